Context: an optimization exercise on an open-source flow, tuned for small area and a short achievable clock period. The choices shown serve that exercise and are no tape-out recipe.
At most, simulation tests tie the RTL to the original design; equivalence was not proved.
The runs stand in the order in which they began. Some may have run side by side, so a run need not build on the results above it, and the first need not be the original design.
The series may have gaps, and a smaller design here may also do less where the tests do not look.
No functional check of the RTL was part of run 3.
Power and IR drop assume default switching activity.

==> design.v <==
`default_nettype none
package core_pkg;
	localparam int xlen = 32;
	localparam int reg_count = 32;
	localparam int reg_idx_w = 5;
	localparam logic [6:0] op_rtype = 7'b0110011;
	localparam logic [6:0] op_itype = 7'b0010011;
	localparam logic [6:0] op_li = 7'b0000111;
	localparam logic [6:0] funct7_base = 7'b0000000;
	localparam logic [6:0] funct7_alt = 7'b0100000;
	localparam logic [6:0] funct7_rot = 7'b0001111;
	localparam logic [6:0] funct7_dotp = 7'b1111111;
	localparam int alu_op_w = 4;
	typedef logic [alu_op_w-1:0] alu_op_t;
	localparam alu_op_t alu_add = 4'b0000;
	localparam alu_op_t alu_sub = 4'b0001;
	localparam alu_op_t alu_sll = 4'b0010;
	localparam alu_op_t alu_slt = 4'b0011;
	localparam alu_op_t alu_sle = 4'b0100;
	localparam alu_op_t alu_xor = 4'b0101;
	localparam alu_op_t alu_sra = 4'b0110;
	localparam alu_op_t alu_srl = 4'b0111;
	localparam alu_op_t alu_lor = 4'b1000;
	localparam alu_op_t alu_land = 4'b1001;
	localparam alu_op_t alu_rotcw = 4'b1011;  
	localparam alu_op_t alu_rotacw = 4'b1100;  
	localparam alu_op_t alu_li = 4'b1101;
	localparam alu_op_t alu_dotp = 4'b1110;
	localparam logic [xlen-1:0] sat_pos = 32'h7fffffff;
	localparam logic [xlen-1:0] sat_neg = 32'h80000001;  
	typedef union packed {
		struct packed {
			logic [6:0] funct7;
			logic [reg_idx_w-1:0] rs2;
			logic [reg_idx_w-1:0] rs1;
			logic [2:0] funct3;
			logic [reg_idx_w-1:0] rd;
			logic [6:0] opcode;
		} r;
		struct packed {
			logic [11:0] imm12;
			logic [reg_idx_w-1:0] rs1;
			logic [2:0] funct3;
			logic [reg_idx_w-1:0] rd;
			logic [6:0] opcode;
		} i;
	} inst_word_t;
endpackage
`default_nettype wire
`timescale 1ns/1ps
`default_nettype none
module inst_decode (
	input wire inst_valid,
	input wire [core_pkg::xlen-1:0] inst_code,
	output logic dec_valid,
	output core_pkg::alu_op_t alu_op,
	output logic use_imm,
	output logic [core_pkg::xlen-1:0] imm,
	output logic [core_pkg::reg_idx_w-1:0] rs1,
	output logic [core_pkg::reg_idx_w-1:0] rs2,
	output logic [core_pkg::reg_idx_w-1:0] rd
);
	core_pkg::inst_word_t iw;
	logic known;
	assign iw = inst_code;
	assign rs1 = iw.r.rs1;
	assign rs2 = iw.r.rs2;
	assign rd = iw.r.rd;
	assign imm = {{(core_pkg::xlen-12){iw.i.imm12[11]}}, iw.i.imm12};
	always_comb
	begin
		known = 1'b0;
		use_imm = 1'b0;
		alu_op = core_pkg::alu_add;
		case (iw.r.opcode)
			core_pkg::op_rtype:
			begin
				known = 1'b1;
				case ({iw.r.funct7, iw.r.funct3})
					{core_pkg::funct7_base, 3'b000}: alu_op = core_pkg::alu_add;
					{core_pkg::funct7_alt, 3'b000}: alu_op = core_pkg::alu_sub;
					{core_pkg::funct7_base, 3'b001}: alu_op = core_pkg::alu_sll;
					{core_pkg::funct7_alt, 3'b010}: alu_op = core_pkg::alu_slt;
					{core_pkg::funct7_base, 3'b011}: alu_op = core_pkg::alu_sle;
					{core_pkg::funct7_base, 3'b100}: alu_op = core_pkg::alu_xor;
					{core_pkg::funct7_base, 3'b101}: alu_op = core_pkg::alu_sra;
					{core_pkg::funct7_alt, 3'b101}: alu_op = core_pkg::alu_srl;
					{core_pkg::funct7_base, 3'b110}: alu_op = core_pkg::alu_lor;
					{core_pkg::funct7_base, 3'b111}: alu_op = core_pkg::alu_land;
					{core_pkg::funct7_rot, 3'b000}: alu_op = core_pkg::alu_rotcw;
					{core_pkg::funct7_rot, 3'b001}: alu_op = core_pkg::alu_rotacw;
					{core_pkg::funct7_dotp, 3'b000}: alu_op = core_pkg::alu_dotp;
					default: known = 1'b0;
				endcase
			end
			core_pkg::op_itype:
			begin
				known = 1'b1;
				use_imm = 1'b1;
				case (iw.i.funct3)
					3'b000: alu_op = core_pkg::alu_add;
					3'b001: alu_op = core_pkg::alu_sll;
					3'b010: alu_op = core_pkg::alu_slt;
					3'b011: alu_op = core_pkg::alu_sle;
					3'b100: alu_op = core_pkg::alu_xor;
					3'b101: alu_op = core_pkg::alu_sra;
					3'b110: alu_op = core_pkg::alu_lor;
					default: alu_op = core_pkg::alu_land;
				endcase
			end
			core_pkg::op_li:
			begin
				known = 1'b1;
				use_imm = 1'b1;
				alu_op = core_pkg::alu_li;
			end
			default: known = 1'b0;
		endcase
	end
	assign dec_valid = inst_valid && known && (rd != '0);
endmodule
`default_nettype wire
`timescale 1ns/1ps
`default_nettype none
module reg_file (
	input wire clk,
	input wire res,
	input wire [core_pkg::reg_idx_w-1:0] rs1,
	input wire [core_pkg::reg_idx_w-1:0] rs2,
	input wire wr_en,
	input wire [core_pkg::reg_idx_w-1:0] wr_reg,
	input wire [core_pkg::xlen-1:0] wr_data,
	output logic [core_pkg::xlen-1:0] rd1_data,
	output logic [core_pkg::xlen-1:0] rd2_data
);
	logic [core_pkg::xlen-1:0] regs [core_pkg::reg_count];
	logic wr_live;
	assign wr_live = wr_en && (wr_reg != '0);
	always_ff @(posedge clk or negedge res)
	begin
		if (!res)
		begin
			for (int n = 0; n < core_pkg::reg_count; n++)
			begin
				regs[n] <= core_pkg::xlen'(n);
			end
		end
		else if (wr_live)
		begin
			regs[wr_reg] <= wr_data;
		end
	end
	assign rd1_data = (wr_live && wr_reg == rs1) ? wr_data : regs[rs1];
	assign rd2_data = (wr_live && wr_reg == rs2) ? wr_data : regs[rs2];
endmodule
`default_nettype wire
`timescale 1ns/1ps
`default_nettype none
module alu (
	input wire [core_pkg::xlen-1:0] a,
	input wire [core_pkg::xlen-1:0] b,
	input wire core_pkg::alu_op_t op,
	output logic [core_pkg::xlen-1:0] result,
	output logic sat
);
	logic [4:0] sh;
	logic [2*core_pkg::xlen-1:0] rot_r;
	logic [2*core_pkg::xlen-1:0] rot_l;
	logic [15:0] p0, p1, p2, p3;
	logic [17:0] dot_sum;
	logic [core_pkg::xlen-1:0] raw;
	logic sat_up;
	logic sat_dn;
	assign sh = b[4:0];
	assign rot_r = {a, a} >> sh;  
	assign rot_l = {a, a} << sh;  
	assign p0 = a[7:0] * b[7:0];
	assign p1 = a[15:8] * b[15:8];
	assign p2 = a[23:16] * b[23:16];
	assign p3 = a[31:24] * b[31:24];
	assign dot_sum = p0 + p1 + p2 + p3;
	always_comb
	begin
		raw = '0;
		case (op)
			core_pkg::alu_add: raw = a + b;
			core_pkg::alu_sub: raw = a - b;
			core_pkg::alu_sll: raw = a << sh;
			core_pkg::alu_slt: raw[0] = $signed(a) < $signed(b);
			core_pkg::alu_sle: raw[0] = $signed(a) <= $signed(b);
			core_pkg::alu_xor: raw = a ^ b;
			core_pkg::alu_sra: raw = $signed(a) >>> sh;
			core_pkg::alu_srl: raw = a >> sh;
			core_pkg::alu_lor: raw[0] = (a != '0) || (b != '0);
			core_pkg::alu_land: raw[0] = (a != '0) && (b != '0);
			core_pkg::alu_rotcw: raw = rot_r[core_pkg::xlen-1:0];
			core_pkg::alu_rotacw: raw = rot_l[2*core_pkg::xlen-1:core_pkg::xlen];
			core_pkg::alu_li: raw = b;
			core_pkg::alu_dotp: raw = {{(core_pkg::xlen-18){1'b0}}, dot_sum};
			default: raw = '0;
		endcase
	end
	assign sat_up = !a[31] && (a != '0) && !b[31] && (b != '0) && raw[31];
	assign sat_dn = a[31] && b[31] && !raw[31] && (raw != '0);
	always_comb
	begin
		if (sat_up)
			result = core_pkg::sat_pos;
		else if (sat_dn)
			result = core_pkg::sat_neg;
		else
			result = raw;
	end
	assign sat = sat_up || sat_dn;
endmodule
`default_nettype wire
`timescale 1ns/1ps
`default_nettype none
module exec_stage (
	input wire clk,
	input wire res,
	input wire dec_valid,
	input wire core_pkg::alu_op_t alu_op,
	input wire use_imm,
	input wire [core_pkg::xlen-1:0] imm,
	input wire [core_pkg::reg_idx_w-1:0] rs1,
	input wire [core_pkg::reg_idx_w-1:0] rs2,
	input wire [core_pkg::reg_idx_w-1:0] rd,
	input wire [core_pkg::xlen-1:0] rd1_data,
	input wire [core_pkg::xlen-1:0] rd2_data,
	output logic wb_valid,
	output logic [core_pkg::reg_idx_w-1:0] wb_reg,
	output logic [core_pkg::xlen-1:0] wb_data,
	output logic wb_sat
);
	logic ex_valid;
	core_pkg::alu_op_t ex_op;
	logic ex_use_imm;
	logic [core_pkg::xlen-1:0] ex_imm;
	logic [core_pkg::reg_idx_w-1:0] ex_rs1;
	logic [core_pkg::reg_idx_w-1:0] ex_rs2;
	logic [core_pkg::reg_idx_w-1:0] ex_rd;
	logic [core_pkg::xlen-1:0] ex_a;
	logic [core_pkg::xlen-1:0] ex_b;
	logic [core_pkg::xlen-1:0] op_a;
	logic [core_pkg::xlen-1:0] op_b_reg;
	logic [core_pkg::xlen-1:0] op_b;
	logic [core_pkg::xlen-1:0] alu_result;
	logic alu_sat;
	always_ff @(posedge clk or negedge res)
	begin
		if (!res)
			ex_valid <= 1'b0;
		else
			ex_valid <= dec_valid;
	end
	always_ff @(posedge clk)
	begin
		ex_op <= alu_op;
		ex_use_imm <= use_imm;
		ex_imm <= imm;
		ex_rs1 <= rs1;
		ex_rs2 <= rs2;
		ex_rd <= rd;
		ex_a <= rd1_data;
		ex_b <= rd2_data;
	end
	assign op_a = (wb_valid && wb_reg == ex_rs1) ? wb_data : ex_a;
	assign op_b_reg = (wb_valid && wb_reg == ex_rs2) ? wb_data : ex_b;
	assign op_b = ex_use_imm ? ex_imm : op_b_reg;
	alu alu_inst (
		.a(op_a),
		.b(op_b),
		.op(ex_op),
		.result(alu_result),
		.sat(alu_sat)
	);
	always_ff @(posedge clk or negedge res)
	begin
		if (!res)
		begin
			wb_valid <= 1'b0;
			wb_sat <= 1'b0;
		end
		else
		begin
			wb_valid <= ex_valid;
			wb_sat <= ex_valid && alu_sat;  
		end
	end
	always_ff @(posedge clk)
	begin
		wb_reg <= ex_rd;
		wb_data <= alu_result;
	end
endmodule
`default_nettype wire
`timescale 1ns/1ps
`default_nettype none
module core_top (
	input wire clk,
	input wire res,
	input wire inst_valid,
	input wire [core_pkg::xlen-1:0] inst_code,
	output logic wb_valid,
	output logic [core_pkg::reg_idx_w-1:0] wb_reg,
	output logic [core_pkg::xlen-1:0] wb_data,
	output logic wb_sat
);
	logic dec_valid;
	core_pkg::alu_op_t alu_op;
	logic use_imm;
	logic [core_pkg::xlen-1:0] imm;
	logic [core_pkg::reg_idx_w-1:0] rs1;
	logic [core_pkg::reg_idx_w-1:0] rs2;
	logic [core_pkg::reg_idx_w-1:0] rd;
	logic [core_pkg::xlen-1:0] rd1_data;
	logic [core_pkg::xlen-1:0] rd2_data;
	inst_decode inst_decode_inst (
		.inst_valid(inst_valid),
		.inst_code(inst_code),
		.dec_valid(dec_valid),
		.alu_op(alu_op),
		.use_imm(use_imm),
		.imm(imm),
		.rs1(rs1),
		.rs2(rs2),
		.rd(rd)
	);
	reg_file reg_file_inst (
		.clk(clk),
		.res(res),
		.rs1(rs1),
		.rs2(rs2),
		.wr_en(wb_valid),
		.wr_reg(wb_reg),
		.wr_data(wb_data),
		.rd1_data(rd1_data),
		.rd2_data(rd2_data)
	);
	exec_stage exec_stage_inst (
		.clk(clk),
		.res(res),
		.dec_valid(dec_valid),
		.alu_op(alu_op),
		.use_imm(use_imm),
		.imm(imm),
		.rs1(rs1),
		.rs2(rs2),
		.rd(rd),
		.rd1_data(rd1_data),
		.rd2_data(rd2_data),
		.wb_valid(wb_valid),
		.wb_reg(wb_reg),
		.wb_data(wb_data),
		.wb_sat(wb_sat)
	);
endmodule
`default_nettype wire
==> run.sh <==
#!/bin/bash
# synth_recipe.tcl (not shown) runs the flow's synth.tcl, then flattens the netlist and writes it again
# the make line also repeats each setting of config.mk as NAME=value (left out here)
make -C /OpenROAD-flow-scripts/flow DESIGN_CONFIG=/design/flow/config.mk WORK_HOME=/design/flow/orfs CLKGATE_MAP_FILE= SYNTH_SCRIPT=/design/flow/synth_recipe.tcl finish
==> config.mk <==
export PLATFORM = sky130hd
export DESIGN_NAME = core_top
export DESIGN_NICKNAME = core_top
export VERILOG_FILES = /design/flow/design.v
export SDC_FILE = /design/flow/constraint.sdc
export NUM_CORES = 4
export LEC_CHECK = 0
export CAP_MARGIN = 20
export CORE_MARGIN = 2
export CORE_UTILIZATION = 30
export PLACE_DENSITY = 0.45
export SLEW_MARGIN = 20
==> constraint.sdc <==
create_clock -name core_clock -period 11.0 [get_ports {clk}]
set_input_delay 2.2000 -clock core_clock [delete_from_list [all_inputs] [get_ports {clk}]]
set_output_delay 2.2000 -clock core_clock [all_outputs]
set_load 0.01 [all_outputs]
==> results of run 1 <==
-- cell usage after synthesis (80+ instances only) --
library cell	count	area share
fa_1	226	0.062
nand4_1	159	0.014
mux2_2	950	0.15
nand3_1	165	0.011
a22o_1	324	0.039
dfstp_2	80	0.029
a22oi_1	341	0.035
nor2_1	473	0.024
inv_1	317	0.016
clkbuf_1	572	0.029
o211ai_1	119	0.012
o21ai_0	299	0.020
nand2_1	402	0.021
a21oi_1	199	0.014
a221oi_1	343	0.041
ha_1	194	0.033
dfxtp_1	128	0.035
dfrtp_1	947	0.32
-- cell type report --
type,instances,area (um2),area share
multi-input cells,5038,42000,0.499
well taps,3202,4010,0.0476
clock buffers,195,3870,0.0459
inverters,334,1260,0.0149
diodes,24,60.1,0.000714
clock inverters,54,815,0.00968
flip-flops and latches,1155,28400,0.337
repair buffers,463,3810,0.0452
-- stage by stage --
stage	power, W	utilization	hold slack (ps)	worst slack [ps]	setup TNS [ps]
6_report	0.0101	0.346	330	381	0
5_1_grt	0.0103	0.346	343	-12.0	-12.0
4_1_cts	0.0101	0.346	334	269	0
3_5_place_dp	0.00532	0.326	319	305	0
3_3_place_gp	0.00532	0.326	318	257	0
2_1_floorplan	0.00475	-	310	647	0
-- critical path, delay by kind of cell, from the launching register on --
| family | cells | cell delay (ps) |
|---|---|---|
| adders and majority gates | 10 | 4240 |
| AOI/OAI and AO/OA | 10 | 2390 |
| xor gates and xnor gates | 2 | 310 |
| and+or+nand+nor | 6 | 1810 |
| buffers and inverters | 10 | 1300 |
| DFF | 1 | 410 |
-- logic make-up after synthesis --
logic type,after synthesis
AND/OR/NAND/NOR,1457
AO/OA/AOI/OAI,2097
flip-flops,1155
XOR/XNOR,51
multiplexers,1012
adder cells (fa/ha/maj),421
buffers and inverters,987
-- metal layers --
layer,vias to the layer above,GRT usage,part of all wire
li1,26900,-,-
met1,36900,0.488,0.41
met2,5786,0.499,0.40
met3,1471,0.121,0.12
met4,28,0.201,0.066
met5,-,0.00367,0.00056
-- cells in the final DEF (no fill, tap or decap), types with 26 or more instances in the layout --
| cell type | synthesis | final |
|---|---|---|
| nand2_1 | 402 | 391 |
| clkbuf_1 | 572 | 36 |
| mux2i_1 | 62 | 61 |
| o21ai_0 | 299 | 296 |
| o211ai_1 | 119 | 119 |
| ha_1 | 194 | 193 |
| clkbuf_16 | 0 | 137 |
| o221ai_1 | 34 | 34 |
| nor2_1 | 473 | 390 |
| inv_1 | 317 | 316 |
| nor2b_1 | 26 | 26 |
| clkdlybuf4s50_1 | 0 | 72 |
| buf_4 | 6 | 379 |
| nor4_1 | 41 | 37 |
| nand3_1 | 165 | 160 |
| o22ai_1 | 67 | 67 |
| o21ai_1 | 26 | 29 |
| nor2_4 | 0 | 80 |
| nand4_1 | 159 | 159 |
| nor3_1 | 53 | 49 |
| a31oi_1 | 27 | 27 |
| dfxtp_1 | 128 | 115 |
| xnor2_1 | 34 | 33 |
| dfstp_2 | 80 | 80 |
| dfrtp_1 | 947 | 947 |
| o32ai_1 | 71 | 67 |
| a22o_1 | 324 | 324 |
| fa_1 | 226 | 226 |
| a221oi_1 | 343 | 342 |
| a21oi_1 | 199 | 198 |
| a22oi_1 | 341 | 341 |
| mux2_2 | 950 | 950 |
| o21a_1 | 33 | 32 |
-- power by group through the flow --
stage	combinational, W	sequential (W)	clock, W
2_1_floorplan	0.000381	0.00437	0
5_1_grt	0.000956	0.00434	0.00501
4_1_cts	0.000898	0.00434	0.00484
3_5_place_dp	0.000895	0.00442	0
6_report	0.000942	0.00435	0.00481
3_3_place_gp	0.000899	0.00442	0
-- final timing paths --
kind                                                   startpoint                                      to
worst max-delay path            exec_stage_inst.wb_reg[2]$_DFF_P_  exec_stage_inst.wb_data[31]$_SDFF_PP0_
worst min-delay path             exec_stage_inst.ex_rd[4]$_DFF_P_       exec_stage_inst.wb_reg[4]$_DFF_P_
worst max register to register  exec_stage_inst.wb_reg[2]$_DFF_P_  exec_stage_inst.wb_data[31]$_SDFF_PP0_
worst min register to register   exec_stage_inst.ex_rd[4]$_DFF_P_       exec_stage_inst.wb_reg[4]$_DFF_P_
max in group asynchronous                                     res   reg_file_inst.regs[20][3]$_DFFE_PN0P_
min in group asynchronous                                     res  reg_file_inst.regs[10][15]$_DFFE_PN0P_
-- repair_timing --
action / CTS / global route
setup buffers: 0 / 1
endpoints found under the setup margin: 0 / 3
gates resized for setup: 0 / 13
==> results_dict.tcl, run 1 <==
set metrics [dict create \
    outcome "finished clean" \
    synth-edff-count 0 \
    gp_congestion 1.03 \
    hold_viol 0 \
    top_register "reg_file_inst.regs" \
    p_per_area_nw_per_um2 120 \
    yosysUniqueCellTypes 102 \
    crit_required_ps 11690 \
    grt_pass1_wl_um 616000 \
    skew_ps 65.8 \
    worst_r2r_path_depth 38 \
    critical_path_class "reg2reg" \
    nNetsFinal 7583 \
    arrival_ps 11310 \
    dp_hpwl_um 306000 \
    clock_latency_ps 860 \
    postRouteAntennaNets 0 \
    syn_to_final_growth_pct 14.8 \
    cts-root-buf "clkbuf_16" \
    crit_path_end_kind "flop" \
    core_um2 243000 \
    pwr-share-comb 0.093 \
    report.final.slew_viol_count 0 \
    cpMostUsedCell "fa_1" \
    postSynthCellCount 7180 \
    relSlewSlack 0.116 \
    p_seq_frac 0.431 \
    max_stage_delay_ps 580 \
    p_switching_w 0.00291 \
    grt_overflow 0 \
    tightest_slew_ps 1320 \
    fmax_mhz 94.2 \
    p_clk_frac 0.476 \
    syn_area_um2 73300 \
    muxShareOfSynthArea 0.154 \
    grt_max_degree 169 \
    place_inst 10200 \
    drcViolationCount 0 \
    clockBufferDepth 3 \
    drt-initial-drc-count 13100 \
    r2r_slack_ps 380 \
    finalCriticalPeriod_ps 10620 \
    fin_area_um2 84100 \
    synthSimpleGateAreaFrac 0.0920 \
    rows 181 \
    via_per_inst 6.80 \
    fin_crit_sh 0.965 \
    p_int_w 0.00719 \
    p_leak_nw 35.5 \
    hold_path.class "reg2reg" \
    cap_violations 0 \
    groute.usage.overall 0.360 \
    dpl_cell_area_um2 79300 \
    stdcell_count 10500 \
    grt_pass1_vias 67800 \
    min_path_cells 0 \
    clkTransAtPathRegs_ps 60 \
    ys.flop_type "dfrtp_1" \
    syn_avg_cell_area_um2 10.2 \
    initial_utilization 0.302 \
    fillers 24500 \
    synth-xor-area-share 0.00609 \
    antenna_found_initial 40 \
    die_w_um 498 \
    cts.sinks 1155 \
    worst_setup_path_start_kind "flop" \
    yosysSeqAreaShare 0.387 \
    synth_seq_cells 1155 \
    synth_compound_area_frac 0.213 \
    first_pass_iters 9 \
    cts_buffers 136 \
    synthAdderAreaFrac 0.0950 \
    setup_viol 0 \
    dieArea_um2 248000 \
    fp.dieH_um 498 \
    ir_drop_mv 0.127 \
    switching_share 0.288 \
    vias 71100 \
    synth_comb_area_leader "compound AO/OA/AOI/OAI gates" \
    crit_path_max_fanout 11 \
    htree_num_levels 4 \
    tritoncts "done" \
    ys_async_sr_fraction 0.889 \
    port_buffers 73 \
    drive_above_1_share 0.251 \
    largest_reg_flops 1024 \
    crit_slowest_cell "fa_1" \
    cts_hold_buf 0 \
    ios 74 \
    wl_per_cell_um 44.3 \
    ys_warn_count 5 \
    routed_wl_um 463000 \
]
==> run 2: changes to the inputs <==
--- a/design.v
+++ b/design.v
@@ -29,21 +29,4 @@
 	localparam logic [xlen-1:0] sat_pos = 32'h7fffffff;
 	localparam logic [xlen-1:0] sat_neg = 32'h80000001;  
-	typedef union packed {
-		struct packed {
-			logic [6:0] funct7;
-			logic [reg_idx_w-1:0] rs2;
-			logic [reg_idx_w-1:0] rs1;
-			logic [2:0] funct3;
-			logic [reg_idx_w-1:0] rd;
-			logic [6:0] opcode;
-		} r;
-		struct packed {
-			logic [11:0] imm12;
-			logic [reg_idx_w-1:0] rs1;
-			logic [2:0] funct3;
-			logic [reg_idx_w-1:0] rd;
-			logic [6:0] opcode;
-		} i;
-	} inst_word_t;
 endpackage
 `default_nettype wire
@@ -61,11 +44,15 @@
 	output logic [core_pkg::reg_idx_w-1:0] rd
 );
-	core_pkg::inst_word_t iw;
+	logic [6:0] opcode;
+	logic [2:0] funct3;
+	logic [6:0] funct7;
 	logic known;
-	assign iw = inst_code;
-	assign rs1 = iw.r.rs1;
-	assign rs2 = iw.r.rs2;
-	assign rd = iw.r.rd;
-	assign imm = {{(core_pkg::xlen-12){iw.i.imm12[11]}}, iw.i.imm12};
+	assign opcode = inst_code[6:0];
+	assign funct3 = inst_code[14:12];
+	assign funct7 = inst_code[31:25];
+	assign rd = inst_code[11:7];
+	assign rs1 = inst_code[19:15];
+	assign rs2 = inst_code[24:20];
+	assign imm = {{(core_pkg::xlen-12){inst_code[31]}}, inst_code[31:20]};
 	always_comb
 	begin
@@ -73,9 +60,9 @@
 		use_imm = 1'b0;
 		alu_op = core_pkg::alu_add;
-		case (iw.r.opcode)
+		case (opcode)
 			core_pkg::op_rtype:
 			begin
 				known = 1'b1;
-				case ({iw.r.funct7, iw.r.funct3})
+				case ({funct7, funct3})
 					{core_pkg::funct7_base, 3'b000}: alu_op = core_pkg::alu_add;
 					{core_pkg::funct7_alt, 3'b000}: alu_op = core_pkg::alu_sub;
@@ -98,5 +85,5 @@
 				known = 1'b1;
 				use_imm = 1'b1;
-				case (iw.i.funct3)
+				case (funct3)
 					3'b000: alu_op = core_pkg::alu_add;
 					3'b001: alu_op = core_pkg::alu_sll;
@@ -134,23 +121,45 @@
 	output logic [core_pkg::xlen-1:0] rd2_data
 );
-	logic [core_pkg::xlen-1:0] regs [core_pkg::reg_count];
-	logic wr_live;
-	assign wr_live = wr_en && (wr_reg != '0);
+	logic [core_pkg::reg_count-1:1][core_pkg::xlen-1:0] regs;
+	logic [core_pkg::reg_count-1:1] written;
+	logic [core_pkg::xlen-1:0] q1, q2;
+	logic w1, w2;
 	always_ff @(posedge clk or negedge res)
 	begin
 		if (!res)
+			written <= '0;
+		else if (wr_en && wr_reg != '0)
+			written[wr_reg] <= 1'b1;
+	end
+	for (genvar n = 1; n < core_pkg::reg_count; n++)
+	begin : g_reg
+		always_ff @(posedge clk)
 		begin
-			for (int n = 0; n < core_pkg::reg_count; n++)
-			begin
-				regs[n] <= core_pkg::xlen'(n);
-			end
+			if (wr_en && wr_reg == n)
+				regs[n] <= wr_data;
 		end
-		else if (wr_live)
+	end
+	always_comb
+	begin
+		q1 = '0;
+		q2 = '0;
+		w1 = 1'b0;
+		w2 = 1'b0;
+		for (int n = 1; n < core_pkg::reg_count; n++)
 		begin
-			regs[wr_reg] <= wr_data;
+			if (rs1 == n[4:0] && written[n])
+			begin
+				q1 = q1 | regs[n];
+				w1 = 1'b1;
+			end
+			if (rs2 == n[4:0] && written[n])
+			begin
+				q2 = q2 | regs[n];
+				w2 = 1'b1;
+			end
 		end
 	end
-	assign rd1_data = (wr_live && wr_reg == rs1) ? wr_data : regs[rs1];
-	assign rd2_data = (wr_live && wr_reg == rs2) ? wr_data : regs[rs2];
+	assign rd1_data = (wr_en && wr_reg == rs1 && rs1 != '0) ? wr_data : (w1 ? q1 : {27'd0, rs1});
+	assign rd2_data = (wr_en && wr_reg == rs2 && rs2 != '0) ? wr_data : (w2 ? q2 : {27'd0, rs2});
 endmodule
 `default_nettype wire
@@ -165,42 +174,129 @@
 );
 	logic [4:0] sh;
-	logic [2*core_pkg::xlen-1:0] rot_r;
-	logic [2*core_pkg::xlen-1:0] rot_l;
-	logic [15:0] p0, p1, p2, p3;
+	logic [4:0] rot_amt;
+	logic left;
+	logic [31:0] rot;
+	logic [31:0] therm;
+	logic [31:0] mask_r;
+	logic [31:0] shifted;
+	logic use_sub;
+	logic [32:0] sum;
+	logic a_nz, b_nz, a_pos, b_pos, both_pos, both_neg;
+	logic eq;
+	logic lt;
+	logic [7:0] bnz;
+	logic dot_nz;
 	logic [17:0] dot_sum;
 	logic [core_pkg::xlen-1:0] raw;
+	logic raw_msb;
+	logic raw_nz;
 	logic sat_up;
 	logic sat_dn;
 	assign sh = b[4:0];
-	assign rot_r = {a, a} >> sh;  
-	assign rot_l = {a, a} << sh;  
-	assign p0 = a[7:0] * b[7:0];
-	assign p1 = a[15:8] * b[15:8];
-	assign p2 = a[23:16] * b[23:16];
-	assign p3 = a[31:24] * b[31:24];
-	assign dot_sum = p0 + p1 + p2 + p3;
+	assign left = (op == core_pkg::alu_sll) || (op == core_pkg::alu_rotacw);
+	assign rot_amt = left ? 5'(-sh) : sh;
+	assign rot = 32'({a, a} >> rot_amt);
+	always_comb
+		for (int k = 0; k < 32; k++)
+			therm[k] = (5'(k) >= sh);
+	always_comb
+		for (int k = 0; k < 32; k++)
+			mask_r[k] = therm[31-k];
+	always_comb
+	begin
+		case (op)
+			core_pkg::alu_sll: shifted = rot & therm;
+			core_pkg::alu_srl: shifted = rot & mask_r;
+			core_pkg::alu_sra: shifted = (rot & mask_r) | ({32{a[31]}} & ~mask_r);
+			default: shifted = rot;
+		endcase
+	end
+	assign use_sub = (op == core_pkg::alu_sub) || (op == core_pkg::alu_slt) || (op == core_pkg::alu_sle);
+	assign sum = {1'b0, a} + {1'b0, b ^ {32{use_sub}}} + 33'(use_sub);
+	assign eq = (a == b);
+	assign lt = (a[31] != b[31]) ? a[31] : sum[31];
+	assign a_nz = (a != '0);
+	assign b_nz = (b != '0);
+	assign a_pos = !a[31] && a_nz;
+	assign b_pos = !b[31] && b_nz;
+	assign both_pos = a_pos && b_pos;
+	assign both_neg = a[31] && b[31];
+	always_comb
+		for (int k = 0; k < 4; k++)
+			bnz[k] = (a[8*k +: 8] != '0) && (b[8*k +: 8] != '0);
+	assign dot_nz = |bnz[3:0];
+	dotp_unit dotp_inst (
+		.a(a),
+		.b(b),
+		.y(dot_sum)
+	);
 	always_comb
 	begin
 		raw = '0;
+		raw_msb = 1'b0;
+		raw_nz = 1'b0;
 		case (op)
-			core_pkg::alu_add: raw = a + b;
-			core_pkg::alu_sub: raw = a - b;
-			core_pkg::alu_sll: raw = a << sh;
-			core_pkg::alu_slt: raw[0] = $signed(a) < $signed(b);
-			core_pkg::alu_sle: raw[0] = $signed(a) <= $signed(b);
-			core_pkg::alu_xor: raw = a ^ b;
-			core_pkg::alu_sra: raw = $signed(a) >>> sh;
-			core_pkg::alu_srl: raw = a >> sh;
-			core_pkg::alu_lor: raw[0] = (a != '0) || (b != '0);
-			core_pkg::alu_land: raw[0] = (a != '0) && (b != '0);
-			core_pkg::alu_rotcw: raw = rot_r[core_pkg::xlen-1:0];
-			core_pkg::alu_rotacw: raw = rot_l[2*core_pkg::xlen-1:core_pkg::xlen];
-			core_pkg::alu_li: raw = b;
-			core_pkg::alu_dotp: raw = {{(core_pkg::xlen-18){1'b0}}, dot_sum};
-			default: raw = '0;
+			core_pkg::alu_add:
+			begin
+				raw = sum[31:0];
+				raw_msb = sum[31];
+				raw_nz = !(a == 32'h80000000 && b == 32'h80000000);
+			end
+			core_pkg::alu_sub:
+			begin
+				raw = sum[31:0];
+				raw_msb = sum[31];
+				raw_nz = !eq;
+			end
+			core_pkg::alu_slt:
+			begin
+				raw[0] = lt;
+				raw_nz = lt;
+			end
+			core_pkg::alu_sle:
+			begin
+				raw[0] = lt || eq;
+				raw_nz = lt || eq;
+			end
+			core_pkg::alu_xor:
+			begin
+				raw = a ^ b;
+				raw_nz = !eq;
+			end
+			core_pkg::alu_lor:
+			begin
+				raw[0] = a_nz || b_nz;
+				raw_nz = a_nz || b_nz;
+			end
+			core_pkg::alu_land:
+			begin
+				raw[0] = a_nz && b_nz;
+				raw_nz = a_nz && b_nz;
+			end
+			core_pkg::alu_sll, core_pkg::alu_sra, core_pkg::alu_srl,
+			core_pkg::alu_rotcw, core_pkg::alu_rotacw:
+			begin
+				raw = shifted;
+				raw_msb = shifted[31];
+				raw_nz = shifted != '0;
+			end
+			core_pkg::alu_li:
+			begin
+				raw = b;
+				raw_msb = b[31];
+				raw_nz = b_nz;
+			end
+			core_pkg::alu_dotp:
+			begin
+				raw = {14'd0, dot_sum};
+				raw_nz = dot_nz;
+			end
+			default:
+			begin
+			end
 		endcase
 	end
-	assign sat_up = !a[31] && (a != '0) && !b[31] && (b != '0) && raw[31];
-	assign sat_dn = a[31] && b[31] && !raw[31] && (raw != '0);
+	assign sat_up = both_pos && raw_msb;
+	assign sat_dn = both_neg && !raw_msb && raw_nz;
 	always_comb
 	begin
@@ -214,4 +310,1197 @@
 	assign sat = sat_up || sat_dn;
 endmodule
+module dotp_unit (
+	input wire [31:0] a,
+	input wire [31:0] b,
+	output logic [17:0] y
+);
+	logic p1, p2, p3, p4, p5, p6, p7, p8, p9, p10, p11, p12, p13, p14, p15, p16;
+	logic p17, p18, p19, p20, p21, p22, p23, p24, p25, p26, p27, p28, p29, p30, p31, p32;
+	logic p33, p34, p35, p36, p37, p38, p39, p40, p41, p42, p43, p44, p45, p46, p47, p48;
+	logic p49, p50, p51, p52, p53, p54, p55, p56, p57, p58, p59, p60, p61, p62, p63, p64;
+	logic p65, p66, p67, p68, p69, p70, p71, p72, p73, p74, p75, p76, p77, p78, p79, p80;
+	logic p81, p82, p83, p84, p85, p86, p87, p88, p89, p90, p91, p92, p93, p94, p95, p96;
+	logic p97, p98, p99, p100, p101, p102, p103, p104, p105, p106, p107, p108, p109, p110, p111, p112;
+	logic p113, p114, p115, p116, p117, p118, p119, p120, p121, p122, p123, p124, p125, p126, p127, p128;
+	logic p129, p130, p131, p132, p133, p134, p135, p136, p137, p138, p139, p140, p141, p142, p143, p144;
+	logic p145, p146, p147, p148, p149, p150, p151, p152, p153, p154, p155, p156, p157, p158, p159, p160;
+	logic p161, p162, p163, p164, p165, p166, p167, p168, p169, p170, p171, p172, p173, p174, p175, p176;
+	logic p177, p178, p179, p180, p181, p182, p183, p184, p185, p186, p187, p188, p189, p190, p191, p192;
+	logic p193, p194, p195, p196, p197, p198, p199, p200, p201, p202, p203, p204, p205, p206, p207, p208;
+	logic p209, p210, p211, p212, p213, p214, p215, p216, p217, p218, p219, p220, p221, p222, p223, p224;
+	logic p225, p226, p227, p228, p229, p230, p231, p232, p233, p234, p235, p236, p237, p238, p239, p240;
+	logic p241, p242, p243, p244, p245, p246, p247, p248, p249, p250, p251, p252, p253, p254, p255, p256;
+	logic x257, x258, c259, x260, x261, c262, x263, x264, c265, x266, x267, c268, x269, c270, x271, x272;
+	logic c273, x274, x275, c276, x277, x278, c279, x280, x281, c282, x283, x284, c285, x286, x287, c288;
+	logic x289, x290, c291, x292, x293, c294, x295, x296, c297, x298, x299, c300, x301, x302, c303, x304;
+	logic x305, c306, x307, x308, c309, x310, x311, c312, x313, x314, c315, x316, x317, c318, x319, x320;
+	logic c321, x322, c323, x324, x325, c326, x327, x328, c329, x330, x331, c332, x333, x334, c335, x336;
+	logic x337, c338, x339, x340, c341, x342, x343, c344, x345, x346, c347, x348, x349, c350, x351, x352;
+	logic c353, x354, x355, c356, x357, x358, c359, x360, x361, c362, x363, x364, c365, x366, c367, x368;
+	logic x369, c370, x371, x372, c373, x374, x375, c376, x377, x378, c379, x380, x381, c382, x383, x384;
+	logic c385, x386, x387, c388, x389, x390, c391, x392, x393, c394, x395, x396, c397, x398, x399, c400;
+	logic x401, x402, c403, x404, x405, c406, x407, x408, c409, x410, x411, c412, x413, x414, c415, x416;
+	logic x417, c418, x419, x420, c421, x422, c423, x424, x425, c426, x427, x428, c429, x430, x431, c432;
+	logic x433, x434, c435, x436, x437, c438, x439, x440, c441, x442, x443, c444, x445, x446, c447, x448;
+	logic x449, c450, x451, x452, c453, x454, x455, c456, x457, x458, c459, x460, x461, c462, x463, x464;
+	logic c465, x466, x467, c468, x469, x470, c471, x472, x473, c474, x475, x476, c477, x478, x479, c480;
+	logic x481, x482, c483, x484, x485, c486, x487, x488, c489, x490, c491, x492, x493, c494, x495, x496;
+	logic c497, x498, x499, c500, x501, x502, c503, x504, x505, c506, x507, x508, c509, x510, x511, c512;
+	logic x513, x514, c515, x516, x517, c518, x519, x520, c521, x522, x523, c524, x525, x526, c527, x528;
+	logic x529, c530, x531, x532, c533, x534, x535, c536, x537, x538, c539, x540, x541, c542, x543, x544;
+	logic c545, x546, x547, c548, x549, x550, c551, x552, x553, c554, x555, x556, c557, x558, x559, c560;
+	logic x561, x562, c563, x564, x565, c566, x567, x568, c569, x570, c571, x572, x573, c574, x575, x576;
+	logic c577, x578, x579, c580, x581, x582, c583, x584, x585, c586, x587, x588, c589, x590, x591, c592;
+	logic x593, x594, c595, x596, x597, c598, x599, x600, c601, x602, x603, c604, x605, x606, c607, x608;
+	logic x609, c610, x611, x612, c613, x614, x615, c616, x617, x618, c619, x620, x621, c622, x623, x624;
+	logic c625, x626, x627, c628, x629, x630, c631, x632, x633, c634, x635, x636, c637, x638, x639, c640;
+	logic x641, x642, c643, x644, x645, c646, x647, x648, c649, x650, c651, x652, x653, c654, x655, x656;
+	logic c657, x658, x659, c660, x661, x662, c663, x664, x665, c666, x667, x668, c669, x670, x671, c672;
+	logic x673, x674, c675, x676, x677, c678, x679, x680, c681, x682, x683, c684, x685, x686, c687, x688;
+	logic x689, c690, x691, x692, c693, x694, x695, c696, x697, x698, c699, x700, x701, c702, x703, x704;
+	logic c705, x706, x707, c708, x709, x710, c711, x712, x713, c714, x715, x716, c717, x718, x719, c720;
+	logic x721, x722, c723, x724, c725, x726, x727, c728, x729, x730, c731, x732, x733, c734, x735, x736;
+	logic c737, x738, x739, c740, x741, x742, c743, x744, x745, c746, x747, x748, c749, x750, x751, c752;
+	logic x753, x754, c755, x756, x757, c758, x759, x760, c761, x762, x763, c764, x765, x766, c767, x768;
+	logic x769, c770, x771, x772, c773, x774, x775, c776, x777, x778, c779, x780, x781, c782, x783, x784;
+	logic c785, x786, x787, c788, x789, c790, x791, x792, c793, x794, x795, c796, x797, x798, c799, x800;
+	logic x801, c802, x803, x804, c805, x806, x807, c808, x809, x810, c811, x812, x813, c814, x815, x816;
+	logic c817, x818, x819, c820, x821, x822, c823, x824, x825, c826, x827, x828, c829, x830, x831, c832;
+	logic x833, x834, c835, x836, x837, c838, x839, x840, c841, x842, x843, c844, x845, x846, c847, x848;
+	logic x849, c850, x851, x852, c853, x854, x855, c856, x857, x858, c859, x860, x861, c862, x863, x864;
+	logic c865, x866, x867, c868, x869, x870, c871, x872, x873, c874, x875, x876, c877, x878, x879, c880;
+	logic x881, x882, c883, x884, x885, c886, x887, x888, c889, x890, x891, c892, x893, x894, c895, x896;
+	logic x897, c898, x899, x900, c901, x902, x903, c904, x905, x906, c907, x908, x909, c910, x911, x912;
+	logic c913, x914, x915, c916, x917, x918, c919, x920, x921, c922, x923, x924, c925, x926, x927, c928;
+	logic x929, x930, c931, x932, x933, c934, x935, x936, c937, x938, x939, c940, x941, g942, x943, g944;
+	logic x945, g946, x947, g948, x949, g950, x951, g952, x953, g954, x955, g956, x957, g958, x959, g960;
+	logic x961, g962, x963, g964, x965, g966, x967, g968, x969, g970, x971, g972, x973, g974, G975, P976;
+	logic G977, P978, G979, P980, G981, P982, G983, P984, G985, P986, G987, P988, G989, P990, G991, P992;
+	logic G993, P994, G995, P996, G997, P998, G999, P1000, G1001, P1002, G1003, P1004, G1005, P1006, G1007, P1008;
+	logic G1009, P1010, G1011, P1012, G1013, P1014, G1015, P1016, G1017, P1018, G1019, P1020, G1021, P1022, G1023, P1024;
+	logic G1025, P1026, G1027, P1028, G1029, P1030, G1031, P1032, G1033, P1034, G1035, P1036, G1037, P1038, G1039, P1040;
+	logic G1041, P1042, G1043, P1044, G1045, P1046, G1047, P1048, G1049, P1050, G1051, P1052, G1053, P1054, G1055, P1056;
+	logic G1057, P1058, G1059, P1060, G1061, P1062, G1063, P1064, G1065, P1066, G1067, P1068, G1069, P1070, G1071, P1072;
+	logic G1073, P1074, G1075, P1076, G1077, P1078, G1079, P1080, G1081, P1082, G1083, P1084, G1085, P1086, G1087, P1088;
+	logic G1089, P1090, G1091, P1092, x1093, x1094, x1095, x1096, x1097, x1098, x1099, x1100, x1101, x1102, x1103, x1104;
+	logic x1105, x1106, x1107, x1108, x1109;
+	assign p1 = a[0] & b[0];
+	assign p2 = a[0] & b[1];
+	assign p3 = a[0] & b[2];
+	assign p4 = a[0] & b[3];
+	assign p5 = a[0] & b[4];
+	assign p6 = a[0] & b[5];
+	assign p7 = a[0] & b[6];
+	assign p8 = a[0] & b[7];
+	assign p9 = a[1] & b[0];
+	assign p10 = a[1] & b[1];
+	assign p11 = a[1] & b[2];
+	assign p12 = a[1] & b[3];
+	assign p13 = a[1] & b[4];
+	assign p14 = a[1] & b[5];
+	assign p15 = a[1] & b[6];
+	assign p16 = a[1] & b[7];
+	assign p17 = a[2] & b[0];
+	assign p18 = a[2] & b[1];
+	assign p19 = a[2] & b[2];
+	assign p20 = a[2] & b[3];
+	assign p21 = a[2] & b[4];
+	assign p22 = a[2] & b[5];
+	assign p23 = a[2] & b[6];
+	assign p24 = a[2] & b[7];
+	assign p25 = a[3] & b[0];
+	assign p26 = a[3] & b[1];
+	assign p27 = a[3] & b[2];
+	assign p28 = a[3] & b[3];
+	assign p29 = a[3] & b[4];
+	assign p30 = a[3] & b[5];
+	assign p31 = a[3] & b[6];
+	assign p32 = a[3] & b[7];
+	assign p33 = a[4] & b[0];
+	assign p34 = a[4] & b[1];
+	assign p35 = a[4] & b[2];
+	assign p36 = a[4] & b[3];
+	assign p37 = a[4] & b[4];
+	assign p38 = a[4] & b[5];
+	assign p39 = a[4] & b[6];
+	assign p40 = a[4] & b[7];
+	assign p41 = a[5] & b[0];
+	assign p42 = a[5] & b[1];
+	assign p43 = a[5] & b[2];
+	assign p44 = a[5] & b[3];
+	assign p45 = a[5] & b[4];
+	assign p46 = a[5] & b[5];
+	assign p47 = a[5] & b[6];
+	assign p48 = a[5] & b[7];
+	assign p49 = a[6] & b[0];
+	assign p50 = a[6] & b[1];
+	assign p51 = a[6] & b[2];
+	assign p52 = a[6] & b[3];
+	assign p53 = a[6] & b[4];
+	assign p54 = a[6] & b[5];
+	assign p55 = a[6] & b[6];
+	assign p56 = a[6] & b[7];
+	assign p57 = a[7] & b[0];
+	assign p58 = a[7] & b[1];
+	assign p59 = a[7] & b[2];
+	assign p60 = a[7] & b[3];
+	assign p61 = a[7] & b[4];
+	assign p62 = a[7] & b[5];
+	assign p63 = a[7] & b[6];
+	assign p64 = a[7] & b[7];
+	assign p65 = a[8] & b[8];
+	assign p66 = a[8] & b[9];
+	assign p67 = a[8] & b[10];
+	assign p68 = a[8] & b[11];
+	assign p69 = a[8] & b[12];
+	assign p70 = a[8] & b[13];
+	assign p71 = a[8] & b[14];
+	assign p72 = a[8] & b[15];
+	assign p73 = a[9] & b[8];
+	assign p74 = a[9] & b[9];
+	assign p75 = a[9] & b[10];
+	assign p76 = a[9] & b[11];
+	assign p77 = a[9] & b[12];
+	assign p78 = a[9] & b[13];
+	assign p79 = a[9] & b[14];
+	assign p80 = a[9] & b[15];
+	assign p81 = a[10] & b[8];
+	assign p82 = a[10] & b[9];
+	assign p83 = a[10] & b[10];
+	assign p84 = a[10] & b[11];
+	assign p85 = a[10] & b[12];
+	assign p86 = a[10] & b[13];
+	assign p87 = a[10] & b[14];
+	assign p88 = a[10] & b[15];
+	assign p89 = a[11] & b[8];
+	assign p90 = a[11] & b[9];
+	assign p91 = a[11] & b[10];
+	assign p92 = a[11] & b[11];
+	assign p93 = a[11] & b[12];
+	assign p94 = a[11] & b[13];
+	assign p95 = a[11] & b[14];
+	assign p96 = a[11] & b[15];
+	assign p97 = a[12] & b[8];
+	assign p98 = a[12] & b[9];
+	assign p99 = a[12] & b[10];
+	assign p100 = a[12] & b[11];
+	assign p101 = a[12] & b[12];
+	assign p102 = a[12] & b[13];
+	assign p103 = a[12] & b[14];
+	assign p104 = a[12] & b[15];
+	assign p105 = a[13] & b[8];
+	assign p106 = a[13] & b[9];
+	assign p107 = a[13] & b[10];
+	assign p108 = a[13] & b[11];
+	assign p109 = a[13] & b[12];
+	assign p110 = a[13] & b[13];
+	assign p111 = a[13] & b[14];
+	assign p112 = a[13] & b[15];
+	assign p113 = a[14] & b[8];
+	assign p114 = a[14] & b[9];
+	assign p115 = a[14] & b[10];
+	assign p116 = a[14] & b[11];
+	assign p117 = a[14] & b[12];
+	assign p118 = a[14] & b[13];
+	assign p119 = a[14] & b[14];
+	assign p120 = a[14] & b[15];
+	assign p121 = a[15] & b[8];
+	assign p122 = a[15] & b[9];
+	assign p123 = a[15] & b[10];
+	assign p124 = a[15] & b[11];
+	assign p125 = a[15] & b[12];
+	assign p126 = a[15] & b[13];
+	assign p127 = a[15] & b[14];
+	assign p128 = a[15] & b[15];
+	assign p129 = a[16] & b[16];
+	assign p130 = a[16] & b[17];
+	assign p131 = a[16] & b[18];
+	assign p132 = a[16] & b[19];
+	assign p133 = a[16] & b[20];
+	assign p134 = a[16] & b[21];
+	assign p135 = a[16] & b[22];
+	assign p136 = a[16] & b[23];
+	assign p137 = a[17] & b[16];
+	assign p138 = a[17] & b[17];
+	assign p139 = a[17] & b[18];
+	assign p140 = a[17] & b[19];
+	assign p141 = a[17] & b[20];
+	assign p142 = a[17] & b[21];
+	assign p143 = a[17] & b[22];
+	assign p144 = a[17] & b[23];
+	assign p145 = a[18] & b[16];
+	assign p146 = a[18] & b[17];
+	assign p147 = a[18] & b[18];
+	assign p148 = a[18] & b[19];
+	assign p149 = a[18] & b[20];
+	assign p150 = a[18] & b[21];
+	assign p151 = a[18] & b[22];
+	assign p152 = a[18] & b[23];
+	assign p153 = a[19] & b[16];
+	assign p154 = a[19] & b[17];
+	assign p155 = a[19] & b[18];
+	assign p156 = a[19] & b[19];
+	assign p157 = a[19] & b[20];
+	assign p158 = a[19] & b[21];
+	assign p159 = a[19] & b[22];
+	assign p160 = a[19] & b[23];
+	assign p161 = a[20] & b[16];
+	assign p162 = a[20] & b[17];
+	assign p163 = a[20] & b[18];
+	assign p164 = a[20] & b[19];
+	assign p165 = a[20] & b[20];
+	assign p166 = a[20] & b[21];
+	assign p167 = a[20] & b[22];
+	assign p168 = a[20] & b[23];
+	assign p169 = a[21] & b[16];
+	assign p170 = a[21] & b[17];
+	assign p171 = a[21] & b[18];
+	assign p172 = a[21] & b[19];
+	assign p173 = a[21] & b[20];
+	assign p174 = a[21] & b[21];
+	assign p175 = a[21] & b[22];
+	assign p176 = a[21] & b[23];
+	assign p177 = a[22] & b[16];
+	assign p178 = a[22] & b[17];
+	assign p179 = a[22] & b[18];
+	assign p180 = a[22] & b[19];
+	assign p181 = a[22] & b[20];
+	assign p182 = a[22] & b[21];
+	assign p183 = a[22] & b[22];
+	assign p184 = a[22] & b[23];
+	assign p185 = a[23] & b[16];
+	assign p186 = a[23] & b[17];
+	assign p187 = a[23] & b[18];
+	assign p188 = a[23] & b[19];
+	assign p189 = a[23] & b[20];
+	assign p190 = a[23] & b[21];
+	assign p191 = a[23] & b[22];
+	assign p192 = a[23] & b[23];
+	assign p193 = a[24] & b[24];
+	assign p194 = a[24] & b[25];
+	assign p195 = a[24] & b[26];
+	assign p196 = a[24] & b[27];
+	assign p197 = a[24] & b[28];
+	assign p198 = a[24] & b[29];
+	assign p199 = a[24] & b[30];
+	assign p200 = a[24] & b[31];
+	assign p201 = a[25] & b[24];
+	assign p202 = a[25] & b[25];
+	assign p203 = a[25] & b[26];
+	assign p204 = a[25] & b[27];
+	assign p205 = a[25] & b[28];
+	assign p206 = a[25] & b[29];
+	assign p207 = a[25] & b[30];
+	assign p208 = a[25] & b[31];
+	assign p209 = a[26] & b[24];
+	assign p210 = a[26] & b[25];
+	assign p211 = a[26] & b[26];
+	assign p212 = a[26] & b[27];
+	assign p213 = a[26] & b[28];
+	assign p214 = a[26] & b[29];
+	assign p215 = a[26] & b[30];
+	assign p216 = a[26] & b[31];
+	assign p217 = a[27] & b[24];
+	assign p218 = a[27] & b[25];
+	assign p219 = a[27] & b[26];
+	assign p220 = a[27] & b[27];
+	assign p221 = a[27] & b[28];
+	assign p222 = a[27] & b[29];
+	assign p223 = a[27] & b[30];
+	assign p224 = a[27] & b[31];
+	assign p225 = a[28] & b[24];
+	assign p226 = a[28] & b[25];
+	assign p227 = a[28] & b[26];
+	assign p228 = a[28] & b[27];
+	assign p229 = a[28] & b[28];
+	assign p230 = a[28] & b[29];
+	assign p231 = a[28] & b[30];
+	assign p232 = a[28] & b[31];
+	assign p233 = a[29] & b[24];
+	assign p234 = a[29] & b[25];
+	assign p235 = a[29] & b[26];
+	assign p236 = a[29] & b[27];
+	assign p237 = a[29] & b[28];
+	assign p238 = a[29] & b[29];
+	assign p239 = a[29] & b[30];
+	assign p240 = a[29] & b[31];
+	assign p241 = a[30] & b[24];
+	assign p242 = a[30] & b[25];
+	assign p243 = a[30] & b[26];
+	assign p244 = a[30] & b[27];
+	assign p245 = a[30] & b[28];
+	assign p246 = a[30] & b[29];
+	assign p247 = a[30] & b[30];
+	assign p248 = a[30] & b[31];
+	assign p249 = a[31] & b[24];
+	assign p250 = a[31] & b[25];
+	assign p251 = a[31] & b[26];
+	assign p252 = a[31] & b[27];
+	assign p253 = a[31] & b[28];
+	assign p254 = a[31] & b[29];
+	assign p255 = a[31] & b[30];
+	assign p256 = a[31] & b[31];
+	xor2_cell u_x257 (.a(p1), .b(p65), .y(x257));
+	xor2_cell u_x258 (.a(x257), .b(p129), .y(x258));
+	assign c259 = x257 ? p129 : p1;
+	xor2_cell u_x260 (.a(p2), .b(p9), .y(x260));
+	xor2_cell u_x261 (.a(x260), .b(p66), .y(x261));
+	assign c262 = x260 ? p66 : p2;
+	xor2_cell u_x263 (.a(p73), .b(p130), .y(x263));
+	xor2_cell u_x264 (.a(x263), .b(p137), .y(x264));
+	assign c265 = x263 ? p137 : p73;
+	xor2_cell u_x266 (.a(p194), .b(p201), .y(x266));
+	xor2_cell u_x267 (.a(x266), .b(x261), .y(x267));
+	assign c268 = x266 ? x261 : p194;
+	xor2_cell u_x269 (.a(x264), .b(c259), .y(x269));
+	assign c270 = x264 & c259;
+	xor2_cell u_x271 (.a(p3), .b(p10), .y(x271));
+	xor2_cell u_x272 (.a(x271), .b(p17), .y(x272));
+	assign c273 = x271 ? p17 : p3;
+	xor2_cell u_x274 (.a(p67), .b(p74), .y(x274));
+	xor2_cell u_x275 (.a(x274), .b(p81), .y(x275));
+	assign c276 = x274 ? p81 : p67;
+	xor2_cell u_x277 (.a(p131), .b(p138), .y(x277));
+	xor2_cell u_x278 (.a(x277), .b(p145), .y(x278));
+	assign c279 = x277 ? p145 : p131;
+	xor2_cell u_x280 (.a(p195), .b(p202), .y(x280));
+	xor2_cell u_x281 (.a(x280), .b(p209), .y(x281));
+	assign c282 = x280 ? p209 : p195;
+	xor2_cell u_x283 (.a(x272), .b(x275), .y(x283));
+	xor2_cell u_x284 (.a(x283), .b(x278), .y(x284));
+	assign c285 = x283 ? x278 : x272;
+	xor2_cell u_x286 (.a(x281), .b(c262), .y(x286));
+	xor2_cell u_x287 (.a(x286), .b(c265), .y(x287));
+	assign c288 = x286 ? c265 : x281;
+	xor2_cell u_x289 (.a(c268), .b(c270), .y(x289));
+	xor2_cell u_x290 (.a(x289), .b(x284), .y(x290));
+	assign c291 = x289 ? x284 : c268;
+	xor2_cell u_x292 (.a(p4), .b(p11), .y(x292));
+	xor2_cell u_x293 (.a(x292), .b(p18), .y(x293));
+	assign c294 = x292 ? p18 : p4;
+	xor2_cell u_x295 (.a(p25), .b(p68), .y(x295));
+	xor2_cell u_x296 (.a(x295), .b(p75), .y(x296));
+	assign c297 = x295 ? p75 : p25;
+	xor2_cell u_x298 (.a(p82), .b(p89), .y(x298));
+	xor2_cell u_x299 (.a(x298), .b(p132), .y(x299));
+	assign c300 = x298 ? p132 : p82;
+	xor2_cell u_x301 (.a(p139), .b(p146), .y(x301));
+	xor2_cell u_x302 (.a(x301), .b(p153), .y(x302));
+	assign c303 = x301 ? p153 : p139;
+	xor2_cell u_x304 (.a(p196), .b(p203), .y(x304));
+	xor2_cell u_x305 (.a(x304), .b(p210), .y(x305));
+	assign c306 = x304 ? p210 : p196;
+	xor2_cell u_x307 (.a(p217), .b(x293), .y(x307));
+	xor2_cell u_x308 (.a(x307), .b(x296), .y(x308));
+	assign c309 = x307 ? x296 : p217;
+	xor2_cell u_x310 (.a(x299), .b(x302), .y(x310));
+	xor2_cell u_x311 (.a(x310), .b(x305), .y(x311));
+	assign c312 = x310 ? x305 : x299;
+	xor2_cell u_x313 (.a(c273), .b(c276), .y(x313));
+	xor2_cell u_x314 (.a(x313), .b(c279), .y(x314));
+	assign c315 = x313 ? c279 : c273;
+	xor2_cell u_x316 (.a(c282), .b(x308), .y(x316));
+	xor2_cell u_x317 (.a(x316), .b(x311), .y(x317));
+	assign c318 = x316 ? x311 : c282;
+	xor2_cell u_x319 (.a(c285), .b(x314), .y(x319));
+	xor2_cell u_x320 (.a(x319), .b(c288), .y(x320));
+	assign c321 = x319 ? c288 : c285;
+	xor2_cell u_x322 (.a(c291), .b(x317), .y(x322));
+	assign c323 = c291 & x317;
+	xor2_cell u_x324 (.a(p5), .b(p12), .y(x324));
+	xor2_cell u_x325 (.a(x324), .b(p19), .y(x325));
+	assign c326 = x324 ? p19 : p5;
+	xor2_cell u_x327 (.a(p26), .b(p33), .y(x327));
+	xor2_cell u_x328 (.a(x327), .b(p69), .y(x328));
+	assign c329 = x327 ? p69 : p26;
+	xor2_cell u_x330 (.a(p76), .b(p83), .y(x330));
+	xor2_cell u_x331 (.a(x330), .b(p90), .y(x331));
+	assign c332 = x330 ? p90 : p76;
+	xor2_cell u_x333 (.a(p97), .b(p133), .y(x333));
+	xor2_cell u_x334 (.a(x333), .b(p140), .y(x334));
+	assign c335 = x333 ? p140 : p97;
+	xor2_cell u_x336 (.a(p147), .b(p154), .y(x336));
+	xor2_cell u_x337 (.a(x336), .b(p161), .y(x337));
+	assign c338 = x336 ? p161 : p147;
+	xor2_cell u_x339 (.a(p197), .b(p204), .y(x339));
+	xor2_cell u_x340 (.a(x339), .b(p211), .y(x340));
+	assign c341 = x339 ? p211 : p197;
+	xor2_cell u_x342 (.a(p218), .b(p225), .y(x342));
+	xor2_cell u_x343 (.a(x342), .b(x325), .y(x343));
+	assign c344 = x342 ? x325 : p218;
+	xor2_cell u_x345 (.a(x328), .b(x331), .y(x345));
+	xor2_cell u_x346 (.a(x345), .b(x334), .y(x346));
+	assign c347 = x345 ? x334 : x328;
+	xor2_cell u_x348 (.a(x337), .b(x340), .y(x348));
+	xor2_cell u_x349 (.a(x348), .b(c294), .y(x349));
+	assign c350 = x348 ? c294 : x337;
+	xor2_cell u_x351 (.a(c297), .b(c300), .y(x351));
+	xor2_cell u_x352 (.a(x351), .b(c303), .y(x352));
+	assign c353 = x351 ? c303 : c297;
+	xor2_cell u_x354 (.a(c306), .b(x343), .y(x354));
+	xor2_cell u_x355 (.a(x354), .b(x346), .y(x355));
+	assign c356 = x354 ? x346 : c306;
+	xor2_cell u_x357 (.a(x349), .b(c309), .y(x357));
+	xor2_cell u_x358 (.a(x357), .b(c312), .y(x358));
+	assign c359 = x357 ? c312 : x349;
+	xor2_cell u_x360 (.a(x352), .b(c315), .y(x360));
+	xor2_cell u_x361 (.a(x360), .b(x355), .y(x361));
+	assign c362 = x360 ? x355 : x352;
+	xor2_cell u_x363 (.a(x358), .b(c318), .y(x363));
+	xor2_cell u_x364 (.a(x363), .b(x361), .y(x364));
+	assign c365 = x363 ? x361 : x358;
+	xor2_cell u_x366 (.a(c321), .b(c323), .y(x366));
+	assign c367 = c321 & c323;
+	xor2_cell u_x368 (.a(p6), .b(p13), .y(x368));
+	xor2_cell u_x369 (.a(x368), .b(p20), .y(x369));
+	assign c370 = x368 ? p20 : p6;
+	xor2_cell u_x371 (.a(p27), .b(p34), .y(x371));
+	xor2_cell u_x372 (.a(x371), .b(p41), .y(x372));
+	assign c373 = x371 ? p41 : p27;
+	xor2_cell u_x374 (.a(p70), .b(p77), .y(x374));
+	xor2_cell u_x375 (.a(x374), .b(p84), .y(x375));
+	assign c376 = x374 ? p84 : p70;
+	xor2_cell u_x377 (.a(p91), .b(p98), .y(x377));
+	xor2_cell u_x378 (.a(x377), .b(p105), .y(x378));
+	assign c379 = x377 ? p105 : p91;
+	xor2_cell u_x380 (.a(p134), .b(p141), .y(x380));
+	xor2_cell u_x381 (.a(x380), .b(p148), .y(x381));
+	assign c382 = x380 ? p148 : p134;
+	xor2_cell u_x383 (.a(p155), .b(p162), .y(x383));
+	xor2_cell u_x384 (.a(x383), .b(p169), .y(x384));
+	assign c385 = x383 ? p169 : p155;
+	xor2_cell u_x386 (.a(p198), .b(p205), .y(x386));
+	xor2_cell u_x387 (.a(x386), .b(p212), .y(x387));
+	assign c388 = x386 ? p212 : p198;
+	xor2_cell u_x389 (.a(p219), .b(p226), .y(x389));
+	xor2_cell u_x390 (.a(x389), .b(p233), .y(x390));
+	assign c391 = x389 ? p233 : p219;
+	xor2_cell u_x392 (.a(x369), .b(x372), .y(x392));
+	xor2_cell u_x393 (.a(x392), .b(x375), .y(x393));
+	assign c394 = x392 ? x375 : x369;
+	xor2_cell u_x395 (.a(x378), .b(x381), .y(x395));
+	xor2_cell u_x396 (.a(x395), .b(x384), .y(x396));
+	assign c397 = x395 ? x384 : x378;
+	xor2_cell u_x398 (.a(x387), .b(x390), .y(x398));
+	xor2_cell u_x399 (.a(x398), .b(c326), .y(x399));
+	assign c400 = x398 ? c326 : x387;
+	xor2_cell u_x401 (.a(c329), .b(c332), .y(x401));
+	xor2_cell u_x402 (.a(x401), .b(c335), .y(x402));
+	assign c403 = x401 ? c335 : c329;
+	xor2_cell u_x404 (.a(c338), .b(c341), .y(x404));
+	xor2_cell u_x405 (.a(x404), .b(c344), .y(x405));
+	assign c406 = x404 ? c344 : c338;
+	xor2_cell u_x407 (.a(x393), .b(x396), .y(x407));
+	xor2_cell u_x408 (.a(x407), .b(x399), .y(x408));
+	assign c409 = x407 ? x399 : x393;
+	xor2_cell u_x410 (.a(c347), .b(c350), .y(x410));
+	xor2_cell u_x411 (.a(x410), .b(x402), .y(x411));
+	assign c412 = x410 ? x402 : c347;
+	xor2_cell u_x413 (.a(x405), .b(c353), .y(x413));
+	xor2_cell u_x414 (.a(x413), .b(c356), .y(x414));
+	assign c415 = x413 ? c356 : x405;
+	xor2_cell u_x416 (.a(x408), .b(x411), .y(x416));
+	xor2_cell u_x417 (.a(x416), .b(c359), .y(x417));
+	assign c418 = x416 ? c359 : x408;
+	xor2_cell u_x419 (.a(x414), .b(c362), .y(x419));
+	xor2_cell u_x420 (.a(x419), .b(c367), .y(x420));
+	assign c421 = x419 ? c367 : x414;
+	xor2_cell u_x422 (.a(x417), .b(c365), .y(x422));
+	assign c423 = x417 & c365;
+	xor2_cell u_x424 (.a(p7), .b(p14), .y(x424));
+	xor2_cell u_x425 (.a(x424), .b(p21), .y(x425));
+	assign c426 = x424 ? p21 : p7;
+	xor2_cell u_x427 (.a(p28), .b(p35), .y(x427));
+	xor2_cell u_x428 (.a(x427), .b(p42), .y(x428));
+	assign c429 = x427 ? p42 : p28;
+	xor2_cell u_x430 (.a(p49), .b(p71), .y(x430));
+	xor2_cell u_x431 (.a(x430), .b(p78), .y(x431));
+	assign c432 = x430 ? p78 : p49;
+	xor2_cell u_x433 (.a(p85), .b(p92), .y(x433));
+	xor2_cell u_x434 (.a(x433), .b(p99), .y(x434));
+	assign c435 = x433 ? p99 : p85;
+	xor2_cell u_x436 (.a(p106), .b(p113), .y(x436));
+	xor2_cell u_x437 (.a(x436), .b(p135), .y(x437));
+	assign c438 = x436 ? p135 : p106;
+	xor2_cell u_x439 (.a(p142), .b(p149), .y(x439));
+	xor2_cell u_x440 (.a(x439), .b(p156), .y(x440));
+	assign c441 = x439 ? p156 : p142;
+	xor2_cell u_x442 (.a(p163), .b(p170), .y(x442));
+	xor2_cell u_x443 (.a(x442), .b(p177), .y(x443));
+	assign c444 = x442 ? p177 : p163;
+	xor2_cell u_x445 (.a(p199), .b(p206), .y(x445));
+	xor2_cell u_x446 (.a(x445), .b(p213), .y(x446));
+	assign c447 = x445 ? p213 : p199;
+	xor2_cell u_x448 (.a(p220), .b(p227), .y(x448));
+	xor2_cell u_x449 (.a(x448), .b(p234), .y(x449));
+	assign c450 = x448 ? p234 : p220;
+	xor2_cell u_x451 (.a(p241), .b(x425), .y(x451));
+	xor2_cell u_x452 (.a(x451), .b(x428), .y(x452));
+	assign c453 = x451 ? x428 : p241;
+	xor2_cell u_x454 (.a(x431), .b(x434), .y(x454));
+	xor2_cell u_x455 (.a(x454), .b(x437), .y(x455));
+	assign c456 = x454 ? x437 : x431;
+	xor2_cell u_x457 (.a(x440), .b(x443), .y(x457));
+	xor2_cell u_x458 (.a(x457), .b(x446), .y(x458));
+	assign c459 = x457 ? x446 : x440;
+	xor2_cell u_x460 (.a(x449), .b(c370), .y(x460));
+	xor2_cell u_x461 (.a(x460), .b(c373), .y(x461));
+	assign c462 = x460 ? c373 : x449;
+	xor2_cell u_x463 (.a(c376), .b(c379), .y(x463));
+	xor2_cell u_x464 (.a(x463), .b(c382), .y(x464));
+	assign c465 = x463 ? c382 : c376;
+	xor2_cell u_x466 (.a(c385), .b(c388), .y(x466));
+	xor2_cell u_x467 (.a(x466), .b(c391), .y(x467));
+	assign c468 = x466 ? c391 : c385;
+	xor2_cell u_x469 (.a(x452), .b(x455), .y(x469));
+	xor2_cell u_x470 (.a(x469), .b(x458), .y(x470));
+	assign c471 = x469 ? x458 : x452;
+	xor2_cell u_x472 (.a(c394), .b(c397), .y(x472));
+	xor2_cell u_x473 (.a(x472), .b(c400), .y(x473));
+	assign c474 = x472 ? c400 : c394;
+	xor2_cell u_x475 (.a(x461), .b(x464), .y(x475));
+	xor2_cell u_x476 (.a(x475), .b(x467), .y(x476));
+	assign c477 = x475 ? x467 : x461;
+	xor2_cell u_x478 (.a(c403), .b(c406), .y(x478));
+	xor2_cell u_x479 (.a(x478), .b(x470), .y(x479));
+	assign c480 = x478 ? x470 : c403;
+	xor2_cell u_x481 (.a(x473), .b(c409), .y(x481));
+	xor2_cell u_x482 (.a(x481), .b(x476), .y(x482));
+	assign c483 = x481 ? x476 : x473;
+	xor2_cell u_x484 (.a(c412), .b(x479), .y(x484));
+	xor2_cell u_x485 (.a(x484), .b(c415), .y(x485));
+	assign c486 = x484 ? c415 : c412;
+	xor2_cell u_x487 (.a(x482), .b(c418), .y(x487));
+	xor2_cell u_x488 (.a(x487), .b(x485), .y(x488));
+	assign c489 = x487 ? x485 : x482;
+	xor2_cell u_x490 (.a(c421), .b(c423), .y(x490));
+	assign c491 = c421 & c423;
+	xor2_cell u_x492 (.a(p8), .b(p15), .y(x492));
+	xor2_cell u_x493 (.a(x492), .b(p22), .y(x493));
+	assign c494 = x492 ? p22 : p8;
+	xor2_cell u_x495 (.a(p29), .b(p36), .y(x495));
+	xor2_cell u_x496 (.a(x495), .b(p43), .y(x496));
+	assign c497 = x495 ? p43 : p29;
+	xor2_cell u_x498 (.a(p50), .b(p57), .y(x498));
+	xor2_cell u_x499 (.a(x498), .b(p72), .y(x499));
+	assign c500 = x498 ? p72 : p50;
+	xor2_cell u_x501 (.a(p79), .b(p86), .y(x501));
+	xor2_cell u_x502 (.a(x501), .b(p93), .y(x502));
+	assign c503 = x501 ? p93 : p79;
+	xor2_cell u_x504 (.a(p100), .b(p107), .y(x504));
+	xor2_cell u_x505 (.a(x504), .b(p114), .y(x505));
+	assign c506 = x504 ? p114 : p100;
+	xor2_cell u_x507 (.a(p121), .b(p136), .y(x507));
+	xor2_cell u_x508 (.a(x507), .b(p143), .y(x508));
+	assign c509 = x507 ? p143 : p121;
+	xor2_cell u_x510 (.a(p150), .b(p157), .y(x510));
+	xor2_cell u_x511 (.a(x510), .b(p164), .y(x511));
+	assign c512 = x510 ? p164 : p150;
+	xor2_cell u_x513 (.a(p171), .b(p178), .y(x513));
+	xor2_cell u_x514 (.a(x513), .b(p185), .y(x514));
+	assign c515 = x513 ? p185 : p171;
+	xor2_cell u_x516 (.a(p200), .b(p207), .y(x516));
+	xor2_cell u_x517 (.a(x516), .b(p214), .y(x517));
+	assign c518 = x516 ? p214 : p200;
+	xor2_cell u_x519 (.a(p221), .b(p228), .y(x519));
+	xor2_cell u_x520 (.a(x519), .b(p235), .y(x520));
+	assign c521 = x519 ? p235 : p221;
+	xor2_cell u_x522 (.a(p242), .b(p249), .y(x522));
+	xor2_cell u_x523 (.a(x522), .b(x493), .y(x523));
+	assign c524 = x522 ? x493 : p242;
+	xor2_cell u_x525 (.a(x496), .b(x499), .y(x525));
+	xor2_cell u_x526 (.a(x525), .b(x502), .y(x526));
+	assign c527 = x525 ? x502 : x496;
+	xor2_cell u_x528 (.a(x505), .b(x508), .y(x528));
+	xor2_cell u_x529 (.a(x528), .b(x511), .y(x529));
+	assign c530 = x528 ? x511 : x505;
+	xor2_cell u_x531 (.a(x514), .b(x517), .y(x531));
+	xor2_cell u_x532 (.a(x531), .b(x520), .y(x532));
+	assign c533 = x531 ? x520 : x514;
+	xor2_cell u_x534 (.a(c426), .b(c429), .y(x534));
+	xor2_cell u_x535 (.a(x534), .b(c432), .y(x535));
+	assign c536 = x534 ? c432 : c426;
+	xor2_cell u_x537 (.a(c435), .b(c438), .y(x537));
+	xor2_cell u_x538 (.a(x537), .b(c441), .y(x538));
+	assign c539 = x537 ? c441 : c435;
+	xor2_cell u_x540 (.a(c444), .b(c447), .y(x540));
+	xor2_cell u_x541 (.a(x540), .b(c450), .y(x541));
+	assign c542 = x540 ? c450 : c444;
+	xor2_cell u_x543 (.a(x523), .b(x526), .y(x543));
+	xor2_cell u_x544 (.a(x543), .b(x529), .y(x544));
+	assign c545 = x543 ? x529 : x523;
+	xor2_cell u_x546 (.a(x532), .b(c453), .y(x546));
+	xor2_cell u_x547 (.a(x546), .b(c456), .y(x547));
+	assign c548 = x546 ? c456 : x532;
+	xor2_cell u_x549 (.a(c459), .b(x535), .y(x549));
+	xor2_cell u_x550 (.a(x549), .b(x538), .y(x550));
+	assign c551 = x549 ? x538 : c459;
+	xor2_cell u_x552 (.a(x541), .b(c462), .y(x552));
+	xor2_cell u_x553 (.a(x552), .b(c465), .y(x553));
+	assign c554 = x552 ? c465 : x541;
+	xor2_cell u_x555 (.a(c468), .b(x544), .y(x555));
+	xor2_cell u_x556 (.a(x555), .b(x547), .y(x556));
+	assign c557 = x555 ? x547 : c468;
+	xor2_cell u_x558 (.a(c471), .b(x550), .y(x558));
+	xor2_cell u_x559 (.a(x558), .b(c474), .y(x559));
+	assign c560 = x558 ? c474 : c471;
+	xor2_cell u_x561 (.a(x553), .b(c477), .y(x561));
+	xor2_cell u_x562 (.a(x561), .b(c480), .y(x562));
+	assign c563 = x561 ? c480 : x553;
+	xor2_cell u_x564 (.a(x556), .b(x559), .y(x564));
+	xor2_cell u_x565 (.a(x564), .b(c483), .y(x565));
+	assign c566 = x564 ? c483 : x556;
+	xor2_cell u_x567 (.a(x562), .b(c486), .y(x567));
+	xor2_cell u_x568 (.a(x567), .b(x565), .y(x568));
+	assign c569 = x567 ? x565 : x562;
+	xor2_cell u_x570 (.a(c491), .b(c489), .y(x570));
+	assign c571 = c491 & c489;
+	xor2_cell u_x572 (.a(p16), .b(p23), .y(x572));
+	xor2_cell u_x573 (.a(x572), .b(p30), .y(x573));
+	assign c574 = x572 ? p30 : p16;
+	xor2_cell u_x575 (.a(p37), .b(p44), .y(x575));
+	xor2_cell u_x576 (.a(x575), .b(p51), .y(x576));
+	assign c577 = x575 ? p51 : p37;
+	xor2_cell u_x578 (.a(p58), .b(p80), .y(x578));
+	xor2_cell u_x579 (.a(x578), .b(p87), .y(x579));
+	assign c580 = x578 ? p87 : p58;
+	xor2_cell u_x581 (.a(p94), .b(p101), .y(x581));
+	xor2_cell u_x582 (.a(x581), .b(p108), .y(x582));
+	assign c583 = x581 ? p108 : p94;
+	xor2_cell u_x584 (.a(p115), .b(p122), .y(x584));
+	xor2_cell u_x585 (.a(x584), .b(p144), .y(x585));
+	assign c586 = x584 ? p144 : p115;
+	xor2_cell u_x587 (.a(p151), .b(p158), .y(x587));
+	xor2_cell u_x588 (.a(x587), .b(p165), .y(x588));
+	assign c589 = x587 ? p165 : p151;
+	xor2_cell u_x590 (.a(p172), .b(p179), .y(x590));
+	xor2_cell u_x591 (.a(x590), .b(p186), .y(x591));
+	assign c592 = x590 ? p186 : p172;
+	xor2_cell u_x593 (.a(p208), .b(p215), .y(x593));
+	xor2_cell u_x594 (.a(x593), .b(p222), .y(x594));
+	assign c595 = x593 ? p222 : p208;
+	xor2_cell u_x596 (.a(p229), .b(p236), .y(x596));
+	xor2_cell u_x597 (.a(x596), .b(p243), .y(x597));
+	assign c598 = x596 ? p243 : p229;
+	xor2_cell u_x599 (.a(p250), .b(x573), .y(x599));
+	xor2_cell u_x600 (.a(x599), .b(x576), .y(x600));
+	assign c601 = x599 ? x576 : p250;
+	xor2_cell u_x602 (.a(x579), .b(x582), .y(x602));
+	xor2_cell u_x603 (.a(x602), .b(x585), .y(x603));
+	assign c604 = x602 ? x585 : x579;
+	xor2_cell u_x605 (.a(x588), .b(x591), .y(x605));
+	xor2_cell u_x606 (.a(x605), .b(x594), .y(x606));
+	assign c607 = x605 ? x594 : x588;
+	xor2_cell u_x608 (.a(x597), .b(c494), .y(x608));
+	xor2_cell u_x609 (.a(x608), .b(c497), .y(x609));
+	assign c610 = x608 ? c497 : x597;
+	xor2_cell u_x611 (.a(c500), .b(c503), .y(x611));
+	xor2_cell u_x612 (.a(x611), .b(c506), .y(x612));
+	assign c613 = x611 ? c506 : c500;
+	xor2_cell u_x614 (.a(c509), .b(c512), .y(x614));
+	xor2_cell u_x615 (.a(x614), .b(c515), .y(x615));
+	assign c616 = x614 ? c515 : c509;
+	xor2_cell u_x617 (.a(c518), .b(c521), .y(x617));
+	xor2_cell u_x618 (.a(x617), .b(c524), .y(x618));
+	assign c619 = x617 ? c524 : c518;
+	xor2_cell u_x620 (.a(x600), .b(x603), .y(x620));
+	xor2_cell u_x621 (.a(x620), .b(x606), .y(x621));
+	assign c622 = x620 ? x606 : x600;
+	xor2_cell u_x623 (.a(c527), .b(c530), .y(x623));
+	xor2_cell u_x624 (.a(x623), .b(c533), .y(x624));
+	assign c625 = x623 ? c533 : c527;
+	xor2_cell u_x626 (.a(x609), .b(x612), .y(x626));
+	xor2_cell u_x627 (.a(x626), .b(x615), .y(x627));
+	assign c628 = x626 ? x615 : x609;
+	xor2_cell u_x629 (.a(x618), .b(c536), .y(x629));
+	xor2_cell u_x630 (.a(x629), .b(c539), .y(x630));
+	assign c631 = x629 ? c539 : x618;
+	xor2_cell u_x632 (.a(c542), .b(x621), .y(x632));
+	xor2_cell u_x633 (.a(x632), .b(x624), .y(x633));
+	assign c634 = x632 ? x624 : c542;
+	xor2_cell u_x635 (.a(c545), .b(x627), .y(x635));
+	xor2_cell u_x636 (.a(x635), .b(c548), .y(x636));
+	assign c637 = x635 ? c548 : c545;
+	xor2_cell u_x638 (.a(x630), .b(c551), .y(x638));
+	xor2_cell u_x639 (.a(x638), .b(c554), .y(x639));
+	assign c640 = x638 ? c554 : x630;
+	xor2_cell u_x641 (.a(x633), .b(c557), .y(x641));
+	xor2_cell u_x642 (.a(x641), .b(x636), .y(x642));
+	assign c643 = x641 ? x636 : x633;
+	xor2_cell u_x644 (.a(c560), .b(x639), .y(x644));
+	xor2_cell u_x645 (.a(x644), .b(c563), .y(x645));
+	assign c646 = x644 ? c563 : c560;
+	xor2_cell u_x647 (.a(x642), .b(c566), .y(x647));
+	xor2_cell u_x648 (.a(x647), .b(x645), .y(x648));
+	assign c649 = x647 ? x645 : x642;
+	xor2_cell u_x650 (.a(c569), .b(c571), .y(x650));
+	assign c651 = c569 & c571;
+	xor2_cell u_x652 (.a(p24), .b(p31), .y(x652));
+	xor2_cell u_x653 (.a(x652), .b(p38), .y(x653));
+	assign c654 = x652 ? p38 : p24;
+	xor2_cell u_x655 (.a(p45), .b(p52), .y(x655));
+	xor2_cell u_x656 (.a(x655), .b(p59), .y(x656));
+	assign c657 = x655 ? p59 : p45;
+	xor2_cell u_x658 (.a(p88), .b(p95), .y(x658));
+	xor2_cell u_x659 (.a(x658), .b(p102), .y(x659));
+	assign c660 = x658 ? p102 : p88;
+	xor2_cell u_x661 (.a(p109), .b(p116), .y(x661));
+	xor2_cell u_x662 (.a(x661), .b(p123), .y(x662));
+	assign c663 = x661 ? p123 : p109;
+	xor2_cell u_x664 (.a(p152), .b(p159), .y(x664));
+	xor2_cell u_x665 (.a(x664), .b(p166), .y(x665));
+	assign c666 = x664 ? p166 : p152;
+	xor2_cell u_x667 (.a(p173), .b(p180), .y(x667));
+	xor2_cell u_x668 (.a(x667), .b(p187), .y(x668));
+	assign c669 = x667 ? p187 : p173;
+	xor2_cell u_x670 (.a(p216), .b(p223), .y(x670));
+	xor2_cell u_x671 (.a(x670), .b(p230), .y(x671));
+	assign c672 = x670 ? p230 : p216;
+	xor2_cell u_x673 (.a(p237), .b(p244), .y(x673));
+	xor2_cell u_x674 (.a(x673), .b(p251), .y(x674));
+	assign c675 = x673 ? p251 : p237;
+	xor2_cell u_x676 (.a(x653), .b(x656), .y(x676));
+	xor2_cell u_x677 (.a(x676), .b(x659), .y(x677));
+	assign c678 = x676 ? x659 : x653;
+	xor2_cell u_x679 (.a(x662), .b(x665), .y(x679));
+	xor2_cell u_x680 (.a(x679), .b(x668), .y(x680));
+	assign c681 = x679 ? x668 : x662;
+	xor2_cell u_x682 (.a(x671), .b(x674), .y(x682));
+	xor2_cell u_x683 (.a(x682), .b(c574), .y(x683));
+	assign c684 = x682 ? c574 : x671;
+	xor2_cell u_x685 (.a(c577), .b(c580), .y(x685));
+	xor2_cell u_x686 (.a(x685), .b(c583), .y(x686));
+	assign c687 = x685 ? c583 : c577;
+	xor2_cell u_x688 (.a(c586), .b(c589), .y(x688));
+	xor2_cell u_x689 (.a(x688), .b(c592), .y(x689));
+	assign c690 = x688 ? c592 : c586;
+	xor2_cell u_x691 (.a(c595), .b(c598), .y(x691));
+	xor2_cell u_x692 (.a(x691), .b(x677), .y(x692));
+	assign c693 = x691 ? x677 : c595;
+	xor2_cell u_x694 (.a(x680), .b(x683), .y(x694));
+	xor2_cell u_x695 (.a(x694), .b(c601), .y(x695));
+	assign c696 = x694 ? c601 : x680;
+	xor2_cell u_x697 (.a(c604), .b(c607), .y(x697));
+	xor2_cell u_x698 (.a(x697), .b(x686), .y(x698));
+	assign c699 = x697 ? x686 : c604;
+	xor2_cell u_x700 (.a(x689), .b(c610), .y(x700));
+	xor2_cell u_x701 (.a(x700), .b(c613), .y(x701));
+	assign c702 = x700 ? c613 : x689;
+	xor2_cell u_x703 (.a(c616), .b(c619), .y(x703));
+	xor2_cell u_x704 (.a(x703), .b(x692), .y(x704));
+	assign c705 = x703 ? x692 : c616;
+	xor2_cell u_x706 (.a(x695), .b(x698), .y(x706));
+	xor2_cell u_x707 (.a(x706), .b(c622), .y(x707));
+	assign c708 = x706 ? c622 : x695;
+	xor2_cell u_x709 (.a(c625), .b(x701), .y(x709));
+	xor2_cell u_x710 (.a(x709), .b(x704), .y(x710));
+	assign c711 = x709 ? x704 : c625;
+	xor2_cell u_x712 (.a(c628), .b(c631), .y(x712));
+	xor2_cell u_x713 (.a(x712), .b(x707), .y(x713));
+	assign c714 = x712 ? x707 : c628;
+	xor2_cell u_x715 (.a(c634), .b(x710), .y(x715));
+	xor2_cell u_x716 (.a(x715), .b(c637), .y(x716));
+	assign c717 = x715 ? c637 : c634;
+	xor2_cell u_x718 (.a(c640), .b(x713), .y(x718));
+	xor2_cell u_x719 (.a(x718), .b(x716), .y(x719));
+	assign c720 = x718 ? x716 : c640;
+	xor2_cell u_x721 (.a(c643), .b(c646), .y(x721));
+	xor2_cell u_x722 (.a(x721), .b(x719), .y(x722));
+	assign c723 = x721 ? x719 : c643;
+	xor2_cell u_x724 (.a(c649), .b(c651), .y(x724));
+	assign c725 = c649 & c651;
+	xor2_cell u_x726 (.a(p32), .b(p39), .y(x726));
+	xor2_cell u_x727 (.a(x726), .b(p46), .y(x727));
+	assign c728 = x726 ? p46 : p32;
+	xor2_cell u_x729 (.a(p53), .b(p60), .y(x729));
+	xor2_cell u_x730 (.a(x729), .b(p96), .y(x730));
+	assign c731 = x729 ? p96 : p53;
+	xor2_cell u_x732 (.a(p103), .b(p110), .y(x732));
+	xor2_cell u_x733 (.a(x732), .b(p117), .y(x733));
+	assign c734 = x732 ? p117 : p103;
+	xor2_cell u_x735 (.a(p124), .b(p160), .y(x735));
+	xor2_cell u_x736 (.a(x735), .b(p167), .y(x736));
+	assign c737 = x735 ? p167 : p124;
+	xor2_cell u_x738 (.a(p174), .b(p181), .y(x738));
+	xor2_cell u_x739 (.a(x738), .b(p188), .y(x739));
+	assign c740 = x738 ? p188 : p174;
+	xor2_cell u_x741 (.a(p224), .b(p231), .y(x741));
+	xor2_cell u_x742 (.a(x741), .b(p238), .y(x742));
+	assign c743 = x741 ? p238 : p224;
+	xor2_cell u_x744 (.a(p245), .b(p252), .y(x744));
+	xor2_cell u_x745 (.a(x744), .b(x727), .y(x745));
+	assign c746 = x744 ? x727 : p245;
+	xor2_cell u_x747 (.a(x730), .b(x733), .y(x747));
+	xor2_cell u_x748 (.a(x747), .b(x736), .y(x748));
+	assign c749 = x747 ? x736 : x730;
+	xor2_cell u_x750 (.a(x739), .b(x742), .y(x750));
+	xor2_cell u_x751 (.a(x750), .b(c654), .y(x751));
+	assign c752 = x750 ? c654 : x739;
+	xor2_cell u_x753 (.a(c657), .b(c660), .y(x753));
+	xor2_cell u_x754 (.a(x753), .b(c663), .y(x754));
+	assign c755 = x753 ? c663 : c657;
+	xor2_cell u_x756 (.a(c666), .b(c669), .y(x756));
+	xor2_cell u_x757 (.a(x756), .b(c672), .y(x757));
+	assign c758 = x756 ? c672 : c666;
+	xor2_cell u_x759 (.a(c675), .b(x745), .y(x759));
+	xor2_cell u_x760 (.a(x759), .b(x748), .y(x760));
+	assign c761 = x759 ? x748 : c675;
+	xor2_cell u_x762 (.a(x751), .b(c678), .y(x762));
+	xor2_cell u_x763 (.a(x762), .b(c681), .y(x763));
+	assign c764 = x762 ? c681 : x751;
+	xor2_cell u_x765 (.a(c684), .b(x754), .y(x765));
+	xor2_cell u_x766 (.a(x765), .b(x757), .y(x766));
+	assign c767 = x765 ? x757 : c684;
+	xor2_cell u_x768 (.a(c687), .b(c690), .y(x768));
+	xor2_cell u_x769 (.a(x768), .b(c693), .y(x769));
+	assign c770 = x768 ? c693 : c687;
+	xor2_cell u_x771 (.a(x760), .b(x763), .y(x771));
+	xor2_cell u_x772 (.a(x771), .b(c696), .y(x772));
+	assign c773 = x771 ? c696 : x760;
+	xor2_cell u_x774 (.a(x766), .b(c699), .y(x774));
+	xor2_cell u_x775 (.a(x774), .b(x769), .y(x775));
+	assign c776 = x774 ? x769 : x766;
+	xor2_cell u_x777 (.a(c702), .b(c705), .y(x777));
+	xor2_cell u_x778 (.a(x777), .b(x772), .y(x778));
+	assign c779 = x777 ? x772 : c702;
+	xor2_cell u_x780 (.a(c708), .b(x775), .y(x780));
+	xor2_cell u_x781 (.a(x780), .b(c711), .y(x781));
+	assign c782 = x780 ? c711 : c708;
+	xor2_cell u_x783 (.a(x778), .b(c714), .y(x783));
+	xor2_cell u_x784 (.a(x783), .b(x781), .y(x784));
+	assign c785 = x783 ? x781 : x778;
+	xor2_cell u_x786 (.a(c717), .b(c720), .y(x786));
+	xor2_cell u_x787 (.a(x786), .b(x784), .y(x787));
+	assign c788 = x786 ? x784 : c717;
+	xor2_cell u_x789 (.a(c723), .b(x787), .y(x789));
+	assign c790 = c723 & x787;
+	xor2_cell u_x791 (.a(p40), .b(p47), .y(x791));
+	xor2_cell u_x792 (.a(x791), .b(p54), .y(x792));
+	assign c793 = x791 ? p54 : p40;
+	xor2_cell u_x794 (.a(p61), .b(p104), .y(x794));
+	xor2_cell u_x795 (.a(x794), .b(p111), .y(x795));
+	assign c796 = x794 ? p111 : p61;
+	xor2_cell u_x797 (.a(p118), .b(p125), .y(x797));
+	xor2_cell u_x798 (.a(x797), .b(p168), .y(x798));
+	assign c799 = x797 ? p168 : p118;
+	xor2_cell u_x800 (.a(p175), .b(p182), .y(x800));
+	xor2_cell u_x801 (.a(x800), .b(p189), .y(x801));
+	assign c802 = x800 ? p189 : p175;
+	xor2_cell u_x803 (.a(p232), .b(p239), .y(x803));
+	xor2_cell u_x804 (.a(x803), .b(p246), .y(x804));
+	assign c805 = x803 ? p246 : p232;
+	xor2_cell u_x806 (.a(p253), .b(x792), .y(x806));
+	xor2_cell u_x807 (.a(x806), .b(x795), .y(x807));
+	assign c808 = x806 ? x795 : p253;
+	xor2_cell u_x809 (.a(x798), .b(x801), .y(x809));
+	xor2_cell u_x810 (.a(x809), .b(x804), .y(x810));
+	assign c811 = x809 ? x804 : x798;
+	xor2_cell u_x812 (.a(c728), .b(c731), .y(x812));
+	xor2_cell u_x813 (.a(x812), .b(c734), .y(x813));
+	assign c814 = x812 ? c734 : c728;
+	xor2_cell u_x815 (.a(c737), .b(c740), .y(x815));
+	xor2_cell u_x816 (.a(x815), .b(c743), .y(x816));
+	assign c817 = x815 ? c743 : c737;
+	xor2_cell u_x818 (.a(c746), .b(x807), .y(x818));
+	xor2_cell u_x819 (.a(x818), .b(x810), .y(x819));
+	assign c820 = x818 ? x810 : c746;
+	xor2_cell u_x821 (.a(c749), .b(c752), .y(x821));
+	xor2_cell u_x822 (.a(x821), .b(x813), .y(x822));
+	assign c823 = x821 ? x813 : c749;
+	xor2_cell u_x824 (.a(x816), .b(c755), .y(x824));
+	xor2_cell u_x825 (.a(x824), .b(c758), .y(x825));
+	assign c826 = x824 ? c758 : x816;
+	xor2_cell u_x827 (.a(c761), .b(x819), .y(x827));
+	xor2_cell u_x828 (.a(x827), .b(x822), .y(x828));
+	assign c829 = x827 ? x822 : c761;
+	xor2_cell u_x830 (.a(c764), .b(x825), .y(x830));
+	xor2_cell u_x831 (.a(x830), .b(c767), .y(x831));
+	assign c832 = x830 ? c767 : c764;
+	xor2_cell u_x833 (.a(c770), .b(x828), .y(x833));
+	xor2_cell u_x834 (.a(x833), .b(c773), .y(x834));
+	assign c835 = x833 ? c773 : c770;
+	xor2_cell u_x836 (.a(x831), .b(c776), .y(x836));
+	xor2_cell u_x837 (.a(x836), .b(c779), .y(x837));
+	assign c838 = x836 ? c779 : x831;
+	xor2_cell u_x839 (.a(x834), .b(c782), .y(x839));
+	xor2_cell u_x840 (.a(x839), .b(x837), .y(x840));
+	assign c841 = x839 ? x837 : x834;
+	xor2_cell u_x842 (.a(c785), .b(x840), .y(x842));
+	xor2_cell u_x843 (.a(x842), .b(c788), .y(x843));
+	assign c844 = x842 ? c788 : c785;
+	xor2_cell u_x845 (.a(p48), .b(p55), .y(x845));
+	xor2_cell u_x846 (.a(x845), .b(p62), .y(x846));
+	assign c847 = x845 ? p62 : p48;
+	xor2_cell u_x848 (.a(p112), .b(p119), .y(x848));
+	xor2_cell u_x849 (.a(x848), .b(p126), .y(x849));
+	assign c850 = x848 ? p126 : p112;
+	xor2_cell u_x851 (.a(p176), .b(p183), .y(x851));
+	xor2_cell u_x852 (.a(x851), .b(p190), .y(x852));
+	assign c853 = x851 ? p190 : p176;
+	xor2_cell u_x854 (.a(p240), .b(p247), .y(x854));
+	xor2_cell u_x855 (.a(x854), .b(p254), .y(x855));
+	assign c856 = x854 ? p254 : p240;
+	xor2_cell u_x857 (.a(x846), .b(x849), .y(x857));
+	xor2_cell u_x858 (.a(x857), .b(x852), .y(x858));
+	assign c859 = x857 ? x852 : x846;
+	xor2_cell u_x860 (.a(x855), .b(c793), .y(x860));
+	xor2_cell u_x861 (.a(x860), .b(c796), .y(x861));
+	assign c862 = x860 ? c796 : x855;
+	xor2_cell u_x863 (.a(c799), .b(c802), .y(x863));
+	xor2_cell u_x864 (.a(x863), .b(c805), .y(x864));
+	assign c865 = x863 ? c805 : c799;
+	xor2_cell u_x866 (.a(x858), .b(c808), .y(x866));
+	xor2_cell u_x867 (.a(x866), .b(c811), .y(x867));
+	assign c868 = x866 ? c811 : x858;
+	xor2_cell u_x869 (.a(x861), .b(x864), .y(x869));
+	xor2_cell u_x870 (.a(x869), .b(c814), .y(x870));
+	assign c871 = x869 ? c814 : x861;
+	xor2_cell u_x872 (.a(c817), .b(x867), .y(x872));
+	xor2_cell u_x873 (.a(x872), .b(c820), .y(x873));
+	assign c874 = x872 ? c820 : c817;
+	xor2_cell u_x875 (.a(x870), .b(c823), .y(x875));
+	xor2_cell u_x876 (.a(x875), .b(c826), .y(x876));
+	assign c877 = x875 ? c826 : x870;
+	xor2_cell u_x878 (.a(x873), .b(c829), .y(x878));
+	xor2_cell u_x879 (.a(x878), .b(x876), .y(x879));
+	assign c880 = x878 ? x876 : x873;
+	xor2_cell u_x881 (.a(c832), .b(c835), .y(x881));
+	xor2_cell u_x882 (.a(x881), .b(x879), .y(x882));
+	assign c883 = x881 ? x879 : c832;
+	xor2_cell u_x884 (.a(c838), .b(x882), .y(x884));
+	xor2_cell u_x885 (.a(x884), .b(c841), .y(x885));
+	assign c886 = x884 ? c841 : c838;
+	xor2_cell u_x887 (.a(p56), .b(p63), .y(x887));
+	xor2_cell u_x888 (.a(x887), .b(p120), .y(x888));
+	assign c889 = x887 ? p120 : p56;
+	xor2_cell u_x890 (.a(p127), .b(p184), .y(x890));
+	xor2_cell u_x891 (.a(x890), .b(p191), .y(x891));
+	assign c892 = x890 ? p191 : p127;
+	xor2_cell u_x893 (.a(p248), .b(p255), .y(x893));
+	xor2_cell u_x894 (.a(x893), .b(x888), .y(x894));
+	assign c895 = x893 ? x888 : p248;
+	xor2_cell u_x896 (.a(x891), .b(c847), .y(x896));
+	xor2_cell u_x897 (.a(x896), .b(c850), .y(x897));
+	assign c898 = x896 ? c850 : x891;
+	xor2_cell u_x899 (.a(c853), .b(c856), .y(x899));
+	xor2_cell u_x900 (.a(x899), .b(x894), .y(x900));
+	assign c901 = x899 ? x894 : c853;
+	xor2_cell u_x902 (.a(c859), .b(x897), .y(x902));
+	xor2_cell u_x903 (.a(x902), .b(x900), .y(x903));
+	assign c904 = x902 ? x900 : c859;
+	xor2_cell u_x905 (.a(c862), .b(c865), .y(x905));
+	xor2_cell u_x906 (.a(x905), .b(x903), .y(x906));
+	assign c907 = x905 ? x903 : c862;
+	xor2_cell u_x908 (.a(c868), .b(c871), .y(x908));
+	xor2_cell u_x909 (.a(x908), .b(x906), .y(x909));
+	assign c910 = x908 ? x906 : c868;
+	xor2_cell u_x911 (.a(c874), .b(x909), .y(x911));
+	xor2_cell u_x912 (.a(x911), .b(c877), .y(x912));
+	assign c913 = x911 ? c877 : c874;
+	xor2_cell u_x914 (.a(c880), .b(x912), .y(x914));
+	xor2_cell u_x915 (.a(x914), .b(c883), .y(x915));
+	assign c916 = x914 ? c883 : c880;
+	xor2_cell u_x917 (.a(p64), .b(p128), .y(x917));
+	xor2_cell u_x918 (.a(x917), .b(p192), .y(x918));
+	assign c919 = x917 ? p192 : p64;
+	xor2_cell u_x920 (.a(p256), .b(x918), .y(x920));
+	xor2_cell u_x921 (.a(x920), .b(c889), .y(x921));
+	assign c922 = x920 ? c889 : p256;
+	xor2_cell u_x923 (.a(c892), .b(c895), .y(x923));
+	xor2_cell u_x924 (.a(x923), .b(x921), .y(x924));
+	assign c925 = x923 ? x921 : c892;
+	xor2_cell u_x926 (.a(c898), .b(c901), .y(x926));
+	xor2_cell u_x927 (.a(x926), .b(x924), .y(x927));
+	assign c928 = x926 ? x924 : c898;
+	xor2_cell u_x929 (.a(x927), .b(c904), .y(x929));
+	xor2_cell u_x930 (.a(x929), .b(c907), .y(x930));
+	assign c931 = x929 ? c907 : x927;
+	xor2_cell u_x932 (.a(x930), .b(c910), .y(x932));
+	xor2_cell u_x933 (.a(x932), .b(c913), .y(x933));
+	assign c934 = x932 ? c913 : x930;
+	xor2_cell u_x935 (.a(c919), .b(c922), .y(x935));
+	xor2_cell u_x936 (.a(x935), .b(c925), .y(x936));
+	assign c937 = x935 ? c925 : c919;
+	xor2_cell u_x938 (.a(x936), .b(c928), .y(x938));
+	xor2_cell u_x939 (.a(x938), .b(c931), .y(x939));
+	assign c940 = x938 ? c931 : x936;
+	xor2_cell u_x941 (.a(p193), .b(x258), .y(x941));
+	assign g942 = p193 & x258;
+	xor2_cell u_x943 (.a(x267), .b(x269), .y(x943));
+	assign g944 = x267 & x269;
+	xor2_cell u_x945 (.a(x287), .b(x290), .y(x945));
+	assign g946 = x287 & x290;
+	xor2_cell u_x947 (.a(x320), .b(x322), .y(x947));
+	assign g948 = x320 & x322;
+	xor2_cell u_x949 (.a(x366), .b(x364), .y(x949));
+	assign g950 = x366 & x364;
+	xor2_cell u_x951 (.a(x420), .b(x422), .y(x951));
+	assign g952 = x420 & x422;
+	xor2_cell u_x953 (.a(x488), .b(x490), .y(x953));
+	assign g954 = x488 & x490;
+	xor2_cell u_x955 (.a(x568), .b(x570), .y(x955));
+	assign g956 = x568 & x570;
+	xor2_cell u_x957 (.a(x648), .b(x650), .y(x957));
+	assign g958 = x648 & x650;
+	xor2_cell u_x959 (.a(x722), .b(x724), .y(x959));
+	assign g960 = x722 & x724;
+	xor2_cell u_x961 (.a(c725), .b(x789), .y(x961));
+	assign g962 = c725 & x789;
+	xor2_cell u_x963 (.a(c790), .b(x843), .y(x963));
+	assign g964 = c790 & x843;
+	xor2_cell u_x965 (.a(x885), .b(c844), .y(x965));
+	assign g966 = x885 & c844;
+	xor2_cell u_x967 (.a(x915), .b(c886), .y(x967));
+	assign g968 = x915 & c886;
+	xor2_cell u_x969 (.a(x933), .b(c916), .y(x969));
+	assign g970 = x933 & c916;
+	xor2_cell u_x971 (.a(x939), .b(c934), .y(x971));
+	assign g972 = x939 & c934;
+	xor2_cell u_x973 (.a(c937), .b(c940), .y(x973));
+	assign g974 = c937 & c940;
+	assign G975 = g944 | (x943 & g942);
+	assign P976 = x943 & x941;
+	assign G977 = g946 | (x945 & g944);
+	assign P978 = x945 & x943;
+	assign G979 = g948 | (x947 & g946);
+	assign P980 = x947 & x945;
+	assign G981 = g950 | (x949 & g948);
+	assign P982 = x949 & x947;
+	assign G983 = g952 | (x951 & g950);
+	assign P984 = x951 & x949;
+	assign G985 = g954 | (x953 & g952);
+	assign P986 = x953 & x951;
+	assign G987 = g956 | (x955 & g954);
+	assign P988 = x955 & x953;
+	assign G989 = g958 | (x957 & g956);
+	assign P990 = x957 & x955;
+	assign G991 = g960 | (x959 & g958);
+	assign P992 = x959 & x957;
+	assign G993 = g962 | (x961 & g960);
+	assign P994 = x961 & x959;
+	assign G995 = g964 | (x963 & g962);
+	assign P996 = x963 & x961;
+	assign G997 = g966 | (x965 & g964);
+	assign P998 = x965 & x963;
+	assign G999 = g968 | (x967 & g966);
+	assign P1000 = x967 & x965;
+	assign G1001 = g970 | (x969 & g968);
+	assign P1002 = x969 & x967;
+	assign G1003 = g972 | (x971 & g970);
+	assign P1004 = x971 & x969;
+	assign G1005 = g974 | (x973 & g972);
+	assign P1006 = x973 & x971;
+	assign G1007 = 1'b0 | (1'b0 & g974);
+	assign P1008 = 1'b0 & x973;
+	assign G1009 = G977 | (P978 & g942);
+	assign P1010 = P978 & x941;
+	assign G1011 = G979 | (P980 & G975);
+	assign P1012 = P980 & P976;
+	assign G1013 = G981 | (P982 & G977);
+	assign P1014 = P982 & P978;
+	assign G1015 = G983 | (P984 & G979);
+	assign P1016 = P984 & P980;
+	assign G1017 = G985 | (P986 & G981);
+	assign P1018 = P986 & P982;
+	assign G1019 = G987 | (P988 & G983);
+	assign P1020 = P988 & P984;
+	assign G1021 = G989 | (P990 & G985);
+	assign P1022 = P990 & P986;
+	assign G1023 = G991 | (P992 & G987);
+	assign P1024 = P992 & P988;
+	assign G1025 = G993 | (P994 & G989);
+	assign P1026 = P994 & P990;
+	assign G1027 = G995 | (P996 & G991);
+	assign P1028 = P996 & P992;
+	assign G1029 = G997 | (P998 & G993);
+	assign P1030 = P998 & P994;
+	assign G1031 = G999 | (P1000 & G995);
+	assign P1032 = P1000 & P996;
+	assign G1033 = G1001 | (P1002 & G997);
+	assign P1034 = P1002 & P998;
+	assign G1035 = G1003 | (P1004 & G999);
+	assign P1036 = P1004 & P1000;
+	assign G1037 = G1005 | (P1006 & G1001);
+	assign P1038 = P1006 & P1002;
+	assign G1039 = G1007 | (P1008 & G1003);
+	assign P1040 = P1008 & P1004;
+	assign G1041 = G1013 | (P1014 & g942);
+	assign P1042 = P1014 & x941;
+	assign G1043 = G1015 | (P1016 & G975);
+	assign P1044 = P1016 & P976;
+	assign G1045 = G1017 | (P1018 & G1009);
+	assign P1046 = P1018 & P1010;
+	assign G1047 = G1019 | (P1020 & G1011);
+	assign P1048 = P1020 & P1012;
+	assign G1049 = G1021 | (P1022 & G1013);
+	assign P1050 = P1022 & P1014;
+	assign G1051 = G1023 | (P1024 & G1015);
+	assign P1052 = P1024 & P1016;
+	assign G1053 = G1025 | (P1026 & G1017);
+	assign P1054 = P1026 & P1018;
+	assign G1055 = G1027 | (P1028 & G1019);
+	assign P1056 = P1028 & P1020;
+	assign G1057 = G1029 | (P1030 & G1021);
+	assign P1058 = P1030 & P1022;
+	assign G1059 = G1031 | (P1032 & G1023);
+	assign P1060 = P1032 & P1024;
+	assign G1061 = G1033 | (P1034 & G1025);
+	assign P1062 = P1034 & P1026;
+	assign G1063 = G1035 | (P1036 & G1027);
+	assign P1064 = P1036 & P1028;
+	assign G1065 = G1037 | (P1038 & G1029);
+	assign P1066 = P1038 & P1030;
+	assign G1067 = G1039 | (P1040 & G1031);
+	assign P1068 = P1040 & P1032;
+	assign G1069 = G1049 | (P1050 & g942);
+	assign P1070 = P1050 & x941;
+	assign G1071 = G1051 | (P1052 & G975);
+	assign P1072 = P1052 & P976;
+	assign G1073 = G1053 | (P1054 & G1009);
+	assign P1074 = P1054 & P1010;
+	assign G1075 = G1055 | (P1056 & G1011);
+	assign P1076 = P1056 & P1012;
+	assign G1077 = G1057 | (P1058 & G1041);
+	assign P1078 = P1058 & P1042;
+	assign G1079 = G1059 | (P1060 & G1043);
+	assign P1080 = P1060 & P1044;
+	assign G1081 = G1061 | (P1062 & G1045);
+	assign P1082 = P1062 & P1046;
+	assign G1083 = G1063 | (P1064 & G1047);
+	assign P1084 = P1064 & P1048;
+	assign G1085 = G1065 | (P1066 & G1049);
+	assign P1086 = P1066 & P1050;
+	assign G1087 = G1067 | (P1068 & G1051);
+	assign P1088 = P1068 & P1052;
+	assign G1089 = G1085 | (P1086 & g942);
+	assign P1090 = P1086 & x941;
+	assign G1091 = G1087 | (P1088 & G975);
+	assign P1092 = P1088 & P976;
+	xor2_cell u_x1093 (.a(x943), .b(g942), .y(x1093));
+	xor2_cell u_x1094 (.a(x945), .b(G975), .y(x1094));
+	xor2_cell u_x1095 (.a(x947), .b(G1009), .y(x1095));
+	xor2_cell u_x1096 (.a(x949), .b(G1011), .y(x1096));
+	xor2_cell u_x1097 (.a(x951), .b(G1041), .y(x1097));
+	xor2_cell u_x1098 (.a(x953), .b(G1043), .y(x1098));
+	xor2_cell u_x1099 (.a(x955), .b(G1045), .y(x1099));
+	xor2_cell u_x1100 (.a(x957), .b(G1047), .y(x1100));
+	xor2_cell u_x1101 (.a(x959), .b(G1069), .y(x1101));
+	xor2_cell u_x1102 (.a(x961), .b(G1071), .y(x1102));
+	xor2_cell u_x1103 (.a(x963), .b(G1073), .y(x1103));
+	xor2_cell u_x1104 (.a(x965), .b(G1075), .y(x1104));
+	xor2_cell u_x1105 (.a(x967), .b(G1077), .y(x1105));
+	xor2_cell u_x1106 (.a(x969), .b(G1079), .y(x1106));
+	xor2_cell u_x1107 (.a(x971), .b(G1081), .y(x1107));
+	xor2_cell u_x1108 (.a(x973), .b(G1083), .y(x1108));
+	xor2_cell u_x1109 (.a(1'b0), .b(G1089), .y(x1109));
+	assign y = {x1109, x1108, x1107, x1106, x1105, x1104, x1103, x1102, x1101, x1100, x1099, x1098, x1097, x1096, x1095, x1094, x1093, x941};
+endmodule
+module xor2_cell (
+	input wire a,
+	input wire b,
+	output logic y
+);
+	assign y = a ^ b;
+endmodule
 `default_nettype wire
 `timescale 1ns/1ps
@@ -236,13 +1525,10 @@
 	logic ex_valid;
 	core_pkg::alu_op_t ex_op;
-	logic ex_use_imm;
-	logic [core_pkg::xlen-1:0] ex_imm;
-	logic [core_pkg::reg_idx_w-1:0] ex_rs1;
-	logic [core_pkg::reg_idx_w-1:0] ex_rs2;
 	logic [core_pkg::reg_idx_w-1:0] ex_rd;
 	logic [core_pkg::xlen-1:0] ex_a;
 	logic [core_pkg::xlen-1:0] ex_b;
+	logic ex_fwd_a;
+	logic ex_fwd_b;
 	logic [core_pkg::xlen-1:0] op_a;
-	logic [core_pkg::xlen-1:0] op_b_reg;
 	logic [core_pkg::xlen-1:0] op_b;
 	logic [core_pkg::xlen-1:0] alu_result;
@@ -258,15 +1544,12 @@
 	begin
 		ex_op <= alu_op;
-		ex_use_imm <= use_imm;
-		ex_imm <= imm;
-		ex_rs1 <= rs1;
-		ex_rs2 <= rs2;
 		ex_rd <= rd;
 		ex_a <= rd1_data;
-		ex_b <= rd2_data;
+		ex_b <= use_imm ? imm : rd2_data;
+		ex_fwd_a <= ex_valid && ex_rd == rs1;
+		ex_fwd_b <= ex_valid && ex_rd == rs2 && !use_imm;
 	end
-	assign op_a = (wb_valid && wb_reg == ex_rs1) ? wb_data : ex_a;
-	assign op_b_reg = (wb_valid && wb_reg == ex_rs2) ? wb_data : ex_b;
-	assign op_b = ex_use_imm ? ex_imm : op_b_reg;
+	assign op_a = ex_fwd_a ? wb_data : ex_a;
+	assign op_b = ex_fwd_b ? wb_data : ex_b;
 	alu alu_inst (
 		.a(op_a),
--- a/config.mk
+++ b/config.mk
@@ -11,2 +11,4 @@
 export PLACE_DENSITY = 0.45
 export SLEW_MARGIN = 20
+export SYNTH_HIERARCHICAL = 1
+export SYNTH_MINIMUM_KEEP_SIZE = 0
==> run 2 against run 1 <==
Against the previous run:
- power increased by 2.1%
- largest power group is now sequential cells
- die area shrank 8.7%
- still clean
- combinational power is 24% higher
- via count is 12% lower
- critical endpoint is now exec_stage_inst.wb_data[17]$_DFF_P_
==> results_dict.tcl, run 2 <==
set metrics [dict create \
    outcome "finished clean" \
    synth_comb_area_leader "compound AO/OA/AOI/OAI gates" \
    clkTransAtPathRegs_ps 70 \
    ys_warn_count 10 \
    ir_drop_mv 0.177 \
    relSlewSlack 0.0857 \
    arrival_ps 9330 \
    largest_reg_flops 992 \
    ys.flop_type "edfxtp_1" \
    dpl_cell_area_um2 71600 \
    postSynthCellCount 6008 \
    cpMostUsedCell "xor2_1" \
    crit_path_end_kind "flop" \
    worst_r2r_path_depth 31 \
    skew_ps 54.7 \
    finalCriticalPeriod_ps 8680 \
    yosysSeqAreaShare 0.492 \
    mostFrequentLayoutCell "edfxtp_1" \
    groute.usage.overall 0.346 \
    cts.sinks 1138 \
    clock_latency_ps 820 \
    fin_util 0.343 \
    fin_area_um2 76000 \
    cts_buffers 130 \
    dp_hpwl_um 257000 \
    yosys-top-cells-area "edfxtp_1 (45%), xor2_1 (7.5%), a22oi_1 (3.9%)" \
    setup_viol 0 \
    port_buffers 73 \
    antenna_found_initial 53 \
    synth.most_common_cell "edfxtp_1" \
    tritoncts "done" \
    synthSimpleGateAreaFrac 0.146 \
    fin_crit_sh 0.789 \
    fmax_mhz 115 \
    dieArea_um2 227000 \
    critPathLaunch "exec_stage_inst.ex_fwd_a$_DFF_P_" \
    nNetsFinal 6096 \
    rsz0062_at_grt "no" \
    r2r_end "exec_stage_inst.wb_data[17]$_DFF_P_" \
    path_delay_family "XOR/XNOR gates" \
    cp_num_buf_inv 0 \
    synth_top_cell_area_share 0.446 \
    max_stage_delay_ps 1080 \
    syn_to_final_growth_pct 13.7 \
    clockBufferDepth 3 \
    critical_path_class "reg2reg" \
    hold_path.class "reg2reg" \
    postRouteAntennaNets 0 \
    synth_compound_area_frac 0.173 \
    postCtsSetupRepairBufs 0 \
    cap_violations 0 \
    holdWs_ps 391 \
    synth_commonest_cells "edfxtp_1 (992), xor2_1 (571), nand3_1 (350), a22oi_1 (344), nand2_1 (338)" \
    cp.depth 31 \
    endpoint "exec_stage_inst.wb_data[17]$_DFF_P_" \
    wl_per_cell_um 44.5 \
    synth-edff-count 992 \
    report.final.slew_viol_count 0 \
    tightest_slew_ps 1370 \
    drive_above_1_share 0.152 \
    finalSetupTns_ps 0 \
    cts-root-buf "clkbuf_16" \
    grt_pass1_vias 57400 \
    grt_max_degree 52 \
    gp_congestion 1.04 \
    hold_viol 0 \
    core_um2 222000 \
    rows 173 \
    r2r_slack_ps 2320 \
    crit_slowest_cell "dfxtp_2" \
    yosysUniqueCellTypes 112 \
    initial_utilization 0.301 \
    die_w_um 476 \
    crit_path_max_fanout 32 \
    via_per_inst 6.88 \
    stdcell_count 9128 \
    yosysTopAreaCell "edfxtp_1" \
    ios 74 \
    place_inst 8852 \
    synth-xor-area-share 0.0809 \
    grt_overflow 0 \
    synthAdderAreaFrac 0.00966 \
    crit_required_ps 11650 \
    mostFrequentLayoutCells "edfxtp_1 (992), xor2_1 (571), nand3_1 (349)" \
    top_register "reg_file_inst.regs" \
    htree_num_levels 4 \
    synth_seq_cells 1138 \
    muxShareOfSynthArea 0.0611 \
    fp.dieH_um 476 \
    cts_resized 0 \
    vias 62800 \
    ys_async_sr_fraction 0.0299 \
    drcViolationCount 0 \
    p_per_area_nw_per_um2 136 \
    syn_avg_cell_area_um2 11.1 \
    r2r-start "exec_stage_inst.ex_fwd_a$_DFF_P_" \
    p_leak_nw 28.1 \
    drt-initial-drc-count 13700 \
    first_pass_iters 9 \
    grt_pass1_wl_um 530000 \
    syn_area_um2 66900 \
    routed_wl_um 406000 \
    cts_hold_buf 0 \
    worst_setup_path_start_kind "flop" \
]
[run 2: final cells by class]
class	instances	area [um2]
inverters	79	297
diodes	40	100
clock buffers	166	3520
well taps	2975	3720
flip-flops and latches	1138	32900
repair buffers	339	2760
multi-input cells	4322	32000
clock inverters	69	692
fillers	22100	146000
[run 2: report_power, final]
part | internal [W] | switching, W | total [W]
clock | 0.00246 | 0.00196 | 0.00442
sequential | 0.00471 | 0.0000156 | 0.00472
combinational | 0.000327 | 0.000846 | 0.00117
[run 2: metrics by stage]
step	setup slack [ps]	total power (W)
global route	1590	0.0105
detailed placement	2330	0.00597
finish	2320	0.0103
global placement	2450	0.00597
CTS	2280	0.0103
floorplan	3550	0.00559
[run 2: worst min-delay path by stage]
| stage | start | end | slack, ps | cells after the start |
|---|---|---|---|---|
| 2_1_floorplan | exec_stage_inst.ex_valid$_DFF_PN0_ | exec_stage_inst.wb_valid$_DFF_PN0_ | 370 | 0 |
| 3_3_place_gp | exec_stage_inst.ex_rd[2]$_DFF_P_ | exec_stage_inst.wb_reg[2]$_DFF_P_ | 390 | 0 |
| 3_5_place_dp | exec_stage_inst.ex_rd[0]$_DFF_P_ | exec_stage_inst.wb_reg[0]$_DFF_P_ | 390 | 0 |
| 4_1_cts | exec_stage_inst.ex_rd[0]$_DFF_P_ | exec_stage_inst.wb_reg[0]$_DFF_P_ | 390 | 0 |
| 5_1_grt | exec_stage_inst.ex_rd[2]$_DFF_P_ | exec_stage_inst.wb_reg[2]$_DFF_P_ | 400 | 0 |
| 6_report | exec_stage_inst.ex_rd[2]$_DFF_P_ | exec_stage_inst.wb_reg[2]$_DFF_P_ | 390 | 0 |
[run 2: kinds of logic after synthesis]
kind of cell	after synthesis
simple gates	1834
compound gates	1518
flops	1138
xor+xnor	617
buf+inv	548
mux	301
fa+ha+maj	51
other cells	1
[run 2: worst register-to-register path: cells and delay by family, from the launching register on]
| family | cells | cell delay [ps] |
|---|---|---|
| flip-flops | 1 | 1080 |
| XOR/XNOR | 13 | 3260 |
| multiplexers | 2 | 940 |
| AO/OA/AOI/OAI | 10 | 2240 |
| AND/OR/NAND/NOR | 6 | 1020 |
[run 2: metal layers]
layer | share of wire | vias to the layer above | track usage
met1 | 0.38 | 31300 | 0.445
met5 | 0.0015 | - | 0.00725
li1 | - | 23600 | -
met2 | 0.40 | 6241 | 0.484
met3 | 0.15 | 1608 | 0.143
met4 | 0.073 | 46 | 0.201
[run 2: Yosys stat by module, one instance, submodules excluded, excerpt]
module | flops+latches | copies in the design | area (um2)
reg_file | 1023 | 1 | 45800
exec_stage | 115 | 1 | 4000
alu | 0 | 1 | 7080
inst_decode | 0 | 1 | 790
dotp_unit | 0 | 1 | 4910
xor2_cell | 0 | 487 | 8.76
==> run 3: changes to the inputs <==
==> design.v (replaced) <==
`default_nettype none
package core_pkg;
	localparam int xlen = 32;
	localparam int reg_count = 32;
	localparam int reg_idx_w = 5;
	localparam logic [6:0] op_rtype = 7'b0110011;
	localparam logic [6:0] op_itype = 7'b0010011;
	localparam logic [6:0] op_li = 7'b0000111;
	localparam logic [6:0] funct7_base = 7'b0000000;
	localparam logic [6:0] funct7_alt = 7'b0100000;
	localparam logic [6:0] funct7_rot = 7'b0001111;
	localparam logic [6:0] funct7_dotp = 7'b1111111;
	localparam int alu_op_w = 4;
	typedef logic [alu_op_w-1:0] alu_op_t;
	localparam alu_op_t alu_add = 4'b0000;
	localparam alu_op_t alu_sub = 4'b0001;
	localparam alu_op_t alu_sll = 4'b0010;
	localparam alu_op_t alu_slt = 4'b0011;
	localparam alu_op_t alu_sle = 4'b0100;
	localparam alu_op_t alu_xor = 4'b0101;
	localparam alu_op_t alu_sra = 4'b0110;
	localparam alu_op_t alu_srl = 4'b0111;
	localparam alu_op_t alu_lor = 4'b1000;
	localparam alu_op_t alu_land = 4'b1001;
	localparam alu_op_t alu_rotcw = 4'b1011;  
	localparam alu_op_t alu_rotacw = 4'b1100;  
	localparam alu_op_t alu_li = 4'b1101;
	localparam alu_op_t alu_dotp = 4'b1110;
	localparam logic [xlen-1:0] sat_pos = 32'h7fffffff;
	localparam logic [xlen-1:0] sat_neg = 32'h80000001;  
endpackage
`default_nettype wire
`timescale 1ns/1ps
`default_nettype none
module inst_decode (
	input wire inst_valid,
	input wire [core_pkg::xlen-1:0] inst_code,
	output logic dec_valid,
	output core_pkg::alu_op_t alu_op,
	output logic use_imm,
	output logic [core_pkg::xlen-1:0] imm,
	output logic [core_pkg::reg_idx_w-1:0] rs1,
	output logic [core_pkg::reg_idx_w-1:0] rs2,
	output logic [core_pkg::reg_idx_w-1:0] rd
);
	logic [6:0] opcode;
	logic [2:0] funct3;
	logic [6:0] funct7;
	logic known;
	assign opcode = inst_code[6:0];
	assign funct3 = inst_code[14:12];
	assign funct7 = inst_code[31:25];
	assign rd = inst_code[11:7];
	assign rs1 = inst_code[19:15];
	assign rs2 = inst_code[24:20];
	assign imm = {{(core_pkg::xlen-12){inst_code[31]}}, inst_code[31:20]};
	always_comb
	begin
		known = 1'b0;
		use_imm = 1'b0;
		alu_op = core_pkg::alu_add;
		case (opcode)
			core_pkg::op_rtype:
			begin
				known = 1'b1;
				case ({funct7, funct3})
					{core_pkg::funct7_base, 3'b000}: alu_op = core_pkg::alu_add;
					{core_pkg::funct7_alt, 3'b000}: alu_op = core_pkg::alu_sub;
					{core_pkg::funct7_base, 3'b001}: alu_op = core_pkg::alu_sll;
					{core_pkg::funct7_alt, 3'b010}: alu_op = core_pkg::alu_slt;
					{core_pkg::funct7_base, 3'b011}: alu_op = core_pkg::alu_sle;
					{core_pkg::funct7_base, 3'b100}: alu_op = core_pkg::alu_xor;
					{core_pkg::funct7_base, 3'b101}: alu_op = core_pkg::alu_sra;
					{core_pkg::funct7_alt, 3'b101}: alu_op = core_pkg::alu_srl;
					{core_pkg::funct7_base, 3'b110}: alu_op = core_pkg::alu_lor;
					{core_pkg::funct7_base, 3'b111}: alu_op = core_pkg::alu_land;
					{core_pkg::funct7_rot, 3'b000}: alu_op = core_pkg::alu_rotcw;
					{core_pkg::funct7_rot, 3'b001}: alu_op = core_pkg::alu_rotacw;
					{core_pkg::funct7_dotp, 3'b000}: alu_op = core_pkg::alu_dotp;
					default: known = 1'b0;
				endcase
			end
			core_pkg::op_itype:
			begin
				known = 1'b1;
				use_imm = 1'b1;
				case (funct3)
					3'b000: alu_op = core_pkg::alu_add;
					3'b001: alu_op = core_pkg::alu_sll;
					3'b010: alu_op = core_pkg::alu_slt;
					3'b011: alu_op = core_pkg::alu_sle;
					3'b100: alu_op = core_pkg::alu_xor;
					3'b101: alu_op = core_pkg::alu_sra;
					3'b110: alu_op = core_pkg::alu_lor;
					default: alu_op = core_pkg::alu_land;
				endcase
			end
			core_pkg::op_li:
			begin
				known = 1'b1;
				use_imm = 1'b1;
				alu_op = core_pkg::alu_li;
			end
			default: known = 1'b0;
		endcase
	end
	assign dec_valid = inst_valid && known && (rd != '0);
endmodule
`default_nettype wire
`timescale 1ns/1ps
`default_nettype none
module reg_file (
	input wire clk,
	input wire res,
	input wire [core_pkg::reg_idx_w-1:0] rs1,
	input wire [core_pkg::reg_idx_w-1:0] rs2,
	input wire wr_en,
	input wire [core_pkg::reg_idx_w-1:0] wr_reg,
	input wire [core_pkg::xlen-1:0] wr_data,
	output logic [core_pkg::xlen-1:0] rd1_data,
	output logic [core_pkg::xlen-1:0] rd2_data
);
	logic [core_pkg::reg_count-1:1][core_pkg::xlen-1:0] regs;
	logic [core_pkg::reg_count-1:1] written;
	always_ff @(posedge clk or negedge res)
	begin
		if (!res)
			written <= '0;
		else if (wr_en && wr_reg != '0)
			written[wr_reg] <= 1'b1;
	end
	for (genvar n = 1; n < core_pkg::reg_count; n++)
	begin : g_reg
		always_ff @(posedge clk)
		begin
			if (wr_en && wr_reg == n)
				regs[n] <= wr_data;
		end
	end
	read_port read_port_1 (
		.rs(rs1),
		.regs(regs),
		.written(written),
		.wr_en(wr_en),
		.wr_reg(wr_reg),
		.wr_data(wr_data),
		.rd_data(rd1_data)
	);
	read_port read_port_2 (
		.rs(rs2),
		.regs(regs),
		.written(written),
		.wr_en(wr_en),
		.wr_reg(wr_reg),
		.wr_data(wr_data),
		.rd_data(rd2_data)
	);
endmodule
module read_port (
	input wire [core_pkg::reg_idx_w-1:0] rs,
	input wire [core_pkg::reg_count-1:1][core_pkg::xlen-1:0] regs,
	input wire [core_pkg::reg_count-1:1] written,
	input wire wr_en,
	input wire [core_pkg::reg_idx_w-1:0] wr_reg,
	input wire [core_pkg::xlen-1:0] wr_data,
	output logic [core_pkg::xlen-1:0] rd_data
);
	logic wt;
	logic [core_pkg::reg_count-1:1] sel;
	logic rst;
	logic [core_pkg::reg_idx_w-1:0] rst_val;
	assign wt = wr_en && wr_reg == rs && rs != '0;
	always_comb
		for (int n = 1; n < core_pkg::reg_count; n++)
			sel[n] = rs == n[4:0] && written[n] && !wt;
	assign rst = !wt && !(|sel);
	assign rst_val = rst ? rs : '0;
	for (genvar i = 0; i < core_pkg::xlen; i++)
	begin : g_bit
		logic [10:0] y;
		for (genvar k = 0; k < 10; k++)
		begin : g_aoi
			a222oi_cell u_aoi (
				.a1(sel[3*k+1]), .a2(regs[3*k+1][i]),
				.b1(sel[3*k+2]), .b2(regs[3*k+2][i]),
				.c1(sel[3*k+3]), .c2(regs[3*k+3][i]),
				.y(y[k])
			);
		end
		if (i < core_pkg::reg_idx_w)
		begin : g_low
			a221oi_cell u_aoi (
				.a1(sel[31]), .a2(regs[31][i]),
				.b1(wt), .b2(wr_data[i]),
				.c1(rst_val[i]),
				.y(y[10])
			);
		end
		else
		begin : g_high
			a22oi_cell u_aoi (
				.a1(sel[31]), .a2(regs[31][i]),
				.b1(wt), .b2(wr_data[i]),
				.y(y[10])
			);
		end
		assign rd_data[i] = !(&y);
	end
endmodule
module a222oi_cell (
	input wire a1,
	input wire a2,
	input wire b1,
	input wire b2,
	input wire c1,
	input wire c2,
	output logic y
);
	assign y = !((a1 && a2) || (b1 && b2) || (c1 && c2));
endmodule
module a221oi_cell (
	input wire a1,
	input wire a2,
	input wire b1,
	input wire b2,
	input wire c1,
	output logic y
);
	assign y = !((a1 && a2) || (b1 && b2) || c1);
endmodule
module a22oi_cell (
	input wire a1,
	input wire a2,
	input wire b1,
	input wire b2,
	output logic y
);
	assign y = !((a1 && a2) || (b1 && b2));
endmodule
`default_nettype wire
`timescale 1ns/1ps
`default_nettype none
module alu (
	input wire [core_pkg::xlen-1:0] a,
	input wire [core_pkg::xlen-1:0] b,
	input wire core_pkg::alu_op_t op,
	output logic [core_pkg::xlen-1:0] result,
	output logic sat
);
	logic [4:0] sh;
	logic [4:0] rot_amt;
	logic left;
	logic [31:0] rot;
	logic [31:0] therm;
	logic [31:0] mask_r;
	logic [31:0] shifted;
	logic use_sub;
	logic [32:0] sum;
	logic a_nz, b_nz, a_pos, b_pos, both_pos, both_neg;
	logic eq;
	logic lt;
	logic [7:0] bnz;
	logic dot_nz;
	logic [17:0] dot_sum;
	logic [core_pkg::xlen-1:0] raw;
	logic raw_msb;
	logic raw_nz;
	logic sat_up;
	logic sat_dn;
	assign sh = b[4:0];
	assign left = (op == core_pkg::alu_sll) || (op == core_pkg::alu_rotacw);
	assign rot_amt = left ? 5'(-sh) : sh;
	assign rot = 32'({a, a} >> rot_amt);
	always_comb
		for (int k = 0; k < 32; k++)
			therm[k] = (5'(k) >= sh);
	always_comb
		for (int k = 0; k < 32; k++)
			mask_r[k] = therm[31-k];
	always_comb
	begin
		case (op)
			core_pkg::alu_sll: shifted = rot & therm;
			core_pkg::alu_srl: shifted = rot & mask_r;
			core_pkg::alu_sra: shifted = (rot & mask_r) | ({32{a[31]}} & ~mask_r);
			default: shifted = rot;
		endcase
	end
	assign use_sub = (op == core_pkg::alu_sub) || (op == core_pkg::alu_slt) || (op == core_pkg::alu_sle);
	assign sum = {1'b0, a} + {1'b0, b ^ {32{use_sub}}} + 33'(use_sub);
	assign eq = (a == b);
	assign lt = (a[31] != b[31]) ? a[31] : sum[31];
	assign a_nz = (a != '0);
	assign b_nz = (b != '0);
	assign a_pos = !a[31] && a_nz;
	assign b_pos = !b[31] && b_nz;
	assign both_pos = a_pos && b_pos;
	assign both_neg = a[31] && b[31];
	always_comb
		for (int k = 0; k < 4; k++)
			bnz[k] = (a[8*k +: 8] != '0) && (b[8*k +: 8] != '0);
	assign dot_nz = |bnz[3:0];
	dotp_unit dotp_inst (
		.a(a),
		.b(b),
		.y(dot_sum)
	);
	always_comb
	begin
		raw = '0;
		raw_msb = 1'b0;
		raw_nz = 1'b0;
		case (op)
			core_pkg::alu_add:
			begin
				raw = sum[31:0];
				raw_msb = sum[31];
				raw_nz = !(a == 32'h80000000 && b == 32'h80000000);
			end
			core_pkg::alu_sub:
			begin
				raw = sum[31:0];
				raw_msb = sum[31];
				raw_nz = !eq;
			end
			core_pkg::alu_slt:
			begin
				raw[0] = lt;
				raw_nz = lt;
			end
			core_pkg::alu_sle:
			begin
				raw[0] = lt || eq;
				raw_nz = lt || eq;
			end
			core_pkg::alu_xor:
			begin
				raw = a ^ b;
				raw_nz = !eq;
			end
			core_pkg::alu_lor:
			begin
				raw[0] = a_nz || b_nz;
				raw_nz = a_nz || b_nz;
			end
			core_pkg::alu_land:
			begin
				raw[0] = a_nz && b_nz;
				raw_nz = a_nz && b_nz;
			end
			core_pkg::alu_sll, core_pkg::alu_sra, core_pkg::alu_srl,
			core_pkg::alu_rotcw, core_pkg::alu_rotacw:
			begin
				raw = shifted;
				raw_msb = shifted[31];
				raw_nz = shifted != '0;
			end
			core_pkg::alu_li:
			begin
				raw = b;
				raw_msb = b[31];
				raw_nz = b_nz;
			end
			core_pkg::alu_dotp:
			begin
				raw = {14'd0, dot_sum};
				raw_nz = dot_nz;
			end
			default:
			begin
			end
		endcase
	end
	assign sat_up = both_pos && raw_msb;
	assign sat_dn = both_neg && !raw_msb && raw_nz;
	always_comb
	begin
		if (sat_up)
			result = core_pkg::sat_pos;
		else if (sat_dn)
			result = core_pkg::sat_neg;
		else
			result = raw;
	end
	assign sat = sat_up || sat_dn;
endmodule
module dotp_unit (
	input wire [31:0] a,
	input wire [31:0] b,
	output logic [17:0] y
);
	logic p1, p2, p3, p4, p5, p6, p7, p8, p9, p10, p11, p12, p13, p14, p15, p16;
	logic p17, p18, p19, p20, p21, p22, p23, p24, p25, p26, p27, p28, p29, p30, p31, p32;
	logic p33, p34, p35, p36, p37, p38, p39, p40, p41, p42, p43, p44, p45, p46, p47, p48;
	logic p49, p50, p51, p52, p53, p54, p55, p56, p57, p58, p59, p60, p61, p62, p63, p64;
	logic p65, p66, p67, p68, p69, p70, p71, p72, p73, p74, p75, p76, p77, p78, p79, p80;
	logic p81, p82, p83, p84, p85, p86, p87, p88, p89, p90, p91, p92, p93, p94, p95, p96;
	logic p97, p98, p99, p100, p101, p102, p103, p104, p105, p106, p107, p108, p109, p110, p111, p112;
	logic p113, p114, p115, p116, p117, p118, p119, p120, p121, p122, p123, p124, p125, p126, p127, p128;
	logic p129, p130, p131, p132, p133, p134, p135, p136, p137, p138, p139, p140, p141, p142, p143, p144;
	logic p145, p146, p147, p148, p149, p150, p151, p152, p153, p154, p155, p156, p157, p158, p159, p160;
	logic p161, p162, p163, p164, p165, p166, p167, p168, p169, p170, p171, p172, p173, p174, p175, p176;
	logic p177, p178, p179, p180, p181, p182, p183, p184, p185, p186, p187, p188, p189, p190, p191, p192;
	logic p193, p194, p195, p196, p197, p198, p199, p200, p201, p202, p203, p204, p205, p206, p207, p208;
	logic p209, p210, p211, p212, p213, p214, p215, p216, p217, p218, p219, p220, p221, p222, p223, p224;
	logic p225, p226, p227, p228, p229, p230, p231, p232, p233, p234, p235, p236, p237, p238, p239, p240;
	logic p241, p242, p243, p244, p245, p246, p247, p248, p249, p250, p251, p252, p253, p254, p255, p256;
	logic x257, x258, c259, x260, x261, c262, x263, x264, c265, x266, x267, c268, x269, c270, x271, x272;
	logic c273, x274, x275, c276, x277, x278, c279, x280, x281, c282, x283, x284, c285, x286, x287, c288;
	logic x289, x290, n291, c292, x293, x294, c295, x296, x297, c298, x299, x300, c301, x302, x303, c304;
	logic x305, x306, c307, x308, x309, c310, x311, x312, c313, x314, x315, c316, x317, x318, c319, x320;
	logic x321, n322, c323, x324, c325, x326, x327, c328, x329, x330, c331, x332, x333, c334, x335, x336;
	logic c337, x338, x339, c340, x341, x342, c343, x344, x345, c346, x347, x348, c349, x350, x351, n352;
	logic c353, x354, x355, c356, x357, x358, c359, x360, x361, c362, x363, x364, c365, x366, x367, c368;
	logic x369, c370, x371, x372, c373, x374, x375, c376, x377, x378, c379, x380, x381, c382, x383, x384;
	logic c385, x386, x387, c388, x389, x390, c391, x392, x393, c394, x395, x396, c397, x398, x399, c400;
	logic x401, x402, n403, c404, x405, x406, c407, x408, x409, c410, x411, x412, n413, c414, x415, x416;
	logic c417, x418, x419, c420, x421, x422, c423, x424, x425, n426, c427, x428, c429, x430, x431, c432;
	logic x433, x434, c435, x436, x437, c438, x439, x440, c441, x442, x443, c444, x445, x446, c447, x448;
	logic x449, c450, x451, x452, c453, x454, x455, c456, x457, x458, c459, x460, x461, c462, x463, x464;
	logic c465, x466, x467, c468, x469, x470, c471, x472, x473, c474, x475, x476, c477, x478, x479, n480;
	logic c481, x482, x483, c484, x485, x486, c487, x488, x489, c490, x491, x492, c493, x494, x495, c496;
	logic x497, c498, x499, x500, c501, x502, x503, c504, x505, x506, c507, x508, x509, c510, x511, x512;
	logic c513, x514, x515, c516, x517, x518, c519, x520, x521, c522, x523, x524, c525, x526, x527, c528;
	logic x529, x530, c531, x532, x533, c534, x535, x536, c537, x538, x539, c540, x541, x542, c543, x544;
	logic x545, c546, x547, x548, c549, x550, x551, c552, x553, x554, c555, x556, x557, c558, x559, x560;
	logic c561, x562, x563, c564, x565, x566, c567, x568, x569, c570, x571, x572, c573, x574, x575, c576;
	logic x577, c578, x579, x580, c581, x582, x583, c584, x585, x586, c587, x588, x589, c590, x591, x592;
	logic c593, x594, x595, c596, x597, x598, c599, x600, x601, c602, x603, x604, c605, x606, x607, c608;
	logic x609, x610, c611, x612, x613, c614, x615, x616, c617, x618, x619, c620, x621, x622, c623, x624;
	logic x625, c626, x627, x628, c629, x630, x631, c632, x633, x634, c635, x636, x637, c638, x639, x640;
	logic n641, c642, x643, x644, c645, x646, x647, c648, x649, x650, c651, x652, x653, c654, x655, x656;
	logic c657, x658, c659, x660, x661, c662, x663, x664, c665, x666, x667, c668, x669, x670, c671, x672;
	logic x673, c674, x675, x676, c677, x678, x679, c680, x681, x682, c683, x684, x685, c686, x687, x688;
	logic c689, x690, x691, n692, c693, x694, x695, c696, x697, x698, c699, x700, x701, n702, c703, x704;
	logic x705, c706, x707, x708, c709, x710, x711, c712, x713, x714, c715, x716, x717, c718, x719, x720;
	logic n721, c722, x723, x724, c725, x726, x727, c728, x729, x730, c731, x732, x733, c734, x735, c736;
	logic x737, x738, c739, x740, x741, c742, x743, x744, c745, x746, x747, c748, x749, x750, c751, x752;
	logic x753, c754, x755, x756, c757, x758, x759, c760, x761, x762, n763, c764, x765, x766, c767, x768;
	logic x769, c770, x771, x772, c773, x774, x775, c776, x777, x778, c779, x780, x781, n782, c783, x784;
	logic x785, n786, c787, x788, x789, n790, c791, x792, x793, n794, c795, x796, x797, c798, x799, x800;
	logic c801, x802, x803, c804, x805, c806, x807, x808, c809, x810, x811, c812, x813, x814, c815, x816;
	logic x817, c818, x819, x820, c821, x822, x823, c824, x825, x826, c827, x828, x829, c830, x831, x832;
	logic c833, x834, x835, c836, x837, x838, c839, x840, x841, c842, x843, x844, n845, c846, x847, x848;
	logic n849, c850, x851, x852, n853, c854, x855, x856, c857, x858, x859, n860, c861, x862, x863, n864;
	logic c865, x866, x867, c868, x869, x870, c871, x872, x873, c874, x875, x876, c877, x878, x879, c880;
	logic x881, x882, c883, x884, x885, c886, x887, x888, c889, x890, x891, c892, x893, x894, n895, c896;
	logic x897, x898, c899, x900, x901, n902, c903, x904, x905, c906, x907, x908, n909, c910, x911, x912;
	logic c913, x914, x915, c916, x917, x918, c919, x920, x921, c922, x923, x924, n925, c926, x927, x928;
	logic c929, x930, x931, n932, c933, x934, x935, c936, x937, x938, c939, x940, x941, c942, x943, x944;
	logic c945, x946, x947, n948, c949, x950, x951, c952, x953, x954, c955, x956, x957, c958, x959, x960;
	logic c961, x962, x963, c964, x965, x966, c967, x968, g969, x970, g971, x972, g973, x974, g975, x976;
	logic g977, x978, g979, x980, g981, x982, g983, x984, g985, x986, g987, x988, g989, x990, g991, x992;
	logic g993, x994, g995, x996, g997, x998, g999, x1000, g1001, G1002, G1003, P1004, G1005, P1006, G1007, P1008;
	logic G1009, P1010, G1011, P1012, G1013, P1014, G1015, P1016, G1017, P1018, G1019, P1020, G1021, P1022, G1023, P1024;
	logic G1025, P1026, G1027, P1028, G1029, P1030, G1031, P1032, G1033, P1034, G1035, G1036, G1037, P1038, G1039, P1040;
	logic G1041, P1042, G1043, P1044, G1045, P1046, G1047, P1048, G1049, P1050, G1051, P1052, G1053, P1054, G1055, P1056;
	logic G1057, P1058, G1059, P1060, G1061, P1062, G1063, P1064, G1065, G1066, G1067, G1068, G1069, P1070, G1071, P1072;
	logic G1073, P1074, G1075, P1076, G1077, P1078, G1079, P1080, G1081, P1082, G1083, P1084, G1085, P1086, G1087, P1088;
	logic G1089, G1090, G1091, G1092, G1093, G1094, G1095, G1096, G1097, P1098, G1099, P1100, G1101, G1102, k1103, s1104;
	logic k1105, s1106, k1107, s1108, k1109, s1110, k1111, s1112, k1113, s1114, k1115, s1116, k1117, s1118, k1119, s1120;
	logic k1121, s1122, k1123, s1124, k1125, s1126, k1127, s1128, k1129, s1130, k1131, s1132, k1133, s1134;
	assign p1 = ~(a[0] & b[0]);
	assign p2 = ~(a[0] & b[1]);
	assign p3 = ~(a[0] & b[2]);
	assign p4 = ~(a[0] & b[3]);
	assign p5 = ~(a[0] & b[4]);
	assign p6 = ~(a[0] & b[5]);
	assign p7 = ~(a[0] & b[6]);
	assign p8 = ~(a[0] & b[7]);
	assign p9 = ~(a[1] & b[0]);
	assign p10 = ~(a[1] & b[1]);
	assign p11 = ~(a[1] & b[2]);
	assign p12 = ~(a[1] & b[3]);
	assign p13 = ~(a[1] & b[4]);
	assign p14 = ~(a[1] & b[5]);
	assign p15 = ~(a[1] & b[6]);
	assign p16 = ~(a[1] & b[7]);
	assign p17 = ~(a[2] & b[0]);
	assign p18 = ~(a[2] & b[1]);
	assign p19 = ~(a[2] & b[2]);
	assign p20 = ~(a[2] & b[3]);
	assign p21 = ~(a[2] & b[4]);
	assign p22 = ~(a[2] & b[5]);
	assign p23 = ~(a[2] & b[6]);
	assign p24 = ~(a[2] & b[7]);
	assign p25 = ~(a[3] & b[0]);
	assign p26 = ~(a[3] & b[1]);
	assign p27 = ~(a[3] & b[2]);
	assign p28 = ~(a[3] & b[3]);
	assign p29 = ~(a[3] & b[4]);
	assign p30 = ~(a[3] & b[5]);
	assign p31 = ~(a[3] & b[6]);
	assign p32 = ~(a[3] & b[7]);
	assign p33 = ~(a[4] & b[0]);
	assign p34 = ~(a[4] & b[1]);
	assign p35 = ~(a[4] & b[2]);
	assign p36 = ~(a[4] & b[3]);
	assign p37 = ~(a[4] & b[4]);
	assign p38 = ~(a[4] & b[5]);
	assign p39 = ~(a[4] & b[6]);
	assign p40 = ~(a[4] & b[7]);
	assign p41 = ~(a[5] & b[0]);
	assign p42 = ~(a[5] & b[1]);
	assign p43 = ~(a[5] & b[2]);
	assign p44 = ~(a[5] & b[3]);
	assign p45 = ~(a[5] & b[4]);
	assign p46 = ~(a[5] & b[5]);
	assign p47 = ~(a[5] & b[6]);
	assign p48 = ~(a[5] & b[7]);
	assign p49 = ~(a[6] & b[0]);
	assign p50 = ~(a[6] & b[1]);
	assign p51 = ~(a[6] & b[2]);
	assign p52 = ~(a[6] & b[3]);
	assign p53 = ~(a[6] & b[4]);
	assign p54 = ~(a[6] & b[5]);
	assign p55 = ~(a[6] & b[6]);
	assign p56 = ~(a[6] & b[7]);
	assign p57 = ~(a[7] & b[0]);
	assign p58 = ~(a[7] & b[1]);
	assign p59 = ~(a[7] & b[2]);
	assign p60 = ~(a[7] & b[3]);
	assign p61 = ~(a[7] & b[4]);
	assign p62 = ~(a[7] & b[5]);
	assign p63 = ~(a[7] & b[6]);
	assign p64 = ~(a[7] & b[7]);
	assign p65 = ~(a[8] & b[8]);
	assign p66 = ~(a[8] & b[9]);
	assign p67 = ~(a[8] & b[10]);
	assign p68 = ~(a[8] & b[11]);
	assign p69 = ~(a[8] & b[12]);
	assign p70 = ~(a[8] & b[13]);
	assign p71 = ~(a[8] & b[14]);
	assign p72 = ~(a[8] & b[15]);
	assign p73 = ~(a[9] & b[8]);
	assign p74 = ~(a[9] & b[9]);
	assign p75 = ~(a[9] & b[10]);
	assign p76 = ~(a[9] & b[11]);
	assign p77 = ~(a[9] & b[12]);
	assign p78 = ~(a[9] & b[13]);
	assign p79 = ~(a[9] & b[14]);
	assign p80 = ~(a[9] & b[15]);
	assign p81 = ~(a[10] & b[8]);
	assign p82 = ~(a[10] & b[9]);
	assign p83 = ~(a[10] & b[10]);
	assign p84 = ~(a[10] & b[11]);
	assign p85 = ~(a[10] & b[12]);
	assign p86 = ~(a[10] & b[13]);
	assign p87 = ~(a[10] & b[14]);
	assign p88 = ~(a[10] & b[15]);
	assign p89 = ~(a[11] & b[8]);
	assign p90 = ~(a[11] & b[9]);
	assign p91 = ~(a[11] & b[10]);
	assign p92 = ~(a[11] & b[11]);
	assign p93 = ~(a[11] & b[12]);
	assign p94 = ~(a[11] & b[13]);
	assign p95 = ~(a[11] & b[14]);
	assign p96 = ~(a[11] & b[15]);
	assign p97 = ~(a[12] & b[8]);
	assign p98 = ~(a[12] & b[9]);
	assign p99 = ~(a[12] & b[10]);
	assign p100 = ~(a[12] & b[11]);
	assign p101 = ~(a[12] & b[12]);
	assign p102 = ~(a[12] & b[13]);
	assign p103 = ~(a[12] & b[14]);
	assign p104 = ~(a[12] & b[15]);
	assign p105 = ~(a[13] & b[8]);
	assign p106 = ~(a[13] & b[9]);
	assign p107 = ~(a[13] & b[10]);
	assign p108 = ~(a[13] & b[11]);
	assign p109 = ~(a[13] & b[12]);
	assign p110 = ~(a[13] & b[13]);
	assign p111 = ~(a[13] & b[14]);
	assign p112 = ~(a[13] & b[15]);
	assign p113 = ~(a[14] & b[8]);
	assign p114 = ~(a[14] & b[9]);
	assign p115 = ~(a[14] & b[10]);
	assign p116 = ~(a[14] & b[11]);
	assign p117 = ~(a[14] & b[12]);
	assign p118 = ~(a[14] & b[13]);
	assign p119 = ~(a[14] & b[14]);
	assign p120 = ~(a[14] & b[15]);
	assign p121 = ~(a[15] & b[8]);
	assign p122 = ~(a[15] & b[9]);
	assign p123 = ~(a[15] & b[10]);
	assign p124 = ~(a[15] & b[11]);
	assign p125 = ~(a[15] & b[12]);
	assign p126 = ~(a[15] & b[13]);
	assign p127 = ~(a[15] & b[14]);
	assign p128 = ~(a[15] & b[15]);
	assign p129 = ~(a[16] & b[16]);
	assign p130 = ~(a[16] & b[17]);
	assign p131 = ~(a[16] & b[18]);
	assign p132 = ~(a[16] & b[19]);
	assign p133 = ~(a[16] & b[20]);
	assign p134 = ~(a[16] & b[21]);
	assign p135 = ~(a[16] & b[22]);
	assign p136 = ~(a[16] & b[23]);
	assign p137 = ~(a[17] & b[16]);
	assign p138 = ~(a[17] & b[17]);
	assign p139 = ~(a[17] & b[18]);
	assign p140 = ~(a[17] & b[19]);
	assign p141 = ~(a[17] & b[20]);
	assign p142 = ~(a[17] & b[21]);
	assign p143 = ~(a[17] & b[22]);
	assign p144 = ~(a[17] & b[23]);
	assign p145 = ~(a[18] & b[16]);
	assign p146 = ~(a[18] & b[17]);
	assign p147 = ~(a[18] & b[18]);
	assign p148 = ~(a[18] & b[19]);
	assign p149 = ~(a[18] & b[20]);
	assign p150 = ~(a[18] & b[21]);
	assign p151 = ~(a[18] & b[22]);
	assign p152 = ~(a[18] & b[23]);
	assign p153 = ~(a[19] & b[16]);
	assign p154 = ~(a[19] & b[17]);
	assign p155 = ~(a[19] & b[18]);
	assign p156 = ~(a[19] & b[19]);
	assign p157 = ~(a[19] & b[20]);
	assign p158 = ~(a[19] & b[21]);
	assign p159 = ~(a[19] & b[22]);
	assign p160 = ~(a[19] & b[23]);
	assign p161 = ~(a[20] & b[16]);
	assign p162 = ~(a[20] & b[17]);
	assign p163 = ~(a[20] & b[18]);
	assign p164 = ~(a[20] & b[19]);
	assign p165 = ~(a[20] & b[20]);
	assign p166 = ~(a[20] & b[21]);
	assign p167 = ~(a[20] & b[22]);
	assign p168 = ~(a[20] & b[23]);
	assign p169 = ~(a[21] & b[16]);
	assign p170 = ~(a[21] & b[17]);
	assign p171 = ~(a[21] & b[18]);
	assign p172 = ~(a[21] & b[19]);
	assign p173 = ~(a[21] & b[20]);
	assign p174 = ~(a[21] & b[21]);
	assign p175 = ~(a[21] & b[22]);
	assign p176 = ~(a[21] & b[23]);
	assign p177 = ~(a[22] & b[16]);
	assign p178 = ~(a[22] & b[17]);
	assign p179 = ~(a[22] & b[18]);
	assign p180 = ~(a[22] & b[19]);
	assign p181 = ~(a[22] & b[20]);
	assign p182 = ~(a[22] & b[21]);
	assign p183 = ~(a[22] & b[22]);
	assign p184 = ~(a[22] & b[23]);
	assign p185 = ~(a[23] & b[16]);
	assign p186 = ~(a[23] & b[17]);
	assign p187 = ~(a[23] & b[18]);
	assign p188 = ~(a[23] & b[19]);
	assign p189 = ~(a[23] & b[20]);
	assign p190 = ~(a[23] & b[21]);
	assign p191 = ~(a[23] & b[22]);
	assign p192 = ~(a[23] & b[23]);
	assign p193 = ~(a[24] & b[24]);
	assign p194 = ~(a[24] & b[25]);
	assign p195 = ~(a[24] & b[26]);
	assign p196 = ~(a[24] & b[27]);
	assign p197 = ~(a[24] & b[28]);
	assign p198 = ~(a[24] & b[29]);
	assign p199 = ~(a[24] & b[30]);
	assign p200 = ~(a[24] & b[31]);
	assign p201 = ~(a[25] & b[24]);
	assign p202 = ~(a[25] & b[25]);
	assign p203 = ~(a[25] & b[26]);
	assign p204 = ~(a[25] & b[27]);
	assign p205 = ~(a[25] & b[28]);
	assign p206 = ~(a[25] & b[29]);
	assign p207 = ~(a[25] & b[30]);
	assign p208 = ~(a[25] & b[31]);
	assign p209 = ~(a[26] & b[24]);
	assign p210 = ~(a[26] & b[25]);
	assign p211 = ~(a[26] & b[26]);
	assign p212 = ~(a[26] & b[27]);
	assign p213 = ~(a[26] & b[28]);
	assign p214 = ~(a[26] & b[29]);
	assign p215 = ~(a[26] & b[30]);
	assign p216 = ~(a[26] & b[31]);
	assign p217 = ~(a[27] & b[24]);
	assign p218 = ~(a[27] & b[25]);
	assign p219 = ~(a[27] & b[26]);
	assign p220 = ~(a[27] & b[27]);
	assign p221 = ~(a[27] & b[28]);
	assign p222 = ~(a[27] & b[29]);
	assign p223 = ~(a[27] & b[30]);
	assign p224 = ~(a[27] & b[31]);
	assign p225 = ~(a[28] & b[24]);
	assign p226 = ~(a[28] & b[25]);
	assign p227 = ~(a[28] & b[26]);
	assign p228 = ~(a[28] & b[27]);
	assign p229 = ~(a[28] & b[28]);
	assign p230 = ~(a[28] & b[29]);
	assign p231 = ~(a[28] & b[30]);
	assign p232 = ~(a[28] & b[31]);
	assign p233 = ~(a[29] & b[24]);
	assign p234 = ~(a[29] & b[25]);
	assign p235 = ~(a[29] & b[26]);
	assign p236 = ~(a[29] & b[27]);
	assign p237 = ~(a[29] & b[28]);
	assign p238 = ~(a[29] & b[29]);
	assign p239 = ~(a[29] & b[30]);
	assign p240 = ~(a[29] & b[31]);
	assign p241 = ~(a[30] & b[24]);
	assign p242 = ~(a[30] & b[25]);
	assign p243 = ~(a[30] & b[26]);
	assign p244 = ~(a[30] & b[27]);
	assign p245 = ~(a[30] & b[28]);
	assign p246 = ~(a[30] & b[29]);
	assign p247 = ~(a[30] & b[30]);
	assign p248 = ~(a[30] & b[31]);
	assign p249 = ~(a[31] & b[24]);
	assign p250 = ~(a[31] & b[25]);
	assign p251 = ~(a[31] & b[26]);
	assign p252 = ~(a[31] & b[27]);
	assign p253 = ~(a[31] & b[28]);
	assign p254 = ~(a[31] & b[29]);
	assign p255 = ~(a[31] & b[30]);
	assign p256 = ~(a[31] & b[31]);
	xor2_cell u_x257 (.a(p1), .b(p65), .y(x257));
	xor2_cell u_x258 (.a(x257), .b(p129), .y(x258));
	mux2i_cell u_c259 (.s(x257), .a0(p1), .a1(p129), .y(c259));
	xor2_cell u_x260 (.a(p2), .b(p9), .y(x260));
	xor2_cell u_x261 (.a(x260), .b(p66), .y(x261));
	mux2i_cell u_c262 (.s(x260), .a0(p2), .a1(p66), .y(c262));
	xor2_cell u_x263 (.a(p73), .b(p130), .y(x263));
	xor2_cell u_x264 (.a(x263), .b(p137), .y(x264));
	mux2i_cell u_c265 (.s(x263), .a0(p73), .a1(p137), .y(c265));
	xor2_cell u_x266 (.a(p194), .b(p201), .y(x266));
	xor2_cell u_x267 (.a(x266), .b(x261), .y(x267));
	mux2i_cell u_c268 (.s(x266), .a0(p194), .a1(x261), .y(c268));
	xor2_cell u_x269 (.a(x264), .b(c259), .y(x269));
	assign c270 = ~x264 & c259;
	xor2_cell u_x271 (.a(p3), .b(p10), .y(x271));
	xor2_cell u_x272 (.a(x271), .b(p17), .y(x272));
	mux2i_cell u_c273 (.s(x271), .a0(p3), .a1(p17), .y(c273));
	xor2_cell u_x274 (.a(p67), .b(p74), .y(x274));
	xor2_cell u_x275 (.a(x274), .b(p81), .y(x275));
	mux2i_cell u_c276 (.s(x274), .a0(p67), .a1(p81), .y(c276));
	xor2_cell u_x277 (.a(p131), .b(p138), .y(x277));
	xor2_cell u_x278 (.a(x277), .b(p145), .y(x278));
	mux2i_cell u_c279 (.s(x277), .a0(p131), .a1(p145), .y(c279));
	xor2_cell u_x280 (.a(p195), .b(p202), .y(x280));
	xor2_cell u_x281 (.a(x280), .b(p209), .y(x281));
	mux2i_cell u_c282 (.s(x280), .a0(p195), .a1(p209), .y(c282));
	xor2_cell u_x283 (.a(x272), .b(x275), .y(x283));
	xor2_cell u_x284 (.a(x283), .b(x278), .y(x284));
	mux2i_cell u_c285 (.s(x283), .a0(x272), .a1(x278), .y(c285));
	xor2_cell u_x286 (.a(x281), .b(c262), .y(x286));
	xor2_cell u_x287 (.a(x286), .b(c265), .y(x287));
	mux2i_cell u_c288 (.s(x286), .a0(c265), .a1(c262), .y(c288));
	xor2_cell u_x289 (.a(c270), .b(c268), .y(x289));
	xor2_cell u_x290 (.a(x289), .b(x284), .y(x290));
	assign n291 = ~c270;
	mux2i_cell u_c292 (.s(x289), .a0(n291), .a1(x284), .y(c292));
	xor2_cell u_x293 (.a(p4), .b(p11), .y(x293));
	xor2_cell u_x294 (.a(x293), .b(p18), .y(x294));
	mux2i_cell u_c295 (.s(x293), .a0(p4), .a1(p18), .y(c295));
	xor2_cell u_x296 (.a(p25), .b(p68), .y(x296));
	xor2_cell u_x297 (.a(x296), .b(p75), .y(x297));
	mux2i_cell u_c298 (.s(x296), .a0(p25), .a1(p75), .y(c298));
	xor2_cell u_x299 (.a(p82), .b(p89), .y(x299));
	xor2_cell u_x300 (.a(x299), .b(p132), .y(x300));
	mux2i_cell u_c301 (.s(x299), .a0(p82), .a1(p132), .y(c301));
	xor2_cell u_x302 (.a(p139), .b(p146), .y(x302));
	xor2_cell u_x303 (.a(x302), .b(p153), .y(x303));
	mux2i_cell u_c304 (.s(x302), .a0(p139), .a1(p153), .y(c304));
	xor2_cell u_x305 (.a(p196), .b(p203), .y(x305));
	xor2_cell u_x306 (.a(x305), .b(p210), .y(x306));
	mux2i_cell u_c307 (.s(x305), .a0(p196), .a1(p210), .y(c307));
	xor2_cell u_x308 (.a(p217), .b(x294), .y(x308));
	xor2_cell u_x309 (.a(x308), .b(x297), .y(x309));
	mux2i_cell u_c310 (.s(x308), .a0(p217), .a1(x297), .y(c310));
	xor2_cell u_x311 (.a(x300), .b(x303), .y(x311));
	xor2_cell u_x312 (.a(x311), .b(x306), .y(x312));
	mux2i_cell u_c313 (.s(x311), .a0(x300), .a1(x306), .y(c313));
	xor2_cell u_x314 (.a(c273), .b(c276), .y(x314));
	xor2_cell u_x315 (.a(x314), .b(c279), .y(x315));
	mux2i_cell u_c316 (.s(x314), .a0(c273), .a1(c279), .y(c316));
	xor2_cell u_x317 (.a(c282), .b(x309), .y(x317));
	xor2_cell u_x318 (.a(x317), .b(x312), .y(x318));
	mux2i_cell u_c319 (.s(x317), .a0(x312), .a1(x309), .y(c319));
	xor2_cell u_x320 (.a(c285), .b(x315), .y(x320));
	xor2_cell u_x321 (.a(x320), .b(c288), .y(x321));
	assign n322 = ~c285;
	mux2i_cell u_c323 (.s(x320), .a0(n322), .a1(c288), .y(c323));
	xor2_cell u_x324 (.a(c292), .b(x318), .y(x324));
	assign c325 = c292 & x318;
	xor2_cell u_x326 (.a(p5), .b(p12), .y(x326));
	xor2_cell u_x327 (.a(x326), .b(p19), .y(x327));
	mux2i_cell u_c328 (.s(x326), .a0(p5), .a1(p19), .y(c328));
	xor2_cell u_x329 (.a(p26), .b(p33), .y(x329));
	xor2_cell u_x330 (.a(x329), .b(p69), .y(x330));
	mux2i_cell u_c331 (.s(x329), .a0(p26), .a1(p69), .y(c331));
	xor2_cell u_x332 (.a(p76), .b(p83), .y(x332));
	xor2_cell u_x333 (.a(x332), .b(p90), .y(x333));
	mux2i_cell u_c334 (.s(x332), .a0(p76), .a1(p90), .y(c334));
	xor2_cell u_x335 (.a(p97), .b(p133), .y(x335));
	xor2_cell u_x336 (.a(x335), .b(p140), .y(x336));
	mux2i_cell u_c337 (.s(x335), .a0(p97), .a1(p140), .y(c337));
	xor2_cell u_x338 (.a(p147), .b(p154), .y(x338));
	xor2_cell u_x339 (.a(x338), .b(p161), .y(x339));
	mux2i_cell u_c340 (.s(x338), .a0(p147), .a1(p161), .y(c340));
	xor2_cell u_x341 (.a(p197), .b(p204), .y(x341));
	xor2_cell u_x342 (.a(x341), .b(p211), .y(x342));
	mux2i_cell u_c343 (.s(x341), .a0(p197), .a1(p211), .y(c343));
	xor2_cell u_x344 (.a(p218), .b(p225), .y(x344));
	xor2_cell u_x345 (.a(x344), .b(x327), .y(x345));
	mux2i_cell u_c346 (.s(x344), .a0(p218), .a1(x327), .y(c346));
	xor2_cell u_x347 (.a(x330), .b(x333), .y(x347));
	xor2_cell u_x348 (.a(x347), .b(x336), .y(x348));
	mux2i_cell u_c349 (.s(x347), .a0(x330), .a1(x336), .y(c349));
	xor2_cell u_x350 (.a(x339), .b(x342), .y(x350));
	xor2_cell u_x351 (.a(x350), .b(c295), .y(x351));
	assign n352 = ~x339;
	mux2i_cell u_c353 (.s(x350), .a0(n352), .a1(c295), .y(c353));
	xor2_cell u_x354 (.a(c298), .b(c301), .y(x354));
	xor2_cell u_x355 (.a(x354), .b(c304), .y(x355));
	mux2i_cell u_c356 (.s(x354), .a0(c298), .a1(c304), .y(c356));
	xor2_cell u_x357 (.a(c307), .b(x345), .y(x357));
	xor2_cell u_x358 (.a(x357), .b(x348), .y(x358));
	mux2i_cell u_c359 (.s(x357), .a0(x348), .a1(x345), .y(c359));
	xor2_cell u_x360 (.a(x351), .b(c310), .y(x360));
	xor2_cell u_x361 (.a(x360), .b(c313), .y(x361));
	mux2i_cell u_c362 (.s(x360), .a0(x351), .a1(c313), .y(c362));
	xor2_cell u_x363 (.a(x355), .b(c316), .y(x363));
	xor2_cell u_x364 (.a(x363), .b(x358), .y(x364));
	mux2i_cell u_c365 (.s(x363), .a0(x358), .a1(x355), .y(c365));
	xor2_cell u_x366 (.a(x361), .b(c319), .y(x366));
	xor2_cell u_x367 (.a(x366), .b(c323), .y(x367));
	mux2i_cell u_c368 (.s(x366), .a0(x361), .a1(c323), .y(c368));
	xor2_cell u_x369 (.a(x364), .b(c325), .y(x369));
	assign c370 = ~x364 & c325;
	xor2_cell u_x371 (.a(p6), .b(p13), .y(x371));
	xor2_cell u_x372 (.a(x371), .b(p20), .y(x372));
	mux2i_cell u_c373 (.s(x371), .a0(p6), .a1(p20), .y(c373));
	xor2_cell u_x374 (.a(p27), .b(p34), .y(x374));
	xor2_cell u_x375 (.a(x374), .b(p41), .y(x375));
	mux2i_cell u_c376 (.s(x374), .a0(p27), .a1(p41), .y(c376));
	xor2_cell u_x377 (.a(p70), .b(p77), .y(x377));
	xor2_cell u_x378 (.a(x377), .b(p84), .y(x378));
	mux2i_cell u_c379 (.s(x377), .a0(p70), .a1(p84), .y(c379));
	xor2_cell u_x380 (.a(p91), .b(p98), .y(x380));
	xor2_cell u_x381 (.a(x380), .b(p105), .y(x381));
	mux2i_cell u_c382 (.s(x380), .a0(p91), .a1(p105), .y(c382));
	xor2_cell u_x383 (.a(p134), .b(p141), .y(x383));
	xor2_cell u_x384 (.a(x383), .b(p148), .y(x384));
	mux2i_cell u_c385 (.s(x383), .a0(p134), .a1(p148), .y(c385));
	xor2_cell u_x386 (.a(p155), .b(p162), .y(x386));
	xor2_cell u_x387 (.a(x386), .b(p169), .y(x387));
	mux2i_cell u_c388 (.s(x386), .a0(p155), .a1(p169), .y(c388));
	xor2_cell u_x389 (.a(p198), .b(p205), .y(x389));
	xor2_cell u_x390 (.a(x389), .b(p212), .y(x390));
	mux2i_cell u_c391 (.s(x389), .a0(p198), .a1(p212), .y(c391));
	xor2_cell u_x392 (.a(p219), .b(p226), .y(x392));
	xor2_cell u_x393 (.a(x392), .b(p233), .y(x393));
	mux2i_cell u_c394 (.s(x392), .a0(p219), .a1(p233), .y(c394));
	xor2_cell u_x395 (.a(x372), .b(x375), .y(x395));
	xor2_cell u_x396 (.a(x395), .b(x378), .y(x396));
	mux2i_cell u_c397 (.s(x395), .a0(x372), .a1(x378), .y(c397));
	xor2_cell u_x398 (.a(x381), .b(x384), .y(x398));
	xor2_cell u_x399 (.a(x398), .b(x387), .y(x399));
	mux2i_cell u_c400 (.s(x398), .a0(x381), .a1(x387), .y(c400));
	xor2_cell u_x401 (.a(x390), .b(x393), .y(x401));
	xor2_cell u_x402 (.a(x401), .b(c328), .y(x402));
	assign n403 = ~x390;
	mux2i_cell u_c404 (.s(x401), .a0(n403), .a1(c328), .y(c404));
	xor2_cell u_x405 (.a(c331), .b(c334), .y(x405));
	xor2_cell u_x406 (.a(x405), .b(c337), .y(x406));
	mux2i_cell u_c407 (.s(x405), .a0(c331), .a1(c337), .y(c407));
	xor2_cell u_x408 (.a(c340), .b(c343), .y(x408));
	xor2_cell u_x409 (.a(x408), .b(c346), .y(x409));
	mux2i_cell u_c410 (.s(x408), .a0(c340), .a1(c346), .y(c410));
	xor2_cell u_x411 (.a(x396), .b(x399), .y(x411));
	xor2_cell u_x412 (.a(x411), .b(x402), .y(x412));
	assign n413 = ~x396;
	mux2i_cell u_c414 (.s(x411), .a0(n413), .a1(x402), .y(c414));
	xor2_cell u_x415 (.a(c349), .b(c353), .y(x415));
	xor2_cell u_x416 (.a(x415), .b(x406), .y(x416));
	mux2i_cell u_c417 (.s(x415), .a0(x406), .a1(c349), .y(c417));
	xor2_cell u_x418 (.a(x409), .b(c356), .y(x418));
	xor2_cell u_x419 (.a(x418), .b(c359), .y(x419));
	mux2i_cell u_c420 (.s(x418), .a0(c359), .a1(x409), .y(c420));
	xor2_cell u_x421 (.a(x412), .b(x416), .y(x421));
	xor2_cell u_x422 (.a(x421), .b(c362), .y(x422));
	mux2i_cell u_c423 (.s(x421), .a0(c362), .a1(x416), .y(c423));
	xor2_cell u_x424 (.a(x419), .b(c365), .y(x424));
	xor2_cell u_x425 (.a(x424), .b(c370), .y(x425));
	assign n426 = ~x419;
	mux2i_cell u_c427 (.s(x424), .a0(n426), .a1(c370), .y(c427));
	xor2_cell u_x428 (.a(x422), .b(c368), .y(x428));
	assign c429 = x422 & ~c368;
	xor2_cell u_x430 (.a(p7), .b(p14), .y(x430));
	xor2_cell u_x431 (.a(x430), .b(p21), .y(x431));
	mux2i_cell u_c432 (.s(x430), .a0(p7), .a1(p21), .y(c432));
	xor2_cell u_x433 (.a(p28), .b(p35), .y(x433));
	xor2_cell u_x434 (.a(x433), .b(p42), .y(x434));
	mux2i_cell u_c435 (.s(x433), .a0(p28), .a1(p42), .y(c435));
	xor2_cell u_x436 (.a(p49), .b(p71), .y(x436));
	xor2_cell u_x437 (.a(x436), .b(p78), .y(x437));
	mux2i_cell u_c438 (.s(x436), .a0(p49), .a1(p78), .y(c438));
	xor2_cell u_x439 (.a(p85), .b(p92), .y(x439));
	xor2_cell u_x440 (.a(x439), .b(p99), .y(x440));
	mux2i_cell u_c441 (.s(x439), .a0(p85), .a1(p99), .y(c441));
	xor2_cell u_x442 (.a(p106), .b(p113), .y(x442));
	xor2_cell u_x443 (.a(x442), .b(p135), .y(x443));
	mux2i_cell u_c444 (.s(x442), .a0(p106), .a1(p135), .y(c444));
	xor2_cell u_x445 (.a(p142), .b(p149), .y(x445));
	xor2_cell u_x446 (.a(x445), .b(p156), .y(x446));
	mux2i_cell u_c447 (.s(x445), .a0(p142), .a1(p156), .y(c447));
	xor2_cell u_x448 (.a(p163), .b(p170), .y(x448));
	xor2_cell u_x449 (.a(x448), .b(p177), .y(x449));
	mux2i_cell u_c450 (.s(x448), .a0(p163), .a1(p177), .y(c450));
	xor2_cell u_x451 (.a(p199), .b(p206), .y(x451));
	xor2_cell u_x452 (.a(x451), .b(p213), .y(x452));
	mux2i_cell u_c453 (.s(x451), .a0(p199), .a1(p213), .y(c453));
	xor2_cell u_x454 (.a(p220), .b(p227), .y(x454));
	xor2_cell u_x455 (.a(x454), .b(p234), .y(x455));
	mux2i_cell u_c456 (.s(x454), .a0(p220), .a1(p234), .y(c456));
	xor2_cell u_x457 (.a(p241), .b(x431), .y(x457));
	xor2_cell u_x458 (.a(x457), .b(x434), .y(x458));
	mux2i_cell u_c459 (.s(x457), .a0(p241), .a1(x434), .y(c459));
	xor2_cell u_x460 (.a(x437), .b(x440), .y(x460));
	xor2_cell u_x461 (.a(x460), .b(x443), .y(x461));
	mux2i_cell u_c462 (.s(x460), .a0(x437), .a1(x443), .y(c462));
	xor2_cell u_x463 (.a(x446), .b(x449), .y(x463));
	xor2_cell u_x464 (.a(x463), .b(x452), .y(x464));
	mux2i_cell u_c465 (.s(x463), .a0(x446), .a1(x452), .y(c465));
	xor2_cell u_x466 (.a(x455), .b(c373), .y(x466));
	xor2_cell u_x467 (.a(x466), .b(c376), .y(x467));
	mux2i_cell u_c468 (.s(x466), .a0(c376), .a1(c373), .y(c468));
	xor2_cell u_x469 (.a(c379), .b(c382), .y(x469));
	xor2_cell u_x470 (.a(x469), .b(c385), .y(x470));
	mux2i_cell u_c471 (.s(x469), .a0(c379), .a1(c385), .y(c471));
	xor2_cell u_x472 (.a(c388), .b(c391), .y(x472));
	xor2_cell u_x473 (.a(x472), .b(c394), .y(x473));
	mux2i_cell u_c474 (.s(x472), .a0(c388), .a1(c394), .y(c474));
	xor2_cell u_x475 (.a(x458), .b(x461), .y(x475));
	xor2_cell u_x476 (.a(x475), .b(x464), .y(x476));
	mux2i_cell u_c477 (.s(x475), .a0(x458), .a1(x464), .y(c477));
	xor2_cell u_x478 (.a(c397), .b(c400), .y(x478));
	xor2_cell u_x479 (.a(x478), .b(c404), .y(x479));
	assign n480 = ~c397;
	mux2i_cell u_c481 (.s(x478), .a0(n480), .a1(c404), .y(c481));
	xor2_cell u_x482 (.a(x467), .b(x470), .y(x482));
	xor2_cell u_x483 (.a(x482), .b(x473), .y(x483));
	mux2i_cell u_c484 (.s(x482), .a0(x473), .a1(x470), .y(c484));
	xor2_cell u_x485 (.a(c407), .b(c410), .y(x485));
	xor2_cell u_x486 (.a(x485), .b(x476), .y(x486));
	mux2i_cell u_c487 (.s(x485), .a0(c407), .a1(x476), .y(c487));
	xor2_cell u_x488 (.a(x479), .b(x483), .y(x488));
	xor2_cell u_x489 (.a(x488), .b(c414), .y(x489));
	mux2i_cell u_c490 (.s(x488), .a0(x479), .a1(c414), .y(c490));
	xor2_cell u_x491 (.a(c417), .b(c420), .y(x491));
	xor2_cell u_x492 (.a(x491), .b(x486), .y(x492));
	mux2i_cell u_c493 (.s(x491), .a0(c417), .a1(x486), .y(c493));
	xor2_cell u_x494 (.a(x489), .b(c423), .y(x494));
	xor2_cell u_x495 (.a(x494), .b(x492), .y(x495));
	mux2i_cell u_c496 (.s(x494), .a0(x492), .a1(x489), .y(c496));
	xor2_cell u_x497 (.a(c427), .b(c429), .y(x497));
	assign c498 = ~c427 & c429;
	xor2_cell u_x499 (.a(p8), .b(p15), .y(x499));
	xor2_cell u_x500 (.a(x499), .b(p22), .y(x500));
	mux2i_cell u_c501 (.s(x499), .a0(p8), .a1(p22), .y(c501));
	xor2_cell u_x502 (.a(p29), .b(p36), .y(x502));
	xor2_cell u_x503 (.a(x502), .b(p43), .y(x503));
	mux2i_cell u_c504 (.s(x502), .a0(p29), .a1(p43), .y(c504));
	xor2_cell u_x505 (.a(p50), .b(p57), .y(x505));
	xor2_cell u_x506 (.a(x505), .b(p72), .y(x506));
	mux2i_cell u_c507 (.s(x505), .a0(p50), .a1(p72), .y(c507));
	xor2_cell u_x508 (.a(p79), .b(p86), .y(x508));
	xor2_cell u_x509 (.a(x508), .b(p93), .y(x509));
	mux2i_cell u_c510 (.s(x508), .a0(p79), .a1(p93), .y(c510));
	xor2_cell u_x511 (.a(p100), .b(p107), .y(x511));
	xor2_cell u_x512 (.a(x511), .b(p114), .y(x512));
	mux2i_cell u_c513 (.s(x511), .a0(p100), .a1(p114), .y(c513));
	xor2_cell u_x514 (.a(p121), .b(p136), .y(x514));
	xor2_cell u_x515 (.a(x514), .b(p143), .y(x515));
	mux2i_cell u_c516 (.s(x514), .a0(p121), .a1(p143), .y(c516));
	xor2_cell u_x517 (.a(p150), .b(p157), .y(x517));
	xor2_cell u_x518 (.a(x517), .b(p164), .y(x518));
	mux2i_cell u_c519 (.s(x517), .a0(p150), .a1(p164), .y(c519));
	xor2_cell u_x520 (.a(p171), .b(p178), .y(x520));
	xor2_cell u_x521 (.a(x520), .b(p185), .y(x521));
	mux2i_cell u_c522 (.s(x520), .a0(p171), .a1(p185), .y(c522));
	xor2_cell u_x523 (.a(p200), .b(p207), .y(x523));
	xor2_cell u_x524 (.a(x523), .b(p214), .y(x524));
	mux2i_cell u_c525 (.s(x523), .a0(p200), .a1(p214), .y(c525));
	xor2_cell u_x526 (.a(p221), .b(p228), .y(x526));
	xor2_cell u_x527 (.a(x526), .b(p235), .y(x527));
	mux2i_cell u_c528 (.s(x526), .a0(p221), .a1(p235), .y(c528));
	xor2_cell u_x529 (.a(p242), .b(p249), .y(x529));
	xor2_cell u_x530 (.a(x529), .b(x500), .y(x530));
	mux2i_cell u_c531 (.s(x529), .a0(p242), .a1(x500), .y(c531));
	xor2_cell u_x532 (.a(x503), .b(x506), .y(x532));
	xor2_cell u_x533 (.a(x532), .b(x509), .y(x533));
	mux2i_cell u_c534 (.s(x532), .a0(x503), .a1(x509), .y(c534));
	xor2_cell u_x535 (.a(x512), .b(x515), .y(x535));
	xor2_cell u_x536 (.a(x535), .b(x518), .y(x536));
	mux2i_cell u_c537 (.s(x535), .a0(x512), .a1(x518), .y(c537));
	xor2_cell u_x538 (.a(x521), .b(x524), .y(x538));
	xor2_cell u_x539 (.a(x538), .b(x527), .y(x539));
	mux2i_cell u_c540 (.s(x538), .a0(x521), .a1(x527), .y(c540));
	xor2_cell u_x541 (.a(c432), .b(c435), .y(x541));
	xor2_cell u_x542 (.a(x541), .b(c438), .y(x542));
	mux2i_cell u_c543 (.s(x541), .a0(c432), .a1(c438), .y(c543));
	xor2_cell u_x544 (.a(c441), .b(c444), .y(x544));
	xor2_cell u_x545 (.a(x544), .b(c447), .y(x545));
	mux2i_cell u_c546 (.s(x544), .a0(c441), .a1(c447), .y(c546));
	xor2_cell u_x547 (.a(c450), .b(c453), .y(x547));
	xor2_cell u_x548 (.a(x547), .b(c456), .y(x548));
	mux2i_cell u_c549 (.s(x547), .a0(c450), .a1(c456), .y(c549));
	xor2_cell u_x550 (.a(x530), .b(x533), .y(x550));
	xor2_cell u_x551 (.a(x550), .b(x536), .y(x551));
	mux2i_cell u_c552 (.s(x550), .a0(x530), .a1(x536), .y(c552));
	xor2_cell u_x553 (.a(x539), .b(c459), .y(x553));
	xor2_cell u_x554 (.a(x553), .b(c462), .y(x554));
	mux2i_cell u_c555 (.s(x553), .a0(c462), .a1(c459), .y(c555));
	xor2_cell u_x556 (.a(c465), .b(x542), .y(x556));
	xor2_cell u_x557 (.a(x556), .b(x545), .y(x557));
	mux2i_cell u_c558 (.s(x556), .a0(c465), .a1(x545), .y(c558));
	xor2_cell u_x559 (.a(x548), .b(c468), .y(x559));
	xor2_cell u_x560 (.a(x559), .b(c471), .y(x560));
	mux2i_cell u_c561 (.s(x559), .a0(c471), .a1(c468), .y(c561));
	xor2_cell u_x562 (.a(c474), .b(x551), .y(x562));
	xor2_cell u_x563 (.a(x562), .b(x554), .y(x563));
	mux2i_cell u_c564 (.s(x562), .a0(c474), .a1(x554), .y(c564));
	xor2_cell u_x565 (.a(x557), .b(c477), .y(x565));
	xor2_cell u_x566 (.a(x565), .b(c481), .y(x566));
	mux2i_cell u_c567 (.s(x565), .a0(x557), .a1(c481), .y(c567));
	xor2_cell u_x568 (.a(c484), .b(x560), .y(x568));
	xor2_cell u_x569 (.a(x568), .b(c487), .y(x569));
	mux2i_cell u_c570 (.s(x568), .a0(c487), .a1(x560), .y(c570));
	xor2_cell u_x571 (.a(x563), .b(x566), .y(x571));
	xor2_cell u_x572 (.a(x571), .b(c490), .y(x572));
	mux2i_cell u_c573 (.s(x571), .a0(c490), .a1(x566), .y(c573));
	xor2_cell u_x574 (.a(x569), .b(c493), .y(x574));
	xor2_cell u_x575 (.a(x574), .b(c498), .y(x575));
	mux2i_cell u_c576 (.s(x574), .a0(c498), .a1(c493), .y(c576));
	xor2_cell u_x577 (.a(x572), .b(c496), .y(x577));
	assign c578 = ~x572 & c496;
	xor2_cell u_x579 (.a(p16), .b(p23), .y(x579));
	xor2_cell u_x580 (.a(x579), .b(p30), .y(x580));
	mux2i_cell u_c581 (.s(x579), .a0(p16), .a1(p30), .y(c581));
	xor2_cell u_x582 (.a(p37), .b(p44), .y(x582));
	xor2_cell u_x583 (.a(x582), .b(p51), .y(x583));
	mux2i_cell u_c584 (.s(x582), .a0(p37), .a1(p51), .y(c584));
	xor2_cell u_x585 (.a(p58), .b(p80), .y(x585));
	xor2_cell u_x586 (.a(x585), .b(p87), .y(x586));
	mux2i_cell u_c587 (.s(x585), .a0(p58), .a1(p87), .y(c587));
	xor2_cell u_x588 (.a(p94), .b(p101), .y(x588));
	xor2_cell u_x589 (.a(x588), .b(p108), .y(x589));
	mux2i_cell u_c590 (.s(x588), .a0(p94), .a1(p108), .y(c590));
	xor2_cell u_x591 (.a(p115), .b(p122), .y(x591));
	xor2_cell u_x592 (.a(x591), .b(p144), .y(x592));
	mux2i_cell u_c593 (.s(x591), .a0(p115), .a1(p144), .y(c593));
	xor2_cell u_x594 (.a(p151), .b(p158), .y(x594));
	xor2_cell u_x595 (.a(x594), .b(p165), .y(x595));
	mux2i_cell u_c596 (.s(x594), .a0(p151), .a1(p165), .y(c596));
	xor2_cell u_x597 (.a(p172), .b(p179), .y(x597));
	xor2_cell u_x598 (.a(x597), .b(p186), .y(x598));
	mux2i_cell u_c599 (.s(x597), .a0(p172), .a1(p186), .y(c599));
	xor2_cell u_x600 (.a(p208), .b(p215), .y(x600));
	xor2_cell u_x601 (.a(x600), .b(p222), .y(x601));
	mux2i_cell u_c602 (.s(x600), .a0(p208), .a1(p222), .y(c602));
	xor2_cell u_x603 (.a(p229), .b(p236), .y(x603));
	xor2_cell u_x604 (.a(x603), .b(p243), .y(x604));
	mux2i_cell u_c605 (.s(x603), .a0(p229), .a1(p243), .y(c605));
	xor2_cell u_x606 (.a(p250), .b(x580), .y(x606));
	xor2_cell u_x607 (.a(x606), .b(x583), .y(x607));
	mux2i_cell u_c608 (.s(x606), .a0(p250), .a1(x583), .y(c608));
	xor2_cell u_x609 (.a(x586), .b(x589), .y(x609));
	xor2_cell u_x610 (.a(x609), .b(x592), .y(x610));
	mux2i_cell u_c611 (.s(x609), .a0(x586), .a1(x592), .y(c611));
	xor2_cell u_x612 (.a(x595), .b(x598), .y(x612));
	xor2_cell u_x613 (.a(x612), .b(x601), .y(x613));
	mux2i_cell u_c614 (.s(x612), .a0(x595), .a1(x601), .y(c614));
	xor2_cell u_x615 (.a(x604), .b(c501), .y(x615));
	xor2_cell u_x616 (.a(x615), .b(c504), .y(x616));
	mux2i_cell u_c617 (.s(x615), .a0(c504), .a1(c501), .y(c617));
	xor2_cell u_x618 (.a(c507), .b(c510), .y(x618));
	xor2_cell u_x619 (.a(x618), .b(c513), .y(x619));
	mux2i_cell u_c620 (.s(x618), .a0(c507), .a1(c513), .y(c620));
	xor2_cell u_x621 (.a(c516), .b(c519), .y(x621));
	xor2_cell u_x622 (.a(x621), .b(c522), .y(x622));
	mux2i_cell u_c623 (.s(x621), .a0(c516), .a1(c522), .y(c623));
	xor2_cell u_x624 (.a(c525), .b(c528), .y(x624));
	xor2_cell u_x625 (.a(x624), .b(c531), .y(x625));
	mux2i_cell u_c626 (.s(x624), .a0(c525), .a1(c531), .y(c626));
	xor2_cell u_x627 (.a(x607), .b(x610), .y(x627));
	xor2_cell u_x628 (.a(x627), .b(x613), .y(x628));
	mux2i_cell u_c629 (.s(x627), .a0(x607), .a1(x613), .y(c629));
	xor2_cell u_x630 (.a(c534), .b(c537), .y(x630));
	xor2_cell u_x631 (.a(x630), .b(c540), .y(x631));
	mux2i_cell u_c632 (.s(x630), .a0(c534), .a1(c540), .y(c632));
	xor2_cell u_x633 (.a(x616), .b(x619), .y(x633));
	xor2_cell u_x634 (.a(x633), .b(x622), .y(x634));
	mux2i_cell u_c635 (.s(x633), .a0(x622), .a1(x619), .y(c635));
	xor2_cell u_x636 (.a(x625), .b(c543), .y(x636));
	xor2_cell u_x637 (.a(x636), .b(c546), .y(x637));
	mux2i_cell u_c638 (.s(x636), .a0(c546), .a1(c543), .y(c638));
	xor2_cell u_x639 (.a(c549), .b(x628), .y(x639));
	xor2_cell u_x640 (.a(x639), .b(x631), .y(x640));
	assign n641 = ~c549;
	mux2i_cell u_c642 (.s(x639), .a0(n641), .a1(x631), .y(c642));
	xor2_cell u_x643 (.a(x634), .b(c552), .y(x643));
	xor2_cell u_x644 (.a(x643), .b(c555), .y(x644));
	mux2i_cell u_c645 (.s(x643), .a0(c555), .a1(x634), .y(c645));
	xor2_cell u_x646 (.a(c558), .b(x637), .y(x646));
	xor2_cell u_x647 (.a(x646), .b(c561), .y(x647));
	mux2i_cell u_c648 (.s(x646), .a0(c561), .a1(x637), .y(c648));
	xor2_cell u_x649 (.a(x640), .b(c564), .y(x649));
	xor2_cell u_x650 (.a(x649), .b(x644), .y(x650));
	mux2i_cell u_c651 (.s(x649), .a0(x640), .a1(x644), .y(c651));
	xor2_cell u_x652 (.a(c567), .b(x647), .y(x652));
	xor2_cell u_x653 (.a(x652), .b(c570), .y(x653));
	mux2i_cell u_c654 (.s(x652), .a0(c567), .a1(c570), .y(c654));
	xor2_cell u_x655 (.a(x650), .b(x653), .y(x655));
	xor2_cell u_x656 (.a(x655), .b(c573), .y(x656));
	mux2i_cell u_c657 (.s(x655), .a0(c573), .a1(x653), .y(c657));
	xor2_cell u_x658 (.a(c576), .b(c578), .y(x658));
	assign c659 = ~c576 & c578;
	xor2_cell u_x660 (.a(p24), .b(p31), .y(x660));
	xor2_cell u_x661 (.a(x660), .b(p38), .y(x661));
	mux2i_cell u_c662 (.s(x660), .a0(p24), .a1(p38), .y(c662));
	xor2_cell u_x663 (.a(p45), .b(p52), .y(x663));
	xor2_cell u_x664 (.a(x663), .b(p59), .y(x664));
	mux2i_cell u_c665 (.s(x663), .a0(p45), .a1(p59), .y(c665));
	xor2_cell u_x666 (.a(p88), .b(p95), .y(x666));
	xor2_cell u_x667 (.a(x666), .b(p102), .y(x667));
	mux2i_cell u_c668 (.s(x666), .a0(p88), .a1(p102), .y(c668));
	xor2_cell u_x669 (.a(p109), .b(p116), .y(x669));
	xor2_cell u_x670 (.a(x669), .b(p123), .y(x670));
	mux2i_cell u_c671 (.s(x669), .a0(p109), .a1(p123), .y(c671));
	xor2_cell u_x672 (.a(p152), .b(p159), .y(x672));
	xor2_cell u_x673 (.a(x672), .b(p166), .y(x673));
	mux2i_cell u_c674 (.s(x672), .a0(p152), .a1(p166), .y(c674));
	xor2_cell u_x675 (.a(p173), .b(p180), .y(x675));
	xor2_cell u_x676 (.a(x675), .b(p187), .y(x676));
	mux2i_cell u_c677 (.s(x675), .a0(p173), .a1(p187), .y(c677));
	xor2_cell u_x678 (.a(p216), .b(p223), .y(x678));
	xor2_cell u_x679 (.a(x678), .b(p230), .y(x679));
	mux2i_cell u_c680 (.s(x678), .a0(p216), .a1(p230), .y(c680));
	xor2_cell u_x681 (.a(p237), .b(p244), .y(x681));
	xor2_cell u_x682 (.a(x681), .b(p251), .y(x682));
	mux2i_cell u_c683 (.s(x681), .a0(p237), .a1(p251), .y(c683));
	xor2_cell u_x684 (.a(x661), .b(x664), .y(x684));
	xor2_cell u_x685 (.a(x684), .b(x667), .y(x685));
	mux2i_cell u_c686 (.s(x684), .a0(x661), .a1(x667), .y(c686));
	xor2_cell u_x687 (.a(x670), .b(x673), .y(x687));
	xor2_cell u_x688 (.a(x687), .b(x676), .y(x688));
	mux2i_cell u_c689 (.s(x687), .a0(x670), .a1(x676), .y(c689));
	xor2_cell u_x690 (.a(x679), .b(x682), .y(x690));
	xor2_cell u_x691 (.a(x690), .b(c581), .y(x691));
	assign n692 = ~x679;
	mux2i_cell u_c693 (.s(x690), .a0(n692), .a1(c581), .y(c693));
	xor2_cell u_x694 (.a(c584), .b(c587), .y(x694));
	xor2_cell u_x695 (.a(x694), .b(c590), .y(x695));
	mux2i_cell u_c696 (.s(x694), .a0(c584), .a1(c590), .y(c696));
	xor2_cell u_x697 (.a(c593), .b(c596), .y(x697));
	xor2_cell u_x698 (.a(x697), .b(c599), .y(x698));
	mux2i_cell u_c699 (.s(x697), .a0(c593), .a1(c599), .y(c699));
	xor2_cell u_x700 (.a(c602), .b(c605), .y(x700));
	xor2_cell u_x701 (.a(x700), .b(x685), .y(x701));
	assign n702 = ~c602;
	mux2i_cell u_c703 (.s(x700), .a0(n702), .a1(x685), .y(c703));
	xor2_cell u_x704 (.a(x688), .b(x691), .y(x704));
	xor2_cell u_x705 (.a(x704), .b(c608), .y(x705));
	mux2i_cell u_c706 (.s(x704), .a0(c608), .a1(x691), .y(c706));
	xor2_cell u_x707 (.a(c611), .b(c614), .y(x707));
	xor2_cell u_x708 (.a(x707), .b(x695), .y(x708));
	mux2i_cell u_c709 (.s(x707), .a0(c611), .a1(x695), .y(c709));
	xor2_cell u_x710 (.a(x698), .b(c617), .y(x710));
	xor2_cell u_x711 (.a(x710), .b(c620), .y(x711));
	mux2i_cell u_c712 (.s(x710), .a0(c620), .a1(c617), .y(c712));
	xor2_cell u_x713 (.a(c623), .b(c626), .y(x713));
	xor2_cell u_x714 (.a(x713), .b(x701), .y(x714));
	mux2i_cell u_c715 (.s(x713), .a0(c623), .a1(x701), .y(c715));
	xor2_cell u_x716 (.a(x705), .b(x708), .y(x716));
	xor2_cell u_x717 (.a(x716), .b(c629), .y(x717));
	mux2i_cell u_c718 (.s(x716), .a0(c629), .a1(x708), .y(c718));
	xor2_cell u_x719 (.a(c632), .b(c635), .y(x719));
	xor2_cell u_x720 (.a(x719), .b(x711), .y(x720));
	assign n721 = ~c632;
	mux2i_cell u_c722 (.s(x719), .a0(n721), .a1(x711), .y(c722));
	xor2_cell u_x723 (.a(x714), .b(c638), .y(x723));
	xor2_cell u_x724 (.a(x723), .b(x717), .y(x724));
	mux2i_cell u_c725 (.s(x723), .a0(x717), .a1(x714), .y(c725));
	xor2_cell u_x726 (.a(c642), .b(x720), .y(x726));
	xor2_cell u_x727 (.a(x726), .b(c645), .y(x727));
	mux2i_cell u_c728 (.s(x726), .a0(c645), .a1(x720), .y(c728));
	xor2_cell u_x729 (.a(c648), .b(x724), .y(x729));
	xor2_cell u_x730 (.a(x729), .b(x727), .y(x730));
	mux2i_cell u_c731 (.s(x729), .a0(x727), .a1(c648), .y(c731));
	xor2_cell u_x732 (.a(c651), .b(c654), .y(x732));
	xor2_cell u_x733 (.a(x732), .b(x730), .y(x733));
	mux2i_cell u_c734 (.s(x732), .a0(x730), .a1(c654), .y(c734));
	xor2_cell u_x735 (.a(c659), .b(c657), .y(x735));
	assign c736 = c659 & c657;
	xor2_cell u_x737 (.a(p32), .b(p39), .y(x737));
	xor2_cell u_x738 (.a(x737), .b(p46), .y(x738));
	mux2i_cell u_c739 (.s(x737), .a0(p32), .a1(p46), .y(c739));
	xor2_cell u_x740 (.a(p53), .b(p60), .y(x740));
	xor2_cell u_x741 (.a(x740), .b(p96), .y(x741));
	mux2i_cell u_c742 (.s(x740), .a0(p53), .a1(p96), .y(c742));
	xor2_cell u_x743 (.a(p103), .b(p110), .y(x743));
	xor2_cell u_x744 (.a(x743), .b(p117), .y(x744));
	mux2i_cell u_c745 (.s(x743), .a0(p103), .a1(p117), .y(c745));
	xor2_cell u_x746 (.a(p124), .b(p160), .y(x746));
	xor2_cell u_x747 (.a(x746), .b(p167), .y(x747));
	mux2i_cell u_c748 (.s(x746), .a0(p124), .a1(p167), .y(c748));
	xor2_cell u_x749 (.a(p174), .b(p181), .y(x749));
	xor2_cell u_x750 (.a(x749), .b(p188), .y(x750));
	mux2i_cell u_c751 (.s(x749), .a0(p174), .a1(p188), .y(c751));
	xor2_cell u_x752 (.a(p224), .b(p231), .y(x752));
	xor2_cell u_x753 (.a(x752), .b(p238), .y(x753));
	mux2i_cell u_c754 (.s(x752), .a0(p224), .a1(p238), .y(c754));
	xor2_cell u_x755 (.a(p245), .b(p252), .y(x755));
	xor2_cell u_x756 (.a(x755), .b(x738), .y(x756));
	mux2i_cell u_c757 (.s(x755), .a0(p245), .a1(x738), .y(c757));
	xor2_cell u_x758 (.a(x741), .b(x744), .y(x758));
	xor2_cell u_x759 (.a(x758), .b(x747), .y(x759));
	mux2i_cell u_c760 (.s(x758), .a0(x741), .a1(x747), .y(c760));
	xor2_cell u_x761 (.a(x750), .b(x753), .y(x761));
	xor2_cell u_x762 (.a(x761), .b(c662), .y(x762));
	assign n763 = ~x750;
	mux2i_cell u_c764 (.s(x761), .a0(n763), .a1(c662), .y(c764));
	xor2_cell u_x765 (.a(c665), .b(c668), .y(x765));
	xor2_cell u_x766 (.a(x765), .b(c671), .y(x766));
	mux2i_cell u_c767 (.s(x765), .a0(c665), .a1(c671), .y(c767));
	xor2_cell u_x768 (.a(c674), .b(c677), .y(x768));
	xor2_cell u_x769 (.a(x768), .b(c680), .y(x769));
	mux2i_cell u_c770 (.s(x768), .a0(c674), .a1(c680), .y(c770));
	xor2_cell u_x771 (.a(c683), .b(x756), .y(x771));
	xor2_cell u_x772 (.a(x771), .b(x759), .y(x772));
	mux2i_cell u_c773 (.s(x771), .a0(x759), .a1(x756), .y(c773));
	xor2_cell u_x774 (.a(x762), .b(c686), .y(x774));
	xor2_cell u_x775 (.a(x774), .b(c689), .y(x775));
	mux2i_cell u_c776 (.s(x774), .a0(x762), .a1(c689), .y(c776));
	xor2_cell u_x777 (.a(c693), .b(x766), .y(x777));
	xor2_cell u_x778 (.a(x777), .b(x769), .y(x778));
	mux2i_cell u_c779 (.s(x777), .a0(x769), .a1(x766), .y(c779));
	xor2_cell u_x780 (.a(c696), .b(c699), .y(x780));
	xor2_cell u_x781 (.a(x780), .b(c703), .y(x781));
	assign n782 = ~c696;
	mux2i_cell u_c783 (.s(x780), .a0(n782), .a1(c703), .y(c783));
	xor2_cell u_x784 (.a(x772), .b(x775), .y(x784));
	xor2_cell u_x785 (.a(x784), .b(x778), .y(x785));
	assign n786 = ~x772;
	mux2i_cell u_c787 (.s(x784), .a0(n786), .a1(x778), .y(c787));
	xor2_cell u_x788 (.a(c706), .b(c709), .y(x788));
	xor2_cell u_x789 (.a(x788), .b(x781), .y(x789));
	assign n790 = ~c706;
	mux2i_cell u_c791 (.s(x788), .a0(n790), .a1(x781), .y(c791));
	xor2_cell u_x792 (.a(c712), .b(c715), .y(x792));
	xor2_cell u_x793 (.a(x792), .b(x785), .y(x793));
	assign n794 = ~c712;
	mux2i_cell u_c795 (.s(x792), .a0(n794), .a1(x785), .y(c795));
	xor2_cell u_x796 (.a(c718), .b(x789), .y(x796));
	xor2_cell u_x797 (.a(x796), .b(c722), .y(x797));
	mux2i_cell u_c798 (.s(x796), .a0(c722), .a1(c718), .y(c798));
	xor2_cell u_x799 (.a(c725), .b(x793), .y(x799));
	xor2_cell u_x800 (.a(x799), .b(x797), .y(x800));
	mux2i_cell u_c801 (.s(x799), .a0(x797), .a1(c725), .y(c801));
	xor2_cell u_x802 (.a(c728), .b(c731), .y(x802));
	xor2_cell u_x803 (.a(x802), .b(x800), .y(x803));
	mux2i_cell u_c804 (.s(x802), .a0(x800), .a1(c728), .y(c804));
	xor2_cell u_x805 (.a(c734), .b(c736), .y(x805));
	assign c806 = ~c734 & c736;
	xor2_cell u_x807 (.a(p40), .b(p47), .y(x807));
	xor2_cell u_x808 (.a(x807), .b(p54), .y(x808));
	mux2i_cell u_c809 (.s(x807), .a0(p40), .a1(p54), .y(c809));
	xor2_cell u_x810 (.a(p61), .b(p104), .y(x810));
	xor2_cell u_x811 (.a(x810), .b(p111), .y(x811));
	mux2i_cell u_c812 (.s(x810), .a0(p61), .a1(p111), .y(c812));
	xor2_cell u_x813 (.a(p118), .b(p125), .y(x813));
	xor2_cell u_x814 (.a(x813), .b(p168), .y(x814));
	mux2i_cell u_c815 (.s(x813), .a0(p118), .a1(p168), .y(c815));
	xor2_cell u_x816 (.a(p175), .b(p182), .y(x816));
	xor2_cell u_x817 (.a(x816), .b(p189), .y(x817));
	mux2i_cell u_c818 (.s(x816), .a0(p175), .a1(p189), .y(c818));
	xor2_cell u_x819 (.a(p232), .b(p239), .y(x819));
	xor2_cell u_x820 (.a(x819), .b(p246), .y(x820));
	mux2i_cell u_c821 (.s(x819), .a0(p232), .a1(p246), .y(c821));
	xor2_cell u_x822 (.a(p253), .b(x808), .y(x822));
	xor2_cell u_x823 (.a(x822), .b(x811), .y(x823));
	mux2i_cell u_c824 (.s(x822), .a0(p253), .a1(x811), .y(c824));
	xor2_cell u_x825 (.a(x814), .b(x817), .y(x825));
	xor2_cell u_x826 (.a(x825), .b(x820), .y(x826));
	mux2i_cell u_c827 (.s(x825), .a0(x814), .a1(x820), .y(c827));
	xor2_cell u_x828 (.a(c739), .b(c742), .y(x828));
	xor2_cell u_x829 (.a(x828), .b(c745), .y(x829));
	mux2i_cell u_c830 (.s(x828), .a0(c739), .a1(c745), .y(c830));
	xor2_cell u_x831 (.a(c748), .b(c751), .y(x831));
	xor2_cell u_x832 (.a(x831), .b(c754), .y(x832));
	mux2i_cell u_c833 (.s(x831), .a0(c748), .a1(c754), .y(c833));
	xor2_cell u_x834 (.a(c757), .b(x823), .y(x834));
	xor2_cell u_x835 (.a(x834), .b(x826), .y(x835));
	mux2i_cell u_c836 (.s(x834), .a0(x826), .a1(x823), .y(c836));
	xor2_cell u_x837 (.a(c760), .b(c764), .y(x837));
	xor2_cell u_x838 (.a(x837), .b(x829), .y(x838));
	mux2i_cell u_c839 (.s(x837), .a0(x829), .a1(c760), .y(c839));
	xor2_cell u_x840 (.a(x832), .b(c767), .y(x840));
	xor2_cell u_x841 (.a(x840), .b(c770), .y(x841));
	mux2i_cell u_c842 (.s(x840), .a0(c770), .a1(c767), .y(c842));
	xor2_cell u_x843 (.a(c773), .b(x835), .y(x843));
	xor2_cell u_x844 (.a(x843), .b(x838), .y(x844));
	assign n845 = ~c773;
	mux2i_cell u_c846 (.s(x843), .a0(n845), .a1(x838), .y(c846));
	xor2_cell u_x847 (.a(c776), .b(c779), .y(x847));
	xor2_cell u_x848 (.a(x847), .b(x841), .y(x848));
	assign n849 = ~c776;
	mux2i_cell u_c850 (.s(x847), .a0(n849), .a1(x841), .y(c850));
	xor2_cell u_x851 (.a(c783), .b(x844), .y(x851));
	xor2_cell u_x852 (.a(x851), .b(c787), .y(x852));
	assign n853 = ~c783;
	mux2i_cell u_c854 (.s(x851), .a0(n853), .a1(c787), .y(c854));
	xor2_cell u_x855 (.a(x848), .b(c791), .y(x855));
	xor2_cell u_x856 (.a(x855), .b(c795), .y(x856));
	mux2i_cell u_c857 (.s(x855), .a0(c795), .a1(x848), .y(c857));
	xor2_cell u_x858 (.a(x852), .b(c798), .y(x858));
	xor2_cell u_x859 (.a(x858), .b(x856), .y(x859));
	assign n860 = ~x852;
	mux2i_cell u_c861 (.s(x858), .a0(n860), .a1(x856), .y(c861));
	xor2_cell u_x862 (.a(c801), .b(x859), .y(x862));
	xor2_cell u_x863 (.a(x862), .b(c806), .y(x863));
	assign n864 = ~c801;
	mux2i_cell u_c865 (.s(x862), .a0(n864), .a1(c806), .y(c865));
	xor2_cell u_x866 (.a(p48), .b(p55), .y(x866));
	xor2_cell u_x867 (.a(x866), .b(p62), .y(x867));
	mux2i_cell u_c868 (.s(x866), .a0(p48), .a1(p62), .y(c868));
	xor2_cell u_x869 (.a(p112), .b(p119), .y(x869));
	xor2_cell u_x870 (.a(x869), .b(p126), .y(x870));
	mux2i_cell u_c871 (.s(x869), .a0(p112), .a1(p126), .y(c871));
	xor2_cell u_x872 (.a(p176), .b(p183), .y(x872));
	xor2_cell u_x873 (.a(x872), .b(p190), .y(x873));
	mux2i_cell u_c874 (.s(x872), .a0(p176), .a1(p190), .y(c874));
	xor2_cell u_x875 (.a(p240), .b(p247), .y(x875));
	xor2_cell u_x876 (.a(x875), .b(p254), .y(x876));
	mux2i_cell u_c877 (.s(x875), .a0(p240), .a1(p254), .y(c877));
	xor2_cell u_x878 (.a(x867), .b(x870), .y(x878));
	xor2_cell u_x879 (.a(x878), .b(x873), .y(x879));
	mux2i_cell u_c880 (.s(x878), .a0(x867), .a1(x873), .y(c880));
	xor2_cell u_x881 (.a(x876), .b(c809), .y(x881));
	xor2_cell u_x882 (.a(x881), .b(c812), .y(x882));
	mux2i_cell u_c883 (.s(x881), .a0(c812), .a1(c809), .y(c883));
	xor2_cell u_x884 (.a(c815), .b(c818), .y(x884));
	xor2_cell u_x885 (.a(x884), .b(c821), .y(x885));
	mux2i_cell u_c886 (.s(x884), .a0(c815), .a1(c821), .y(c886));
	xor2_cell u_x887 (.a(x879), .b(c824), .y(x887));
	xor2_cell u_x888 (.a(x887), .b(c827), .y(x888));
	mux2i_cell u_c889 (.s(x887), .a0(c827), .a1(c824), .y(c889));
	xor2_cell u_x890 (.a(x882), .b(x885), .y(x890));
	xor2_cell u_x891 (.a(x890), .b(c830), .y(x891));
	mux2i_cell u_c892 (.s(x890), .a0(c830), .a1(x882), .y(c892));
	xor2_cell u_x893 (.a(c833), .b(x888), .y(x893));
	xor2_cell u_x894 (.a(x893), .b(x891), .y(x894));
	assign n895 = ~c833;
	mux2i_cell u_c896 (.s(x893), .a0(n895), .a1(x891), .y(c896));
	xor2_cell u_x897 (.a(c836), .b(c839), .y(x897));
	xor2_cell u_x898 (.a(x897), .b(c842), .y(x898));
	mux2i_cell u_c899 (.s(x897), .a0(c842), .a1(c836), .y(c899));
	xor2_cell u_x900 (.a(x894), .b(c846), .y(x900));
	xor2_cell u_x901 (.a(x900), .b(x898), .y(x901));
	assign n902 = ~x894;
	mux2i_cell u_c903 (.s(x900), .a0(n902), .a1(x898), .y(c903));
	xor2_cell u_x904 (.a(c850), .b(c854), .y(x904));
	xor2_cell u_x905 (.a(x904), .b(x901), .y(x905));
	mux2i_cell u_c906 (.s(x904), .a0(c850), .a1(x901), .y(c906));
	xor2_cell u_x907 (.a(c857), .b(x905), .y(x907));
	xor2_cell u_x908 (.a(x907), .b(c861), .y(x908));
	assign n909 = ~c857;
	mux2i_cell u_c910 (.s(x907), .a0(n909), .a1(c861), .y(c910));
	xor2_cell u_x911 (.a(p56), .b(p63), .y(x911));
	xor2_cell u_x912 (.a(x911), .b(p120), .y(x912));
	mux2i_cell u_c913 (.s(x911), .a0(p56), .a1(p120), .y(c913));
	xor2_cell u_x914 (.a(p127), .b(p184), .y(x914));
	xor2_cell u_x915 (.a(x914), .b(p191), .y(x915));
	mux2i_cell u_c916 (.s(x914), .a0(p127), .a1(p191), .y(c916));
	xor2_cell u_x917 (.a(p248), .b(p255), .y(x917));
	xor2_cell u_x918 (.a(x917), .b(x912), .y(x918));
	mux2i_cell u_c919 (.s(x917), .a0(p248), .a1(x912), .y(c919));
	xor2_cell u_x920 (.a(x915), .b(c868), .y(x920));
	xor2_cell u_x921 (.a(x920), .b(c871), .y(x921));
	mux2i_cell u_c922 (.s(x920), .a0(c871), .a1(c868), .y(c922));
	xor2_cell u_x923 (.a(c874), .b(c877), .y(x923));
	xor2_cell u_x924 (.a(x923), .b(x918), .y(x924));
	assign n925 = ~c874;
	mux2i_cell u_c926 (.s(x923), .a0(n925), .a1(x918), .y(c926));
	xor2_cell u_x927 (.a(c880), .b(x921), .y(x927));
	xor2_cell u_x928 (.a(x927), .b(x924), .y(x928));
	mux2i_cell u_c929 (.s(x927), .a0(x924), .a1(x921), .y(c929));
	xor2_cell u_x930 (.a(c883), .b(c886), .y(x930));
	xor2_cell u_x931 (.a(x930), .b(x928), .y(x931));
	assign n932 = ~c883;
	mux2i_cell u_c933 (.s(x930), .a0(n932), .a1(x928), .y(c933));
	xor2_cell u_x934 (.a(c889), .b(c892), .y(x934));
	xor2_cell u_x935 (.a(x934), .b(x931), .y(x935));
	mux2i_cell u_c936 (.s(x934), .a0(x931), .a1(c892), .y(c936));
	xor2_cell u_x937 (.a(c896), .b(x935), .y(x937));
	xor2_cell u_x938 (.a(x937), .b(c899), .y(x938));
	mux2i_cell u_c939 (.s(x937), .a0(c896), .a1(c899), .y(c939));
	xor2_cell u_x940 (.a(x938), .b(c903), .y(x940));
	xor2_cell u_x941 (.a(x940), .b(c906), .y(x941));
	mux2i_cell u_c942 (.s(x940), .a0(c906), .a1(c903), .y(c942));
	xor2_cell u_x943 (.a(p64), .b(p128), .y(x943));
	xor2_cell u_x944 (.a(x943), .b(p192), .y(x944));
	mux2i_cell u_c945 (.s(x943), .a0(p64), .a1(p192), .y(c945));
	xor2_cell u_x946 (.a(p256), .b(x944), .y(x946));
	xor2_cell u_x947 (.a(x946), .b(c913), .y(x947));
	assign n948 = ~p256;
	mux2i_cell u_c949 (.s(x946), .a0(n948), .a1(c913), .y(c949));
	xor2_cell u_x950 (.a(c916), .b(c919), .y(x950));
	xor2_cell u_x951 (.a(x950), .b(x947), .y(x951));
	mux2i_cell u_c952 (.s(x950), .a0(c916), .a1(x947), .y(c952));
	xor2_cell u_x953 (.a(c922), .b(c926), .y(x953));
	xor2_cell u_x954 (.a(x953), .b(x951), .y(x954));
	mux2i_cell u_c955 (.s(x953), .a0(x951), .a1(c926), .y(c955));
	xor2_cell u_x956 (.a(c929), .b(x954), .y(x956));
	xor2_cell u_x957 (.a(x956), .b(c933), .y(x957));
	mux2i_cell u_c958 (.s(x956), .a0(c933), .a1(x954), .y(c958));
	xor2_cell u_x959 (.a(x957), .b(c936), .y(x959));
	xor2_cell u_x960 (.a(x959), .b(c939), .y(x960));
	mux2i_cell u_c961 (.s(x959), .a0(c939), .a1(x957), .y(c961));
	xor2_cell u_x962 (.a(c945), .b(c949), .y(x962));
	xor2_cell u_x963 (.a(x962), .b(c952), .y(x963));
	mux2i_cell u_c964 (.s(x962), .a0(c952), .a1(c949), .y(c964));
	xor2_cell u_x965 (.a(x963), .b(c955), .y(x965));
	xor2_cell u_x966 (.a(x965), .b(c958), .y(x966));
	mux2i_cell u_c967 (.s(x965), .a0(c958), .a1(x963), .y(c967));
	xor2_cell u_x968 (.a(p193), .b(x258), .y(x968));
	assign g969 = ~p193 & ~x258;
	xor2_cell u_x970 (.a(x267), .b(x269), .y(x970));
	assign g971 = ~x267 & ~x269;
	xor2_cell u_x972 (.a(x287), .b(x290), .y(x972));
	assign g973 = ~x287 & ~x290;
	xor2_cell u_x974 (.a(x321), .b(x324), .y(x974));
	assign g975 = ~x321 & x324;
	xor2_cell u_x976 (.a(x369), .b(x367), .y(x976));
	assign g977 = ~x369 & x367;
	xor2_cell u_x978 (.a(x425), .b(x428), .y(x978));
	assign g979 = x425 & ~x428;
	xor2_cell u_x980 (.a(x497), .b(x495), .y(x980));
	assign g981 = ~x497 & x495;
	xor2_cell u_x982 (.a(x575), .b(x577), .y(x982));
	assign g983 = ~x575 & ~x577;
	xor2_cell u_x984 (.a(x658), .b(x656), .y(x984));
	assign g985 = ~x658 & x656;
	xor2_cell u_x986 (.a(x733), .b(x735), .y(x986));
	assign g987 = ~x733 & x735;
	xor2_cell u_x988 (.a(x803), .b(x805), .y(x988));
	assign g989 = x803 & ~x805;
	xor2_cell u_x990 (.a(c804), .b(x863), .y(x990));
	assign g991 = c804 & x863;
	xor2_cell u_x992 (.a(x908), .b(c865), .y(x992));
	assign g993 = x908 & ~c865;
	xor2_cell u_x994 (.a(x941), .b(c910), .y(x994));
	assign g995 = ~x941 & ~c910;
	xor2_cell u_x996 (.a(x960), .b(c942), .y(x996));
	assign g997 = ~x960 & ~c942;
	xor2_cell u_x998 (.a(x966), .b(c961), .y(x998));
	assign g999 = ~x966 & ~c961;
	xor2_cell u_x1000 (.a(c964), .b(c967), .y(x1000));
	assign g1001 = c964 & ~c967;
	assign G1002 = g971 | (x970 & g969);
	assign G1003 = g973 | (x972 & g971);
	assign P1004 = x972 & x970;
	assign G1005 = g975 | (~x974 & g973);
	assign P1006 = ~x974 & x972;
	assign G1007 = g977 | (~x976 & g975);
	assign P1008 = ~x976 & ~x974;
	assign G1009 = g979 | (~x978 & g977);
	assign P1010 = ~x978 & ~x976;
	assign G1011 = g981 | (~x980 & g979);
	assign P1012 = ~x980 & ~x978;
	assign G1013 = g983 | (x982 & g981);
	assign P1014 = x982 & ~x980;
	assign G1015 = g985 | (~x984 & g983);
	assign P1016 = ~x984 & x982;
	assign G1017 = g987 | (~x986 & g985);
	assign P1018 = ~x986 & ~x984;
	assign G1019 = g989 | (~x988 & g987);
	assign P1020 = ~x988 & ~x986;
	assign G1021 = g991 | (x990 & g989);
	assign P1022 = x990 & ~x988;
	assign G1023 = g993 | (~x992 & g991);
	assign P1024 = ~x992 & x990;
	assign G1025 = g995 | (x994 & g993);
	assign P1026 = x994 & ~x992;
	assign G1027 = g997 | (x996 & g995);
	assign P1028 = x996 & x994;
	assign G1029 = g999 | (x998 & g997);
	assign P1030 = x998 & x996;
	assign G1031 = g1001 | (~x1000 & g999);
	assign P1032 = ~x1000 & x998;
	assign G1033 = 1'b0 | (1'b0 & g1001);
	assign P1034 = 1'b0 & ~x1000;
	assign G1035 = G1003 | (P1004 & g969);
	assign G1036 = G1005 | (P1006 & G1002);
	assign G1037 = G1007 | (P1008 & G1003);
	assign P1038 = P1008 & P1004;
	assign G1039 = G1009 | (P1010 & G1005);
	assign P1040 = P1010 & P1006;
	assign G1041 = G1011 | (P1012 & G1007);
	assign P1042 = P1012 & P1008;
	assign G1043 = G1013 | (P1014 & G1009);
	assign P1044 = P1014 & P1010;
	assign G1045 = G1015 | (P1016 & G1011);
	assign P1046 = P1016 & P1012;
	assign G1047 = G1017 | (P1018 & G1013);
	assign P1048 = P1018 & P1014;
	assign G1049 = G1019 | (P1020 & G1015);
	assign P1050 = P1020 & P1016;
	assign G1051 = G1021 | (P1022 & G1017);
	assign P1052 = P1022 & P1018;
	assign G1053 = G1023 | (P1024 & G1019);
	assign P1054 = P1024 & P1020;
	assign G1055 = G1025 | (P1026 & G1021);
	assign P1056 = P1026 & P1022;
	assign G1057 = G1027 | (P1028 & G1023);
	assign P1058 = P1028 & P1024;
	assign G1059 = G1029 | (P1030 & G1025);
	assign P1060 = P1030 & P1026;
	assign G1061 = G1031 | (P1032 & G1027);
	assign P1062 = P1032 & P1028;
	assign G1063 = G1033 | (P1034 & G1029);
	assign P1064 = P1034 & P1030;
	assign G1065 = G1037 | (P1038 & g969);
	assign G1066 = G1039 | (P1040 & G1002);
	assign G1067 = G1041 | (P1042 & G1035);
	assign G1068 = G1043 | (P1044 & G1036);
	assign G1069 = G1045 | (P1046 & G1037);
	assign P1070 = P1046 & P1038;
	assign G1071 = G1047 | (P1048 & G1039);
	assign P1072 = P1048 & P1040;
	assign G1073 = G1049 | (P1050 & G1041);
	assign P1074 = P1050 & P1042;
	assign G1075 = G1051 | (P1052 & G1043);
	assign P1076 = P1052 & P1044;
	assign G1077 = G1053 | (P1054 & G1045);
	assign P1078 = P1054 & P1046;
	assign G1079 = G1055 | (P1056 & G1047);
	assign P1080 = P1056 & P1048;
	assign G1081 = G1057 | (P1058 & G1049);
	assign P1082 = P1058 & P1050;
	assign G1083 = G1059 | (P1060 & G1051);
	assign P1084 = P1060 & P1052;
	assign G1085 = G1061 | (P1062 & G1053);
	assign P1086 = P1062 & P1054;
	assign G1087 = G1063 | (P1064 & G1055);
	assign P1088 = P1064 & P1056;
	assign G1089 = G1069 | (P1070 & g969);
	assign G1090 = G1071 | (P1072 & G1002);
	assign G1091 = G1073 | (P1074 & G1035);
	assign G1092 = G1075 | (P1076 & G1036);
	assign G1093 = G1077 | (P1078 & G1065);
	assign G1094 = G1079 | (P1080 & G1066);
	assign G1095 = G1081 | (P1082 & G1067);
	assign G1096 = G1083 | (P1084 & G1068);
	assign G1097 = G1085 | (P1086 & G1069);
	assign P1098 = P1086 & P1070;
	assign G1099 = G1087 | (P1088 & G1071);
	assign P1100 = P1088 & P1072;
	assign G1101 = G1097 | (P1098 & g969);
	assign G1102 = G1099 | (P1100 & G1002);
	assign k1103 = g969;
	xor2_cell u_s1104 (.a(x970), .b(k1103), .y(s1104));
	assign k1105 = G1002;
	xor2_cell u_s1106 (.a(x972), .b(k1105), .y(s1106));
	assign k1107 = ~G1035;
	xor2_cell u_s1108 (.a(x974), .b(k1107), .y(s1108));
	assign k1109 = ~G1036;
	xor2_cell u_s1110 (.a(x976), .b(k1109), .y(s1110));
	assign k1111 = ~G1065;
	xor2_cell u_s1112 (.a(x978), .b(k1111), .y(s1112));
	assign k1113 = ~G1066;
	xor2_cell u_s1114 (.a(x980), .b(k1113), .y(s1114));
	assign k1115 = G1067;
	xor2_cell u_s1116 (.a(x982), .b(k1115), .y(s1116));
	assign k1117 = ~G1068;
	xor2_cell u_s1118 (.a(x984), .b(k1117), .y(s1118));
	assign k1119 = ~G1089;
	xor2_cell u_s1120 (.a(x986), .b(k1119), .y(s1120));
	assign k1121 = ~G1090;
	xor2_cell u_s1122 (.a(x988), .b(k1121), .y(s1122));
	assign k1123 = G1091;
	xor2_cell u_s1124 (.a(x990), .b(k1123), .y(s1124));
	assign k1125 = ~G1092;
	xor2_cell u_s1126 (.a(x992), .b(k1125), .y(s1126));
	assign k1127 = G1093;
	xor2_cell u_s1128 (.a(x994), .b(k1127), .y(s1128));
	assign k1129 = G1094;
	xor2_cell u_s1130 (.a(x996), .b(k1129), .y(s1130));
	assign k1131 = G1095;
	xor2_cell u_s1132 (.a(x998), .b(k1131), .y(s1132));
	assign k1133 = ~G1096;
	xor2_cell u_s1134 (.a(x1000), .b(k1133), .y(s1134));
	assign y = {G1101, s1134, s1132, s1130, s1128, s1126, s1124, s1122, s1120, s1118, s1116, s1114, s1112, s1110, s1108, s1106, s1104, x968};
endmodule
module xor2_cell (
	input wire a,
	input wire b,
	output logic y
);
	assign y = a ^ b;
endmodule
module mux2i_cell (
	input wire s,
	input wire a0,
	input wire a1,
	output logic y
);
	assign y = s ? !a1 : !a0;
endmodule
`default_nettype wire
`timescale 1ns/1ps
`default_nettype none
module exec_stage (
	input wire clk,
	input wire res,
	input wire dec_valid,
	input wire core_pkg::alu_op_t alu_op,
	input wire use_imm,
	input wire [core_pkg::xlen-1:0] imm,
	input wire [core_pkg::reg_idx_w-1:0] rs1,
	input wire [core_pkg::reg_idx_w-1:0] rs2,
	input wire [core_pkg::reg_idx_w-1:0] rd,
	input wire [core_pkg::xlen-1:0] rd1_data,
	input wire [core_pkg::xlen-1:0] rd2_data,
	output logic wb_valid,
	output logic [core_pkg::reg_idx_w-1:0] wb_reg,
	output logic [core_pkg::xlen-1:0] wb_data,
	output logic wb_sat
);
	logic ex_valid;
	core_pkg::alu_op_t ex_op;
	logic [core_pkg::reg_idx_w-1:0] ex_rd;
	logic [core_pkg::xlen-1:0] ex_a;
	logic [core_pkg::xlen-1:0] ex_b;
	logic fwd_a;
	logic fwd_b;
	logic [core_pkg::xlen-1:0] alu_result;
	logic alu_sat;
	assign fwd_a = ex_valid && ex_rd == rs1;
	assign fwd_b = ex_valid && ex_rd == rs2;
	always_ff @(posedge clk or negedge res)
	begin
		if (!res)
			ex_valid <= 1'b0;
		else
			ex_valid <= dec_valid;
	end
	always_ff @(posedge clk)
	begin
		ex_op <= alu_op;
		ex_rd <= rd;
		ex_a <= fwd_a ? alu_result : rd1_data;
		ex_b <= use_imm ? imm : (fwd_b ? alu_result : rd2_data);
	end
	alu alu_inst (
		.a(ex_a),
		.b(ex_b),
		.op(ex_op),
		.result(alu_result),
		.sat(alu_sat)
	);
	always_ff @(posedge clk or negedge res)
	begin
		if (!res)
		begin
			wb_valid <= 1'b0;
			wb_sat <= 1'b0;
		end
		else
		begin
			wb_valid <= ex_valid;
			wb_sat <= ex_valid && alu_sat;  
		end
	end
	always_ff @(posedge clk)
	begin
		wb_reg <= ex_rd;
		wb_data <= alu_result;
	end
endmodule
`default_nettype wire
`timescale 1ns/1ps
`default_nettype none
module core_top (
	input wire clk,
	input wire res,
	input wire inst_valid,
	input wire [core_pkg::xlen-1:0] inst_code,
	output logic wb_valid,
	output logic [core_pkg::reg_idx_w-1:0] wb_reg,
	output logic [core_pkg::xlen-1:0] wb_data,
	output logic wb_sat
);
	logic dec_valid;
	core_pkg::alu_op_t alu_op;
	logic use_imm;
	logic [core_pkg::xlen-1:0] imm;
	logic [core_pkg::reg_idx_w-1:0] rs1;
	logic [core_pkg::reg_idx_w-1:0] rs2;
	logic [core_pkg::reg_idx_w-1:0] rd;
	logic [core_pkg::xlen-1:0] rd1_data;
	logic [core_pkg::xlen-1:0] rd2_data;
	inst_decode inst_decode_inst (
		.inst_valid(inst_valid),
		.inst_code(inst_code),
		.dec_valid(dec_valid),
		.alu_op(alu_op),
		.use_imm(use_imm),
		.imm(imm),
		.rs1(rs1),
		.rs2(rs2),
		.rd(rd)
	);
	reg_file reg_file_inst (
		.clk(clk),
		.res(res),
		.rs1(rs1),
		.rs2(rs2),
		.wr_en(wb_valid),
		.wr_reg(wb_reg),
		.wr_data(wb_data),
		.rd1_data(rd1_data),
		.rd2_data(rd2_data)
	);
	exec_stage exec_stage_inst (
		.clk(clk),
		.res(res),
		.dec_valid(dec_valid),
		.alu_op(alu_op),
		.use_imm(use_imm),
		.imm(imm),
		.rs1(rs1),
		.rs2(rs2),
		.rd(rd),
		.rd1_data(rd1_data),
		.rd2_data(rd2_data),
		.wb_valid(wb_valid),
		.wb_reg(wb_reg),
		.wb_data(wb_data),
		.wb_sat(wb_sat)
	);
endmodule
`default_nettype wire
--- a/config.mk
+++ b/config.mk
@@ -10,4 +10,5 @@
 export CORE_UTILIZATION = 30
 export PLACE_DENSITY = 0.45
+export SETUP_SLACK_MARGIN = 4
 export SLEW_MARGIN = 20
 export SYNTH_HIERARCHICAL = 1
==> run 3 against run 2 <==
Against the previous run:
- combinational power increased by 21%
- synthesized cell count is 16% lower
- maximum frequency up 25%
- flip-flop and latch count shrank 2
- largest power group unchanged
- die area decreased by 6.4%
- global-route usage is 9.0 points lower
- sequential power is essentially flat
- power increased by 0.98%
- area after synthesis is 6.4% lower
- core utilization rose by 1.8 points
- clock-buffer cell count down 4
- clock power is 3% lower
==> results_dict.tcl, run 3 <==
set metrics [dict create \
    outcome "finished clean" \
    gp_congestion 0.915 \
    holdWs_ps 404 \
    arrival_ps 7590 \
    port_buffers 73 \
    r2r_slack_ps 4070 \
    yosysSeqAreaShare 0.525 \
    routed_wl_um 284000 \
    yosysUniqueCellTypes 116 \
    max_stage_delay_ps 400 \
    ys_warn_count 11 \
    tightest_slew_ps 1330 \
    r2r-start "exec_stage_inst.ex_b[3]$_DFF_P_" \
    p_leak_nw 26.6 \
    ir_drop_mv 0.167 \
    synth_commonest_cells "edfxtp_1 (992), a222oi_1 (645), xor2_1 (530), nand2_1 (459), mux2i_1 (237)" \
    ys_async_sr_fraction 0.0299 \
    hold_path.class "reg2reg" \
    core_um2 207000 \
    antenna_found_initial 13 \
    min_path_cells 0 \
    final-seq-area_um2 32900 \
    hold_viol 0 \
    dieArea_um2 212000 \
    grt_overflow 0 \
    top_register "reg_file_inst.regs" \
    postSynthCellCount 5074 \
    setup_viol 0 \
    drt-initial-drc-count 9471 \
    syn_avg_cell_area_um2 12.3 \
    crit_path_max_fanout 6 \
    largest_reg_flops 992 \
    fmax_mhz 144 \
    yosysTopAreaCell "edfxtp_1" \
    crit_required_ps 11660 \
    via_per_inst 6.24 \
    report.final.slew_viol_count 0 \
    worstHoldEndpoint "exec_stage_inst.wb_reg[2]$_DFF_P_" \
    p_per_area_nw_per_um2 139 \
    grt_pass1_wl_um 387000 \
    pre_cts_slack_ps 3110 \
    synth_seq_cells 1136 \
    fin_ws_ps 4070 \
    hp-start "exec_stage_inst.ex_rd[2]$_DFF_P_" \
    first_pass_iters 10 \
    postRouteAntennaNets 0 \
    cap_violations 0 \
    worst_setup_path_start_kind "flop" \
    ios 74 \
    clkTransAtPathRegs_ps 70 \
    synth_top_cell_area_share 0.476 \
    dp_hpwl_um 176000 \
    synth.most_common_cell "edfxtp_1" \
    path_delay_family "XOR/XNOR gates" \
    fp.dieH_um 461 \
    syn_area_um2 62600 \
    skew_ps 28.7 \
    clock_latency_ps 780 \
    fin_area_um2 74700 \
    top_usage_layer "met2" \
    wl_per_cell_um 34.2 \
    multi_input_area_um2 29500 \
    initial_utilization 0.302 \
    grt.met1_usage 0.326 \
    grt_pass1_vias 48900 \
    cts.sinks 1136 \
    vias 51800 \
    grt_use_met2 0.410 \
    drive_above_1_share 0.193 \
    critical_path_class "reg2reg" \
    nNetsFinal 5502 \
    rows 167 \
    mostFrequentLayoutCells "edfxtp_1 (992), a222oi_1 (645), nand2_1 (450)" \
    relSlewSlack 0.111 \
    htree_num_levels 4 \
    cts_hold_buf 0 \
    crit_path_end_kind "flop" \
    die_w_um 461 \
    clockBufferDepth 3 \
    r2r_end "exec_stage_inst.ex_b[16]$_DFF_P_" \
    fin_crit_sh 0.630 \
    worst_r2r_path_depth 28 \
    cts-root-buf "clkbuf_16" \
    crit_slowest_cell "mux2i_2" \
    finalSetupTns_ps 0 \
    cts_buffers 131 \
    syn_to_final_growth_pct 19.4 \
    ys.flop_type "edfxtp_1" \
    tritoncts "done" \
    fillers 20300 \
    fin_util 0.360 \
    dpl_cell_area_um2 67400 \
    yosys-top-cells-area "edfxtp_1 (48%), a222oi_1 (10%), xor2_1 (7.4%)" \
    rsz0062_at_grt "yes" \
    grt_max_degree 46 \
    groute.usage.overall 0.256 \
    global_route.usage.met3 0.0555 \
    drcViolationCount 0 \
    finalCriticalPeriod_ps 6930 \
    synth-edff-count 992 \
    cp_num_buf_inv 1 \
    mostFrequentLayoutCell "edfxtp_1" \
    critPathLaunch "exec_stage_inst.ex_b[3]$_DFF_P_" \
]
-- run 3: cell types whose count changed after synthesis, moves of 87 or more --
cell and change:
a222oi_1 +598, a22oi_1 -330, nand3_1 -262, mux2i_1 +222
and2_1 -175, a32oi_1 -157, mux2_2 -149, clkbuf_1 -136
nand2_1 +121, a22o_1 -105, a221oi_1 -87, and3_1 -87
-- run 3: cells by family after synthesis --
logic type | after synthesis | synth area share
multiplexers | 302 | 0.0556
flip-flops | 1136 | 0.525
XOR/XNOR | 620 | 0.0874
AND/OR/NAND/NOR | 1368 | 0.113
AO/OA/AOI/OAI | 1259 | 0.183
adder cells (fa/ha/maj) | 51 | 0.0103
buffers and inverters | 338 | 0.0267
-- run 3: power breakdown --
part	leakage, nW	internal, W	switching [W]	total [W]
registers	12.3	0.00472	0.0000172	0.00473
clock network	2.00	0.00248	0.00179	0.00427
logic	12.3	0.000483	0.000934	0.00142
total	26.6	0.00768	0.00274	0.0104
-- run 3: final cells by class --
class / count / area share
Multi-Input combinational cell: 3600 / 0.394
Sequential cell: 1136 / 0.441
Clock inverter: 70 / 0.00814
Clock buffer: 162 / 0.0467
Timing Repair Buffer: 488 / 0.0597
Inverter: 60 / 0.00302
Tap cell: 2788 / 0.0467
Antenna cell: 1 / 0.0000335
-- run 3: worst max-delay path by stage --
stage                     cells after the start  slack (ps)                                to
after global routing                         28        3710  exec_stage_inst.ex_b[16]$_DFF_P_
after detailed placement                     27        3110  exec_stage_inst.ex_b[16]$_DFF_P_
after floorplan                              30        4130  exec_stage_inst.ex_b[16]$_DFF_P_
final                                        28        4070  exec_stage_inst.ex_b[16]$_DFF_P_
after global placement                       27        3070  exec_stage_inst.ex_b[16]$_DFF_P_
after CTS                                    29        3950  exec_stage_inst.ex_b[16]$_DFF_P_
-- run 3: modules after synthesis, one instance, submodules excluded, a selection --
module,cells inside,flip-flops and latches
mux2i_cell,1,0
a221oi_cell,1,0
read_port,256,0
alu,1157,0
reg_file,1191,1023
a222oi_cell,1,0
exec_stage,239,113
inst_decode,112,0
a22oi_cell,1,0
xor2_cell,1,0
dotp_unit,451,0
-- run 3: metal layers --
layer	vias to the layer above	routed length [um]
li1	21800	-
met1	26300	109000
met2	3198	131000
met3	593	28700
met4	0	15500
met5	-	0
-- run 3: per-stage QoR --
stage,std cells,total power (W)
3_5_place_dp,7871,0.00605
5_1_grt,8305,0.0107
2_1_floorplan,5074,0.00572
4_1_cts,8176,0.0104
3_3_place_gp,7868,0.00606
6_report,8305,0.0104
-- run 3: repair_timing --
action	in CTS	in global routing
hold endpoints to repair	0	0
setup buffers	69	126
pin swaps	42	84
setup endpoints to repair	27	51
cloned	4	2
gates resized for setup	129	181
==> run 4: too many edits to list; what changed since run 3 <==
design.v: 1747 -> 2298 lines; modules unchanged: 8
  read_port: edited, 51 -> 64 lines
  alu: edited, 144 -> 150 lines
  dotp_unit: edited, 1212 -> 1252 lines, shown in part
  add32: new, 411 lines, not shown
  xnor2_cell: new, 7 lines
  a21oi_cell: new, 8 lines
  o21ai_cell: new, 8 lines
  nand2_cell: new, 7 lines
  nor2_cell: new, 7 lines
  a21o_cell: new, 8 lines
  exec_stage: edited, 68 -> 104 lines
==> module read_port, changes in run 4 <==
@@ -8,13 +8,26 @@
 	output logic [core_pkg::xlen-1:0] rd_data
 );
+	logic [core_pkg::reg_count-1:1] hit;
+	logic [core_pkg::reg_count-1:1] valid;
+	logic [core_pkg::reg_count-1:0] fresh;
+	logic [core_pkg::reg_count-1:1] sel;
 	logic wt;
-	logic [core_pkg::reg_count-1:1] sel;
 	logic rst;
 	logic [core_pkg::reg_idx_w-1:0] rst_val;
-	assign wt = wr_en && wr_reg == rs && rs != '0;
+	always_comb
+	begin
+		for (int n = 1; n < core_pkg::reg_count; n++)
+		begin
+			hit[n] = wr_en && wr_reg == n[4:0];
+			valid[n] = written[n] && !hit[n];
+			fresh[n] = !written[n] && !hit[n];
+		end
+		fresh[0] = 1'b1;
+	end
 	always_comb
 		for (int n = 1; n < core_pkg::reg_count; n++)
-			sel[n] = rs == n[4:0] && written[n] && !wt;
-	assign rst = !wt && !(|sel);
+			sel[n] = rs == n[4:0] && valid[n];
+	assign wt = wr_en && wr_reg == rs && rs != '0;
+	assign rst = fresh[rs];
 	assign rst_val = rst ? rs : '0;
 	for (genvar i = 0; i < core_pkg::xlen; i++)
==> module alu, changes in run 4 <==
@@ -3,22 +3,24 @@
 	input wire [core_pkg::xlen-1:0] b,
 	input wire core_pkg::alu_op_t op,
-	output logic [core_pkg::xlen-1:0] result,
+	input wire use_sub,
+	input wire left,
+	output logic [17:0] dot,
+	output logic dot_en,
+	output logic [core_pkg::xlen-1:0] other,
 	output logic sat
 );
 	logic [4:0] sh;
 	logic [4:0] rot_amt;
-	logic left;
 	logic [31:0] rot;
 	logic [31:0] therm;
 	logic [31:0] mask_r;
 	logic [31:0] shifted;
-	logic use_sub;
-	logic [32:0] sum;
+	logic [31:0] sum;
 	logic a_nz, b_nz, a_pos, b_pos, both_pos, both_neg;
 	logic eq;
 	logic lt;
-	logic [7:0] bnz;
+	logic [3:0] bnz;
 	logic dot_nz;
-	logic [17:0] dot_sum;
+	logic is_dot;
 	logic [core_pkg::xlen-1:0] raw;
 	logic raw_msb;
@@ -27,5 +29,4 @@
 	logic sat_dn;
 	assign sh = b[4:0];
-	assign left = (op == core_pkg::alu_sll) || (op == core_pkg::alu_rotacw);
 	assign rot_amt = left ? 5'(-sh) : sh;
 	assign rot = 32'({a, a} >> rot_amt);
@@ -45,6 +46,10 @@
 		endcase
 	end
-	assign use_sub = (op == core_pkg::alu_sub) || (op == core_pkg::alu_slt) || (op == core_pkg::alu_sle);
-	assign sum = {1'b0, a} + {1'b0, b ^ {32{use_sub}}} + 33'(use_sub);
+	add32 add_inst (
+		.a(a),
+		.b(b),
+		.sub(use_sub),
+		.y(sum)
+	);
 	assign eq = (a == b);
 	assign lt = (a[31] != b[31]) ? a[31] : sum[31];
@@ -58,9 +63,10 @@
 		for (int k = 0; k < 4; k++)
 			bnz[k] = (a[8*k +: 8] != '0) && (b[8*k +: 8] != '0);
-	assign dot_nz = |bnz[3:0];
+	assign dot_nz = |bnz;
+	assign is_dot = op == core_pkg::alu_dotp;
 	dotp_unit dotp_inst (
 		.a(a),
 		.b(b),
-		.y(dot_sum)
+		.y(dot)
 	);
 	always_comb
@@ -122,5 +128,4 @@
 			core_pkg::alu_dotp:
 			begin
-				raw = {14'd0, dot_sum};
 				raw_nz = dot_nz;
 			end
@@ -135,10 +140,11 @@
 	begin
 		if (sat_up)
-			result = core_pkg::sat_pos;
+			other = core_pkg::sat_pos;
 		else if (sat_dn)
-			result = core_pkg::sat_neg;
+			other = core_pkg::sat_neg;
 		else
-			result = raw;
+			other = raw;
 	end
+	assign dot_en = is_dot && !sat_dn;
 	assign sat = sat_up || sat_dn;
 endmodule
==> module dotp_unit as of run 4, first 22 of 1252 lines <==
module dotp_unit (
	input wire [31:0] a,
	input wire [31:0] b,
	output logic [17:0] y
);
	logic p1, p2, p3, p4, p5, p6, p7, p8, p9, p10, p11, p12, p13, p14, p15, p16;
	logic p17, p18, p19, p20, p21, p22, p23, p24, p25, p26, p27, p28, p29, p30, p31, p32;
	logic p33, p34, p35, p36, p37, p38, p39, p40, p41, p42, p43, p44, p45, p46, p47, p48;
	logic p49, p50, p51, p52, p53, p54, p55, p56, p57, p58, p59, p60, p61, p62, p63, p64;
	logic p65, p66, p67, p68, p69, p70, p71, p72, p73, p74, p75, p76, p77, p78, p79, p80;
	logic p81, p82, p83, p84, p85, p86, p87, p88, p89, p90, p91, p92, p93, p94, p95, p96;
	logic p97, p98, p99, p100, p101, p102, p103, p104, p105, p106, p107, p108, p109, p110, p111, p112;
	logic p113, p114, p115, p116, p117, p118, p119, p120, p121, p122, p123, p124, p125, p126, p127, p128;
	logic p129, p130, p131, p132, p133, p134, p135, p136, p137, p138, p139, p140, p141, p142, p143, p144;
	logic p145, p146, p147, p148, p149, p150, p151, p152, p153, p154, p155, p156, p157, p158, p159, p160;
	logic p161, p162, p163, p164, p165, p166, p167, p168, p169, p170, p171, p172, p173, p174, p175, p176;
	logic p177, p178, p179, p180, p181, p182, p183, p184, p185, p186, p187, p188, p189, p190, p191, p192;
	logic p193, p194, p195, p196, p197, p198, p199, p200, p201, p202, p203, p204, p205, p206, p207, p208;
	logic p209, p210, p211, p212, p213, p214, p215, p216, p217, p218, p219, p220, p221, p222, p223, p224;
	logic p225, p226, p227, p228, p229, p230, p231, p232, p233, p234, p235, p236, p237, p238, p239, p240;
	logic p241, p242, p243, p244, p245, p246, p247, p248, p249, p250, p251, p252, p253, p254, p255, p256;
	logic x257, x258, c259, x260, x261, c262, x263, x264, c265, x266, x267, c268, x269, c270, x271, x272;
==> module xnor2_cell as of run 4 <==
module xnor2_cell (
	input wire a,
	input wire b,
	output logic y
);
	assign y = a ~^ b;
endmodule
==> module a21oi_cell as of run 4 <==
module a21oi_cell (
	input wire a1,
	input wire a2,
	input wire b1,
	output logic y
);
	assign y = !((a1 && a2) || b1);
endmodule
==> module o21ai_cell as of run 4 <==
module o21ai_cell (
	input wire a1,
	input wire a2,
	input wire b1,
	output logic y
);
	assign y = !((a1 || a2) && b1);
endmodule
==> module nand2_cell as of run 4 <==
module nand2_cell (
	input wire a,
	input wire b,
	output logic y
);
	assign y = !(a && b);
endmodule
==> module nor2_cell as of run 4 <==
module nor2_cell (
	input wire a,
	input wire b,
	output logic y
);
	assign y = !(a || b);
endmodule
==> module a21o_cell as of run 4 <==
module a21o_cell (
	input wire a1,
	input wire a2,
	input wire b1,
	output logic y
);
	assign y = (a1 && a2) || b1;
endmodule
==> module exec_stage as of run 4 <==
module exec_stage (
	input wire clk,
	input wire res,
	input wire dec_valid,
	input wire core_pkg::alu_op_t alu_op,
	input wire use_imm,
	input wire [core_pkg::xlen-1:0] imm,
	input wire [core_pkg::reg_idx_w-1:0] rs1,
	input wire [core_pkg::reg_idx_w-1:0] rs2,
	input wire [core_pkg::reg_idx_w-1:0] rd,
	input wire [core_pkg::xlen-1:0] rd1_data,
	input wire [core_pkg::xlen-1:0] rd2_data,
	output logic wb_valid,
	output logic [core_pkg::reg_idx_w-1:0] wb_reg,
	output logic [core_pkg::xlen-1:0] wb_data,
	output logic wb_sat
);
	logic ex_valid;
	core_pkg::alu_op_t ex_op;
	logic ex_sub;
	logic ex_left;
	logic [core_pkg::reg_idx_w-1:0] ex_rd;
	logic [core_pkg::xlen-1:0] ex_a;
	logic [core_pkg::xlen-1:0] ex_b;
	logic fwd_a;
	logic fwd_b;
	logic [17:0] dot;
	logic dot_en;
	logic [core_pkg::xlen-1:0] other;
	logic alu_sat;
	logic [core_pkg::xlen-1:0] alu_result;
	logic [core_pkg::xlen-1:0] next_a;
	logic [core_pkg::xlen-1:0] next_b;
	logic [core_pkg::xlen-1:0] base_a;
	logic [core_pkg::xlen-1:0] base_b;
	logic dot_a;
	logic dot_b;
	assign fwd_a = ex_valid && ex_rd == rs1;
	assign fwd_b = ex_valid && ex_rd == rs2;
	always_ff @(posedge clk or negedge res)
	begin
		if (!res)
			ex_valid <= 1'b0;
		else
			ex_valid <= dec_valid;
	end
	always_ff @(posedge clk)
	begin
		ex_op <= alu_op;
		ex_sub <= alu_op == core_pkg::alu_sub || alu_op == core_pkg::alu_slt || alu_op == core_pkg::alu_sle;
		ex_left <= alu_op == core_pkg::alu_sll || alu_op == core_pkg::alu_rotacw;
		ex_rd <= rd;
		ex_a <= next_a;
		ex_b <= next_b;
	end
	alu alu_inst (
		.a(ex_a),
		.b(ex_b),
		.op(ex_op),
		.use_sub(ex_sub),
		.left(ex_left),
		.dot(dot),
		.dot_en(dot_en),
		.other(other),
		.sat(alu_sat)
	);
	assign base_a = fwd_a ? other : rd1_data;
	assign base_b = use_imm ? imm : (fwd_b ? other : rd2_data);
	assign dot_a = dot_en && fwd_a;
	assign dot_b = dot_en && fwd_b && !use_imm;
	for (genvar i = 0; i < core_pkg::xlen; i++)
	begin : g_res
		if (i < 18)
		begin : g_dot
			a21o_cell u_res (.a1(dot[i]), .a2(dot_en), .b1(other[i]), .y(alu_result[i]));
			a21o_cell u_next_a (.a1(dot[i]), .a2(dot_a), .b1(base_a[i]), .y(next_a[i]));
			a21o_cell u_next_b (.a1(dot[i]), .a2(dot_b), .b1(base_b[i]), .y(next_b[i]));
		end
		else
		begin : g_plain
			assign alu_result[i] = other[i];
			assign next_a[i] = base_a[i];
			assign next_b[i] = base_b[i];
		end
	end
	always_ff @(posedge clk or negedge res)
	begin
		if (!res)
		begin
			wb_valid <= 1'b0;
			wb_sat <= 1'b0;
		end
		else
		begin
			wb_valid <= ex_valid;
			wb_sat <= ex_valid && alu_sat;  
		end
	end
	always_ff @(posedge clk)
	begin
		wb_reg <= ex_rd;
		wb_data <= alu_result;
	end
endmodule
--- a/config.mk
+++ b/config.mk
@@ -10,5 +10,5 @@
 export CORE_UTILIZATION = 30
 export PLACE_DENSITY = 0.45
-export SETUP_SLACK_MARGIN = 4
+export SETUP_SLACK_MARGIN = 5
 export SLEW_MARGIN = 20
 export SYNTH_HIERARCHICAL = 1
==> run 4 against run 3 <==
Against the previous run:
- area after synthesis up 3.8%
- sequential share of layout area about the same
- register-to-register slack better by 1200 ps
- critical endpoint is now exec_stage_inst.ex_a[17]$_DFF_P_
==> results_dict.tcl, run 4 <==
set metrics [dict create \
    grt_pass1_vias 51400 \
    pre_cts_slack_ps 4440 \
    fin_crit_sh 0.517 \
    syn_to_final_growth_pct 15.1 \
    mostFrequentLayoutCell "edfxtp_1" \
    vias 53000 \
    largest_reg_flops 992 \
    dp_hpwl_um 181000 \
    crit_required_ps 11710 \
    max_stage_delay_ps 830 \
    finalSetupTns_ps 0 \
    first_pass_iters 12 \
    ir_drop_mv 0.130 \
    path_delay_family "multiplexers" \
    cts-root-buf "clkbuf_16" \
    postSynthCellCount 5391 \
    drcViolationCount 0 \
    grt_overflow 0 \
    top_register "reg_file_inst.regs" \
    gp_congestion 0.967 \
    syn_area_um2 65000 \
    p_per_area_nw_per_um2 136 \
    report.final.slew_viol_count 0 \
    ys.flop_type "edfxtp_1" \
    yosysUniqueCellTypes 115 \
    crit_path_end_kind "flop" \
    crit_slowest_cell "mux2_2" \
    hold_viol 0 \
    drive_above_1_share 0.170 \
    tightest_slew_ps 1150 \
    p_leak_nw 26.5 \
    fp.dieH_um 469 \
    nNetsFinal 5596 \
    synth.most_common_cell "edfxtp_1" \
    yosys-top-cells-area "edfxtp_1 (46%), a222oi_1 (10%), xnor2_1 (7.4%)" \
    core_um2 215000 \
    drt-initial-drc-count 9150 \
    cp_num_buf_inv 2 \
    clkTransAtPathRegs_ps 60 \
    rows 170 \
    syn_avg_cell_area_um2 12.0 \
    crit_path_max_fanout 40 \
    die_w_um 469 \
    fmax_mhz 176 \
    skew_ps 35.4 \
    stdcell_count 8485 \
    synth_commonest_cells "edfxtp_1 (992), a222oi_1 (646), xnor2_1 (551), nand2_1 (483), mux2i_1 (295)" \
    rsz0062_at_grt "no" \
    wl_per_cell_um 33.3 \
    critical_path_class "reg2reg" \
    clockBufferDepth 3 \
    setup_viol 0 \
    relSlewSlack 0.228 \
    synth_seq_cells 1138 \
    cap_violations 0 \
    worst_setup_path_start_kind "flop" \
    outcome "finished clean" \
    antenna_found_initial 9 \
    synth-edff-count 992 \
    ios 74 \
    grt_max_degree 50 \
    cts_hold_buf 0 \
    ys_async_sr_fraction 0.0299 \
    cts.sinks 1138 \
    grt_pass1_wl_um 394000 \
    cp_cell_sequence "buf_6, inv_1, ha_1, mux2_2, mux4_2, mux2i_1, mux2i_1, a21oi_1, o21ai_0, a31oi_1, mux2_2, a21o_1" \
    synth_top_cell_area_share 0.459 \
    place_inst 8249 \
    postRouteAntennaNets 0 \
    r2r_slack_ps 5310 \
    dieArea_um2 220000 \
    clock_latency_ps 780 \
    yosysTopAreaCell "edfxtp_1" \
    mostFrequentLayoutCells "edfxtp_1 (992), a222oi_1 (646), xnor2_1 (507)" \
    dpl_cell_area_um2 70200 \
    htree_num_levels 3 \
    yosysSeqAreaShare 0.506 \
    fin_util 0.348 \
    fin_ws_ps 5310 \
    finalCriticalPeriod_ps 5690 \
    initial_utilization 0.302 \
    routed_wl_um 283000 \
    arrival_ps 6400 \
    fin_area_um2 74700 \
    cts_buffers 120 \
    tritoncts "done" \
    port_buffers 73 \
    hold_path.class "reg2reg" \
    via_per_inst 6.24 \
    groute.usage.overall 0.245 \
    ys_warn_count 11 \
]
-- run 4: changes by cell type after synthesis, moves of 28 or more --
cell,before,now
o21ai_1,3,80
ha_1,49,18
xnor2_1,85,551
xor2_1,530,86
a21oi_2,2,102
inv_1,59,103
mux2_2,10,85
mux2i_1,237,295
nor4_1,83,26
a21oi_1,69,132
a221o_1,52,3
a31oi_1,12,49
o31ai_1,36,8
nor2_1,182,267
-- run 4: metal layers --
layer | vias to the layer above | share of wire | global-route usage
met5 | - | 0.000046 | 0
met3 | 553 | 0.089 | 0.0342
met4 | 2 | 0.039 | 0.0911
li1 | 22400 | - | -
met2 | 3159 | 0.46 | 0.395
met1 | 26800 | 0.42 | 0.335
-- run 4: logic make-up after synthesis --
group / count (synthesis) / share of synthesized area
DFF: 1138 / 0.506
muxes: 448 / 0.0802
buffers and inverters: 379 / 0.0307
AOI/OAI and AO/OA: 1398 / 0.186
xor gates and xnor gates: 648 / 0.0890
and+or+nand+nor: 1361 / 0.104
adders and majority gates: 19 / 0.00362
-- run 4: Yosys stat by module (local to each module, per instance), excerpt --
module / copies in the design / cells / flip-flops and latches
inst_decode: 1 / 112 / 0
xnor2_cell: 510 / 1 / 0
mux2i_cell: 222 / 1 / 0
read_port: 2 / 284 / 0
add32: 1 / 86 / 0
nand2_cell: 76 / 1 / 0
a22oi_cell: 54 / 1 / 0
exec_stage: 1 / 248 / 115
dotp_unit: 1 / 415 / 0
a21o_cell: 54 / 1 / 0
xor2_cell: 40 / 1 / 0
nor2_cell: 56 / 1 / 0
a21oi_cell: 102 / 1 / 0
-- run 4: repair_timing --
item | CTS | global route
pin swaps | 0 | 14
endpoints found under the setup margin | 27 | 42
setup buffers | 0 | 10
gates resized for setup | 21 | 98
-- run 4: report_power, final --
group	switching [W]	internal (W)
Combinational	0.000870	0.000383
Clock	0.00180	0.00233
Sequential	0.0000163	0.00473
-- run 4: worst paths after layout --
check                                            startpoint                               endpoint  cells after the start
max in group asynchronous                               res  reg_file_inst.written[25]$_DFFE_PN0P_                      1
hold / removal             exec_stage_inst.ex_rd[1]$_DFF_P_      exec_stage_inst.wb_reg[1]$_DFF_P_                      0
hold reg to reg            exec_stage_inst.ex_rd[1]$_DFF_P_      exec_stage_inst.wb_reg[1]$_DFF_P_                      0
min in group asynchronous                               res  reg_file_inst.written[10]$_DFFE_PN0P_                      1
setup / recovery            exec_stage_inst.ex_b[4]$_DFF_P_       exec_stage_inst.ex_a[17]$_DFF_P_                     12
setup reg to reg            exec_stage_inst.ex_b[4]$_DFF_P_       exec_stage_inst.ex_a[17]$_DFF_P_                     12
-- run 4: layout make-up --
cell class	count	area [um2]
antenna	3	7.51
clock buffer	141	3080
clock inverter	82	853
fill	21200	140000
inverter	103	387
multi-input combinational	3874	31300
sequential	1138	32900
tap	2838	3550
timing repair buffer	306	2570
-- run 4: worst register-to-register path, stage by stage, from the launching register on --
cell and delay [ps]:
dfxtp_4 550, buf_6 380, inv_1 410, ha_1 550, mux2_2 840, mux4_2 610, mux2i_1 310, mux2i_1 180
a21oi_1 220, o21ai_0 460, a31oi_1 780, mux2_2 280, a21o_1 80
-- run 4: per-stage QoR --
step           total power, W  hold WS [ps]
2_1_floorplan         0.00568           373
3_3_place_gp          0.00603           402
3_5_place_dp          0.00603           383
4_1_cts                0.0101           398
5_1_grt                0.0104           406
6_report               0.0101           391
==> run 5: changes to the inputs <==
--- a/design.v
+++ b/design.v
@@ -260,4 +260,5 @@
 	input wire use_sub,
 	input wire left,
+	input wire [4:0] sh_n,
 	output logic [17:0] dot,
 	output logic dot_en,
@@ -267,23 +268,54 @@
 	logic [4:0] sh;
 	logic [4:0] rot_amt;
+	logic [5:0][31:0] rot_n;
 	logic [31:0] rot;
 	logic [31:0] therm;
-	logic [31:0] mask_r;
+	logic [31:0] mask;
+	logic fill;
 	logic [31:0] shifted;
 	logic [31:0] sum;
+	logic [31:0] p;
+	logic [3:0] a_bnz, b_bnz;
 	logic a_nz, b_nz, a_pos, b_pos, both_pos, both_neg;
 	logic eq;
 	logic lt;
-	logic [3:0] bnz;
+	logic bit0;
 	logic dot_nz;
-	logic is_dot;
+	logic is_add, is_sub, is_slt, is_sle, is_xor, is_lor, is_land;
+	logic is_sll, is_srl, is_sra, is_rot, is_li, is_dot;
 	logic [core_pkg::xlen-1:0] raw;
-	logic raw_msb;
 	logic raw_nz;
 	logic sat_up;
 	logic sat_dn;
-	assign sh = b[4:0];
-	assign rot_amt = left ? 5'(-sh) : sh;
-	assign rot = 32'({a, a} >> rot_amt);
+	logic is_arith, msb_other, up_arith, dn_arith, up_other, dn_other, keep;
+	assign is_add = op == core_pkg::alu_add;
+	assign is_sub = op == core_pkg::alu_sub;
+	assign is_slt = op == core_pkg::alu_slt;
+	assign is_sle = op == core_pkg::alu_sle;
+	assign is_xor = op == core_pkg::alu_xor;
+	assign is_lor = op == core_pkg::alu_lor;
+	assign is_land = op == core_pkg::alu_land;
+	assign is_sll = op == core_pkg::alu_sll;
+	assign is_srl = op == core_pkg::alu_srl;
+	assign is_sra = op == core_pkg::alu_sra;
+	assign is_rot = op == core_pkg::alu_rotcw || op == core_pkg::alu_rotacw;
+	assign is_li = op == core_pkg::alu_li;
+	assign is_dot = op == core_pkg::alu_dotp;
+	assign sh = ~sh_n;
+	assign rot_amt = left ? sh_n + 5'd1 : sh;  
+	assign rot_n[0] = a;
+	for (genvar k = 0; k < 5; k++)
+	begin : g_rot
+		for (genvar i = 0; i < 32; i++)
+		begin : g_bit
+			mux2i_cell u_mux (
+				.s(rot_amt[k]),
+				.a0(rot_n[k][i]),
+				.a1(rot_n[k][(i + (1 << k)) % 32]),
+				.y(rot_n[k+1][i])
+			);
+		end
+	end
+	assign rot = ~rot_n[5];
 	always_comb
 		for (int k = 0; k < 32; k++)
@@ -291,33 +323,29 @@
 	always_comb
 		for (int k = 0; k < 32; k++)
-			mask_r[k] = therm[31-k];
-	always_comb
-	begin
-		case (op)
-			core_pkg::alu_sll: shifted = rot & therm;
-			core_pkg::alu_srl: shifted = rot & mask_r;
-			core_pkg::alu_sra: shifted = (rot & mask_r) | ({32{a[31]}} & ~mask_r);
-			default: shifted = rot;
-		endcase
-	end
+			mask[k] = is_rot || (is_sll ? therm[k] : therm[31-k]);
+	assign fill = is_sra && a[31];
+	assign shifted = (rot & mask) | ({32{fill}} & ~mask);
 	add32 add_inst (
 		.a(a),
 		.b(b),
 		.sub(use_sub),
+		.p(p),
 		.y(sum)
 	);
-	assign eq = (a == b);
+	assign eq = &p;
 	assign lt = (a[31] != b[31]) ? a[31] : sum[31];
-	assign a_nz = (a != '0);
-	assign b_nz = (b != '0);
+	always_comb
+		for (int k = 0; k < 4; k++)
+		begin
+			a_bnz[k] = a[8*k +: 8] != '0;
+			b_bnz[k] = b[8*k +: 8] != '0;
+		end
+	assign a_nz = |a_bnz;
+	assign b_nz = |b_bnz;
 	assign a_pos = !a[31] && a_nz;
 	assign b_pos = !b[31] && b_nz;
 	assign both_pos = a_pos && b_pos;
 	assign both_neg = a[31] && b[31];
-	always_comb
-		for (int k = 0; k < 4; k++)
-			bnz[k] = (a[8*k +: 8] != '0) && (b[8*k +: 8] != '0);
-	assign dot_nz = |bnz;
-	assign is_dot = op == core_pkg::alu_dotp;
+	assign dot_nz = |(a_bnz & b_bnz);
 	dotp_unit dotp_inst (
 		.a(a),
@@ -327,77 +355,55 @@
 	always_comb
 	begin
-		raw = '0;
-		raw_msb = 1'b0;
+		bit0 = 1'b0;
+		if (is_slt)
+			bit0 = lt;
+		if (is_sle)
+			bit0 = lt || eq;
+		if (is_lor)
+			bit0 = a_nz || b_nz;
+		if (is_land)
+			bit0 = a_nz && b_nz;
+	end
+	assign raw = ({32{is_add || is_sub}} & sum)
+		| ({32{is_xor}} & p)
+		| ({32{is_sll || is_srl || is_sra || is_rot}} & shifted)
+		| ({32{is_li}} & b)
+		| {31'd0, bit0};
+	always_comb
+	begin
 		raw_nz = 1'b0;
-		case (op)
-			core_pkg::alu_add:
-			begin
-				raw = sum[31:0];
-				raw_msb = sum[31];
-				raw_nz = !(a == 32'h80000000 && b == 32'h80000000);
-			end
-			core_pkg::alu_sub:
-			begin
-				raw = sum[31:0];
-				raw_msb = sum[31];
-				raw_nz = !eq;
-			end
-			core_pkg::alu_slt:
-			begin
-				raw[0] = lt;
-				raw_nz = lt;
-			end
-			core_pkg::alu_sle:
-			begin
-				raw[0] = lt || eq;
-				raw_nz = lt || eq;
-			end
-			core_pkg::alu_xor:
-			begin
-				raw = a ^ b;
-				raw_nz = !eq;
-			end
-			core_pkg::alu_lor:
-			begin
-				raw[0] = a_nz || b_nz;
-				raw_nz = a_nz || b_nz;
-			end
-			core_pkg::alu_land:
-			begin
-				raw[0] = a_nz && b_nz;
-				raw_nz = a_nz && b_nz;
-			end
-			core_pkg::alu_sll, core_pkg::alu_sra, core_pkg::alu_srl,
-			core_pkg::alu_rotcw, core_pkg::alu_rotacw:
-			begin
-				raw = shifted;
-				raw_msb = shifted[31];
-				raw_nz = shifted != '0;
-			end
-			core_pkg::alu_li:
-			begin
-				raw = b;
-				raw_msb = b[31];
-				raw_nz = b_nz;
-			end
-			core_pkg::alu_dotp:
-			begin
-				raw_nz = dot_nz;
-			end
-			default:
-			begin
-			end
-		endcase
+		if (is_add)
+			raw_nz = !(a[30:0] == '0 && b[30:0] == '0);
+		if (is_sub)
+			raw_nz = !eq;
+		if (is_xor)
+			raw_nz = p != '0;
+		if (is_slt || is_sle || is_lor || is_land)
+			raw_nz = bit0;
+		if (is_rot)
+			raw_nz = a_nz;
+		if (is_sll || is_srl || is_sra)
+			raw_nz = shifted != '0;
+		if (is_li)
+			raw_nz = b_nz;
+		if (is_dot)
+			raw_nz = dot_nz;
 	end
-	assign sat_up = both_pos && raw_msb;
-	assign sat_dn = both_neg && !raw_msb && raw_nz;
+	assign is_arith = is_add || is_sub;
+	assign msb_other = (is_xor && p[31]) || (is_li && b[31])
+		|| ((is_sll || is_srl || is_sra || is_rot) && shifted[31]);
+	assign up_arith = both_pos && is_arith;
+	assign dn_arith = both_neg && raw_nz && is_arith;
+	assign up_other = both_pos && msb_other;
+	assign dn_other = both_neg && raw_nz && !is_arith && !msb_other;
+	assign sat_up = (up_arith && sum[31]) || up_other;
+	assign sat_dn = (dn_arith && !sum[31]) || dn_other;
+	assign keep = !(sat_up || sat_dn);
 	always_comb
 	begin
-		if (sat_up)
-			other = core_pkg::sat_pos;
-		else if (sat_dn)
-			other = core_pkg::sat_neg;
-		else
-			other = raw;
+		for (int i = 1; i < 31; i++)
+			other[i] = (raw[i] && keep) || sat_up;
+		other[0] = (raw[0] && keep) || sat_up || sat_dn;
+		other[31] = (raw[31] && keep) || sat_dn;
 	end
 	assign dot_en = is_dot && !sat_dn;
@@ -1660,410 +1666,258 @@
 	input wire [31:0] b,
 	input wire sub,
+	output logic [31:0] p,
 	output logic [31:0] y
 );
-	logic [31:0] bx, p, g0;
-	logic g1_0, g1_1, g1_2, p1_2, g1_3, p1_3, g1_4, p1_4, g1_5, p1_5, g1_6, p1_6, g1_7, p1_7, g1_8, p1_8;
-	logic g1_9, p1_9, g1_10, p1_10, g1_11, p1_11, g1_12, p1_12, g1_13, p1_13, g1_14, p1_14, g1_15, p1_15, g1_16, p1_16;
-	logic g1_17, p1_17, g1_18, p1_18, g1_19, p1_19, g1_20, p1_20, g1_21, p1_21, g1_22, p1_22, g1_23, p1_23, g1_24, p1_24;
-	logic g1_25, p1_25, g1_26, p1_26, g1_27, p1_27, g1_28, p1_28, g1_29, p1_29, g1_30, p1_30, g1_31, p1_31, g2_0, g2_1;
-	logic g2_2, g2_3, g2_4, p2_4, g2_5, p2_5, g2_6, p2_6, g2_7, p2_7, g2_8, p2_8, g2_9, p2_9, g2_10, p2_10;
-	logic g2_11, p2_11, g2_12, p2_12, g2_13, p2_13, g2_14, p2_14, g2_15, p2_15, g2_16, p2_16, g2_17, p2_17, g2_18, p2_18;
-	logic g2_19, p2_19, g2_20, p2_20, g2_21, p2_21, g2_22, p2_22, g2_23, p2_23, g2_24, p2_24, g2_25, p2_25, g2_26, p2_26;
-	logic g2_27, p2_27, g2_28, p2_28, g2_29, p2_29, g2_30, p2_30, g2_31, p2_31, g3_0, g3_1, g3_2, g3_3, g3_4, g3_5;
-	logic g3_6, g3_7, g3_8, p3_8, g3_9, p3_9, g3_10, p3_10, g3_11, p3_11, g3_12, p3_12, g3_13, p3_13, g3_14, p3_14;
-	logic g3_15, p3_15, g3_16, p3_16, g3_17, p3_17, g3_18, p3_18, g3_19, p3_19, g3_20, p3_20, g3_21, p3_21, g3_22, p3_22;
-	logic g3_23, p3_23, g3_24, p3_24, g3_25, p3_25, g3_26, p3_26, g3_27, p3_27, g3_28, p3_28, g3_29, p3_29, g3_30, p3_30;
-	logic g3_31, p3_31, g4_0, g4_1, g4_2, g4_3, g4_4, g4_5, g4_6, g4_7, g4_8, g4_9, g4_10, g4_11, g4_12, g4_13;
-	logic g4_14, g4_15, g4_16, p4_16, g4_17, p4_17, g4_18, p4_18, g4_19, p4_19, g4_20, p4_20, g4_21, p4_21, g4_22, p4_22;
-	logic g4_23, p4_23, g4_24, p4_24, g4_25, p4_25, g4_26, p4_26, g4_27, p4_27, g4_28, p4_28, g4_29, p4_29, g4_30, p4_30;
-	logic g4_31, p4_31, g5_0, g5_1, g5_2, g5_3, g5_4, g5_5, g5_6, g5_7, g5_8, g5_9, g5_10, g5_11, g5_12, g5_13;
-	logic g5_14, g5_15, g5_16, g5_17, g5_18, g5_19, g5_20, g5_21, g5_22, g5_23, g5_24, g5_25, g5_26, g5_27, g5_28, g5_29;
-	logic g5_30, g5_31;
-	assign bx[0] = b[0] ^ sub;
+	logic [31:0] bx, g;
+	logic Gu1_1, Pu1_1, Gu1_3, Pu1_3, Gu1_5, Pu1_5, Gu1_7, Pu1_7, Gu1_9, Pu1_9, Gu1_11, Pu1_11, Gu1_13, Pu1_13, Gu1_15, Pu1_15;
+	logic Gu1_17, Pu1_17, Gu1_19, Pu1_19, Gu1_21, Pu1_21, Gu1_23, Pu1_23, Gu1_25, Pu1_25, Gu1_27, Pu1_27, Gu1_29, Pu1_29, Gu1_31, Pu1_31;
+	logic Gu2_3, Pu2_3, Gu2_7, Pu2_7, Gu2_11, Pu2_11, Gu2_15, Pu2_15, Gu2_19, Pu2_19, Gu2_23, Pu2_23, Gu2_27, Pu2_27, Gu2_31, Pu2_31;
+	logic Gu4_7, Pu4_7, Gu4_15, Pu4_15, Gu4_23, Pu4_23, Gu4_31, Pu4_31, Gu8_15, Pu8_15, Gu8_31, Pu8_31, Gu16_31, Pu16_31, Gd8_23, Pd8_23;
+	logic Gd4_11, Pd4_11, Gd4_19, Pd4_19, Gd4_27, Pd4_27, Gd2_5, Pd2_5, Gd2_9, Pd2_9, Gd2_13, Pd2_13, Gd2_17, Pd2_17, Gd2_21, Pd2_21;
+	logic Gd2_25, Pd2_25, Gd2_29, Pd2_29, Gd1_2, Pd1_2, Gd1_4, Pd1_4, Gd1_6, Pd1_6, Gd1_8, Pd1_8, Gd1_10, Pd1_10, Gd1_12, Pd1_12;
+	logic Gd1_14, Pd1_14, Gd1_16, Pd1_16, Gd1_18, Pd1_18, Gd1_20, Pd1_20, Gd1_22, Pd1_22, Gd1_24, Pd1_24, Gd1_26, Pd1_26, Gd1_28, Pd1_28;
+	logic Gd1_30, Pd1_30;
+	xor2_cell u_bx0 (.a(b[0]), .b(sub), .y(bx[0]));
 	xor2_cell u_p0 (.a(a[0]), .b(bx[0]), .y(p[0]));
-	assign bx[1] = b[1] ^ sub;
+	xor2_cell u_bx1 (.a(b[1]), .b(sub), .y(bx[1]));
 	xor2_cell u_p1 (.a(a[1]), .b(bx[1]), .y(p[1]));
-	assign bx[2] = b[2] ^ sub;
+	xor2_cell u_bx2 (.a(b[2]), .b(sub), .y(bx[2]));
 	xor2_cell u_p2 (.a(a[2]), .b(bx[2]), .y(p[2]));
-	assign bx[3] = b[3] ^ sub;
+	xor2_cell u_bx3 (.a(b[3]), .b(sub), .y(bx[3]));
 	xor2_cell u_p3 (.a(a[3]), .b(bx[3]), .y(p[3]));
-	assign bx[4] = b[4] ^ sub;
+	xor2_cell u_bx4 (.a(b[4]), .b(sub), .y(bx[4]));
 	xor2_cell u_p4 (.a(a[4]), .b(bx[4]), .y(p[4]));
-	assign bx[5] = b[5] ^ sub;
+	xor2_cell u_bx5 (.a(b[5]), .b(sub), .y(bx[5]));
 	xor2_cell u_p5 (.a(a[5]), .b(bx[5]), .y(p[5]));
-	assign bx[6] = b[6] ^ sub;
+	xor2_cell u_bx6 (.a(b[6]), .b(sub), .y(bx[6]));
 	xor2_cell u_p6 (.a(a[6]), .b(bx[6]), .y(p[6]));
-	assign bx[7] = b[7] ^ sub;
+	xor2_cell u_bx7 (.a(b[7]), .b(sub), .y(bx[7]));
 	xor2_cell u_p7 (.a(a[7]), .b(bx[7]), .y(p[7]));
-	assign bx[8] = b[8] ^ sub;
+	xor2_cell u_bx8 (.a(b[8]), .b(sub), .y(bx[8]));
 	xor2_cell u_p8 (.a(a[8]), .b(bx[8]), .y(p[8]));
-	assign bx[9] = b[9] ^ sub;
+	xor2_cell u_bx9 (.a(b[9]), .b(sub), .y(bx[9]));
 	xor2_cell u_p9 (.a(a[9]), .b(bx[9]), .y(p[9]));
-	assign bx[10] = b[10] ^ sub;
+	xor2_cell u_bx10 (.a(b[10]), .b(sub), .y(bx[10]));
 	xor2_cell u_p10 (.a(a[10]), .b(bx[10]), .y(p[10]));
-	assign bx[11] = b[11] ^ sub;
+	xor2_cell u_bx11 (.a(b[11]), .b(sub), .y(bx[11]));
 	xor2_cell u_p11 (.a(a[11]), .b(bx[11]), .y(p[11]));
-	assign bx[12] = b[12] ^ sub;
+	xor2_cell u_bx12 (.a(b[12]), .b(sub), .y(bx[12]));
 	xor2_cell u_p12 (.a(a[12]), .b(bx[12]), .y(p[12]));
-	assign bx[13] = b[13] ^ sub;
+	xor2_cell u_bx13 (.a(b[13]), .b(sub), .y(bx[13]));
 	xor2_cell u_p13 (.a(a[13]), .b(bx[13]), .y(p[13]));
-	assign bx[14] = b[14] ^ sub;
+	xor2_cell u_bx14 (.a(b[14]), .b(sub), .y(bx[14]));
 	xor2_cell u_p14 (.a(a[14]), .b(bx[14]), .y(p[14]));
-	assign bx[15] = b[15] ^ sub;
+	xor2_cell u_bx15 (.a(b[15]), .b(sub), .y(bx[15]));
 	xor2_cell u_p15 (.a(a[15]), .b(bx[15]), .y(p[15]));
-	assign bx[16] = b[16] ^ sub;
+	xor2_cell u_bx16 (.a(b[16]), .b(sub), .y(bx[16]));
 	xor2_cell u_p16 (.a(a[16]), .b(bx[16]), .y(p[16]));
-	assign bx[17] = b[17] ^ sub;
+	xor2_cell u_bx17 (.a(b[17]), .b(sub), .y(bx[17]));
 	xor2_cell u_p17 (.a(a[17]), .b(bx[17]), .y(p[17]));
-	assign bx[18] = b[18] ^ sub;
+	xor2_cell u_bx18 (.a(b[18]), .b(sub), .y(bx[18]));
 	xor2_cell u_p18 (.a(a[18]), .b(bx[18]), .y(p[18]));
-	assign bx[19] = b[19] ^ sub;
+	xor2_cell u_bx19 (.a(b[19]), .b(sub), .y(bx[19]));
 	xor2_cell u_p19 (.a(a[19]), .b(bx[19]), .y(p[19]));
-	assign bx[20] = b[20] ^ sub;
+	xor2_cell u_bx20 (.a(b[20]), .b(sub), .y(bx[20]));
 	xor2_cell u_p20 (.a(a[20]), .b(bx[20]), .y(p[20]));
-	assign bx[21] = b[21] ^ sub;
+	xor2_cell u_bx21 (.a(b[21]), .b(sub), .y(bx[21]));
 	xor2_cell u_p21 (.a(a[21]), .b(bx[21]), .y(p[21]));
-	assign bx[22] = b[22] ^ sub;
+	xor2_cell u_bx22 (.a(b[22]), .b(sub), .y(bx[22]));
 	xor2_cell u_p22 (.a(a[22]), .b(bx[22]), .y(p[22]));
-	assign bx[23] = b[23] ^ sub;
+	xor2_cell u_bx23 (.a(b[23]), .b(sub), .y(bx[23]));
 	xor2_cell u_p23 (.a(a[23]), .b(bx[23]), .y(p[23]));
-	assign bx[24] = b[24] ^ sub;
+	xor2_cell u_bx24 (.a(b[24]), .b(sub), .y(bx[24]));
 	xor2_cell u_p24 (.a(a[24]), .b(bx[24]), .y(p[24]));
-	assign bx[25] = b[25] ^ sub;
+	xor2_cell u_bx25 (.a(b[25]), .b(sub), .y(bx[25]));
 	xor2_cell u_p25 (.a(a[25]), .b(bx[25]), .y(p[25]));
-	assign bx[26] = b[26] ^ sub;
+	xor2_cell u_bx26 (.a(b[26]), .b(sub), .y(bx[26]));
 	xor2_cell u_p26 (.a(a[26]), .b(bx[26]), .y(p[26]));
-	assign bx[27] = b[27] ^ sub;
+	xor2_cell u_bx27 (.a(b[27]), .b(sub), .y(bx[27]));
 	xor2_cell u_p27 (.a(a[27]), .b(bx[27]), .y(p[27]));
-	assign bx[28] = b[28] ^ sub;
+	xor2_cell u_bx28 (.a(b[28]), .b(sub), .y(bx[28]));
 	xor2_cell u_p28 (.a(a[28]), .b(bx[28]), .y(p[28]));
-	assign bx[29] = b[29] ^ sub;
+	xor2_cell u_bx29 (.a(b[29]), .b(sub), .y(bx[29]));
 	xor2_cell u_p29 (.a(a[29]), .b(bx[29]), .y(p[29]));
-	assign bx[30] = b[30] ^ sub;
+	xor2_cell u_bx30 (.a(b[30]), .b(sub), .y(bx[30]));
 	xor2_cell u_p30 (.a(a[30]), .b(bx[30]), .y(p[30]));
-	assign bx[31] = b[31] ^ sub;
+	xor2_cell u_bx31 (.a(b[31]), .b(sub), .y(bx[31]));
 	xor2_cell u_p31 (.a(a[31]), .b(bx[31]), .y(p[31]));
-	assign g0[0] = (a[0] & bx[0]) | (p[0] & sub);
-	assign g0[1] = a[1] & bx[1];
-	assign g0[2] = a[2] & bx[2];
-	assign g0[3] = a[3] & bx[3];
-	assign g0[4] = a[4] & bx[4];
-	assign g0[5] = a[5] & bx[5];
-	assign g0[6] = a[6] & bx[6];
-	assign g0[7] = a[7] & bx[7];
-	assign g0[8] = a[8] & bx[8];
-	assign g0[9] = a[9] & bx[9];
-	assign g0[10] = a[10] & bx[10];
-	assign g0[11] = a[11] & bx[11];
-	assign g0[12] = a[12] & bx[12];
-	assign g0[13] = a[13] & bx[13];
-	assign g0[14] = a[14] & bx[14];
-	assign g0[15] = a[15] & bx[15];
-	assign g0[16] = a[16] & bx[16];
-	assign g0[17] = a[17] & bx[17];
-	assign g0[18] = a[18] & bx[18];
-	assign g0[19] = a[19] & bx[19];
-	assign g0[20] = a[20] & bx[20];
-	assign g0[21] = a[21] & bx[21];
-	assign g0[22] = a[22] & bx[22];
-	assign g0[23] = a[23] & bx[23];
-	assign g0[24] = a[24] & bx[24];
-	assign g0[25] = a[25] & bx[25];
-	assign g0[26] = a[26] & bx[26];
-	assign g0[27] = a[27] & bx[27];
-	assign g0[28] = a[28] & bx[28];
-	assign g0[29] = a[29] & bx[29];
-	assign g0[30] = a[30] & bx[30];
-	assign g0[31] = a[31] & bx[31];
-	assign g1_0 = ~g0[0];
-	a21oi_cell u_g1_1 (.a1(p[1]), .a2(g0[0]), .b1(g0[1]), .y(g1_1));
-	a21oi_cell u_g1_2 (.a1(p[2]), .a2(g0[1]), .b1(g0[2]), .y(g1_2));
-	nand2_cell u_p1_2 (.a(p[2]), .b(p[1]), .y(p1_2));
-	a21oi_cell u_g1_3 (.a1(p[3]), .a2(g0[2]), .b1(g0[3]), .y(g1_3));
-	nand2_cell u_p1_3 (.a(p[3]), .b(p[2]), .y(p1_3));
-	a21oi_cell u_g1_4 (.a1(p[4]), .a2(g0[3]), .b1(g0[4]), .y(g1_4));
-	nand2_cell u_p1_4 (.a(p[4]), .b(p[3]), .y(p1_4));
-	a21oi_cell u_g1_5 (.a1(p[5]), .a2(g0[4]), .b1(g0[5]), .y(g1_5));
-	nand2_cell u_p1_5 (.a(p[5]), .b(p[4]), .y(p1_5));
-	a21oi_cell u_g1_6 (.a1(p[6]), .a2(g0[5]), .b1(g0[6]), .y(g1_6));
-	nand2_cell u_p1_6 (.a(p[6]), .b(p[5]), .y(p1_6));
-	a21oi_cell u_g1_7 (.a1(p[7]), .a2(g0[6]), .b1(g0[7]), .y(g1_7));
-	nand2_cell u_p1_7 (.a(p[7]), .b(p[6]), .y(p1_7));
-	a21oi_cell u_g1_8 (.a1(p[8]), .a2(g0[7]), .b1(g0[8]), .y(g1_8));
-	nand2_cell u_p1_8 (.a(p[8]), .b(p[7]), .y(p1_8));
-	a21oi_cell u_g1_9 (.a1(p[9]), .a2(g0[8]), .b1(g0[9]), .y(g1_9));
-	nand2_cell u_p1_9 (.a(p[9]), .b(p[8]), .y(p1_9));
-	a21oi_cell u_g1_10 (.a1(p[10]), .a2(g0[9]), .b1(g0[10]), .y(g1_10));
-	nand2_cell u_p1_10 (.a(p[10]), .b(p[9]), .y(p1_10));
-	a21oi_cell u_g1_11 (.a1(p[11]), .a2(g0[10]), .b1(g0[11]), .y(g1_11));
-	nand2_cell u_p1_11 (.a(p[11]), .b(p[10]), .y(p1_11));
-	a21oi_cell u_g1_12 (.a1(p[12]), .a2(g0[11]), .b1(g0[12]), .y(g1_12));
-	nand2_cell u_p1_12 (.a(p[12]), .b(p[11]), .y(p1_12));
-	a21oi_cell u_g1_13 (.a1(p[13]), .a2(g0[12]), .b1(g0[13]), .y(g1_13));
-	nand2_cell u_p1_13 (.a(p[13]), .b(p[12]), .y(p1_13));
-	a21oi_cell u_g1_14 (.a1(p[14]), .a2(g0[13]), .b1(g0[14]), .y(g1_14));
-	nand2_cell u_p1_14 (.a(p[14]), .b(p[13]), .y(p1_14));
-	a21oi_cell u_g1_15 (.a1(p[15]), .a2(g0[14]), .b1(g0[15]), .y(g1_15));
-	nand2_cell u_p1_15 (.a(p[15]), .b(p[14]), .y(p1_15));
-	a21oi_cell u_g1_16 (.a1(p[16]), .a2(g0[15]), .b1(g0[16]), .y(g1_16));
-	nand2_cell u_p1_16 (.a(p[16]), .b(p[15]), .y(p1_16));
-	a21oi_cell u_g1_17 (.a1(p[17]), .a2(g0[16]), .b1(g0[17]), .y(g1_17));
-	nand2_cell u_p1_17 (.a(p[17]), .b(p[16]), .y(p1_17));
-	a21oi_cell u_g1_18 (.a1(p[18]), .a2(g0[17]), .b1(g0[18]), .y(g1_18));
-	nand2_cell u_p1_18 (.a(p[18]), .b(p[17]), .y(p1_18));
-	a21oi_cell u_g1_19 (.a1(p[19]), .a2(g0[18]), .b1(g0[19]), .y(g1_19));
-	nand2_cell u_p1_19 (.a(p[19]), .b(p[18]), .y(p1_19));
-	a21oi_cell u_g1_20 (.a1(p[20]), .a2(g0[19]), .b1(g0[20]), .y(g1_20));
-	nand2_cell u_p1_20 (.a(p[20]), .b(p[19]), .y(p1_20));
-	a21oi_cell u_g1_21 (.a1(p[21]), .a2(g0[20]), .b1(g0[21]), .y(g1_21));
-	nand2_cell u_p1_21 (.a(p[21]), .b(p[20]), .y(p1_21));
-	a21oi_cell u_g1_22 (.a1(p[22]), .a2(g0[21]), .b1(g0[22]), .y(g1_22));
-	nand2_cell u_p1_22 (.a(p[22]), .b(p[21]), .y(p1_22));
-	a21oi_cell u_g1_23 (.a1(p[23]), .a2(g0[22]), .b1(g0[23]), .y(g1_23));
-	nand2_cell u_p1_23 (.a(p[23]), .b(p[22]), .y(p1_23));
-	a21oi_cell u_g1_24 (.a1(p[24]), .a2(g0[23]), .b1(g0[24]), .y(g1_24));
-	nand2_cell u_p1_24 (.a(p[24]), .b(p[23]), .y(p1_24));
-	a21oi_cell u_g1_25 (.a1(p[25]), .a2(g0[24]), .b1(g0[25]), .y(g1_25));
-	nand2_cell u_p1_25 (.a(p[25]), .b(p[24]), .y(p1_25));
-	a21oi_cell u_g1_26 (.a1(p[26]), .a2(g0[25]), .b1(g0[26]), .y(g1_26));
-	nand2_cell u_p1_26 (.a(p[26]), .b(p[25]), .y(p1_26));
-	a21oi_cell u_g1_27 (.a1(p[27]), .a2(g0[26]), .b1(g0[27]), .y(g1_27));
-	nand2_cell u_p1_27 (.a(p[27]), .b(p[26]), .y(p1_27));
-	a21oi_cell u_g1_28 (.a1(p[28]), .a2(g0[27]), .b1(g0[28]), .y(g1_28));
-	nand2_cell u_p1_28 (.a(p[28]), .b(p[27]), .y(p1_28));
-	a21oi_cell u_g1_29 (.a1(p[29]), .a2(g0[28]), .b1(g0[29]), .y(g1_29));
-	nand2_cell u_p1_29 (.a(p[29]), .b(p[28]), .y(p1_29));
-	a21oi_cell u_g1_30 (.a1(p[30]), .a2(g0[29]), .b1(g0[30]), .y(g1_30));
-	nand2_cell u_p1_30 (.a(p[30]), .b(p[29]), .y(p1_30));
-	a21oi_cell u_g1_31 (.a1(p[31]), .a2(g0[30]), .b1(g0[31]), .y(g1_31));
-	nand2_cell u_p1_31 (.a(p[31]), .b(p[30]), .y(p1_31));
-	assign g2_0 = ~g1_0;
-	assign g2_1 = ~g1_1;
-	o21ai_cell u_g2_2 (.a1(p1_2), .a2(g1_0), .b1(g1_2), .y(g2_2));
-	o21ai_cell u_g2_3 (.a1(p1_3), .a2(g1_1), .b1(g1_3), .y(g2_3));
-	o21ai_cell u_g2_4 (.a1(p1_4), .a2(g1_2), .b1(g1_4), .y(g2_4));
-	nor2_cell u_p2_4 (.a(p1_4), .b(p1_2), .y(p2_4));
-	o21ai_cell u_g2_5 (.a1(p1_5), .a2(g1_3), .b1(g1_5), .y(g2_5));
-	nor2_cell u_p2_5 (.a(p1_5), .b(p1_3), .y(p2_5));
-	o21ai_cell u_g2_6 (.a1(p1_6), .a2(g1_4), .b1(g1_6), .y(g2_6));
-	nor2_cell u_p2_6 (.a(p1_6), .b(p1_4), .y(p2_6));
-	o21ai_cell u_g2_7 (.a1(p1_7), .a2(g1_5), .b1(g1_7), .y(g2_7));
-	nor2_cell u_p2_7 (.a(p1_7), .b(p1_5), .y(p2_7));
-	o21ai_cell u_g2_8 (.a1(p1_8), .a2(g1_6), .b1(g1_8), .y(g2_8));
-	nor2_cell u_p2_8 (.a(p1_8), .b(p1_6), .y(p2_8));
-	o21ai_cell u_g2_9 (.a1(p1_9), .a2(g1_7), .b1(g1_9), .y(g2_9));
-	nor2_cell u_p2_9 (.a(p1_9), .b(p1_7), .y(p2_9));
-	o21ai_cell u_g2_10 (.a1(p1_10), .a2(g1_8), .b1(g1_10), .y(g2_10));
-	nor2_cell u_p2_10 (.a(p1_10), .b(p1_8), .y(p2_10));
-	o21ai_cell u_g2_11 (.a1(p1_11), .a2(g1_9), .b1(g1_11), .y(g2_11));
-	nor2_cell u_p2_11 (.a(p1_11), .b(p1_9), .y(p2_11));
-	o21ai_cell u_g2_12 (.a1(p1_12), .a2(g1_10), .b1(g1_12), .y(g2_12));
-	nor2_cell u_p2_12 (.a(p1_12), .b(p1_10), .y(p2_12));
-	o21ai_cell u_g2_13 (.a1(p1_13), .a2(g1_11), .b1(g1_13), .y(g2_13));
-	nor2_cell u_p2_13 (.a(p1_13), .b(p1_11), .y(p2_13));
-	o21ai_cell u_g2_14 (.a1(p1_14), .a2(g1_12), .b1(g1_14), .y(g2_14));
-	nor2_cell u_p2_14 (.a(p1_14), .b(p1_12), .y(p2_14));
-	o21ai_cell u_g2_15 (.a1(p1_15), .a2(g1_13), .b1(g1_15), .y(g2_15));
-	nor2_cell u_p2_15 (.a(p1_15), .b(p1_13), .y(p2_15));
-	o21ai_cell u_g2_16 (.a1(p1_16), .a2(g1_14), .b1(g1_16), .y(g2_16));
-	nor2_cell u_p2_16 (.a(p1_16), .b(p1_14), .y(p2_16));
-	o21ai_cell u_g2_17 (.a1(p1_17), .a2(g1_15), .b1(g1_17), .y(g2_17));
-	nor2_cell u_p2_17 (.a(p1_17), .b(p1_15), .y(p2_17));
-	o21ai_cell u_g2_18 (.a1(p1_18), .a2(g1_16), .b1(g1_18), .y(g2_18));
-	nor2_cell u_p2_18 (.a(p1_18), .b(p1_16), .y(p2_18));
-	o21ai_cell u_g2_19 (.a1(p1_19), .a2(g1_17), .b1(g1_19), .y(g2_19));
-	nor2_cell u_p2_19 (.a(p1_19), .b(p1_17), .y(p2_19));
-	o21ai_cell u_g2_20 (.a1(p1_20), .a2(g1_18), .b1(g1_20), .y(g2_20));
-	nor2_cell u_p2_20 (.a(p1_20), .b(p1_18), .y(p2_20));
-	o21ai_cell u_g2_21 (.a1(p1_21), .a2(g1_19), .b1(g1_21), .y(g2_21));
-	nor2_cell u_p2_21 (.a(p1_21), .b(p1_19), .y(p2_21));
-	o21ai_cell u_g2_22 (.a1(p1_22), .a2(g1_20), .b1(g1_22), .y(g2_22));
-	nor2_cell u_p2_22 (.a(p1_22), .b(p1_20), .y(p2_22));
-	o21ai_cell u_g2_23 (.a1(p1_23), .a2(g1_21), .b1(g1_23), .y(g2_23));
-	nor2_cell u_p2_23 (.a(p1_23), .b(p1_21), .y(p2_23));
-	o21ai_cell u_g2_24 (.a1(p1_24), .a2(g1_22), .b1(g1_24), .y(g2_24));
-	nor2_cell u_p2_24 (.a(p1_24), .b(p1_22), .y(p2_24));
-	o21ai_cell u_g2_25 (.a1(p1_25), .a2(g1_23), .b1(g1_25), .y(g2_25));
-	nor2_cell u_p2_25 (.a(p1_25), .b(p1_23), .y(p2_25));
-	o21ai_cell u_g2_26 (.a1(p1_26), .a2(g1_24), .b1(g1_26), .y(g2_26));
-	nor2_cell u_p2_26 (.a(p1_26), .b(p1_24), .y(p2_26));
-	o21ai_cell u_g2_27 (.a1(p1_27), .a2(g1_25), .b1(g1_27), .y(g2_27));
-	nor2_cell u_p2_27 (.a(p1_27), .b(p1_25), .y(p2_27));
-	o21ai_cell u_g2_28 (.a1(p1_28), .a2(g1_26), .b1(g1_28), .y(g2_28));
-	nor2_cell u_p2_28 (.a(p1_28), .b(p1_26), .y(p2_28));
-	o21ai_cell u_g2_29 (.a1(p1_29), .a2(g1_27), .b1(g1_29), .y(g2_29));
-	nor2_cell u_p2_29 (.a(p1_29), .b(p1_27), .y(p2_29));
-	o21ai_cell u_g2_30 (.a1(p1_30), .a2(g1_28), .b1(g1_30), .y(g2_30));
-	nor2_cell u_p2_30 (.a(p1_30), .b(p1_28), .y(p2_30));
-	o21ai_cell u_g2_31 (.a1(p1_31), .a2(g1_29), .b1(g1_31), .y(g2_31));
-	nor2_cell u_p2_31 (.a(p1_31), .b(p1_29), .y(p2_31));
-	assign g3_0 = ~g2_0;
-	assign g3_1 = ~g2_1;
-	assign g3_2 = ~g2_2;
-	assign g3_3 = ~g2_3;
-	a21oi_cell u_g3_4 (.a1(p2_4), .a2(g2_0), .b1(g2_4), .y(g3_4));
-	a21oi_cell u_g3_5 (.a1(p2_5), .a2(g2_1), .b1(g2_5), .y(g3_5));
-	a21oi_cell u_g3_6 (.a1(p2_6), .a2(g2_2), .b1(g2_6), .y(g3_6));
-	a21oi_cell u_g3_7 (.a1(p2_7), .a2(g2_3), .b1(g2_7), .y(g3_7));
-	a21oi_cell u_g3_8 (.a1(p2_8), .a2(g2_4), .b1(g2_8), .y(g3_8));
-	nand2_cell u_p3_8 (.a(p2_8), .b(p2_4), .y(p3_8));
-	a21oi_cell u_g3_9 (.a1(p2_9), .a2(g2_5), .b1(g2_9), .y(g3_9));
-	nand2_cell u_p3_9 (.a(p2_9), .b(p2_5), .y(p3_9));
-	a21oi_cell u_g3_10 (.a1(p2_10), .a2(g2_6), .b1(g2_10), .y(g3_10));
-	nand2_cell u_p3_10 (.a(p2_10), .b(p2_6), .y(p3_10));
-	a21oi_cell u_g3_11 (.a1(p2_11), .a2(g2_7), .b1(g2_11), .y(g3_11));
-	nand2_cell u_p3_11 (.a(p2_11), .b(p2_7), .y(p3_11));
-	a21oi_cell u_g3_12 (.a1(p2_12), .a2(g2_8), .b1(g2_12), .y(g3_12));
-	nand2_cell u_p3_12 (.a(p2_12), .b(p2_8), .y(p3_12));
-	a21oi_cell u_g3_13 (.a1(p2_13), .a2(g2_9), .b1(g2_13), .y(g3_13));
-	nand2_cell u_p3_13 (.a(p2_13), .b(p2_9), .y(p3_13));
-	a21oi_cell u_g3_14 (.a1(p2_14), .a2(g2_10), .b1(g2_14), .y(g3_14));
-	nand2_cell u_p3_14 (.a(p2_14), .b(p2_10), .y(p3_14));
-	a21oi_cell u_g3_15 (.a1(p2_15), .a2(g2_11), .b1(g2_15), .y(g3_15));
-	nand2_cell u_p3_15 (.a(p2_15), .b(p2_11), .y(p3_15));
-	a21oi_cell u_g3_16 (.a1(p2_16), .a2(g2_12), .b1(g2_16), .y(g3_16));
-	nand2_cell u_p3_16 (.a(p2_16), .b(p2_12), .y(p3_16));
-	a21oi_cell u_g3_17 (.a1(p2_17), .a2(g2_13), .b1(g2_17), .y(g3_17));
-	nand2_cell u_p3_17 (.a(p2_17), .b(p2_13), .y(p3_17));
-	a21oi_cell u_g3_18 (.a1(p2_18), .a2(g2_14), .b1(g2_18), .y(g3_18));
-	nand2_cell u_p3_18 (.a(p2_18), .b(p2_14), .y(p3_18));
-	a21oi_cell u_g3_19 (.a1(p2_19), .a2(g2_15), .b1(g2_19), .y(g3_19));
-	nand2_cell u_p3_19 (.a(p2_19), .b(p2_15), .y(p3_19));
-	a21oi_cell u_g3_20 (.a1(p2_20), .a2(g2_16), .b1(g2_20), .y(g3_20));
-	nand2_cell u_p3_20 (.a(p2_20), .b(p2_16), .y(p3_20));
-	a21oi_cell u_g3_21 (.a1(p2_21), .a2(g2_17), .b1(g2_21), .y(g3_21));
-	nand2_cell u_p3_21 (.a(p2_21), .b(p2_17), .y(p3_21));
-	a21oi_cell u_g3_22 (.a1(p2_22), .a2(g2_18), .b1(g2_22), .y(g3_22));
-	nand2_cell u_p3_22 (.a(p2_22), .b(p2_18), .y(p3_22));
-	a21oi_cell u_g3_23 (.a1(p2_23), .a2(g2_19), .b1(g2_23), .y(g3_23));
-	nand2_cell u_p3_23 (.a(p2_23), .b(p2_19), .y(p3_23));
-	a21oi_cell u_g3_24 (.a1(p2_24), .a2(g2_20), .b1(g2_24), .y(g3_24));
-	nand2_cell u_p3_24 (.a(p2_24), .b(p2_20), .y(p3_24));
-	a21oi_cell u_g3_25 (.a1(p2_25), .a2(g2_21), .b1(g2_25), .y(g3_25));
-	nand2_cell u_p3_25 (.a(p2_25), .b(p2_21), .y(p3_25));
-	a21oi_cell u_g3_26 (.a1(p2_26), .a2(g2_22), .b1(g2_26), .y(g3_26));
-	nand2_cell u_p3_26 (.a(p2_26), .b(p2_22), .y(p3_26));
-	a21oi_cell u_g3_27 (.a1(p2_27), .a2(g2_23), .b1(g2_27), .y(g3_27));
-	nand2_cell u_p3_27 (.a(p2_27), .b(p2_23), .y(p3_27));
-	a21oi_cell u_g3_28 (.a1(p2_28), .a2(g2_24), .b1(g2_28), .y(g3_28));
-	nand2_cell u_p3_28 (.a(p2_28), .b(p2_24), .y(p3_28));
-	a21oi_cell u_g3_29 (.a1(p2_29), .a2(g2_25), .b1(g2_29), .y(g3_29));
-	nand2_cell u_p3_29 (.a(p2_29), .b(p2_25), .y(p3_29));
-	a21oi_cell u_g3_30 (.a1(p2_30), .a2(g2_26), .b1(g2_30), .y(g3_30));
-	nand2_cell u_p3_30 (.a(p2_30), .b(p2_26), .y(p3_30));
-	a21oi_cell u_g3_31 (.a1(p2_31), .a2(g2_27), .b1(g2_31), .y(g3_31));
-	nand2_cell u_p3_31 (.a(p2_31), .b(p2_27), .y(p3_31));
-	assign g4_0 = ~g3_0;
-	assign g4_1 = ~g3_1;
-	assign g4_2 = ~g3_2;
-	assign g4_3 = ~g3_3;
-	assign g4_4 = ~g3_4;
-	assign g4_5 = ~g3_5;
-	assign g4_6 = ~g3_6;
-	assign g4_7 = ~g3_7;
-	o21ai_cell u_g4_8 (.a1(p3_8), .a2(g3_0), .b1(g3_8), .y(g4_8));
-	o21ai_cell u_g4_9 (.a1(p3_9), .a2(g3_1), .b1(g3_9), .y(g4_9));
-	o21ai_cell u_g4_10 (.a1(p3_10), .a2(g3_2), .b1(g3_10), .y(g4_10));
-	o21ai_cell u_g4_11 (.a1(p3_11), .a2(g3_3), .b1(g3_11), .y(g4_11));
-	o21ai_cell u_g4_12 (.a1(p3_12), .a2(g3_4), .b1(g3_12), .y(g4_12));
-	o21ai_cell u_g4_13 (.a1(p3_13), .a2(g3_5), .b1(g3_13), .y(g4_13));
-	o21ai_cell u_g4_14 (.a1(p3_14), .a2(g3_6), .b1(g3_14), .y(g4_14));
-	o21ai_cell u_g4_15 (.a1(p3_15), .a2(g3_7), .b1(g3_15), .y(g4_15));
-	o21ai_cell u_g4_16 (.a1(p3_16), .a2(g3_8), .b1(g3_16), .y(g4_16));
-	nor2_cell u_p4_16 (.a(p3_16), .b(p3_8), .y(p4_16));
-	o21ai_cell u_g4_17 (.a1(p3_17), .a2(g3_9), .b1(g3_17), .y(g4_17));
-	nor2_cell u_p4_17 (.a(p3_17), .b(p3_9), .y(p4_17));
-	o21ai_cell u_g4_18 (.a1(p3_18), .a2(g3_10), .b1(g3_18), .y(g4_18));
-	nor2_cell u_p4_18 (.a(p3_18), .b(p3_10), .y(p4_18));
-	o21ai_cell u_g4_19 (.a1(p3_19), .a2(g3_11), .b1(g3_19), .y(g4_19));
-	nor2_cell u_p4_19 (.a(p3_19), .b(p3_11), .y(p4_19));
-	o21ai_cell u_g4_20 (.a1(p3_20), .a2(g3_12), .b1(g3_20), .y(g4_20));
-	nor2_cell u_p4_20 (.a(p3_20), .b(p3_12), .y(p4_20));
-	o21ai_cell u_g4_21 (.a1(p3_21), .a2(g3_13), .b1(g3_21), .y(g4_21));
-	nor2_cell u_p4_21 (.a(p3_21), .b(p3_13), .y(p4_21));
-	o21ai_cell u_g4_22 (.a1(p3_22), .a2(g3_14), .b1(g3_22), .y(g4_22));
-	nor2_cell u_p4_22 (.a(p3_22), .b(p3_14), .y(p4_22));
-	o21ai_cell u_g4_23 (.a1(p3_23), .a2(g3_15), .b1(g3_23), .y(g4_23));
-	nor2_cell u_p4_23 (.a(p3_23), .b(p3_15), .y(p4_23));
-	o21ai_cell u_g4_24 (.a1(p3_24), .a2(g3_16), .b1(g3_24), .y(g4_24));
-	nor2_cell u_p4_24 (.a(p3_24), .b(p3_16), .y(p4_24));
-	o21ai_cell u_g4_25 (.a1(p3_25), .a2(g3_17), .b1(g3_25), .y(g4_25));
-	nor2_cell u_p4_25 (.a(p3_25), .b(p3_17), .y(p4_25));
-	o21ai_cell u_g4_26 (.a1(p3_26), .a2(g3_18), .b1(g3_26), .y(g4_26));
-	nor2_cell u_p4_26 (.a(p3_26), .b(p3_18), .y(p4_26));
-	o21ai_cell u_g4_27 (.a1(p3_27), .a2(g3_19), .b1(g3_27), .y(g4_27));
-	nor2_cell u_p4_27 (.a(p3_27), .b(p3_19), .y(p4_27));
-	o21ai_cell u_g4_28 (.a1(p3_28), .a2(g3_20), .b1(g3_28), .y(g4_28));
-	nor2_cell u_p4_28 (.a(p3_28), .b(p3_20), .y(p4_28));
-	o21ai_cell u_g4_29 (.a1(p3_29), .a2(g3_21), .b1(g3_29), .y(g4_29));
-	nor2_cell u_p4_29 (.a(p3_29), .b(p3_21), .y(p4_29));
-	o21ai_cell u_g4_30 (.a1(p3_30), .a2(g3_22), .b1(g3_30), .y(g4_30));
-	nor2_cell u_p4_30 (.a(p3_30), .b(p3_22), .y(p4_30));
-	o21ai_cell u_g4_31 (.a1(p3_31), .a2(g3_23), .b1(g3_31), .y(g4_31));
-	nor2_cell u_p4_31 (.a(p3_31), .b(p3_23), .y(p4_31));
-	assign g5_0 = ~g4_0;
-	assign g5_1 = ~g4_1;
-	assign g5_2 = ~g4_2;
-	assign g5_3 = ~g4_3;
-	assign g5_4 = ~g4_4;
-	assign g5_5 = ~g4_5;
-	assign g5_6 = ~g4_6;
-	assign g5_7 = ~g4_7;
-	assign g5_8 = ~g4_8;
-	assign g5_9 = ~g4_9;
-	assign g5_10 = ~g4_10;
-	assign g5_11 = ~g4_11;
-	assign g5_12 = ~g4_12;
-	assign g5_13 = ~g4_13;
-	assign g5_14 = ~g4_14;
-	assign g5_15 = ~g4_15;
-	a21oi_cell u_g5_16 (.a1(p4_16), .a2(g4_0), .b1(g4_16), .y(g5_16));
-	a21oi_cell u_g5_17 (.a1(p4_17), .a2(g4_1), .b1(g4_17), .y(g5_17));
-	a21oi_cell u_g5_18 (.a1(p4_18), .a2(g4_2), .b1(g4_18), .y(g5_18));
-	a21oi_cell u_g5_19 (.a1(p4_19), .a2(g4_3), .b1(g4_19), .y(g5_19));
-	a21oi_cell u_g5_20 (.a1(p4_20), .a2(g4_4), .b1(g4_20), .y(g5_20));
-	a21oi_cell u_g5_21 (.a1(p4_21), .a2(g4_5), .b1(g4_21), .y(g5_21));
-	a21oi_cell u_g5_22 (.a1(p4_22), .a2(g4_6), .b1(g4_22), .y(g5_22));
-	a21oi_cell u_g5_23 (.a1(p4_23), .a2(g4_7), .b1(g4_23), .y(g5_23));
-	a21oi_cell u_g5_24 (.a1(p4_24), .a2(g4_8), .b1(g4_24), .y(g5_24));
-	a21oi_cell u_g5_25 (.a1(p4_25), .a2(g4_9), .b1(g4_25), .y(g5_25));
-	a21oi_cell u_g5_26 (.a1(p4_26), .a2(g4_10), .b1(g4_26), .y(g5_26));
-	a21oi_cell u_g5_27 (.a1(p4_27), .a2(g4_11), .b1(g4_27), .y(g5_27));
-	a21oi_cell u_g5_28 (.a1(p4_28), .a2(g4_12), .b1(g4_28), .y(g5_28));
-	a21oi_cell u_g5_29 (.a1(p4_29), .a2(g4_13), .b1(g4_29), .y(g5_29));
-	a21oi_cell u_g5_30 (.a1(p4_30), .a2(g4_14), .b1(g4_30), .y(g5_30));
-	a21oi_cell u_g5_31 (.a1(p4_31), .a2(g4_15), .b1(g4_31), .y(g5_31));
+	assign g[0] = (a[0] & bx[0]) | (p[0] & sub);
+	assign g[1] = a[1] & bx[1];
+	assign g[2] = a[2] & bx[2];
+	assign g[3] = a[3] & bx[3];
+	assign g[4] = a[4] & bx[4];
+	assign g[5] = a[5] & bx[5];
+	assign g[6] = a[6] & bx[6];
+	assign g[7] = a[7] & bx[7];
+	assign g[8] = a[8] & bx[8];
+	assign g[9] = a[9] & bx[9];
+	assign g[10] = a[10] & bx[10];
+	assign g[11] = a[11] & bx[11];
+	assign g[12] = a[12] & bx[12];
+	assign g[13] = a[13] & bx[13];
+	assign g[14] = a[14] & bx[14];
+	assign g[15] = a[15] & bx[15];
+	assign g[16] = a[16] & bx[16];
+	assign g[17] = a[17] & bx[17];
+	assign g[18] = a[18] & bx[18];
+	assign g[19] = a[19] & bx[19];
+	assign g[20] = a[20] & bx[20];
+	assign g[21] = a[21] & bx[21];
+	assign g[22] = a[22] & bx[22];
+	assign g[23] = a[23] & bx[23];
+	assign g[24] = a[24] & bx[24];
+	assign g[25] = a[25] & bx[25];
+	assign g[26] = a[26] & bx[26];
+	assign g[27] = a[27] & bx[27];
+	assign g[28] = a[28] & bx[28];
+	assign g[29] = a[29] & bx[29];
+	assign g[30] = a[30] & bx[30];
+	assign g[31] = a[31] & bx[31];
+	assign Gu1_1 = g[1] | (p[1] & g[0]);
+	assign Pu1_1 = p[1] & p[0];
+	assign Gu1_3 = g[3] | (p[3] & g[2]);
+	assign Pu1_3 = p[3] & p[2];
+	assign Gu1_5 = g[5] | (p[5] & g[4]);
+	assign Pu1_5 = p[5] & p[4];
+	assign Gu1_7 = g[7] | (p[7] & g[6]);
+	assign Pu1_7 = p[7] & p[6];
+	assign Gu1_9 = g[9] | (p[9] & g[8]);
+	assign Pu1_9 = p[9] & p[8];
+	assign Gu1_11 = g[11] | (p[11] & g[10]);
+	assign Pu1_11 = p[11] & p[10];
+	assign Gu1_13 = g[13] | (p[13] & g[12]);
+	assign Pu1_13 = p[13] & p[12];
+	assign Gu1_15 = g[15] | (p[15] & g[14]);
+	assign Pu1_15 = p[15] & p[14];
+	assign Gu1_17 = g[17] | (p[17] & g[16]);
+	assign Pu1_17 = p[17] & p[16];
+	assign Gu1_19 = g[19] | (p[19] & g[18]);
+	assign Pu1_19 = p[19] & p[18];
+	assign Gu1_21 = g[21] | (p[21] & g[20]);
+	assign Pu1_21 = p[21] & p[20];
+	assign Gu1_23 = g[23] | (p[23] & g[22]);
+	assign Pu1_23 = p[23] & p[22];
+	assign Gu1_25 = g[25] | (p[25] & g[24]);
+	assign Pu1_25 = p[25] & p[24];
+	assign Gu1_27 = g[27] | (p[27] & g[26]);
+	assign Pu1_27 = p[27] & p[26];
+	assign Gu1_29 = g[29] | (p[29] & g[28]);
+	assign Pu1_29 = p[29] & p[28];
+	assign Gu1_31 = g[31] | (p[31] & g[30]);
+	assign Pu1_31 = p[31] & p[30];
+	assign Gu2_3 = Gu1_3 | (Pu1_3 & Gu1_1);
+	assign Pu2_3 = Pu1_3 & Pu1_1;
+	assign Gu2_7 = Gu1_7 | (Pu1_7 & Gu1_5);
+	assign Pu2_7 = Pu1_7 & Pu1_5;
+	assign Gu2_11 = Gu1_11 | (Pu1_11 & Gu1_9);
+	assign Pu2_11 = Pu1_11 & Pu1_9;
+	assign Gu2_15 = Gu1_15 | (Pu1_15 & Gu1_13);
+	assign Pu2_15 = Pu1_15 & Pu1_13;
+	assign Gu2_19 = Gu1_19 | (Pu1_19 & Gu1_17);
+	assign Pu2_19 = Pu1_19 & Pu1_17;
+	assign Gu2_23 = Gu1_23 | (Pu1_23 & Gu1_21);
+	assign Pu2_23 = Pu1_23 & Pu1_21;
+	assign Gu2_27 = Gu1_27 | (Pu1_27 & Gu1_25);
+	assign Pu2_27 = Pu1_27 & Pu1_25;
+	assign Gu2_31 = Gu1_31 | (Pu1_31 & Gu1_29);
+	assign Pu2_31 = Pu1_31 & Pu1_29;
+	assign Gu4_7 = Gu2_7 | (Pu2_7 & Gu2_3);
+	assign Pu4_7 = Pu2_7 & Pu2_3;
+	assign Gu4_15 = Gu2_15 | (Pu2_15 & Gu2_11);
+	assign Pu4_15 = Pu2_15 & Pu2_11;
+	assign Gu4_23 = Gu2_23 | (Pu2_23 & Gu2_19);
+	assign Pu4_23 = Pu2_23 & Pu2_19;
+	assign Gu4_31 = Gu2_31 | (Pu2_31 & Gu2_27);
+	assign Pu4_31 = Pu2_31 & Pu2_27;
+	assign Gu8_15 = Gu4_15 | (Pu4_15 & Gu4_7);
+	assign Pu8_15 = Pu4_15 & Pu4_7;
+	assign Gu8_31 = Gu4_31 | (Pu4_31 & Gu4_23);
+	assign Pu8_31 = Pu4_31 & Pu4_23;
+	assign Gu16_31 = Gu8_31 | (Pu8_31 & Gu8_15);
+	assign Pu16_31 = Pu8_31 & Pu8_15;
+	assign Gd8_23 = Gu4_23 | (Pu4_23 & Gu8_15);
+	assign Pd8_23 = Pu4_23 & Pu8_15;
+	assign Gd4_11 = Gu2_11 | (Pu2_11 & Gu4_7);
+	assign Pd4_11 = Pu2_11 & Pu4_7;
+	assign Gd4_19 = Gu2_19 | (Pu2_19 & Gu8_15);
+	assign Pd4_19 = Pu2_19 & Pu8_15;
+	assign Gd4_27 = Gu2_27 | (Pu2_27 & Gd8_23);
+	assign Pd4_27 = Pu2_27 & Pd8_23;
+	assign Gd2_5 = Gu1_5 | (Pu1_5 & Gu2_3);
+	assign Pd2_5 = Pu1_5 & Pu2_3;
+	assign Gd2_9 = Gu1_9 | (Pu1_9 & Gu4_7);
+	assign Pd2_9 = Pu1_9 & Pu4_7;
+	assign Gd2_13 = Gu1_13 | (Pu1_13 & Gd4_11);
+	assign Pd2_13 = Pu1_13 & Pd4_11;
+	assign Gd2_17 = Gu1_17 | (Pu1_17 & Gu8_15);
+	assign Pd2_17 = Pu1_17 & Pu8_15;
+	assign Gd2_21 = Gu1_21 | (Pu1_21 & Gd4_19);
+	assign Pd2_21 = Pu1_21 & Pd4_19;
+	assign Gd2_25 = Gu1_25 | (Pu1_25 & Gd8_23);
+	assign Pd2_25 = Pu1_25 & Pd8_23;
+	assign Gd2_29 = Gu1_29 | (Pu1_29 & Gd4_27);
+	assign Pd2_29 = Pu1_29 & Pd4_27;
+	assign Gd1_2 = g[2] | (p[2] & Gu1_1);
+	assign Pd1_2 = p[2] & Pu1_1;
+	assign Gd1_4 = g[4] | (p[4] & Gu2_3);
+	assign Pd1_4 = p[4] & Pu2_3;
+	assign Gd1_6 = g[6] | (p[6] & Gd2_5);
+	assign Pd1_6 = p[6] & Pd2_5;
+	assign Gd1_8 = g[8] | (p[8] & Gu4_7);
+	assign Pd1_8 = p[8] & Pu4_7;
+	assign Gd1_10 = g[10] | (p[10] & Gd2_9);
+	assign Pd1_10 = p[10] & Pd2_9;
+	assign Gd1_12 = g[12] | (p[12] & Gd4_11);
+	assign Pd1_12 = p[12] & Pd4_11;
+	assign Gd1_14 = g[14] | (p[14] & Gd2_13);
+	assign Pd1_14 = p[14] & Pd2_13;
+	assign Gd1_16 = g[16] | (p[16] & Gu8_15);
+	assign Pd1_16 = p[16] & Pu8_15;
+	assign Gd1_18 = g[18] | (p[18] & Gd2_17);
+	assign Pd1_18 = p[18] & Pd2_17;
+	assign Gd1_20 = g[20] | (p[20] & Gd4_19);
+	assign Pd1_20 = p[20] & Pd4_19;
+	assign Gd1_22 = g[22] | (p[22] & Gd2_21);
+	assign Pd1_22 = p[22] & Pd2_21;
+	assign Gd1_24 = g[24] | (p[24] & Gd8_23);
+	assign Pd1_24 = p[24] & Pd8_23;
+	assign Gd1_26 = g[26] | (p[26] & Gd2_25);
+	assign Pd1_26 = p[26] & Pd2_25;
+	assign Gd1_28 = g[28] | (p[28] & Gd4_27);
+	assign Pd1_28 = p[28] & Pd4_27;
+	assign Gd1_30 = g[30] | (p[30] & Gd2_29);
+	assign Pd1_30 = p[30] & Pd2_29;
 	xor2_cell u_s0 (.a(p[0]), .b(sub), .y(y[0]));
-	xnor2_cell u_s1 (.a(p[1]), .b(g5_0), .y(y[1]));
-	xnor2_cell u_s2 (.a(p[2]), .b(g5_1), .y(y[2]));
-	xnor2_cell u_s3 (.a(p[3]), .b(g5_2), .y(y[3]));
-	xnor2_cell u_s4 (.a(p[4]), .b(g5_3), .y(y[4]));
-	xnor2_cell u_s5 (.a(p[5]), .b(g5_4), .y(y[5]));
-	xnor2_cell u_s6 (.a(p[6]), .b(g5_5), .y(y[6]));
-	xnor2_cell u_s7 (.a(p[7]), .b(g5_6), .y(y[7]));
-	xnor2_cell u_s8 (.a(p[8]), .b(g5_7), .y(y[8]));
-	xnor2_cell u_s9 (.a(p[9]), .b(g5_8), .y(y[9]));
-	xnor2_cell u_s10 (.a(p[10]), .b(g5_9), .y(y[10]));
-	xnor2_cell u_s11 (.a(p[11]), .b(g5_10), .y(y[11]));
-	xnor2_cell u_s12 (.a(p[12]), .b(g5_11), .y(y[12]));
-	xnor2_cell u_s13 (.a(p[13]), .b(g5_12), .y(y[13]));
-	xnor2_cell u_s14 (.a(p[14]), .b(g5_13), .y(y[14]));
-	xnor2_cell u_s15 (.a(p[15]), .b(g5_14), .y(y[15]));
-	xnor2_cell u_s16 (.a(p[16]), .b(g5_15), .y(y[16]));
-	xnor2_cell u_s17 (.a(p[17]), .b(g5_16), .y(y[17]));
-	xnor2_cell u_s18 (.a(p[18]), .b(g5_17), .y(y[18]));
-	xnor2_cell u_s19 (.a(p[19]), .b(g5_18), .y(y[19]));
-	xnor2_cell u_s20 (.a(p[20]), .b(g5_19), .y(y[20]));
-	xnor2_cell u_s21 (.a(p[21]), .b(g5_20), .y(y[21]));
-	xnor2_cell u_s22 (.a(p[22]), .b(g5_21), .y(y[22]));
-	xnor2_cell u_s23 (.a(p[23]), .b(g5_22), .y(y[23]));
-	xnor2_cell u_s24 (.a(p[24]), .b(g5_23), .y(y[24]));
-	xnor2_cell u_s25 (.a(p[25]), .b(g5_24), .y(y[25]));
-	xnor2_cell u_s26 (.a(p[26]), .b(g5_25), .y(y[26]));
-	xnor2_cell u_s27 (.a(p[27]), .b(g5_26), .y(y[27]));
-	xnor2_cell u_s28 (.a(p[28]), .b(g5_27), .y(y[28]));
-	xnor2_cell u_s29 (.a(p[29]), .b(g5_28), .y(y[29]));
-	xnor2_cell u_s30 (.a(p[30]), .b(g5_29), .y(y[30]));
-	xnor2_cell u_s31 (.a(p[31]), .b(g5_30), .y(y[31]));
+	xor2_cell u_s1 (.a(p[1]), .b(g[0]), .y(y[1]));
+	xor2_cell u_s2 (.a(p[2]), .b(Gu1_1), .y(y[2]));
+	xor2_cell u_s3 (.a(p[3]), .b(Gd1_2), .y(y[3]));
+	xor2_cell u_s4 (.a(p[4]), .b(Gu2_3), .y(y[4]));
+	xor2_cell u_s5 (.a(p[5]), .b(Gd1_4), .y(y[5]));
+	xor2_cell u_s6 (.a(p[6]), .b(Gd2_5), .y(y[6]));
+	xor2_cell u_s7 (.a(p[7]), .b(Gd1_6), .y(y[7]));
+	xor2_cell u_s8 (.a(p[8]), .b(Gu4_7), .y(y[8]));
+	xor2_cell u_s9 (.a(p[9]), .b(Gd1_8), .y(y[9]));
+	xor2_cell u_s10 (.a(p[10]), .b(Gd2_9), .y(y[10]));
+	xor2_cell u_s11 (.a(p[11]), .b(Gd1_10), .y(y[11]));
+	xor2_cell u_s12 (.a(p[12]), .b(Gd4_11), .y(y[12]));
+	xor2_cell u_s13 (.a(p[13]), .b(Gd1_12), .y(y[13]));
+	xor2_cell u_s14 (.a(p[14]), .b(Gd2_13), .y(y[14]));
+	xor2_cell u_s15 (.a(p[15]), .b(Gd1_14), .y(y[15]));
+	xor2_cell u_s16 (.a(p[16]), .b(Gu8_15), .y(y[16]));
+	xor2_cell u_s17 (.a(p[17]), .b(Gd1_16), .y(y[17]));
+	xor2_cell u_s18 (.a(p[18]), .b(Gd2_17), .y(y[18]));
+	xor2_cell u_s19 (.a(p[19]), .b(Gd1_18), .y(y[19]));
+	xor2_cell u_s20 (.a(p[20]), .b(Gd4_19), .y(y[20]));
+	xor2_cell u_s21 (.a(p[21]), .b(Gd1_20), .y(y[21]));
+	xor2_cell u_s22 (.a(p[22]), .b(Gd2_21), .y(y[22]));
+	xor2_cell u_s23 (.a(p[23]), .b(Gd1_22), .y(y[23]));
+	xor2_cell u_s24 (.a(p[24]), .b(Gd8_23), .y(y[24]));
+	xor2_cell u_s25 (.a(p[25]), .b(Gd1_24), .y(y[25]));
+	xor2_cell u_s26 (.a(p[26]), .b(Gd2_25), .y(y[26]));
+	xor2_cell u_s27 (.a(p[27]), .b(Gd1_26), .y(y[27]));
+	xor2_cell u_s28 (.a(p[28]), .b(Gd4_27), .y(y[28]));
+	xor2_cell u_s29 (.a(p[29]), .b(Gd1_28), .y(y[29]));
+	xor2_cell u_s30 (.a(p[30]), .b(Gd2_29), .y(y[30]));
+	xor2_cell u_s31 (.a(p[31]), .b(Gd1_30), .y(y[31]));
 endmodule
 module xor2_cell (
@@ -2151,4 +2005,5 @@
 	logic ex_sub;
 	logic ex_left;
+	logic [4:0] ex_sh_n;
 	logic [core_pkg::reg_idx_w-1:0] ex_rd;
 	logic [core_pkg::xlen-1:0] ex_a;
@@ -2184,4 +2039,5 @@
 		ex_a <= next_a;
 		ex_b <= next_b;
+		ex_sh_n <= ~next_b[4:0];  
 	end
 	alu alu_inst (
@@ -2191,4 +2047,5 @@
 		.use_sub(ex_sub),
 		.left(ex_left),
+		.sh_n(ex_sh_n),
 		.dot(dot),
 		.dot_en(dot_en),
--- a/config.mk
+++ b/config.mk
@@ -8,6 +8,9 @@
 export CAP_MARGIN = 20
 export CORE_MARGIN = 2
-export CORE_UTILIZATION = 30
-export PLACE_DENSITY = 0.45
+export CORE_UTILIZATION = 45
+export CTS_BUF_LIST = sky130_fd_sc_hd__clkbuf_16
+export CTS_CLUSTER_DIAMETER = 80
+export CTS_CLUSTER_SIZE = 24
+export PLACE_DENSITY = 0.6
 export SETUP_SLACK_MARGIN = 5
 export SLEW_MARGIN = 20
==> run 5 against run 4 <==
Against the previous run:
- still clean
- clock skew grew 38 ps
- hold slack gained 3.5 ps
- final area shrank 8.3%
- register-to-register slack lost 120 ps
- core utilization grew 15 points
- power shrank 16%
- maximum frequency shrank 3.6%
- clock power shrank about 40%
- sequential power grew 0.8%
- global-route usage grew 10 points
- sequential share of layout area grew 4.1 points
- area after synthesis shrank 4.2%
- critical path type is now in2reg
- critical endpoint is now exec_stage_inst.ex_a[13]$_DFF_P_
- highest routed layer unchanged
==> results_dict.tcl, run 5 <==
set metrics [dict create \
    finalCriticalPeriod_ps 5900 \
    p_leak_nw 24.9 \
    yosys-top-cells-area "edfxtp_1 (48%), a222oi_1 (11%), xnor2_1 (6.9%)" \
    outcome "finished clean" \
    clockBufferDepth 3 \
    wl_per_cell_um 37.2 \
    p_seq_frac 0.563 \
    drive_above_1_share 0.139 \
    syn_area_um2 62300 \
    skew_ps 73.3 \
    largest_reg_flops 992 \
    gp_congestion 0.977 \
    grt_max_degree 41 \
    ys.flop_type "edfxtp_1" \
    cts_hold_buf 0 \
    worst_setup_path_start_kind "primary input" \
    cts_buffers 58 \
    crit_path_max_fanout 32 \
    clkTransAtPathRegs_ps 100 \
    drcViolationCount 0 \
    critical_path_class "in2reg" \
    synthAdderAreaFrac 0.00398 \
    fmax_mhz 169 \
    finalSetupTns_ps 0 \
    routed_wl_um 254000 \
    ys_warn_count 11 \
    max_stage_delay_ps 1000 \
    hold_path.class "reg2reg" \
    die_w_um 376 \
    syn_to_final_growth_pct 10.1 \
    cap_violations 0 \
    fp.dieH_um 376 \
    vias 50700 \
    mostFrequentLayoutCell "edfxtp_1" \
    grt_pass1_vias 48000 \
    core_um2 137000 \
    cp_num_buf_inv 2 \
    crit_required_ps 11580 \
    postSynthCellCount 4892 \
    synth.most_common_cell "edfxtp_1" \
    yosysTopAreaCell "edfxtp_1" \
    arrival_ps 6480 \
    fin_crit_sh 0.537 \
    rows 136 \
    synth_seq_cells 1143 \
    syn_avg_cell_area_um2 12.7 \
    top_register "reg_file_inst.regs" \
    grt_overflow 0 \
    fin_util 0.499 \
    hold_viol 0 \
    synth_top_cell_area_share 0.479 \
    ir_drop_mv 0.141 \
    ios 74 \
    synth-xor-area-share 0.0864 \
    crit_path_end_kind "flop" \
    cp_cell_sequence "clkdlybuf4s50_1, xor2_1, nor2_1, o2111ai_1, nor3_4, buf_4, a22oi_2, nand4_1, nor2_1, nand4_1, mux2_2, a21o_1" \
    p_int_w 0.00614 \
    pwr-share-comb 0.145 \
    synth-edff-count 992 \
    synth_comb_area_leader "compound AO/OA/AOI/OAI gates" \
    drt-initial-drc-count 11500 \
    via_per_inst 7.41 \
    postRouteAntennaNets 0 \
    clock_latency_ps 750 \
    dp_hpwl_um 156000 \
    synth_compound_area_frac 0.176 \
    path_delay_family "simple AND/OR/NAND/NOR gates" \
    initial_utilization 0.453 \
    p_switching_w 0.00234 \
    synth_commonest_cells "edfxtp_1 (992), a222oi_1 (675), xnor2_1 (489), mux2i_1 (399), nand2_1 (380)" \
    muxShareOfSynthArea 0.0893 \
    dieArea_um2 141000 \
    ys_async_sr_fraction 0.0297 \
    yosysSeqAreaShare 0.530 \
    port_buffers 73 \
    tightest_slew_ps 1150 \
    synthSimpleGateAreaFrac 0.0900 \
    htree_num_levels 2 \
    nNetsFinal 5058 \
    grt_pass1_wl_um 351000 \
    rsz0062_at_grt "yes" \
    antenna_found_initial 9 \
    p_per_area_nw_per_um2 124 \
    crit_slowest_cell "clkdlybuf4s50_1" \
    switching_share 0.276 \
    mostFrequentLayoutCells "edfxtp_1 (992), a222oi_1 (675), xnor2_1 (465)" \
    setup_viol 0 \
    report.final.slew_viol_count 0 \
    first_pass_iters 11 \
    p_clk_frac 0.291 \
    tritoncts "done" \
    cts.sinks 1143 \
    relSlewSlack 0.231 \
    yosysUniqueCellTypes 102 \
    groute.usage.overall 0.345 \
    cts-root-buf "clkbuf_16" \
]
==> run 5: cell types whose count changed in the layout (fill, tap and decap cells not counted), sizes merged, moves of 34 or more <==
| cell | before | now |
|---|---|---|
| clkbuf | 141 | 58 |
| xnor2 | 555 | 491 |
| clkinv | 55 | 9 |
| o21ai | 139 | 54 |
| buf | 234 | 200 |
| nand2 | 483 | 380 |
| nor2 | 268 | 153 |
| mux2i | 297 | 399 |
| a21oi | 234 | 112 |
==> run 5: power groups by stage <==
stage / registers (W) / logic (W) / clock network [W]
2_1_floorplan: 0.00492 / 0.000735 / 0
3_3_place_gp: 0.00488 / 0.00114 / 0
3_5_place_dp: 0.00488 / 0.00114 / 0
4_1_cts: 0.00478 / 0.00116 / 0.00247
5_1_grt: 0.00478 / 0.00128 / 0.00262
6_report: 0.00478 / 0.00123 / 0.00247
==> run 5: cell families after synthesis <==
| logic type | Yosys count |
|---|---|
| compound gates | 1205 |
| flops | 1143 |
| fa+ha+maj | 20 |
| buf+inv | 310 |
| xor+xnor | 611 |
| simple gates | 1092 |
| mux | 511 |
==> run 5: metrics by stage <==
stage                     hold slack [ps]  cell area (um2)  total power (W)  setup slack [ps]  cells
after floorplan                       373            62300          0.00566              5360   4892
after global placement                386            66300          0.00602              4560   6725
after detailed placement              396            66300          0.00602              4540   6725
after CTS                             396            68100          0.00841              4960   6821
after global routing                  393            68500          0.00868              4950   6834
final                                 395            68500          0.00848              5100   6836
==> run 5: layout make-up <==
class / instances / area (um2)
sequential: 1143 / 33000
clock buffer: 58 / 1450
timing repair buffer: 272 / 2240
fill: 11900 / 68800
antenna: 2 / 5.00
tap: 1794 / 2240
multi-input combinational: 3439 / 28900
inverter: 90 / 338
clock inverter: 38 / 342
==> run 5: what timing repair did <==
action,4_1_cts,5_1_grt
gates resized for setup,32,55
setup endpoints to repair,37,74
endpoints found under the hold margin,0,0
pin swaps,0,11
gates cloned,0,0
setup buffers,0,13
==> run 5: layer usage <==
metal	vias up	part of all wire	GRT usage
met3	745	0.14	0.103
met1	25000	0.37	0.452
li1	20700	-	-
met5	-	0.00013	0
met4	4	0.064	0.187
met2	4199	0.43	0.514
==> run 5: final timing paths <==
path,start,endpoint,slack [ps],cells after the start
min in group asynchronous,res,exec_stage_inst.wb_sat$_DFF_PN0_,1930,2
setup reg to reg,exec_stage_inst.ex_sh_n[0]$_DFF_P_,exec_stage_inst.ex_a[15]$_DFF_P_,5190,17
hold reg to reg,exec_stage_inst.ex_rd[0]$_DFF_P_,exec_stage_inst.wb_reg[0]$_DFF_P_,390,0
max in group asynchronous,res,reg_file_inst.written[22]$_DFFE_PN0P_,8720,2
hold / removal,exec_stage_inst.ex_rd[0]$_DFF_P_,exec_stage_inst.wb_reg[0]$_DFF_P_,390,0
setup / recovery,inst_code[15],exec_stage_inst.ex_a[13]$_DFF_P_,5100,12
==> run 5: per-module statistics from Yosys (local to each module, per instance), excerpt <==
module       area [um2]  cells inside  flops+latches
a21o_cell          7.51             1              0
nand2_cell         3.75             1              0
nor2_cell          3.75             1              0
a22oi_cell         12.5             1              0
alu                2760           427              0
o21ai_cell         5.00             1              0
exec_stage         3900           258            120
dotp_unit          1690           415              0
reg_file          31800          1191           1023
xor2_cell          8.76             1              0
a221oi_cell        15.0             1              0
inst_decode         790           112              0
==> run 6: changes to the inputs <==
--- a/config.mk
+++ b/config.mk
@@ -8,9 +8,9 @@
 export CAP_MARGIN = 20
 export CORE_MARGIN = 2
-export CORE_UTILIZATION = 45
+export CORE_UTILIZATION = 55
 export CTS_BUF_LIST = sky130_fd_sc_hd__clkbuf_16
 export CTS_CLUSTER_DIAMETER = 80
 export CTS_CLUSTER_SIZE = 24
-export PLACE_DENSITY = 0.6
+export PLACE_DENSITY = 0.7
 export SETUP_SLACK_MARGIN = 5
 export SLEW_MARGIN = 20
==> run 6 against run 5 <==
Against the previous run:
- maximum frequency is 2.0% higher
- clock skew is 51 ps lower
- cell count is 4.7% lower
==> results_dict.tcl, run 6 <==
set metrics [dict create \
    outcome "finished clean" \
    cp_cell_sequence "clkdlybuf4s50_1, nor2_1, and2_1, nand3_1, a31oi_4, buf_4, a222oi_1, nand4_1, nor2_1, nand4_1, mux2_2, mux2_2, a21o_1" \
    cts_buffers 54 \
    groute.usage.overall 0.389 \
    final-seq-area_um2 33100 \
    worst_setup_path_start_kind "primary input" \
    arrival_ps 6370 \
    yosysTopAreaCell "edfxtp_1" \
    ys.flop_type "edfxtp_1" \
    wl_per_cell_um 35.9 \
    crit_path_max_fanout 32 \
    grt_max_degree 41 \
    port_buffers 73 \
    grt_overflow 0 \
    ir_drop_mv 0.164 \
    syn_area_um2 62300 \
    drcViolationCount 0 \
    grt_pass1_wl_um 330000 \
    routed_wl_um 234000 \
    fillers 8845 \
    cp_num_buf_inv 2 \
    die_w_um 340 \
    clock_latency_ps 700 \
    clockBufferDepth 3 \
    cts-root-buf "clkbuf_16" \
    synth_commonest_cells "edfxtp_1 (992), a222oi_1 (675), xnor2_1 (489), mux2i_1 (399), nand2_1 (380)" \
    synth.most_common_cell "edfxtp_1" \
    stdcell_count 6516 \
    first_pass_iters 17 \
    synth_top_cell_area_share 0.479 \
    grt_pass1_vias 48700 \
    fin_crit_sh 0.526 \
    dp_hpwl_um 144000 \
    cap_violations 0 \
    cts_hold_buf 0 \
    holdWs_ps 404 \
    mostFrequentLayoutCells "edfxtp_1 (992), a222oi_1 (675), xnor2_1 (467)" \
    postRouteAntennaNets 0 \
    fp.dieH_um 340 \
    yosys-top-cells-area "edfxtp_1 (48%), a222oi_1 (11%), xnor2_1 (6.9%)" \
    hold_viol 0 \
    ios 74 \
    p_total_w 0.00821 \
    mostFrequentLayoutCell "edfxtp_1" \
    drt-initial-drc-count 10800 \
    ys_async_sr_fraction 0.0297 \
    ys_warn_count 11 \
    hold_path.class "reg2reg" \
    postSynthCellCount 4892 \
    largest_reg_flops 992 \
    yosysUniqueCellTypes 102 \
    report.final.slew_viol_count 0 \
    synth-edff-count 992 \
    rsz0062_at_grt "yes" \
    place_inst 6427 \
    multi_input_area_um2 28800 \
    syn_to_final_growth_pct 8.91 \
    antenna_found_initial 4 \
    tightest_slew_ps 1200 \
    crit_slowest_cell "clkdlybuf4s50_1" \
    crit_path_end_kind "flop" \
    synth_seq_cells 1143 \
    max_stage_delay_ps 880 \
    path_delay_family "simple AND/OR/NAND/NOR gates" \
    drive_above_1_share 0.134 \
    tritoncts "done" \
    via_per_inst 7.77 \
    gp_congestion 1.02 \
    core_um2 112000 \
    p_per_area_nw_per_um2 121 \
    yosysSeqAreaShare 0.530 \
    finalCriticalPeriod_ps 5790 \
    fmax_mhz 173 \
    finalSetupTns_ps 0 \
    initial_utilization 0.554 \
    relSlewSlack 0.198 \
    p_leak_nw 24.7 \
    nNetsFinal 5044 \
    critical_path_class "in2reg" \
    vias 50600 \
    htree_num_levels 2 \
    cts.sinks 1143 \
    rows 123 \
    skew_ps 22.4 \
    top_register "reg_file_inst.regs" \
    crit_required_ps 11580 \
    setup_viol 0 \
    clkTransAtPathRegs_ps 100 \
    dieArea_um2 116000 \
    syn_avg_cell_area_um2 12.7 \
]
run 6: cell counts after synthesis:
Identical to the previous run, type by type.
run 6: logic make-up after synthesis:
family                   after synthesis  synth area share
buffers and inverters                310            0.0250
XOR/XNOR                             611            0.0864
AND/OR/NAND/NOR                     1092            0.0900
adder cells (fa/ha/maj)               20           0.00398
flip-flops                          1143             0.530
AO/OA/AOI/OAI                       1205             0.176
multiplexers                         511            0.0893
run 6: metrics by stage:
stage	setup slack, ps	instance area, um2	util
2_1_floorplan	5360	62300	-
3_3_place_gp	4770	65900	0.586
3_5_place_dp	4660	65900	0.586
4_1_cts	4990	67400	0.600
5_1_grt	4950	67800	0.603
6_report	5210	67800	0.604
run 6: metal layers:
| layer | GRT usage | wire length (um) | part of all wire |
|---|---|---|---|
| met1 | 0.482 | 79200 | 0.34 |
| met2 | 0.600 | 103000 | 0.44 |
| met3 | 0.124 | 35600 | 0.15 |
| met4 | 0.225 | 16200 | 0.069 |
| met5 | 0 | 47 | 0.00020 |
run 6: area by class of cell:
type                       count  area share
inverter                      90     0.00498
timing repair buffer         262      0.0322
antenna                        2   0.0000738
clock buffer                  55      0.0203
sequential                  1143       0.488
clock inverter                25     0.00203
multi-input combinational   3439       0.425
tap                         1500      0.0277
run 6: where the power goes:
group | switching, W | internal (W) | total, W
registers | 0.0000211 | 0.00475 | 0.00477
logic | 0.000837 | 0.000361 | 0.00120
clock network | 0.00133 | 0.000913 | 0.00224
run 6: final timing paths:
kind	from	to	slack (ps)	cells after the start
worst max-delay path	inst_code[23]	exec_stage_inst.ex_b[0]$_DFF_P_	5210	13
worst min-delay path	exec_stage_inst.ex_rd[2]$_DFF_P_	exec_stage_inst.wb_reg[2]$_DFF_P_	400	0
worst max register to register	exec_stage_inst.ex_sub$_DFF_P_	exec_stage_inst.ex_a[13]$_DFF_P_	5240	21
worst min register to register	exec_stage_inst.ex_rd[2]$_DFF_P_	exec_stage_inst.wb_reg[2]$_DFF_P_	400	0
max in group asynchronous	res	reg_file_inst.written[30]$_DFFE_PN0P_	8750	2
min in group asynchronous	res	reg_file_inst.written[11]$_DFFE_PN0P_	1910	2
run 6: modules after synthesis (local to each module, per instance), a selection:
module	cells inside	times used	area [um2]
a21o_cell	1	54	7.51
a222oi_cell	1	640	10.0
a22oi_cell	1	54	12.5
add32	107	1	702
dotp_unit	415	1	1690
exec_stage	258	1	3900
inst_decode	112	1	790
mux2i_cell	1	382	10.0
nand2_cell	1	24	3.75
nor2_cell	1	14	3.75
o21ai_cell	1	24	5.00
read_port	284	2	1770
reg_file	1191	1	31800
xnor2_cell	1	479	8.76
run 6: what timing repair did:
action	in CTS	in global routing
setup buffers	0	5
setup endpoints to repair	27	55
pin swaps	0	7
gates resized for setup	32	53
--- run 7: outline of the changes from run 6 ---
design.v: 2155 -> 2085 lines; modules unchanged: 13
  inst_decode: edited, 74 -> 72 lines
  reg_file: edited, 47 -> 53 lines
  read_port: edited, 64 -> 89 lines
  dotp_unit: edited, 1252 -> 1127 lines, shown in part
  fa_cell: new, 10 lines
  a221o_cell: new, 10 lines
  exec_stage: edited, 107 -> 111 lines
  core_top: edited, 59 -> 61 lines
==> module inst_decode, changes in run 7 <==
@@ -24,5 +24,4 @@
 	begin
 		known = 1'b0;
-		use_imm = 1'b0;
 		alu_op = core_pkg::alu_add;
 		case (opcode)
@@ -50,5 +49,4 @@
 			begin
 				known = 1'b1;
-				use_imm = 1'b1;
 				case (funct3)
 					3'b000: alu_op = core_pkg::alu_add;
@@ -65,5 +63,4 @@
 			begin
 				known = 1'b1;
-				use_imm = 1'b1;
 				alu_op = core_pkg::alu_li;
 			end
@@ -71,4 +68,5 @@
 		endcase
 	end
+	assign use_imm = !inst_code[5];
 	assign dec_valid = inst_valid && known && (rd != '0);
 endmodule
==> module reg_file, changes in run 7 <==
@@ -4,4 +4,6 @@
 	input wire [core_pkg::reg_idx_w-1:0] rs1,
 	input wire [core_pkg::reg_idx_w-1:0] rs2,
+	input wire use_imm,
+	input wire [core_pkg::xlen-1:0] imm,
 	input wire wr_en,
 	input wire [core_pkg::reg_idx_w-1:0] wr_reg,
@@ -27,6 +29,8 @@
 		end
 	end
-	read_port read_port_1 (
+	read_port #(.has_alt(1'b0)) read_port_1 (
 		.rs(rs1),
+		.use_alt(1'b0),
+		.alt('0),
 		.regs(regs),
 		.written(written),
@@ -36,6 +40,8 @@
 		.rd_data(rd1_data)
 	);
-	read_port read_port_2 (
+	read_port #(.has_alt(1'b1)) read_port_2 (
 		.rs(rs2),
+		.use_alt(use_imm),
+		.alt(imm),
 		.regs(regs),
 		.written(written),
==> module read_port as of run 7 <==
module read_port #(
	parameter bit has_alt = 1'b0
) (
	input wire [core_pkg::reg_idx_w-1:0] rs,
	input wire use_alt,
	input wire [core_pkg::xlen-1:0] alt,
	input wire [core_pkg::reg_count-1:1][core_pkg::xlen-1:0] regs,
	input wire [core_pkg::reg_count-1:1] written,
	input wire wr_en,
	input wire [core_pkg::reg_idx_w-1:0] wr_reg,
	input wire [core_pkg::xlen-1:0] wr_data,
	output logic [core_pkg::xlen-1:0] rd_data
);
	logic [core_pkg::reg_count-1:1] hit;
	logic [core_pkg::reg_count-1:1] valid;
	logic [core_pkg::reg_count-1:0] fresh;
	logic [core_pkg::reg_count-1:1] sel;
	logic wt;
	logic rst;
	logic [core_pkg::reg_idx_w-1:0] rst_val;
	always_comb
	begin
		for (int n = 1; n < core_pkg::reg_count; n++)
		begin
			hit[n] = wr_en && wr_reg == n[4:0];
			valid[n] = written[n] && !hit[n];
			fresh[n] = !written[n] && !hit[n];
		end
		fresh[0] = 1'b1;
	end
	always_comb
		for (int n = 1; n < core_pkg::reg_count; n++)
			sel[n] = rs == n[4:0] && valid[n] && !(has_alt && use_alt);
	assign wt = wr_en && wr_reg == rs && rs != '0 && !(has_alt && use_alt);
	assign rst = fresh[rs] && !(has_alt && use_alt);
	assign rst_val = rst ? rs : '0;
	for (genvar i = 0; i < core_pkg::xlen; i++)
	begin : g_bit
		logic [11:0] y;
		for (genvar k = 0; k < 10; k++)
		begin : g_aoi
			a222oi_cell u_aoi (
				.a1(sel[3*k+1]), .a2(regs[3*k+1][i]),
				.b1(sel[3*k+2]), .b2(regs[3*k+2][i]),
				.c1(sel[3*k+3]), .c2(regs[3*k+3][i]),
				.y(y[k])
			);
		end
		if (has_alt)
		begin : g_alt
			a222oi_cell u_aoi (
				.a1(sel[31]), .a2(regs[31][i]),
				.b1(wt), .b2(wr_data[i]),
				.c1(use_alt), .c2(alt[i]),
				.y(y[10])
			);
			if (i < core_pkg::reg_idx_w)
			begin : g_low
				assign y[11] = !rst_val[i];
			end
			else
			begin : g_high
				assign y[11] = 1'b1;
			end
		end
		else
		begin : g_no_alt
			if (i < core_pkg::reg_idx_w)
			begin : g_low
				a221oi_cell u_aoi (
					.a1(sel[31]), .a2(regs[31][i]),
					.b1(wt), .b2(wr_data[i]),
					.c1(rst_val[i]),
					.y(y[10])
				);
			end
			else
			begin : g_high
				a22oi_cell u_aoi (
					.a1(sel[31]), .a2(regs[31][i]),
					.b1(wt), .b2(wr_data[i]),
					.y(y[10])
				);
			end
			assign y[11] = 1'b1;
		end
		assign rd_data[i] = !(&y);
	end
endmodule
==> module dotp_unit as of run 7, first 22 of 1127 lines <==
module dotp_unit (
	input wire [31:0] a,
	input wire [31:0] b,
	output logic [17:0] y
);
	logic p1, p2, p3, p4, p5, p6, p7, p8, p9, p10, p11, p12, p13, p14, p15, p16;
	logic p17, p18, p19, p20, p21, p22, p23, p24, p25, p26, p27, p28, p29, p30, p31, p32;
	logic p33, p34, p35, p36, p37, p38, p39, p40, p41, p42, p43, p44, p45, p46, p47, p48;
	logic p49, p50, p51, p52, p53, p54, p55, p56, p57, p58, p59, p60, p61, p62, p63, p64;
	logic p65, p66, p67, p68, p69, p70, p71, p72, p73, p74, p75, p76, p77, p78, p79, p80;
	logic p81, p82, p83, p84, p85, p86, p87, p88, p89, p90, p91, p92, p93, p94, p95, p96;
	logic p97, p98, p99, p100, p101, p102, p103, p104, p105, p106, p107, p108, p109, p110, p111, p112;
	logic p113, p114, p115, p116, p117, p118, p119, p120, p121, p122, p123, p124, p125, p126, p127, p128;
	logic p129, p130, p131, p132, p133, p134, p135, p136, p137, p138, p139, p140, p141, p142, p143, p144;
	logic p145, p146, p147, p148, p149, p150, p151, p152, p153, p154, p155, p156, p157, p158, p159, p160;
	logic p161, p162, p163, p164, p165, p166, p167, p168, p169, p170, p171, p172, p173, p174, p175, p176;
	logic p177, p178, p179, p180, p181, p182, p183, p184, p185, p186, p187, p188, p189, p190, p191, p192;
	logic p193, p194, p195, p196, p197, p198, p199, p200, p201, p202, p203, p204, p205, p206, p207, p208;
	logic p209, p210, p211, p212, p213, p214, p215, p216, p217, p218, p219, p220, p221, p222, p223, p224;
	logic p225, p226, p227, p228, p229, p230, p231, p232, p233, p234, p235, p236, p237, p238, p239, p240;
	logic p241, p242, p243, p244, p245, p246, p247, p248, p249, p250, p251, p252, p253, p254, p255, p256;
	logic x257, c258, x259, c260, x261, c262, x263, c264, x265, c266, x267, c268, x269, c270, x271, c272;
==> module fa_cell as of run 7 <==
module fa_cell (
	input wire a,
	input wire b,
	input wire c,
	output logic s,
	output logic co
);
	assign s = a ^ b ^ c;
	assign co = (a && b) || (a && c) || (b && c);
endmodule
==> module a221o_cell as of run 7 <==
module a221o_cell (
	input wire a1,
	input wire a2,
	input wire b1,
	input wire b2,
	input wire c1,
	output logic y
);
	assign y = (a1 && a2) || (b1 && b2) || c1;
endmodule
==> module exec_stage, changes in run 7 <==
@@ -37,4 +37,6 @@
 	logic dot_a;
 	logic dot_b;
+	logic fwd_a_res;
+	logic fwd_b_res;
 	assign fwd_a = ex_valid && ex_rd == rs1;
 	assign fwd_b = ex_valid && ex_rd == rs2;
@@ -68,8 +70,10 @@
 		.sat(alu_sat)
 	);
-	assign base_a = fwd_a ? other : rd1_data;
-	assign base_b = use_imm ? imm : (fwd_b ? other : rd2_data);
-	assign dot_a = dot_en && fwd_a;
-	assign dot_b = dot_en && fwd_b && !use_imm;
+	assign fwd_a_res = fwd_a;
+	assign fwd_b_res = fwd_b && !use_imm;
+	assign dot_a = dot_en && fwd_a_res;
+	assign dot_b = dot_en && fwd_b_res;
+	assign base_a = fwd_a_res ? '0 : rd1_data;
+	assign base_b = fwd_b_res ? '0 : rd2_data;
 	for (genvar i = 0; i < core_pkg::xlen; i++)
 	begin : g_res
@@ -77,12 +81,12 @@
 		begin : g_dot
 			a21o_cell u_res (.a1(dot[i]), .a2(dot_en), .b1(other[i]), .y(alu_result[i]));
-			a21o_cell u_next_a (.a1(dot[i]), .a2(dot_a), .b1(base_a[i]), .y(next_a[i]));
-			a21o_cell u_next_b (.a1(dot[i]), .a2(dot_b), .b1(base_b[i]), .y(next_b[i]));
+			a221o_cell u_next_a (.a1(dot[i]), .a2(dot_a), .b1(other[i]), .b2(fwd_a_res), .c1(base_a[i]), .y(next_a[i]));
+			a221o_cell u_next_b (.a1(dot[i]), .a2(dot_b), .b1(other[i]), .b2(fwd_b_res), .c1(base_b[i]), .y(next_b[i]));
 		end
 		else
 		begin : g_plain
 			assign alu_result[i] = other[i];
-			assign next_a[i] = base_a[i];
-			assign next_b[i] = base_b[i];
+			a21o_cell u_next_a (.a1(other[i]), .a2(fwd_a_res), .b1(base_a[i]), .y(next_a[i]));
+			a21o_cell u_next_b (.a1(other[i]), .a2(fwd_b_res), .b1(base_b[i]), .y(next_b[i]));
 		end
 	end
==> module core_top, changes in run 7 <==
@@ -34,4 +34,6 @@
 		.rs1(rs1),
 		.rs2(rs2),
+		.use_imm(use_imm),
+		.imm(imm),
 		.wr_en(wb_valid),
 		.wr_reg(wb_reg),
==> run 7 against run 6 <==
Against the previous run:
- non-clock buffer count fell by 16
- largest power group unchanged
- sequential power rose by 3%
- clock-buffer cell count did not move
- highest routed layer unchanged
- core utilization rose by 0.15 points
- clock skew rose by 9.4 ps
==> results_dict.tcl, run 7 <==
set metrics [dict create \
    outcome "finished clean" \
    nNetsFinal 4953 \
    clkTransAtPathRegs_ps 90 \
    rows 122 \
    clock_latency_ps 710 \
    cts_hold_buf 0 \
    cts-root-buf "clkbuf_16" \
    relSlewSlack 0.0986 \
    grt_overflow 0 \
    antenna_found_initial 5 \
    die_w_um 338 \
    syn_area_um2 61400 \
    ios 74 \
    via_per_inst 7.96 \
    grt_pass1_wl_um 335000 \
    crit_path_max_fanout 32 \
    cap_violations 0 \
    syn_avg_cell_area_um2 12.9 \
    top_register "reg_file_inst.regs" \
    crit_required_ps 11580 \
    initial_utilization 0.555 \
    skew_ps 31.8 \
    core_um2 111000 \
    critical_path_class "in2reg" \
    cts_buffers 55 \
    place_inst 6266 \
    fin_util 0.605 \
    htree_num_levels 2 \
    hold_viol 0 \
    drcViolationCount 0 \
    setup_viol 0 \
    grt_max_degree 42 \
    dp_hpwl_um 145000 \
    vias 50600 \
    tightest_slew_ps 1350 \
    fin_crit_sh 0.533 \
    dieArea_um2 114000 \
    drive_above_1_share 0.119 \
    fin_ws_ps 5140 \
    fp.dieH_um 338 \
    pre_cts_slack_ps 4780 \
    clockBufferDepth 3 \
    hold_path.class "reg2reg" \
    largest_reg_flops 992 \
    ir_drop_mv 0.142 \
    tritoncts "done" \
    port_buffers 73 \
    cts.sinks 1143 \
    report.final.slew_viol_count 0 \
    p_leak_nw 22.1 \
    routed_wl_um 237000 \
    p_per_area_nw_per_um2 132 \
    arrival_ps 6440 \
    mostFrequentLayoutCells "edfxtp_1 (992), a222oi_1 (706), nand2_1 (374)" \
    postSynthCellCount 4752 \
    fmax_mhz 171 \
    stdcell_count 6354 \
    ys_warn_count 12 \
    crit_path_end_kind "flop" \
    drt-initial-drc-count 11400 \
    finalCriticalPeriod_ps 5860 \
    p_total_w 0.00886 \
    syn_to_final_growth_pct 9.05 \
    rsz0062_at_grt "yes" \
    gp_congestion 0.963 \
    mostFrequentLayoutCell "edfxtp_1" \
    postRouteAntennaNets 0 \
    grt_pass1_vias 48900 \
    finalSetupTns_ps 0 \
    worst_setup_path_start_kind "primary input" \
    groute.usage.overall 0.398 \
    first_pass_iters 14 \
    wl_per_cell_um 37.3 \
]
## run 7: changes by cell type in the layout (fill, tap and decap cells not counted), sizes merged, moves of 29 or more
cell | previous run | this run
a22oi | 61 | 32
a222oi | 675 | 706
fa | 0 | 61
mux2 | 98 | 1
mux2i | 399 | 346
xnor2 | 491 | 369
a21boi | 0 | 67
a221o | 1 | 36
## run 7: timing repair
item / in CTS / in global routing
cloned: 0 / 0
resized for setup: 42 / 116
hold endpoints to repair: 0 / 0
endpoints found under the setup margin: 22 / 78
pin swaps: 0 / 12
setup buffers: 0 / 3
## run 7: final timing paths
check | to | slack, ps | startpoint | cells after the start
min in group asynchronous | reg_file_inst.written[21]$_DFFE_PN0P_ | 1910 | res | 2
max in group asynchronous | reg_file_inst.written[10]$_DFFE_PN0P_ | 8770 | res | 2
setup / recovery | exec_stage_inst.ex_a[6]$_DFF_P_ | 5140 | inst_code[17] | 12
hold / removal | exec_stage_inst.wb_reg[0]$_DFF_P_ | 400 | exec_stage_inst.ex_rd[0]$_DFF_P_ | 0
setup reg to reg | exec_stage_inst.ex_b[16]$_DFF_P_ | 5140 | exec_stage_inst.ex_sh_n[1]$_DFF_P_ | 17
hold reg to reg | exec_stage_inst.wb_reg[0]$_DFF_P_ | 400 | exec_stage_inst.ex_rd[0]$_DFF_P_ | 0
## run 7: final cells by class
cell class / count / area [um2]
fill: 8713 / 43700
antenna: 1 / 2.50
sequential: 1143 / 33100
clock buffer: 55 / 1380
clock inverter: 28 / 193
timing repair buffer: 246 / 2060
tap: 1488 / 1860
multi-input combinational: 3300 / 28000
inverter: 93 / 349
## run 7: layer usage
metal  part of all wire  GRT usage  wire (um)  vias up
met5            0.00059    0.00375        141        -
met4              0.074      0.250      17700        8
met3               0.15      0.125      36600     1099
met2               0.44      0.606     104000     4764
met1               0.33      0.494      79100    24500
li1                   -          -          -    20200
## run 7: report_power, final
group          internal (W)  switching [W]  total (W)
sequential          0.00483      0.0000691    0.00490
combinational      0.000541        0.00112    0.00166
clock              0.000942        0.00136    0.00230
total               0.00632        0.00254    0.00886
## run 7: critical path: stages
cell,delay [ps]
clkdlybuf4s50_1,970
nor2_1,340
and2_1,300
nand3_1,140
a31oi_4,40
buf_4,390
a222oi_1,470
nand4_1,360
nor2_1,480
nand4_1,240
a21boi_1,190
a221o_1,270
## run 7: per-stage QoR
stage | instance area (um2) | hold slack, ps
2_1_floorplan | 61400 | 373
3_3_place_gp | 64700 | 392
3_5_place_dp | 64700 | 385
4_1_cts | 66400 | 401
5_1_grt | 67000 | 421
6_report | 67000 | 402
==> run 8: too many edits to list; what changed since run 7 <==
design.v: 2085 -> 2644 lines; modules unchanged: 19
  alu: edited, 156 -> 158 lines
  dotp_unit: edited, 1127 -> 1676 lines, shown in part
  mux2_cell: new, 8 lines
==> module alu, changes in run 8 <==
@@ -34,4 +34,5 @@
 	logic sat_dn;
 	logic is_arith, msb_other, up_arith, dn_arith, up_other, dn_other, keep;
+	logic keep_if_neg, keep_if_pos;
 	assign is_add = op == core_pkg::alu_add;
 	assign is_sub = op == core_pkg::alu_sub;
@@ -142,14 +143,15 @@
 	assign up_other = both_pos && msb_other;
 	assign dn_other = both_neg && raw_nz && !is_arith && !msb_other;
-	assign sat_up = (up_arith && sum[31]) || up_other;
+	assign keep_if_neg = !(up_arith || up_other || dn_other);
+	assign keep_if_pos = !(dn_arith || up_other || dn_other);
+	a21o_cell u_sat_up (.a1(sum[31]), .a2(up_arith), .b1(up_other), .y(sat_up));
 	assign sat_dn = (dn_arith && !sum[31]) || dn_other;
-	assign keep = !(sat_up || sat_dn);
-	always_comb
-	begin
-		for (int i = 1; i < 31; i++)
-			other[i] = (raw[i] && keep) || sat_up;
-		other[0] = (raw[0] && keep) || sat_up || sat_dn;
-		other[31] = (raw[31] && keep) || sat_dn;
+	mux2_cell u_keep (.s(sum[31]), .a0(keep_if_pos), .a1(keep_if_neg), .y(keep));
+	for (genvar i = 1; i < 31; i++)
+	begin : g_other
+		a21o_cell u_other (.a1(raw[i]), .a2(keep), .b1(sat_up), .y(other[i]));
 	end
+	assign other[0] = raw[0] || !keep;
+	assign other[31] = (raw[31] && keep) || sat_dn;
 	assign dot_en = is_dot && !sat_dn;
 	assign sat = sat_up || sat_dn;
==> module dotp_unit as of run 8, first 22 of 1676 lines <==
module dotp_unit (
	input wire [31:0] a,
	input wire [31:0] b,
	output logic [17:0] y
);
	logic p1, p2, p3, p4, p5, p6, p7, p8, p9, p10, p11, p12, p13, p14, p15, p16;
	logic p17, p18, p19, p20, p21, p22, p23, p24, p25, p26, p27, p28, p29, p30, p31, p32;
	logic p33, p34, p35, p36, p37, p38, p39, p40, p41, p42, p43, p44, p45, p46, p47, p48;
	logic p49, p50, p51, p52, p53, p54, p55, p56, p57, p58, p59, p60, p61, p62, p63, p64;
	logic p65, p66, p67, p68, p69, p70, p71, p72, p73, p74, p75, p76, p77, p78, p79, p80;
	logic p81, p82, p83, p84, p85, p86, p87, p88, p89, p90, p91, p92, p93, p94, p95, p96;
	logic p97, p98, p99, p100, p101, p102, p103, p104, p105, p106, p107, p108, p109, p110, p111, p112;
	logic p113, p114, p115, p116, p117, p118, p119, p120, p121, p122, p123, p124, p125, p126, p127, p128;
	logic p129, p130, p131, p132, p133, p134, p135, p136, p137, p138, p139, p140, p141, p142, p143, p144;
	logic p145, p146, p147, p148, p149, p150, p151, p152, p153, p154, p155, p156, p157, p158, p159, p160;
	logic p161, p162, p163, p164, p165, p166, p167, p168, p169, p170, p171, p172, p173, p174, p175, p176;
	logic p177, p178, p179, p180, p181, p182, p183, p184, p185, p186, p187, p188, p189, p190, p191, p192;
	logic p193, p194, p195, p196, p197, p198, p199, p200, p201, p202, p203, p204, p205, p206, p207, p208;
	logic p209, p210, p211, p212, p213, p214, p215, p216, p217, p218, p219, p220, p221, p222, p223, p224;
	logic p225, p226, p227, p228, p229, p230, p231, p232, p233, p234, p235, p236, p237, p238, p239, p240;
	logic p241, p242, p243, p244, p245, p246, p247, p248, p249, p250, p251, p252, p253, p254, p255, p256;
	logic x257, c258, x259, x260, c261, m262, m263, x264, x265, c266, m267, m268, x269, x270, c271, x272;
==> module mux2_cell as of run 8 <==
module mux2_cell (
	input wire s,
	input wire a0,
	input wire a1,
	output logic y
);
	assign y = s ? a1 : a0;
endmodule
==> run 8 against run 7 <==
Against the previous run:
- still clean
- clock skew increased by 1.1 ps
- setup slack better by 130 ps
- hold slack better by 9.2 ps
- flip-flop and latch count unchanged
- cell count up 8.9%
- critical path type unchanged
==> results_dict.tcl, run 8 <==
set metrics [dict create \
    fmax_mhz 175 \
    p_leak_nw 23.1 \
    finalSetupTns_ps 0 \
    fin_ws_ps 5270 \
    postSynthCellCount 5279 \
    groute.usage.overall 0.401 \
    syn_area_um2 62400 \
    endpoint "exec_stage_inst.ex_b[11]$_DFF_P_" \
    core_um2 112000 \
    vias 53700 \
    stdcell_count 6917 \
    rsz0062_at_grt "no" \
    p_per_area_nw_per_um2 120 \
    cts.sinks 1143 \
    crit_path_end_kind "flop" \
    worst_setup_path_start_kind "primary input" \
    wl_met1_um 82000 \
    worst_r2r_path_depth 20 \
    fin_area_um2 68000 \
    nNetsFinal 5447 \
    wl_per_cell_um 35.1 \
    fp.dieH_um 341 \
    relSlewSlack 0.239 \
    arrival_ps 6300 \
    cts_buffers 55 \
    first_pass_iters 17 \
    htree_num_levels 2 \
    hold_viol 0 \
    syn_avg_cell_area_um2 11.8 \
    die_w_um 341 \
    rows 123 \
    grt_overflow 0 \
    met3_length_um 35600 \
    clock_latency_ps 690 \
    max_stage_delay_ps 610 \
    tritoncts "done" \
    drive_above_1_share 0.104 \
    port_buffers 73 \
    tightest_slew_ps 1140 \
    dr_wl_met2_um 107000 \
    crit_slowest_cell "o2111a_1" \
    top_register "reg_file_inst.regs" \
    path_delay_family "buffers and inverters" \
    crit_required_ps 11580 \
    grt_max_degree 42 \
    r2r_slack_ps 5310 \
    hold_path.class "reg2reg" \
    ios 74 \
    mostFrequentLayoutCell "edfxtp_1" \
    crit_path_max_fanout 41 \
    postRouteAntennaNets 0 \
    cp_cell_sequence "clkdlybuf4s50_1, inv_1, buf_4, nor3_1, o2111a_1, buf_4, a222oi_1, nand4_1, nor2_1, nand4_1, a21boi_2, a221o_1" \
    critical_path_class "in2reg" \
    min_path_cells 0 \
    clkTransAtPathRegs_ps 100 \
    cap_violations 0 \
    dieArea_um2 116000 \
    place_inst 6825 \
    dpl_cell_area_um2 65900 \
    cts_hold_buf 0 \
    largest_reg_flops 992 \
    grt_pass1_wl_um 344000 \
    report.final.slew_viol_count 0 \
    initial_utilization 0.555 \
    clockBufferDepth 3 \
    mostFrequentLayoutCells "edfxtp_1 (992), nand2_1 (782), a222oi_1 (705)" \
    cts-root-buf "clkbuf_16" \
    drt-initial-drc-count 13100 \
    antenna_found_initial 13 \
    dp_hpwl_um 152000 \
    skew_ps 32.9 \
    setup_viol 0 \
    r2r-start "exec_stage_inst.ex_sh_n[1]$_DFF_P_" \
    dr.max_layer_used "met5" \
    routed_wl_um 243000 \
    cp_num_buf_inv 4 \
    ir_drop_mv 0.186 \
    gp_congestion 1.01 \
    syn_to_final_growth_pct 8.99 \
    critPathLaunch "inst_code[5]" \
    via_per_inst 7.77 \
    finalCriticalPeriod_ps 5730 \
    ys_warn_count 12 \
    cp.depth 12 \
    pre_cts_slack_ps 4670 \
    outcome "finished clean" \
    fin_crit_sh 0.521 \
    drcViolationCount 0 \
    r2r_end "exec_stage_inst.ex_b[0]$_DFF_P_" \
    grt_pass1_vias 50600 \
]
[run 8: worst min-delay path by stage]
stage / start / to / slack (ps)
2_1_floorplan: exec_stage_inst.ex_rd[1]$_DFF_P_ / exec_stage_inst.wb_reg[1]$_DFF_P_ / 370
3_3_place_gp: exec_stage_inst.ex_rd[2]$_DFF_P_ / exec_stage_inst.wb_reg[2]$_DFF_P_ / 390
3_5_place_dp: exec_stage_inst.ex_rd[2]$_DFF_P_ / exec_stage_inst.wb_reg[2]$_DFF_P_ / 390
4_1_cts: exec_stage_inst.ex_rd[0]$_DFF_P_ / exec_stage_inst.wb_reg[0]$_DFF_P_ / 420
5_1_grt: exec_stage_inst.ex_rd[2]$_DFF_P_ / exec_stage_inst.wb_reg[2]$_DFF_P_ / 430
6_report: exec_stage_inst.ex_rd[0]$_DFF_P_ / exec_stage_inst.wb_reg[0]$_DFF_P_ / 410
[run 8: routing by layer]
layer / global-route usage / vias up
met4: 0.244 / 14
li1: - / 22000
met2: 0.625 / 4855
met3: 0.115 / 1149
met1: 0.497 / 25700
met5: 0 / -
[run 8: what timing repair did]
action,in CTS,in global routing
gates resized for setup,7,78
endpoints found under the setup margin,42,101
setup buffers,0,6
gates cloned,0,2
pin swaps,0,7
[run 8: per-stage QoR]
step           hold slack [ps]  utilization  total power [W]
6_report                   411        0.605          0.00818
3_3_place_gp               394        0.586          0.00592
4_1_cts                    416        0.600          0.00811
3_5_place_dp               393        0.586          0.00593
5_1_grt                    427        0.605          0.00836
2_1_floorplan              373            -          0.00557
[run 8: layout make-up]
type / count / area, um2
fillers: 9000 / 44500
flip-flops and latches: 1143 / 33000
multi-input cells: 3860 / 29100
repair buffers: 269 / 2260
well taps: 1500 / 1880
clock buffers: 55 / 1380
inverters: 62 / 233
clock inverters: 25 / 169
diodes: 3 / 7.51
[run 8: where the power goes]
part | total, W | leakage, nW | switching, W | internal, W
Clock | 0.00228 | 0.823 | 0.00134 | 0.000940
Sequential | 0.00489 | 10.3 | 0.0000438 | 0.00485
Combinational | 0.00101 | 12.0 | 0.000710 | 0.000297
==> run 9: changes to the inputs <==
--- a/design.v
+++ b/design.v
@@ -300,4 +300,6 @@
 	logic [31:0] rot;
 	logic [31:0] therm;
+	logic [31:0] therm_r;
+	logic shift_msb, shift_nz;
 	logic [31:0] mask;
 	logic fill;
@@ -353,7 +355,12 @@
 	always_comb
 		for (int k = 0; k < 32; k++)
-			mask[k] = is_rot || (is_sll ? therm[k] : therm[31-k]);
+			therm_r[k] = therm[31-k];
+	always_comb
+		for (int k = 0; k < 32; k++)
+			mask[k] = is_rot || (is_sll ? therm[k] : therm_r[k]);
 	assign fill = is_sra && a[31];
 	assign shifted = (rot & mask) | ({32{fill}} & ~mask);
+	assign shift_msb = (is_sll || is_srl || is_sra || is_rot) && shifted[31];
+	assign shift_nz = is_sll ? |(a & therm_r) : (is_srl ? a_nz : 1'b1);
 	add32 add_inst (
 		.a(a),
@@ -414,5 +421,5 @@
 			raw_nz = a_nz;
 		if (is_sll || is_srl || is_sra)
-			raw_nz = shifted != '0;
+			raw_nz = shift_nz;
 		if (is_li)
 			raw_nz = b_nz;
@@ -421,6 +428,5 @@
 	end
 	assign is_arith = is_add || is_sub;
-	assign msb_other = (is_xor && p[31]) || (is_li && b[31])
-		|| ((is_sll || is_srl || is_sra || is_rot) && shifted[31]);
+	assign msb_other = (is_xor && p[31]) || (is_li && b[31]) || shift_msb;
 	assign up_arith = both_pos && is_arith;
 	assign dn_arith = both_neg && raw_nz && is_arith;
@@ -438,5 +444,5 @@
 	assign other[0] = raw[0] || !keep;
 	assign other[31] = (raw[31] && keep) || sat_dn;
-	assign dot_en = is_dot && !sat_dn;
+	assign dot_en = is_dot && !dn_other;  
 	assign sat = sat_up || sat_dn;
 endmodule
==> run 9 against run 8 <==
Against the previous run:
- core utilization is 0.18 points lower
- combinational power hardly changed
- largest cell class unchanged
- die area is 0.40% higher
- first-iteration DRC count is 0.32% higher
- wire length is 2.2% higher
- clock-buffer cell count is 1 higher
- power is 0.29% higher
- global-route usage is 0.84 points higher
- hold slack worse by 9.3 ps
- final area hardly changed
- cell count is 0.78% higher
==> results_dict.tcl, run 9 <==
set metrics [dict create \
    finalCriticalPeriod_ps 5850 \
    crit_path_end_kind "flop" \
    postSynthCellCount 5328 \
    fp.dieH_um 342 \
    die_w_um 342 \
    endpoint "exec_stage_inst.ex_b[1]$_DFF_P_" \
    syn_avg_cell_area_um2 11.8 \
    fin_util 0.603 \
    grt_overflow 0 \
    core_um2 113000 \
    stdcell_count 6971 \
    p_leak_nw 23.1 \
    hold_path.class "reg2reg" \
    routed_wl_um 248000 \
    dieArea_um2 117000 \
    hp-start "exec_stage_inst.ex_rd[2]$_DFF_P_" \
    ir_drop_mv 0.152 \
    syn_to_final_growth_pct 8.53 \
    arrival_ps 6420 \
    first_pass_iters 17 \
    initial_utilization 0.556 \
    dp_hpwl_um 153000 \
    fin_crit_sh 0.532 \
    fillers 8932 \
    mostFrequentLayoutCells "edfxtp_1 (992), nand2_1 (791), a222oi_1 (705)" \
    report.final.slew_viol_count 0 \
    cts_buffers 55 \
    groute.usage.overall 0.410 \
    worst_r2r_path_depth 22 \
    clock_latency_ps 700 \
    nNetsFinal 5497 \
    fin_ws_ps 5150 \
    hold_viol 0 \
    critPathLaunch "inst_code[5]" \
    pre_cts_slack_ps 4890 \
    cts-root-buf "clkbuf_16" \
    rsz0062_at_grt "no" \
    rows 123 \
    vias 54300 \
    grt_pass1_vias 51100 \
    gp_congestion 0.983 \
    crit_required_ps 11570 \
    ios 74 \
    tritoncts "done" \
    critical_path_class "in2reg" \
    clockBufferDepth 3 \
    wl_per_cell_um 35.5 \
    grt_max_degree 38 \
    tightest_slew_ps 1330 \
    skew_ps 29.6 \
    worst_setup_path_start_kind "primary input" \
    crit_path_max_fanout 32 \
    r2r-start "exec_stage_inst.ex_sub$_DFF_P_" \
    largest_reg_flops 992 \
    postRouteAntennaNets 0 \
    p_per_area_nw_per_um2 121 \
    ys_warn_count 12 \
    outcome "finished clean" \
    clkTransAtPathRegs_ps 90 \
    r2r_end "exec_stage_inst.ex_a[11]$_DFF_P_" \
    crit_slowest_cell "a222oi_1" \
    drive_above_1_share 0.0986 \
    r2r_slack_ps 5320 \
    cap_violations 0 \
    via_per_inst 7.78 \
    port_buffers 73 \
    holdWs_ps 402 \
    syn_area_um2 62700 \
    cts.sinks 1143 \
    htree_num_levels 2 \
    top_register "reg_file_inst.regs" \
    drt-initial-drc-count 13200 \
    drcViolationCount 0 \
    max_stage_delay_ps 850 \
    setup_viol 0 \
    grt_pass1_wl_um 350000 \
    antenna_found_initial 11 \
    place_inst 6882 \
    relSlewSlack 0.116 \
    finalSetupTns_ps 0 \
    mostFrequentLayoutCell "edfxtp_1" \
    min_path_cells 0 \
    cp_cell_sequence "clkdlybuf4s50_1, inv_1, buf_4, nand2b_1, nor3_1, nand3_1, a31oi_4, buf_4, a222oi_1, nand4_1, nor2_1, nand4_1, a21o_1, a21boi_1, a221o_1" \
    fmax_mhz 171 \
]
run 9: worst min-delay path by stage:
stage / end
after floorplan: exec_stage_inst.wb_reg[1]$_DFF_P_
after global placement: exec_stage_inst.wb_reg[0]$_DFF_P_
after detailed placement: exec_stage_inst.wb_reg[0]$_DFF_P_
after CTS: exec_stage_inst.wb_reg[2]$_DFF_P_
after global routing: exec_stage_inst.wb_reg[0]$_DFF_P_
final: exec_stage_inst.wb_reg[2]$_DFF_P_
run 9: worst max-delay path, delay by kind of cell:
kind | cells | cell delay, ps
simple gates | 6 | 1330
compound gates | 5 | 1500
buf+inv | 4 | 1330
run 9: stage by stage:
step,area (um2),total power (W)
after floorplan,62700,0.00558
after global placement,66200,0.00595
after detailed placement,66200,0.00596
after CTS,67800,0.00813
after global routing,68000,0.00837
final,68000,0.00820
run 9: layer usage:
metal  wire length [um]  part of all wire  GRT usage  vias up
met5                 97           0.00039          0        -
met4              20800             0.084      0.277       14
met3              38100              0.15      0.125     1268
met2             107000              0.43      0.625     4973
met1              81800              0.33      0.502    25800
li1                   -                 -          -    22200
run 9: layout make-up:
type,count,area [um2],share of cell area
Tap cell,1500,1880,0.0276
Clock inverter,26,169,0.00248
Clock buffer,56,1400,0.0206
Inverter,64,240,0.00353
Multi-Input combinational cell,3904,29100,0.427
Antenna cell,4,10.0,0.000147
Timing Repair Buffer,274,2250,0.0331
Sequential cell,1143,33000,0.485
run 9: timing repair:
action | CTS | global route
setup buffers | 0 | 2
hold buffers | 0 | 0
gates resized for setup | 0 | 40
setup endpoints to repair | 0 | 63
run 9: power breakdown:
part	switching (W)	total, W	internal, W
clock	0.00135	0.00229	0.000933
sequential	0.0000436	0.00489	0.00485
combinational	0.000729	0.00103	0.000297
total	0.00213	0.00820	0.00608
--- run 10: outline of the changes from run 9 ---
design.v: 2650 -> 2671 lines; modules unchanged: 19
  alu: edited, 164 -> 166 lines
  dotp_unit: edited, 1676 -> 1683 lines, shown in part
  exec_stage: edited, 111 -> 123 lines
==> module alu, changes in run 10 <==
@@ -2,4 +2,6 @@
 	input wire [core_pkg::xlen-1:0] a,
 	input wire [core_pkg::xlen-1:0] b,
+	input wire [core_pkg::xlen-1:0] dot_an,
+	input wire [core_pkg::xlen-1:0] dot_bn,
 	input wire core_pkg::alu_op_t op,
 	input wire use_sub,
@@ -102,6 +104,6 @@
 	assign dot_nz = |(a_bnz & b_bnz);
 	dotp_unit dotp_inst (
-		.a(a),
-		.b(b),
+		.an(dot_an),
+		.bn(dot_bn),
 		.y(dot)
 	);
==> module dotp_unit, changes in run 10, first 24 of 3226 lines <==
@@ -1,5 +1,5 @@
 module dotp_unit (
-	input wire [31:0] a,
-	input wire [31:0] b,
+	input wire [31:0] an,
+	input wire [31:0] bn,
 	output logic [17:0] y
 );
@@ -20,1551 +20,1552 @@
 	logic p225, p226, p227, p228, p229, p230, p231, p232, p233, p234, p235, p236, p237, p238, p239, p240;
 	logic p241, p242, p243, p244, p245, p246, p247, p248, p249, p250, p251, p252, p253, p254, p255, p256;
-	logic x257, c258, x259, x260, c261, m262, m263, x264, x265, c266, m267, m268, x269, x270, c271, x272;
-	logic c273, x274, x275, c276, m277, m278, x279, x280, c281, m282, m283, x284, x285, c286, m287, m288;
+	logic x257, x258, c259, m260, m261, x262, x263, c264, m265, m266, x267, x268, c269, m270, m271, x272;
+	logic x273, c274, m275, m276, x277, c278, x279, x280, c281, m282, m283, x284, x285, c286, m287, m288;
 	logic x289, x290, c291, m292, m293, x294, x295, c296, m297, m298, x299, x300, c301, m302, m303, x304;
-	logic x305, n306, c307, x308, x309, c310, m311, m312, x313, x314, c315, m316, m317, x318, x319, c320;
-	logic m321, m322, x323, x324, c325, m326, m327, x328, x329, c330, m331, m332, x333, x334, c335, m336;
-	logic m337, x338, x339, c340, m341, m342, x343, x344, c345, m346, m347, x348, x349, c350, m351, m352;
-	logic x353, x354, c355, m356, m357, x358, c359, x360, x361, c362, m363, m364, x365, x366, c367, m368;
-	logic m369, x370, x371, c372, m373, m374, x375, x376, c377, m378, m379, x380, x381, c382, m383, m384;
-	logic x385, x386, c387, m388, m389, x390, x391, c392, m393, m394, x395, x396, c397, m398, m399, x400;
-	logic x401, c402, m403, m404, x405, x406, c407, m408, m409, x410, x411, c412, m413, m414, x415, x416;
-	logic c417, m418, m419, x420, x421, c422, m423, m424, x425, x426, c427, m428, m429, x430, c431, x432;
==> module exec_stage, changes in run 10 <==
@@ -24,4 +24,8 @@
 	logic [core_pkg::xlen-1:0] ex_a;
 	logic [core_pkg::xlen-1:0] ex_b;
+	logic [core_pkg::xlen-1:0] ex_an;
+	logic [core_pkg::xlen-1:0] ex_bn;
+	logic [core_pkg::xlen-1:0] next_an;
+	logic [core_pkg::xlen-1:0] next_bn;
 	logic fwd_a;
 	logic fwd_b;
@@ -56,4 +60,6 @@
 		ex_a <= next_a;
 		ex_b <= next_b;
+		ex_an <= next_an;
+		ex_bn <= next_bn;
 		ex_sh_n <= ~next_b[4:0];  
 	end
@@ -61,4 +67,6 @@
 		.a(ex_a),
 		.b(ex_b),
+		.dot_an(ex_an),
+		.dot_bn(ex_bn),
 		.op(ex_op),
 		.use_sub(ex_sub),
@@ -83,4 +91,6 @@
 			a221o_cell u_next_a (.a1(dot[i]), .a2(dot_a), .b1(other[i]), .b2(fwd_a_res), .c1(base_a[i]), .y(next_a[i]));
 			a221o_cell u_next_b (.a1(dot[i]), .a2(dot_b), .b1(other[i]), .b2(fwd_b_res), .c1(base_b[i]), .y(next_b[i]));
+			a221oi_cell u_next_an (.a1(dot[i]), .a2(dot_a), .b1(other[i]), .b2(fwd_a_res), .c1(base_a[i]), .y(next_an[i]));
+			a221oi_cell u_next_bn (.a1(dot[i]), .a2(dot_b), .b1(other[i]), .b2(fwd_b_res), .c1(base_b[i]), .y(next_bn[i]));
 		end
 		else
@@ -89,4 +99,6 @@
 			a21o_cell u_next_a (.a1(other[i]), .a2(fwd_a_res), .b1(base_a[i]), .y(next_a[i]));
 			a21o_cell u_next_b (.a1(other[i]), .a2(fwd_b_res), .b1(base_b[i]), .y(next_b[i]));
+			a21oi_cell u_next_an (.a1(other[i]), .a2(fwd_a_res), .b1(base_a[i]), .y(next_an[i]));
+			a21oi_cell u_next_bn (.a1(other[i]), .a2(fwd_b_res), .b1(base_b[i]), .y(next_bn[i]));
 		end
 	end
removed: run.sh
==> flow/run.sh (new file) <==
#!/bin/bash
# Own flow: the standard layout (standard.sh, standard synthesis included)
# with a larger setup margin for the timing repair steps, so that repair works
# the design below the clock period it is built at. Nothing else changes.
set -euo pipefail
grep -q 'SETUP_SLACK_MARGIN=5' standard.sh
sed 's/SETUP_SLACK_MARGIN=5/SETUP_SLACK_MARGIN=5.5/' standard.sh > standard_margin.sh
grep -q 'SETUP_SLACK_MARGIN=5.5' standard_margin.sh
bash standard_margin.sh finish > make_finish.log 2>&1
==> standard.sh (new file) <==
#!/bin/bash
# synth_recipe.tcl (not shown) runs the flow's synth.tcl, then flattens the netlist and writes it again
# the make line also repeats each setting of config.mk as NAME=value (left out here)
make -C /OpenROAD-flow-scripts/flow DESIGN_CONFIG=/design/flow/config.mk WORK_HOME=/design/flow/orfs CLKGATE_MAP_FILE= SYNTH_SCRIPT=/design/flow/synth_recipe.tcl "${@:-finish}"
==> run 10 against run 9 <==
Against the previous run:
- die area increased by 3.3%
- hold slack improved by 2.7 ps
- first-iteration DRC count fell by 0.60%
- sequential power is 5.7% higher
- global-route usage decreased by 1.7 points
- combinational power barely moved
==> results_dict.tcl, run 10 <==
set metrics [dict create \
    grt_pass1_vias 51400 \
    hold_path.class "reg2reg" \
    wl_per_cell_um 34.6 \
    postRouteAntennaNets 0 \
    setup_viol 0 \
    worst_setup_path_start_kind "primary input" \
    report.final.slew_viol_count 0 \
    drcViolationCount 0 \
    routed_wl_um 246000 \
    outcome "finished clean" \
    mostFrequentLayoutCell "edfxtp_1" \
    syn_avg_cell_area_um2 11.9 \
    dp_hpwl_um 153000 \
    pwr-share-comb 0.119 \
    grt_max_degree 51 \
    tritoncts "done" \
    crit_required_ps 11580 \
    p_seq_frac 0.603 \
    arrival_ps 6120 \
    port_buffers 73 \
    p_per_area_nw_per_um2 121 \
    rows 125 \
    via_per_inst 7.67 \
    skew_ps 32.5 \
    cts_buffers 58 \
    critical_path_class "in2reg" \
    p_clk_frac 0.278 \
    fillers 9119 \
    mostFrequentLayoutCells "edfxtp_1 (992), a222oi_1 (705), nand2_1 (541)" \
    cts.sinks 1207 \
    syn_to_final_growth_pct 9.11 \
    first_pass_iters 14 \
    grt_pass1_wl_um 348000 \
    gp_congestion 1.02 \
    ir_drop_mv 0.136 \
    drive_above_1_share 0.121 \
    grt_overflow 0 \
    antenna_found_initial 4 \
    clkTransAtPathRegs_ps 100 \
    cts-root-buf "clkbuf_16" \
    relSlewSlack 0.144 \
    switching_share 0.258 \
    ios 74 \
    top_register "reg_file_inst.regs" \
    drt-initial-drc-count 13100 \
    initial_utilization 0.556 \
    tightest_slew_ps 1280 \
    clockBufferDepth 3 \
    finalSetupTns_ps 0 \
    syn_area_um2 64800 \
    largest_reg_flops 992 \
    crit_path_end_kind "flop" \
    r2r_slack_ps 5770 \
    rsz0062_at_grt "yes" \
    vias 54600 \
    p_leak_nw 23.5 \
    fmax_mhz 181 \
    cap_violations 0 \
    die_w_um 347 \
    htree_num_levels 2 \
    fin_ws_ps 5470 \
    dieArea_um2 121000 \
    fp.dieH_um 347 \
    core_um2 117000 \
    groute.usage.overall 0.393 \
    p_int_w 0.00636 \
    finalCriticalPeriod_ps 5530 \
    nNetsFinal 5619 \
    clock_latency_ps 710 \
    crit_path_max_fanout 41 \
    fin_crit_sh 0.503 \
    pre_cts_slack_ps 4670 \
    hold_viol 0 \
    postSynthCellCount 5460 \
    p_switching_w 0.00221 \
    ys_warn_count 12 \
]
==> run 10: cell count changes in the layout (fill, tap and decap cells not counted), moves of 7 or more <==
cell / previous run / this run
dfxtp_2: 18 / 54
xor2_2: 16 / 26
xor2_1: 100 / 82
a21oi_2: 32 / 61
and2_1: 15 / 27
a221oi_2: 7 / 43
xnor2_1: 479 / 470
dfxtp_1: 99 / 120
xor2_4: 0 / 8
nand2_1: 791 / 541
xnor2_2: 5 / 16
dfxtp_4: 0 / 7
nor2_1: 157 / 395
buf_4: 200 / 177
==> run 10: routing by layer <==
metal	routed length, um	track usage	vias up
met4	18200	0.241	4
met1	84200	0.491	26100
met2	107000	0.600	4763
met3	37000	0.117	1097
li1	-	-	22700
met5	26	0	-
==> run 10: final timing paths <==
kind | to | depth (start not counted) | startpoint
worst max-delay path | exec_stage_inst.ex_b[10]$_DFF_P_ | 12 | inst_code[5]
worst min-delay path | exec_stage_inst.wb_reg[3]$_DFF_P_ | 0 | exec_stage_inst.ex_rd[3]$_DFF_P_
worst max register to register | exec_stage_inst.ex_a[17]$_DFF_P_ | 22 | exec_stage_inst.ex_an[5]$_DFF_P_
worst min register to register | exec_stage_inst.wb_reg[3]$_DFF_P_ | 0 | exec_stage_inst.ex_rd[3]$_DFF_P_
max in group asynchronous | reg_file_inst.written[21]$_DFFE_PN0P_ | 2 | res
min in group asynchronous | reg_file_inst.written[10]$_DFFE_PN0P_ | 2 | res
==> run 10: area by class of cell <==
type                            instances  area, um2  share of cell area
Antenna cell                            1       2.50           0.0000354
Clock buffer                           58       1450              0.0205
Tap cell                             1524       1910              0.0270
Multi-Input combinational cell       3977      30300               0.429
Timing Repair Buffer                  259       2250              0.0318
Clock inverter                         27        178             0.00251
Inverter                               62        233             0.00329
Sequential cell                      1207      34400               0.486
==> run 10: critical path: stages <==
cell and delay (ps):
clkdlybuf4s50_1 450, clkinv_1 70, clkbuf_8 400, nor2_1 150, and2_1 350, o2111a_2 540
a222oi_1 530, nand4_1 370, nor2_1 370, nand4_1 130, a21boi_1 180, a221o_1 300
==> run 10: repair_timing <==
item	CTS	global route
resized for setup	47	110
setup buffers	6	16
pin swaps	4	11
gates cloned	4	2
endpoints found under the hold margin	0	0
endpoints found under the setup margin	157	165
hold buffers	0	0
==> run 10: power by group through the flow <==
stage / Clock, W / Sequential, W / Combinational (W)
final: 0.00239 / 0.00517 / 0.00102
after global routing: 0.00255 / 0.00517 / 0.00107
after CTS: 0.00238 / 0.00516 / 0.000976
after detailed placement: 0 / 0.00526 / 0.000963
after global placement: 0 / 0.00526 / 0.000949
after floorplan: 0 / 0.00531 / 0.000551
==> run 10: metrics by stage <==
step | utilization | hold WS [ps] | cells | instance area, um2 | total power (W)
after floorplan | - | 373 | 5460 | 64900 | 0.00586
after global placement | 0.584 | 383 | 7000 | 68100 | 0.00621
after detailed placement | 0.584 | 384 | 7000 | 68100 | 0.00622
after CTS | 0.601 | 406 | 7095 | 70100 | 0.00852
after global routing | 0.607 | 419 | 7114 | 70700 | 0.00878
final | 0.607 | 405 | 7115 | 70700 | 0.00858
==> run 11: changes to the inputs <==
--- a/flow/run.sh
+++ b/flow/run.sh
@@ -5,5 +5,5 @@
 set -euo pipefail
 grep -q 'SETUP_SLACK_MARGIN=5' standard.sh
-sed 's/SETUP_SLACK_MARGIN=5/SETUP_SLACK_MARGIN=5.5/' standard.sh > standard_margin.sh
-grep -q 'SETUP_SLACK_MARGIN=5.5' standard_margin.sh
+sed 's/SETUP_SLACK_MARGIN=5/SETUP_SLACK_MARGIN=6/' standard.sh > standard_margin.sh
+grep -q 'SETUP_SLACK_MARGIN=6' standard_margin.sh
 bash standard_margin.sh finish > make_finish.log 2>&1
==> run 11 against run 10 <==
Against the previous run:
- still clean
- wire length up 0.81%
- first-iteration DRC count down 0.19%
- core utilization up 1.6 points
- global-route usage up 0.18 points
- clock-buffer cell count up 1
- clock skew up 2.6 ps
- critical path type is now reg2reg
- highest routed layer unchanged
==> results_dict.tcl, run 11 <==
set metrics [dict create \
    hold_viol 0 \
    cp_num_buf_inv 6 \
    grt_pass1_wl_um 350000 \
    grt_pass1_vias 51400 \
    dpl_cell_area_um2 68100 \
    ir_drop_mv 0.158 \
    finalCriticalPeriod_ps 5180 \
    tightest_slew_ps 1260 \
    gp_congestion 1.02 \
    report.final.slew_viol_count 0 \
    multi_input_area_um2 31300 \
    fin_crit_sh 0.471 \
    skew_ps 35.2 \
    cts-root-buf "clkbuf_16" \
    grt_max_degree 65 \
    cts_hold_buf 0 \
    pre_cts_slack_ps 4660 \
    stdcell_count 7177 \
    ios 74 \
    htree_num_levels 2 \
    p_per_area_nw_per_um2 120 \
    fin_area_um2 72600 \
    critical_path_class "reg2reg" \
    syn_area_um2 64800 \
    min_path_cells 0 \
    fin_ws_ps 5820 \
    drive_above_1_share 0.156 \
    port_buffers 73 \
    worst_r2r_path_depth 26 \
    die_w_um 347 \
    groute.usage.overall 0.394 \
    met3_length_um 36700 \
    dieArea_um2 121000 \
    routed_wl_um 248000 \
    drcViolationCount 0 \
    path_delay_family "compound AO/OA/AOI/OAI gates" \
    cts_buffers 59 \
    dr_wl_met2_um 109000 \
    rsz0062_at_grt "yes" \
    arrival_ps 5760 \
    dp_hpwl_um 156000 \
    cp.depth 26 \
    nNetsFinal 5677 \
    cts.sinks 1207 \
    wl_met1_um 85800 \
    cap_violations 0 \
    fp.dieH_um 347 \
    clkTransAtPathRegs_ps 100 \
    via_per_inst 7.68 \
    setup_viol 0 \
    postRouteAntennaNets 0 \
    worst_setup_path_start_kind "flop" \
    postSynthCellCount 5460 \
    finalSetupTns_ps 0 \
    place_inst 6996 \
    dr.max_layer_used "met5" \
    p_leak_nw 24.2 \
    syn_avg_cell_area_um2 11.9 \
    grt_overflow 0 \
    top_register "reg_file_inst.regs" \
    fillers 9067 \
    ys_warn_count 12 \
    final-seq-area_um2 34500 \
    hold_path.class "reg2reg" \
    drt-initial-drc-count 13100 \
    wl_per_cell_um 34.6 \
    crit_path_max_fanout 8 \
    fmax_mhz 193 \
    mostFrequentLayoutCells "edfxtp_1 (992), a222oi_1 (705), nand2_1 (536)" \
    core_um2 117000 \
    relSlewSlack 0.161 \
    outcome "finished clean" \
    clock_latency_ps 710 \
    mostFrequentLayoutCell "edfxtp_1" \
    syn_to_final_growth_pct 12.0 \
    rows 125 \
    largest_reg_flops 992 \
    crit_slowest_cell "dfxtp_4" \
    initial_utilization 0.556 \
    first_pass_iters 15 \
    p_total_w 0.00870 \
    vias 55100 \
    tritoncts "done" \
    crit_required_ps 11580 \
    max_stage_delay_ps 470 \
    clockBufferDepth 3 \
    antenna_found_initial 5 \
    crit_path_end_kind "flop" \
]
run 11: cell count changes in the layout (fill, tap and decap cells not counted), sizes merged:
cell           previous run  this run
buf                     182       239
bufbuf                    1         3
clkbuf                   62        63
clkdlybuf4s15             0         4
clkdlybuf4s50            67        63
clkinv                    4         5
diode                     1         3
dlygate4sd2               0         2
dlymetal6s2s              5         2
inv                      85        86
o2111a                   23        22
run 11: path summary, 6_finish.rpt:
path                                             startpoint                                     to  slack (ps)
min in group asynchronous                               res  reg_file_inst.written[16]$_DFFE_PN0P_        1920
hold / removal             exec_stage_inst.ex_rd[0]$_DFF_P_      exec_stage_inst.wb_reg[0]$_DFF_P_         400
setup reg to reg             exec_stage_inst.ex_sub$_DFF_P_        exec_stage_inst.ex_b[7]$_DFF_P_        5820
hold reg to reg            exec_stage_inst.ex_rd[0]$_DFF_P_      exec_stage_inst.wb_reg[0]$_DFF_P_         400
setup / recovery             exec_stage_inst.ex_sub$_DFF_P_        exec_stage_inst.ex_b[7]$_DFF_P_        5820
max in group asynchronous                               res  reg_file_inst.written[27]$_DFFE_PN0P_        8770
run 11: repair_timing:
| item | CTS | global route |
|---|---|---|
| endpoints found under the setup margin | 166 | 165 |
| cloned | 6 | 2 |
| pin swaps | 46 | 113 |
| setup buffers | 44 | 38 |
| resized for setup | 261 | 186 |
run 11: report_power, final:
group	switching (W)	internal (W)
Clock	0.00144	0.000991
Sequential	0.0000829	0.00508
Combinational	0.000749	0.000361
run 11: area by class of cell:
class | instances | share of cell area
diodes | 3 | 0.000103
clock buffers | 59 | 0.0203
clock inverters | 29 | 0.00272
inverters | 62 | 0.00328
multi-input cells | 3976 | 0.431
flip-flops and latches | 1207 | 0.475
well taps | 1524 | 0.0263
repair buffers | 317 | 0.0415
run 11: per-layer routing:
metal,GRT usage,vias up
met5,0,-
met4,0.223,2
met3,0.108,988
met2,0.606,4794
met1,0.504,26600
li1,-,22800
run 11: stage by stage:
stage                util  hold slack [ps]
floorplan               -              373
global placement    0.584              387
detailed placement  0.584              385
CTS                 0.612              400
global route        0.623              409
finish              0.623              397
==> run 12: changes to the inputs <==
--- a/design.v
+++ b/design.v
@@ -123,4 +123,8 @@
 	logic [core_pkg::reg_count-1:1][core_pkg::xlen-1:0] regs;
 	logic [core_pkg::reg_count-1:1] written;
+	logic [1:0][core_pkg::reg_count-1:1][15:0] regs_h;
+	logic [core_pkg::reg_count-1:1] hit;
+	logic [core_pkg::reg_count-1:1] valid;
+	logic [core_pkg::reg_count-1:0] fresh;
 	always_ff @(posedge clk or negedge res)
 	begin
@@ -138,43 +142,61 @@
 		end
 	end
-	read_port #(.has_alt(1'b0)) read_port_1 (
-		.rs(rs1),
-		.use_alt(1'b0),
-		.alt('0),
-		.regs(regs),
-		.written(written),
-		.wr_en(wr_en),
-		.wr_reg(wr_reg),
-		.wr_data(wr_data),
-		.rd_data(rd1_data)
-	);
-	read_port #(.has_alt(1'b1)) read_port_2 (
-		.rs(rs2),
-		.use_alt(use_imm),
-		.alt(imm),
-		.regs(regs),
-		.written(written),
-		.wr_en(wr_en),
-		.wr_reg(wr_reg),
-		.wr_data(wr_data),
-		.rd_data(rd2_data)
-	);
+	always_comb
+	begin
+		for (int n = 1; n < core_pkg::reg_count; n++)
+		begin
+			hit[n] = wr_en && wr_reg == n[4:0];
+			valid[n] = written[n] && !hit[n];
+			fresh[n] = !written[n] && !hit[n];
+		end
+		fresh[0] = 1'b1;
+	end
+	for (genvar h = 0; h < 2; h++)
+	begin : g_half
+		for (genvar n = 1; n < core_pkg::reg_count; n++)
+		begin : g_slice
+			assign regs_h[h][n] = regs[n][16*h +: 16];
+		end
+		read_port #(.has_alt(1'b0), .lo(16*h)) read_port_1 (
+			.rs(rs1),
+			.use_alt(1'b0),
+			.alt('0),
+			.regs(regs_h[h]),
+			.valid(valid),
+			.fresh(fresh),
+			.wr_en(wr_en),
+			.wr_reg(wr_reg),
+			.wr_data(wr_data[16*h +: 16]),
+			.rd_data(rd1_data[16*h +: 16])
+		);
+		read_port #(.has_alt(1'b1), .lo(16*h)) read_port_2 (
+			.rs(rs2),
+			.use_alt(use_imm),
+			.alt(imm[16*h +: 16]),
+			.regs(regs_h[h]),
+			.valid(valid),
+			.fresh(fresh),
+			.wr_en(wr_en),
+			.wr_reg(wr_reg),
+			.wr_data(wr_data[16*h +: 16]),
+			.rd_data(rd2_data[16*h +: 16])
+		);
+	end
 endmodule
 module read_port #(
-	parameter bit has_alt = 1'b0
+	parameter bit has_alt = 1'b0,
+	parameter int lo = 0  
 ) (
 	input wire [core_pkg::reg_idx_w-1:0] rs,
 	input wire use_alt,
-	input wire [core_pkg::xlen-1:0] alt,
-	input wire [core_pkg::reg_count-1:1][core_pkg::xlen-1:0] regs,
-	input wire [core_pkg::reg_count-1:1] written,
+	input wire [15:0] alt,
+	input wire [core_pkg::reg_count-1:1][15:0] regs,
+	input wire [core_pkg::reg_count-1:1] valid,
+	input wire [core_pkg::reg_count-1:0] fresh,
 	input wire wr_en,
 	input wire [core_pkg::reg_idx_w-1:0] wr_reg,
-	input wire [core_pkg::xlen-1:0] wr_data,
-	output logic [core_pkg::xlen-1:0] rd_data
+	input wire [15:0] wr_data,
+	output logic [15:0] rd_data
 );
-	logic [core_pkg::reg_count-1:1] hit;
-	logic [core_pkg::reg_count-1:1] valid;
-	logic [core_pkg::reg_count-1:0] fresh;
 	logic [core_pkg::reg_count-1:1] sel;
 	logic wt;
@@ -182,14 +204,4 @@
 	logic [core_pkg::reg_idx_w-1:0] rst_val;
 	always_comb
-	begin
-		for (int n = 1; n < core_pkg::reg_count; n++)
-		begin
-			hit[n] = wr_en && wr_reg == n[4:0];
-			valid[n] = written[n] && !hit[n];
-			fresh[n] = !written[n] && !hit[n];
-		end
-		fresh[0] = 1'b1;
-	end
-	always_comb
 		for (int n = 1; n < core_pkg::reg_count; n++)
 			sel[n] = rs == n[4:0] && valid[n] && !(has_alt && use_alt);
@@ -197,5 +209,5 @@
 	assign rst = fresh[rs] && !(has_alt && use_alt);
 	assign rst_val = rst ? rs : '0;
-	for (genvar i = 0; i < core_pkg::xlen; i++)
+	for (genvar i = 0; i < 16; i++)
 	begin : g_bit
 		logic [11:0] y;
@@ -217,7 +229,7 @@
 				.y(y[10])
 			);
-			if (i < core_pkg::reg_idx_w)
+			if (lo + i < core_pkg::reg_idx_w)
 			begin : g_low
-				assign y[11] = !rst_val[i];
+				assign y[11] = !rst_val[lo + i];
 			end
 			else
@@ -228,10 +240,10 @@
 		else
 		begin : g_no_alt
-			if (i < core_pkg::reg_idx_w)
+			if (lo + i < core_pkg::reg_idx_w)
 			begin : g_low
 				a221oi_cell u_aoi (
 					.a1(sel[31]), .a2(regs[31][i]),
 					.b1(wt), .b2(wr_data[i]),
-					.c1(rst_val[i]),
+					.c1(rst_val[lo + i]),
 					.y(y[10])
 				);
==> run 12 against run 11 <==
Against the previous run:
- power grew 0.67%
- non-clock buffer count shrank 112
- hold slack improved by 19 ps
- clock power increased by 5%
- still clean
- clock skew is 19 ps higher
- highest routed layer unchanged
- area after synthesis increased by 0.65%
- global-route usage decreased by 2.0 points
- via count down 1.5%
==> results_dict.tcl, run 12 <==
set metrics [dict create \
    outcome "finished clean" \
    finalSetupTns_ps 0 \
    via_per_inst 7.57 \
    critical_path_class "reg2reg" \
    mostFrequentLayoutCells "edfxtp_1 (992), a222oi_1 (703), nand2_1 (527)" \
    cts.sinks 1207 \
    fin_util 0.606 \
    first_pass_iters 15 \
    port_buffers 73 \
    p_switching_w 0.00230 \
    drcViolationCount 0 \
    pre_cts_slack_ps 4160 \
    postSynthCellCount 5533 \
    r2r-start "exec_stage_inst.ex_sub$_DFF_P_" \
    report.final.slew_viol_count 0 \
    top_register "reg_file_inst.regs" \
    stdcell_count 7177 \
    arrival_ps 5900 \
    crit_slowest_cell "dfxtp_4" \
    crit_path_max_fanout 17 \
    skew_ps 54.0 \
    hold_viol 0 \
    switching_share 0.262 \
    ir_drop_mv 0.142 \
    largest_reg_flops 992 \
    clock_latency_ps 750 \
    place_inst 7005 \
    dieArea_um2 121000 \
    grt_pass1_vias 50200 \
    grt_overflow 0 \
    tightest_slew_ps 1190 \
    setup_viol 0 \
    cp_num_buf_inv 4 \
    grt_max_degree 65 \
    cts_buffers 61 \
    crit_path_end_kind "flop" \
    crit_required_ps 11570 \
    hp-start "exec_stage_inst.ex_rd[0]$_DFF_P_" \
    ys_warn_count 14 \
    fmax_mhz 188 \
    cp_cell_sequence "buf_12, xor2_1, xor2_2, inv_1, nor2_1, o21ai_4, a21oi_2, o211ai_1, nand4_1, a32o_2, xor2_4, mux2i_1, o31a_1, a22oi_2, a21oi_2, nand4_1, a31oi_2, mux2_4, buf_4, buf_8, a21o_4, a21oi_4" \
    rows 126 \
    relSlewSlack 0.206 \
    dp_hpwl_um 159000 \
    postRouteAntennaNets 0 \
    mostFrequentLayoutCell "edfxtp_1" \
    p_per_area_nw_per_um2 123 \
    syn_avg_cell_area_um2 11.8 \
    drt-initial-drc-count 13400 \
    rsz0062_at_grt "yes" \
    initial_utilization 0.554 \
    fin_ws_ps 5680 \
    ios 74 \
    worst_setup_path_start_kind "flop" \
    routed_wl_um 236000 \
    nNetsFinal 5648 \
    fillers 9399 \
    grt_pass1_wl_um 337000 \
    p_total_w 0.00876 \
    min_path_cells 0 \
    clkTransAtPathRegs_ps 110 \
    cts-root-buf "clkbuf_16" \
    groute.usage.overall 0.374 \
    syn_area_um2 65200 \
    cap_violations 0 \
    r2r_end "exec_stage_inst.ex_an[20]$_DFF_P_" \
    r2r_slack_ps 5680 \
    fp.dieH_um 348 \
    die_w_um 348 \
    pwr-share-comb 0.118 \
    fin_crit_sh 0.484 \
    wl_per_cell_um 32.9 \
    htree_num_levels 2 \
    path_delay_family "compound AO/OA/AOI/OAI gates" \
    tritoncts "done" \
    worstHoldEndpoint "exec_stage_inst.wb_reg[0]$_DFF_P_" \
    core_um2 118000 \
    p_seq_frac 0.590 \
    clockBufferDepth 3 \
    antenna_found_initial 19 \
    syn_to_final_growth_pct 9.40 \
    gp_congestion 1.04 \
    max_stage_delay_ps 490 \
    hold_path.class "reg2reg" \
    p_leak_nw 24.0 \
    p_clk_frac 0.292 \
    drive_above_1_share 0.132 \
    finalCriticalPeriod_ps 5320 \
    worst_r2r_path_depth 22 \
    p_int_w 0.00647 \
    vias 54300 \
]
[run 12: layout make-up]
type                       instances  area, um2  area share
antenna                            6       15.0    0.000211
clock buffer                      61       1530      0.0214
clock inverter                    43        339     0.00475
inverter                          49        190     0.00267
multi-input combinational       4069      31000       0.435
sequential                      1207      34400       0.483
tap                             1536       1920      0.0269
timing repair buffer             205       1870      0.0262
timing repair inverter             1       5.00   0.0000702
[run 12: worst reg2reg max path, cell delays in order, from the launching register on]
cell      delay [ps]
dfxtp_4          490
buf_12           250
xor2_1           420
xor2_2           330
inv_1            120
nor2_1           220
o21ai_4          120
a21oi_2          220
o211ai_1         140
nand4_1          170
a32o_2           330
xor2_4           170
mux2i_1          110
o31a_1           320
a22oi_2          180
a21oi_2           60
nand4_1          180
a31oi_2          130
mux2_4           340
buf_4            170
buf_8            140
a21o_4           240
a21oi_4          320
[run 12: repair_timing]
| item | 4_1_cts | 5_1_grt |
|---|---|---|
| setup buffers | 40 | 16 |
| setup endpoints to repair | 166 | 165 |
| gates cloned | 4 | 2 |
| hold buffers | 0 | 0 |
| pin swaps | 43 | 38 |
| resized for setup | 228 | 143 |
[run 12: stage by stage]
stage,hold slack [ps],cell area (um2)
after global routing,407,71300
final,416,71300
after global placement,428,67300
after detailed placement,432,67400
after CTS,393,70400
after floorplan,373,65300
[run 12: worst max path at each step]
stage | from | to | slack (ps) | cells after the start
2_1_floorplan | inst_code[16] | exec_stage_inst.ex_a[0]$_DFF_P_ | 6000 | 5
3_3_place_gp | inst_code[5] | exec_stage_inst.ex_sh_n[0]$_DFF_P_ | 4290 | 13
3_5_place_dp | inst_code[5] | exec_stage_inst.ex_sh_n[0]$_DFF_P_ | 4160 | 13
4_1_cts | exec_stage_inst.ex_bn[29]$_DFF_P_ | exec_stage_inst.ex_a[17]$_DFF_P_ | 5980 | 26
5_1_grt | exec_stage_inst.ex_sub$_DFF_P_ | exec_stage_inst.ex_an[20]$_DFF_P_ | 5610 | 22
6_report | exec_stage_inst.ex_sub$_DFF_P_ | exec_stage_inst.ex_an[20]$_DFF_P_ | 5680 | 22
[run 12: routing by layer]
metal | up-vias | wire length (um) | global-route usage
li1 | 22800 | - | -
met1 | 26100 | 85400 | 0.495
met2 | 4607 | 102000 | 0.573
met3 | 821 | 34000 | 0.104
met4 | 22 | 14400 | 0.168
met5 | - | 219 | 0.00760
[run 12: power by group through the flow]
stage	Clock (W)	Sequential, W	Combinational, W
3_3_place_gp	0	0.00527	0.000907
4_1_cts	0.00257	0.00516	0.000965
3_5_place_dp	0	0.00527	0.000921
5_1_grt	0.00272	0.00517	0.00109
6_report	0.00256	0.00517	0.00103
2_1_floorplan	0	0.00531	0.000527
==> run 13: changes to the inputs <==
--- a/design.v
+++ b/design.v
@@ -335,4 +335,5 @@
 	logic is_arith, msb_other, up_arith, dn_arith, up_other, dn_other, keep;
 	logic keep_if_neg, keep_if_pos;
+	logic is_cmp, dn_cmp, dn_cmp_eq, up_if_neg, dn_if_pos, dn_if_neg;
 	assign is_add = op == core_pkg::alu_add;
 	assign is_sub = op == core_pkg::alu_sub;
@@ -442,13 +443,19 @@
 	end
 	assign is_arith = is_add || is_sub;
+	assign is_cmp = is_slt || is_sle;
 	assign msb_other = (is_xor && p[31]) || (is_li && b[31]) || shift_msb;
 	assign up_arith = both_pos && is_arith;
 	assign dn_arith = both_neg && raw_nz && is_arith;
+	assign dn_cmp = both_neg && is_cmp;
+	assign dn_cmp_eq = both_neg && is_sle && eq;
 	assign up_other = both_pos && msb_other;
-	assign dn_other = both_neg && raw_nz && !is_arith && !msb_other;
-	assign keep_if_neg = !(up_arith || up_other || dn_other);
-	assign keep_if_pos = !(dn_arith || up_other || dn_other);
+	assign dn_other = both_neg && raw_nz && !is_arith && !is_cmp && !msb_other;
+	assign up_if_neg = up_arith || up_other;
+	assign dn_if_pos = dn_arith || dn_cmp_eq || dn_other;
+	assign dn_if_neg = dn_cmp || dn_cmp_eq || dn_other;
+	assign keep_if_neg = !(up_if_neg || dn_if_neg);
+	assign keep_if_pos = !(up_other || dn_if_pos);
 	a21o_cell u_sat_up (.a1(sum[31]), .a2(up_arith), .b1(up_other), .y(sat_up));
-	assign sat_dn = (dn_arith && !sum[31]) || dn_other;
+	mux2_cell u_sat_dn (.s(sum[31]), .a0(dn_if_pos), .a1(dn_if_neg), .y(sat_dn));
 	mux2_cell u_keep (.s(sum[31]), .a0(keep_if_pos), .a1(keep_if_neg), .y(keep));
 	for (genvar i = 1; i < 31; i++)
==> run 13 against run 12 <==
Against the previous run:
- critical endpoint is now exec_stage_inst.ex_a[11]$_DFF_P_
- non-clock buffer count increased by 46
- area after synthesis about the same
- still clean
- first-iteration DRC count decreased by 9.8%
- sequential share of layout area decreased by 0.47 points
==> results_dict.tcl, run 13 <==
set metrics [dict create \
    stdcell_count 7254 \
    grt_overflow 0 \
    clock_latency_ps 750 \
    top_register "reg_file_inst.regs" \
    relSlewSlack 0.0873 \
    place_inst 7037 \
    r2r_slack_ps 5790 \
    groute.usage.overall 0.378 \
    gp_congestion 1.03 \
    rows 126 \
    arrival_ps 5790 \
    hold_path.class "reg2reg" \
    p_seq_frac 0.584 \
    fillers 9410 \
    crit_path_max_fanout 34 \
    dp_hpwl_um 160000 \
    p_switching_w 0.00232 \
    drcViolationCount 0 \
    grt_pass1_vias 50000 \
    vias 54400 \
    fin_util 0.612 \
    r2r-start "exec_stage_inst.wb_reg[1]$_DFF_P_" \
    cts_hold_buf 0 \
    antenna_found_initial 9 \
    first_pass_iters 13 \
    crit_path_end_kind "flop" \
    ir_drop_mv 0.160 \
    core_um2 118000 \
    worst_r2r_path_depth 10 \
    rsz0062_at_grt "yes" \
    crit_required_ps 11580 \
    largest_reg_flops 992 \
    dieArea_um2 121000 \
    via_per_inst 7.50 \
    routed_wl_um 239000 \
    hp-start "exec_stage_inst.ex_rd[4]$_DFF_P_" \
    clkTransAtPathRegs_ps 100 \
    syn_area_um2 65200 \
    cap_violations 0 \
    cts.sinks 1207 \
    fp.dieH_um 348 \
    fin_area_um2 72100 \
    final-seq-area_um2 34500 \
    critical_path_class "reg2reg" \
    dpl_cell_area_um2 67500 \
    die_w_um 348 \
    p_leak_nw 24.4 \
    hold_viol 0 \
    cts-root-buf "clkbuf_16" \
    finalCriticalPeriod_ps 5210 \
    fin_crit_sh 0.474 \
    worstHoldEndpoint "exec_stage_inst.wb_reg[4]$_DFF_P_" \
    htree_num_levels 2 \
    min_path_cells 0 \
    ys_warn_count 14 \
    tritoncts "done" \
    setup_viol 0 \
    r2r_end "exec_stage_inst.ex_a[11]$_DFF_P_" \
    initial_utilization 0.553 \
    syn_to_final_growth_pct 10.5 \
    mostFrequentLayoutCell "edfxtp_1" \
    pwr-share-comb 0.119 \
    finalSetupTns_ps 0 \
    report.final.slew_viol_count 0 \
    grt_max_degree 65 \
    tightest_slew_ps 1350 \
    outcome "finished clean" \
    ios 74 \
    grt_pass1_wl_um 340000 \
    holdWs_ps 399 \
    multi_input_area_um2 31200 \
    port_buffers 73 \
    p_int_w 0.00652 \
    p_per_area_nw_per_um2 123 \
    clockBufferDepth 3 \
    nNetsFinal 5717 \
    postRouteAntennaNets 0 \
    worst_setup_path_start_kind "flop" \
    postSynthCellCount 5560 \
    drt-initial-drc-count 12100 \
    skew_ps 69.6 \
    fmax_mhz 192 \
    syn_avg_cell_area_um2 11.7 \
    wl_per_cell_um 33.0 \
    switching_share 0.262 \
    drive_above_1_share 0.150 \
    p_clk_frac 0.297 \
    cts_buffers 61 \
    mostFrequentLayoutCells "edfxtp_1 (992), a222oi_1 (702), nand2_1 (525)" \
]
==> run 13: worst max path at each step <==
stage / from / to / slack (ps)
2_1_floorplan: inst_code[16] / exec_stage_inst.ex_a[0]$_DFF_P_ / 6000
3_3_place_gp: inst_code[5] / exec_stage_inst.ex_b[4]$_DFF_P_ / 4580
3_5_place_dp: inst_code[5] / exec_stage_inst.ex_b[4]$_DFF_P_ / 4620
4_1_cts: exec_stage_inst.ex_sub$_DFF_P_ / exec_stage_inst.ex_b[11]$_DFF_P_ / 6000
5_1_grt: exec_stage_inst.ex_sub$_DFF_P_ / exec_stage_inst.ex_an[0]$_DFF_P_ / 5640
6_report: exec_stage_inst.wb_reg[1]$_DFF_P_ / exec_stage_inst.ex_a[11]$_DFF_P_ / 5790
==> run 13: worst max-delay path, stage by stage (launching register included) <==
cell	delay (ps)
dfxtp_1	830
ha_1	550
and2_2	950
nor2b_1	290
and3_1	470
a222oi_1	510
nand4_1	350
nor2_1	390
nand4_1	180
a21boi_2	220
a221o_1	280
==> run 13: area by class of cell <==
type	count	share of cell area
clock inverters	53	0.00536
clock buffers	63	0.0219
well taps	1536	0.0266
repair buffers	251	0.0323
repair inverters	2	0.000139
flip-flops and latches	1207	0.478
diodes	2	0.0000694
multi-input cells	4090	0.433
inverters	50	0.00276
==> run 13: routing by layer <==
layer  GRT usage  share of wire  vias to the layer above
li1            -              -                    22900
met1       0.503           0.36                    26400
met4       0.168          0.057                        8
met3      0.0930           0.14                      781
met2       0.587           0.44                     4306
met5           0        0.00021                        -
==> run 13: per-stage QoR <==
stage | total power, W | worst slack (ps)
2_1_floorplan | 0.00584 | 6000
5_1_grt | 0.00904 | 5640
4_1_cts | 0.00874 | 6000
3_5_place_dp | 0.00619 | 4620
3_3_place_gp | 0.00618 | 4580
6_report | 0.00884 | 5790
==> run 13: what timing repair did <==
item / 4_1_cts / 5_1_grt
cloned: 4 / 4
endpoints found under the setup margin: 166 / 166
setup buffers: 38 / 52
resized for setup: 247 / 203
pin swaps: 29 / 116
==> run 13: power by group through the flow <==
stage          clock network [W]  registers (W)  logic (W)
3_5_place_dp                   0        0.00526   0.000930
3_3_place_gp                   0        0.00526   0.000915
4_1_cts                  0.00263        0.00515   0.000965
2_1_floorplan                  0        0.00531   0.000535
5_1_grt                  0.00278        0.00516    0.00110
6_report                 0.00263        0.00516    0.00105
==> run 14: changes to the inputs <==
--- a/design.v
+++ b/design.v
@@ -113,6 +113,4 @@
 	input wire [core_pkg::reg_idx_w-1:0] rs1,
 	input wire [core_pkg::reg_idx_w-1:0] rs2,
-	input wire use_imm,
-	input wire [core_pkg::xlen-1:0] imm,
 	input wire wr_en,
 	input wire [core_pkg::reg_idx_w-1:0] wr_reg,
@@ -170,8 +168,8 @@
 			.rd_data(rd1_data[16*h +: 16])
 		);
-		read_port #(.has_alt(1'b1), .lo(16*h)) read_port_2 (
+		read_port #(.has_alt(1'b0), .lo(16*h)) read_port_2 (
 			.rs(rs2),
-			.use_alt(use_imm),
-			.alt(imm[16*h +: 16]),
+			.use_alt(1'b0),
+			.alt('0),
 			.regs(regs_h[h]),
 			.valid(valid),
@@ -465,5 +463,5 @@
 	assign other[0] = raw[0] || !keep;
 	assign other[31] = (raw[31] && keep) || sat_dn;
-	assign dot_en = is_dot && !dn_other;  
+	assign dot_en = is_dot && !(both_neg && dot_nz);  
 	assign sat = sat_up || sat_dn;
 endmodule
@@ -2490,4 +2488,13 @@
 	assign y = (a1 && a2) || (b1 && b2) || c1;
 endmodule
+module a22o_cell (
+	input wire a1,
+	input wire a2,
+	input wire b1,
+	input wire b2,
+	output logic y
+);
+	assign y = (a1 && a2) || (b1 && b2);
+endmodule
 module a21o_cell (
 	input wire a1,
@@ -2545,4 +2552,5 @@
 	logic fwd_a_res;
 	logic fwd_b_res;
+	logic keep_b;
 	assign fwd_a = ex_valid && ex_rd == rs1;
 	assign fwd_b = ex_valid && ex_rd == rs2;
@@ -2585,5 +2593,9 @@
 	assign dot_b = dot_en && fwd_b_res;
 	assign base_a = fwd_a_res ? '0 : rd1_data;
-	assign base_b = fwd_b_res ? '0 : rd2_data;
+	assign keep_b = !use_imm && !fwd_b;
+	for (genvar i = 0; i < core_pkg::xlen; i++)
+	begin : g_base_b
+		a22o_cell u_base_b (.a1(imm[i]), .a2(use_imm), .b1(rd2_data[i]), .b2(keep_b), .y(base_b[i]));
+	end
 	for (genvar i = 0; i < core_pkg::xlen; i++)
 	begin : g_res
@@ -2662,6 +2674,4 @@
 		.rs1(rs1),
 		.rs2(rs2),
-		.use_imm(use_imm),
-		.imm(imm),
 		.wr_en(wb_valid),
 		.wr_reg(wb_reg),
==> run 14 against run 13 <==
Against the previous run:
- still clean
- final area is 1.1% lower
- sequential share of layout area is 0.45 points higher
- global-route usage is 0.80 points higher
==> results_dict.tcl, run 14 <==
set metrics [dict create \
    tightest_slew_ps 1260 \
    mostFrequentLayoutCell "edfxtp_1" \
    report.final.slew_viol_count 0 \
    vias 54700 \
    finalCriticalPeriod_ps 5520 \
    fin_ws_ps 5480 \
    top_register "reg_file_inst.regs" \
    fmax_mhz 181 \
    critical_path_class "in2reg" \
    finalSetupTns_ps 0 \
    syn_to_final_growth_pct 9.34 \
    cts.sinks 1207 \
    hold_viol 0 \
    antenna_found_initial 9 \
    port_buffers 73 \
    cts_hold_buf 0 \
    largest_reg_flops 992 \
    clock_latency_ps 750 \
    hold_path.class "reg2reg" \
    holdWs_ps 356 \
    grt_overflow 0 \
    p_leak_nw 24.3 \
    crit_path_max_fanout 22 \
    rows 126 \
    r2r_slack_ps 5590 \
    first_pass_iters 12 \
    dieArea_um2 121000 \
    skew_ps 75.7 \
    clockBufferDepth 3 \
    postRouteAntennaNets 0 \
    grt_pass1_wl_um 346000 \
    drt-initial-drc-count 12300 \
    die_w_um 348 \
    syn_avg_cell_area_um2 11.8 \
    final-seq-area_um2 34400 \
    arrival_ps 6150 \
    ir_drop_mv 0.159 \
    postSynthCellCount 5539 \
    worst_setup_path_start_kind "primary input" \
    stdcell_count 7241 \
    mostFrequentLayoutCells "edfxtp_1 (992), a222oi_1 (672), nand2_1 (555)" \
    p_per_area_nw_per_um2 122 \
    setup_viol 0 \
    place_inst 7067 \
    initial_utilization 0.553 \
    fillers 9436 \
    crit_required_ps 11630 \
    htree_num_levels 2 \
    grt_pass1_vias 51700 \
    cap_violations 0 \
    ios 74 \
    cts_buffers 60 \
    gp_congestion 1.03 \
    clkTransAtPathRegs_ps 110 \
    pre_cts_slack_ps 4510 \
    routed_wl_um 242000 \
    crit_path_end_kind "flop" \
    core_um2 118000 \
    outcome "finished clean" \
    relSlewSlack 0.163 \
    drive_above_1_share 0.132 \
    rsz0062_at_grt "yes" \
    fin_crit_sh 0.502 \
    grt_max_degree 65 \
    groute.usage.overall 0.386 \
    via_per_inst 7.55 \
    syn_area_um2 65200 \
    wl_per_cell_um 33.5 \
    nNetsFinal 5717 \
    multi_input_area_um2 30600 \
    tritoncts "done" \
    dp_hpwl_um 159000 \
    drcViolationCount 0 \
    cts-root-buf "clkbuf_16" \
    ys_warn_count 12 \
    fp.dieH_um 348 \
]
run 14: cell count changes in the layout (fill, tap and decap cells not counted), sizes merged, moves of 21 or more:
| cell | previous run | this run |
|---|---|---|
| a21oi | 135 | 114 |
| a21boi | 69 | 40 |
| a222oi | 702 | 672 |
| a22o | 18 | 49 |
| nand2 | 533 | 555 |
| a31o | 34 | 12 |
| o21bai | 1 | 22 |
| a22oi | 39 | 70 |
run 14: where the power goes:
part	leakage (nW)	internal, W	switching, W
clock network	0.995	0.00107	0.00149
registers	10.7	0.00508	0.0000872
logic	12.7	0.000327	0.000658
total	24.3	0.00648	0.00223
run 14: path summary, 6_finish.rpt:
kind / from / end / cells past startpoint
setup reg to reg: exec_stage_inst.ex_sub$_DFF_P_ / exec_stage_inst.ex_b[14]$_DFF_P_ / 24
hold reg to reg: exec_stage_inst.ex_rd[4]$_DFF_P_ / exec_stage_inst.wb_reg[4]$_DFF_P_ / 0
max in group asynchronous: res / exec_stage_inst.wb_sat$_DFF_PN0_ / 1
hold / removal: exec_stage_inst.ex_rd[4]$_DFF_P_ / exec_stage_inst.wb_reg[4]$_DFF_P_ / 0
setup / recovery: inst_code[19] / exec_stage_inst.ex_a[0]$_DFF_P_ / 10
min in group asynchronous: res / reg_file_inst.written[23]$_DFFE_PN0P_ / 1
run 14: layout make-up:
cell class,count,area share
Sequential cell,1207,0.482
Clock buffer,60,0.0210
Inverter,51,0.00268
Tap cell,1536,0.0269
Multi-Input combinational cell,4081,0.429
Timing Repair Buffer,261,0.0329
Clock inverter,41,0.00488
Antenna cell,4,0.000140
run 14: layer usage:
metal	routed length [um]	vias to the layer above	GRT usage
met5	78	-	0
met4	16100	12	0.210
met3	34200	968	0.0989
met2	106000	4556	0.590
met1	86400	26300	0.504
li1	-	22800	-
run 14: repair_timing:
action / in CTS / in global routing
endpoints found under the setup margin: 166 / 166
pin swaps: 78 / 51
setup buffers: 52 / 14
gates cloned: 3 / 0
hold endpoints to repair: 0 / 0
gates resized for setup: 217 / 19
run 14: critical path, cell delays in order:
cell and delay (ps):
clkdlybuf4s50_1 450, buf_4 320, nor3b_1 600, and3_1 940
a222oi_1 310, nand4_1 280, nor2_1 140, nand4_1 120
a21boi_0 570, a221o_1 190
run 14: metrics by stage:
| stage | utilization | total power (W) | instance area [um2] |
|---|---|---|---|
| floorplan | - | 0.00583 | 65400 |
| global placement | 0.576 | 0.00614 | 67900 |
| detailed placement | 0.576 | 0.00616 | 67900 |
| CTS | 0.603 | 0.00867 | 71100 |
| global route | 0.605 | 0.00892 | 71300 |
| finish | 0.605 | 0.00871 | 71300 |
==> run 15: changes to the inputs <==
--- a/flow/run.sh
+++ b/flow/run.sh
@@ -5,5 +5,5 @@
 set -euo pipefail
 grep -q 'SETUP_SLACK_MARGIN=5' standard.sh
-sed 's/SETUP_SLACK_MARGIN=5/SETUP_SLACK_MARGIN=6/' standard.sh > standard_margin.sh
-grep -q 'SETUP_SLACK_MARGIN=6' standard_margin.sh
+sed 's/SETUP_SLACK_MARGIN=5/SETUP_SLACK_MARGIN=6.5/' standard.sh > standard_margin.sh
+grep -q 'SETUP_SLACK_MARGIN=6.5' standard_margin.sh
 bash standard_margin.sh finish > make_finish.log 2>&1
==> run 15 against run 14 <==
Against the previous run:
- non-clock buffer count down 13
- still clean
- largest power group unchanged
- final area about the same
- die area unchanged
- register-to-register slack worse by 30 ps
==> results_dict.tcl, run 15 <==
set metrics [dict create \
    p_total_w 0.00864 \
    pre_cts_slack_ps 4640 \
    fin_ws_ps 5560 \
    groute.usage.overall 0.376 \
    tritoncts "done" \
    p_clk_frac 0.287 \
    max_stage_delay_ps 400 \
    clkTransAtPathRegs_ps 100 \
    die_w_um 348 \
    tightest_slew_ps 1230 \
    hp-start "reg_file_inst.written[10]$_DFFE_PN0P_" \
    cp_num_buf_inv 6 \
    top_register "reg_file_inst.regs" \
    gp_congestion 1.01 \
    switching_share 0.254 \
    rsz0062_at_grt "yes" \
    dieArea_um2 121000 \
    syn_area_um2 65200 \
    grt_max_degree 65 \
    postRouteAntennaNets 0 \
    fp.dieH_um 348 \
    fin_util 0.606 \
    critPathLaunch "exec_stage_inst.ex_sub$_DFF_P_" \
    p_switching_w 0.00219 \
    critical_path_class "reg2reg" \
    port_buffers 73 \
    rows 126 \
    p_int_w 0.00645 \
    first_pass_iters 14 \
    path_delay_family "compound AO/OA/AOI/OAI gates" \
    p_seq_frac 0.598 \
    clockBufferDepth 3 \
    cp.depth 26 \
    drt-initial-drc-count 11900 \
    worst_setup_path_start_kind "flop" \
    crit_slowest_cell "dfxtp_4" \
    routed_wl_um 237000 \
    drcViolationCount 0 \
    skew_ps 39.2 \
    final-seq-area_um2 34400 \
    dp_hpwl_um 156000 \
    htree_num_levels 2 \
    report.final.slew_viol_count 0 \
    fin_area_um2 71400 \
    initial_utilization 0.553 \
    r2r-start "exec_stage_inst.ex_sub$_DFF_P_" \
    finalCriticalPeriod_ps 5440 \
    p_per_area_nw_per_um2 121 \
    ys_warn_count 12 \
    min_path_cells 1 \
    postSynthCellCount 5539 \
    fin_crit_sh 0.495 \
    dpl_cell_area_um2 67900 \
    relSlewSlack 0.180 \
    mostFrequentLayoutCell "edfxtp_1" \
    ios 74 \
    clock_latency_ps 730 \
    grt_pass1_wl_um 339000 \
    fillers 9400 \
    cap_violations 0 \
    cts.sinks 1207 \
    syn_avg_cell_area_um2 11.8 \
    drive_above_1_share 0.133 \
    pwr-share-comb 0.115 \
    grt_overflow 0 \
    via_per_inst 7.54 \
    setup_viol 0 \
    syn_to_final_growth_pct 9.45 \
    multi_input_area_um2 30800 \
    antenna_found_initial 8 \
    vias 54500 \
    worst_r2r_path_depth 26 \
    ir_drop_mv 0.132 \
    p_leak_nw 24.3 \
    fmax_mhz 184 \
    crit_path_max_fanout 7 \
    finalSetupTns_ps 0 \
    largest_reg_flops 992 \
    nNetsFinal 5702 \
    core_um2 118000 \
    grt_pass1_vias 51100 \
    cts-root-buf "clkbuf_16" \
    arrival_ps 6010 \
    wl_per_cell_um 32.8 \
    crit_required_ps 11570 \
    cts_hold_buf 0 \
    mostFrequentLayoutCells "edfxtp_1 (992), a222oi_1 (672), nand2_1 (555)" \
    hold_viol 0 \
    outcome "finished clean" \
    cts_buffers 59 \
    crit_path_end_kind "flop" \
    r2r_slack_ps 5560 \
    hold_path.class "reg2reg" \
]
## run 15: worst paths after layout
kind	to
max	exec_stage_inst.ex_b[14]$_DFF_P_
min reg2reg	reg_file_inst.written[10]$_DFFE_PN0P_
max in group asynchronous	exec_stage_inst.wb_sat$_DFF_PN0_
min	reg_file_inst.written[10]$_DFFE_PN0P_
max reg2reg	exec_stage_inst.ex_b[14]$_DFF_P_
min in group asynchronous	reg_file_inst.written[7]$_DFFE_PN0P_
## run 15: routing by layer
layer,wire [um],share of wire,track usage
met1,85800,0.36,0.499
met2,103000,0.43,0.571
met3,33900,0.14,0.0946
met4,14300,0.060,0.195
met5,137,0.00058,0.00520
## run 15: repair_timing
| item | CTS | global route |
|---|---|---|
| gates resized for setup | 190 | 56 |
| setup buffers | 41 | 21 |
| cloned | 3 | 0 |
| pin swaps | 86 | 65 |
| endpoints found under the setup margin | 168 | 166 |
## run 15: area by class of cell
class / count / area share
Sequential cell: 1207 / 0.482
Multi-Input combinational cell: 4080 / 0.432
Timing Repair Buffer: 248 / 0.0321
Tap cell: 1536 / 0.0269
Clock buffer: 59 / 0.0207
Clock inverter: 43 / 0.00412
Inverter: 51 / 0.00268
Antenna cell: 3 / 0.000105
## run 15: power by group through the flow
stage	clock [W]	sequential, W	combinational (W)
detailed placement	0	0.00527	0.000886
floorplan	0	0.00531	0.000520
CTS	0.00249	0.00516	0.000947
global placement	0	0.00527	0.000873
global route	0.00265	0.00517	0.00105
finish	0.00248	0.00517	0.000992
## run 15: worst reg2reg max path, stage by stage, from the launching register on
cell and delay (ps):
dfxtp_4 400, buf_12 170, buf_12 130, xor2_4 160
xor2_4 180, a32o_1 290, a22o_1 220, o311ai_4 300
nand3_2 120, o211ai_1 210, nand4_1 150, a32o_2 340
xor2_4 190, mux2i_1 100, a21oi_1 180, a31oi_1 80
a22oi_1 210, o22a_1 190, o211a_4 190, buf_6 100
a21oi_4 50, mux2_4 330, buf_6 130, buf_6 110
buf_12 140, a21o_4 230, a221o_1 400
## run 15: per-stage QoR
| stage | hold slack (ps) | std cells |
|---|---|---|
| 6_report | 517 | 7227 |
| 5_1_grt | 527 | 7224 |
| 4_1_cts | 507 | 7203 |
| 3_5_place_dp | 485 | 7057 |
| 3_3_place_gp | 484 | 7056 |
| 2_1_floorplan | 374 | 5540 |
==> run 16: changes to the inputs <==
==> design.v: back to that of run 10 <==
==> run 16 against run 15 <==
Against the previous run:
- clock power shrank 2%
- clock-buffer cell count unchanged
- area after synthesis shrank 0.71%
- sequential share of layout area is 1.4 points lower
- critical path type unchanged
- largest cell class unchanged
- largest power group unchanged
==> results_dict.tcl, run 16 <==
set metrics [dict create \
    outcome "finished clean" \
    mostFrequentLayoutCell "edfxtp_1" \
    postRouteAntennaNets 0 \
    r2r_slack_ps 5920 \
    mostFrequentLayoutCells "edfxtp_1 (992), a222oi_1 (705), nand2_1 (529)" \
    critPathLaunch "exec_stage_inst.ex_sub$_DFF_P_" \
    r2r-start "exec_stage_inst.ex_sub$_DFF_P_" \
    cap_violations 0 \
    htree_num_levels 2 \
    dp_hpwl_um 154000 \
    ys_warn_count 12 \
    worst_setup_path_start_kind "flop" \
    routed_wl_um 259000 \
    p_total_w 0.00873 \
    fillers 8971 \
    cts_hold_buf 0 \
    cts_buffers 58 \
    endpoint "exec_stage_inst.ex_a[10]$_DFF_P_" \
    core_um2 117000 \
    grt_overflow 0 \
    syn_area_um2 64800 \
    max_stage_delay_ps 490 \
    fin_util 0.633 \
    tritoncts "done" \
    p_clk_frac 0.279 \
    fin_crit_sh 0.462 \
    dieArea_um2 121000 \
    clkTransAtPathRegs_ps 100 \
    syn_to_final_growth_pct 13.9 \
    via_per_inst 7.74 \
    p_int_w 0.00643 \
    p_leak_nw 24.7 \
    cp_cell_sequence "buf_12, xor2_4, xor2_4, buf_6, nand4_1, a31oi_2, o311ai_2, nand3_1, o211ai_1, nand4_1, a32o_2, xor2_4, mux2i_4, o21ai_1, a21oi_1, nand2_2, o31ai_4, nand3_4, a21oi_4, buf_4, buf_6, mux2_4, a21o_4, a221o_1" \
    groute.usage.overall 0.413 \
    rows 125 \
    holdWs_ps 402 \
    clock_latency_ps 720 \
    postSynthCellCount 5460 \
    syn_avg_cell_area_um2 11.9 \
    worst_r2r_path_depth 24 \
    nNetsFinal 5706 \
    setup_viol 0 \
    cts-root-buf "clkbuf_16" \
    top_register "reg_file_inst.regs" \
    initial_utilization 0.556 \
    ios 74 \
    relSlewSlack 0.165 \
    fp.dieH_um 347 \
    switching_share 0.263 \
    grt_pass1_wl_um 364000 \
    critical_path_class "reg2reg" \
    clockBufferDepth 3 \
    vias 55900 \
    grt_pass1_vias 52200 \
    crit_path_max_fanout 8 \
    die_w_um 347 \
    report.final.slew_viol_count 0 \
    port_buffers 73 \
    fmax_mhz 197 \
    largest_reg_flops 992 \
    r2r_end "exec_stage_inst.ex_a[10]$_DFF_P_" \
    finalCriticalPeriod_ps 5080 \
    skew_ps 48.0 \
    pwr-share-comb 0.131 \
    wl_per_cell_um 35.9 \
    rsz0062_at_grt "yes" \
    crit_slowest_cell "dfxtp_4" \
    hold_path.class "reg2reg" \
    drcViolationCount 0 \
    antenna_found_initial 11 \
    gp_congestion 0.997 \
    p_switching_w 0.00230 \
    cpMostUsedCell "xor2_4" \
    cts.sinks 1207 \
    drt-initial-drc-count 13800 \
    grt_max_degree 65 \
    first_pass_iters 15 \
    finalSetupTns_ps 0 \
    arrival_ps 5650 \
    p_seq_frac 0.590 \
    crit_required_ps 11570 \
    p_per_area_nw_per_um2 118 \
    drive_above_1_share 0.185 \
    hold_viol 0 \
    crit_path_end_kind "flop" \
    ir_drop_mv 0.158 \
    tightest_slew_ps 1250 \
]
## run 16: worst min-delay path by stage
stage                                                start                           endpoint  slack, ps  cells past startpoint
final                     exec_stage_inst.ex_rd[0]$_DFF_P_  exec_stage_inst.wb_reg[0]$_DFF_P_        400                      0
after global routing      exec_stage_inst.ex_rd[1]$_DFF_P_  exec_stage_inst.wb_reg[1]$_DFF_P_        410                      0
after CTS                 exec_stage_inst.ex_rd[1]$_DFF_P_  exec_stage_inst.wb_reg[1]$_DFF_P_        400                      0
after detailed placement  exec_stage_inst.ex_rd[0]$_DFF_P_  exec_stage_inst.wb_reg[0]$_DFF_P_        380                      0
after global placement    exec_stage_inst.ex_rd[1]$_DFF_P_  exec_stage_inst.wb_reg[1]$_DFF_P_        380                      0
after floorplan           exec_stage_inst.ex_rd[1]$_DFF_P_  exec_stage_inst.wb_reg[1]$_DFF_P_        370                      0
## run 16: layer usage
metal  share of wire  GRT usage  up-vias  routed length (um)
met5         0.00081          0        -                 209
met4           0.083      0.264       14               21400
met3            0.15      0.140     1301               39100
met2            0.43      0.631     5030              112000
met1            0.33      0.503    26600               86300
li1                -          -    22900                   -
## run 16: final cells by class
type	instances	area, um2	share of cell area
Clock buffer	59	1480	0.0200
Inverter	62	236	0.00321
Antenna cell	8	20.0	0.000271
Tap cell	1524	1910	0.0259
Multi-Input combinational cell	3993	32300	0.438
Clock inverter	36	205	0.00278
Timing Repair Buffer	330	3150	0.0427
Sequential cell	1207	34500	0.468
## run 16: stage by stage
step / instance area, um2 / std cells / setup WS, ps
floorplan: 65800 / 5460 / 6290
global route: 73700 / 7211 / 5800
global placement: 68500 / 6983 / 4880
finish: 73800 / 7219 / 5920
detailed placement: 68500 / 6983 / 4870
CTS: 72800 / 7186 / 5990
## run 16: power groups by stage
stage	clock network [W]	logic (W)	registers (W)
6_report	0.00243	0.00115	0.00515
5_1_grt	0.00256	0.00119	0.00515
4_1_cts	0.00242	0.00108	0.00515
3_5_place_dp	0	0.000985	0.00526
3_3_place_gp	0	0.000970	0.00526
2_1_floorplan	0	0.000567	0.00531
## run 16: timing repair
item / CTS / global route
pin swaps: 85 / 78
resized for setup: 353 / 136
cloned: 21 / 0
setup endpoints to repair: 166 / 166
setup buffers: 87 / 24
## run 16: worst max-delay path: cells and delay by family, from the launching register on
family	cells	cell delay, ps
and+or+nand+nor	5	690
muxes	2	500
xor gates and xnor gates	3	530
DFF	1	490
buffers and inverters	4	620
AOI/OAI and AO/OA	10	2070
==> run 17: changes to the inputs <==
==> design.v: back to that of run 13 <==
==> run 17 against run 16 <==
Against the previous run:
- wire length fell by 6.9%
- largest power group unchanged
- critical path type unchanged
- synthesized cell count increased by 1.8%
- clock power is essentially flat
- first-iteration DRC count is 3.7% lower
==> results_dict.tcl, run 17 <==
set metrics [dict create \
    outcome "finished clean" \
    tritoncts "done" \
    groute.usage.overall 0.383 \
    grt_max_degree 65 \
    grt_pass1_vias 51100 \
    routed_wl_um 241000 \
    fin_ws_ps 5780 \
    fin_util 0.607 \
    finalCriticalPeriod_ps 5220 \
    stdcell_count 7237 \
    p_leak_nw 24.2 \
    vias 54800 \
    drt-initial-drc-count 13300 \
    hold_viol 0 \
    port_buffers 73 \
    dieArea_um2 121000 \
    worst_setup_path_start_kind "flop" \
    htree_num_levels 2 \
    ir_drop_mv 0.171 \
    largest_reg_flops 992 \
    mostFrequentLayoutCell "edfxtp_1" \
    syn_avg_cell_area_um2 11.7 \
    critical_path_class "reg2reg" \
    fin_crit_sh 0.474 \
    cts-root-buf "clkbuf_16" \
    cap_violations 0 \
    postSynthCellCount 5560 \
    cts.sinks 1207 \
    skew_ps 29.4 \
    initial_utilization 0.553 \
    finalSetupTns_ps 0 \
    grt_pass1_wl_um 343000 \
    wl_per_cell_um 33.3 \
    pre_cts_slack_ps 4720 \
    cts_hold_buf 0 \
    tightest_slew_ps 1210 \
    syn_area_um2 65200 \
    p_per_area_nw_per_um2 121 \
    via_per_inst 7.57 \
    die_w_um 348 \
    top_register "reg_file_inst.regs" \
    ys_warn_count 14 \
    p_total_w 0.00863 \
    rsz0062_at_grt "yes" \
    crit_required_ps 11560 \
    mostFrequentLayoutCells "edfxtp_1 (992), a222oi_1 (702), nand2_1 (533)" \
    fmax_mhz 192 \
    postRouteAntennaNets 0 \
    core_um2 118000 \
    clock_latency_ps 700 \
    relSlewSlack 0.194 \
    setup_viol 0 \
    report.final.slew_viol_count 0 \
    syn_to_final_growth_pct 9.71 \
    gp_congestion 1.00 \
    cts_buffers 58 \
    grt_overflow 0 \
    arrival_ps 5780 \
    first_pass_iters 14 \
    place_inst 7060 \
    crit_path_max_fanout 5 \
    dp_hpwl_um 159000 \
    clockBufferDepth 3 \
    rows 126 \
    nNetsFinal 5700 \
    ios 74 \
    drive_above_1_share 0.137 \
    antenna_found_initial 14 \
    clkTransAtPathRegs_ps 100 \
    hold_path.class "reg2reg" \
    crit_path_end_kind "flop" \
    drcViolationCount 0 \
    fp.dieH_um 348 \
]
-- run 17: final timing paths --
| kind | to | from | cells past startpoint | slack, ps |
|---|---|---|---|---|
| setup / recovery | exec_stage_inst.ex_bn[8]$_DFF_P_ | exec_stage_inst.ex_sub$_DFF_P_ | 23 | 5780 |
| hold / removal | exec_stage_inst.wb_reg[2]$_DFF_P_ | exec_stage_inst.ex_rd[2]$_DFF_P_ | 0 | 460 |
| setup reg to reg | exec_stage_inst.ex_bn[8]$_DFF_P_ | exec_stage_inst.ex_sub$_DFF_P_ | 23 | 5780 |
| hold reg to reg | exec_stage_inst.wb_reg[2]$_DFF_P_ | exec_stage_inst.ex_rd[2]$_DFF_P_ | 0 | 460 |
| max in group asynchronous | exec_stage_inst.wb_valid$_DFF_PN0_ | res | 1 | 8830 |
| min in group asynchronous | reg_file_inst.written[15]$_DFFE_PN0P_ | res | 1 | 1610 |
-- run 17: power by group --
part	leakage (nW)	switching [W]	internal (W)
clock	0.996	0.00143	0.000992
sequential	10.7	0.0000848	0.00508
combinational	12.5	0.000702	0.000343
-- run 17: through the flow --
step / area, um2 / hold WS (ps)
6_report: 71600 / 465
2_1_floorplan: 65700 / 373
3_3_place_gp: 67900 / 453
4_1_cts: 70800 / 463
5_1_grt: 71600 / 465
3_5_place_dp: 67900 / 453
-- run 17: what timing repair did --
| item | in CTS | in global routing |
|---|---|---|
| gates resized for setup | 210 | 111 |
| setup buffers | 39 | 16 |
| setup endpoints to repair | 167 | 167 |
| cloned | 6 | 1 |
| pin swaps | 31 | 78 |
-- run 17: area by class of cell --
| type | count | area [um2] |
|---|---|---|
| repair inverters | 3 | 15.0 |
| inverters | 50 | 199 |
| clock buffers | 59 | 1480 |
| multi-input cells | 4091 | 31200 |
| clock inverters | 50 | 245 |
| flip-flops and latches | 1207 | 34400 |
| fillers | 9389 | 46300 |
| well taps | 1536 | 1920 |
| repair buffers | 235 | 2110 |
| diodes | 6 | 15.0 |
-- run 17: critical path, stage by stage, from the launching register on --
cell	delay, ps
dfxtp_4	390
buf_8	160
buf_12	140
xor2_4	170
xor2_4	180
a32o_1	260
a22o_1	200
o311ai_2	300
nand3_1	170
o211ai_1	250
nand4_1	130
a32o_2	350
xor2_4	160
mux2i_1	120
o21ai_1	190
nand2_1	70
o211ai_1	110
a32oi_2	110
a211oi_4	430
nor4_4	60
buf_4	170
mux2_4	340
a21o_4	260
a221oi_4	380
-- run 17: per-layer routing --
metal / track usage / vias to the layer above / wire length (um) / share of wire
met5: 0 / - / 104 / 0.00043
met4: 0.213 / 16 / 15800 / 0.066
li1: - / 22900 / - / -
met2: 0.576 / 4784 / 104000 / 0.43
met1: 0.495 / 26100 / 84700 / 0.35
met3: 0.116 / 994 / 36500 / 0.15

## port drivers added, routing unchanged
The results above use ideal ports. As a check the final layouts listed here were re-extracted and re-timed, cells and wires unchanged.
Step 1 sets driving cells, clkbuf_16 on the clock port and buf_2 on the other inputs (assumed; they add their load-dependent delay and slew).
Step 2 moves the port delays by t, midway between the first and last clock arrival at a register: inputs arrive t later, outputs are due t later. That takes back most of the time a late clock gives input paths.
Slacks: ideal / step 1 / step 2; pairs: ideal / step 1.
| run | t, ns | slack for setup (ns) | slew at the worst register clock pin (ns) | worst data-port slew with drivers (ns) | pins driven straight from the clock port |
|---|---|---|---|---|---|
| run 1 | 0.931 | 0.381 / 0.381 / 0.381 | 0.07 / 0.07 | 0.23 | 1 |
| run 2 | 0.879 | 2.317 / 2.317 / 2.317 | 0.07 / 0.07 | 0.13 | 1 |
| run 3 | 0.843 | 4.069 / 4.069 / 3.410 | 0.07 / 0.07 | 0.07 | 1 |
| run 4 | 0.833 | 5.310 / 5.310 / 4.533 | 0.07 / 0.07 | 0.04 | 1 |
| run 5 | 0.790 | 5.095 / 5.145 / 4.355 | 0.10 / 0.10 | 0.05 | 1 |
| run 6 | 0.751 | 5.213 / 5.239 / 4.504 | 0.11 / 0.11 | 0.04 | 1 |
| run 7 | 0.758 | 5.140 / 5.141 / 4.425 | 0.10 / 0.10 | 0.04 | 1 |
| run 8 | 0.749 | 5.273 / 5.307 / 4.576 | 0.10 / 0.10 | 0.05 | 1 |
| run 9 | 0.754 | 5.146 / 5.196 / 4.442 | 0.10 / 0.10 | 0.04 | 1 |
| run 10 | 0.765 | 5.468 / 5.517 / 4.752 | 0.10 / 0.10 | 0.04 | 1 |
| run 11 | 0.762 | 5.823 / 5.823 / 5.134 | 0.10 / 0.10 | 0.03 | 1 |
| run 12 | 0.801 | 5.677 / 5.677 / 4.937 | 0.11 / 0.11 | 0.20 | 1 |
| run 13 | 0.789 | 5.788 / 5.788 / 5.065 | 0.10 / 0.10 | 0.13 | 1 |
| run 14 | 0.776 | 5.482 / 5.532 / 4.756 | 0.11 / 0.11 | 0.15 | 1 |
| run 15 | 0.796 | 5.556 / 5.556 / 4.896 | 0.10 / 0.10 | 0.18 | 1 |
| run 16 | 0.767 | 5.919 / 5.919 / 5.204 | 0.10 / 0.10 | 0.04 | 1 |
| run 17 | 0.765 | 5.783 / 5.783 / 5.096 | 0.11 / 0.11 | 0.17 | 1 |
After both steps every run listed still meets setup and hold. The setup slack of run 4, which loses most, moves by 0.000 ns with the drivers and by -0.777 ns with both steps.
